Context: an optimization exercise on an open-source flow, tuned for small area, a short achievable clock period and few clock cycles per item. The choices shown serve that exercise and are no tape-out recipe. The RTL was checked by simulation tests, not by an equivalence proof against the original design. The runs stand in the order in which they began. Some may have run side by side, so a run need not build on the results above it, and the first need not be the original design. The series may have gaps, and a smaller design here may also do less where the tests do not look. No activity file was given, so power comes from the tool's default toggle rates.

==> flow/design.v <==
package ex_isa_pkg;
    localparam int XLEN       = 32;
    localparam int SHAMT_W    = 5;
    localparam int REG_ADDR_W = 5;
    typedef logic [XLEN-1:0]       word_t;
    typedef logic [2*XLEN-1:0]     dword_t;
    typedef logic [REG_ADDR_W-1:0] reg_addr_t;
    typedef enum logic [7:0] {
        OP_NOP   = 8'b0000_0000,
        OP_AND   = 8'b0010_0100,
        OP_OR    = 8'b0010_0101,
        OP_XOR   = 8'b0010_0110,
        OP_NOR   = 8'b0010_0111,
        OP_SLL   = 8'b0111_1100,
        OP_SRL   = 8'b0000_0010,
        OP_SRA   = 8'b0000_0011,
        OP_MFHI  = 8'b0001_0000,
        OP_MTHI  = 8'b0001_0001,
        OP_MFLO  = 8'b0001_0010,
        OP_MTLO  = 8'b0001_0011,
        OP_SLT   = 8'b0010_1010,
        OP_SLTU  = 8'b0010_1011,
        OP_ADD   = 8'b0010_0000,
        OP_ADDU  = 8'b0010_0001,
        OP_SUB   = 8'b0010_0010,
        OP_SUBU  = 8'b0010_0011,
        OP_ADDI  = 8'b0101_0101,
        OP_ADDIU = 8'b0101_0110,
        OP_CLZ   = 8'b1011_0000,
        OP_CLO   = 8'b1011_0001,
        OP_MULT  = 8'b0001_1000,
        OP_MULTU = 8'b0001_1001,
        OP_MUL   = 8'b1010_1001,
        OP_MADD  = 8'b1010_0110,
        OP_MADDU = 8'b1010_1000,
        OP_MSUB  = 8'b1010_1010,
        OP_MSUBU = 8'b1010_1011
    } aluop_e;
    typedef enum logic [2:0] {
        SEL_NOP   = 3'b000,
        SEL_LOGIC = 3'b001,
        SEL_SHIFT = 3'b010,
        SEL_MOVE  = 3'b011,
        SEL_ARITH = 3'b100,
        SEL_MUL   = 3'b101
    } alusel_e;
endpackage
package ex_stage_pkg;
    typedef struct packed {
        logic [7:0]             aluop;
        logic [2:0]            alusel;
        logic [31:0]           reg1;
        logic [31:0]           reg2;
        logic [4:0]            wd;
        logic                  wreg;
    } ex_req_t;
    typedef struct packed {
        logic [4:0]            wd;
        logic                  wreg;
        logic [31:0]           wdata;
    } ex_wb_t;
    typedef struct packed {
        logic [31:0] hi;
        logic [31:0] lo;
    } hilo_half_t;
    typedef union packed {
        logic [63:0]            dword;
        hilo_half_t half;
    } hilo_u;
endpackage
module ex_bitwise (
    input  ex_isa_pkg::aluop_e aluop_i,
    input  ex_isa_pkg::word_t  reg1_i,
    input  ex_isa_pkg::word_t  reg2_i,
    output ex_isa_pkg::word_t  logic_o,
    output ex_isa_pkg::word_t  shift_o
);
    logic [ex_isa_pkg::SHAMT_W-1:0] shamt;
    assign shamt = reg1_i[ex_isa_pkg::SHAMT_W-1:0];
    always_comb begin
        case (aluop_i)
            ex_isa_pkg::OP_OR: begin
                logic_o = reg1_i | reg2_i;
            end
            ex_isa_pkg::OP_AND: begin
                logic_o = reg1_i & reg2_i;
            end
            ex_isa_pkg::OP_NOR: begin
                logic_o = ~(reg1_i | reg2_i);
            end
            ex_isa_pkg::OP_XOR: begin
                logic_o = reg1_i ^ reg2_i;
            end
            default: begin
                logic_o = '0;
            end
        endcase
    end
    always_comb begin
        case (aluop_i)
            ex_isa_pkg::OP_SLL: begin
                shift_o = reg2_i << shamt;
            end
            ex_isa_pkg::OP_SRL: begin
                shift_o = reg2_i >> shamt;
            end
            ex_isa_pkg::OP_SRA: begin
                shift_o = ex_isa_pkg::word_t'($signed(reg2_i) >>> shamt);
            end
            default: begin
                shift_o = '0;
            end
        endcase
    end
endmodule
module ex_arith (
    input  ex_isa_pkg::aluop_e aluop_i,
    input  ex_isa_pkg::word_t  reg1_i,
    input  ex_isa_pkg::word_t  reg2_i,
    output ex_isa_pkg::word_t  arith_o,
    output logic               overflow_o
);
    logic  do_sub;
    ex_isa_pkg::word_t reg2_mux;
    ex_isa_pkg::word_t sum;
    logic  lt_signed;
    logic  lt_unsigned;
    function automatic logic [5:0] lead_count(input ex_isa_pkg::word_t w, input logic val);
        logic [5:0] cnt;
        logic       done;
        cnt  = '0;
        done = 1'b0;
        for (int i = ex_isa_pkg::XLEN - 1; i >= 0; i--) begin
            if (!done) begin
                if (w[i] == val) begin
                    cnt = cnt + 1'b1;
                end else begin
                    done = 1'b1;
                end
            end
        end
        lead_count = cnt;
    endfunction
    assign do_sub   = ((aluop_i == ex_isa_pkg::OP_SUB) || (aluop_i == ex_isa_pkg::OP_SUBU) || (aluop_i == ex_isa_pkg::OP_SLT));
    assign reg2_mux = do_sub ? (~reg2_i + 1'b1) : reg2_i;
    assign sum      = reg1_i + reg2_mux;
    assign overflow_o = (reg1_i[ex_isa_pkg::XLEN-1] == (reg2_i[ex_isa_pkg::XLEN-1] ^ do_sub)) &&
                        (sum[ex_isa_pkg::XLEN-1] != reg1_i[ex_isa_pkg::XLEN-1]);
    assign lt_signed = (reg1_i[ex_isa_pkg::XLEN-1] && !reg2_i[ex_isa_pkg::XLEN-1]) ||
                       ((reg1_i[ex_isa_pkg::XLEN-1] == reg2_i[ex_isa_pkg::XLEN-1]) && sum[ex_isa_pkg::XLEN-1]);
    assign lt_unsigned = reg1_i < reg2_i;
    always_comb begin
        case (aluop_i)
            ex_isa_pkg::OP_ADD, ex_isa_pkg::OP_ADDU, ex_isa_pkg::OP_ADDI, ex_isa_pkg::OP_ADDIU, ex_isa_pkg::OP_SUB, ex_isa_pkg::OP_SUBU: begin
                arith_o = sum;
            end
            ex_isa_pkg::OP_SLT: begin
                arith_o = ex_isa_pkg::word_t'(lt_signed);
            end
            ex_isa_pkg::OP_SLTU: begin
                arith_o = ex_isa_pkg::word_t'(lt_unsigned);
            end
            ex_isa_pkg::OP_CLZ: begin
                arith_o = ex_isa_pkg::word_t'(lead_count(reg1_i, 1'b0));
            end
            ex_isa_pkg::OP_CLO: begin
                arith_o = ex_isa_pkg::word_t'(lead_count(reg1_i, 1'b1));
            end
            default: begin
                arith_o = '0;
            end
        endcase
    end
endmodule
module ex_mul (
    input  logic                clk,
    input  logic                rst_i,
    input  logic                valid_i,
    input  ex_isa_pkg::aluop_e  aluop_i,
    input  ex_isa_pkg::word_t   reg1_i,
    input  ex_isa_pkg::word_t   reg2_i,
    input  ex_stage_pkg::hilo_u hilo_i,
    output logic                stall_o,
    output ex_isa_pkg::word_t   mul_lo_o,
    output logic                hilo_we_o,
    output ex_stage_pkg::hilo_u hilo_wdata_o
);
    logic   is_signed;
    logic   is_acc;
    logic   is_sub;
    logic   phase_q;
    ex_isa_pkg::word_t  op1;
    ex_isa_pkg::word_t  op2;
    ex_isa_pkg::dword_t prod_mag;
    ex_isa_pkg::dword_t prod;
    ex_isa_pkg::dword_t acc_q;
    assign is_signed = ((aluop_i == ex_isa_pkg::OP_MUL) || (aluop_i == ex_isa_pkg::OP_MULT) || (aluop_i == ex_isa_pkg::OP_MADD) || (aluop_i == ex_isa_pkg::OP_MSUB));
    assign is_acc    = ((aluop_i == ex_isa_pkg::OP_MADD) || (aluop_i == ex_isa_pkg::OP_MADDU) || (aluop_i == ex_isa_pkg::OP_MSUB) || (aluop_i == ex_isa_pkg::OP_MSUBU));
    assign is_sub    = ((aluop_i == ex_isa_pkg::OP_MSUB) || (aluop_i == ex_isa_pkg::OP_MSUBU));
    assign op1      = (is_signed && reg1_i[ex_isa_pkg::XLEN-1]) ? -reg1_i : reg1_i;
    assign op2      = (is_signed && reg2_i[ex_isa_pkg::XLEN-1]) ? -reg2_i : reg2_i;
    assign prod_mag = ex_isa_pkg::dword_t'(op1) * ex_isa_pkg::dword_t'(op2);
    assign prod     = (is_signed && (reg1_i[ex_isa_pkg::XLEN-1] ^ reg2_i[ex_isa_pkg::XLEN-1])) ? -prod_mag : prod_mag;
    assign mul_lo_o = prod[ex_isa_pkg::XLEN-1:0];
    assign stall_o = is_acc && !phase_q;
    always_ff @(posedge clk) begin
        if (rst_i) begin
            phase_q <= 1'b0;
        end else if (phase_q && valid_i) begin
            phase_q <= 1'b0;
        end else if (!phase_q && valid_i && is_acc) begin
            phase_q <= 1'b1;
        end
    end
    always_ff @(posedge clk) begin
        if (valid_i && is_acc && !phase_q) begin
            acc_q <= is_sub ? -prod : prod;
        end
    end
    always_comb begin
        hilo_we_o          = 1'b0;
        hilo_wdata_o.dword = prod;
        if (((aluop_i == ex_isa_pkg::OP_MULT) || (aluop_i == ex_isa_pkg::OP_MULTU))) begin
            hilo_we_o = 1'b1;
        end else if (is_acc && phase_q) begin
            hilo_we_o          = 1'b1;
            hilo_wdata_o.dword = acc_q + hilo_i.dword;
        end
    end
endmodule
module ex_hilo (
    input  logic                clk,
    input  logic                rst_i,
    input  logic                en_i,
    input  ex_isa_pkg::aluop_e  aluop_i,
    input  ex_isa_pkg::word_t   reg1_i,
    input  logic                mul_we_i,
    input  ex_stage_pkg::hilo_u mul_hilo_i,
    output ex_stage_pkg::hilo_u hilo_o
);
    ex_stage_pkg::hilo_u hilo_q;
    ex_stage_pkg::hilo_u hilo_d;
    logic  write;
    always_comb begin
        hilo_d = hilo_q;
        write  = 1'b0;
        if (mul_we_i) begin
            hilo_d = mul_hilo_i;
            write  = 1'b1;
        end else begin
            case (aluop_i)
                ex_isa_pkg::OP_MTHI: begin
                    hilo_d.half.hi = reg1_i;
                    write          = 1'b1;
                end
                ex_isa_pkg::OP_MTLO: begin
                    hilo_d.half.lo = reg1_i;
                    write          = 1'b1;
                end
                default: begin
                    write = 1'b0;
                end
            endcase
        end
    end
    always_ff @(posedge clk) begin
        if (rst_i) begin
            hilo_q <= '0;
        end else if (en_i && write) begin
            hilo_q <= hilo_d;
        end
    end
    assign hilo_o = hilo_q;
endmodule
module ex_stage (
    input  logic                  clk,
    input  logic                  rst_i,
    input  logic                  valid_i,
    input  ex_stage_pkg::ex_req_t req_i,
    output logic                  stall_o,
    output logic                  wb_valid_o,
    output ex_stage_pkg::ex_wb_t  wb_o
);
    logic   accept;
    ex_isa_pkg::word_t  logic_res;
    ex_isa_pkg::word_t  shift_res;
    ex_isa_pkg::word_t  arith_res;
    ex_isa_pkg::word_t  move_res;
    ex_isa_pkg::word_t  mul_lo;
    logic   overflow;
    logic   ovf_cancel;
    logic   hilo_we;
    ex_stage_pkg::hilo_u  hilo_wdata;
    ex_stage_pkg::hilo_u  hilo;
    ex_stage_pkg::ex_wb_t wb_d;
    assign accept = valid_i && !stall_o;
    ex_bitwise i_ex_bitwise (
        .aluop_i (req_i.aluop),
        .reg1_i  (req_i.reg1),
        .reg2_i  (req_i.reg2),
        .logic_o (logic_res),
        .shift_o (shift_res)
    );
    ex_arith i_ex_arith (
        .aluop_i    (req_i.aluop),
        .reg1_i     (req_i.reg1),
        .reg2_i     (req_i.reg2),
        .arith_o    (arith_res),
        .overflow_o (overflow)
    );
    ex_mul i_ex_mul (
        .clk          (clk),
        .rst_i        (rst_i),
        .valid_i      (valid_i),
        .aluop_i      (req_i.aluop),
        .reg1_i       (req_i.reg1),
        .reg2_i       (req_i.reg2),
        .hilo_i       (hilo),
        .stall_o      (stall_o),
        .mul_lo_o     (mul_lo),
        .hilo_we_o    (hilo_we),
        .hilo_wdata_o (hilo_wdata)
    );
    ex_hilo i_ex_hilo (
        .clk        (clk),
        .rst_i      (rst_i),
        .en_i       (accept),
        .aluop_i    (req_i.aluop),
        .reg1_i     (req_i.reg1),
        .mul_we_i   (hilo_we),
        .mul_hilo_i (hilo_wdata),
        .hilo_o     (hilo)
    );
    assign move_res = (req_i.aluop == ex_isa_pkg::OP_MFHI) ? hilo.half.hi :
                      (req_i.aluop == ex_isa_pkg::OP_MFLO) ? hilo.half.lo : '0;
    assign ovf_cancel = overflow && (((req_i.aluop == ex_isa_pkg::OP_ADD) || (req_i.aluop == ex_isa_pkg::OP_ADDI) || (req_i.aluop == ex_isa_pkg::OP_SUB)));
    always_comb begin
        wb_d.wd   = req_i.wd;
        wb_d.wreg = req_i.wreg && !ovf_cancel;
        case (req_i.alusel)
            ex_isa_pkg::SEL_LOGIC: wb_d.wdata = logic_res;
            ex_isa_pkg::SEL_SHIFT: wb_d.wdata = shift_res;
            ex_isa_pkg::SEL_MOVE:  wb_d.wdata = move_res;
            ex_isa_pkg::SEL_ARITH: wb_d.wdata = arith_res;
            ex_isa_pkg::SEL_MUL:   wb_d.wdata = mul_lo;
            default:   wb_d.wdata = '0;
        endcase
    end
    always_ff @(posedge clk) begin
        if (rst_i) begin
            wb_valid_o <= 1'b0;
            wb_o.wreg  <= 1'b0;
        end else begin
            wb_valid_o <= accept;
            if (accept) begin
                wb_o <= wb_d;
            end
        end
    end
endmodule
module ex_stage_top (
    input  logic        clk,
    input  logic        rst_i,
    input  logic        valid_i,
    input  logic [7:0]  req_aluop_i,
    input  logic [2:0]  req_alusel_i,
    input  logic [31:0] req_reg1_i,
    input  logic [31:0] req_reg2_i,
    input  logic [4:0]  req_wd_i,
    input  logic        req_wreg_i,
    output logic        stall_o,
    output logic        wb_valid_o,
    output logic [4:0]  wb_wd_o,
    output logic        wb_wreg_o,
    output logic [31:0] wb_wdata_o
);
    ex_stage_pkg::ex_req_t req;
    ex_stage_pkg::ex_wb_t  wb;
    assign req.aluop  = req_aluop_i;
    assign req.alusel = req_alusel_i;
    assign req.reg1   = req_reg1_i;
    assign req.reg2   = req_reg2_i;
    assign req.wd     = req_wd_i;
    assign req.wreg   = req_wreg_i;
    ex_stage i_ex_stage (
        .clk        (clk),
        .rst_i      (rst_i),
        .valid_i    (valid_i),
        .req_i      (req),
        .stall_o    (stall_o),
        .wb_valid_o (wb_valid_o),
        .wb_o       (wb)
    );
    assign wb_wd_o    = wb.wd;
    assign wb_wreg_o  = wb.wreg;
    assign wb_wdata_o = wb.wdata;
endmodule
==> flow/run.sh <==
#!/bin/bash
# synth_recipe.tcl (not shown) runs the flow's synth.tcl, then flattens the netlist and writes it again
# the make line also repeats each setting of config.mk as NAME=value (left out here)
make -C /OpenROAD-flow-scripts/flow DESIGN_CONFIG=/design/flow/config.mk WORK_HOME=/design/flow/orfs CLKGATE_MAP_FILE= SYNTH_SCRIPT=/design/flow/synth_recipe.tcl finish
==> flow/config.mk <==
export PLATFORM = sky130hd
export DESIGN_NAME = ex_stage_top
export DESIGN_NICKNAME = ex_stage_top
export VERILOG_FILES = /design/flow/design.v
export SDC_FILE = /design/flow/constraint.sdc
export NUM_CORES = 4
export LEC_CHECK = 0
export CAP_MARGIN = 20
export CORE_MARGIN = 2
export CORE_UTILIZATION = 40
export SLEW_MARGIN = 20
==> flow/constraint.sdc <==
create_clock -name core_clock -period 18.5 [get_ports {clk}]
set_input_delay 3.7000 -clock core_clock [delete_from_list [all_inputs] [get_ports {clk}]]
set_output_delay 3.7000 -clock core_clock [all_outputs]
set_load 0.01 [all_outputs]
==> results.tsv, run 1 <==
stage	metric	value	unit
outcome	outcome	timing/DRC/antenna clean	
critical_path	maximum fanout along the worst path	7	
sta	Final Hold Fails	0	
critical_path	family with the most delay on the worst path	simple AND/OR/NAND/NOR gates	
hold_path	HP Class	reg -> reg	
global_routing	initial antenna violation count	16	
sta	Tcrit/Tclk final	0.961	
global_routing	number of global-route vias before repair	59905	
synth	Synth area leaders	fa_1 (29%), ha_1 (10%), nand2_1 (7.5%), inv_1 (6.8%), xnor2_1 (5.3%)	
synth	Mapped Area	62600	sq um
critical_path	reg2reg end	i_ex_stage.i_ex_hilo.hilo_q[63]	
cells_and_area	Final Core Density	0.449	
critical_path	crit-path most repeated cell	or3_1	
place	Final HPWL DP	217000	microns
synth	Post-Synthesis Cells	7988	
synth	Yosys reg bits	168	
critical_path	critical path capture point type	flop	
synth	syn_area_per_cell	7.84	sq um
sta	Final Max Slew Viols	0	
hold_path	Worst Hold Path EP	i_ex_stage.i_ex_hilo.hilo_q[22]	
global_routing	GRT Util Overall	0.332	
cells_and_area	Storage cell area	4370	sq um
critical_path	flop-to-flop setup slack	11.53	ns
sta	Worst-Margin Slew	1.22	ns
floorplanning	die width	400	microns
critical_path	Critical Path Stages	46	
floorplanning	core area	156000	sq um
sta	Peak Freq	56.2	MHz
global_routing	GR Overflow Total	0	
sta	Setup-failing EPs final	0	
critical_path	Worst Reg-to-Reg Cells	22	
critical_path	worst path bufs/invs	6	
clock_tree	hold buffers post-CTS	0	
global_routing	largest net degree at the start of global routing	74	
floorplanning	Ports	124	
clock_tree	Worst-Skew Late Latency	0.51	ns
synth	Post-synth EDFFs	101	
clock_tree	H-Tree Depth	4	
cells_and_area	Fill cells	15709	
place	gpl congestion	1.08	
detailed_routing	wire per inst	26.0	microns
cells_and_area	share of layout cells above drive strength 1	0.0944	
detailed_routing	vias	59958	
clock_tree	CTS buffer count	17	
critical_path	crit path DAT	18.03	ns
run	maxcap violations	0	
critical_path	CP max stage delay	0.56	ns
detailed_routing	DR vias/cell	5.83	
synth	post-synth top area cell	fa_1	
clock_tree	maximum clock insertion buffer count	2	
cells_and_area	Final nets	9695	
clock_tree	Root Buffer	clkbuf_16	
critical_path	FF-to-FF Start	i_ex_stage.i_ex_mul.acc_q[1]	
hold_path	HP Start	i_ex_stage.i_ex_hilo.hilo_q[22]	
critical_path	Required @ worst endpoint	18.74	ns
synth	ys flop type	edfxtp_1	
sta	Worst Skew	0.0232	ns
floorplanning	initial core utilization	0.402	
critical_path	crit path launch type	input port	
synth	Post-Syn Nets	9482	
clock_tree	Reg clk slew, reported paths	0.08	ns
sta	Slew headroom	0.175	
floorplanning	number of placement rows	145	
place	IO Port Bufs	123	
clock_tree	clk sink count	168	
synth	FFs w/ async S/R, synth	0	
synth	top-area cell type share of the netlist area	0.287	
detailed_routing	number of DRC markers in iteration 0	5944	
detailed_routing	# DRC	0	
floorplanning	Die Y-Extent	400	microns
hold_path	Cells on Worst Hold Path	2	
cells_and_area	Multi-input gate area	53100	sq um
global_routing	first-pass GRT wire length	393000	microns
synth	yosys warns	5	
critical_path	worst setup path class	in -> reg	
detailed_routing	final wirelength	267000	microns
detailed_routing	Routed Antenna Nets	0	
floorplanning	die area	160000	sq um
synth	Distinct cells, synth	120	
clock_tree	TritonCTS clock tree	done	
sta	Final Critical Period	17.78	ns
detailed_routing	DR pass1 iterations	6	
synth	register area share after synthesis	0.0698	
cells_and_area	Area Overhead vs Synth	11.8	%
critical_path	crit path max-delay cell type	fa_1	
==> timing repair <==
| item | CTS | global route |
|---|---|---|
| setup buffers | 0 | 12 |
| setup endpoints to repair | 0 | 21 |
| gates resized for setup | 0 | 71 |
==> worst max-delay path by stage <==
stage	from	end
after floorplan	req_reg1_i[31]	i_ex_stage.wb_o[4]
after global placement	req_reg1_i[29]	i_ex_stage.wb_o[4]
after detailed placement	req_reg1_i[29]	i_ex_stage.wb_o[4]
after CTS	req_reg1_i[29]	i_ex_stage.wb_o[4]
after global routing	req_reg1_i[30]	i_ex_stage.wb_o[4]
final	req_reg2_i[2]	i_ex_stage.i_ex_mul.acc_q[63]
==> stage by stage <==
step           instances  hold slack [ns]  cell area, sq um  TNS (ns)  setup slack (ns)
6_report           10279            0.484             70000         0             0.717
5_1_grt            10274            0.509             70000   -0.0651           -0.0651
4_1_cts            10260            0.481             69700         0            0.0248
3_5_place_dp       10228            0.471             69100     -1.26            -0.463
3_3_place_gp       10228            0.465             69100    -0.507            -0.305
2_1_floorplan       7988            0.448             62600         0             0.891
==> cells in the final DEF (no fill, tap or decap), drive strengths merged, types with 54 or more instances in the layout <==
master / instances
buf: 496
ha: 512
nand3: 104
edfxtp: 101
nand2: 1251
xnor2: 390
nor2b: 54
mux2i: 139
fa: 898
xor2: 130
a21o: 98
a211oi: 67
nor3: 143
inv: 1152
a21oi: 376
o21ai: 373
nor2: 718
clkdlybuf4s50: 111
dfxtp: 67
and2: 116
==> cells in the mapped netlist (101+ instances only) <==
master and count:
nand3_1 102, a21oi_1 375, o21ai_0 356, clkbuf_1 359
nand2_1 1251, inv_1 1141, edfxtp_1 101, nor3_1 139
nor2_1 714, xnor2_1 377, fa_1 898, ha_1 512
and2_1 115, mux2i_1 139, xor2_1 124
==> kinds of logic (layout without fill, tap and decap cells) <==
| logic type | count (synthesis) | after routing | synth area share |
|---|---|---|---|
| compound gates | 1413 | 1413 | 0.144 |
| xor+xnor | 529 | 529 | 0.0796 |
| fa+ha+maj | 1412 | 1412 | 0.390 |
| buf+inv | 1569 | 1795 | 0.0946 |
| flops | 168 | 168 | 0.0698 |
| mux | 160 | 160 | 0.0271 |
| other cells | 0 | 7 | 0 |
| simple gates | 2737 | 2737 | 0.195 |
==> state kept, by name (all words and copies together), names as in the netlist <==
register                     flops
i_ex_stage.wb_valid_o            1
i_ex_stage.i_ex_mul.phase_q      1
i_ex_stage.i_ex_hilo.hilo_q     64
i_ex_stage.wb_o                 38
i_ex_stage.i_ex_mul.acc_q       64
==> metal layers <==
| metal | part of all wire | global-route usage | up-vias | wire length, microns |
|---|---|---|---|---|
| met5 | 0 | 0 | - | 0 |
| met4 | 0.074 | 0.207 | 0 | 19900 |
| met3 | 0.090 | 0.0571 | 746 | 24000 |
| met2 | 0.46 | 0.531 | 3019 | 122000 |
| met1 | 0.38 | 0.417 | 29746 | 102000 |
| li1 | - | - | 26447 | - |
==> worst register-to-register path, stage by stage, from the launching register on <==
cell,delay [ns]
edfxtp_1,0.41
ha_1,0.30
a21o_1,0.16
a21oi_1,0.22
o21ai_0,0.13
a21o_1,0.23
a2111oi_0,0.96
o31ai_1,0.40
a22o_1,0.36
a41o_1,0.28
a221oi_1,0.54
a31oi_1,0.23
a21oi_1,0.29
o21bai_1,0.17
a211oi_1,0.33
nand2b_1,0.24
o21ai_0,0.26
a211oi_1,0.53
nor4bb_1,0.13
nor3_1,0.33
xnor2_1,0.12
a21oi_1,0.15
nor3_1,0.06
==> cell type report <==
type                       count  area share
multi-input combinational   6251       0.759
timing repair buffer         611      0.0715
sequential                   168      0.0625
inverter                    1152      0.0618
tap                         2058      0.0368
clock buffer                  17     0.00608
clock inverter                15     0.00250
antenna                        7    0.000250
Testbench counts, summed over its fixed seeds: cycles 17,105, items 16,000.
Power of run 1 is not shown: default switching activity piles up to over one toggle a cycle in this logic, so the estimate is an artifact.
==> run 2: too many edits to list; what changed since run 1 <==
flow/design.v: 397 -> 1461 lines; modules unchanged: 0
  ex_bitwise: edited, 45 -> 33 lines
  ex_arith: edited, 59 -> 31 lines
  ex_mul_tree: new, 1161 lines, shown in part
  ex_hilo: edited, 44 -> 17 lines
  ex_stage: edited, 86 -> 116 lines
  ex_stage_top: edited, 37 -> 33 lines
  removed: ex_mul
==> module ex_bitwise as of run 2 <==
module ex_bitwise (
    input  logic [1:0]  lop_i,
    input  logic        left_i,
    input  logic        arith_i,
    input  logic [31:0] reg1_i,
    input  logic [31:0] reg2_i,
    output logic [31:0] logic_o,
    output logic [31:0] shift_o
);
    logic [31:0] src;
    logic [31:0] shr;
    logic        fill;
    always_comb begin
        case (lop_i)
            2'b00:   logic_o = reg1_i & reg2_i;
            2'b01:   logic_o = reg1_i | reg2_i;
            2'b10:   logic_o = reg1_i ^ reg2_i;
            default: logic_o = ~(reg1_i | reg2_i);
        endcase
    end
    always_comb begin
        for (int i = 0; i < 32; i++) begin
            src[i] = left_i ? reg2_i[31-i] : reg2_i[i];
        end
    end
    assign fill = arith_i & reg2_i[31];
    assign shr  = 32'($signed({fill, src}) >>> reg1_i[4:0]);
    always_comb begin
        for (int i = 0; i < 32; i++) begin
            shift_o[i] = left_i ? shr[31-i] : shr[i];
        end
    end
endmodule
==> module ex_arith as of run 2 <==
module ex_arith (
    input  logic        sub_i,
    input  logic        slt_i,
    input  logic        uns_i,
    input  logic        clz_i,
    input  logic        clo_i,
    input  logic [31:0] reg1_i,
    input  logic [31:0] reg2_i,
    output logic [31:0] arith_o,
    output logic        overflow_o
);
    logic [31:0] sum;
    logic [31:0] cw;
    logic [5:0]  cnt;
    logic        lt;
    assign sum = reg1_i + (reg2_i ^ {32{sub_i}}) + {31'b0, sub_i};
    assign overflow_o = (reg1_i[31] == (reg2_i[31] ^ sub_i)) && (sum[31] != reg1_i[31]);
    assign lt = (reg1_i[31] != reg2_i[31]) ? (uns_i ? reg2_i[31] : reg1_i[31]) : sum[31];
    assign cw = reg1_i ^ {32{clo_i}};
    always_comb begin
        cnt = 6'd32;
        for (int i = 0; i < 32; i++) begin
            if (cw[i]) cnt = 6'(31 - i);
        end
    end
    always_comb begin
        if (clz_i)      arith_o = {26'b0, cnt};
        else if (slt_i) arith_o = {31'b0, lt};
        else            arith_o = sum;
    end
endmodule
==> module ex_mul_tree as of run 2, first 14 of 1161 lines <==
module ex_mul_tree (
    input  logic [31:0] a_i,
    input  logic [31:0] b_i,
    input  logic        sgn_i,
    input  logic        neg_i,
    output logic [63:0] row0_o,
    output logic [63:0] row1_o
);
    logic [33:0] x;
    logic [34:0] y;
    logic [34:0] x2;
    logic [16:0][32:0] pp;
    logic [16:0] ns;
    logic [16:0] ng;
==> module ex_hilo as of run 2 <==
module ex_hilo (
    input  logic        clk,
    input  logic        rst_i,
    input  logic        we_hi_i,
    input  logic        we_lo_i,
    input  logic [63:0] wdata_i,
    output logic [63:0] hilo_o
);
    always_ff @(posedge clk) begin
        if (rst_i) begin
            hilo_o <= '0;
        end else begin
            if (we_hi_i) hilo_o[63:32] <= wdata_i[63:32];
            if (we_lo_i) hilo_o[31:0]  <= wdata_i[31:0];
        end
    end
endmodule
==> module ex_stage as of run 2 <==
module ex_stage (
    input  logic        clk,
    input  logic        rst_i,
    input  logic        valid_i,
    input  logic [7:0]  aluop_i,
    input  logic [2:0]  alusel_i,
    input  logic [31:0] reg1_i,
    input  logic [31:0] reg2_i,
    input  logic [4:0]  wd_i,
    input  logic        wreg_i,
    output logic        stall_o,
    output logic        wb_valid_o,
    output logic [4:0]  wb_wd_o,
    output logic        wb_wreg_o,
    output logic [31:0] wb_wdata_o
);
    logic sel_nop, sel_logic, sel_shift, sel_move, sel_arith, sel_mul;
    logic accept;
    logic is_prod, is_acc, is_mt, mul_sgn, mul_neg;
    logic we_hi, we_lo, trap;
    assign sel_nop   = (alusel_i == 3'd0);
    assign sel_logic = (alusel_i == 3'd1);
    assign sel_shift = (alusel_i == 3'd2);
    assign sel_move  = (alusel_i == 3'd3);
    assign sel_arith = (alusel_i == 3'd4);
    assign sel_mul   = (alusel_i == 3'd5);
    assign stall_o = 1'b0;
    assign accept  = valid_i && !rst_i;
    assign is_acc  = sel_nop && aluop_i[7];
    assign is_prod = sel_mul || (sel_nop && (aluop_i[7] || aluop_i[3]));
    assign is_mt   = sel_nop && !aluop_i[7] && !aluop_i[3] && aluop_i[4];
    assign we_hi   = sel_nop && (aluop_i[7] || aluop_i[3] || (aluop_i[4] && !aluop_i[1]));
    assign we_lo   = sel_nop && (aluop_i[7] || aluop_i[3] || (aluop_i[4] && aluop_i[1]));
    assign mul_sgn = sel_mul || (!aluop_i[0] && !(aluop_i[7] && !aluop_i[1]));
    assign mul_neg = aluop_i[7] && aluop_i[3] && aluop_i[1];
    logic [31:0] logic_res, shift_res, arith_res, alu_res;
    logic        overflow;
    logic [63:0] row0, row1;
    logic [63:0] s_d, c_d;
    ex_bitwise i_ex_bitwise (
        .lop_i   (aluop_i[1:0]),
        .left_i  (aluop_i[6]),
        .arith_i (aluop_i[0]),
        .reg1_i  (reg1_i),
        .reg2_i  (reg2_i),
        .logic_o (logic_res),
        .shift_o (shift_res)
    );
    ex_arith i_ex_arith (
        .sub_i      (aluop_i[1] && !aluop_i[6]),
        .slt_i      (aluop_i[3]),
        .uns_i      (aluop_i[0]),
        .clz_i      (aluop_i[7]),
        .clo_i      (aluop_i[0]),
        .reg1_i     (reg1_i),
        .reg2_i     (reg2_i),
        .arith_o    (arith_res),
        .overflow_o (overflow)
    );
    ex_mul_tree i_ex_mul_tree (
        .a_i    (reg1_i),
        .b_i    (reg2_i),
        .sgn_i  (mul_sgn),
        .neg_i  (mul_neg),
        .row0_o (row0),
        .row1_o (row1)
    );
    assign trap = sel_arith && !aluop_i[7] && !aluop_i[3] && !(aluop_i[6] ^ aluop_i[0]);
    assign alu_res = ({32{sel_logic}} & logic_res) |
                     ({32{sel_shift}} & shift_res) |
                     ({32{sel_arith}} & arith_res);
    assign s_d = is_prod ? row0 : (is_mt ? {reg1_i, reg1_i} : {32'b0, alu_res});
    assign c_d = is_prod ? row1 : 64'b0;
    logic [63:0] s_q, c_q;
    logic        v_q, we_hi_q, we_lo_q, acc_q, mfhi_q, mflo_q, out_q;
    logic [4:0]  wd_q;
    logic        wreg_q;
    always_ff @(posedge clk) begin
        if (rst_i) begin
            v_q     <= 1'b0;
            we_hi_q <= 1'b0;
            we_lo_q <= 1'b0;
        end else begin
            v_q     <= accept;
            we_hi_q <= accept && we_hi;
            we_lo_q <= accept && we_lo;
        end
    end
    always_ff @(posedge clk) begin
        s_q    <= s_d;
        c_q    <= c_d;
        acc_q  <= is_acc;
        mfhi_q <= sel_move && !aluop_i[1];
        mflo_q <= sel_move && aluop_i[1];
        out_q  <= !sel_nop;
        wd_q   <= wd_i;
        wreg_q <= wreg_i && !(trap && overflow);
    end
    logic [63:0] hilo, x, t_s, t_c, sum;
    assign x = acc_q ? hilo : {32'b0, (mfhi_q ? hilo[63:32] : 32'b0) | (mflo_q ? hilo[31:0] : 32'b0)};
    assign t_s = x ^ s_q ^ c_q;
    assign t_c = {(x[62:0] & s_q[62:0]) | (x[62:0] & c_q[62:0]) | (s_q[62:0] & c_q[62:0]), 1'b0};
    assign sum = t_s + t_c;
    ex_hilo i_ex_hilo (
        .clk     (clk),
        .rst_i   (rst_i),
        .we_hi_i (we_hi_q),
        .we_lo_i (we_lo_q),
        .wdata_i (sum),
        .hilo_o  (hilo)
    );
    assign wb_valid_o = v_q;
    assign wb_wd_o    = wd_q;
    assign wb_wreg_o  = wreg_q;
    assign wb_wdata_o = sum[31:0] & {32{out_q}};
endmodule
==> module ex_stage_top as of run 2 <==
module ex_stage_top (
    input  logic        clk,
    input  logic        rst_i,
    input  logic        valid_i,
    input  logic [7:0]  req_aluop_i,
    input  logic [2:0]  req_alusel_i,
    input  logic [31:0] req_reg1_i,
    input  logic [31:0] req_reg2_i,
    input  logic [4:0]  req_wd_i,
    input  logic        req_wreg_i,
    output logic        stall_o,
    output logic        wb_valid_o,
    output logic [4:0]  wb_wd_o,
    output logic        wb_wreg_o,
    output logic [31:0] wb_wdata_o
);
    ex_stage i_ex_stage (
        .clk        (clk),
        .rst_i      (rst_i),
        .valid_i    (valid_i),
        .aluop_i    (req_aluop_i),
        .alusel_i   (req_alusel_i),
        .reg1_i     (req_reg1_i),
        .reg2_i     (req_reg2_i),
        .wd_i       (req_wd_i),
        .wreg_i     (req_wreg_i),
        .stall_o    (stall_o),
        .wb_valid_o (wb_valid_o),
        .wb_wd_o    (wb_wd_o),
        .wb_wreg_o  (wb_wreg_o),
        .wb_wdata_o (wb_wdata_o)
    );
endmodule
==> run 2 against run 1 <==
Cell count shrank 39%. Critical path depth shrank 29. Largest cell class unchanged. Maximum frequency grew 79%.
==> results.tsv, run 2 <==
stage	metric	value	unit	change
cells_and_area	most frequent cells in the layout	inv_1 (663), fa_1 (520), a22oi_1 (519)		was nand2_1 (1248), inv_1 (1139), fa_1 (898)
clock_tree	post-cts resize count	0		unchanged
critical_path	Critical Path Stages	17		was 46
synth	synth cell count leaders	inv_1 (663), xnor2_1 (525), fa_1 (520)		was nand2_1 (1251), inv_1 (1141), fa_1 (898)
clock_tree	postcts setup bufs	0		unchanged
synth	Mapped Area	42800	sq um	was 62600 sq um
detailed_routing	DR pass1 iterations	6		unchanged
cells_and_area	share of layout cells above drive strength 1	0.0648		was 0.0944
cells_and_area	Fill cells	10545		was 15709
critical_path	CP endpoint	i_ex_stage.s_q[20]		was i_ex_stage.i_ex_mul.acc_q[63]
floorplanning	number of placement rows	119		was 145
power	logic gate share of total power	0.850		
power	Peak VDD IR	255	uV	
synth	Post-synth EDFFs	0		was 101
sta	Worst Skew	0.0183	ns	was 0.0232 ns
synth	Yosys reg bits	204		was 168
cells_and_area	commonest non-fill, non-tap cell in the layout	inv_1		was nand2_1
power	internal power component	3.39	mW	
power	pwr/cell area	160	nW/um^2	
sta	Peak Freq	101	MHz	was 56.2 MHz
clock_tree	Root Buffer	clkbuf_16		unchanged
global_routing	initial antenna violation count	9		was 16
critical_path	Worst Reg-to-Reg Cells	17		was 22
sta	unrepaired setup endpoints after global routing	no		
detailed_routing	DR vias/cell	6.19		was 5.83
critical_path	flop-to-flop setup slack	12.66	ns	was 11.53 ns
global_routing	GR Overflow Total	0		unchanged
detailed_routing	wire per inst	27.6	microns	was 26.0 microns
cells_and_area	Storage cell area	4090	sq um	was 4370 sq um
critical_path	maximum fanout along the worst path	73		was 7
detailed_routing	Routed Antenna Nets	0		unchanged
power	Clock power frac	0.069		
cells_and_area	Final nets	5692		was 9695
floorplanning	die width	331	microns	was 400 microns
synth	FFs w/ async S/R, synth	0		unchanged
critical_path	reg2reg end	i_ex_stage.i_ex_hilo.hilo_o[62]		was i_ex_stage.i_ex_hilo.hilo_q[63]
global_routing	GRT Util Overall	0.312		was 0.332
critical_path	CP max stage delay	0.69	ns	was 0.56 ns
hold_path	HP Class	reg -> reg		unchanged
synth	yosys warns	4		was 5
sta	Final Hold Fails	0		unchanged
place	Final HPWL DP	114000	microns	was 217000 microns
place	gpl congestion	0.966		was 1.08
global_routing	largest net degree at the start of global routing	76		was 74
synth	Post-Syn Nets	5912		was 9482
detailed_routing	number of DRC markers in iteration 0	4872		was 5944
clock_tree	hold buffers post-CTS	0		unchanged
power	Seq pwr share	0.080		
synth	ys flop type	dfxtp_1		was edfxtp_1
power	Lkg Pwr	19.5	nW	
critical_path	critical path capture point type	flop		unchanged
run	maxcap violations	0		unchanged
clock_tree	Reg clk slew, reported paths	0.06	ns	was 0.08 ns
cells_and_area	Area Overhead vs Synth	6.89	%	was 11.8%
critical_path	crit-path most repeated cell	fa_1		was or3_1
critical_path	Worst setup startpoint	req_aluop_i[7]		was req_reg2_i[2]
power	Net Sw Frac	0.536		
power	Psw	3.91	mW	
sta	Final Critical Period	9.91	ns	was 17.78 ns
synth	top-area cell type share of the netlist area	0.243		was 0.287
global_routing	number of global-route vias before repair	38249		was 59905
floorplanning	Die Y-Extent	331	microns	was 400 microns
synth	count leader, synth	inv_1		was nand2_1
floorplanning	die area	110000	sq um	was 160000 sq um
critical_path	crit path max-delay cell type	a221oi_1		was fa_1
synth	register area share after synthesis	0.0954		was 0.0698
sta	final setup TNS	0	ns	unchanged
critical_path	worst-path cell chain	clkdlybuf4s50_1 -> nand3_4 -> buf_12 -> xnor2_2 -> buf_4 -> inv_1 -> xnor2_1 -> ha_1 -> inv_1 -> fa_1 -> fa_1 -> inv_1 -> fa_1 -> fa_1 -> a221oi_1 -> o21ai_0 -> a31o_2		
critical_path	Required @ worst endpoint	18.94	ns	was 18.74 ns
sta	Tcrit/Tclk final	0.536		was 0.961
detailed_routing	final wirelength	173000	microns	was 267000 microns
sta	Setup-failing EPs final	0		unchanged
floorplanning	core area	106000	sq um	was 156000 sq um
critical_path	FF-to-FF Start	i_ex_stage.acc_q		was i_ex_stage.i_ex_mul.acc_q[1]
global_routing	first-pass GRT wire length	256000	microns	was 393000 microns
critical_path	family with the most delay on the worst path	buffers and inverters		was simple AND/OR/NAND/NOR gates
sta	Slew headroom	0.286		was 0.175
detailed_routing	# DRC	0		unchanged
clock_tree	H-Tree Depth	1		was 4
detailed_routing	vias	38919		was 59958
critical_path	crit path DAT	10.35	ns	was 18.03 ns
critical_path	crit path launch type	input port		unchanged
cells_and_area	Multi-input gate area	34700	sq um	was 53100 sq um
floorplanning	Ports	124		unchanged
synth	Synth area leaders	fa_1 (24%), xnor2_1 (11%), dfxtp_1 (9.5%), a22oi_1 (9.1%), ha_1 (6.3%)		was fa_1 (29%), ha_1 (10%), nand2_1 (7.5%), inv_1 (6.8%), xnor2_1 (5.3%)
clock_tree	Worst-Skew Late Latency	0.57	ns	was 0.51 ns
outcome	outcome	timing/DRC/antenna clean		unchanged
cells_and_area	largest registers	i_ex_stage.i_ex_hilo.hilo_o: 64 flops, i_ex_stage.s_q: 64 flops, i_ex_stage.c_q: 63 flops		was i_ex_stage.i_ex_hilo.hilo_q: 64 flops, i_ex_stage.i_ex_mul.acc_q: 64 flops, i_ex_stage.wb_o: 38 flops
floorplanning	initial core utilization	0.405		was 0.402
clock_tree	maximum clock insertion buffer count	3		was 2
synth	Distinct cells, synth	84		was 120
clock_tree	CTS buffer count	25		was 17
critical_path	worst setup path class	in -> reg		unchanged
synth	Post-Synthesis Cells	5093		was 7988
sta	Worst-Margin Slew	1.07	ns	was 1.22 ns
sta	Final Max Slew Viols	0		unchanged
clock_tree	clk sink count	204		was 168
critical_path	worst path bufs/invs	6		unchanged
clock_tree	TritonCTS clock tree	done		unchanged
sta	hold slack	0.485	ns	was 0.484 ns
synth	post-synth top area cell	fa_1		unchanged
synth	syn_area_per_cell	8.40	sq um	was 7.84 sq um
place	IO Port Bufs	120		was 123
run 2: metal layers:
metal / track usage / part of all wire / vias to the layer above
li1: - / - / 16577
met1: 0.425 / 0.41 / 19414
met2: 0.481 / 0.44 / 2421
met3: 0.0641 / 0.11 / 503
met4: 0.131 / 0.047 / 4
met5: 0 / 0.000098 / -
run 2: worst min-delay path: stages (launching register included):
cell and delay [ns]:
dfxtp_1 0.31, nor2_1 0.08, a211oi_1 0.05
run 2: kinds of logic (layout without fill, tap and decap cells):
logic type | count (synthesis) | in the layout | share of synthesized area
compound gates | 1273 | 1273 | 0.204
buf+inv | 1142 | 940 | 0.102
simple gates | 829 | 829 | 0.0915
fa+ha+maj | 735 | 735 | 0.306
xor+xnor | 717 | 717 | 0.147
flops | 204 | 204 | 0.0954
mux | 192 | 192 | 0.0544
other cells | 1 | 9 | 0.0000876
run 2: area by class of cell:
class	instances	share of cell area
antenna	8	0.000438
clock buffer	31	0.0150
tap	1391	0.0380
inverter	666	0.0546
clock inverter	14	0.00293
multi-input combinational	3747	0.759
timing repair buffer	229	0.0404
sequential	204	0.0893
run 2: metrics by stage:
step / setup WS (ns) / cell area (sq um) / cells / power, mW / util
floorplan: 9.86 / 42800 / 5093 / 4.34 / -
global placement: 8.23 / 44900 / 6237 / 6.53 / 0.425
detailed placement: 8.21 / 44900 / 6237 / 6.62 / 0.425
CTS: 8.76 / 45700 / 6282 / 7.13 / 0.433
global route: 8.43 / 45700 / 6283 / 7.99 / 0.433
finish: 8.59 / 45800 / 6290 / 7.30 / 0.433
run 2: worst min-delay path by stage:
stage	slack [ns]	end	cells past startpoint	startpoint
floorplan	0.44	i_ex_stage.i_ex_hilo.hilo_o[49]	2	i_ex_stage.i_ex_hilo.hilo_o[49]
global placement	0.47	i_ex_stage.i_ex_hilo.hilo_o[2]	2	i_ex_stage.i_ex_hilo.hilo_o[2]
detailed placement	0.48	i_ex_stage.i_ex_hilo.hilo_o[2]	2	i_ex_stage.i_ex_hilo.hilo_o[2]
CTS	0.48	i_ex_stage.i_ex_hilo.hilo_o[2]	2	i_ex_stage.i_ex_hilo.hilo_o[2]
global route	0.53	i_ex_stage.i_ex_hilo.hilo_o[6]	2	i_ex_stage.i_ex_hilo.hilo_o[6]
finish	0.49	i_ex_stage.i_ex_hilo.hilo_o[2]	2	i_ex_stage.i_ex_hilo.hilo_o[2]
run 2: power groups by stage:
stage	Clock [mW]	Combinational [mW]	Sequential (mW)
2_1_floorplan	0	3.78	0.564
3_3_place_gp	0	5.94	0.591
3_5_place_dp	0	6.03	0.592
4_1_cts	0.511	6.03	0.582
5_1_grt	0.526	6.87	0.589
6_report	0.506	6.21	0.585
Testbench counts for the RTL of run 2, summed over its fixed seeds: cycles 16,008, items 16,000.
==> run 3: changes to the inputs <==
==> flow/design.v (replaced) <==
package ex_isa_pkg;
    localparam int XLEN       = 32;
    localparam int SHAMT_W    = 5;
    localparam int REG_ADDR_W = 5;
    typedef logic [XLEN-1:0]       word_t;
    typedef logic [2*XLEN-1:0]     dword_t;
    typedef logic [REG_ADDR_W-1:0] reg_addr_t;
    typedef enum logic [7:0] {
        OP_NOP   = 8'b0000_0000,
        OP_AND   = 8'b0010_0100,
        OP_OR    = 8'b0010_0101,
        OP_XOR   = 8'b0010_0110,
        OP_NOR   = 8'b0010_0111,
        OP_SLL   = 8'b0111_1100,
        OP_SRL   = 8'b0000_0010,
        OP_SRA   = 8'b0000_0011,
        OP_MFHI  = 8'b0001_0000,
        OP_MTHI  = 8'b0001_0001,
        OP_MFLO  = 8'b0001_0010,
        OP_MTLO  = 8'b0001_0011,
        OP_SLT   = 8'b0010_1010,
        OP_SLTU  = 8'b0010_1011,
        OP_ADD   = 8'b0010_0000,
        OP_ADDU  = 8'b0010_0001,
        OP_SUB   = 8'b0010_0010,
        OP_SUBU  = 8'b0010_0011,
        OP_ADDI  = 8'b0101_0101,
        OP_ADDIU = 8'b0101_0110,
        OP_CLZ   = 8'b1011_0000,
        OP_CLO   = 8'b1011_0001,
        OP_MULT  = 8'b0001_1000,
        OP_MULTU = 8'b0001_1001,
        OP_MUL   = 8'b1010_1001,
        OP_MADD  = 8'b1010_0110,
        OP_MADDU = 8'b1010_1000,
        OP_MSUB  = 8'b1010_1010,
        OP_MSUBU = 8'b1010_1011
    } aluop_e;
    typedef enum logic [2:0] {
        SEL_NOP   = 3'b000,
        SEL_LOGIC = 3'b001,
        SEL_SHIFT = 3'b010,
        SEL_MOVE  = 3'b011,
        SEL_ARITH = 3'b100,
        SEL_MUL   = 3'b101
    } alusel_e;
endpackage
package ex_stage_pkg;
    typedef struct packed {
        logic [7:0]             aluop;
        logic [2:0]            alusel;
        logic [31:0]           reg1;
        logic [31:0]           reg2;
        logic [4:0]            wd;
        logic                  wreg;
    } ex_req_t;
    typedef struct packed {
        logic [4:0]            wd;
        logic                  wreg;
        logic [31:0]           wdata;
    } ex_wb_t;
    typedef struct packed {
        logic [31:0] hi;
        logic [31:0] lo;
    } hilo_half_t;
    typedef union packed {
        logic [63:0]            dword;
        hilo_half_t half;
    } hilo_u;
endpackage
module ex_bitwise (
    input  logic [1:0]  lop_i,
    input  logic        left_i,
    input  logic        arith_i,
    input  logic [31:0] reg1_i,
    input  logic [31:0] reg2_i,
    output logic [31:0] logic_o,
    output logic [31:0] shift_o
);
    logic [31:0] src;
    logic [31:0] shr;
    logic        fill;
    always_comb begin
        case (lop_i)
            2'b00:   logic_o = reg1_i & reg2_i;
            2'b01:   logic_o = reg1_i | reg2_i;
            2'b10:   logic_o = reg1_i ^ reg2_i;
            default: logic_o = ~(reg1_i | reg2_i);
        endcase
    end
    always_comb begin
        for (int i = 0; i < 32; i++) begin
            src[i] = left_i ? reg2_i[31-i] : reg2_i[i];
        end
    end
    assign fill = arith_i & reg2_i[31];
    assign shr  = 32'($signed({fill, src}) >>> reg1_i[4:0]);
    always_comb begin
        for (int i = 0; i < 32; i++) begin
            shift_o[i] = left_i ? shr[31-i] : shr[i];
        end
    end
endmodule
module ex_arith (
    input  logic        sub_i,
    input  logic        slt_i,
    input  logic        uns_i,
    input  logic        clz_i,
    input  logic        clo_i,
    input  logic [31:0] reg1_i,
    input  logic [31:0] reg2_i,
    output logic [31:0] arith_o,
    output logic        overflow_o
);
    logic [31:0] sum;
    logic [31:0] cw;
    logic [5:0]  cnt;
    logic        lt;
    assign sum = reg1_i + (reg2_i ^ {32{sub_i}}) + {31'b0, sub_i};
    assign overflow_o = (reg1_i[31] == (reg2_i[31] ^ sub_i)) && (sum[31] != reg1_i[31]);
    assign lt = (reg1_i[31] != reg2_i[31]) ? (uns_i ? reg2_i[31] : reg1_i[31]) : sum[31];
    assign cw = reg1_i ^ {32{clo_i}};
    always_comb begin
        cnt = 6'd32;
        for (int i = 0; i < 32; i++) begin
            if (cw[i]) cnt = 6'(31 - i);
        end
    end
    always_comb begin
        if (clz_i)      arith_o = {26'b0, cnt};
        else if (slt_i) arith_o = {31'b0, lt};
        else            arith_o = sum;
    end
endmodule
module ex_mul_tree (
    input  logic [31:0] a_i,
    input  logic [18:0] win_i,
    input  logic        sgn_i,
    input  logic [63:0] fb_i,
    input  logic [63:0] fb2_i,
    output logic [63:0] row0_o,
    output logic [63:0] row1_o
);
    logic [33:0] x;
    logic [34:0] x2;
    logic [8:0][32:0] pp;
    logic [8:0] ns, ng, one, two;
    logic s1, c2, s3, c4, s5, c6, s7, c8, s9, c10, s11, c12, s13, c14, s15, c16, s17, c18, s19, c20, s21, c22, s23, c24, s25, c26, s27, c28, s29, c30, s31, c32, s33, c34, s35, c36, s37, c38, s39, c40, s41, c42, s43, c44, s45, c46, s47, c48, s49, c50, s51, c52, s53, c54, s55, c56, s57, c58, s59, c60, s61, c62, s63, c64, s65, c66, s67, c68, s69, c70, s71, c72, s73, c74, s75, c76, s77, c78, s79, c80, s81, c82, s83, c84, s85, c86, s87, c88, s89, c90, s91, c92, s93, c94, s95, c96, s97, c98, s99, c100, s101, c102, s103, c104, s105, c106, s107, c108, s109, c110, s111, c112, s113, c114, s115, c116, s117, c118, s119, c120, s121, c122, s123, c124, s125, c126, s127, c128, s129, c130, s131, c132, s133, c134, s135, c136, s137, c138, s139, c140, s141, c142, s143, c144, s145, c146, s147, c148, s149, c150, s151, c152, s153, c154, s155, c156, s157, c158, s159, c160, s161, c162, s163, c164, s165, c166, s167, c168, s169, c170, s171, c172, s173, c174, s175, c176, s177, c178, s179, c180, s181, c182, s183, c184, s185, c186, s187, c188, s189, c190, s191, c192, s193, c194, s195, c196, s197, c198, s199, c200, s201, c202, s203, c204, s205, c206, s207, c208, s209, c210, s211, c212, s213, c214, s215, c216, s217, c218, s219, c220, s221, c222, s223, c224, s225, c226, s227, c228, s229, c230, s231, c232, s233, c234, s235, c236, s237, c238, s239, c240, s241, c242, s243, c244, s245, c246, s247, c248, s249, c250, s251, c252, s253, c254, s255, c256, s257, c258, s259, c260, s261, c262, s263, c264, s265, c266, s267, c268, s269, c270, s271, c272, s273, c274, s275, c276, s277, c278, s279, c280, s281, c282, s283, c284, s285, c286, s287, c288, s289, c290, s291, c292, s293, c294, s295, c296, s297, c298, s299, c300, s301, c302, s303, c304, s305, c306, s307, c308, s309, c310, s311, c312, s313, c314, s315, c316, s317, c318, s319, c320, s321, c322, s323, c324, s325, c326, s327, c328, s329, c330, s331, c332, s333, c334, s335, c336, s337, c338, s339, c340, s341, c342, s343, c344, s345, c346, s347, c348, s349, c350, s351, c352, s353, c354, s355, c356, s357, c358, s359, c360, s361, c362, s363, c364, s365, c366, s367, c368, s369, c370, s371, c372, s373, c374, s375, c376, s377, c378, s379, c380, s381, c382, s383, c384, s385, c386, s387, c388, s389, c390, s391, c392, s393, c394, s395, c396, s397, c398, s399, c400, s401, c402, s403, c404, s405, c406, s407, c408, s409, c410, s411, c412, s413, c414, s415, c416, s417, c418, s419, c420, s421, c422, s423, c424, s425, c426, s427, c428, s429, c430, s431, c432, s433, c434, s435, c436, s437, c438, s439, c440, s441, c442, s443, c444, s445, c446, s447, c448, s449, c450, s451, c452, s453, c454, s455, c456, s457, c458, s459, c460, s461, c462, s463, c464, s465, c466, s467, c468, s469, c470, s471, c472, s473, c474, s475, c476, s477, c478, s479, c480, s481, c482, s483, c484, s485, c486, s487, c488, s489, c490, s491, c492, s493, c494, s495, c496, s497, c498, s499, c500, s501, c502, s503, c504, s505, c506, s507, c508, s509, c510, s511, c512, s513, c514, s515, c516, s517, c518, s519, c520, s521, c522, s523, c524, s525, c526, s527, c528, s529, c530, s531, c532, s533, c534, s535, c536, s537, c538, s539, c540, s541, c542, s543, c544, s545, c546, s547, c548, s549, c550, s551, c552, s553, c554, s555, c556, s557, c558, s559, c560, s561, c562, s563, c564, s565, c566, s567, c568, s569, c570, s571, c572, s573, c574, s575, c576, s577, c578, s579, c580, s581, c582, s583, c584, s585, c586, s587, c588, s589, c590, s591, c592, s593, c594, s595, c596, s597, c598, s599, c600, s601, c602, s603, c604, s605, c606, s607, c608, s609, c610, s611, c612, s613, c614, s615, c616, s617, c618, s619, c620, s621, c622, s623, c624, s625, c626, s627, c628, s629, c630, s631, c632, s633, c634, s635, c636, s637, c638, s639, c640, s641, c642, s643, c644, s645, c646, s647, c648, s649, c650, s651, c652, s653, c654, s655, c656, s657, c658, s659, c660, s661, c662, s663, c664, s665, c666, s667, c668, s669, c670, s671, c672, s673, c674, s675, c676, s677, c678, s679, c680, s681, c682, s683, c684, s685, c686, s687, c688, s689, c690, s691, c692, s693, c694, s695, c696, s697, c698, s699, c700, s701, c702, s703, c704, s705, c706, s707, c708, s709, c710, s711, c712, s713, c714, s715, c716, s717, c718;
    assign x  = {{2{sgn_i & a_i[31]}}, a_i};
    assign x2 = {x, 1'b0};
    assign one[0] = win_i[1] ^ win_i[0];
    assign two[0] = (win_i[2] & ~win_i[1] & ~win_i[0]) | (~win_i[2] & win_i[1] & win_i[0]);
    assign ng[0] = win_i[2];
    assign pp[0] = ((({33{one[0]}} & x[32:0]) | ({33{two[0]}} & x2[32:0])) ^ {33{ng[0]}});
    assign ns[0] = ~(((one[0] | two[0]) & x[33]) ^ ng[0]);
    assign one[1] = win_i[3] ^ win_i[2];
    assign two[1] = (win_i[4] & ~win_i[3] & ~win_i[2]) | (~win_i[4] & win_i[3] & win_i[2]);
    assign ng[1] = win_i[4];
    assign pp[1] = ((({33{one[1]}} & x[32:0]) | ({33{two[1]}} & x2[32:0])) ^ {33{ng[1]}});
    assign ns[1] = ~(((one[1] | two[1]) & x[33]) ^ ng[1]);
    assign one[2] = win_i[5] ^ win_i[4];
    assign two[2] = (win_i[6] & ~win_i[5] & ~win_i[4]) | (~win_i[6] & win_i[5] & win_i[4]);
    assign ng[2] = win_i[6];
    assign pp[2] = ((({33{one[2]}} & x[32:0]) | ({33{two[2]}} & x2[32:0])) ^ {33{ng[2]}});
    assign ns[2] = ~(((one[2] | two[2]) & x[33]) ^ ng[2]);
    assign one[3] = win_i[7] ^ win_i[6];
    assign two[3] = (win_i[8] & ~win_i[7] & ~win_i[6]) | (~win_i[8] & win_i[7] & win_i[6]);
    assign ng[3] = win_i[8];
    assign pp[3] = ((({33{one[3]}} & x[32:0]) | ({33{two[3]}} & x2[32:0])) ^ {33{ng[3]}});
    assign ns[3] = ~(((one[3] | two[3]) & x[33]) ^ ng[3]);
    assign one[4] = win_i[9] ^ win_i[8];
    assign two[4] = (win_i[10] & ~win_i[9] & ~win_i[8]) | (~win_i[10] & win_i[9] & win_i[8]);
    assign ng[4] = win_i[10];
    assign pp[4] = ((({33{one[4]}} & x[32:0]) | ({33{two[4]}} & x2[32:0])) ^ {33{ng[4]}});
    assign ns[4] = ~(((one[4] | two[4]) & x[33]) ^ ng[4]);
    assign one[5] = win_i[11] ^ win_i[10];
    assign two[5] = (win_i[12] & ~win_i[11] & ~win_i[10]) | (~win_i[12] & win_i[11] & win_i[10]);
    assign ng[5] = win_i[12];
    assign pp[5] = ((({33{one[5]}} & x[32:0]) | ({33{two[5]}} & x2[32:0])) ^ {33{ng[5]}});
    assign ns[5] = ~(((one[5] | two[5]) & x[33]) ^ ng[5]);
    assign one[6] = win_i[13] ^ win_i[12];
    assign two[6] = (win_i[14] & ~win_i[13] & ~win_i[12]) | (~win_i[14] & win_i[13] & win_i[12]);
    assign ng[6] = win_i[14];
    assign pp[6] = ((({33{one[6]}} & x[32:0]) | ({33{two[6]}} & x2[32:0])) ^ {33{ng[6]}});
    assign ns[6] = ~(((one[6] | two[6]) & x[33]) ^ ng[6]);
    assign one[7] = win_i[15] ^ win_i[14];
    assign two[7] = (win_i[16] & ~win_i[15] & ~win_i[14]) | (~win_i[16] & win_i[15] & win_i[14]);
    assign ng[7] = win_i[16];
    assign pp[7] = ((({33{one[7]}} & x[32:0]) | ({33{two[7]}} & x2[32:0])) ^ {33{ng[7]}});
    assign ns[7] = ~(((one[7] | two[7]) & x[33]) ^ ng[7]);
    assign one[8] = win_i[17] ^ win_i[16];
    assign two[8] = (win_i[18] & ~win_i[17] & ~win_i[16]) | (~win_i[18] & win_i[17] & win_i[16]);
    assign ng[8] = win_i[18];
    assign pp[8] = ((({33{one[8]}} & x[32:0]) | ({33{two[8]}} & x2[32:0])) ^ {33{ng[8]}});
    assign ns[8] = ~(((one[8] | two[8]) & x[33]) ^ ng[8]);
    assign s1 = pp[0][14] ^ pp[1][12];
    assign c2 = pp[0][14] & pp[1][12];
    assign s3 = pp[0][15] ^ pp[1][13];
    assign c4 = pp[0][15] & pp[1][13];
    assign s5 = pp[0][16] ^ pp[1][14] ^ pp[2][12];
    assign c6 = (pp[0][16] & pp[1][14]) | (pp[0][16] & pp[2][12]) | (pp[1][14] & pp[2][12]);
    assign s7 = pp[3][10] ^ pp[4][8];
    assign c8 = pp[3][10] & pp[4][8];
    assign s9 = pp[0][17] ^ pp[1][15] ^ pp[2][13];
    assign c10 = (pp[0][17] & pp[1][15]) | (pp[0][17] & pp[2][13]) | (pp[1][15] & pp[2][13]);
    assign s11 = pp[3][11] ^ pp[4][9];
    assign c12 = pp[3][11] & pp[4][9];
    assign s13 = pp[0][18] ^ pp[1][16] ^ pp[2][14];
    assign c14 = (pp[0][18] & pp[1][16]) | (pp[0][18] & pp[2][14]) | (pp[1][16] & pp[2][14]);
    assign s15 = pp[3][12] ^ pp[4][10] ^ pp[5][8];
    assign c16 = (pp[3][12] & pp[4][10]) | (pp[3][12] & pp[5][8]) | (pp[4][10] & pp[5][8]);
    assign s17 = pp[0][19] ^ pp[1][17] ^ pp[2][15];
    assign c18 = (pp[0][19] & pp[1][17]) | (pp[0][19] & pp[2][15]) | (pp[1][17] & pp[2][15]);
    assign s19 = pp[3][13] ^ pp[4][11] ^ pp[5][9];
    assign c20 = (pp[3][13] & pp[4][11]) | (pp[3][13] & pp[5][9]) | (pp[4][11] & pp[5][9]);
    assign s21 = pp[0][20] ^ pp[1][18] ^ pp[2][16];
    assign c22 = (pp[0][20] & pp[1][18]) | (pp[0][20] & pp[2][16]) | (pp[1][18] & pp[2][16]);
    assign s23 = pp[3][14] ^ pp[4][12] ^ pp[5][10];
    assign c24 = (pp[3][14] & pp[4][12]) | (pp[3][14] & pp[5][10]) | (pp[4][12] & pp[5][10]);
    assign s25 = pp[0][21] ^ pp[1][19] ^ pp[2][17];
    assign c26 = (pp[0][21] & pp[1][19]) | (pp[0][21] & pp[2][17]) | (pp[1][19] & pp[2][17]);
    assign s27 = pp[3][15] ^ pp[4][13] ^ pp[5][11];
    assign c28 = (pp[3][15] & pp[4][13]) | (pp[3][15] & pp[5][11]) | (pp[4][13] & pp[5][11]);
    assign s29 = pp[0][22] ^ pp[1][20] ^ pp[2][18];
    assign c30 = (pp[0][22] & pp[1][20]) | (pp[0][22] & pp[2][18]) | (pp[1][20] & pp[2][18]);
    assign s31 = pp[3][16] ^ pp[4][14] ^ pp[5][12];
    assign c32 = (pp[3][16] & pp[4][14]) | (pp[3][16] & pp[5][12]) | (pp[4][14] & pp[5][12]);
    assign s33 = pp[0][23] ^ pp[1][21] ^ pp[2][19];
    assign c34 = (pp[0][23] & pp[1][21]) | (pp[0][23] & pp[2][19]) | (pp[1][21] & pp[2][19]);
    assign s35 = pp[3][17] ^ pp[4][15] ^ pp[5][13];
    assign c36 = (pp[3][17] & pp[4][15]) | (pp[3][17] & pp[5][13]) | (pp[4][15] & pp[5][13]);
    assign s37 = pp[0][24] ^ pp[1][22] ^ pp[2][20];
    assign c38 = (pp[0][24] & pp[1][22]) | (pp[0][24] & pp[2][20]) | (pp[1][22] & pp[2][20]);
    assign s39 = pp[3][18] ^ pp[4][16] ^ pp[5][14];
    assign c40 = (pp[3][18] & pp[4][16]) | (pp[3][18] & pp[5][14]) | (pp[4][16] & pp[5][14]);
    assign s41 = pp[0][25] ^ pp[1][23] ^ pp[2][21];
    assign c42 = (pp[0][25] & pp[1][23]) | (pp[0][25] & pp[2][21]) | (pp[1][23] & pp[2][21]);
    assign s43 = pp[3][19] ^ pp[4][17] ^ pp[5][15];
    assign c44 = (pp[3][19] & pp[4][17]) | (pp[3][19] & pp[5][15]) | (pp[4][17] & pp[5][15]);
    assign s45 = pp[0][26] ^ pp[1][24] ^ pp[2][22];
    assign c46 = (pp[0][26] & pp[1][24]) | (pp[0][26] & pp[2][22]) | (pp[1][24] & pp[2][22]);
    assign s47 = pp[3][20] ^ pp[4][18] ^ pp[5][16];
    assign c48 = (pp[3][20] & pp[4][18]) | (pp[3][20] & pp[5][16]) | (pp[4][18] & pp[5][16]);
    assign s49 = pp[0][27] ^ pp[1][25] ^ pp[2][23];
    assign c50 = (pp[0][27] & pp[1][25]) | (pp[0][27] & pp[2][23]) | (pp[1][25] & pp[2][23]);
    assign s51 = pp[3][21] ^ pp[4][19] ^ pp[5][17];
    assign c52 = (pp[3][21] & pp[4][19]) | (pp[3][21] & pp[5][17]) | (pp[4][19] & pp[5][17]);
    assign s53 = pp[0][28] ^ pp[1][26] ^ pp[2][24];
    assign c54 = (pp[0][28] & pp[1][26]) | (pp[0][28] & pp[2][24]) | (pp[1][26] & pp[2][24]);
    assign s55 = pp[3][22] ^ pp[4][20] ^ pp[5][18];
    assign c56 = (pp[3][22] & pp[4][20]) | (pp[3][22] & pp[5][18]) | (pp[4][20] & pp[5][18]);
    assign s57 = pp[0][29] ^ pp[1][27] ^ pp[2][25];
    assign c58 = (pp[0][29] & pp[1][27]) | (pp[0][29] & pp[2][25]) | (pp[1][27] & pp[2][25]);
    assign s59 = pp[3][23] ^ pp[4][21] ^ pp[5][19];
    assign c60 = (pp[3][23] & pp[4][21]) | (pp[3][23] & pp[5][19]) | (pp[4][21] & pp[5][19]);
    assign s61 = pp[0][30] ^ pp[1][28] ^ pp[2][26];
    assign c62 = (pp[0][30] & pp[1][28]) | (pp[0][30] & pp[2][26]) | (pp[1][28] & pp[2][26]);
    assign s63 = pp[3][24] ^ pp[4][22] ^ pp[5][20];
    assign c64 = (pp[3][24] & pp[4][22]) | (pp[3][24] & pp[5][20]) | (pp[4][22] & pp[5][20]);
    assign s65 = pp[0][31] ^ pp[1][29] ^ pp[2][27];
    assign c66 = (pp[0][31] & pp[1][29]) | (pp[0][31] & pp[2][27]) | (pp[1][29] & pp[2][27]);
    assign s67 = pp[3][25] ^ pp[4][23] ^ pp[5][21];
    assign c68 = (pp[3][25] & pp[4][23]) | (pp[3][25] & pp[5][21]) | (pp[4][23] & pp[5][21]);
    assign s69 = pp[0][32] ^ pp[1][30] ^ pp[2][28];
    assign c70 = (pp[0][32] & pp[1][30]) | (pp[0][32] & pp[2][28]) | (pp[1][30] & pp[2][28]);
    assign s71 = pp[3][26] ^ pp[4][24] ^ pp[5][22];
    assign c72 = (pp[3][26] & pp[4][24]) | (pp[3][26] & pp[5][22]) | (pp[4][24] & pp[5][22]);
    assign s73 = ns[0] ^ pp[1][31] ^ pp[2][29];
    assign c74 = (ns[0] & pp[1][31]) | (ns[0] & pp[2][29]) | (pp[1][31] & pp[2][29]);
    assign s75 = pp[3][27] ^ pp[4][25] ^ pp[5][23];
    assign c76 = (pp[3][27] & pp[4][25]) | (pp[3][27] & pp[5][23]) | (pp[4][25] & pp[5][23]);
    assign s77 = pp[6][21] ^ pp[7][19];
    assign c78 = pp[6][21] & pp[7][19];
    assign s79 = pp[1][32] ^ pp[2][30] ^ pp[3][28];
    assign c80 = (pp[1][32] & pp[2][30]) | (pp[1][32] & pp[3][28]) | (pp[2][30] & pp[3][28]);
    assign s81 = pp[4][26] ^ pp[5][24] ^ pp[6][22];
    assign c82 = (pp[4][26] & pp[5][24]) | (pp[4][26] & pp[6][22]) | (pp[5][24] & pp[6][22]);
    assign s83 = pp[7][20] ^ pp[8][18];
    assign c84 = pp[7][20] & pp[8][18];
    assign s85 = ns[1] ^ pp[2][31] ^ pp[3][29];
    assign c86 = (ns[1] & pp[2][31]) | (ns[1] & pp[3][29]) | (pp[2][31] & pp[3][29]);
    assign s87 = pp[4][27] ^ pp[5][25] ^ pp[6][23];
    assign c88 = (pp[4][27] & pp[5][25]) | (pp[4][27] & pp[6][23]) | (pp[5][25] & pp[6][23]);
    assign s89 = pp[2][32] ^ pp[3][30] ^ pp[4][28];
    assign c90 = (pp[2][32] & pp[3][30]) | (pp[2][32] & pp[4][28]) | (pp[3][30] & pp[4][28]);
    assign s91 = pp[5][26] ^ pp[6][24];
    assign c92 = pp[5][26] & pp[6][24];
    assign s93 = ns[2] ^ pp[3][31] ^ pp[4][29];
    assign c94 = (ns[2] & pp[3][31]) | (ns[2] & pp[4][29]) | (pp[3][31] & pp[4][29]);
    assign s95 = pp[3][32] ^ pp[4][30];
    assign c96 = pp[3][32] & pp[4][30];
    assign s97 = pp[0][8] ^ pp[1][6];
    assign c98 = pp[0][8] & pp[1][6];
    assign s99 = pp[0][9] ^ pp[1][7];
    assign c100 = pp[0][9] & pp[1][7];
    assign s101 = pp[0][10] ^ pp[1][8] ^ pp[2][6];
    assign c102 = (pp[0][10] & pp[1][8]) | (pp[0][10] & pp[2][6]) | (pp[1][8] & pp[2][6]);
    assign s103 = pp[3][4] ^ pp[4][2];
    assign c104 = pp[3][4] & pp[4][2];
    assign s105 = pp[0][11] ^ pp[1][9] ^ pp[2][7];
    assign c106 = (pp[0][11] & pp[1][9]) | (pp[0][11] & pp[2][7]) | (pp[1][9] & pp[2][7]);
    assign s107 = pp[3][5] ^ pp[4][3];
    assign c108 = pp[3][5] & pp[4][3];
    assign s109 = pp[0][12] ^ pp[1][10] ^ pp[2][8];
    assign c110 = (pp[0][12] & pp[1][10]) | (pp[0][12] & pp[2][8]) | (pp[1][10] & pp[2][8]);
    assign s111 = pp[3][6] ^ pp[4][4] ^ pp[5][2];
    assign c112 = (pp[3][6] & pp[4][4]) | (pp[3][6] & pp[5][2]) | (pp[4][4] & pp[5][2]);
    assign s113 = pp[6][0] ^ ng[6];
    assign c114 = pp[6][0] & ng[6];
    assign s115 = pp[0][13] ^ pp[1][11] ^ pp[2][9];
    assign c116 = (pp[0][13] & pp[1][11]) | (pp[0][13] & pp[2][9]) | (pp[1][11] & pp[2][9]);
    assign s117 = pp[3][7] ^ pp[4][5] ^ pp[5][3];
    assign c118 = (pp[3][7] & pp[4][5]) | (pp[3][7] & pp[5][3]) | (pp[4][5] & pp[5][3]);
    assign s119 = pp[6][1] ^ fb2_i[13];
    assign c120 = pp[6][1] & fb2_i[13];
    assign s121 = pp[2][10] ^ pp[3][8] ^ pp[4][6];
    assign c122 = (pp[2][10] & pp[3][8]) | (pp[2][10] & pp[4][6]) | (pp[3][8] & pp[4][6]);
    assign s123 = pp[5][4] ^ pp[6][2] ^ pp[7][0];
    assign c124 = (pp[5][4] & pp[6][2]) | (pp[5][4] & pp[7][0]) | (pp[6][2] & pp[7][0]);
    assign s125 = ng[7] ^ fb2_i[14] ^ s1;
    assign c126 = (ng[7] & fb2_i[14]) | (ng[7] & s1) | (fb2_i[14] & s1);
    assign s127 = pp[2][11] ^ pp[3][9] ^ pp[4][7];
    assign c128 = (pp[2][11] & pp[3][9]) | (pp[2][11] & pp[4][7]) | (pp[3][9] & pp[4][7]);
    assign s129 = pp[5][5] ^ pp[6][3] ^ pp[7][1];
    assign c130 = (pp[5][5] & pp[6][3]) | (pp[5][5] & pp[7][1]) | (pp[6][3] & pp[7][1]);
    assign s131 = fb2_i[15] ^ c2 ^ s3;
    assign c132 = (fb2_i[15] & c2) | (fb2_i[15] & s3) | (c2 & s3);
    assign s133 = pp[5][6] ^ pp[6][4] ^ pp[7][2];
    assign c134 = (pp[5][6] & pp[6][4]) | (pp[5][6] & pp[7][2]) | (pp[6][4] & pp[7][2]);
    assign s135 = pp[8][0] ^ ng[8] ^ fb2_i[16];
    assign c136 = (pp[8][0] & ng[8]) | (pp[8][0] & fb2_i[16]) | (ng[8] & fb2_i[16]);
    assign s137 = c4 ^ s5 ^ s7;
    assign c138 = (c4 & s5) | (c4 & s7) | (s5 & s7);
    assign s139 = pp[5][7] ^ pp[6][5] ^ pp[7][3];
    assign c140 = (pp[5][7] & pp[6][5]) | (pp[5][7] & pp[7][3]) | (pp[6][5] & pp[7][3]);
    assign s141 = pp[8][1] ^ fb2_i[17] ^ c6;
    assign c142 = (pp[8][1] & fb2_i[17]) | (pp[8][1] & c6) | (fb2_i[17] & c6);
    assign s143 = c8 ^ s9 ^ s11;
    assign c144 = (c8 & s9) | (c8 & s11) | (s9 & s11);
    assign s145 = pp[6][6] ^ pp[7][4] ^ pp[8][2];
    assign c146 = (pp[6][6] & pp[7][4]) | (pp[6][6] & pp[8][2]) | (pp[7][4] & pp[8][2]);
    assign s147 = fb_i[18] ^ fb2_i[18] ^ c10;
    assign c148 = (fb_i[18] & fb2_i[18]) | (fb_i[18] & c10) | (fb2_i[18] & c10);
    assign s149 = c12 ^ s13 ^ s15;
    assign c150 = (c12 & s13) | (c12 & s15) | (s13 & s15);
    assign s151 = pp[6][7] ^ pp[7][5] ^ pp[8][3];
    assign c152 = (pp[6][7] & pp[7][5]) | (pp[6][7] & pp[8][3]) | (pp[7][5] & pp[8][3]);
    assign s153 = fb_i[19] ^ fb2_i[19] ^ c14;
    assign c154 = (fb_i[19] & fb2_i[19]) | (fb_i[19] & c14) | (fb2_i[19] & c14);
    assign s155 = c16 ^ s17 ^ s19;
    assign c156 = (c16 & s17) | (c16 & s19) | (s17 & s19);
    assign s157 = pp[6][8] ^ pp[7][6] ^ pp[8][4];
    assign c158 = (pp[6][8] & pp[7][6]) | (pp[6][8] & pp[8][4]) | (pp[7][6] & pp[8][4]);
    assign s159 = fb_i[20] ^ fb2_i[20] ^ c18;
    assign c160 = (fb_i[20] & fb2_i[20]) | (fb_i[20] & c18) | (fb2_i[20] & c18);
    assign s161 = c20 ^ s21 ^ s23;
    assign c162 = (c20 & s21) | (c20 & s23) | (s21 & s23);
    assign s163 = pp[6][9] ^ pp[7][7] ^ pp[8][5];
    assign c164 = (pp[6][9] & pp[7][7]) | (pp[6][9] & pp[8][5]) | (pp[7][7] & pp[8][5]);
    assign s165 = fb_i[21] ^ fb2_i[21] ^ c22;
    assign c166 = (fb_i[21] & fb2_i[21]) | (fb_i[21] & c22) | (fb2_i[21] & c22);
    assign s167 = c24 ^ s25 ^ s27;
    assign c168 = (c24 & s25) | (c24 & s27) | (s25 & s27);
    assign s169 = pp[6][10] ^ pp[7][8] ^ pp[8][6];
    assign c170 = (pp[6][10] & pp[7][8]) | (pp[6][10] & pp[8][6]) | (pp[7][8] & pp[8][6]);
    assign s171 = fb_i[22] ^ fb2_i[22] ^ c26;
    assign c172 = (fb_i[22] & fb2_i[22]) | (fb_i[22] & c26) | (fb2_i[22] & c26);
    assign s173 = c28 ^ s29 ^ s31;
    assign c174 = (c28 & s29) | (c28 & s31) | (s29 & s31);
    assign s175 = pp[6][11] ^ pp[7][9] ^ pp[8][7];
    assign c176 = (pp[6][11] & pp[7][9]) | (pp[6][11] & pp[8][7]) | (pp[7][9] & pp[8][7]);
    assign s177 = fb_i[23] ^ fb2_i[23] ^ c30;
    assign c178 = (fb_i[23] & fb2_i[23]) | (fb_i[23] & c30) | (fb2_i[23] & c30);
    assign s179 = c32 ^ s33 ^ s35;
    assign c180 = (c32 & s33) | (c32 & s35) | (s33 & s35);
    assign s181 = pp[6][12] ^ pp[7][10] ^ pp[8][8];
    assign c182 = (pp[6][12] & pp[7][10]) | (pp[6][12] & pp[8][8]) | (pp[7][10] & pp[8][8]);
    assign s183 = fb_i[24] ^ fb2_i[24] ^ c34;
    assign c184 = (fb_i[24] & fb2_i[24]) | (fb_i[24] & c34) | (fb2_i[24] & c34);
    assign s185 = c36 ^ s37 ^ s39;
    assign c186 = (c36 & s37) | (c36 & s39) | (s37 & s39);
    assign s187 = pp[6][13] ^ pp[7][11] ^ pp[8][9];
    assign c188 = (pp[6][13] & pp[7][11]) | (pp[6][13] & pp[8][9]) | (pp[7][11] & pp[8][9]);
    assign s189 = fb_i[25] ^ fb2_i[25] ^ c38;
    assign c190 = (fb_i[25] & fb2_i[25]) | (fb_i[25] & c38) | (fb2_i[25] & c38);
    assign s191 = c40 ^ s41 ^ s43;
    assign c192 = (c40 & s41) | (c40 & s43) | (s41 & s43);
    assign s193 = pp[6][14] ^ pp[7][12] ^ pp[8][10];
    assign c194 = (pp[6][14] & pp[7][12]) | (pp[6][14] & pp[8][10]) | (pp[7][12] & pp[8][10]);
    assign s195 = fb_i[26] ^ fb2_i[26] ^ c42;
    assign c196 = (fb_i[26] & fb2_i[26]) | (fb_i[26] & c42) | (fb2_i[26] & c42);
    assign s197 = c44 ^ s45 ^ s47;
    assign c198 = (c44 & s45) | (c44 & s47) | (s45 & s47);
    assign s199 = pp[6][15] ^ pp[7][13] ^ pp[8][11];
    assign c200 = (pp[6][15] & pp[7][13]) | (pp[6][15] & pp[8][11]) | (pp[7][13] & pp[8][11]);
    assign s201 = fb_i[27] ^ fb2_i[27] ^ c46;
    assign c202 = (fb_i[27] & fb2_i[27]) | (fb_i[27] & c46) | (fb2_i[27] & c46);
    assign s203 = c48 ^ s49 ^ s51;
    assign c204 = (c48 & s49) | (c48 & s51) | (s49 & s51);
    assign s205 = pp[6][16] ^ pp[7][14] ^ pp[8][12];
    assign c206 = (pp[6][16] & pp[7][14]) | (pp[6][16] & pp[8][12]) | (pp[7][14] & pp[8][12]);
    assign s207 = fb_i[28] ^ fb2_i[28] ^ c50;
    assign c208 = (fb_i[28] & fb2_i[28]) | (fb_i[28] & c50) | (fb2_i[28] & c50);
    assign s209 = c52 ^ s53 ^ s55;
    assign c210 = (c52 & s53) | (c52 & s55) | (s53 & s55);
    assign s211 = pp[6][17] ^ pp[7][15] ^ pp[8][13];
    assign c212 = (pp[6][17] & pp[7][15]) | (pp[6][17] & pp[8][13]) | (pp[7][15] & pp[8][13]);
    assign s213 = fb_i[29] ^ fb2_i[29] ^ c54;
    assign c214 = (fb_i[29] & fb2_i[29]) | (fb_i[29] & c54) | (fb2_i[29] & c54);
    assign s215 = c56 ^ s57 ^ s59;
    assign c216 = (c56 & s57) | (c56 & s59) | (s57 & s59);
    assign s217 = pp[6][18] ^ pp[7][16] ^ pp[8][14];
    assign c218 = (pp[6][18] & pp[7][16]) | (pp[6][18] & pp[8][14]) | (pp[7][16] & pp[8][14]);
    assign s219 = fb_i[30] ^ fb2_i[30] ^ c58;
    assign c220 = (fb_i[30] & fb2_i[30]) | (fb_i[30] & c58) | (fb2_i[30] & c58);
    assign s221 = c60 ^ s61 ^ s63;
    assign c222 = (c60 & s61) | (c60 & s63) | (s61 & s63);
    assign s223 = pp[6][19] ^ pp[7][17] ^ pp[8][15];
    assign c224 = (pp[6][19] & pp[7][17]) | (pp[6][19] & pp[8][15]) | (pp[7][17] & pp[8][15]);
    assign s225 = fb_i[31] ^ fb2_i[31] ^ c62;
    assign c226 = (fb_i[31] & fb2_i[31]) | (fb_i[31] & c62) | (fb2_i[31] & c62);
    assign s227 = c64 ^ s65 ^ s67;
    assign c228 = (c64 & s65) | (c64 & s67) | (s65 & s67);
    assign s229 = pp[6][20] ^ pp[7][18] ^ pp[8][16];
    assign c230 = (pp[6][20] & pp[7][18]) | (pp[6][20] & pp[8][16]) | (pp[7][18] & pp[8][16]);
    assign s231 = fb_i[32] ^ fb2_i[32] ^ c66;
    assign c232 = (fb_i[32] & fb2_i[32]) | (fb_i[32] & c66) | (fb2_i[32] & c66);
    assign s233 = c68 ^ s69 ^ s71;
    assign c234 = (c68 & s69) | (c68 & s71) | (s69 & s71);
    assign s235 = pp[8][17] ^ fb_i[33] ^ fb2_i[33];
    assign c236 = (pp[8][17] & fb_i[33]) | (pp[8][17] & fb2_i[33]) | (fb_i[33] & fb2_i[33]);
    assign s237 = 1'b1 ^ c70 ^ c72;
    assign c238 = (1'b1 & c70) | (1'b1 & c72) | (c70 & c72);
    assign s239 = s73 ^ s75 ^ s77;
    assign c240 = (s73 & s75) | (s73 & s77) | (s75 & s77);
    assign s241 = fb_i[34] ^ fb2_i[34] ^ 1'b1;
    assign c242 = (fb_i[34] & fb2_i[34]) | (fb_i[34] & 1'b1) | (fb2_i[34] & 1'b1);
    assign s243 = c74 ^ c76 ^ c78;
    assign c244 = (c74 & c76) | (c74 & c78) | (c76 & c78);
    assign s245 = s79 ^ s81 ^ s83;
    assign c246 = (s79 & s81) | (s79 & s83) | (s81 & s83);
    assign s247 = pp[7][21] ^ pp[8][19] ^ fb_i[35];
    assign c248 = (pp[7][21] & pp[8][19]) | (pp[7][21] & fb_i[35]) | (pp[8][19] & fb_i[35]);
    assign s249 = fb2_i[35] ^ c80 ^ c82;
    assign c250 = (fb2_i[35] & c80) | (fb2_i[35] & c82) | (c80 & c82);
    assign s251 = c84 ^ s85 ^ s87;
    assign c252 = (c84 & s85) | (c84 & s87) | (s85 & s87);
    assign s253 = pp[7][22] ^ pp[8][20] ^ fb_i[36];
    assign c254 = (pp[7][22] & pp[8][20]) | (pp[7][22] & fb_i[36]) | (pp[8][20] & fb_i[36]);
    assign s255 = fb2_i[36] ^ 1'b1 ^ c86;
    assign c256 = (fb2_i[36] & 1'b1) | (fb2_i[36] & c86) | (1'b1 & c86);
    assign s257 = c88 ^ s89 ^ s91;
    assign c258 = (c88 & s89) | (c88 & s91) | (s89 & s91);
    assign s259 = pp[5][27] ^ pp[6][25] ^ pp[7][23];
    assign c260 = (pp[5][27] & pp[6][25]) | (pp[5][27] & pp[7][23]) | (pp[6][25] & pp[7][23]);
    assign s261 = pp[8][21] ^ fb_i[37] ^ fb2_i[37];
    assign c262 = (pp[8][21] & fb_i[37]) | (pp[8][21] & fb2_i[37]) | (fb_i[37] & fb2_i[37]);
    assign s263 = c90 ^ c92 ^ s93;
    assign c264 = (c90 & c92) | (c90 & s93) | (c92 & s93);
    assign s265 = pp[5][28] ^ pp[6][26] ^ pp[7][24];
    assign c266 = (pp[5][28] & pp[6][26]) | (pp[5][28] & pp[7][24]) | (pp[6][26] & pp[7][24]);
    assign s267 = pp[8][22] ^ fb_i[38] ^ fb2_i[38];
    assign c268 = (pp[8][22] & fb_i[38]) | (pp[8][22] & fb2_i[38]) | (fb_i[38] & fb2_i[38]);
    assign s269 = 1'b1 ^ c94 ^ s95;
    assign c270 = (1'b1 & c94) | (1'b1 & s95) | (c94 & s95);
    assign s271 = ns[3] ^ pp[4][31] ^ pp[5][29];
    assign c272 = (ns[3] & pp[4][31]) | (ns[3] & pp[5][29]) | (pp[4][31] & pp[5][29]);
    assign s273 = pp[6][27] ^ pp[7][25] ^ pp[8][23];
    assign c274 = (pp[6][27] & pp[7][25]) | (pp[6][27] & pp[8][23]) | (pp[7][25] & pp[8][23]);
    assign s275 = fb_i[39] ^ fb2_i[39] ^ c96;
    assign c276 = (fb_i[39] & fb2_i[39]) | (fb_i[39] & c96) | (fb2_i[39] & c96);
    assign s277 = pp[4][32] ^ pp[5][30] ^ pp[6][28];
    assign c278 = (pp[4][32] & pp[5][30]) | (pp[4][32] & pp[6][28]) | (pp[5][30] & pp[6][28]);
    assign s279 = pp[7][26] ^ pp[8][24] ^ fb_i[40];
    assign c280 = (pp[7][26] & pp[8][24]) | (pp[7][26] & fb_i[40]) | (pp[8][24] & fb_i[40]);
    assign s281 = fb2_i[40] ^ 1'b1;
    assign c282 = fb2_i[40] & 1'b1;
    assign s283 = ns[4] ^ pp[5][31] ^ pp[6][29];
    assign c284 = (ns[4] & pp[5][31]) | (ns[4] & pp[6][29]) | (pp[5][31] & pp[6][29]);
    assign s285 = pp[7][27] ^ pp[8][25] ^ fb_i[41];
    assign c286 = (pp[7][27] & pp[8][25]) | (pp[7][27] & fb_i[41]) | (pp[8][25] & fb_i[41]);
    assign s287 = pp[5][32] ^ pp[6][30] ^ pp[7][28];
    assign c288 = (pp[5][32] & pp[6][30]) | (pp[5][32] & pp[7][28]) | (pp[6][30] & pp[7][28]);
    assign s289 = pp[8][26] ^ fb_i[42];
    assign c290 = pp[8][26] & fb_i[42];
    assign s291 = ns[5] ^ pp[6][31] ^ pp[7][29];
    assign c292 = (ns[5] & pp[6][31]) | (ns[5] & pp[7][29]) | (pp[6][31] & pp[7][29]);
    assign s293 = pp[6][32] ^ pp[7][30];
    assign c294 = pp[6][32] & pp[7][30];
    assign s295 = pp[0][4] ^ pp[1][2];
    assign c296 = pp[0][4] & pp[1][2];
    assign s297 = pp[0][5] ^ pp[1][3];
    assign c298 = pp[0][5] & pp[1][3];
    assign s299 = pp[0][6] ^ pp[1][4] ^ pp[2][2];
    assign c300 = (pp[0][6] & pp[1][4]) | (pp[0][6] & pp[2][2]) | (pp[1][4] & pp[2][2]);
    assign s301 = pp[3][0] ^ ng[3];
    assign c302 = pp[3][0] & ng[3];
    assign s303 = pp[0][7] ^ pp[1][5] ^ pp[2][3];
    assign c304 = (pp[0][7] & pp[1][5]) | (pp[0][7] & pp[2][3]) | (pp[1][5] & pp[2][3]);
    assign s305 = pp[3][1] ^ fb2_i[7];
    assign c306 = pp[3][1] & fb2_i[7];
    assign s307 = pp[2][4] ^ pp[3][2] ^ pp[4][0];
    assign c308 = (pp[2][4] & pp[3][2]) | (pp[2][4] & pp[4][0]) | (pp[3][2] & pp[4][0]);
    assign s309 = ng[4] ^ fb2_i[8] ^ s97;
    assign c310 = (ng[4] & fb2_i[8]) | (ng[4] & s97) | (fb2_i[8] & s97);
    assign s311 = pp[2][5] ^ pp[3][3] ^ pp[4][1];
    assign c312 = (pp[2][5] & pp[3][3]) | (pp[2][5] & pp[4][1]) | (pp[3][3] & pp[4][1]);
    assign s313 = fb2_i[9] ^ c98 ^ s99;
    assign c314 = (fb2_i[9] & c98) | (fb2_i[9] & s99) | (c98 & s99);
    assign s315 = pp[5][0] ^ ng[5] ^ fb2_i[10];
    assign c316 = (pp[5][0] & ng[5]) | (pp[5][0] & fb2_i[10]) | (ng[5] & fb2_i[10]);
    assign s317 = c100 ^ s101 ^ s103;
    assign c318 = (c100 & s101) | (c100 & s103) | (s101 & s103);
    assign s319 = pp[5][1] ^ fb2_i[11] ^ c102;
    assign c320 = (pp[5][1] & fb2_i[11]) | (pp[5][1] & c102) | (fb2_i[11] & c102);
    assign s321 = c104 ^ s105 ^ s107;
    assign c322 = (c104 & s105) | (c104 & s107) | (s105 & s107);
    assign s323 = fb2_i[12] ^ c106 ^ c108;
    assign c324 = (fb2_i[12] & c106) | (fb2_i[12] & c108) | (c106 & c108);
    assign s325 = s109 ^ s111 ^ s113;
    assign c326 = (s109 & s111) | (s109 & s113) | (s111 & s113);
    assign s327 = c110 ^ c112 ^ c114;
    assign c328 = (c110 & c112) | (c110 & c114) | (c112 & c114);
    assign s329 = s115 ^ s117 ^ s119;
    assign c330 = (s115 & s117) | (s115 & s119) | (s117 & s119);
    assign s331 = c116 ^ c118 ^ c120;
    assign c332 = (c116 & c118) | (c116 & c120) | (c118 & c120);
    assign s333 = s121 ^ s123 ^ s125;
    assign c334 = (s121 & s123) | (s121 & s125) | (s123 & s125);
    assign s335 = c122 ^ c124 ^ s127;
    assign c336 = (c122 & c124) | (c122 & s127) | (c124 & s127);
    assign s337 = s129 ^ c126 ^ s131;
    assign c338 = (s129 & c126) | (s129 & s131) | (c126 & s131);
    assign s339 = c128 ^ c130 ^ s133;
    assign c340 = (c128 & c130) | (c128 & s133) | (c130 & s133);
    assign s341 = s135 ^ c132 ^ s137;
    assign c342 = (s135 & c132) | (s135 & s137) | (c132 & s137);
    assign s343 = c134 ^ c136 ^ s139;
    assign c344 = (c134 & c136) | (c134 & s139) | (c136 & s139);
    assign s345 = c138 ^ s141 ^ s143;
    assign c346 = (c138 & s141) | (c138 & s143) | (s141 & s143);
    assign s347 = c140 ^ s145 ^ c142;
    assign c348 = (c140 & s145) | (c140 & c142) | (s145 & c142);
    assign s349 = c144 ^ s147 ^ s149;
    assign c350 = (c144 & s147) | (c144 & s149) | (s147 & s149);
    assign s351 = c146 ^ s151 ^ c148;
    assign c352 = (c146 & s151) | (c146 & c148) | (s151 & c148);
    assign s353 = c150 ^ s153 ^ s155;
    assign c354 = (c150 & s153) | (c150 & s155) | (s153 & s155);
    assign s355 = c152 ^ s157 ^ c154;
    assign c356 = (c152 & s157) | (c152 & c154) | (s157 & c154);
    assign s357 = c156 ^ s159 ^ s161;
    assign c358 = (c156 & s159) | (c156 & s161) | (s159 & s161);
    assign s359 = c158 ^ s163 ^ c160;
    assign c360 = (c158 & s163) | (c158 & c160) | (s163 & c160);
    assign s361 = c162 ^ s165 ^ s167;
    assign c362 = (c162 & s165) | (c162 & s167) | (s165 & s167);
    assign s363 = c164 ^ s169 ^ c166;
    assign c364 = (c164 & s169) | (c164 & c166) | (s169 & c166);
    assign s365 = c168 ^ s171 ^ s173;
    assign c366 = (c168 & s171) | (c168 & s173) | (s171 & s173);
    assign s367 = c170 ^ s175 ^ c172;
    assign c368 = (c170 & s175) | (c170 & c172) | (s175 & c172);
    assign s369 = c174 ^ s177 ^ s179;
    assign c370 = (c174 & s177) | (c174 & s179) | (s177 & s179);
    assign s371 = c176 ^ s181 ^ c178;
    assign c372 = (c176 & s181) | (c176 & c178) | (s181 & c178);
    assign s373 = c180 ^ s183 ^ s185;
    assign c374 = (c180 & s183) | (c180 & s185) | (s183 & s185);
    assign s375 = c182 ^ s187 ^ c184;
    assign c376 = (c182 & s187) | (c182 & c184) | (s187 & c184);
    assign s377 = c186 ^ s189 ^ s191;
    assign c378 = (c186 & s189) | (c186 & s191) | (s189 & s191);
    assign s379 = c188 ^ s193 ^ c190;
    assign c380 = (c188 & s193) | (c188 & c190) | (s193 & c190);
    assign s381 = c192 ^ s195 ^ s197;
    assign c382 = (c192 & s195) | (c192 & s197) | (s195 & s197);
    assign s383 = c194 ^ s199 ^ c196;
    assign c384 = (c194 & s199) | (c194 & c196) | (s199 & c196);
    assign s385 = c198 ^ s201 ^ s203;
    assign c386 = (c198 & s201) | (c198 & s203) | (s201 & s203);
    assign s387 = c200 ^ s205 ^ c202;
    assign c388 = (c200 & s205) | (c200 & c202) | (s205 & c202);
    assign s389 = c204 ^ s207 ^ s209;
    assign c390 = (c204 & s207) | (c204 & s209) | (s207 & s209);
    assign s391 = c206 ^ s211 ^ c208;
    assign c392 = (c206 & s211) | (c206 & c208) | (s211 & c208);
    assign s393 = c210 ^ s213 ^ s215;
    assign c394 = (c210 & s213) | (c210 & s215) | (s213 & s215);
    assign s395 = c212 ^ s217 ^ c214;
    assign c396 = (c212 & s217) | (c212 & c214) | (s217 & c214);
    assign s397 = c216 ^ s219 ^ s221;
    assign c398 = (c216 & s219) | (c216 & s221) | (s219 & s221);
    assign s399 = c218 ^ s223 ^ c220;
    assign c400 = (c218 & s223) | (c218 & c220) | (s223 & c220);
    assign s401 = c222 ^ s225 ^ s227;
    assign c402 = (c222 & s225) | (c222 & s227) | (s225 & s227);
    assign s403 = c224 ^ s229 ^ c226;
    assign c404 = (c224 & s229) | (c224 & c226) | (s229 & c226);
    assign s405 = c228 ^ s231 ^ s233;
    assign c406 = (c228 & s231) | (c228 & s233) | (s231 & s233);
    assign s407 = c230 ^ s235 ^ c232;
    assign c408 = (c230 & s235) | (c230 & c232) | (s235 & c232);
    assign s409 = c234 ^ s237 ^ s239;
    assign c410 = (c234 & s237) | (c234 & s239) | (s237 & s239);
    assign s411 = c236 ^ s241 ^ c238;
    assign c412 = (c236 & s241) | (c236 & c238) | (s241 & c238);
    assign s413 = c240 ^ s243 ^ s245;
    assign c414 = (c240 & s243) | (c240 & s245) | (s243 & s245);
    assign s415 = c242 ^ s247 ^ c244;
    assign c416 = (c242 & s247) | (c242 & c244) | (s247 & c244);
    assign s417 = c246 ^ s249 ^ s251;
    assign c418 = (c246 & s249) | (c246 & s251) | (s249 & s251);
    assign s419 = c248 ^ s253 ^ c250;
    assign c420 = (c248 & s253) | (c248 & c250) | (s253 & c250);
    assign s421 = c252 ^ s255 ^ s257;
    assign c422 = (c252 & s255) | (c252 & s257) | (s255 & s257);
    assign s423 = c254 ^ s259 ^ s261;
    assign c424 = (c254 & s259) | (c254 & s261) | (s259 & s261);
    assign s425 = c256 ^ c258 ^ s263;
    assign c426 = (c256 & c258) | (c256 & s263) | (c258 & s263);
    assign s427 = c260 ^ c262 ^ s265;
    assign c428 = (c260 & c262) | (c260 & s265) | (c262 & s265);
    assign s429 = s267 ^ c264 ^ s269;
    assign c430 = (s267 & c264) | (s267 & s269) | (c264 & s269);
    assign s431 = c266 ^ c268 ^ s271;
    assign c432 = (c266 & c268) | (c266 & s271) | (c268 & s271);
    assign s433 = s273 ^ c270 ^ s275;
    assign c434 = (s273 & c270) | (s273 & s275) | (c270 & s275);
    assign s435 = c272 ^ c274 ^ s277;
    assign c436 = (c272 & c274) | (c272 & s277) | (c274 & s277);
    assign s437 = s279 ^ s281 ^ c276;
    assign c438 = (s279 & s281) | (s279 & c276) | (s281 & c276);
    assign s439 = fb2_i[41] ^ c278 ^ c280;
    assign c440 = (fb2_i[41] & c278) | (fb2_i[41] & c280) | (c278 & c280);
    assign s441 = c282 ^ s283 ^ s285;
    assign c442 = (c282 & s283) | (c282 & s285) | (s283 & s285);
    assign s443 = fb2_i[42] ^ 1'b1 ^ c284;
    assign c444 = (fb2_i[42] & 1'b1) | (fb2_i[42] & c284) | (1'b1 & c284);
    assign s445 = c286 ^ s287 ^ s289;
    assign c446 = (c286 & s287) | (c286 & s289) | (s287 & s289);
    assign s447 = pp[8][27] ^ fb_i[43] ^ fb2_i[43];
    assign c448 = (pp[8][27] & fb_i[43]) | (pp[8][27] & fb2_i[43]) | (fb_i[43] & fb2_i[43]);
    assign s449 = c288 ^ c290 ^ s291;
    assign c450 = (c288 & c290) | (c288 & s291) | (c290 & s291);
    assign s451 = pp[8][28] ^ fb_i[44] ^ fb2_i[44];
    assign c452 = (pp[8][28] & fb_i[44]) | (pp[8][28] & fb2_i[44]) | (fb_i[44] & fb2_i[44]);
    assign s453 = 1'b1 ^ c292 ^ s293;
    assign c454 = (1'b1 & c292) | (1'b1 & s293) | (c292 & s293);
    assign s455 = ns[6] ^ pp[7][31] ^ pp[8][29];
    assign c456 = (ns[6] & pp[7][31]) | (ns[6] & pp[8][29]) | (pp[7][31] & pp[8][29]);
    assign s457 = fb_i[45] ^ fb2_i[45] ^ c294;
    assign c458 = (fb_i[45] & fb2_i[45]) | (fb_i[45] & c294) | (fb2_i[45] & c294);
    assign s459 = pp[7][32] ^ pp[8][30] ^ fb_i[46];
    assign c460 = (pp[7][32] & pp[8][30]) | (pp[7][32] & fb_i[46]) | (pp[8][30] & fb_i[46]);
    assign s461 = fb2_i[46] ^ 1'b1;
    assign c462 = fb2_i[46] & 1'b1;
    assign s463 = ns[7] ^ pp[8][31] ^ fb_i[47];
    assign c464 = (ns[7] & pp[8][31]) | (ns[7] & fb_i[47]) | (pp[8][31] & fb_i[47]);
    assign s465 = pp[8][32] ^ fb_i[48];
    assign c466 = pp[8][32] & fb_i[48];
    assign s467 = pp[0][2] ^ pp[1][0];
    assign c468 = pp[0][2] & pp[1][0];
    assign s469 = pp[0][3] ^ pp[1][1];
    assign c470 = pp[0][3] & pp[1][1];
    assign s471 = pp[2][0] ^ ng[2] ^ fb2_i[4];
    assign c472 = (pp[2][0] & ng[2]) | (pp[2][0] & fb2_i[4]) | (ng[2] & fb2_i[4]);
    assign s473 = pp[2][1] ^ fb2_i[5] ^ c296;
    assign c474 = (pp[2][1] & fb2_i[5]) | (pp[2][1] & c296) | (fb2_i[5] & c296);
    assign s475 = fb2_i[6] ^ c298 ^ s299;
    assign c476 = (fb2_i[6] & c298) | (fb2_i[6] & s299) | (c298 & s299);
    assign s477 = c300 ^ c302 ^ s303;
    assign c478 = (c300 & c302) | (c300 & s303) | (c302 & s303);
    assign s479 = c304 ^ c306 ^ s307;
    assign c480 = (c304 & c306) | (c304 & s307) | (c306 & s307);
    assign s481 = c308 ^ s311 ^ c310;
    assign c482 = (c308 & s311) | (c308 & c310) | (s311 & c310);
    assign s483 = c312 ^ s315 ^ c314;
    assign c484 = (c312 & s315) | (c312 & c314) | (s315 & c314);
    assign s485 = c316 ^ c318 ^ s319;
    assign c486 = (c316 & c318) | (c316 & s319) | (c318 & s319);
    assign s487 = c320 ^ c322 ^ s323;
    assign c488 = (c320 & c322) | (c320 & s323) | (c322 & s323);
    assign s489 = c324 ^ c326 ^ s327;
    assign c490 = (c324 & c326) | (c324 & s327) | (c326 & s327);
    assign s491 = c328 ^ c330 ^ s331;
    assign c492 = (c328 & c330) | (c328 & s331) | (c330 & s331);
    assign s493 = c332 ^ s335 ^ c334;
    assign c494 = (c332 & s335) | (c332 & c334) | (s335 & c334);
    assign s495 = c336 ^ s339 ^ c338;
    assign c496 = (c336 & s339) | (c336 & c338) | (s339 & c338);
    assign s497 = c340 ^ s343 ^ c342;
    assign c498 = (c340 & s343) | (c340 & c342) | (s343 & c342);
    assign s499 = c344 ^ c346 ^ s347;
    assign c500 = (c344 & c346) | (c344 & s347) | (c346 & s347);
    assign s501 = c348 ^ c350 ^ s351;
    assign c502 = (c348 & c350) | (c348 & s351) | (c350 & s351);
    assign s503 = c352 ^ c354 ^ s355;
    assign c504 = (c352 & c354) | (c352 & s355) | (c354 & s355);
    assign s505 = c356 ^ c358 ^ s359;
    assign c506 = (c356 & c358) | (c356 & s359) | (c358 & s359);
    assign s507 = c360 ^ c362 ^ s363;
    assign c508 = (c360 & c362) | (c360 & s363) | (c362 & s363);
    assign s509 = c364 ^ c366 ^ s367;
    assign c510 = (c364 & c366) | (c364 & s367) | (c366 & s367);
    assign s511 = c368 ^ c370 ^ s371;
    assign c512 = (c368 & c370) | (c368 & s371) | (c370 & s371);
    assign s513 = c372 ^ c374 ^ s375;
    assign c514 = (c372 & c374) | (c372 & s375) | (c374 & s375);
    assign s515 = c376 ^ c378 ^ s379;
    assign c516 = (c376 & c378) | (c376 & s379) | (c378 & s379);
    assign s517 = c380 ^ c382 ^ s383;
    assign c518 = (c380 & c382) | (c380 & s383) | (c382 & s383);
    assign s519 = c384 ^ c386 ^ s387;
    assign c520 = (c384 & c386) | (c384 & s387) | (c386 & s387);
    assign s521 = c388 ^ c390 ^ s391;
    assign c522 = (c388 & c390) | (c388 & s391) | (c390 & s391);
    assign s523 = c392 ^ c394 ^ s395;
    assign c524 = (c392 & c394) | (c392 & s395) | (c394 & s395);
    assign s525 = c396 ^ c398 ^ s399;
    assign c526 = (c396 & c398) | (c396 & s399) | (c398 & s399);
    assign s527 = c400 ^ c402 ^ s403;
    assign c528 = (c400 & c402) | (c400 & s403) | (c402 & s403);
    assign s529 = c404 ^ c406 ^ s407;
    assign c530 = (c404 & c406) | (c404 & s407) | (c406 & s407);
    assign s531 = c408 ^ c410 ^ s411;
    assign c532 = (c408 & c410) | (c408 & s411) | (c410 & s411);
    assign s533 = c412 ^ c414 ^ s415;
    assign c534 = (c412 & c414) | (c412 & s415) | (c414 & s415);
    assign s535 = c416 ^ c418 ^ s419;
    assign c536 = (c416 & c418) | (c416 & s419) | (c418 & s419);
    assign s537 = s423 ^ c420 ^ c422;
    assign c538 = (s423 & c420) | (s423 & c422) | (c420 & c422);
    assign s539 = c424 ^ s427 ^ c426;
    assign c540 = (c424 & s427) | (c424 & c426) | (s427 & c426);
    assign s541 = c428 ^ s431 ^ c430;
    assign c542 = (c428 & s431) | (c428 & c430) | (s431 & c430);
    assign s543 = c432 ^ s435 ^ c434;
    assign c544 = (c432 & s435) | (c432 & c434) | (s435 & c434);
    assign s545 = c436 ^ s439 ^ s441;
    assign c546 = (c436 & s439) | (c436 & s441) | (s439 & s441);
    assign s547 = c440 ^ c442 ^ s443;
    assign c548 = (c440 & c442) | (c440 & s443) | (c442 & s443);
    assign s549 = s447 ^ c444 ^ c446;
    assign c550 = (s447 & c444) | (s447 & c446) | (c444 & c446);
    assign s551 = c448 ^ s451 ^ c450;
    assign c552 = (c448 & s451) | (c448 & c450) | (s451 & c450);
    assign s553 = c452 ^ s455 ^ c454;
    assign c554 = (c452 & s455) | (c452 & c454) | (s455 & c454);
    assign s555 = c456 ^ s459 ^ s461;
    assign c556 = (c456 & s459) | (c456 & s461) | (s459 & s461);
    assign s557 = fb2_i[47] ^ c460 ^ c462;
    assign c558 = (fb2_i[47] & c460) | (fb2_i[47] & c462) | (c460 & c462);
    assign s559 = fb2_i[48] ^ 1'b1 ^ c464;
    assign c560 = (fb2_i[48] & 1'b1) | (fb2_i[48] & c464) | (1'b1 & c464);
    assign s561 = ns[8] ^ fb_i[49] ^ fb2_i[49];
    assign c562 = (ns[8] & fb_i[49]) | (ns[8] & fb2_i[49]) | (fb_i[49] & fb2_i[49]);
    assign s563 = fb_i[50] ^ fb2_i[50];
    assign c564 = fb_i[50] & fb2_i[50];
    assign s565 = fb_i[51] ^ fb2_i[51];
    assign c566 = fb_i[51] & fb2_i[51];
    assign s567 = fb_i[52] ^ fb2_i[52];
    assign c568 = fb_i[52] & fb2_i[52];
    assign s569 = fb_i[53] ^ fb2_i[53];
    assign c570 = fb_i[53] & fb2_i[53];
    assign s571 = fb_i[54] ^ fb2_i[54];
    assign c572 = fb_i[54] & fb2_i[54];
    assign s573 = fb_i[55] ^ fb2_i[55];
    assign c574 = fb_i[55] & fb2_i[55];
    assign s575 = fb_i[56] ^ fb2_i[56];
    assign c576 = fb_i[56] & fb2_i[56];
    assign s577 = fb_i[57] ^ fb2_i[57];
    assign c578 = fb_i[57] & fb2_i[57];
    assign s579 = fb_i[58] ^ fb2_i[58];
    assign c580 = fb_i[58] & fb2_i[58];
    assign s581 = fb_i[59] ^ fb2_i[59];
    assign c582 = fb_i[59] & fb2_i[59];
    assign s583 = fb_i[60] ^ fb2_i[60];
    assign c584 = fb_i[60] & fb2_i[60];
    assign s585 = fb_i[61] ^ fb2_i[61];
    assign c586 = fb_i[61] & fb2_i[61];
    assign s587 = fb_i[62] ^ fb2_i[62];
    assign c588 = fb_i[62] & fb2_i[62];
    assign s589 = fb_i[63] ^ fb2_i[63];
    assign c590 = fb_i[63] & fb2_i[63];
    assign s591 = pp[0][0] ^ ng[0];
    assign c592 = pp[0][0] & ng[0];
    assign s593 = pp[0][1] ^ fb2_i[1];
    assign c594 = pp[0][1] & fb2_i[1];
    assign s595 = ng[1] ^ fb2_i[2] ^ s467;
    assign c596 = (ng[1] & fb2_i[2]) | (ng[1] & s467) | (fb2_i[2] & s467);
    assign s597 = fb2_i[3] ^ c468 ^ s469;
    assign c598 = (fb2_i[3] & c468) | (fb2_i[3] & s469) | (c468 & s469);
    assign s599 = c470 ^ s295 ^ s471;
    assign c600 = (c470 & s295) | (c470 & s471) | (s295 & s471);
    assign s601 = c472 ^ s297 ^ s473;
    assign c602 = (c472 & s297) | (c472 & s473) | (s297 & s473);
    assign s603 = s301 ^ c474 ^ s475;
    assign c604 = (s301 & c474) | (s301 & s475) | (c474 & s475);
    assign s605 = s305 ^ c476 ^ s477;
    assign c606 = (s305 & c476) | (s305 & s477) | (c476 & s477);
    assign s607 = c478 ^ s309 ^ s479;
    assign c608 = (c478 & s309) | (c478 & s479) | (s309 & s479);
    assign s609 = c480 ^ s313 ^ s481;
    assign c610 = (c480 & s313) | (c480 & s481) | (s313 & s481);
    assign s611 = s317 ^ c482 ^ s483;
    assign c612 = (s317 & c482) | (s317 & s483) | (c482 & s483);
    assign s613 = s321 ^ c484 ^ s485;
    assign c614 = (s321 & c484) | (s321 & s485) | (c484 & s485);
    assign s615 = s325 ^ c486 ^ s487;
    assign c616 = (s325 & c486) | (s325 & s487) | (c486 & s487);
    assign s617 = s329 ^ c488 ^ s489;
    assign c618 = (s329 & c488) | (s329 & s489) | (c488 & s489);
    assign s619 = c490 ^ s333 ^ s491;
    assign c620 = (c490 & s333) | (c490 & s491) | (s333 & s491);
    assign s621 = c492 ^ s337 ^ s493;
    assign c622 = (c492 & s337) | (c492 & s493) | (s337 & s493);
    assign s623 = s341 ^ c494 ^ s495;
    assign c624 = (s341 & c494) | (s341 & s495) | (c494 & s495);
    assign s625 = s345 ^ c496 ^ s497;
    assign c626 = (s345 & c496) | (s345 & s497) | (c496 & s497);
    assign s627 = s349 ^ c498 ^ s499;
    assign c628 = (s349 & c498) | (s349 & s499) | (c498 & s499);
    assign s629 = s353 ^ c500 ^ s501;
    assign c630 = (s353 & c500) | (s353 & s501) | (c500 & s501);
    assign s631 = s357 ^ c502 ^ s503;
    assign c632 = (s357 & c502) | (s357 & s503) | (c502 & s503);
    assign s633 = s361 ^ c504 ^ s505;
    assign c634 = (s361 & c504) | (s361 & s505) | (c504 & s505);
    assign s635 = s365 ^ c506 ^ s507;
    assign c636 = (s365 & c506) | (s365 & s507) | (c506 & s507);
    assign s637 = s369 ^ c508 ^ s509;
    assign c638 = (s369 & c508) | (s369 & s509) | (c508 & s509);
    assign s639 = s373 ^ c510 ^ s511;
    assign c640 = (s373 & c510) | (s373 & s511) | (c510 & s511);
    assign s641 = s377 ^ c512 ^ s513;
    assign c642 = (s377 & c512) | (s377 & s513) | (c512 & s513);
    assign s643 = s381 ^ c514 ^ s515;
    assign c644 = (s381 & c514) | (s381 & s515) | (c514 & s515);
    assign s645 = s385 ^ c516 ^ s517;
    assign c646 = (s385 & c516) | (s385 & s517) | (c516 & s517);
    assign s647 = s389 ^ c518 ^ s519;
    assign c648 = (s389 & c518) | (s389 & s519) | (c518 & s519);
    assign s649 = s393 ^ c520 ^ s521;
    assign c650 = (s393 & c520) | (s393 & s521) | (c520 & s521);
    assign s651 = s397 ^ c522 ^ s523;
    assign c652 = (s397 & c522) | (s397 & s523) | (c522 & s523);
    assign s653 = s401 ^ c524 ^ s525;
    assign c654 = (s401 & c524) | (s401 & s525) | (c524 & s525);
    assign s655 = s405 ^ c526 ^ s527;
    assign c656 = (s405 & c526) | (s405 & s527) | (c526 & s527);
    assign s657 = s409 ^ c528 ^ s529;
    assign c658 = (s409 & c528) | (s409 & s529) | (c528 & s529);
    assign s659 = s413 ^ c530 ^ s531;
    assign c660 = (s413 & c530) | (s413 & s531) | (c530 & s531);
    assign s661 = s417 ^ c532 ^ s533;
    assign c662 = (s417 & c532) | (s417 & s533) | (c532 & s533);
    assign s663 = s421 ^ c534 ^ s535;
    assign c664 = (s421 & c534) | (s421 & s535) | (c534 & s535);
    assign s665 = s425 ^ c536 ^ s537;
    assign c666 = (s425 & c536) | (s425 & s537) | (c536 & s537);
    assign s667 = s429 ^ c538 ^ s539;
    assign c668 = (s429 & c538) | (s429 & s539) | (c538 & s539);
    assign s669 = s433 ^ c540 ^ s541;
    assign c670 = (s433 & c540) | (s433 & s541) | (c540 & s541);
    assign s671 = s437 ^ c542 ^ s543;
    assign c672 = (s437 & c542) | (s437 & s543) | (c542 & s543);
    assign s673 = c438 ^ s545 ^ c544;
    assign c674 = (c438 & s545) | (c438 & c544) | (s545 & c544);
    assign s675 = s445 ^ c546 ^ s547;
    assign c676 = (s445 & c546) | (s445 & s547) | (c546 & s547);
    assign s677 = s449 ^ c548 ^ s549;
    assign c678 = (s449 & c548) | (s449 & s549) | (c548 & s549);
    assign s679 = s453 ^ c550 ^ s551;
    assign c680 = (s453 & c550) | (s453 & s551) | (c550 & s551);
    assign s681 = s457 ^ c552 ^ s553;
    assign c682 = (s457 & c552) | (s457 & s553) | (c552 & s553);
    assign s683 = c458 ^ s555 ^ c554;
    assign c684 = (c458 & s555) | (c458 & c554) | (s555 & c554);
    assign s685 = s463 ^ c556 ^ s557;
    assign c686 = (s463 & c556) | (s463 & s557) | (c556 & s557);
    assign s687 = s465 ^ c558 ^ s559;
    assign c688 = (s465 & c558) | (s465 & s559) | (c558 & s559);
    assign s689 = c466 ^ s561 ^ c560;
    assign c690 = (c466 & s561) | (c466 & c560) | (s561 & c560);
    assign s691 = 1'b1 ^ c562 ^ s563;
    assign c692 = (1'b1 & c562) | (1'b1 & s563) | (c562 & s563);
    assign s693 = 1'b1 ^ c564 ^ s565;
    assign c694 = (1'b1 & c564) | (1'b1 & s565) | (c564 & s565);
    assign s695 = 1'b1 ^ c566 ^ s567;
    assign c696 = (1'b1 & c566) | (1'b1 & s567) | (c566 & s567);
    assign s697 = 1'b1 ^ c568 ^ s569;
    assign c698 = (1'b1 & c568) | (1'b1 & s569) | (c568 & s569);
    assign s699 = 1'b1 ^ c570 ^ s571;
    assign c700 = (1'b1 & c570) | (1'b1 & s571) | (c570 & s571);
    assign s701 = 1'b1 ^ c572 ^ s573;
    assign c702 = (1'b1 & c572) | (1'b1 & s573) | (c572 & s573);
    assign s703 = 1'b1 ^ c574 ^ s575;
    assign c704 = (1'b1 & c574) | (1'b1 & s575) | (c574 & s575);
    assign s705 = 1'b1 ^ c576 ^ s577;
    assign c706 = (1'b1 & c576) | (1'b1 & s577) | (c576 & s577);
    assign s707 = 1'b1 ^ c578 ^ s579;
    assign c708 = (1'b1 & c578) | (1'b1 & s579) | (c578 & s579);
    assign s709 = 1'b1 ^ c580 ^ s581;
    assign c710 = (1'b1 & c580) | (1'b1 & s581) | (c580 & s581);
    assign s711 = 1'b1 ^ c582 ^ s583;
    assign c712 = (1'b1 & c582) | (1'b1 & s583) | (c582 & s583);
    assign s713 = 1'b1 ^ c584 ^ s585;
    assign c714 = (1'b1 & c584) | (1'b1 & s585) | (c584 & s585);
    assign s715 = 1'b1 ^ c586 ^ s587;
    assign c716 = (1'b1 & c586) | (1'b1 & s587) | (c586 & s587);
    assign s717 = 1'b1 ^ c588 ^ s589;
    assign c718 = (1'b1 & c588) | (1'b1 & s589) | (c588 & s589);
    assign row0_o = {c716, c714, c712, c710, c708, c706, c704, c702, c700, c698, c696, c694, c692, c690, c688, c686, c684, c682, c680, c678, c676, c674, c672, c670, c668, c666, c664, c662, c660, c658, c656, c654, c652, c650, c648, c646, c644, c642, c640, c638, c636, c634, c632, c630, c628, c626, c624, c622, c620, c618, c616, c614, c612, c610, c608, c606, c604, c602, c600, c598, c596, c594, c592, fb2_i[0]};
    assign row1_o = {s717, s715, s713, s711, s709, s707, s705, s703, s701, s699, s697, s695, s693, s691, s689, s687, s685, s683, s681, s679, s677, s675, s673, s671, s669, s667, s665, s663, s661, s659, s657, s655, s653, s651, s649, s647, s645, s643, s641, s639, s637, s635, s633, s631, s629, s627, s625, s623, s621, s619, s617, s615, s613, s611, s609, s607, s605, s603, s601, s599, s597, s595, s593, s591};
endmodule
module ex_hilo (
    input  logic        clk,
    input  logic        rst_i,
    input  logic        we_hi_i,
    input  logic        we_lo_i,
    input  logic [63:0] wdata_i,
    output logic [63:0] hilo_o
);
    always_ff @(posedge clk) begin
        if (rst_i) begin
            hilo_o <= '0;
        end else begin
            if (we_hi_i) hilo_o[63:32] <= wdata_i[63:32];
            if (we_lo_i) hilo_o[31:0]  <= wdata_i[31:0];
        end
    end
endmodule
module ex_stage (
    input  logic        clk,
    input  logic        rst_i,
    input  logic        valid_i,
    input  logic [7:0]  aluop_i,
    input  logic [2:0]  alusel_i,
    input  logic [31:0] reg1_i,
    input  logic [31:0] reg2_i,
    input  logic [4:0]  wd_i,
    input  logic        wreg_i,
    output logic        stall_o,
    output logic        wb_valid_o,
    output logic [4:0]  wb_wd_o,
    output logic        wb_wreg_o,
    output logic [31:0] wb_wdata_o
);
    localparam int NR = 9;
    localparam int NP = 2;
    localparam int YW = 2 * NR * NP + 1;
    logic sel_nop, sel_logic, sel_shift, sel_move, sel_arith, sel_mul;
    logic accept, is_mulop, last;
    logic is_acc, is_sub, is_mt, mul_sgn;
    logic we_hi, we_lo, trap;
    logic [1:0] cnt_q;
    assign sel_nop   = (alusel_i == 3'd0);
    assign sel_logic = (alusel_i == 3'd1);
    assign sel_shift = (alusel_i == 3'd2);
    assign sel_move  = (alusel_i == 3'd3);
    assign sel_arith = (alusel_i == 3'd4);
    assign sel_mul   = (alusel_i == 3'd5);
    assign is_mulop = !alusel_i[1] && (alusel_i[2] ? (aluop_i[3] && aluop_i[7]) : (aluop_i[3] || aluop_i[7]));
    assign last     = (cnt_q == 2'(NP - 1));
    assign stall_o  = valid_i && is_mulop && !last;
    assign accept   = valid_i && !rst_i && !stall_o;
    always_ff @(posedge clk) begin
        if (rst_i || !stall_o) begin
            cnt_q <= 2'd0;
        end else begin
            cnt_q <= cnt_q + 2'd1;
        end
    end
    assign is_acc  = sel_nop && aluop_i[7];
    assign is_sub  = sel_nop && aluop_i[7] && aluop_i[3] && aluop_i[1];
    assign is_mt   = sel_nop && !aluop_i[7] && !aluop_i[3] && aluop_i[4];
    assign we_hi   = sel_nop && (aluop_i[7] || aluop_i[3] || (aluop_i[4] && !aluop_i[1]));
    assign we_lo   = sel_nop && (aluop_i[7] || aluop_i[3] || (aluop_i[4] && aluop_i[1]));
    assign mul_sgn = sel_mul || (!aluop_i[0] && !(aluop_i[7] && !aluop_i[1]));
    logic [31:0] logic_res, shift_res, arith_res, alu_res;
    logic        overflow;
    logic [63:0] row0, row1, s_d, c_d, fb, fb2, sum, hilo;
    logic [YW-1:0] yext;
    logic [2*NR:0] win;
    logic        acc_p_q, sub_p_q;
    ex_bitwise i_ex_bitwise (
        .lop_i   (aluop_i[1:0]),
        .left_i  (aluop_i[6]),
        .arith_i (aluop_i[0]),
        .reg1_i  (reg1_i),
        .reg2_i  (reg2_i),
        .logic_o (logic_res),
        .shift_o (shift_res)
    );
    ex_arith i_ex_arith (
        .sub_i      (aluop_i[1] && !aluop_i[6]),
        .slt_i      (aluop_i[3]),
        .uns_i      (aluop_i[0]),
        .clz_i      (aluop_i[7]),
        .clo_i      (aluop_i[0]),
        .reg1_i     (reg1_i),
        .reg2_i     (reg2_i),
        .arith_o    (arith_res),
        .overflow_o (overflow)
    );
    assign yext = {{(YW - 33){mul_sgn & reg2_i[31]}}, reg2_i, 1'b0};
    always_comb begin
        win = '0;
        for (int g = 0; g < NP; g++) begin
            if (2'(NP - 1 - g) == cnt_q) win = yext[2*NR*g +: 2*NR+1];
        end
    end
    assign fb = (cnt_q != 2'd0) ? {sum[63-2*NR:0], {(2*NR){1'b0}}} : 64'b0;
    always_ff @(posedge clk) begin
        acc_p_q <= stall_o && is_acc;
        sub_p_q <= stall_o && is_sub;
    end
    assign fb2 = (acc_p_q && last) ? (hilo ^ {64{sub_p_q}}) : 64'b0;
    ex_mul_tree i_ex_mul_tree (
        .a_i    (reg1_i),
        .win_i  (win),
        .sgn_i  (mul_sgn),
        .fb_i   (fb),
        .fb2_i  (fb2),
        .row0_o (row0),
        .row1_o (row1)
    );
    assign trap = sel_arith && !aluop_i[7] && !aluop_i[3] && !(aluop_i[6] ^ aluop_i[0]);
    assign alu_res = ({32{sel_logic}} & logic_res) |
                     ({32{sel_shift}} & shift_res) |
                     ({32{sel_arith}} & arith_res);
    assign s_d = is_mulop ? row0 : (is_mt ? {reg1_i, reg1_i} : {32'b0, alu_res});
    assign c_d = is_mulop ? row1 : 64'b0;
    logic [63:0] s_q, c_q;
    logic        v_q, we_hi_q, we_lo_q, sub_q, mfhi_q, mflo_q, res_q;
    logic [4:0]  wd_q;
    logic        wreg_q;
    always_ff @(posedge clk) begin
        if (rst_i) begin
            v_q     <= 1'b0;
            we_hi_q <= 1'b0;
            we_lo_q <= 1'b0;
        end else begin
            v_q     <= accept;
            we_hi_q <= accept && we_hi;
            we_lo_q <= accept && we_lo;
        end
    end
    always_ff @(posedge clk) begin
        s_q    <= s_d;
        c_q    <= c_d;
        sub_q  <= is_sub;
        mfhi_q <= sel_move && !aluop_i[1];
        mflo_q <= sel_move && aluop_i[1];
        res_q  <= !sel_nop && !sel_move;
        wd_q   <= wd_i;
        wreg_q <= wreg_i && !(trap && overflow);
    end
    assign sum = s_q + c_q;
    ex_hilo i_ex_hilo (
        .clk     (clk),
        .rst_i   (rst_i),
        .we_hi_i (we_hi_q),
        .we_lo_i (we_lo_q),
        .wdata_i (sum ^ {64{sub_q}}),
        .hilo_o  (hilo)
    );
    assign wb_valid_o = v_q;
    assign wb_wd_o    = wd_q;
    assign wb_wreg_o  = wreg_q;
    assign wb_wdata_o = ({32{res_q}} & sum[31:0]) |
                        ({32{mfhi_q}} & hilo[63:32]) |
                        ({32{mflo_q}} & hilo[31:0]);
endmodule
module ex_stage_top (
    input  logic        clk,
    input  logic        rst_i,
    input  logic        valid_i,
    input  logic [7:0]  req_aluop_i,
    input  logic [2:0]  req_alusel_i,
    input  logic [31:0] req_reg1_i,
    input  logic [31:0] req_reg2_i,
    input  logic [4:0]  req_wd_i,
    input  logic        req_wreg_i,
    output logic        stall_o,
    output logic        wb_valid_o,
    output logic [4:0]  wb_wd_o,
    output logic        wb_wreg_o,
    output logic [31:0] wb_wdata_o
);
    ex_stage i_ex_stage (
        .clk        (clk),
        .rst_i      (rst_i),
        .valid_i    (valid_i),
        .aluop_i    (req_aluop_i),
        .alusel_i   (req_alusel_i),
        .reg1_i     (req_reg1_i),
        .reg2_i     (req_reg2_i),
        .wd_i       (req_wd_i),
        .wreg_i     (req_wreg_i),
        .stall_o    (stall_o),
        .wb_valid_o (wb_valid_o),
        .wb_wd_o    (wb_wd_o),
        .wb_wreg_o  (wb_wreg_o),
        .wb_wdata_o (wb_wdata_o)
    );
endmodule
--- a/flow/config.mk
+++ b/flow/config.mk
@@ -7,5 +7,6 @@
 export LEC_CHECK = 0
+export ABC_AREA = 1
 export CAP_MARGIN = 20
 export CORE_MARGIN = 2
-export CORE_UTILIZATION = 40
+export CORE_UTILIZATION = 60
 export SLEW_MARGIN = 20
==> run 3 against run 2 <==
Register-to-register slack worse by 1.6 ns. Hold slack got worse by 0.019 ns. Clock skew rose by 0.0087 ns. Combinational power decreased by 53%. Design area is 23% lower. Via count decreased by 14%. Non-clock buffer count down 3. Critical endpoint is now stall_o. Largest power group unchanged.
==> results.tsv, run 3 <==
stage	metric	value	unit	change
sta	Final Max Slew Viols	0		unchanged
cells_and_area	commonest non-fill, non-tap cell in the layout	nand2_1		was inv_1
power	pwr/cell area	115	nW/um^2	was 160 nW/um^2
sta	Peak Freq	99.2	MHz	was 101 MHz
sta	Setup-failing EPs final	0		unchanged
detailed_routing	DR vias/cell	6.44		was 6.19
detailed_routing	vias	33581		was 38919
critical_path	worst-path cell chain	clkdlybuf4s50_1 -> nor2_1 -> nor3_2 -> buf_4 -> nand3_1 -> inv_1 -> clkdlybuf4s50_1		was clkdlybuf4s50_1 -> nand3_4 -> buf_12 -> xnor2_2 -> buf_4 -> inv_1 -> xnor2_1 -> ha_1 -> inv_1 -> fa_1 -> fa_1 -> inv_1 -> fa_1 -> fa_1 -> a221oi_1 -> o21ai_0 -> a31o_2
sta	Final Hold Fails	0		unchanged
power	Peak VDD IR	98.0	uV	was 255 uV
floorplanning	initial core utilization	0.606		was 0.405
sta	Worst Skew	0.0270	ns	was 0.0183 ns
clock_tree	maximum clock insertion buffer count	3		unchanged
floorplanning	die width	237	microns	was 331 microns
detailed_routing	Routed Antenna Nets	0		unchanged
cells_and_area	Multi-input gate area	24700	sq um	was 34700 sq um
place	gpl congestion	1.12		was 0.966
critical_path	crit-path most repeated cell	clkdlybuf4s50_1		was fa_1
synth	Yosys reg bits	209		was 204
outcome	outcome	timing/DRC/antenna clean		unchanged
clock_tree	hold buffers post-CTS	0		unchanged
critical_path	critical path capture point type	primary output		was flop
detailed_routing	# DRC	0		unchanged
detailed_routing	DR pass1 iterations	8		was 6
clock_tree	Root Buffer	clkbuf_16		unchanged
cells_and_area	Final Core Density	0.659		was 0.433
synth	count leader, synth	nand2_1		was inv_1
synth	FFs w/ async S/R, synth	0		unchanged
global_routing	first-pass GRT wire length	206000	microns	was 256000 microns
sta	hold slack	0.466	ns	was 0.485 ns
sta	final setup TNS	0	ns	unchanged
critical_path	CP max stage delay	0.72	ns	was 0.69 ns
synth	yosys warns	4		unchanged
synth	Post-Syn Nets	5135		was 5912
floorplanning	Ports	124		unchanged
cells_and_area	Storage cell area	4190	sq um	was 4090 sq um
critical_path	crit path max-delay cell type	buf_4		was a221oi_1
detailed_routing	number of DRC markers in iteration 0	4044		was 4872
sta	Slew headroom	0.201		was 0.286
power	Lkg Pwr	16.8	nW	was 19.5 nW
global_routing	number of global-route vias before repair	31934		was 38249
sta	Final Critical Period	10.08	ns	was 9.91 ns
global_routing	GRT Util Overall	0.498		was 0.312
critical_path	crit path DAT	6.38	ns	was 10.35 ns
power	total power	4.09	mW	was 7.30 mW
clock_tree	CTS buffer count	27		was 25
clock_tree	Reg clk slew, reported paths	0.06	ns	about the same
clock_tree	post-cts resize count	0		unchanged
clock_tree	H-Tree Depth	1		unchanged
global_routing	largest net degree at the start of global routing	92		was 76
critical_path	maximum fanout along the worst path	73		unchanged
place	IO Port Bufs	121		was 120
floorplanning	number of placement rows	85		was 119
synth	top-area cell type share of the netlist area	0.182		was 0.243
detailed_routing	wire per inst	27.0	microns	was 27.6 microns
hold_path	HP Class	reg -> reg		unchanged
sta	Tcrit/Tclk final	0.545		was 0.536
synth	Post-Synthesis Cells	4538		was 5093
detailed_routing	final wirelength	141000	microns	was 173000 microns
critical_path	crit path launch type	input port		unchanged
floorplanning	die area	56200	sq um	was 110000 sq um
synth	post-synth top area cell	fa_1		unchanged
clock_tree	clk sink count	209		was 204
synth	Synth area leaders	fa_1 (18%), dfxtp_1 (13%), xor2_1 (10%), ha_1 (8.3%), nand2_1 (8.2%)		was fa_1 (24%), xnor2_1 (11%), dfxtp_1 (9.5%), a22oi_1 (9.1%), ha_1 (6.3%)
place	Final HPWL DP	100000	microns	was 114000 microns
synth	synth cell count leaders	nand2_1 (712), inv_1 (677), xor2_1 (389)		was inv_1 (663), xnor2_1 (525), fa_1 (520)
sta	Worst-Margin Slew	1.19	ns	was 1.07 ns
synth	register area share after synthesis	0.128		was 0.0954
floorplanning	core area	53700	sq um	was 106000 sq um
global_routing	initial antenna violation count	8		was 9
cells_and_area	most frequent cells in the layout	nand2_1 (704), inv_1 (675), xor2_1 (389)		was inv_1 (663), fa_1 (520), a22oi_1 (519)
global_routing	GR Overflow Total	0		unchanged
synth	syn_area_per_cell	7.18	sq um	was 8.40 sq um
synth	Post-synth EDFFs	0		unchanged
critical_path	Required @ worst endpoint	14.80	ns	was 18.94 ns
synth	ys flop type	dfxtp_1		unchanged
cells_and_area	share of layout cells above drive strength 1	0.0554		was 0.0648
cells_and_area	Fill cells	5001		was 10545
synth	Mapped Area	32600	sq um	was 42800 sq um
cells_and_area	Area Overhead vs Synth	8.66	%	was 6.89%
sta	unrepaired setup endpoints after global routing	no		unchanged
cells_and_area	Final nets	5090		was 5692
critical_path	worst setup path class	in -> out		was in -> reg
clock_tree	Worst-Skew Late Latency	0.61	ns	was 0.57 ns
clock_tree	TritonCTS clock tree	done		unchanged
clock_tree	postcts setup bufs	0		unchanged
synth	Distinct cells, synth	60		was 84
run	maxcap violations	0		unchanged
cells_and_area	largest registers	i_ex_stage.c_q: 64 flops, i_ex_stage.i_ex_hilo.hilo_o: 64 flops, i_ex_stage.s_q: 64 flops		was i_ex_stage.i_ex_hilo.hilo_o: 64 flops, i_ex_stage.s_q: 64 flops, i_ex_stage.c_q: 63 flops
floorplanning	Die Y-Extent	237	microns	was 331 microns
[run 3: metal layers]
| metal | GRT usage | routed length (microns) | share of wire | vias up |
|---|---|---|---|---|
| met5 | 0 | 44 | 0.00031 | - |
| met4 | 0.455 | 16300 | 0.12 | 6 |
| met3 | 0.177 | 19500 | 0.14 | 692 |
| met2 | 0.717 | 57000 | 0.41 | 2400 |
| met1 | 0.579 | 47900 | 0.34 | 15728 |
| li1 | - | - | - | 14755 |
[run 3: report_power, final]
part	internal [mW]	switching, mW	leakage, nW
clock network	0.370	0.240	0.486
registers	0.523	0.0313	1.71
logic	1.12	1.81	14.6
total	2.01	2.08	16.8
[run 3: critical path: cells and delay by family]
family / cells / cell delay (ns)
and+or+nand+nor: 3 / 0.69
buffers and inverters: 4 / 1.99
[run 3: worst paths after layout]
kind	cells past startpoint	to	slack [ns]	from
max	7	stall_o	8.42	req_aluop_i[3]
min	1	i_ex_stage.cnt_q[0]	0.47	i_ex_stage.cnt_q[0]
max reg2reg	20	i_ex_stage.s_q[26]	11.09	i_ex_stage.cnt_q[0]
min reg2reg	1	i_ex_stage.cnt_q[0]	0.47	i_ex_stage.cnt_q[0]
[run 3: layout make-up]
| class | count | area share |
|---|---|---|
| inverters | 699 | 0.0741 |
| diodes | 2 | 0.000141 |
| repair buffers | 226 | 0.0562 |
| clock inverters | 16 | 0.00742 |
| multi-input cells | 3330 | 0.698 |
| clock buffers | 34 | 0.0210 |
| flip-flops and latches | 209 | 0.118 |
| well taps | 696 | 0.0246 |
[run 3: logic make-up after synthesis]
group,Yosys count,share of synthesized area
buffers and inverters,999,0.116
flip-flops,209,0.128
XOR/XNOR,453,0.122
AND/OR/NAND/NOR,1163,0.142
multiplexers,50,0.0154
AO/OA/AOI/OAI,1151,0.211
adder cells (fa/ha/maj),513,0.265
[run 3: metrics by stage]
step                area, sq um  setup slack (ns)  instances
finish                    35400              8.42       5212
global route              35400              8.29       5210
global placement          34400              8.45       5158
detailed placement        34400              8.46       5158
CTS                       35400              8.45       5208
floorplan                 32600              9.87       4538
Testbench counts for the RTL of run 3, summed over its fixed seeds: cycles 19,190, items 16,000.
==> run 4: changes to the inputs <==
--- a/flow/design.v
+++ b/flow/design.v
@@ -104,19 +104,8 @@
 module ex_arith (
-    input  logic        sub_i,
-    input  logic        slt_i,
-    input  logic        uns_i,
-    input  logic        clz_i,
     input  logic        clo_i,
     input  logic [31:0] reg1_i,
-    input  logic [31:0] reg2_i,
-    output logic [31:0] arith_o,
-    output logic        overflow_o
+    output logic [31:0] count_o
 );
-    logic [31:0] sum;
     logic [31:0] cw;
     logic [5:0]  cnt;
-    logic        lt;
-    assign sum = reg1_i + (reg2_i ^ {32{sub_i}}) + {31'b0, sub_i};
-    assign overflow_o = (reg1_i[31] == (reg2_i[31] ^ sub_i)) && (sum[31] != reg1_i[31]);
-    assign lt = (reg1_i[31] != reg2_i[31]) ? (uns_i ? reg2_i[31] : reg1_i[31]) : sum[31];
     assign cw = reg1_i ^ {32{clo_i}};
@@ -128,7 +117,3 @@
     end
-    always_comb begin
-        if (clz_i)      arith_o = {26'b0, cnt};
-        else if (slt_i) arith_o = {31'b0, lt};
-        else            arith_o = sum;
-    end
+    assign count_o = {26'b0, cnt};
 endmodule
@@ -963,8 +948,9 @@
     assign sel_mul   = (alusel_i == 3'd5);
-    assign is_mulop = !alusel_i[1] && (alusel_i[2] ? (aluop_i[3] && aluop_i[7]) : (aluop_i[3] || aluop_i[7]));
+    assign is_mulop = sel_mul || (sel_nop && (aluop_i[7] || aluop_i[3]));
     assign last     = (cnt_q == 2'(NP - 1));
-    assign stall_o  = valid_i && is_mulop && !last;
-    assign accept   = valid_i && !rst_i && !stall_o;
+    assign stall_o  = !last && !alusel_i[1] &&
+                      (alusel_i[2] ? (aluop_i[3] && aluop_i[7]) : (aluop_i[3] || aluop_i[7]));
+    assign accept   = valid_i && !rst_i && !(stall_o && valid_i);
     always_ff @(posedge clk) begin
-        if (rst_i || !stall_o) begin
+        if (rst_i || !(stall_o && valid_i)) begin
             cnt_q <= 2'd0;
@@ -979,5 +965,5 @@
     assign we_lo   = sel_nop && (aluop_i[7] || aluop_i[3] || (aluop_i[4] && aluop_i[1]));
-    assign mul_sgn = sel_mul || (!aluop_i[0] && !(aluop_i[7] && !aluop_i[1]));
+    assign mul_sgn = aluop_i[0] ^ (aluop_i[1] || aluop_i[4]);
     logic [31:0] logic_res, shift_res, arith_res, alu_res;
-    logic        overflow;
+    logic        is_addsub, do_sub;
     logic [63:0] row0, row1, s_d, c_d, fb, fb2, sum, hilo;
@@ -996,11 +982,5 @@
     ex_arith i_ex_arith (
-        .sub_i      (aluop_i[1] && !aluop_i[6]),
-        .slt_i      (aluop_i[3]),
-        .uns_i      (aluop_i[0]),
-        .clz_i      (aluop_i[7]),
-        .clo_i      (aluop_i[0]),
-        .reg1_i     (reg1_i),
-        .reg2_i     (reg2_i),
-        .arith_o    (arith_res),
-        .overflow_o (overflow)
+        .clo_i   (aluop_i[0]),
+        .reg1_i  (reg1_i),
+        .count_o (arith_res)
     );
@@ -1015,4 +995,4 @@
     always_ff @(posedge clk) begin
-        acc_p_q <= stall_o && is_acc;
-        sub_p_q <= stall_o && is_sub;
+        acc_p_q <= is_acc;
+        sub_p_q <= is_sub;
     end
@@ -1029,2 +1009,4 @@
     assign trap = sel_arith && !aluop_i[7] && !aluop_i[3] && !(aluop_i[6] ^ aluop_i[0]);
+    assign is_addsub = sel_arith && !aluop_i[7];
+    assign do_sub    = aluop_i[1] && !aluop_i[6];
     assign alu_res = ({32{sel_logic}} & logic_res) |
@@ -1032,6 +1014,7 @@
                      ({32{sel_arith}} & arith_res);
-    assign s_d = is_mulop ? row0 : (is_mt ? {reg1_i, reg1_i} : {32'b0, alu_res});
-    assign c_d = is_mulop ? row1 : 64'b0;
+    assign s_d = is_mulop ? row0 : (is_mt ? {reg1_i, reg1_i} : (is_addsub ? {32'b0, reg1_i} : {32'b0, alu_res}));
+    assign c_d = is_mulop ? row1 : (is_addsub ? {32'b0, reg2_i ^ {32{do_sub}}} : 64'b0);
     logic [63:0] s_q, c_q;
     logic        v_q, we_hi_q, we_lo_q, sub_q, mfhi_q, mflo_q, res_q;
+    logic        cin_q, trap_q, slt_q, uns_q, ovf, lt;
     logic [4:0]  wd_q;
@@ -1055,7 +1038,13 @@
         mflo_q <= sel_move && aluop_i[1];
-        res_q  <= !sel_nop && !sel_move;
+        res_q  <= !sel_nop && !sel_move && !(is_addsub && aluop_i[3]);
+        cin_q  <= is_addsub && do_sub;
+        trap_q <= trap;
+        slt_q  <= is_addsub && aluop_i[3];
+        uns_q  <= aluop_i[0];
         wd_q   <= wd_i;
-        wreg_q <= wreg_i && !(trap && overflow);
+        wreg_q <= wreg_i;
     end
-    assign sum = s_q + c_q;
+    assign sum = s_q + c_q + {63'b0, cin_q};
+    assign ovf = (s_q[31] == c_q[31]) && (sum[31] != s_q[31]);
+    assign lt  = (s_q[31] == c_q[31]) ? (s_q[31] ^ uns_q) : sum[31];
     ex_hilo i_ex_hilo (
@@ -1070,4 +1059,5 @@
     assign wb_wd_o    = wd_q;
-    assign wb_wreg_o  = wreg_q;
+    assign wb_wreg_o  = wreg_q && !(trap_q && ovf);
     assign wb_wdata_o = ({32{res_q}} & sum[31:0]) |
+                        {31'b0, slt_q && lt} |
                         ({32{mfhi_q}} & hilo[63:32]) |
==> run 4 against run 3 <==
Combinational power is 2% lower. Non-clock buffer count is 26 lower. Clock power is 11% lower. Hold slack worse by 0.021 ns. Critical path type is now in -> reg. Critical endpoint is now i_ex_stage.c_q[17]. Via count is 6.5% lower.
==> results.tsv, run 4 <==
stage	metric	value	unit	change
outcome	outcome	timing/DRC/antenna clean		unchanged
floorplanning	initial core utilization	0.609		was 0.606
cells_and_area	ANT cells	0		was 2
synth	register area share after synthesis	0.135		was 0.128
cells_and_area	Storage cell area	4250	sq um	was 4190 sq um
synth	Post-Synthesis Cells	4295		was 4538
place	gpl congestion	1.07		was 1.12
place	Final HPWL DP	98900	microns	was 100000 microns
power	Peak VDD IR	85.9	uV	was 98.0 uV
synth	count leader, synth	nand2_1		unchanged
clock_tree	postcts setup bufs	0		unchanged
cells_and_area	design area	33800	sq um	was 35400 sq um
hold_path	HP Start	i_ex_stage.cnt_q[0]		unchanged
global_routing	initial antenna violation count	5		was 8
sta	Final Hold Fails	0		unchanged
critical_path	crit path launch type	input port		unchanged
synth	post-synth top area cell	fa_1		unchanged
global_routing	GRT Util Overall	0.482		was 0.498
critical_path	maximum fanout along the worst path	32		was 73
cells_and_area	most frequent cells in the layout	nand2_1 (749), inv_1 (596), xor2_1 (389)		was nand2_1 (704), inv_1 (675), xor2_1 (389)
sta	unrepaired setup endpoints after global routing	no		unchanged
global_routing	number of global-route vias before repair	29193		was 31934
power	Net Sw Frac	0.508		was 0.509
power	Psw	2.02	mW	was 2.08 mW
power	Clock power frac	0.137		was 0.149
global_routing	largest net degree at the start of global routing	73		was 92
power	logic gate share of total power	0.721		was 0.715
critical_path	Required @ worst endpoint	18.85	ns	was 14.80 ns
detailed_routing	DR pass1 iterations	9		was 8
clock_tree	CTS buffer count	26		was 27
synth	Distinct cells, synth	60		unchanged
floorplanning	number of placement rows	83		was 85
sta	Final Max Slew Viols	0		unchanged
floorplanning	core area	51500	sq um	was 53700 sq um
detailed_routing	Routed Antenna Nets	0		unchanged
floorplanning	Ports	124		unchanged
global_routing	GR Overflow Total	0		unchanged
critical_path	reg2reg end	i_ex_stage.c_q[17]		was i_ex_stage.s_q[26]
critical_path	worst setup path class	in -> reg		was in -> out
critical_path	FF-to-FF Start	i_ex_stage.cnt_q[0]		unchanged
synth	Mapped Area	31400	sq um	was 32600 sq um
synth	Synth area leaders	fa_1 (19%), dfxtp_1 (14%), xor2_1 (11%), nand2_1 (9.0%), ha_1 (7.4%)		was fa_1 (18%), dfxtp_1 (13%), xor2_1 (10%), ha_1 (8.3%), nand2_1 (8.2%)
power	pwr/cell area	117	nW/um^2	was 115 nW/um^2
synth	yosys warns	4		unchanged
sta	Setup-failing EPs final	0		unchanged
synth	ys flop type	dfxtp_1		unchanged
clock_tree	post-cts resize count	0		unchanged
cells_and_area	Area Overhead vs Synth	7.77	%	was 8.66%
critical_path	Worst Reg-to-Reg Cells	20		unchanged
clock_tree	maximum clock insertion buffer count	3		unchanged
power	internal power component	1.95	mW	was 2.01 mW
clock_tree	H-Tree Depth	1		unchanged
synth	Yosys reg bits	212		was 209
sta	Final Critical Period	10.52	ns	was 10.08 ns
clock_tree	Root Buffer	clkbuf_16		unchanged
clock_tree	hold buffers post-CTS	0		unchanged
synth	Post-synth EDFFs	0		unchanged
sta	Worst-Margin Slew	1.32	ns	was 1.19 ns
hold_path	HP Class	reg -> reg		unchanged
clock_tree	TritonCTS clock tree	done		unchanged
sta	Slew headroom	0.111		was 0.201
floorplanning	Die Y-Extent	233	microns	was 237 microns
floorplanning	die width	233	microns	was 237 microns
detailed_routing	DR vias/cell	6.39		was 6.44
global_routing	first-pass GRT wire length	191000	microns	was 206000 microns
sta	Tcrit/Tclk final	0.568		was 0.545
synth	top-area cell type share of the netlist area	0.189		was 0.182
place	DP Area	32900	sq um	was 34400 sq um
detailed_routing	vias	31410		was 33581
power	Seq pwr share	0.142		was 0.136
synth	syn_area_per_cell	7.30	sq um	was 7.18 sq um
cells_and_area	Fill cells	4723		was 5001
sta	final setup TNS	0	ns	unchanged
cells_and_area	share of layout cells above drive strength 1	0.0500		was 0.0554
clock_tree	Worst-Skew Late Latency	0.56	ns	was 0.61 ns
cells_and_area	commonest non-fill, non-tap cell in the layout	nand2_1		unchanged
sta	hold slack	0.446	ns	was 0.466 ns
clock_tree	clk sink count	212		was 209
detailed_routing	# DRC	0		unchanged
detailed_routing	final wirelength	132000	microns	was 141000 microns
critical_path	critical path capture point type	flop		was primary output
floorplanning	die area	54100	sq um	was 56200 sq um
place	IO Port Bufs	121		unchanged
synth	Post-Syn Nets	4861		was 5135
run	maxcap violations	0		unchanged
cells_and_area	Multi-input gate area	23700	sq um	was 24700 sq um
critical_path	Worst setup startpoint	req_aluop_i[1]		was req_aluop_i[3]
clock_tree	Reg clk slew, reported paths	0.06	ns	about the same
critical_path	flop-to-flop setup slack	10.27	ns	was 11.09 ns
detailed_routing	wire per inst	26.8	microns	was 27.0 microns
sta	Worst Skew	0.0111	ns	was 0.0270 ns
synth	synth cell count leaders	nand2_1 (755), inv_1 (596), xor2_1 (389)		was nand2_1 (712), inv_1 (677), xor2_1 (389)
detailed_routing	number of DRC markers in iteration 0	4615		was 4044
synth	FFs w/ async S/R, synth	0		unchanged
cells_and_area	largest registers	i_ex_stage.c_q: 64 flops, i_ex_stage.i_ex_hilo.hilo_o: 64 flops, i_ex_stage.s_q: 64 flops		unchanged
sta	Peak Freq	95.1	MHz	was 99.2 MHz
critical_path	crit path DAT	10.86	ns	was 6.38 ns
power	Lkg Pwr	15.7	nW	was 16.8 nW
critical_path	CP endpoint	i_ex_stage.c_q[17]		was stall_o
cells_and_area	Final nets	4785		was 5090
[run 4: cell types whose count changed after synthesis, sizes merged, moves of 11 or more]
cell | before | now
o21ai | 373 | 333
inv | 692 | 607
o211ai | 46 | 61
nand3 | 109 | 92
a21oi | 261 | 219
or2 | 12 | 1
nand2 | 722 | 771
ha | 217 | 186
a221oi | 36 | 2
o2111ai | 11 | 29
nor2 | 292 | 244
[run 4: per-stage QoR]
stage	power [mW]	setup WS, ns	instances	utilization
2_1_floorplan	2.45	10.52	4295	-
3_3_place_gp	3.25	7.87	4871	0.638
3_5_place_dp	3.32	7.80	4871	0.638
4_1_cts	3.87	8.36	4917	0.656
5_1_grt	4.30	8.02	4917	0.656
6_report	3.97	7.98	4917	0.656
[run 4: power groups by stage]
stage	Clock (mW)	Sequential, mW	Combinational (mW)
final	0.544	0.562	2.86
after global routing	0.561	0.567	3.17
after CTS	0.544	0.561	2.77
after detailed placement	0	0.570	2.75
after global placement	0	0.569	2.68
after floorplan	0	0.557	1.89
[run 4: worst min-delay path by stage]
stage,endpoint,cells past startpoint
after floorplan,i_ex_stage.cnt_q[0],1
after global placement,i_ex_stage.cnt_q[0],1
after detailed placement,i_ex_stage.cnt_q[0],1
after CTS,i_ex_stage.cnt_q[0],1
after global routing,i_ex_stage.cnt_q[0],1
final,i_ex_stage.cnt_q[0],1
[run 4: critical path, cell delays in order]
cell and delay [ns]:
clkdlybuf4s50_1 0.91, inv_1 0.26, nor2_2 0.14, buf_4 0.39, nor3_1 0.08, a21oi_1 0.50, nand3_1 0.37, nand2_1 0.14
buf_4 0.31, inv_2 0.39, mux2_2 0.87, o22ai_1 0.18, xor2_1 0.20, fa_1 0.46, fa_1 0.55, inv_1 0.05
fa_1 0.56, fa_1 0.42, nand2_1 0.10, o21ai_0 0.24
[run 4: kinds of logic after synthesis]
kind of cell | Yosys count | synth area share
xor+xnor | 457 | 0.128
simple gates | 1132 | 0.143
flops | 212 | 0.135
compound gates | 1044 | 0.203
buf+inv | 919 | 0.112
fa+ha+maj | 482 | 0.263
mux | 49 | 0.0157
[run 4: metal layers]
metal | global-route usage | part of all wire | up-vias
met5 | 0.00276 | 0.00036 | -
met4 | 0.215 | 0.057 | 8
met3 | 0.220 | 0.17 | 471
li1 | - | - | 13826
met1 | 0.633 | 0.38 | 14740
met2 | 0.674 | 0.39 | 2365
[run 4: layout make-up]
type | instances | area share
multi-input cells | 3164 | 0.701
flip-flops and latches | 212 | 0.126
inverters | 615 | 0.0683
repair buffers | 200 | 0.0531
well taps | 680 | 0.0252
clock buffers | 34 | 0.0220
clock inverters | 12 | 0.00474
Testbench counts for the RTL of run 4, summed over its fixed seeds: cycles 19,190, items 16,000.
--- run 5: outline of the changes from run 4 ---
flow/design.v: 1098 -> 1578 lines; modules unchanged: 3
  ex_mul_tree: edited, 782 -> 1285 lines, shown in part
  ex_hilo: edited, 17 -> 20 lines
  ex_stage: edited, 147 -> 121 lines
==> module ex_mul_tree as of run 5, first 12 of 1285 lines <==
module ex_mul_tree (
    input  logic [31:0] a_i,
    input  logic [34:0] win_i,
    input  logic        sgn_i,
    input  logic [63:0] fb2_i,
    output logic [63:0] row0_o,
    output logic [63:0] row1_o
);
    logic [33:0] x;
    logic [34:0] x2;
    logic [16:0][32:0] pp;
    logic [16:0] ns, ng, one, two;
==> module ex_hilo, changes in run 5 <==
@@ -6,4 +6,7 @@
     input  logic [63:0] wdata_i,
-    output logic [63:0] hilo_o
+    output logic [63:0] hilo_o,
+    output logic [63:0] next_o
 );
+    assign next_o = {we_hi_i ? wdata_i[63:32] : hilo_o[63:32],
+                     we_lo_i ? wdata_i[31:0]  : hilo_o[31:0]};
     always_ff @(posedge clk) begin
==> module ex_stage, changes in run 5 <==
@@ -16,10 +16,6 @@
 );
-    localparam int NR = 9;
-    localparam int NP = 2;
-    localparam int YW = 2 * NR * NP + 1;
     logic sel_nop, sel_logic, sel_shift, sel_move, sel_arith, sel_mul;
-    logic accept, is_mulop, last;
+    logic accept, is_mulop;
     logic is_acc, is_sub, is_mt, mul_sgn;
     logic we_hi, we_lo, trap;
-    logic [1:0] cnt_q;
     assign sel_nop   = (alusel_i == 3'd0);
@@ -31,13 +27,4 @@
     assign is_mulop = sel_mul || (sel_nop && (aluop_i[7] || aluop_i[3]));
-    assign last     = (cnt_q == 2'(NP - 1));
-    assign stall_o  = !last && !alusel_i[1] &&
-                      (alusel_i[2] ? (aluop_i[3] && aluop_i[7]) : (aluop_i[3] || aluop_i[7]));
-    assign accept   = valid_i && !rst_i && !(stall_o && valid_i);
-    always_ff @(posedge clk) begin
-        if (rst_i || !(stall_o && valid_i)) begin
-            cnt_q <= 2'd0;
-        end else begin
-            cnt_q <= cnt_q + 2'd1;
-        end
-    end
+    assign stall_o  = 1'b0;
+    assign accept   = valid_i && !rst_i;
     assign is_acc  = sel_nop && aluop_i[7];
@@ -50,6 +37,4 @@
     logic        is_addsub, do_sub;
-    logic [63:0] row0, row1, s_d, c_d, fb, fb2, sum, hilo;
-    logic [YW-1:0] yext;
-    logic [2*NR:0] win;
-    logic        acc_p_q, sub_p_q;
+    logic [63:0] row0, row1, s_d, c_d, fb2, sum, hilo, hilo_n;
+    logic [34:0] yext;
     ex_bitwise i_ex_bitwise (
@@ -68,20 +53,8 @@
     );
-    assign yext = {{(YW - 33){mul_sgn & reg2_i[31]}}, reg2_i, 1'b0};
-    always_comb begin
-        win = '0;
-        for (int g = 0; g < NP; g++) begin
-            if (2'(NP - 1 - g) == cnt_q) win = yext[2*NR*g +: 2*NR+1];
-        end
-    end
-    assign fb = (cnt_q != 2'd0) ? {sum[63-2*NR:0], {(2*NR){1'b0}}} : 64'b0;
-    always_ff @(posedge clk) begin
-        acc_p_q <= is_acc;
-        sub_p_q <= is_sub;
-    end
-    assign fb2 = (acc_p_q && last) ? (hilo ^ {64{sub_p_q}}) : 64'b0;
+    assign yext = {{2{mul_sgn & reg2_i[31]}}, reg2_i, 1'b0};
+    assign fb2 = is_acc ? (hilo_n ^ {64{is_sub}}) : 64'b0;
     ex_mul_tree i_ex_mul_tree (
         .a_i    (reg1_i),
-        .win_i  (win),
+        .win_i  (yext),
         .sgn_i  (mul_sgn),
-        .fb_i   (fb),
         .fb2_i  (fb2),
@@ -137,3 +110,4 @@
         .wdata_i (sum ^ {64{sub_q}}),
-        .hilo_o  (hilo)
+        .hilo_o  (hilo),
+        .next_o  (hilo_n)
     );
==> run 5 against run 4 <==
Clock skew grew 0.020 ns. Flip-flop and latch count shrank 3. Cell count grew 26%. Total power grew 67%. Die area grew 29%. Sequential power grew 5.9%. Via count grew 28%. Core utilization shrank 0.92 points. Synthesized cell count grew 27%. Combinational power grew 91%. Clock power grew 3%.
==> results.tsv, run 5 <==
stage	metric	value	unit	change
sta	Final Max Slew Viols	0		unchanged
cells_and_area	commonest non-fill, non-tap cell in the layout	nand2_1		unchanged
synth	count leader, synth	nand2_1		unchanged
critical_path	crit path max-delay cell type	buf_4		was clkdlybuf4s50_1
clock_tree	Worst-Skew Late Latency	0.58	ns	was 0.56 ns
global_routing	largest net degree at the start of global routing	78		was 73
synth	register area share after synthesis	0.103		was 0.135
hold_path	HP Class	reg -> reg		unchanged
sta	Peak Freq	102	MHz	was 95.1 MHz
synth	Post-Syn Nets	6235		was 4861
critical_path	Required @ worst endpoint	18.96	ns	was 18.85 ns
floorplanning	die width	264	microns	was 233 microns
power	pwr/cell area	153	nW/um^2	was 117 nW/um^2
cells_and_area	Final nets	6103		was 4785
clock_tree	CTS buffer count	26		unchanged
power	Psw	3.61	mW	was 2.02 mW
cells_and_area	share of layout cells above drive strength 1	0.0523		was 0.0500
outcome	outcome	timing/DRC/antenna clean		unchanged
floorplanning	core area	67200	sq um	was 51500 sq um
synth	Yosys reg bits	209		was 212
cells_and_area	Area Overhead vs Synth	6.76	%	was 7.77%
critical_path	worst setup path class	in -> reg		unchanged
power	internal power component	3.02	mW	was 1.95 mW
detailed_routing	wire per inst	28.4	microns	was 26.8 microns
global_routing	number of global-route vias before repair	39245		was 29193
power	Peak VDD IR	185	uV	was 85.9 uV
global_routing	GRT Util Overall	0.497		was 0.482
detailed_routing	number of DRC markers in iteration 0	5602		was 4615
clock_tree	maximum clock insertion buffer count	3		unchanged
sta	Setup-failing EPs final	0		unchanged
synth	Post-synth EDFFs	0		unchanged
power	logic gate share of total power	0.825		was 0.721
sta	Tcrit/Tclk final	0.529		was 0.568
critical_path	CP max stage delay	0.60	ns	was 0.91 ns
clock_tree	Root Buffer	clkbuf_16		unchanged
critical_path	crit path launch type	input port		unchanged
floorplanning	die area	69900	sq um	was 54100 sq um
critical_path	crit-path most repeated cell	fa_1		unchanged
sta	final setup TNS	0	ns	unchanged
global_routing	GR Overflow Total	0		unchanged
clock_tree	Reg clk slew, reported paths	0.07	ns	was 0.06 ns
detailed_routing	DR vias/cell	6.48		was 6.39
synth	post-synth top area cell	fa_1		unchanged
synth	synth cell count leaders	nand2_1 (853), inv_1 (823), xor2_1 (644)		was nand2_1 (755), inv_1 (596), xor2_1 (389)
clock_tree	TritonCTS clock tree	done		unchanged
synth	Post-Synthesis Cells	5444		was 4295
floorplanning	Die Y-Extent	264	microns	was 233 microns
critical_path	worst path bufs/invs	9		was 6
floorplanning	Ports	124		unchanged
global_routing	first-pass GRT wire length	257000	microns	was 191000 microns
synth	syn_area_per_cell	7.47	sq um	was 7.30 sq um
critical_path	crit path DAT	10.24	ns	was 10.86 ns
cells_and_area	Storage cell area	4190	sq um	was 4250 sq um
power	Lkg Pwr	20.6	nW	was 15.7 nW
clock_tree	H-Tree Depth	1		unchanged
clock_tree	post-cts resize count	0		unchanged
cells_and_area	most frequent cells in the layout	nand2_1 (850), inv_1 (809), xor2_1 (644)		was nand2_1 (749), inv_1 (596), xor2_1 (389)
synth	ys flop type	dfxtp_1		unchanged
floorplanning	number of placement rows	95		was 83
synth	Mapped Area	40700	sq um	was 31400 sq um
place	gpl congestion	1.05		was 1.07
place	Final HPWL DP	122000	microns	was 98900 microns
sta	Final Hold Fails	0		unchanged
critical_path	critical path capture point type	flop		unchanged
power	Clock power frac	0.085		was 0.137
clock_tree	postcts setup bufs	0		unchanged
critical_path	maximum fanout along the worst path	43		was 32
sta	Worst-Margin Slew	1.25	ns	was 1.32 ns
synth	FFs w/ async S/R, synth	0		unchanged
cells_and_area	largest registers	i_ex_stage.c_q: 64 flops, i_ex_stage.i_ex_hilo.hilo_o: 64 flops, i_ex_stage.s_q: 64 flops		unchanged
global_routing	initial antenna violation count	2		was 5
cells_and_area	Multi-input gate area	31800	sq um	was 23700 sq um
power	Net Sw Frac	0.544		was 0.508
place	IO Port Bufs	120		was 121
run	maxcap violations	0		unchanged
sta	unrepaired setup endpoints after global routing	no		unchanged
floorplanning	initial core utilization	0.606		was 0.609
power	Seq pwr share	0.090		was 0.142
sta	Worst Skew	0.0308	ns	was 0.0111 ns
detailed_routing	Routed Antenna Nets	0		unchanged
clock_tree	clk sink count	209		was 212
power	total power	6.63	mW	was 3.97 mW
sta	Slew headroom	0.159		was 0.111
detailed_routing	final wirelength	176000	microns	was 132000 microns
critical_path	worst-path cell chain	buf_2 -> buf_4 -> nand2_1 -> buf_4 -> inv_1 -> a21oi_1 -> o21ai_4 -> buf_4 -> o22ai_1 -> xor2_1 -> fa_1 -> fa_1 -> inv_1 -> fa_1 -> inv_1 -> fa_1 -> inv_1 -> fa_1 -> fa_1 -> inv_1 -> nor2_1		was clkdlybuf4s50_1 -> inv_1 -> nor2_2 -> buf_4 -> nor3_1 -> a21oi_1 -> nand3_1 -> nand2_1 -> buf_4 -> inv_2 -> mux2_2 -> o22ai_1 -> xor2_1 -> fa_1 -> fa_1 -> inv_1 -> fa_1 -> fa_1 -> nand2_1 -> o21ai_0
cells_and_area	Fill cells	6074		was 4723
synth	Distinct cells, synth	53		was 60
detailed_routing	DR pass1 iterations	12		was 9
synth	Synth area leaders	fa_1 (26%), xor2_1 (14%), dfxtp_1 (10%), o22ai_1 (7.9%), nand2_1 (7.9%)		was fa_1 (19%), dfxtp_1 (14%), xor2_1 (11%), nand2_1 (9.0%), ha_1 (7.4%)
detailed_routing	vias	40215		was 31410
detailed_routing	# DRC	0		unchanged
critical_path	family with the most delay on the worst path	adder cells		was buffers and inverters
synth	top-area cell type share of the netlist area	0.256		was 0.189
synth	yosys warns	4		unchanged
clock_tree	hold buffers post-CTS	0		unchanged
sta	Final Critical Period	9.78	ns	was 10.52 ns
run 5: cell count changes after synthesis, sizes merged, moves of 88 or more:
cell,delta
o22ai,+193
xor2,+256
clkbuf,+89
fa,+225
nand2,+88
inv,+228
run 5: metal layers:
layer	share of wire	wire length, microns	GRT usage	up-vias
li1	-	-	-	17144
met1	0.36	64100	0.641	18830
met2	0.39	68800	0.698	3404
met3	0.17	30800	0.224	831
met4	0.069	12100	0.254	6
met5	0.0011	187	0.0180	-
run 5: final cells by class:
type                            count  share of cell area
Antenna cell                        1           0.0000576
Clock buffer                       31              0.0168
Clock inverter                     16             0.00432
Inverter                          870              0.0752
Multi-Input combinational cell   3951               0.732
Sequential cell                   209              0.0964
Tap cell                          873              0.0251
Timing Repair Buffer              254              0.0505
run 5: logic make-up after synthesis:
kind of cell             count (synthesis)  share of synthesized area
AND/OR/NAND/NOR                       1243                      0.120
multiplexers                            47                     0.0116
flip-flops                             209                      0.103
other                                    1                  0.0000922
XOR/XNOR                               710                      0.153
buffers and inverters                 1284                      0.119
adder cells (fa/ha/maj)                707                      0.314
AO/OA/AOI/OAI                         1243                      0.180
run 5: through the flow:
| stage | worst slack (ns) | hold WS [ns] | cells | area, sq um | utilization |
|---|---|---|---|---|---|
| after floorplan | 9.88 | 0.468 | 5444 | 40700 | - |
| after global placement | 8.09 | 0.487 | 6155 | 42500 | 0.633 |
| after detailed placement | 8.50 | 0.495 | 6155 | 42500 | 0.633 |
| after CTS | 9.08 | 0.504 | 6202 | 43400 | 0.647 |
| after global routing | 8.67 | 0.518 | 6204 | 43400 | 0.647 |
| final | 8.72 | 0.507 | 6205 | 43400 | 0.647 |
run 5: worst reg2reg max path, delay by kind of cell, from the launching register on:
| family | cells | cell delay (ns) |
|---|---|---|
| AOI/OAI and AO/OA | 12 | 2.83 |
| and+or+nand+nor | 4 | 0.62 |
| DFF | 1 | 0.31 |
| xor gates and xnor gates | 1 | 0.14 |
| adders and majority gates | 7 | 3.12 |
| buffers and inverters | 5 | 0.35 |
run 5: power by group through the flow:
stage	Sequential, mW	Combinational [mW]	Clock (mW)
finish	0.595	5.47	0.563
global route	0.598	6.12	0.577
CTS	0.590	5.27	0.560
detailed placement	0.599	5.25	0
global placement	0.599	5.15	0
floorplan	0.575	3.53	0
run 5: worst paths after layout:
| kind | to | cells after the start | slack (ns) | from |
|---|---|---|---|---|
| worst max register to register | i_ex_stage.c_q[35] | 29 | 11.06 | i_ex_stage.cin_q |
| worst min-delay path | i_ex_stage.i_ex_hilo.hilo_o[44] | 2 | 0.51 | i_ex_stage.i_ex_hilo.hilo_o[44] |
| worst max-delay path | i_ex_stage.c_q[35] | 21 | 8.72 | req_aluop_i[0] |
| worst min register to register | i_ex_stage.i_ex_hilo.hilo_o[44] | 2 | 0.51 | i_ex_stage.i_ex_hilo.hilo_o[44] |
Testbench counts for the RTL of run 5, summed over its fixed seeds: cycles 16,008, items 16,000.
==> run 6: changes to the inputs <==
==> flow/design.v (replaced) <==
package ex_isa_pkg;
    localparam int XLEN       = 32;
    localparam int SHAMT_W    = 5;
    localparam int REG_ADDR_W = 5;
    typedef logic [XLEN-1:0]       word_t;
    typedef logic [2*XLEN-1:0]     dword_t;
    typedef logic [REG_ADDR_W-1:0] reg_addr_t;
    typedef enum logic [7:0] {
        OP_NOP   = 8'b0000_0000,
        OP_AND   = 8'b0010_0100,
        OP_OR    = 8'b0010_0101,
        OP_XOR   = 8'b0010_0110,
        OP_NOR   = 8'b0010_0111,
        OP_SLL   = 8'b0111_1100,
        OP_SRL   = 8'b0000_0010,
        OP_SRA   = 8'b0000_0011,
        OP_MFHI  = 8'b0001_0000,
        OP_MTHI  = 8'b0001_0001,
        OP_MFLO  = 8'b0001_0010,
        OP_MTLO  = 8'b0001_0011,
        OP_SLT   = 8'b0010_1010,
        OP_SLTU  = 8'b0010_1011,
        OP_ADD   = 8'b0010_0000,
        OP_ADDU  = 8'b0010_0001,
        OP_SUB   = 8'b0010_0010,
        OP_SUBU  = 8'b0010_0011,
        OP_ADDI  = 8'b0101_0101,
        OP_ADDIU = 8'b0101_0110,
        OP_CLZ   = 8'b1011_0000,
        OP_CLO   = 8'b1011_0001,
        OP_MULT  = 8'b0001_1000,
        OP_MULTU = 8'b0001_1001,
        OP_MUL   = 8'b1010_1001,
        OP_MADD  = 8'b1010_0110,
        OP_MADDU = 8'b1010_1000,
        OP_MSUB  = 8'b1010_1010,
        OP_MSUBU = 8'b1010_1011
    } aluop_e;
    typedef enum logic [2:0] {
        SEL_NOP   = 3'b000,
        SEL_LOGIC = 3'b001,
        SEL_SHIFT = 3'b010,
        SEL_MOVE  = 3'b011,
        SEL_ARITH = 3'b100,
        SEL_MUL   = 3'b101
    } alusel_e;
endpackage
package ex_stage_pkg;
    typedef struct packed {
        logic [7:0]             aluop;
        logic [2:0]            alusel;
        logic [31:0]           reg1;
        logic [31:0]           reg2;
        logic [4:0]            wd;
        logic                  wreg;
    } ex_req_t;
    typedef struct packed {
        logic [4:0]            wd;
        logic                  wreg;
        logic [31:0]           wdata;
    } ex_wb_t;
    typedef struct packed {
        logic [31:0] hi;
        logic [31:0] lo;
    } hilo_half_t;
    typedef union packed {
        logic [63:0]            dword;
        hilo_half_t half;
    } hilo_u;
endpackage
module ex_bitwise (
    input  logic [1:0]  lop_i,
    input  logic        left_i,
    input  logic        arith_i,
    input  logic [31:0] reg1_i,
    input  logic [31:0] reg2_i,
    output logic [31:0] logic_o,
    output logic [31:0] shift_o
);
    logic [31:0] src;
    logic [31:0] shr;
    logic        fill;
    always_comb begin
        case (lop_i)
            2'b00:   logic_o = reg1_i & reg2_i;
            2'b01:   logic_o = reg1_i | reg2_i;
            2'b10:   logic_o = reg1_i ^ reg2_i;
            default: logic_o = ~(reg1_i | reg2_i);
        endcase
    end
    always_comb begin
        for (int i = 0; i < 32; i++) begin
            src[i] = left_i ? reg2_i[31-i] : reg2_i[i];
        end
    end
    assign fill = arith_i & reg2_i[31];
    assign shr  = 32'($signed({fill, src}) >>> reg1_i[4:0]);
    always_comb begin
        for (int i = 0; i < 32; i++) begin
            shift_o[i] = left_i ? shr[31-i] : shr[i];
        end
    end
endmodule
module ex_arith (
    input  logic        clo_i,
    input  logic [31:0] reg1_i,
    output logic [31:0] count_o
);
    logic [31:0] cw;
    logic [5:0]  cnt;
    assign cw = reg1_i ^ {32{clo_i}};
    always_comb begin
        cnt = 6'd32;
        for (int i = 0; i < 32; i++) begin
            if (cw[i]) cnt = 6'(31 - i);
        end
    end
    assign count_o = {26'b0, cnt};
endmodule
module ex_mul_tree (
    input  logic [31:0] a_i,
    input  logic        sgn_i,
    input  logic [8:0] one_i,
    input  logic [8:0] two_i,
    input  logic [8:0] neg_i,
    input  logic [63:0] fb_i,
    input  logic [63:0] fb2_i,
    output logic [63:0] row0_o,
    output logic [63:0] row1_o
);
    logic [33:0] x;
    logic [34:0] x2;
    logic [8:0][32:0] pp;
    logic [8:0] ns;
    logic s1, c2, s3, c4, s5, c6, s7, c8, s9, c10, s11, c12, s13, c14, s15, c16, s17, c18, s19, c20, s21, c22, s23, c24, s25, c26, s27, c28, s29, c30, s31, c32, s33, c34, s35, c36, s37, c38, s39, c40, s41, c42, s43, c44, s45, c46, s47, c48, s49, c50, s51, c52, s53, c54, s55, c56, s57, c58, s59, c60, s61, c62, s63, c64, s65, c66, s67, c68, s69, c70, s71, c72, s73, c74, s75, c76, s77, c78, s79, c80, s81, c82, s83, c84, s85, c86, s87, c88, s89, c90, s91, c92, s93, c94, s95, c96, s97, c98, s99, c100, s101, c102, s103, c104, s105, c106, s107, c108, s109, c110, s111, c112, s113, c114, s115, c116, s117, c118, s119, c120, s121, c122, s123, c124, s125, c126, s127, c128, s129, c130, s131, c132, s133, c134, s135, c136, s137, c138, s139, c140, s141, c142, s143, c144, s145, c146, s147, c148, s149, c150, s151, c152, s153, c154, s155, c156, s157, c158, s159, c160, s161, c162, s163, c164, s165, c166, s167, c168, s169, c170, s171, c172, s173, c174, s175, c176, s177, c178, s179, c180, s181, c182, s183, c184, s185, c186, s187, c188, s189, c190, s191, c192, s193, c194, s195, c196, s197, c198, s199, c200, s201, c202, s203, c204, s205, c206, s207, c208, s209, c210, s211, c212, s213, c214, s215, c216, s217, c218, s219, c220, s221, c222, s223, c224, s225, c226, s227, c228, s229, c230, s231, c232, s233, c234, s235, c236, s237, c238, s239, c240, s241, c242, s243, c244, s245, c246, s247, c248, s249, c250, s251, c252, s253, c254, s255, c256, s257, c258, s259, c260, s261, c262, s263, c264, s265, c266, s267, c268, s269, c270, s271, c272, s273, c274, s275, c276, s277, c278, s279, c280, s281, c282, s283, c284, s285, c286, s287, c288, s289, c290, s291, c292, s293, c294, s295, c296, s297, c298, s299, c300, s301, c302, s303, c304, s305, c306, s307, c308, s309, c310, s311, c312, s313, c314, s315, c316, s317, c318, s319, c320, s321, c322, s323, c324, s325, c326, s327, c328, s329, c330, s331, c332, s333, c334, s335, c336, s337, c338, s339, c340, s341, c342, s343, c344, s345, c346, s347, c348, s349, c350, s351, c352, s353, c354, s355, c356, s357, c358, s359, c360, s361, c362, s363, c364, s365, c366, s367, c368, s369, c370, s371, c372, s373, c374, s375, c376, s377, c378, s379, c380, s381, c382, s383, c384, s385, c386, s387, c388, s389, c390, s391, c392, s393, c394, s395, c396, s397, c398, s399, c400, s401, c402, s403, c404, s405, c406, s407, c408, s409, c410, s411, c412, s413, c414, s415, c416, s417, c418, s419, c420, s421, c422, s423, c424, s425, c426, s427, c428, s429, c430, s431, c432, s433, c434, s435, c436, s437, c438, s439, c440, s441, c442, s443, c444, s445, c446, s447, c448, s449, c450, s451, c452, s453, c454, s455, c456, s457, c458, s459, c460, s461, c462, s463, c464, s465, c466, s467, c468, s469, c470, s471, c472, s473, c474, s475, c476, s477, c478, s479, c480, s481, c482, s483, c484, s485, c486, s487, c488, s489, c490, s491, c492, s493, c494, s495, c496, s497, c498, s499, c500, s501, c502, s503, c504, s505, c506, s507, c508, s509, c510, s511, c512, s513, c514, s515, c516, s517, c518, s519, c520, s521, c522, s523, c524, s525, c526, s527, c528, s529, c530, s531, c532, s533, c534, s535, c536, s537, c538, s539, c540, s541, c542, s543, c544, s545, c546, s547, c548, s549, c550, s551, c552, s553, c554, s555, c556, s557, c558, s559, c560, s561, c562, s563, c564, s565, c566, s567, c568, s569, c570, s571, c572, s573, c574, s575, c576, s577, c578, s579, c580, s581, c582, s583, c584, s585, c586, s587, c588, s589, c590, s591, c592, s593, c594, s595, c596, s597, c598, s599, c600, s601, c602, s603, c604, s605, c606, s607, c608, s609, c610, s611, c612, s613, c614, s615, c616, s617, c618, s619, c620, s621, c622, s623, c624, s625, c626, s627, c628, s629, c630, s631, c632, s633, c634, s635, c636, s637, c638, s639, c640, s641, c642, s643, c644, s645, c646, s647, c648, s649, c650, s651, c652, s653, c654, s655, c656, s657, c658, s659, c660, s661, c662, s663, c664, s665, c666, s667, c668, s669, c670, s671, c672, s673, c674, s675, c676, s677, c678, s679, c680, s681, c682, s683, c684, s685, c686, s687, c688, s689, c690, s691, c692, s693, c694, s695, c696, s697, c698, s699, c700, s701, c702, s703, c704, s705, c706, s707, c708, s709, c710, s711, c712, s713, c714, s715, c716, s717, c718;
    assign x  = {{2{sgn_i & a_i[31]}}, a_i};
    assign x2 = {x, 1'b0};
    assign pp[0] = ((({33{one_i[0]}} & x[32:0]) | ({33{two_i[0]}} & x2[32:0])) ^ {33{neg_i[0]}});
    assign ns[0] = ~(((one_i[0] | two_i[0]) & x[33]) ^ neg_i[0]);
    assign pp[1] = ((({33{one_i[1]}} & x[32:0]) | ({33{two_i[1]}} & x2[32:0])) ^ {33{neg_i[1]}});
    assign ns[1] = ~(((one_i[1] | two_i[1]) & x[33]) ^ neg_i[1]);
    assign pp[2] = ((({33{one_i[2]}} & x[32:0]) | ({33{two_i[2]}} & x2[32:0])) ^ {33{neg_i[2]}});
    assign ns[2] = ~(((one_i[2] | two_i[2]) & x[33]) ^ neg_i[2]);
    assign pp[3] = ((({33{one_i[3]}} & x[32:0]) | ({33{two_i[3]}} & x2[32:0])) ^ {33{neg_i[3]}});
    assign ns[3] = ~(((one_i[3] | two_i[3]) & x[33]) ^ neg_i[3]);
    assign pp[4] = ((({33{one_i[4]}} & x[32:0]) | ({33{two_i[4]}} & x2[32:0])) ^ {33{neg_i[4]}});
    assign ns[4] = ~(((one_i[4] | two_i[4]) & x[33]) ^ neg_i[4]);
    assign pp[5] = ((({33{one_i[5]}} & x[32:0]) | ({33{two_i[5]}} & x2[32:0])) ^ {33{neg_i[5]}});
    assign ns[5] = ~(((one_i[5] | two_i[5]) & x[33]) ^ neg_i[5]);
    assign pp[6] = ((({33{one_i[6]}} & x[32:0]) | ({33{two_i[6]}} & x2[32:0])) ^ {33{neg_i[6]}});
    assign ns[6] = ~(((one_i[6] | two_i[6]) & x[33]) ^ neg_i[6]);
    assign pp[7] = ((({33{one_i[7]}} & x[32:0]) | ({33{two_i[7]}} & x2[32:0])) ^ {33{neg_i[7]}});
    assign ns[7] = ~(((one_i[7] | two_i[7]) & x[33]) ^ neg_i[7]);
    assign pp[8] = ((({33{one_i[8]}} & x[32:0]) | ({33{two_i[8]}} & x2[32:0])) ^ {33{neg_i[8]}});
    assign ns[8] = ~(((one_i[8] | two_i[8]) & x[33]) ^ neg_i[8]);
    assign s1 = pp[0][14] ^ pp[1][12];
    assign c2 = pp[0][14] & pp[1][12];
    assign s3 = pp[0][15] ^ pp[1][13];
    assign c4 = pp[0][15] & pp[1][13];
    assign s5 = pp[0][16] ^ pp[1][14] ^ pp[2][12];
    assign c6 = (pp[0][16] & pp[1][14]) | (pp[0][16] & pp[2][12]) | (pp[1][14] & pp[2][12]);
    assign s7 = pp[3][10] ^ pp[4][8];
    assign c8 = pp[3][10] & pp[4][8];
    assign s9 = pp[0][17] ^ pp[1][15] ^ pp[2][13];
    assign c10 = (pp[0][17] & pp[1][15]) | (pp[0][17] & pp[2][13]) | (pp[1][15] & pp[2][13]);
    assign s11 = pp[3][11] ^ pp[4][9];
    assign c12 = pp[3][11] & pp[4][9];
    assign s13 = pp[0][18] ^ pp[1][16] ^ pp[2][14];
    assign c14 = (pp[0][18] & pp[1][16]) | (pp[0][18] & pp[2][14]) | (pp[1][16] & pp[2][14]);
    assign s15 = pp[3][12] ^ pp[4][10] ^ pp[5][8];
    assign c16 = (pp[3][12] & pp[4][10]) | (pp[3][12] & pp[5][8]) | (pp[4][10] & pp[5][8]);
    assign s17 = pp[0][19] ^ pp[1][17] ^ pp[2][15];
    assign c18 = (pp[0][19] & pp[1][17]) | (pp[0][19] & pp[2][15]) | (pp[1][17] & pp[2][15]);
    assign s19 = pp[3][13] ^ pp[4][11] ^ pp[5][9];
    assign c20 = (pp[3][13] & pp[4][11]) | (pp[3][13] & pp[5][9]) | (pp[4][11] & pp[5][9]);
    assign s21 = pp[0][20] ^ pp[1][18] ^ pp[2][16];
    assign c22 = (pp[0][20] & pp[1][18]) | (pp[0][20] & pp[2][16]) | (pp[1][18] & pp[2][16]);
    assign s23 = pp[3][14] ^ pp[4][12] ^ pp[5][10];
    assign c24 = (pp[3][14] & pp[4][12]) | (pp[3][14] & pp[5][10]) | (pp[4][12] & pp[5][10]);
    assign s25 = pp[0][21] ^ pp[1][19] ^ pp[2][17];
    assign c26 = (pp[0][21] & pp[1][19]) | (pp[0][21] & pp[2][17]) | (pp[1][19] & pp[2][17]);
    assign s27 = pp[3][15] ^ pp[4][13] ^ pp[5][11];
    assign c28 = (pp[3][15] & pp[4][13]) | (pp[3][15] & pp[5][11]) | (pp[4][13] & pp[5][11]);
    assign s29 = pp[0][22] ^ pp[1][20] ^ pp[2][18];
    assign c30 = (pp[0][22] & pp[1][20]) | (pp[0][22] & pp[2][18]) | (pp[1][20] & pp[2][18]);
    assign s31 = pp[3][16] ^ pp[4][14] ^ pp[5][12];
    assign c32 = (pp[3][16] & pp[4][14]) | (pp[3][16] & pp[5][12]) | (pp[4][14] & pp[5][12]);
    assign s33 = pp[0][23] ^ pp[1][21] ^ pp[2][19];
    assign c34 = (pp[0][23] & pp[1][21]) | (pp[0][23] & pp[2][19]) | (pp[1][21] & pp[2][19]);
    assign s35 = pp[3][17] ^ pp[4][15] ^ pp[5][13];
    assign c36 = (pp[3][17] & pp[4][15]) | (pp[3][17] & pp[5][13]) | (pp[4][15] & pp[5][13]);
    assign s37 = pp[0][24] ^ pp[1][22] ^ pp[2][20];
    assign c38 = (pp[0][24] & pp[1][22]) | (pp[0][24] & pp[2][20]) | (pp[1][22] & pp[2][20]);
    assign s39 = pp[3][18] ^ pp[4][16] ^ pp[5][14];
    assign c40 = (pp[3][18] & pp[4][16]) | (pp[3][18] & pp[5][14]) | (pp[4][16] & pp[5][14]);
    assign s41 = pp[0][25] ^ pp[1][23] ^ pp[2][21];
    assign c42 = (pp[0][25] & pp[1][23]) | (pp[0][25] & pp[2][21]) | (pp[1][23] & pp[2][21]);
    assign s43 = pp[3][19] ^ pp[4][17] ^ pp[5][15];
    assign c44 = (pp[3][19] & pp[4][17]) | (pp[3][19] & pp[5][15]) | (pp[4][17] & pp[5][15]);
    assign s45 = pp[0][26] ^ pp[1][24] ^ pp[2][22];
    assign c46 = (pp[0][26] & pp[1][24]) | (pp[0][26] & pp[2][22]) | (pp[1][24] & pp[2][22]);
    assign s47 = pp[3][20] ^ pp[4][18] ^ pp[5][16];
    assign c48 = (pp[3][20] & pp[4][18]) | (pp[3][20] & pp[5][16]) | (pp[4][18] & pp[5][16]);
    assign s49 = pp[0][27] ^ pp[1][25] ^ pp[2][23];
    assign c50 = (pp[0][27] & pp[1][25]) | (pp[0][27] & pp[2][23]) | (pp[1][25] & pp[2][23]);
    assign s51 = pp[3][21] ^ pp[4][19] ^ pp[5][17];
    assign c52 = (pp[3][21] & pp[4][19]) | (pp[3][21] & pp[5][17]) | (pp[4][19] & pp[5][17]);
    assign s53 = pp[0][28] ^ pp[1][26] ^ pp[2][24];
    assign c54 = (pp[0][28] & pp[1][26]) | (pp[0][28] & pp[2][24]) | (pp[1][26] & pp[2][24]);
    assign s55 = pp[3][22] ^ pp[4][20] ^ pp[5][18];
    assign c56 = (pp[3][22] & pp[4][20]) | (pp[3][22] & pp[5][18]) | (pp[4][20] & pp[5][18]);
    assign s57 = pp[0][29] ^ pp[1][27] ^ pp[2][25];
    assign c58 = (pp[0][29] & pp[1][27]) | (pp[0][29] & pp[2][25]) | (pp[1][27] & pp[2][25]);
    assign s59 = pp[3][23] ^ pp[4][21] ^ pp[5][19];
    assign c60 = (pp[3][23] & pp[4][21]) | (pp[3][23] & pp[5][19]) | (pp[4][21] & pp[5][19]);
    assign s61 = pp[0][30] ^ pp[1][28] ^ pp[2][26];
    assign c62 = (pp[0][30] & pp[1][28]) | (pp[0][30] & pp[2][26]) | (pp[1][28] & pp[2][26]);
    assign s63 = pp[3][24] ^ pp[4][22] ^ pp[5][20];
    assign c64 = (pp[3][24] & pp[4][22]) | (pp[3][24] & pp[5][20]) | (pp[4][22] & pp[5][20]);
    assign s65 = pp[0][31] ^ pp[1][29] ^ pp[2][27];
    assign c66 = (pp[0][31] & pp[1][29]) | (pp[0][31] & pp[2][27]) | (pp[1][29] & pp[2][27]);
    assign s67 = pp[3][25] ^ pp[4][23] ^ pp[5][21];
    assign c68 = (pp[3][25] & pp[4][23]) | (pp[3][25] & pp[5][21]) | (pp[4][23] & pp[5][21]);
    assign s69 = pp[0][32] ^ pp[1][30] ^ pp[2][28];
    assign c70 = (pp[0][32] & pp[1][30]) | (pp[0][32] & pp[2][28]) | (pp[1][30] & pp[2][28]);
    assign s71 = pp[3][26] ^ pp[4][24] ^ pp[5][22];
    assign c72 = (pp[3][26] & pp[4][24]) | (pp[3][26] & pp[5][22]) | (pp[4][24] & pp[5][22]);
    assign s73 = ns[0] ^ pp[1][31] ^ pp[2][29];
    assign c74 = (ns[0] & pp[1][31]) | (ns[0] & pp[2][29]) | (pp[1][31] & pp[2][29]);
    assign s75 = pp[3][27] ^ pp[4][25] ^ pp[5][23];
    assign c76 = (pp[3][27] & pp[4][25]) | (pp[3][27] & pp[5][23]) | (pp[4][25] & pp[5][23]);
    assign s77 = pp[6][21] ^ pp[7][19];
    assign c78 = pp[6][21] & pp[7][19];
    assign s79 = pp[1][32] ^ pp[2][30] ^ pp[3][28];
    assign c80 = (pp[1][32] & pp[2][30]) | (pp[1][32] & pp[3][28]) | (pp[2][30] & pp[3][28]);
    assign s81 = pp[4][26] ^ pp[5][24] ^ pp[6][22];
    assign c82 = (pp[4][26] & pp[5][24]) | (pp[4][26] & pp[6][22]) | (pp[5][24] & pp[6][22]);
    assign s83 = pp[7][20] ^ pp[8][18];
    assign c84 = pp[7][20] & pp[8][18];
    assign s85 = ns[1] ^ pp[2][31] ^ pp[3][29];
    assign c86 = (ns[1] & pp[2][31]) | (ns[1] & pp[3][29]) | (pp[2][31] & pp[3][29]);
    assign s87 = pp[4][27] ^ pp[5][25] ^ pp[6][23];
    assign c88 = (pp[4][27] & pp[5][25]) | (pp[4][27] & pp[6][23]) | (pp[5][25] & pp[6][23]);
    assign s89 = pp[2][32] ^ pp[3][30] ^ pp[4][28];
    assign c90 = (pp[2][32] & pp[3][30]) | (pp[2][32] & pp[4][28]) | (pp[3][30] & pp[4][28]);
    assign s91 = pp[5][26] ^ pp[6][24];
    assign c92 = pp[5][26] & pp[6][24];
    assign s93 = ns[2] ^ pp[3][31] ^ pp[4][29];
    assign c94 = (ns[2] & pp[3][31]) | (ns[2] & pp[4][29]) | (pp[3][31] & pp[4][29]);
    assign s95 = pp[3][32] ^ pp[4][30];
    assign c96 = pp[3][32] & pp[4][30];
    assign s97 = pp[0][8] ^ pp[1][6];
    assign c98 = pp[0][8] & pp[1][6];
    assign s99 = pp[0][9] ^ pp[1][7];
    assign c100 = pp[0][9] & pp[1][7];
    assign s101 = pp[0][10] ^ pp[1][8] ^ pp[2][6];
    assign c102 = (pp[0][10] & pp[1][8]) | (pp[0][10] & pp[2][6]) | (pp[1][8] & pp[2][6]);
    assign s103 = pp[3][4] ^ pp[4][2];
    assign c104 = pp[3][4] & pp[4][2];
    assign s105 = pp[0][11] ^ pp[1][9] ^ pp[2][7];
    assign c106 = (pp[0][11] & pp[1][9]) | (pp[0][11] & pp[2][7]) | (pp[1][9] & pp[2][7]);
    assign s107 = pp[3][5] ^ pp[4][3];
    assign c108 = pp[3][5] & pp[4][3];
    assign s109 = pp[0][12] ^ pp[1][10] ^ pp[2][8];
    assign c110 = (pp[0][12] & pp[1][10]) | (pp[0][12] & pp[2][8]) | (pp[1][10] & pp[2][8]);
    assign s111 = pp[3][6] ^ pp[4][4] ^ pp[5][2];
    assign c112 = (pp[3][6] & pp[4][4]) | (pp[3][6] & pp[5][2]) | (pp[4][4] & pp[5][2]);
    assign s113 = pp[6][0] ^ neg_i[6];
    assign c114 = pp[6][0] & neg_i[6];
    assign s115 = pp[0][13] ^ pp[1][11] ^ pp[2][9];
    assign c116 = (pp[0][13] & pp[1][11]) | (pp[0][13] & pp[2][9]) | (pp[1][11] & pp[2][9]);
    assign s117 = pp[3][7] ^ pp[4][5] ^ pp[5][3];
    assign c118 = (pp[3][7] & pp[4][5]) | (pp[3][7] & pp[5][3]) | (pp[4][5] & pp[5][3]);
    assign s119 = pp[6][1] ^ fb2_i[13];
    assign c120 = pp[6][1] & fb2_i[13];
    assign s121 = pp[2][10] ^ pp[3][8] ^ pp[4][6];
    assign c122 = (pp[2][10] & pp[3][8]) | (pp[2][10] & pp[4][6]) | (pp[3][8] & pp[4][6]);
    assign s123 = pp[5][4] ^ pp[6][2] ^ pp[7][0];
    assign c124 = (pp[5][4] & pp[6][2]) | (pp[5][4] & pp[7][0]) | (pp[6][2] & pp[7][0]);
    assign s125 = neg_i[7] ^ fb2_i[14] ^ s1;
    assign c126 = (neg_i[7] & fb2_i[14]) | (neg_i[7] & s1) | (fb2_i[14] & s1);
    assign s127 = pp[2][11] ^ pp[3][9] ^ pp[4][7];
    assign c128 = (pp[2][11] & pp[3][9]) | (pp[2][11] & pp[4][7]) | (pp[3][9] & pp[4][7]);
    assign s129 = pp[5][5] ^ pp[6][3] ^ pp[7][1];
    assign c130 = (pp[5][5] & pp[6][3]) | (pp[5][5] & pp[7][1]) | (pp[6][3] & pp[7][1]);
    assign s131 = fb2_i[15] ^ c2 ^ s3;
    assign c132 = (fb2_i[15] & c2) | (fb2_i[15] & s3) | (c2 & s3);
    assign s133 = pp[5][6] ^ pp[6][4] ^ pp[7][2];
    assign c134 = (pp[5][6] & pp[6][4]) | (pp[5][6] & pp[7][2]) | (pp[6][4] & pp[7][2]);
    assign s135 = pp[8][0] ^ neg_i[8] ^ fb2_i[16];
    assign c136 = (pp[8][0] & neg_i[8]) | (pp[8][0] & fb2_i[16]) | (neg_i[8] & fb2_i[16]);
    assign s137 = c4 ^ s5 ^ s7;
    assign c138 = (c4 & s5) | (c4 & s7) | (s5 & s7);
    assign s139 = pp[5][7] ^ pp[6][5] ^ pp[7][3];
    assign c140 = (pp[5][7] & pp[6][5]) | (pp[5][7] & pp[7][3]) | (pp[6][5] & pp[7][3]);
    assign s141 = pp[8][1] ^ fb2_i[17] ^ c6;
    assign c142 = (pp[8][1] & fb2_i[17]) | (pp[8][1] & c6) | (fb2_i[17] & c6);
    assign s143 = c8 ^ s9 ^ s11;
    assign c144 = (c8 & s9) | (c8 & s11) | (s9 & s11);
    assign s145 = pp[6][6] ^ pp[7][4] ^ pp[8][2];
    assign c146 = (pp[6][6] & pp[7][4]) | (pp[6][6] & pp[8][2]) | (pp[7][4] & pp[8][2]);
    assign s147 = fb_i[18] ^ fb2_i[18] ^ c10;
    assign c148 = (fb_i[18] & fb2_i[18]) | (fb_i[18] & c10) | (fb2_i[18] & c10);
    assign s149 = c12 ^ s13 ^ s15;
    assign c150 = (c12 & s13) | (c12 & s15) | (s13 & s15);
    assign s151 = pp[6][7] ^ pp[7][5] ^ pp[8][3];
    assign c152 = (pp[6][7] & pp[7][5]) | (pp[6][7] & pp[8][3]) | (pp[7][5] & pp[8][3]);
    assign s153 = fb_i[19] ^ fb2_i[19] ^ c14;
    assign c154 = (fb_i[19] & fb2_i[19]) | (fb_i[19] & c14) | (fb2_i[19] & c14);
    assign s155 = c16 ^ s17 ^ s19;
    assign c156 = (c16 & s17) | (c16 & s19) | (s17 & s19);
    assign s157 = pp[6][8] ^ pp[7][6] ^ pp[8][4];
    assign c158 = (pp[6][8] & pp[7][6]) | (pp[6][8] & pp[8][4]) | (pp[7][6] & pp[8][4]);
    assign s159 = fb_i[20] ^ fb2_i[20] ^ c18;
    assign c160 = (fb_i[20] & fb2_i[20]) | (fb_i[20] & c18) | (fb2_i[20] & c18);
    assign s161 = c20 ^ s21 ^ s23;
    assign c162 = (c20 & s21) | (c20 & s23) | (s21 & s23);
    assign s163 = pp[6][9] ^ pp[7][7] ^ pp[8][5];
    assign c164 = (pp[6][9] & pp[7][7]) | (pp[6][9] & pp[8][5]) | (pp[7][7] & pp[8][5]);
    assign s165 = fb_i[21] ^ fb2_i[21] ^ c22;
    assign c166 = (fb_i[21] & fb2_i[21]) | (fb_i[21] & c22) | (fb2_i[21] & c22);
    assign s167 = c24 ^ s25 ^ s27;
    assign c168 = (c24 & s25) | (c24 & s27) | (s25 & s27);
    assign s169 = pp[6][10] ^ pp[7][8] ^ pp[8][6];
    assign c170 = (pp[6][10] & pp[7][8]) | (pp[6][10] & pp[8][6]) | (pp[7][8] & pp[8][6]);
    assign s171 = fb_i[22] ^ fb2_i[22] ^ c26;
    assign c172 = (fb_i[22] & fb2_i[22]) | (fb_i[22] & c26) | (fb2_i[22] & c26);
    assign s173 = c28 ^ s29 ^ s31;
    assign c174 = (c28 & s29) | (c28 & s31) | (s29 & s31);
    assign s175 = pp[6][11] ^ pp[7][9] ^ pp[8][7];
    assign c176 = (pp[6][11] & pp[7][9]) | (pp[6][11] & pp[8][7]) | (pp[7][9] & pp[8][7]);
    assign s177 = fb_i[23] ^ fb2_i[23] ^ c30;
    assign c178 = (fb_i[23] & fb2_i[23]) | (fb_i[23] & c30) | (fb2_i[23] & c30);
    assign s179 = c32 ^ s33 ^ s35;
    assign c180 = (c32 & s33) | (c32 & s35) | (s33 & s35);
    assign s181 = pp[6][12] ^ pp[7][10] ^ pp[8][8];
    assign c182 = (pp[6][12] & pp[7][10]) | (pp[6][12] & pp[8][8]) | (pp[7][10] & pp[8][8]);
    assign s183 = fb_i[24] ^ fb2_i[24] ^ c34;
    assign c184 = (fb_i[24] & fb2_i[24]) | (fb_i[24] & c34) | (fb2_i[24] & c34);
    assign s185 = c36 ^ s37 ^ s39;
    assign c186 = (c36 & s37) | (c36 & s39) | (s37 & s39);
    assign s187 = pp[6][13] ^ pp[7][11] ^ pp[8][9];
    assign c188 = (pp[6][13] & pp[7][11]) | (pp[6][13] & pp[8][9]) | (pp[7][11] & pp[8][9]);
    assign s189 = fb_i[25] ^ fb2_i[25] ^ c38;
    assign c190 = (fb_i[25] & fb2_i[25]) | (fb_i[25] & c38) | (fb2_i[25] & c38);
    assign s191 = c40 ^ s41 ^ s43;
    assign c192 = (c40 & s41) | (c40 & s43) | (s41 & s43);
    assign s193 = pp[6][14] ^ pp[7][12] ^ pp[8][10];
    assign c194 = (pp[6][14] & pp[7][12]) | (pp[6][14] & pp[8][10]) | (pp[7][12] & pp[8][10]);
    assign s195 = fb_i[26] ^ fb2_i[26] ^ c42;
    assign c196 = (fb_i[26] & fb2_i[26]) | (fb_i[26] & c42) | (fb2_i[26] & c42);
    assign s197 = c44 ^ s45 ^ s47;
    assign c198 = (c44 & s45) | (c44 & s47) | (s45 & s47);
    assign s199 = pp[6][15] ^ pp[7][13] ^ pp[8][11];
    assign c200 = (pp[6][15] & pp[7][13]) | (pp[6][15] & pp[8][11]) | (pp[7][13] & pp[8][11]);
    assign s201 = fb_i[27] ^ fb2_i[27] ^ c46;
    assign c202 = (fb_i[27] & fb2_i[27]) | (fb_i[27] & c46) | (fb2_i[27] & c46);
    assign s203 = c48 ^ s49 ^ s51;
    assign c204 = (c48 & s49) | (c48 & s51) | (s49 & s51);
    assign s205 = pp[6][16] ^ pp[7][14] ^ pp[8][12];
    assign c206 = (pp[6][16] & pp[7][14]) | (pp[6][16] & pp[8][12]) | (pp[7][14] & pp[8][12]);
    assign s207 = fb_i[28] ^ fb2_i[28] ^ c50;
    assign c208 = (fb_i[28] & fb2_i[28]) | (fb_i[28] & c50) | (fb2_i[28] & c50);
    assign s209 = c52 ^ s53 ^ s55;
    assign c210 = (c52 & s53) | (c52 & s55) | (s53 & s55);
    assign s211 = pp[6][17] ^ pp[7][15] ^ pp[8][13];
    assign c212 = (pp[6][17] & pp[7][15]) | (pp[6][17] & pp[8][13]) | (pp[7][15] & pp[8][13]);
    assign s213 = fb_i[29] ^ fb2_i[29] ^ c54;
    assign c214 = (fb_i[29] & fb2_i[29]) | (fb_i[29] & c54) | (fb2_i[29] & c54);
    assign s215 = c56 ^ s57 ^ s59;
    assign c216 = (c56 & s57) | (c56 & s59) | (s57 & s59);
    assign s217 = pp[6][18] ^ pp[7][16] ^ pp[8][14];
    assign c218 = (pp[6][18] & pp[7][16]) | (pp[6][18] & pp[8][14]) | (pp[7][16] & pp[8][14]);
    assign s219 = fb_i[30] ^ fb2_i[30] ^ c58;
    assign c220 = (fb_i[30] & fb2_i[30]) | (fb_i[30] & c58) | (fb2_i[30] & c58);
    assign s221 = c60 ^ s61 ^ s63;
    assign c222 = (c60 & s61) | (c60 & s63) | (s61 & s63);
    assign s223 = pp[6][19] ^ pp[7][17] ^ pp[8][15];
    assign c224 = (pp[6][19] & pp[7][17]) | (pp[6][19] & pp[8][15]) | (pp[7][17] & pp[8][15]);
    assign s225 = fb_i[31] ^ fb2_i[31] ^ c62;
    assign c226 = (fb_i[31] & fb2_i[31]) | (fb_i[31] & c62) | (fb2_i[31] & c62);
    assign s227 = c64 ^ s65 ^ s67;
    assign c228 = (c64 & s65) | (c64 & s67) | (s65 & s67);
    assign s229 = pp[6][20] ^ pp[7][18] ^ pp[8][16];
    assign c230 = (pp[6][20] & pp[7][18]) | (pp[6][20] & pp[8][16]) | (pp[7][18] & pp[8][16]);
    assign s231 = fb_i[32] ^ fb2_i[32] ^ c66;
    assign c232 = (fb_i[32] & fb2_i[32]) | (fb_i[32] & c66) | (fb2_i[32] & c66);
    assign s233 = c68 ^ s69 ^ s71;
    assign c234 = (c68 & s69) | (c68 & s71) | (s69 & s71);
    assign s235 = pp[8][17] ^ fb_i[33] ^ fb2_i[33];
    assign c236 = (pp[8][17] & fb_i[33]) | (pp[8][17] & fb2_i[33]) | (fb_i[33] & fb2_i[33]);
    assign s237 = 1'b1 ^ c70 ^ c72;
    assign c238 = (1'b1 & c70) | (1'b1 & c72) | (c70 & c72);
    assign s239 = s73 ^ s75 ^ s77;
    assign c240 = (s73 & s75) | (s73 & s77) | (s75 & s77);
    assign s241 = fb_i[34] ^ fb2_i[34] ^ 1'b1;
    assign c242 = (fb_i[34] & fb2_i[34]) | (fb_i[34] & 1'b1) | (fb2_i[34] & 1'b1);
    assign s243 = c74 ^ c76 ^ c78;
    assign c244 = (c74 & c76) | (c74 & c78) | (c76 & c78);
    assign s245 = s79 ^ s81 ^ s83;
    assign c246 = (s79 & s81) | (s79 & s83) | (s81 & s83);
    assign s247 = pp[7][21] ^ pp[8][19] ^ fb_i[35];
    assign c248 = (pp[7][21] & pp[8][19]) | (pp[7][21] & fb_i[35]) | (pp[8][19] & fb_i[35]);
    assign s249 = fb2_i[35] ^ c80 ^ c82;
    assign c250 = (fb2_i[35] & c80) | (fb2_i[35] & c82) | (c80 & c82);
    assign s251 = c84 ^ s85 ^ s87;
    assign c252 = (c84 & s85) | (c84 & s87) | (s85 & s87);
    assign s253 = pp[7][22] ^ pp[8][20] ^ fb_i[36];
    assign c254 = (pp[7][22] & pp[8][20]) | (pp[7][22] & fb_i[36]) | (pp[8][20] & fb_i[36]);
    assign s255 = fb2_i[36] ^ 1'b1 ^ c86;
    assign c256 = (fb2_i[36] & 1'b1) | (fb2_i[36] & c86) | (1'b1 & c86);
    assign s257 = c88 ^ s89 ^ s91;
    assign c258 = (c88 & s89) | (c88 & s91) | (s89 & s91);
    assign s259 = pp[5][27] ^ pp[6][25] ^ pp[7][23];
    assign c260 = (pp[5][27] & pp[6][25]) | (pp[5][27] & pp[7][23]) | (pp[6][25] & pp[7][23]);
    assign s261 = pp[8][21] ^ fb_i[37] ^ fb2_i[37];
    assign c262 = (pp[8][21] & fb_i[37]) | (pp[8][21] & fb2_i[37]) | (fb_i[37] & fb2_i[37]);
    assign s263 = c90 ^ c92 ^ s93;
    assign c264 = (c90 & c92) | (c90 & s93) | (c92 & s93);
    assign s265 = pp[5][28] ^ pp[6][26] ^ pp[7][24];
    assign c266 = (pp[5][28] & pp[6][26]) | (pp[5][28] & pp[7][24]) | (pp[6][26] & pp[7][24]);
    assign s267 = pp[8][22] ^ fb_i[38] ^ fb2_i[38];
    assign c268 = (pp[8][22] & fb_i[38]) | (pp[8][22] & fb2_i[38]) | (fb_i[38] & fb2_i[38]);
    assign s269 = 1'b1 ^ c94 ^ s95;
    assign c270 = (1'b1 & c94) | (1'b1 & s95) | (c94 & s95);
    assign s271 = ns[3] ^ pp[4][31] ^ pp[5][29];
    assign c272 = (ns[3] & pp[4][31]) | (ns[3] & pp[5][29]) | (pp[4][31] & pp[5][29]);
    assign s273 = pp[6][27] ^ pp[7][25] ^ pp[8][23];
    assign c274 = (pp[6][27] & pp[7][25]) | (pp[6][27] & pp[8][23]) | (pp[7][25] & pp[8][23]);
    assign s275 = fb_i[39] ^ fb2_i[39] ^ c96;
    assign c276 = (fb_i[39] & fb2_i[39]) | (fb_i[39] & c96) | (fb2_i[39] & c96);
    assign s277 = pp[4][32] ^ pp[5][30] ^ pp[6][28];
    assign c278 = (pp[4][32] & pp[5][30]) | (pp[4][32] & pp[6][28]) | (pp[5][30] & pp[6][28]);
    assign s279 = pp[7][26] ^ pp[8][24] ^ fb_i[40];
    assign c280 = (pp[7][26] & pp[8][24]) | (pp[7][26] & fb_i[40]) | (pp[8][24] & fb_i[40]);
    assign s281 = fb2_i[40] ^ 1'b1;
    assign c282 = fb2_i[40] & 1'b1;
    assign s283 = ns[4] ^ pp[5][31] ^ pp[6][29];
    assign c284 = (ns[4] & pp[5][31]) | (ns[4] & pp[6][29]) | (pp[5][31] & pp[6][29]);
    assign s285 = pp[7][27] ^ pp[8][25] ^ fb_i[41];
    assign c286 = (pp[7][27] & pp[8][25]) | (pp[7][27] & fb_i[41]) | (pp[8][25] & fb_i[41]);
    assign s287 = pp[5][32] ^ pp[6][30] ^ pp[7][28];
    assign c288 = (pp[5][32] & pp[6][30]) | (pp[5][32] & pp[7][28]) | (pp[6][30] & pp[7][28]);
    assign s289 = pp[8][26] ^ fb_i[42];
    assign c290 = pp[8][26] & fb_i[42];
    assign s291 = ns[5] ^ pp[6][31] ^ pp[7][29];
    assign c292 = (ns[5] & pp[6][31]) | (ns[5] & pp[7][29]) | (pp[6][31] & pp[7][29]);
    assign s293 = pp[6][32] ^ pp[7][30];
    assign c294 = pp[6][32] & pp[7][30];
    assign s295 = pp[0][4] ^ pp[1][2];
    assign c296 = pp[0][4] & pp[1][2];
    assign s297 = pp[0][5] ^ pp[1][3];
    assign c298 = pp[0][5] & pp[1][3];
    assign s299 = pp[0][6] ^ pp[1][4] ^ pp[2][2];
    assign c300 = (pp[0][6] & pp[1][4]) | (pp[0][6] & pp[2][2]) | (pp[1][4] & pp[2][2]);
    assign s301 = pp[3][0] ^ neg_i[3];
    assign c302 = pp[3][0] & neg_i[3];
    assign s303 = pp[0][7] ^ pp[1][5] ^ pp[2][3];
    assign c304 = (pp[0][7] & pp[1][5]) | (pp[0][7] & pp[2][3]) | (pp[1][5] & pp[2][3]);
    assign s305 = pp[3][1] ^ fb2_i[7];
    assign c306 = pp[3][1] & fb2_i[7];
    assign s307 = pp[2][4] ^ pp[3][2] ^ pp[4][0];
    assign c308 = (pp[2][4] & pp[3][2]) | (pp[2][4] & pp[4][0]) | (pp[3][2] & pp[4][0]);
    assign s309 = neg_i[4] ^ fb2_i[8] ^ s97;
    assign c310 = (neg_i[4] & fb2_i[8]) | (neg_i[4] & s97) | (fb2_i[8] & s97);
    assign s311 = pp[2][5] ^ pp[3][3] ^ pp[4][1];
    assign c312 = (pp[2][5] & pp[3][3]) | (pp[2][5] & pp[4][1]) | (pp[3][3] & pp[4][1]);
    assign s313 = fb2_i[9] ^ c98 ^ s99;
    assign c314 = (fb2_i[9] & c98) | (fb2_i[9] & s99) | (c98 & s99);
    assign s315 = pp[5][0] ^ neg_i[5] ^ fb2_i[10];
    assign c316 = (pp[5][0] & neg_i[5]) | (pp[5][0] & fb2_i[10]) | (neg_i[5] & fb2_i[10]);
    assign s317 = c100 ^ s101 ^ s103;
    assign c318 = (c100 & s101) | (c100 & s103) | (s101 & s103);
    assign s319 = pp[5][1] ^ fb2_i[11] ^ c102;
    assign c320 = (pp[5][1] & fb2_i[11]) | (pp[5][1] & c102) | (fb2_i[11] & c102);
    assign s321 = c104 ^ s105 ^ s107;
    assign c322 = (c104 & s105) | (c104 & s107) | (s105 & s107);
    assign s323 = fb2_i[12] ^ c106 ^ c108;
    assign c324 = (fb2_i[12] & c106) | (fb2_i[12] & c108) | (c106 & c108);
    assign s325 = s109 ^ s111 ^ s113;
    assign c326 = (s109 & s111) | (s109 & s113) | (s111 & s113);
    assign s327 = c110 ^ c112 ^ c114;
    assign c328 = (c110 & c112) | (c110 & c114) | (c112 & c114);
    assign s329 = s115 ^ s117 ^ s119;
    assign c330 = (s115 & s117) | (s115 & s119) | (s117 & s119);
    assign s331 = c116 ^ c118 ^ c120;
    assign c332 = (c116 & c118) | (c116 & c120) | (c118 & c120);
    assign s333 = s121 ^ s123 ^ s125;
    assign c334 = (s121 & s123) | (s121 & s125) | (s123 & s125);
    assign s335 = c122 ^ c124 ^ s127;
    assign c336 = (c122 & c124) | (c122 & s127) | (c124 & s127);
    assign s337 = s129 ^ c126 ^ s131;
    assign c338 = (s129 & c126) | (s129 & s131) | (c126 & s131);
    assign s339 = c128 ^ c130 ^ s133;
    assign c340 = (c128 & c130) | (c128 & s133) | (c130 & s133);
    assign s341 = s135 ^ c132 ^ s137;
    assign c342 = (s135 & c132) | (s135 & s137) | (c132 & s137);
    assign s343 = c134 ^ c136 ^ s139;
    assign c344 = (c134 & c136) | (c134 & s139) | (c136 & s139);
    assign s345 = c138 ^ s141 ^ s143;
    assign c346 = (c138 & s141) | (c138 & s143) | (s141 & s143);
    assign s347 = c140 ^ s145 ^ c142;
    assign c348 = (c140 & s145) | (c140 & c142) | (s145 & c142);
    assign s349 = c144 ^ s147 ^ s149;
    assign c350 = (c144 & s147) | (c144 & s149) | (s147 & s149);
    assign s351 = c146 ^ s151 ^ c148;
    assign c352 = (c146 & s151) | (c146 & c148) | (s151 & c148);
    assign s353 = c150 ^ s153 ^ s155;
    assign c354 = (c150 & s153) | (c150 & s155) | (s153 & s155);
    assign s355 = c152 ^ s157 ^ c154;
    assign c356 = (c152 & s157) | (c152 & c154) | (s157 & c154);
    assign s357 = c156 ^ s159 ^ s161;
    assign c358 = (c156 & s159) | (c156 & s161) | (s159 & s161);
    assign s359 = c158 ^ s163 ^ c160;
    assign c360 = (c158 & s163) | (c158 & c160) | (s163 & c160);
    assign s361 = c162 ^ s165 ^ s167;
    assign c362 = (c162 & s165) | (c162 & s167) | (s165 & s167);
    assign s363 = c164 ^ s169 ^ c166;
    assign c364 = (c164 & s169) | (c164 & c166) | (s169 & c166);
    assign s365 = c168 ^ s171 ^ s173;
    assign c366 = (c168 & s171) | (c168 & s173) | (s171 & s173);
    assign s367 = c170 ^ s175 ^ c172;
    assign c368 = (c170 & s175) | (c170 & c172) | (s175 & c172);
    assign s369 = c174 ^ s177 ^ s179;
    assign c370 = (c174 & s177) | (c174 & s179) | (s177 & s179);
    assign s371 = c176 ^ s181 ^ c178;
    assign c372 = (c176 & s181) | (c176 & c178) | (s181 & c178);
    assign s373 = c180 ^ s183 ^ s185;
    assign c374 = (c180 & s183) | (c180 & s185) | (s183 & s185);
    assign s375 = c182 ^ s187 ^ c184;
    assign c376 = (c182 & s187) | (c182 & c184) | (s187 & c184);
    assign s377 = c186 ^ s189 ^ s191;
    assign c378 = (c186 & s189) | (c186 & s191) | (s189 & s191);
    assign s379 = c188 ^ s193 ^ c190;
    assign c380 = (c188 & s193) | (c188 & c190) | (s193 & c190);
    assign s381 = c192 ^ s195 ^ s197;
    assign c382 = (c192 & s195) | (c192 & s197) | (s195 & s197);
    assign s383 = c194 ^ s199 ^ c196;
    assign c384 = (c194 & s199) | (c194 & c196) | (s199 & c196);
    assign s385 = c198 ^ s201 ^ s203;
    assign c386 = (c198 & s201) | (c198 & s203) | (s201 & s203);
    assign s387 = c200 ^ s205 ^ c202;
    assign c388 = (c200 & s205) | (c200 & c202) | (s205 & c202);
    assign s389 = c204 ^ s207 ^ s209;
    assign c390 = (c204 & s207) | (c204 & s209) | (s207 & s209);
    assign s391 = c206 ^ s211 ^ c208;
    assign c392 = (c206 & s211) | (c206 & c208) | (s211 & c208);
    assign s393 = c210 ^ s213 ^ s215;
    assign c394 = (c210 & s213) | (c210 & s215) | (s213 & s215);
    assign s395 = c212 ^ s217 ^ c214;
    assign c396 = (c212 & s217) | (c212 & c214) | (s217 & c214);
    assign s397 = c216 ^ s219 ^ s221;
    assign c398 = (c216 & s219) | (c216 & s221) | (s219 & s221);
    assign s399 = c218 ^ s223 ^ c220;
    assign c400 = (c218 & s223) | (c218 & c220) | (s223 & c220);
    assign s401 = c222 ^ s225 ^ s227;
    assign c402 = (c222 & s225) | (c222 & s227) | (s225 & s227);
    assign s403 = c224 ^ s229 ^ c226;
    assign c404 = (c224 & s229) | (c224 & c226) | (s229 & c226);
    assign s405 = c228 ^ s231 ^ s233;
    assign c406 = (c228 & s231) | (c228 & s233) | (s231 & s233);
    assign s407 = c230 ^ s235 ^ c232;
    assign c408 = (c230 & s235) | (c230 & c232) | (s235 & c232);
    assign s409 = c234 ^ s237 ^ s239;
    assign c410 = (c234 & s237) | (c234 & s239) | (s237 & s239);
    assign s411 = c236 ^ s241 ^ c238;
    assign c412 = (c236 & s241) | (c236 & c238) | (s241 & c238);
    assign s413 = c240 ^ s243 ^ s245;
    assign c414 = (c240 & s243) | (c240 & s245) | (s243 & s245);
    assign s415 = c242 ^ s247 ^ c244;
    assign c416 = (c242 & s247) | (c242 & c244) | (s247 & c244);
    assign s417 = c246 ^ s249 ^ s251;
    assign c418 = (c246 & s249) | (c246 & s251) | (s249 & s251);
    assign s419 = c248 ^ s253 ^ c250;
    assign c420 = (c248 & s253) | (c248 & c250) | (s253 & c250);
    assign s421 = c252 ^ s255 ^ s257;
    assign c422 = (c252 & s255) | (c252 & s257) | (s255 & s257);
    assign s423 = c254 ^ s259 ^ s261;
    assign c424 = (c254 & s259) | (c254 & s261) | (s259 & s261);
    assign s425 = c256 ^ c258 ^ s263;
    assign c426 = (c256 & c258) | (c256 & s263) | (c258 & s263);
    assign s427 = c260 ^ c262 ^ s265;
    assign c428 = (c260 & c262) | (c260 & s265) | (c262 & s265);
    assign s429 = s267 ^ c264 ^ s269;
    assign c430 = (s267 & c264) | (s267 & s269) | (c264 & s269);
    assign s431 = c266 ^ c268 ^ s271;
    assign c432 = (c266 & c268) | (c266 & s271) | (c268 & s271);
    assign s433 = s273 ^ c270 ^ s275;
    assign c434 = (s273 & c270) | (s273 & s275) | (c270 & s275);
    assign s435 = c272 ^ c274 ^ s277;
    assign c436 = (c272 & c274) | (c272 & s277) | (c274 & s277);
    assign s437 = s279 ^ s281 ^ c276;
    assign c438 = (s279 & s281) | (s279 & c276) | (s281 & c276);
    assign s439 = fb2_i[41] ^ c278 ^ c280;
    assign c440 = (fb2_i[41] & c278) | (fb2_i[41] & c280) | (c278 & c280);
    assign s441 = c282 ^ s283 ^ s285;
    assign c442 = (c282 & s283) | (c282 & s285) | (s283 & s285);
    assign s443 = fb2_i[42] ^ 1'b1 ^ c284;
    assign c444 = (fb2_i[42] & 1'b1) | (fb2_i[42] & c284) | (1'b1 & c284);
    assign s445 = c286 ^ s287 ^ s289;
    assign c446 = (c286 & s287) | (c286 & s289) | (s287 & s289);
    assign s447 = pp[8][27] ^ fb_i[43] ^ fb2_i[43];
    assign c448 = (pp[8][27] & fb_i[43]) | (pp[8][27] & fb2_i[43]) | (fb_i[43] & fb2_i[43]);
    assign s449 = c288 ^ c290 ^ s291;
    assign c450 = (c288 & c290) | (c288 & s291) | (c290 & s291);
    assign s451 = pp[8][28] ^ fb_i[44] ^ fb2_i[44];
    assign c452 = (pp[8][28] & fb_i[44]) | (pp[8][28] & fb2_i[44]) | (fb_i[44] & fb2_i[44]);
    assign s453 = 1'b1 ^ c292 ^ s293;
    assign c454 = (1'b1 & c292) | (1'b1 & s293) | (c292 & s293);
    assign s455 = ns[6] ^ pp[7][31] ^ pp[8][29];
    assign c456 = (ns[6] & pp[7][31]) | (ns[6] & pp[8][29]) | (pp[7][31] & pp[8][29]);
    assign s457 = fb_i[45] ^ fb2_i[45] ^ c294;
    assign c458 = (fb_i[45] & fb2_i[45]) | (fb_i[45] & c294) | (fb2_i[45] & c294);
    assign s459 = pp[7][32] ^ pp[8][30] ^ fb_i[46];
    assign c460 = (pp[7][32] & pp[8][30]) | (pp[7][32] & fb_i[46]) | (pp[8][30] & fb_i[46]);
    assign s461 = fb2_i[46] ^ 1'b1;
    assign c462 = fb2_i[46] & 1'b1;
    assign s463 = ns[7] ^ pp[8][31] ^ fb_i[47];
    assign c464 = (ns[7] & pp[8][31]) | (ns[7] & fb_i[47]) | (pp[8][31] & fb_i[47]);
    assign s465 = pp[8][32] ^ fb_i[48];
    assign c466 = pp[8][32] & fb_i[48];
    assign s467 = pp[0][2] ^ pp[1][0];
    assign c468 = pp[0][2] & pp[1][0];
    assign s469 = pp[0][3] ^ pp[1][1];
    assign c470 = pp[0][3] & pp[1][1];
    assign s471 = pp[2][0] ^ neg_i[2] ^ fb2_i[4];
    assign c472 = (pp[2][0] & neg_i[2]) | (pp[2][0] & fb2_i[4]) | (neg_i[2] & fb2_i[4]);
    assign s473 = pp[2][1] ^ fb2_i[5] ^ c296;
    assign c474 = (pp[2][1] & fb2_i[5]) | (pp[2][1] & c296) | (fb2_i[5] & c296);
    assign s475 = fb2_i[6] ^ c298 ^ s299;
    assign c476 = (fb2_i[6] & c298) | (fb2_i[6] & s299) | (c298 & s299);
    assign s477 = c300 ^ c302 ^ s303;
    assign c478 = (c300 & c302) | (c300 & s303) | (c302 & s303);
    assign s479 = c304 ^ c306 ^ s307;
    assign c480 = (c304 & c306) | (c304 & s307) | (c306 & s307);
    assign s481 = c308 ^ s311 ^ c310;
    assign c482 = (c308 & s311) | (c308 & c310) | (s311 & c310);
    assign s483 = c312 ^ s315 ^ c314;
    assign c484 = (c312 & s315) | (c312 & c314) | (s315 & c314);
    assign s485 = c316 ^ c318 ^ s319;
    assign c486 = (c316 & c318) | (c316 & s319) | (c318 & s319);
    assign s487 = c320 ^ c322 ^ s323;
    assign c488 = (c320 & c322) | (c320 & s323) | (c322 & s323);
    assign s489 = c324 ^ c326 ^ s327;
    assign c490 = (c324 & c326) | (c324 & s327) | (c326 & s327);
    assign s491 = c328 ^ c330 ^ s331;
    assign c492 = (c328 & c330) | (c328 & s331) | (c330 & s331);
    assign s493 = c332 ^ s335 ^ c334;
    assign c494 = (c332 & s335) | (c332 & c334) | (s335 & c334);
    assign s495 = c336 ^ s339 ^ c338;
    assign c496 = (c336 & s339) | (c336 & c338) | (s339 & c338);
    assign s497 = c340 ^ s343 ^ c342;
    assign c498 = (c340 & s343) | (c340 & c342) | (s343 & c342);
    assign s499 = c344 ^ c346 ^ s347;
    assign c500 = (c344 & c346) | (c344 & s347) | (c346 & s347);
    assign s501 = c348 ^ c350 ^ s351;
    assign c502 = (c348 & c350) | (c348 & s351) | (c350 & s351);
    assign s503 = c352 ^ c354 ^ s355;
    assign c504 = (c352 & c354) | (c352 & s355) | (c354 & s355);
    assign s505 = c356 ^ c358 ^ s359;
    assign c506 = (c356 & c358) | (c356 & s359) | (c358 & s359);
    assign s507 = c360 ^ c362 ^ s363;
    assign c508 = (c360 & c362) | (c360 & s363) | (c362 & s363);
    assign s509 = c364 ^ c366 ^ s367;
    assign c510 = (c364 & c366) | (c364 & s367) | (c366 & s367);
    assign s511 = c368 ^ c370 ^ s371;
    assign c512 = (c368 & c370) | (c368 & s371) | (c370 & s371);
    assign s513 = c372 ^ c374 ^ s375;
    assign c514 = (c372 & c374) | (c372 & s375) | (c374 & s375);
    assign s515 = c376 ^ c378 ^ s379;
    assign c516 = (c376 & c378) | (c376 & s379) | (c378 & s379);
    assign s517 = c380 ^ c382 ^ s383;
    assign c518 = (c380 & c382) | (c380 & s383) | (c382 & s383);
    assign s519 = c384 ^ c386 ^ s387;
    assign c520 = (c384 & c386) | (c384 & s387) | (c386 & s387);
    assign s521 = c388 ^ c390 ^ s391;
    assign c522 = (c388 & c390) | (c388 & s391) | (c390 & s391);
    assign s523 = c392 ^ c394 ^ s395;
    assign c524 = (c392 & c394) | (c392 & s395) | (c394 & s395);
    assign s525 = c396 ^ c398 ^ s399;
    assign c526 = (c396 & c398) | (c396 & s399) | (c398 & s399);
    assign s527 = c400 ^ c402 ^ s403;
    assign c528 = (c400 & c402) | (c400 & s403) | (c402 & s403);
    assign s529 = c404 ^ c406 ^ s407;
    assign c530 = (c404 & c406) | (c404 & s407) | (c406 & s407);
    assign s531 = c408 ^ c410 ^ s411;
    assign c532 = (c408 & c410) | (c408 & s411) | (c410 & s411);
    assign s533 = c412 ^ c414 ^ s415;
    assign c534 = (c412 & c414) | (c412 & s415) | (c414 & s415);
    assign s535 = c416 ^ c418 ^ s419;
    assign c536 = (c416 & c418) | (c416 & s419) | (c418 & s419);
    assign s537 = s423 ^ c420 ^ c422;
    assign c538 = (s423 & c420) | (s423 & c422) | (c420 & c422);
    assign s539 = c424 ^ s427 ^ c426;
    assign c540 = (c424 & s427) | (c424 & c426) | (s427 & c426);
    assign s541 = c428 ^ s431 ^ c430;
    assign c542 = (c428 & s431) | (c428 & c430) | (s431 & c430);
    assign s543 = c432 ^ s435 ^ c434;
    assign c544 = (c432 & s435) | (c432 & c434) | (s435 & c434);
    assign s545 = c436 ^ s439 ^ s441;
    assign c546 = (c436 & s439) | (c436 & s441) | (s439 & s441);
    assign s547 = c440 ^ c442 ^ s443;
    assign c548 = (c440 & c442) | (c440 & s443) | (c442 & s443);
    assign s549 = s447 ^ c444 ^ c446;
    assign c550 = (s447 & c444) | (s447 & c446) | (c444 & c446);
    assign s551 = c448 ^ s451 ^ c450;
    assign c552 = (c448 & s451) | (c448 & c450) | (s451 & c450);
    assign s553 = c452 ^ s455 ^ c454;
    assign c554 = (c452 & s455) | (c452 & c454) | (s455 & c454);
    assign s555 = c456 ^ s459 ^ s461;
    assign c556 = (c456 & s459) | (c456 & s461) | (s459 & s461);
    assign s557 = fb2_i[47] ^ c460 ^ c462;
    assign c558 = (fb2_i[47] & c460) | (fb2_i[47] & c462) | (c460 & c462);
    assign s559 = fb2_i[48] ^ 1'b1 ^ c464;
    assign c560 = (fb2_i[48] & 1'b1) | (fb2_i[48] & c464) | (1'b1 & c464);
    assign s561 = ns[8] ^ fb_i[49] ^ fb2_i[49];
    assign c562 = (ns[8] & fb_i[49]) | (ns[8] & fb2_i[49]) | (fb_i[49] & fb2_i[49]);
    assign s563 = fb_i[50] ^ fb2_i[50];
    assign c564 = fb_i[50] & fb2_i[50];
    assign s565 = fb_i[51] ^ fb2_i[51];
    assign c566 = fb_i[51] & fb2_i[51];
    assign s567 = fb_i[52] ^ fb2_i[52];
    assign c568 = fb_i[52] & fb2_i[52];
    assign s569 = fb_i[53] ^ fb2_i[53];
    assign c570 = fb_i[53] & fb2_i[53];
    assign s571 = fb_i[54] ^ fb2_i[54];
    assign c572 = fb_i[54] & fb2_i[54];
    assign s573 = fb_i[55] ^ fb2_i[55];
    assign c574 = fb_i[55] & fb2_i[55];
    assign s575 = fb_i[56] ^ fb2_i[56];
    assign c576 = fb_i[56] & fb2_i[56];
    assign s577 = fb_i[57] ^ fb2_i[57];
    assign c578 = fb_i[57] & fb2_i[57];
    assign s579 = fb_i[58] ^ fb2_i[58];
    assign c580 = fb_i[58] & fb2_i[58];
    assign s581 = fb_i[59] ^ fb2_i[59];
    assign c582 = fb_i[59] & fb2_i[59];
    assign s583 = fb_i[60] ^ fb2_i[60];
    assign c584 = fb_i[60] & fb2_i[60];
    assign s585 = fb_i[61] ^ fb2_i[61];
    assign c586 = fb_i[61] & fb2_i[61];
    assign s587 = fb_i[62] ^ fb2_i[62];
    assign c588 = fb_i[62] & fb2_i[62];
    assign s589 = fb_i[63] ^ fb2_i[63];
    assign c590 = fb_i[63] & fb2_i[63];
    assign s591 = pp[0][0] ^ neg_i[0];
    assign c592 = pp[0][0] & neg_i[0];
    assign s593 = pp[0][1] ^ fb2_i[1];
    assign c594 = pp[0][1] & fb2_i[1];
    assign s595 = neg_i[1] ^ fb2_i[2] ^ s467;
    assign c596 = (neg_i[1] & fb2_i[2]) | (neg_i[1] & s467) | (fb2_i[2] & s467);
    assign s597 = fb2_i[3] ^ c468 ^ s469;
    assign c598 = (fb2_i[3] & c468) | (fb2_i[3] & s469) | (c468 & s469);
    assign s599 = c470 ^ s295 ^ s471;
    assign c600 = (c470 & s295) | (c470 & s471) | (s295 & s471);
    assign s601 = c472 ^ s297 ^ s473;
    assign c602 = (c472 & s297) | (c472 & s473) | (s297 & s473);
    assign s603 = s301 ^ c474 ^ s475;
    assign c604 = (s301 & c474) | (s301 & s475) | (c474 & s475);
    assign s605 = s305 ^ c476 ^ s477;
    assign c606 = (s305 & c476) | (s305 & s477) | (c476 & s477);
    assign s607 = c478 ^ s309 ^ s479;
    assign c608 = (c478 & s309) | (c478 & s479) | (s309 & s479);
    assign s609 = c480 ^ s313 ^ s481;
    assign c610 = (c480 & s313) | (c480 & s481) | (s313 & s481);
    assign s611 = s317 ^ c482 ^ s483;
    assign c612 = (s317 & c482) | (s317 & s483) | (c482 & s483);
    assign s613 = s321 ^ c484 ^ s485;
    assign c614 = (s321 & c484) | (s321 & s485) | (c484 & s485);
    assign s615 = s325 ^ c486 ^ s487;
    assign c616 = (s325 & c486) | (s325 & s487) | (c486 & s487);
    assign s617 = s329 ^ c488 ^ s489;
    assign c618 = (s329 & c488) | (s329 & s489) | (c488 & s489);
    assign s619 = c490 ^ s333 ^ s491;
    assign c620 = (c490 & s333) | (c490 & s491) | (s333 & s491);
    assign s621 = c492 ^ s337 ^ s493;
    assign c622 = (c492 & s337) | (c492 & s493) | (s337 & s493);
    assign s623 = s341 ^ c494 ^ s495;
    assign c624 = (s341 & c494) | (s341 & s495) | (c494 & s495);
    assign s625 = s345 ^ c496 ^ s497;
    assign c626 = (s345 & c496) | (s345 & s497) | (c496 & s497);
    assign s627 = s349 ^ c498 ^ s499;
    assign c628 = (s349 & c498) | (s349 & s499) | (c498 & s499);
    assign s629 = s353 ^ c500 ^ s501;
    assign c630 = (s353 & c500) | (s353 & s501) | (c500 & s501);
    assign s631 = s357 ^ c502 ^ s503;
    assign c632 = (s357 & c502) | (s357 & s503) | (c502 & s503);
    assign s633 = s361 ^ c504 ^ s505;
    assign c634 = (s361 & c504) | (s361 & s505) | (c504 & s505);
    assign s635 = s365 ^ c506 ^ s507;
    assign c636 = (s365 & c506) | (s365 & s507) | (c506 & s507);
    assign s637 = s369 ^ c508 ^ s509;
    assign c638 = (s369 & c508) | (s369 & s509) | (c508 & s509);
    assign s639 = s373 ^ c510 ^ s511;
    assign c640 = (s373 & c510) | (s373 & s511) | (c510 & s511);
    assign s641 = s377 ^ c512 ^ s513;
    assign c642 = (s377 & c512) | (s377 & s513) | (c512 & s513);
    assign s643 = s381 ^ c514 ^ s515;
    assign c644 = (s381 & c514) | (s381 & s515) | (c514 & s515);
    assign s645 = s385 ^ c516 ^ s517;
    assign c646 = (s385 & c516) | (s385 & s517) | (c516 & s517);
    assign s647 = s389 ^ c518 ^ s519;
    assign c648 = (s389 & c518) | (s389 & s519) | (c518 & s519);
    assign s649 = s393 ^ c520 ^ s521;
    assign c650 = (s393 & c520) | (s393 & s521) | (c520 & s521);
    assign s651 = s397 ^ c522 ^ s523;
    assign c652 = (s397 & c522) | (s397 & s523) | (c522 & s523);
    assign s653 = s401 ^ c524 ^ s525;
    assign c654 = (s401 & c524) | (s401 & s525) | (c524 & s525);
    assign s655 = s405 ^ c526 ^ s527;
    assign c656 = (s405 & c526) | (s405 & s527) | (c526 & s527);
    assign s657 = s409 ^ c528 ^ s529;
    assign c658 = (s409 & c528) | (s409 & s529) | (c528 & s529);
    assign s659 = s413 ^ c530 ^ s531;
    assign c660 = (s413 & c530) | (s413 & s531) | (c530 & s531);
    assign s661 = s417 ^ c532 ^ s533;
    assign c662 = (s417 & c532) | (s417 & s533) | (c532 & s533);
    assign s663 = s421 ^ c534 ^ s535;
    assign c664 = (s421 & c534) | (s421 & s535) | (c534 & s535);
    assign s665 = s425 ^ c536 ^ s537;
    assign c666 = (s425 & c536) | (s425 & s537) | (c536 & s537);
    assign s667 = s429 ^ c538 ^ s539;
    assign c668 = (s429 & c538) | (s429 & s539) | (c538 & s539);
    assign s669 = s433 ^ c540 ^ s541;
    assign c670 = (s433 & c540) | (s433 & s541) | (c540 & s541);
    assign s671 = s437 ^ c542 ^ s543;
    assign c672 = (s437 & c542) | (s437 & s543) | (c542 & s543);
    assign s673 = c438 ^ s545 ^ c544;
    assign c674 = (c438 & s545) | (c438 & c544) | (s545 & c544);
    assign s675 = s445 ^ c546 ^ s547;
    assign c676 = (s445 & c546) | (s445 & s547) | (c546 & s547);
    assign s677 = s449 ^ c548 ^ s549;
    assign c678 = (s449 & c548) | (s449 & s549) | (c548 & s549);
    assign s679 = s453 ^ c550 ^ s551;
    assign c680 = (s453 & c550) | (s453 & s551) | (c550 & s551);
    assign s681 = s457 ^ c552 ^ s553;
    assign c682 = (s457 & c552) | (s457 & s553) | (c552 & s553);
    assign s683 = c458 ^ s555 ^ c554;
    assign c684 = (c458 & s555) | (c458 & c554) | (s555 & c554);
    assign s685 = s463 ^ c556 ^ s557;
    assign c686 = (s463 & c556) | (s463 & s557) | (c556 & s557);
    assign s687 = s465 ^ c558 ^ s559;
    assign c688 = (s465 & c558) | (s465 & s559) | (c558 & s559);
    assign s689 = c466 ^ s561 ^ c560;
    assign c690 = (c466 & s561) | (c466 & c560) | (s561 & c560);
    assign s691 = 1'b1 ^ c562 ^ s563;
    assign c692 = (1'b1 & c562) | (1'b1 & s563) | (c562 & s563);
    assign s693 = 1'b1 ^ c564 ^ s565;
    assign c694 = (1'b1 & c564) | (1'b1 & s565) | (c564 & s565);
    assign s695 = 1'b1 ^ c566 ^ s567;
    assign c696 = (1'b1 & c566) | (1'b1 & s567) | (c566 & s567);
    assign s697 = 1'b1 ^ c568 ^ s569;
    assign c698 = (1'b1 & c568) | (1'b1 & s569) | (c568 & s569);
    assign s699 = 1'b1 ^ c570 ^ s571;
    assign c700 = (1'b1 & c570) | (1'b1 & s571) | (c570 & s571);
    assign s701 = 1'b1 ^ c572 ^ s573;
    assign c702 = (1'b1 & c572) | (1'b1 & s573) | (c572 & s573);
    assign s703 = 1'b1 ^ c574 ^ s575;
    assign c704 = (1'b1 & c574) | (1'b1 & s575) | (c574 & s575);
    assign s705 = 1'b1 ^ c576 ^ s577;
    assign c706 = (1'b1 & c576) | (1'b1 & s577) | (c576 & s577);
    assign s707 = 1'b1 ^ c578 ^ s579;
    assign c708 = (1'b1 & c578) | (1'b1 & s579) | (c578 & s579);
    assign s709 = 1'b1 ^ c580 ^ s581;
    assign c710 = (1'b1 & c580) | (1'b1 & s581) | (c580 & s581);
    assign s711 = 1'b1 ^ c582 ^ s583;
    assign c712 = (1'b1 & c582) | (1'b1 & s583) | (c582 & s583);
    assign s713 = 1'b1 ^ c584 ^ s585;
    assign c714 = (1'b1 & c584) | (1'b1 & s585) | (c584 & s585);
    assign s715 = 1'b1 ^ c586 ^ s587;
    assign c716 = (1'b1 & c586) | (1'b1 & s587) | (c586 & s587);
    assign s717 = 1'b1 ^ c588 ^ s589;
    assign c718 = (1'b1 & c588) | (1'b1 & s589) | (c588 & s589);
    assign row0_o = {c716, c714, c712, c710, c708, c706, c704, c702, c700, c698, c696, c694, c692, c690, c688, c686, c684, c682, c680, c678, c676, c674, c672, c670, c668, c666, c664, c662, c660, c658, c656, c654, c652, c650, c648, c646, c644, c642, c640, c638, c636, c634, c632, c630, c628, c626, c624, c622, c620, c618, c616, c614, c612, c610, c608, c606, c604, c602, c600, c598, c596, c594, c592, fb2_i[0]};
    assign row1_o = {s717, s715, s713, s711, s709, s707, s705, s703, s701, s699, s697, s695, s693, s691, s689, s687, s685, s683, s681, s679, s677, s675, s673, s671, s669, s667, s665, s663, s661, s659, s657, s655, s653, s651, s649, s647, s645, s643, s641, s639, s637, s635, s633, s631, s629, s627, s625, s623, s621, s619, s617, s615, s613, s611, s609, s607, s605, s603, s601, s599, s597, s595, s593, s591};
endmodule
module ex_hilo (
    input  logic        clk,
    input  logic        rst_i,
    input  logic        we_hi_i,
    input  logic        we_lo_i,
    input  logic [63:0] wdata_i,
    output logic [63:0] hilo_o
);
    always_ff @(posedge clk) begin
        if (rst_i) begin
            hilo_o <= '0;
        end else begin
            if (we_hi_i) hilo_o[63:32] <= wdata_i[63:32];
            if (we_lo_i) hilo_o[31:0]  <= wdata_i[31:0];
        end
    end
endmodule
module ex_stage (
    input  logic        clk,
    input  logic        rst_i,
    input  logic        valid_i,
    input  logic [7:0]  aluop_i,
    input  logic [2:0]  alusel_i,
    input  logic [31:0] reg1_i,
    input  logic [31:0] reg2_i,
    input  logic [4:0]  wd_i,
    input  logic        wreg_i,
    output logic        stall_o,
    output logic        wb_valid_o,
    output logic [4:0]  wb_wd_o,
    output logic        wb_wreg_o,
    output logic [31:0] wb_wdata_o
);
    localparam int NR = 9;
    localparam int NP = 2;
    logic sel_nop, sel_logic, sel_shift, sel_move, sel_arith, sel_mul;
    logic accept, is_mulop, last;
    logic is_acc, is_sub, is_mt, mul_sgn;
    logic we_hi, we_lo, trap;
    logic [1:0] cnt_q;
    assign sel_nop   = (alusel_i == 3'd0);
    assign sel_logic = (alusel_i == 3'd1);
    assign sel_shift = (alusel_i == 3'd2);
    assign sel_move  = (alusel_i == 3'd3);
    assign sel_arith = (alusel_i == 3'd4);
    assign sel_mul   = (alusel_i == 3'd5);
    assign is_mulop = sel_mul || (sel_nop && (aluop_i[7] || aluop_i[3]));
    assign last     = (cnt_q == 2'(NP - 1));
    assign stall_o  = !last && !alusel_i[1] &&
                      (alusel_i[2] ? (aluop_i[3] && aluop_i[7]) : (aluop_i[3] || aluop_i[7]));
    assign accept   = valid_i && !rst_i && !(stall_o && valid_i);
    always_ff @(posedge clk) begin
        if (rst_i || !(stall_o && valid_i)) begin
            cnt_q <= 2'd0;
        end else begin
            cnt_q <= cnt_q + 2'd1;
        end
    end
    assign is_acc  = sel_nop && aluop_i[7];
    assign is_sub  = sel_nop && aluop_i[7] && aluop_i[3] && aluop_i[1];
    assign is_mt   = sel_nop && !aluop_i[7] && !aluop_i[3] && aluop_i[4];
    assign we_hi   = sel_nop && (aluop_i[7] || aluop_i[3] || (aluop_i[4] && !aluop_i[1]));
    assign we_lo   = sel_nop && (aluop_i[7] || aluop_i[3] || (aluop_i[4] && aluop_i[1]));
    assign mul_sgn = aluop_i[0] ^ (aluop_i[1] || aluop_i[4]);
    logic [31:0] logic_res, shift_res, arith_res, alu_res;
    logic        is_addsub, do_sub;
    logic [63:0] row0, row1, s_d, c_d, fb, fb2, sum, hilo;
    logic [NR*NP-1:0] d_one, d_two, d_neg;
    logic [NR-1:0]    r_one, r_two, r_neg;
    logic        acc_p_q, sub_p_q;
    ex_bitwise i_ex_bitwise (
        .lop_i   (aluop_i[1:0]),
        .left_i  (aluop_i[6]),
        .arith_i (aluop_i[0]),
        .reg1_i  (reg1_i),
        .reg2_i  (reg2_i),
        .logic_o (logic_res),
        .shift_o (shift_res)
    );
    ex_arith i_ex_arith (
        .clo_i   (aluop_i[0]),
        .reg1_i  (reg1_i),
        .count_o (arith_res)
    );
    always_comb begin
        logic [32:0] y;
        y = {reg2_i, 1'b0};
        for (int i = 0; i < 16; i++) begin
            d_one[i] = y[2*i+1] ^ y[2*i];
            d_two[i] = (y[2*i+2] & ~y[2*i+1] & ~y[2*i]) | (~y[2*i+2] & y[2*i+1] & y[2*i]);
            d_neg[i] = y[2*i+2];
        end
        d_one[16] = reg2_i[31] & ~mul_sgn;
        d_two[16] = 1'b0;
        d_neg[16] = 1'b0;
        d_one[17] = 1'b0;
        d_two[17] = 1'b0;
        d_neg[17] = 1'b0;
    end
    always_comb begin
        for (int r = 0; r < NR; r++) begin
            r_one[r] = '0;
            r_two[r] = '0;
            r_neg[r] = '0;
            for (int g = 0; g < NP; g++) begin
                if (2'(NP - 1 - g) == cnt_q) begin
                    r_one[r] = d_one[NR*g + r];
                    r_two[r] = d_two[NR*g + r];
                    r_neg[r] = d_neg[NR*g + r];
                end
            end
        end
    end
    assign fb = (cnt_q != 2'd0) ? {sum[63-2*NR:0], {(2*NR){1'b0}}} : 64'b0;
    always_ff @(posedge clk) begin
        acc_p_q <= is_acc;
        sub_p_q <= is_sub;
    end
    assign fb2 = (acc_p_q && last) ? (hilo ^ {64{sub_p_q}}) : 64'b0;
    ex_mul_tree i_ex_mul_tree (
        .a_i    (reg1_i),
        .sgn_i  (mul_sgn),
        .one_i  (r_one),
        .two_i  (r_two),
        .neg_i  (r_neg),
        .fb_i   (fb),
        .fb2_i  (fb2),
        .row0_o (row0),
        .row1_o (row1)
    );
    assign trap = sel_arith && !aluop_i[7] && !aluop_i[3] && !(aluop_i[6] ^ aluop_i[0]);
    assign is_addsub = sel_arith && !aluop_i[7];
    assign do_sub    = aluop_i[1] && !aluop_i[6];
    assign alu_res = ({32{sel_logic}} & logic_res) |
                     ({32{sel_shift}} & shift_res) |
                     ({32{sel_arith}} & arith_res);
    assign s_d = is_mulop ? row0 : (is_mt ? {reg1_i, reg1_i} : (is_addsub ? {32'b0, reg1_i} : {32'b0, alu_res}));
    assign c_d = is_mulop ? row1 : (is_addsub ? {32'b0, reg2_i ^ {32{do_sub}}} : 64'b0);
    logic [63:0] s_q, c_q;
    logic        v_q, we_hi_q, we_lo_q, sub_q, mfhi_q, mflo_q, res_q;
    logic        cin_q, trap_q, slt_q, uns_q, ovf, lt;
    logic [4:0]  wd_q;
    logic        wreg_q;
    always_ff @(posedge clk) begin
        if (rst_i) begin
            v_q     <= 1'b0;
            we_hi_q <= 1'b0;
            we_lo_q <= 1'b0;
        end else begin
            v_q     <= accept;
            we_hi_q <= accept && we_hi;
            we_lo_q <= accept && we_lo;
        end
    end
    always_ff @(posedge clk) begin
        s_q    <= s_d;
        c_q    <= c_d;
        sub_q  <= is_sub;
        mfhi_q <= sel_move && !aluop_i[1];
        mflo_q <= sel_move && aluop_i[1];
        res_q  <= !sel_nop && !sel_move && !(is_addsub && aluop_i[3]);
        cin_q  <= is_addsub && do_sub;
        trap_q <= trap;
        slt_q  <= is_addsub && aluop_i[3];
        uns_q  <= aluop_i[0];
        wd_q   <= wd_i;
        wreg_q <= wreg_i;
    end
    assign sum = s_q + c_q + {63'b0, cin_q};
    assign ovf = (s_q[31] == c_q[31]) && (sum[31] != s_q[31]);
    assign lt  = (s_q[31] == c_q[31]) ? (s_q[31] ^ uns_q) : sum[31];
    ex_hilo i_ex_hilo (
        .clk     (clk),
        .rst_i   (rst_i),
        .we_hi_i (we_hi_q),
        .we_lo_i (we_lo_q),
        .wdata_i (sum ^ {64{sub_q}}),
        .hilo_o  (hilo)
    );
    assign wb_valid_o = v_q;
    assign wb_wd_o    = wd_q;
    assign wb_wreg_o  = wreg_q && !(trap_q && ovf);
    assign wb_wdata_o = ({32{res_q}} & sum[31:0]) |
                        {31'b0, slt_q && lt} |
                        ({32{mfhi_q}} & hilo[63:32]) |
                        ({32{mflo_q}} & hilo[31:0]);
endmodule
module ex_stage_top (
    input  logic        clk,
    input  logic        rst_i,
    input  logic        valid_i,
    input  logic [7:0]  req_aluop_i,
    input  logic [2:0]  req_alusel_i,
    input  logic [31:0] req_reg1_i,
    input  logic [31:0] req_reg2_i,
    input  logic [4:0]  req_wd_i,
    input  logic        req_wreg_i,
    output logic        stall_o,
    output logic        wb_valid_o,
    output logic [4:0]  wb_wd_o,
    output logic        wb_wreg_o,
    output logic [31:0] wb_wdata_o
);
    ex_stage i_ex_stage (
        .clk        (clk),
        .rst_i      (rst_i),
        .valid_i    (valid_i),
        .aluop_i    (req_aluop_i),
        .alusel_i   (req_alusel_i),
        .reg1_i     (req_reg1_i),
        .reg2_i     (req_reg2_i),
        .wd_i       (req_wd_i),
        .wreg_i     (req_wreg_i),
        .stall_o    (stall_o),
        .wb_valid_o (wb_valid_o),
        .wb_wd_o    (wb_wd_o),
        .wb_wreg_o  (wb_wreg_o),
        .wb_wdata_o (wb_wdata_o)
    );
endmodule
==> run 6 against run 5 <==
Flip-flop and latch count rose by 3. Die area fell by 23%. Maximum frequency rose by 3.9%. First-iteration DRC count fell by 14%. Critical path type unchanged. Core utilization rose by 0.78 points.
==> results.tsv, run 6 <==
stage	metric	value	unit	change
outcome	outcome	timing/DRC/antenna clean		unchanged
global_routing	largest net degree at the start of global routing	82		was 78
clock_tree	TritonCTS clock tree	done		unchanged
detailed_routing	DR vias/cell	6.41		was 6.48
synth	Mapped Area	31100	sq um	was 40700 sq um
global_routing	first-pass GRT wire length	192000	microns	was 257000 microns
critical_path	Required @ worst endpoint	18.89	ns	was 18.96 ns
critical_path	worst-path cell chain	clkdlybuf4s50_1 -> inv_1 -> o21ai_1 -> buf_4 -> inv_2 -> xor2_1 -> fa_1 -> fa_1 -> fa_1 -> inv_1 -> fa_1 -> fa_1 -> nand2_1 -> o21ai_0		was buf_2 -> buf_4 -> nand2_1 -> buf_4 -> inv_1 -> a21oi_1 -> o21ai_4 -> buf_4 -> o22ai_1 -> xor2_1 -> fa_1 -> fa_1 -> inv_1 -> fa_1 -> inv_1 -> fa_1 -> inv_1 -> fa_1 -> fa_1 -> inv_1 -> nor2_1
critical_path	crit path launch type	input port		unchanged
power	Lkg Pwr	15.3	nW	was 20.6 nW
critical_path	worst setup path class	in -> reg		unchanged
hold_path	HP Class	reg -> reg		unchanged
sta	Worst-Margin Slew	1.28	ns	was 1.25 ns
sta	unrepaired setup endpoints after global routing	no		unchanged
floorplanning	die area	53700	sq um	was 69900 sq um
clock_tree	clk sink count	212		was 209
place	Final HPWL DP	96600	microns	was 122000 microns
floorplanning	Ports	124		unchanged
sta	worst setup margin	9.08	ns	was 8.72 ns
clock_tree	Worst-Skew Late Latency	0.56	ns	was 0.58 ns
synth	Synth area leaders	fa_1 (19%), dfxtp_1 (14%), nand2_1 (9.2%), xor2_1 (9.1%), ha_1 (7.4%)		was fa_1 (26%), xor2_1 (14%), dfxtp_1 (10%), o22ai_1 (7.9%), nand2_1 (7.9%)
global_routing	GRT Util Overall	0.482		was 0.497
synth	register area share after synthesis	0.136		was 0.103
clock_tree	hold buffers post-CTS	0		unchanged
floorplanning	initial core utilization	0.607		was 0.606
clock_tree	post-cts resize count	0		unchanged
clock_tree	Root Buffer	clkbuf_16		unchanged
detailed_routing	Routed Antenna Nets	0		unchanged
global_routing	initial antenna violation count	5		was 2
power	Peak VDD IR	61.2	uV	was 185 uV
detailed_routing	wire per inst	26.6	microns	was 28.4 microns
cells_and_area	Final Core Density	0.655		was 0.647
sta	Peak Freq	106	MHz	was 102 MHz
power	pwr/cell area	106	nW/um^2	was 153 nW/um^2
detailed_routing	number of DRC markers in iteration 0	4815		was 5602
detailed_routing	DR pass1 iterations	7		was 12
cells_and_area	Fill cells	4634		was 6074
synth	synth cell count leaders	nand2_1 (766), inv_1 (554), xor2_1 (325)		was nand2_1 (853), inv_1 (823), xor2_1 (644)
floorplanning	die width	232	microns	was 264 microns
power	total power	3.57	mW	was 6.63 mW
synth	yosys warns	4		unchanged
synth	count leader, synth	nand2_1		unchanged
place	gpl congestion	1.07		was 1.05
clock_tree	postcts setup bufs	0		unchanged
sta	Worst Skew	0.0234	ns	was 0.0308 ns
synth	Distinct cells, synth	54		was 53
synth	Post-Syn Nets	4863		was 6235
place	worst slack at placement	9.01	ns	was 8.50 ns
synth	Yosys reg bits	212		was 209
sta	Final Max Slew Viols	0		unchanged
cells_and_area	Final nets	4777		was 6103
critical_path	family with the most delay on the worst path	adder cells		unchanged
critical_path	crit-path most repeated cell	fa_1		unchanged
clock_tree	H-Tree Depth	1		unchanged
synth	ys flop type	dfxtp_1		unchanged
detailed_routing	# DRC	0		unchanged
synth	Post-Synthesis Cells	4300		was 5444
sta	final setup TNS	0	ns	unchanged
critical_path	crit path DAT	9.81	ns	was 10.24 ns
detailed_routing	final wirelength	131000	microns	was 176000 microns
sta	Final Critical Period	9.42	ns	was 9.78 ns
critical_path	flop-to-flop setup slack	11.17	ns	was 11.06 ns
cells_and_area	share of layout cells above drive strength 1	0.0395		was 0.0523
cells_and_area	Area Overhead vs Synth	7.84	%	was 6.76%
sta	Tcrit/Tclk final	0.509		was 0.529
critical_path	worst path bufs/invs	5		was 9
global_routing	number of global-route vias before repair	29348		was 39245
floorplanning	core area	51300	sq um	was 67200 sq um
synth	Post-synth EDFFs	0		unchanged
global_routing	GR Overflow Total	0		unchanged
detailed_routing	vias	31536		was 40215
cells_and_area	commonest non-fill, non-tap cell in the layout	nand2_1		unchanged
floorplanning	number of placement rows	83		was 95
place	IO Port Bufs	121		was 120
run	maxcap violations	0		unchanged
sta	Setup-failing EPs final	0		unchanged
floorplanning	Die Y-Extent	232	microns	was 264 microns
synth	FFs w/ async S/R, synth	0		unchanged
critical_path	CP max stage delay	0.90	ns	was 0.60 ns
critical_path	maximum fanout along the worst path	26		was 43
synth	post-synth top area cell	fa_1		unchanged
cells_and_area	most frequent cells in the layout	nand2_1 (761), inv_1 (552), xor2_1 (325)		was nand2_1 (850), inv_1 (809), xor2_1 (644)
synth	top-area cell type share of the netlist area	0.190		was 0.256
sta	Final Hold Fails	0		unchanged
cells_and_area	largest registers	i_ex_stage.c_q: 64 flops, i_ex_stage.i_ex_hilo.hilo_o: 64 flops, i_ex_stage.s_q: 64 flops		unchanged
synth	syn_area_per_cell	7.24	sq um	was 7.47 sq um
clock_tree	CTS buffer count	24		was 26
clock_tree	Reg clk slew, reported paths	0.06	ns	was 0.07 ns
sta	Slew headroom	0.137		was 0.159
critical_path	critical path capture point type	flop		unchanged
clock_tree	maximum clock insertion buffer count	3		unchanged
critical_path	crit path max-delay cell type	clkdlybuf4s50_1		was buf_4
[run 6: changes by cell type after synthesis, moves of 32 or more]
cell | previous run | this run
clkbuf_1 | 329 | 240
fa_1 | 521 | 296
inv_1 | 823 | 554
nand2_1 | 853 | 766
o211ai_1 | 43 | 75
o21ai_0 | 351 | 298
o22ai_1 | 513 | 319
xnor2_1 | 65 | 139
xor2_1 | 644 | 325
[run 6: metrics by stage]
step	hold slack [ns]	cells	instance area (sq um)
global placement	0.430	4868	32700
floorplan	0.417	4300	31100
finish	0.480	4916	33600
CTS	0.497	4912	33600
global route	0.511	4913	33600
detailed placement	0.452	4868	32700
[run 6: power by group]
part	internal (mW)	leakage [nW]	switching, mW
Sequential	0.532	1.74	0.0346
Combinational	0.913	13.1	1.53
Clock	0.336	0.437	0.215
[run 6: metal layers]
layer / track usage / share of wire / wire (microns) / vias to the layer above
met5: 0.00643 / 0.00050 / 65 / -
li1: - / - / - / 13906
met4: 0.207 / 0.054 / 7120 / 6
met2: 0.651 / 0.38 / 50400 / 2479
met1: 0.653 / 0.38 / 50200 / 14662
met3: 0.225 / 0.18 / 23200 / 483
[run 6: cells by family (layout without fill, tap and decap cells)]
group,Yosys count,in the layout,synth area share
flip-flops,212,212,0.136
XOR/XNOR,464,464,0.130
AO/OA/AOI/OAI,1045,1045,0.199
AND/OR/NAND/NOR,1175,1175,0.149
buffers and inverters,880,812,0.107
other,0,4,0
adder cells (fa/ha/maj),479,479,0.264
multiplexers,45,45,0.0145
[run 6: worst paths after layout]
kind	start	endpoint	cells after the start
worst max-delay path	req_reg2_i[3]	i_ex_stage.c_q[18]	14
worst min-delay path	i_ex_stage.cnt_q[0]	i_ex_stage.cnt_q[0]	1
worst max register to register	i_ex_stage.cnt_q[0]	i_ex_stage.c_q[18]	16
worst min register to register	i_ex_stage.cnt_q[0]	i_ex_stage.cnt_q[0]	1
[run 6: area by class of cell]
class	instances	area, sq um	area share
inverter	571	2140	0.0638
tap	680	851	0.0253
timing repair buffer	197	1770	0.0528
clock inverter	15	239	0.00712
sequential	212	4250	0.127
multi-input combinational	3208	23700	0.705
clock buffer	29	651	0.0194
antenna	4	10.0	0.000298
Testbench counts for the RTL of run 6, summed over its fixed seeds: cycles 19,190, items 16,000.
==> run 7: changes to the inputs <==
--- a/flow/design.v
+++ b/flow/design.v
@@ -82,10 +82,11 @@
     logic        fill;
-    always_comb begin
-        case (lop_i)
-            2'b00:   logic_o = reg1_i & reg2_i;
-            2'b01:   logic_o = reg1_i | reg2_i;
-            2'b10:   logic_o = reg1_i ^ reg2_i;
-            default: logic_o = ~(reg1_i | reg2_i);
-        endcase
-    end
+    logic l_and, l_or, l_xor, l_nor;
+    assign l_and = !lop_i[1] && !lop_i[0];
+    assign l_or  = !lop_i[1] &&  lop_i[0];
+    assign l_xor =  lop_i[1] && !lop_i[0];
+    assign l_nor =  lop_i[1] &&  lop_i[0];
+    assign logic_o = ({32{l_and}} & (reg1_i & reg2_i)) |
+                     ({32{l_or}}  & (reg1_i | reg2_i)) |
+                     ({32{l_xor}} & (reg1_i ^ reg2_i)) |
+                     ({32{l_nor}} & ~(reg1_i | reg2_i));
     always_comb begin
@@ -128,3 +129,4 @@
     output logic [63:0] row0_o,
-    output logic [63:0] row1_o
+    output logic [63:0] row1_o,
+    output logic [63:0] row2_o
 );
@@ -134,3 +136,3 @@
     logic [8:0] ns;
-    logic s1, c2, s3, c4, s5, c6, s7, c8, s9, c10, s11, c12, s13, c14, s15, c16, s17, c18, s19, c20, s21, c22, s23, c24, s25, c26, s27, c28, s29, c30, s31, c32, s33, c34, s35, c36, s37, c38, s39, c40, s41, c42, s43, c44, s45, c46, s47, c48, s49, c50, s51, c52, s53, c54, s55, c56, s57, c58, s59, c60, s61, c62, s63, c64, s65, c66, s67, c68, s69, c70, s71, c72, s73, c74, s75, c76, s77, c78, s79, c80, s81, c82, s83, c84, s85, c86, s87, c88, s89, c90, s91, c92, s93, c94, s95, c96, s97, c98, s99, c100, s101, c102, s103, c104, s105, c106, s107, c108, s109, c110, s111, c112, s113, c114, s115, c116, s117, c118, s119, c120, s121, c122, s123, c124, s125, c126, s127, c128, s129, c130, s131, c132, s133, c134, s135, c136, s137, c138, s139, c140, s141, c142, s143, c144, s145, c146, s147, c148, s149, c150, s151, c152, s153, c154, s155, c156, s157, c158, s159, c160, s161, c162, s163, c164, s165, c166, s167, c168, s169, c170, s171, c172, s173, c174, s175, c176, s177, c178, s179, c180, s181, c182, s183, c184, s185, c186, s187, c188, s189, c190, s191, c192, s193, c194, s195, c196, s197, c198, s199, c200, s201, c202, s203, c204, s205, c206, s207, c208, s209, c210, s211, c212, s213, c214, s215, c216, s217, c218, s219, c220, s221, c222, s223, c224, s225, c226, s227, c228, s229, c230, s231, c232, s233, c234, s235, c236, s237, c238, s239, c240, s241, c242, s243, c244, s245, c246, s247, c248, s249, c250, s251, c252, s253, c254, s255, c256, s257, c258, s259, c260, s261, c262, s263, c264, s265, c266, s267, c268, s269, c270, s271, c272, s273, c274, s275, c276, s277, c278, s279, c280, s281, c282, s283, c284, s285, c286, s287, c288, s289, c290, s291, c292, s293, c294, s295, c296, s297, c298, s299, c300, s301, c302, s303, c304, s305, c306, s307, c308, s309, c310, s311, c312, s313, c314, s315, c316, s317, c318, s319, c320, s321, c322, s323, c324, s325, c326, s327, c328, s329, c330, s331, c332, s333, c334, s335, c336, s337, c338, s339, c340, s341, c342, s343, c344, s345, c346, s347, c348, s349, c350, s351, c352, s353, c354, s355, c356, s357, c358, s359, c360, s361, c362, s363, c364, s365, c366, s367, c368, s369, c370, s371, c372, s373, c374, s375, c376, s377, c378, s379, c380, s381, c382, s383, c384, s385, c386, s387, c388, s389, c390, s391, c392, s393, c394, s395, c396, s397, c398, s399, c400, s401, c402, s403, c404, s405, c406, s407, c408, s409, c410, s411, c412, s413, c414, s415, c416, s417, c418, s419, c420, s421, c422, s423, c424, s425, c426, s427, c428, s429, c430, s431, c432, s433, c434, s435, c436, s437, c438, s439, c440, s441, c442, s443, c444, s445, c446, s447, c448, s449, c450, s451, c452, s453, c454, s455, c456, s457, c458, s459, c460, s461, c462, s463, c464, s465, c466, s467, c468, s469, c470, s471, c472, s473, c474, s475, c476, s477, c478, s479, c480, s481, c482, s483, c484, s485, c486, s487, c488, s489, c490, s491, c492, s493, c494, s495, c496, s497, c498, s499, c500, s501, c502, s503, c504, s505, c506, s507, c508, s509, c510, s511, c512, s513, c514, s515, c516, s517, c518, s519, c520, s521, c522, s523, c524, s525, c526, s527, c528, s529, c530, s531, c532, s533, c534, s535, c536, s537, c538, s539, c540, s541, c542, s543, c544, s545, c546, s547, c548, s549, c550, s551, c552, s553, c554, s555, c556, s557, c558, s559, c560, s561, c562, s563, c564, s565, c566, s567, c568, s569, c570, s571, c572, s573, c574, s575, c576, s577, c578, s579, c580, s581, c582, s583, c584, s585, c586, s587, c588, s589, c590, s591, c592, s593, c594, s595, c596, s597, c598, s599, c600, s601, c602, s603, c604, s605, c606, s607, c608, s609, c610, s611, c612, s613, c614, s615, c616, s617, c618, s619, c620, s621, c622, s623, c624, s625, c626, s627, c628, s629, c630, s631, c632, s633, c634, s635, c636, s637, c638, s639, c640, s641, c642, s643, c644, s645, c646, s647, c648, s649, c650, s651, c652, s653, c654, s655, c656, s657, c658, s659, c660, s661, c662, s663, c664, s665, c666, s667, c668, s669, c670, s671, c672, s673, c674, s675, c676, s677, c678, s679, c680, s681, c682, s683, c684, s685, c686, s687, c688, s689, c690, s691, c692, s693, c694, s695, c696, s697, c698, s699, c700, s701, c702, s703, c704, s705, c706, s707, c708, s709, c710, s711, c712, s713, c714, s715, c716, s717, c718;
+    logic s1, c2, s3, c4, s5, c6, s7, c8, s9, c10, s11, c12, s13, c14, s15, c16, s17, c18, s19, c20, s21, c22, s23, c24, s25, c26, s27, c28, s29, c30, s31, c32, s33, c34, s35, c36, s37, c38, s39, c40, s41, c42, s43, c44, s45, c46, s47, c48, s49, c50, s51, c52, s53, c54, s55, c56, s57, c58, s59, c60, s61, c62, s63, c64, s65, c66, s67, c68, s69, c70, s71, c72, s73, c74, s75, c76, s77, c78, s79, c80, s81, c82, s83, c84, s85, c86, s87, c88, s89, c90, s91, c92, s93, c94, s95, c96, s97, c98, s99, c100, s101, c102, s103, c104, s105, c106, s107, c108, s109, c110, s111, c112, s113, c114, s115, c116, s117, c118, s119, c120, s121, c122, s123, c124, s125, c126, s127, c128, s129, c130, s131, c132, s133, c134, s135, c136, s137, c138, s139, c140, s141, c142, s143, c144, s145, c146, s147, c148, s149, c150, s151, c152, s153, c154, s155, c156, s157, c158, s159, c160, s161, c162, s163, c164, s165, c166, s167, c168, s169, c170, s171, c172, s173, c174, s175, c176, s177, c178, s179, c180, s181, c182, s183, c184, s185, c186, s187, c188, s189, c190, s191, c192, s193, c194, s195, c196, s197, c198, s199, c200, s201, c202, s203, c204, s205, c206, s207, c208, s209, c210, s211, c212, s213, c214, s215, c216, s217, c218, s219, c220, s221, c222, s223, c224, s225, c226, s227, c228, s229, c230, s231, c232, s233, c234, s235, c236, s237, c238, s239, c240, s241, c242, s243, c244, s245, c246, s247, c248, s249, c250, s251, c252, s253, c254, s255, c256, s257, c258, s259, c260, s261, c262, s263, c264, s265, c266, s267, c268, s269, c270, s271, c272, s273, c274, s275, c276, s277, c278, s279, c280, s281, c282, s283, c284, s285, c286, s287, c288, s289, c290, s291, c292, s293, c294, s295, c296, s297, c298, s299, c300, s301, c302, s303, c304, s305, c306, s307, c308, s309, c310, s311, c312, s313, c314, s315, c316, s317, c318, s319, c320, s321, c322, s323, c324, s325, c326, s327, c328, s329, c330, s331, c332, s333, c334, s335, c336, s337, c338, s339, c340, s341, c342, s343, c344, s345, c346, s347, c348, s349, c350, s351, c352, s353, c354, s355, c356, s357, c358, s359, c360, s361, c362, s363, c364, s365, c366, s367, c368, s369, c370, s371, c372, s373, c374, s375, c376, s377, c378, s379, c380, s381, c382, s383, c384, s385, c386, s387, c388, s389, c390, s391, c392, s393, c394, s395, c396, s397, c398, s399, c400, s401, c402, s403, c404, s405, c406, s407, c408, s409, c410, s411, c412, s413, c414, s415, c416, s417, c418, s419, c420, s421, c422, s423, c424, s425, c426, s427, c428, s429, c430, s431, c432, s433, c434, s435, c436, s437, c438, s439, c440, s441, c442, s443, c444, s445, c446, s447, c448, s449, c450, s451, c452, s453, c454, s455, c456, s457, c458, s459, c460, s461, c462, s463, c464, s465, c466, s467, c468, s469, c470, s471, c472, s473, c474, s475, c476, s477, c478, s479, c480, s481, c482, s483, c484, s485, c486, s487, c488, s489, c490, s491, c492, s493, c494, s495, c496, s497, c498, s499, c500, s501, c502, s503, c504, s505, c506, s507, c508, s509, c510, s511, c512, s513, c514, s515, c516, s517, c518, s519, c520, s521, c522, s523, c524, s525, c526, s527, c528, s529, c530, s531, c532, s533, c534, s535, c536, s537, c538, s539, c540, s541, c542, s543, c544, s545, c546, s547, c548, s549, c550, s551, c552, s553, c554, s555, c556, s557, c558, s559, c560, s561, c562, s563, c564, s565, c566, s567, c568, s569, c570, s571, c572, s573, c574, s575, c576, s577, c578, s579, c580, s581, c582, s583, c584, s585, c586, s587, c588, s589, c590;
     assign x  = {{2{sgn_i & a_i[31]}}, a_i};
@@ -745,132 +747,5 @@
     assign c590 = fb_i[63] & fb2_i[63];
-    assign s591 = pp[0][0] ^ neg_i[0];
-    assign c592 = pp[0][0] & neg_i[0];
-    assign s593 = pp[0][1] ^ fb2_i[1];
-    assign c594 = pp[0][1] & fb2_i[1];
-    assign s595 = neg_i[1] ^ fb2_i[2] ^ s467;
-    assign c596 = (neg_i[1] & fb2_i[2]) | (neg_i[1] & s467) | (fb2_i[2] & s467);
-    assign s597 = fb2_i[3] ^ c468 ^ s469;
-    assign c598 = (fb2_i[3] & c468) | (fb2_i[3] & s469) | (c468 & s469);
-    assign s599 = c470 ^ s295 ^ s471;
-    assign c600 = (c470 & s295) | (c470 & s471) | (s295 & s471);
-    assign s601 = c472 ^ s297 ^ s473;
-    assign c602 = (c472 & s297) | (c472 & s473) | (s297 & s473);
-    assign s603 = s301 ^ c474 ^ s475;
-    assign c604 = (s301 & c474) | (s301 & s475) | (c474 & s475);
-    assign s605 = s305 ^ c476 ^ s477;
-    assign c606 = (s305 & c476) | (s305 & s477) | (c476 & s477);
-    assign s607 = c478 ^ s309 ^ s479;
-    assign c608 = (c478 & s309) | (c478 & s479) | (s309 & s479);
-    assign s609 = c480 ^ s313 ^ s481;
-    assign c610 = (c480 & s313) | (c480 & s481) | (s313 & s481);
-    assign s611 = s317 ^ c482 ^ s483;
-    assign c612 = (s317 & c482) | (s317 & s483) | (c482 & s483);
-    assign s613 = s321 ^ c484 ^ s485;
-    assign c614 = (s321 & c484) | (s321 & s485) | (c484 & s485);
-    assign s615 = s325 ^ c486 ^ s487;
-    assign c616 = (s325 & c486) | (s325 & s487) | (c486 & s487);
-    assign s617 = s329 ^ c488 ^ s489;
-    assign c618 = (s329 & c488) | (s329 & s489) | (c488 & s489);
-    assign s619 = c490 ^ s333 ^ s491;
-    assign c620 = (c490 & s333) | (c490 & s491) | (s333 & s491);
-    assign s621 = c492 ^ s337 ^ s493;
-    assign c622 = (c492 & s337) | (c492 & s493) | (s337 & s493);
-    assign s623 = s341 ^ c494 ^ s495;
-    assign c624 = (s341 & c494) | (s341 & s495) | (c494 & s495);
-    assign s625 = s345 ^ c496 ^ s497;
-    assign c626 = (s345 & c496) | (s345 & s497) | (c496 & s497);
-    assign s627 = s349 ^ c498 ^ s499;
-    assign c628 = (s349 & c498) | (s349 & s499) | (c498 & s499);
-    assign s629 = s353 ^ c500 ^ s501;
-    assign c630 = (s353 & c500) | (s353 & s501) | (c500 & s501);
-    assign s631 = s357 ^ c502 ^ s503;
-    assign c632 = (s357 & c502) | (s357 & s503) | (c502 & s503);
-    assign s633 = s361 ^ c504 ^ s505;
-    assign c634 = (s361 & c504) | (s361 & s505) | (c504 & s505);
-    assign s635 = s365 ^ c506 ^ s507;
-    assign c636 = (s365 & c506) | (s365 & s507) | (c506 & s507);
-    assign s637 = s369 ^ c508 ^ s509;
-    assign c638 = (s369 & c508) | (s369 & s509) | (c508 & s509);
-    assign s639 = s373 ^ c510 ^ s511;
-    assign c640 = (s373 & c510) | (s373 & s511) | (c510 & s511);
-    assign s641 = s377 ^ c512 ^ s513;
-    assign c642 = (s377 & c512) | (s377 & s513) | (c512 & s513);
-    assign s643 = s381 ^ c514 ^ s515;
-    assign c644 = (s381 & c514) | (s381 & s515) | (c514 & s515);
-    assign s645 = s385 ^ c516 ^ s517;
-    assign c646 = (s385 & c516) | (s385 & s517) | (c516 & s517);
-    assign s647 = s389 ^ c518 ^ s519;
-    assign c648 = (s389 & c518) | (s389 & s519) | (c518 & s519);
-    assign s649 = s393 ^ c520 ^ s521;
-    assign c650 = (s393 & c520) | (s393 & s521) | (c520 & s521);
-    assign s651 = s397 ^ c522 ^ s523;
-    assign c652 = (s397 & c522) | (s397 & s523) | (c522 & s523);
-    assign s653 = s401 ^ c524 ^ s525;
-    assign c654 = (s401 & c524) | (s401 & s525) | (c524 & s525);
-    assign s655 = s405 ^ c526 ^ s527;
-    assign c656 = (s405 & c526) | (s405 & s527) | (c526 & s527);
-    assign s657 = s409 ^ c528 ^ s529;
-    assign c658 = (s409 & c528) | (s409 & s529) | (c528 & s529);
-    assign s659 = s413 ^ c530 ^ s531;
-    assign c660 = (s413 & c530) | (s413 & s531) | (c530 & s531);
-    assign s661 = s417 ^ c532 ^ s533;
-    assign c662 = (s417 & c532) | (s417 & s533) | (c532 & s533);
-    assign s663 = s421 ^ c534 ^ s535;
-    assign c664 = (s421 & c534) | (s421 & s535) | (c534 & s535);
-    assign s665 = s425 ^ c536 ^ s537;
-    assign c666 = (s425 & c536) | (s425 & s537) | (c536 & s537);
-    assign s667 = s429 ^ c538 ^ s539;
-    assign c668 = (s429 & c538) | (s429 & s539) | (c538 & s539);
-    assign s669 = s433 ^ c540 ^ s541;
-    assign c670 = (s433 & c540) | (s433 & s541) | (c540 & s541);
-    assign s671 = s437 ^ c542 ^ s543;
-    assign c672 = (s437 & c542) | (s437 & s543) | (c542 & s543);
-    assign s673 = c438 ^ s545 ^ c544;
-    assign c674 = (c438 & s545) | (c438 & c544) | (s545 & c544);
-    assign s675 = s445 ^ c546 ^ s547;
-    assign c676 = (s445 & c546) | (s445 & s547) | (c546 & s547);
-    assign s677 = s449 ^ c548 ^ s549;
-    assign c678 = (s449 & c548) | (s449 & s549) | (c548 & s549);
-    assign s679 = s453 ^ c550 ^ s551;
-    assign c680 = (s453 & c550) | (s453 & s551) | (c550 & s551);
-    assign s681 = s457 ^ c552 ^ s553;
-    assign c682 = (s457 & c552) | (s457 & s553) | (c552 & s553);
-    assign s683 = c458 ^ s555 ^ c554;
-    assign c684 = (c458 & s555) | (c458 & c554) | (s555 & c554);
-    assign s685 = s463 ^ c556 ^ s557;
-    assign c686 = (s463 & c556) | (s463 & s557) | (c556 & s557);
-    assign s687 = s465 ^ c558 ^ s559;
-    assign c688 = (s465 & c558) | (s465 & s559) | (c558 & s559);
-    assign s689 = c466 ^ s561 ^ c560;
-    assign c690 = (c466 & s561) | (c466 & c560) | (s561 & c560);
-    assign s691 = 1'b1 ^ c562 ^ s563;
-    assign c692 = (1'b1 & c562) | (1'b1 & s563) | (c562 & s563);
-    assign s693 = 1'b1 ^ c564 ^ s565;
-    assign c694 = (1'b1 & c564) | (1'b1 & s565) | (c564 & s565);
-    assign s695 = 1'b1 ^ c566 ^ s567;
-    assign c696 = (1'b1 & c566) | (1'b1 & s567) | (c566 & s567);
-    assign s697 = 1'b1 ^ c568 ^ s569;
-    assign c698 = (1'b1 & c568) | (1'b1 & s569) | (c568 & s569);
-    assign s699 = 1'b1 ^ c570 ^ s571;
-    assign c700 = (1'b1 & c570) | (1'b1 & s571) | (c570 & s571);
-    assign s701 = 1'b1 ^ c572 ^ s573;
-    assign c702 = (1'b1 & c572) | (1'b1 & s573) | (c572 & s573);
-    assign s703 = 1'b1 ^ c574 ^ s575;
-    assign c704 = (1'b1 & c574) | (1'b1 & s575) | (c574 & s575);
-    assign s705 = 1'b1 ^ c576 ^ s577;
-    assign c706 = (1'b1 & c576) | (1'b1 & s577) | (c576 & s577);
-    assign s707 = 1'b1 ^ c578 ^ s579;
-    assign c708 = (1'b1 & c578) | (1'b1 & s579) | (c578 & s579);
-    assign s709 = 1'b1 ^ c580 ^ s581;
-    assign c710 = (1'b1 & c580) | (1'b1 & s581) | (c580 & s581);
-    assign s711 = 1'b1 ^ c582 ^ s583;
-    assign c712 = (1'b1 & c582) | (1'b1 & s583) | (c582 & s583);
-    assign s713 = 1'b1 ^ c584 ^ s585;
-    assign c714 = (1'b1 & c584) | (1'b1 & s585) | (c584 & s585);
-    assign s715 = 1'b1 ^ c586 ^ s587;
-    assign c716 = (1'b1 & c586) | (1'b1 & s587) | (c586 & s587);
-    assign s717 = 1'b1 ^ c588 ^ s589;
-    assign c718 = (1'b1 & c588) | (1'b1 & s589) | (c588 & s589);
-    assign row0_o = {c716, c714, c712, c710, c708, c706, c704, c702, c700, c698, c696, c694, c692, c690, c688, c686, c684, c682, c680, c678, c676, c674, c672, c670, c668, c666, c664, c662, c660, c658, c656, c654, c652, c650, c648, c646, c644, c642, c640, c638, c636, c634, c632, c630, c628, c626, c624, c622, c620, c618, c616, c614, c612, c610, c608, c606, c604, c602, c600, c598, c596, c594, c592, fb2_i[0]};
-    assign row1_o = {s717, s715, s713, s711, s709, s707, s705, s703, s701, s699, s697, s695, s693, s691, s689, s687, s685, s683, s681, s679, s677, s675, s673, s671, s669, s667, s665, s663, s661, s659, s657, s655, s653, s651, s649, s647, s645, s643, s641, s639, s637, s635, s633, s631, s629, s627, s625, s623, s621, s619, s617, s615, s613, s611, s609, s607, s605, s603, s601, s599, s597, s595, s593, s591};
+    assign row0_o = {c588, c586, c584, c582, c580, c578, c576, c574, c572, c570, c568, c566, c564, c562, c560, c558, c556, c554, c552, c550, c548, c546, c544, c542, c540, c538, c536, c534, c532, c530, c528, c526, c524, c522, c520, c518, c516, c514, c512, c510, c508, c506, c504, c502, c500, c498, c496, c494, c492, c490, c488, c486, c484, c482, c480, c478, c476, c474, c472, c470, c468, neg_i[1], pp[0][1], pp[0][0]};
+    assign row1_o = {1'b1, 1'b1, 1'b1, 1'b1, 1'b1, 1'b1, 1'b1, 1'b1, 1'b1, 1'b1, 1'b1, 1'b1, 1'b1, 1'b1, c466, s465, s463, c458, s457, s453, s449, s445, c438, s437, s433, s429, s425, s421, s417, s413, s409, s405, s401, s397, s393, s389, s385, s381, s377, s373, s369, s365, s361, s357, s353, s349, s345, s341, s337, s333, s329, s325, s321, s317, s313, s309, s305, s301, s297, s295, fb2_i[3], fb2_i[2], fb2_i[1], neg_i[0]};
+    assign row2_o = {s589, s587, s585, s583, s581, s579, s577, s575, s573, s571, s569, s567, s565, s563, s561, s559, s557, s555, s553, s551, s549, s547, s545, s543, s541, s539, s537, s535, s533, s531, s529, s527, s525, s523, s521, s519, s517, s515, s513, s511, s509, s507, s505, s503, s501, s499, s497, s495, s493, s491, s489, s487, s485, s483, s481, s479, s477, s475, s473, s471, s469, s467, 1'b0, fb2_i[0]};
 endmodule
@@ -893,2 +768,30 @@
 endmodule
+module ex_add64 (
+    input  logic [63:0] a_i,
+    input  logic [63:0] b_i,
+    input  logic        ci_i,
+    output logic [63:0] sum_o
+);
+    logic [63:0] g0, p0, g, p, gn, pn;
+    assign g0 = a_i & b_i;
+    assign p0 = a_i ^ b_i;
+    always_comb begin
+        g    = g0;
+        p    = p0;
+        g[0] = g0[0] | (p0[0] & ci_i);
+        for (int k = 1; k < 64; k = k * 2) begin
+            gn = g;
+            pn = p;
+            for (int i = 0; i < 64; i++) begin
+                if ((i / k) % 2 == 1) begin
+                    gn[i] = g[i] | (p[i] & g[(i / k) * k - 1]);
+                    pn[i] = p[i] & p[(i / k) * k - 1];
+                end
+            end
+            g = gn;
+            p = pn;
+        end
+    end
+    assign sum_o = p0 ^ {g[62:0], ci_i};
+endmodule
 module ex_stage (
@@ -912,3 +815,3 @@
     logic sel_nop, sel_logic, sel_shift, sel_move, sel_arith, sel_mul;
-    logic accept, is_mulop, last;
+    logic accept, is_mulop, last, stall;
     logic is_acc, is_sub, is_mt, mul_sgn;
@@ -926,5 +829,6 @@
                       (alusel_i[2] ? (aluop_i[3] && aluop_i[7]) : (aluop_i[3] || aluop_i[7]));
-    assign accept   = valid_i && !rst_i && !(stall_o && valid_i);
+    assign stall    = valid_i && is_mulop && !last;
+    assign accept   = valid_i && !rst_i && !stall;
     always_ff @(posedge clk) begin
-        if (rst_i || !(stall_o && valid_i)) begin
+        if (rst_i || !stall) begin
             cnt_q <= 2'd0;
@@ -942,3 +846,3 @@
     logic        is_addsub, do_sub;
-    logic [63:0] row0, row1, s_d, c_d, fb, fb2, sum, hilo;
+    logic [63:0] row0, row1, row2, s_d, c_d, d_d, fb, fb2, sum, hilo;
     logic [NR*NP-1:0] d_one, d_two, d_neg;
@@ -956,3 +860,3 @@
     ex_arith i_ex_arith (
-        .clo_i   (aluop_i[0]),
+        .clo_i   (aluop_i[7] && aluop_i[0]),
         .reg1_i  (reg1_i),
@@ -1004,3 +908,4 @@
         .row0_o (row0),
-        .row1_o (row1)
+        .row1_o (row1),
+        .row2_o (row2)
     );
@@ -1014,3 +919,4 @@
     assign c_d = is_mulop ? row1 : (is_addsub ? {32'b0, reg2_i ^ {32{do_sub}}} : 64'b0);
-    logic [63:0] s_q, c_q;
+    assign d_d = is_mulop ? row2 : 64'b0;
+    logic [63:0] s_q, c_q, d_q, t_s, t_c;
     logic        v_q, we_hi_q, we_lo_q, sub_q, mfhi_q, mflo_q, res_q;
@@ -1033,2 +939,3 @@
         c_q    <= c_d;
+        d_q    <= d_d;
         sub_q  <= is_sub;
@@ -1044,3 +951,10 @@
     end
-    assign sum = s_q + c_q + {63'b0, cin_q};
+    assign t_s = s_q ^ c_q ^ d_q;
+    assign t_c = {(s_q[62:0] & c_q[62:0]) | (s_q[62:0] & d_q[62:0]) | (c_q[62:0] & d_q[62:0]), 1'b0};
+    ex_add64 i_ex_add64 (
+        .a_i   (t_s),
+        .b_i   (t_c),
+        .ci_i  (cin_q),
+        .sum_o (sum)
+    );
     assign ovf = (s_q[31] == c_q[31]) && (sum[31] != s_q[31]);
==> run 7 against run 6 <==
Still clean on timing, DRC and antenna. Via count decreased by 4.1%. Worst setup slack got worse by 0.029 ns. Sequential power increased by 23%.
==> results.tsv, run 7 <==
stage	metric	value	unit	change
outcome	outcome	timing/DRC/antenna clean		unchanged
floorplanning	die area	54400	sq um	was 53700 sq um
place	IO Port Bufs	121		unchanged
clock_tree	Reg clk slew, reported paths	0.06	ns	about the same
synth	count leader, synth	nand2_1		unchanged
floorplanning	initial core utilization	0.604		was 0.607
power	Peak VDD IR	130	uV	was 61.2 uV
synth	register area share after synthesis	0.166		was 0.136
floorplanning	Ports	124		unchanged
sta	Peak Freq	106	MHz	about the same
sta	Final Critical Period	9.45	ns	was 9.42 ns
synth	Post-synth EDFFs	0		unchanged
floorplanning	number of placement rows	84		was 83
cells_and_area	Final nets	4677		was 4777
clock_tree	Worst-Skew Late Latency	0.63	ns	was 0.56 ns
detailed_routing	DR vias/cell	6.27		was 6.41
synth	compound-gate portion of the synthesized area	0.189		was 0.199
critical_path	Required @ worst endpoint	14.80	ns	was 18.89 ns
cells_and_area	Multi-input gate area	23100	sq um	was 23700 sq um
cells_and_area	share of layout cells above drive strength 1	0.0474		was 0.0395
sta	Final Hold Fails	0		unchanged
clock_tree	post-cts resize count	0		unchanged
clock_tree	hold buffers post-CTS	0		unchanged
clock_tree	maximum clock insertion buffer count	3		unchanged
cells_and_area	design area	34100	sq um	was 33600 sq um
floorplanning	Die Y-Extent	233	microns	was 232 microns
place	Final HPWL DP	89600	microns	was 96600 microns
synth	fraction of the mapped netlist area in simple logic gates	0.136		was 0.149
global_routing	number of global-route vias before repair	28323		was 29348
clock_tree	H-Tree Depth	1		unchanged
synth	Synth area leaders	fa_1 (20%), dfxtp_1 (17%), xor2_1 (10%), nand2_1 (7.2%), ha_1 (6.8%)		was fa_1 (19%), dfxtp_1 (14%), nand2_1 (9.2%), xor2_1 (9.1%), ha_1 (7.4%)
sta	Tcrit/Tclk final	0.511		was 0.509
synth	combinational family with the most area after synthesis	adder cells		unchanged
synth	Distinct cells, synth	57		was 54
synth	synth cell count leaders	nand2_1 (605), inv_1 (539), o21ai_0 (402)		was nand2_1 (766), inv_1 (554), xor2_1 (325)
critical_path	worst setup path class	reg -> out		was in -> reg
critical_path	crit path DAT	5.75	ns	was 9.81 ns
global_routing	first-pass GRT wire length	184000	microns	was 192000 microns
sta	Slew headroom	0.183		was 0.137
critical_path	crit path launch type	flop		was input port
global_routing	GR Overflow Total	0		unchanged
synth	Post-Synthesis Cells	4198		was 4300
synth	fraction of the mapped netlist area in adder cells	0.267		was 0.264
power	Lkg Pwr	15.6	nW	was 15.3 nW
critical_path	Worst setup startpoint	i_ex_stage.d_q[0]		was req_reg2_i[3]
sta	final setup TNS	0	ns	unchanged
detailed_routing	final wirelength	125000	microns	was 131000 microns
critical_path	critical path capture point type	primary output		was flop
floorplanning	die width	233	microns	was 232 microns
detailed_routing	wire per inst	25.8	microns	was 26.6 microns
synth	Post-Syn Nets	4767		was 4863
synth	top-area cell type share of the netlist area	0.199		was 0.190
global_routing	largest net degree at the start of global routing	98		was 82
detailed_routing	Routed Antenna Nets	0		unchanged
sta	Final Max Slew Viols	0		unchanged
global_routing	initial antenna violation count	4		was 5
place	DP Area	33100	sq um	was 32700 sq um
cells_and_area	Area Overhead vs Synth	8.17	%	was 7.84%
synth	ys flop type	dfxtp_1		unchanged
detailed_routing	# DRC	0		unchanged
synth	Yosys reg bits	262		was 212
sta	Worst-Margin Slew	1.22	ns	was 1.28 ns
synth	syn_area_per_cell	7.51	sq um	was 7.24 sq um
clock_tree	postcts setup bufs	0		unchanged
cells_and_area	most frequent cells in the layout	nand2_1 (600), inv_1 (536), o21ai_0 (395)		was nand2_1 (761), inv_1 (552), xor2_1 (325)
power	pwr/cell area	105	nW/um^2	was 106 nW/um^2
clock_tree	clk sink count	262		was 212
sta	Worst Skew	0.0270	ns	was 0.0234 ns
sta	Setup-failing EPs final	0		unchanged
synth	mux cell area share after synthesis	0.0143		was 0.0145
synth	FFs w/ async S/R, synth	0		unchanged
clock_tree	TritonCTS clock tree	done		unchanged
synth	yosys warns	5		was 4
clock_tree	Root Buffer	clkbuf_16		unchanged
synth	post-synth top area cell	fa_1		unchanged
hold_path	HP Class	reg -> reg		unchanged
synth	Mapped Area	31500	sq um	was 31100 sq um
cells_and_area	commonest non-fill, non-tap cell in the layout	nand2_1		unchanged
hold_path	HP Start	i_ex_stage.cnt_q[0]		unchanged
cells_and_area	Storage cell area	5250	sq um	was 4250 sq um
cells_and_area	largest registers	i_ex_stage.i_ex_hilo.hilo_o: 64 flops, i_ex_stage.s_q: 64 flops, i_ex_stage.d_q: 63 flops		was i_ex_stage.c_q: 64 flops, i_ex_stage.i_ex_hilo.hilo_o: 64 flops, i_ex_stage.s_q: 64 flops
place	gpl congestion	1.05		was 1.07
critical_path	FF-to-FF Start	i_ex_stage.cnt_q[1]		was i_ex_stage.cnt_q[0]
detailed_routing	number of DRC markers in iteration 0	3920		was 4815
global_routing	GRT Util Overall	0.460		was 0.482
synth	xor/xnor share of the synthesized area	0.122		was 0.130
critical_path	maximum fanout along the worst path	5		was 26
run	maxcap violations	0		unchanged
floorplanning	core area	52200	sq um	was 51300 sq um
sta	unrepaired setup endpoints after global routing	no		unchanged
detailed_routing	vias	30253		was 31536
cells_and_area	Fill cells	4665		was 4634
clock_tree	CTS buffer count	31		was 24
detailed_routing	DR pass1 iterations	10		was 7
-- run 7: cell types whose count changed in the layout (fill, tap and decap cells not counted), sizes merged, moves of 41 or more --
| cell | change |
|---|---|
| nand3 | +41 |
| o21ai | +93 |
| dfxtp | +50 |
| nand2 | -157 |
| xnor2 | -79 |
| a21oi | -49 |
| xor2 | +53 |
-- run 7: critical path, stage by stage, from the launching register on --
cell and delay [ns]:
dfxtp_1 0.32, fa_1 0.47, ha_1 0.22, fa_1 0.42, nand3_1 0.11, nand2_1 0.09
nand3_2 0.08, nand2_2 0.05, nand2_2 0.07, nand2_2 0.05, nand2_2 0.08, nand2_4 0.07
a21boi_4 0.18, o21ai_4 0.14, a21oi_4 0.34, o21bai_1 0.15, a21o_1 0.19, xor2_1 0.84
inv_1 0.26, o211ai_1 0.25, o21ai_0 0.14, inv_1 0.07, clkdlybuf4s50_1 0.52
-- run 7: stage by stage --
step	utilization	hold WS [ns]	setup slack, ns	total power, mW	cells
CTS	0.653	0.449	9.15	3.52	4818
floorplan	-	0.417	10.48	2.07	4198
global placement	0.633	0.429	9.16	2.87	4762
global route	0.653	0.468	8.79	3.86	4819
finish	0.653	0.446	9.05	3.60	4825
detailed placement	0.633	0.435	9.16	2.89	4762
-- run 7: power by group --
group	switching, mW	leakage (nW)	internal, mW
combinational	1.45	13.0	0.834
sequential	0.0499	2.14	0.650
clock	0.269	0.474	0.345
-- run 7: layer usage --
metal | vias up | track usage | share of wire
met5 | - | 0 | 0.000072
met4 | 2 | 0.175 | 0.047
met3 | 419 | 0.211 | 0.17
met2 | 2179 | 0.653 | 0.40
met1 | 14148 | 0.606 | 0.38
li1 | 13505 | - | -
-- run 7: path summary, 6_finish.rpt --
kind	end	slack, ns	cells after the start
hold / removal	i_ex_stage.cnt_q[0]	0.45	1
setup reg to reg	i_ex_stage.s_q[31]	12.26	19
setup / recovery	wb_wreg_o	9.05	22
hold reg to reg	i_ex_stage.cnt_q[0]	0.45	1
-- run 7: layout make-up --
type,count,share of cell area
Multi-Input combinational cell,3051,0.677
Sequential cell,262,0.154
Inverter,563,0.0621
Timing Repair Buffer,199,0.0526
Tap cell,688,0.0252
Clock buffer,39,0.0242
Clock inverter,17,0.00506
Antenna cell,6,0.000440
-- run 7: cells by family (layout without fill, tap and decap cells) --
| family | count (synthesis) | after routing |
|---|---|---|
| simple gates | 1056 | 1056 |
| mux | 45 | 45 |
| fa+ha+maj | 485 | 485 |
| buf+inv | 885 | 818 |
| flops | 262 | 262 |
| other cells | 0 | 6 |
| xor+xnor | 438 | 438 |
| compound gates | 1027 | 1027 |
Testbench counts for the RTL of run 7, summed over its fixed seeds: cycles 19,190, items 16,000.
==> run 8: changes to the inputs <==
--- a/flow/design.v
+++ b/flow/design.v
@@ -129,4 +129,3 @@
     output logic [63:0] row0_o,
-    output logic [63:0] row1_o,
-    output logic [63:0] row2_o
+    output logic [63:0] row1_o
 );
@@ -136,3 +135,3 @@
     logic [8:0] ns;
-    logic s1, c2, s3, c4, s5, c6, s7, c8, s9, c10, s11, c12, s13, c14, s15, c16, s17, c18, s19, c20, s21, c22, s23, c24, s25, c26, s27, c28, s29, c30, s31, c32, s33, c34, s35, c36, s37, c38, s39, c40, s41, c42, s43, c44, s45, c46, s47, c48, s49, c50, s51, c52, s53, c54, s55, c56, s57, c58, s59, c60, s61, c62, s63, c64, s65, c66, s67, c68, s69, c70, s71, c72, s73, c74, s75, c76, s77, c78, s79, c80, s81, c82, s83, c84, s85, c86, s87, c88, s89, c90, s91, c92, s93, c94, s95, c96, s97, c98, s99, c100, s101, c102, s103, c104, s105, c106, s107, c108, s109, c110, s111, c112, s113, c114, s115, c116, s117, c118, s119, c120, s121, c122, s123, c124, s125, c126, s127, c128, s129, c130, s131, c132, s133, c134, s135, c136, s137, c138, s139, c140, s141, c142, s143, c144, s145, c146, s147, c148, s149, c150, s151, c152, s153, c154, s155, c156, s157, c158, s159, c160, s161, c162, s163, c164, s165, c166, s167, c168, s169, c170, s171, c172, s173, c174, s175, c176, s177, c178, s179, c180, s181, c182, s183, c184, s185, c186, s187, c188, s189, c190, s191, c192, s193, c194, s195, c196, s197, c198, s199, c200, s201, c202, s203, c204, s205, c206, s207, c208, s209, c210, s211, c212, s213, c214, s215, c216, s217, c218, s219, c220, s221, c222, s223, c224, s225, c226, s227, c228, s229, c230, s231, c232, s233, c234, s235, c236, s237, c238, s239, c240, s241, c242, s243, c244, s245, c246, s247, c248, s249, c250, s251, c252, s253, c254, s255, c256, s257, c258, s259, c260, s261, c262, s263, c264, s265, c266, s267, c268, s269, c270, s271, c272, s273, c274, s275, c276, s277, c278, s279, c280, s281, c282, s283, c284, s285, c286, s287, c288, s289, c290, s291, c292, s293, c294, s295, c296, s297, c298, s299, c300, s301, c302, s303, c304, s305, c306, s307, c308, s309, c310, s311, c312, s313, c314, s315, c316, s317, c318, s319, c320, s321, c322, s323, c324, s325, c326, s327, c328, s329, c330, s331, c332, s333, c334, s335, c336, s337, c338, s339, c340, s341, c342, s343, c344, s345, c346, s347, c348, s349, c350, s351, c352, s353, c354, s355, c356, s357, c358, s359, c360, s361, c362, s363, c364, s365, c366, s367, c368, s369, c370, s371, c372, s373, c374, s375, c376, s377, c378, s379, c380, s381, c382, s383, c384, s385, c386, s387, c388, s389, c390, s391, c392, s393, c394, s395, c396, s397, c398, s399, c400, s401, c402, s403, c404, s405, c406, s407, c408, s409, c410, s411, c412, s413, c414, s415, c416, s417, c418, s419, c420, s421, c422, s423, c424, s425, c426, s427, c428, s429, c430, s431, c432, s433, c434, s435, c436, s437, c438, s439, c440, s441, c442, s443, c444, s445, c446, s447, c448, s449, c450, s451, c452, s453, c454, s455, c456, s457, c458, s459, c460, s461, c462, s463, c464, s465, c466, s467, c468, s469, c470, s471, c472, s473, c474, s475, c476, s477, c478, s479, c480, s481, c482, s483, c484, s485, c486, s487, c488, s489, c490, s491, c492, s493, c494, s495, c496, s497, c498, s499, c500, s501, c502, s503, c504, s505, c506, s507, c508, s509, c510, s511, c512, s513, c514, s515, c516, s517, c518, s519, c520, s521, c522, s523, c524, s525, c526, s527, c528, s529, c530, s531, c532, s533, c534, s535, c536, s537, c538, s539, c540, s541, c542, s543, c544, s545, c546, s547, c548, s549, c550, s551, c552, s553, c554, s555, c556, s557, c558, s559, c560, s561, c562, s563, c564, s565, c566, s567, c568, s569, c570, s571, c572, s573, c574, s575, c576, s577, c578, s579, c580, s581, c582, s583, c584, s585, c586, s587, c588, s589, c590;
+    logic s1, c2, s3, c4, s5, c6, s7, c8, s9, c10, s11, c12, s13, c14, s15, c16, s17, c18, s19, c20, s21, c22, s23, c24, s25, c26, s27, c28, s29, c30, s31, c32, s33, c34, s35, c36, s37, c38, s39, c40, s41, c42, s43, c44, s45, c46, s47, c48, s49, c50, s51, c52, s53, c54, s55, c56, s57, c58, s59, c60, s61, c62, s63, c64, s65, c66, s67, c68, s69, c70, s71, c72, s73, c74, s75, c76, s77, c78, s79, c80, s81, c82, s83, c84, s85, c86, s87, c88, s89, c90, s91, c92, s93, c94, s95, c96, s97, c98, s99, c100, s101, c102, s103, c104, s105, c106, s107, c108, s109, c110, s111, c112, s113, c114, s115, c116, s117, c118, s119, c120, s121, c122, s123, c124, s125, c126, s127, c128, s129, c130, s131, c132, s133, c134, s135, c136, s137, c138, s139, c140, s141, c142, s143, c144, s145, c146, s147, c148, s149, c150, s151, c152, s153, c154, s155, c156, s157, c158, s159, c160, s161, c162, s163, c164, s165, c166, s167, c168, s169, c170, s171, c172, s173, c174, s175, c176, s177, c178, s179, c180, s181, c182, s183, c184, s185, c186, s187, c188, s189, c190, s191, c192, s193, c194, s195, c196, s197, c198, s199, c200, s201, c202, s203, c204, s205, c206, s207, c208, s209, c210, s211, c212, s213, c214, s215, c216, s217, c218, s219, c220, s221, c222, s223, c224, s225, c226, s227, c228, s229, c230, s231, c232, s233, c234, s235, c236, s237, c238, s239, c240, s241, c242, s243, c244, s245, c246, s247, c248, s249, c250, s251, c252, s253, c254, s255, c256, s257, c258, s259, c260, s261, c262, s263, c264, s265, c266, s267, c268, s269, c270, s271, c272, s273, c274, s275, c276, s277, c278, s279, c280, s281, c282, s283, c284, s285, c286, s287, c288, s289, c290, s291, c292, s293, c294, s295, c296, s297, c298, s299, c300, s301, c302, s303, c304, s305, c306, s307, c308, s309, c310, s311, c312, s313, c314, s315, c316, s317, c318, s319, c320, s321, c322, s323, c324, s325, c326, s327, c328, s329, c330, s331, c332, s333, c334, s335, c336, s337, c338, s339, c340, s341, c342, s343, c344, s345, c346, s347, c348, s349, c350, s351, c352, s353, c354, s355, c356, s357, c358, s359, c360, s361, c362, s363, c364, s365, c366, s367, c368, s369, c370, s371, c372, s373, c374, s375, c376, s377, c378, s379, c380, s381, c382, s383, c384, s385, c386, s387, c388, s389, c390, s391, c392, s393, c394, s395, c396, s397, c398, s399, c400, s401, c402, s403, c404, s405, c406, s407, c408, s409, c410, s411, c412, s413, c414, s415, c416, s417, c418, s419, c420, s421, c422, s423, c424, s425, c426, s427, c428, s429, c430, s431, c432, s433, c434, s435, c436, s437, c438, s439, c440, s441, c442, s443, c444, s445, c446, s447, c448, s449, c450, s451, c452, s453, c454, s455, c456, s457, c458, s459, c460, s461, c462, s463, c464, s465, c466, s467, c468, s469, c470, s471, c472, s473, c474, s475, c476, s477, c478, s479, c480, s481, c482, s483, c484, s485, c486, s487, c488, s489, c490, s491, c492, s493, c494, s495, c496, s497, c498, s499, c500, s501, c502, s503, c504, s505, c506, s507, c508, s509, c510, s511, c512, s513, c514, s515, c516, s517, c518, s519, c520, s521, c522, s523, c524, s525, c526, s527, c528, s529, c530, s531, c532, s533, c534, s535, c536, s537, c538, s539, c540, s541, c542, s543, c544, s545, c546, s547, c548, s549, c550, s551, c552, s553, c554, s555, c556, s557, c558, s559, c560, s561, c562, s563, c564, s565, c566, s567, c568, s569, c570, s571, c572, s573, c574, s575, c576, s577, c578, s579, c580, s581, c582, s583, c584, s585, c586, s587, c588, s589, c590, s591, c592, s593, c594, s595, c596, s597, c598, s599, c600, s601, c602, s603, c604, s605, c606, s607, c608, s609, c610, s611, c612, s613, c614, s615, c616, s617, c618, s619, c620, s621, c622, s623, c624, s625, c626, s627, c628, s629, c630, s631, c632, s633, c634, s635, c636, s637, c638, s639, c640, s641, c642, s643, c644, s645, c646, s647, c648, s649, c650, s651, c652, s653, c654, s655, c656, s657, c658, s659, c660, s661, c662, s663, c664, s665, c666, s667, c668, s669, c670, s671, c672, s673, c674, s675, c676, s677, c678, s679, c680, s681, c682, s683, c684, s685, c686, s687, c688, s689, c690, s691, c692, s693, c694, s695, c696, s697, c698, s699, c700, s701, c702, s703, c704, s705, c706, s707, c708, s709, c710, s711, c712, s713, c714, s715, c716, s717, c718;
     assign x  = {{2{sgn_i & a_i[31]}}, a_i};
@@ -747,5 +746,132 @@
     assign c590 = fb_i[63] & fb2_i[63];
-    assign row0_o = {c588, c586, c584, c582, c580, c578, c576, c574, c572, c570, c568, c566, c564, c562, c560, c558, c556, c554, c552, c550, c548, c546, c544, c542, c540, c538, c536, c534, c532, c530, c528, c526, c524, c522, c520, c518, c516, c514, c512, c510, c508, c506, c504, c502, c500, c498, c496, c494, c492, c490, c488, c486, c484, c482, c480, c478, c476, c474, c472, c470, c468, neg_i[1], pp[0][1], pp[0][0]};
-    assign row1_o = {1'b1, 1'b1, 1'b1, 1'b1, 1'b1, 1'b1, 1'b1, 1'b1, 1'b1, 1'b1, 1'b1, 1'b1, 1'b1, 1'b1, c466, s465, s463, c458, s457, s453, s449, s445, c438, s437, s433, s429, s425, s421, s417, s413, s409, s405, s401, s397, s393, s389, s385, s381, s377, s373, s369, s365, s361, s357, s353, s349, s345, s341, s337, s333, s329, s325, s321, s317, s313, s309, s305, s301, s297, s295, fb2_i[3], fb2_i[2], fb2_i[1], neg_i[0]};
-    assign row2_o = {s589, s587, s585, s583, s581, s579, s577, s575, s573, s571, s569, s567, s565, s563, s561, s559, s557, s555, s553, s551, s549, s547, s545, s543, s541, s539, s537, s535, s533, s531, s529, s527, s525, s523, s521, s519, s517, s515, s513, s511, s509, s507, s505, s503, s501, s499, s497, s495, s493, s491, s489, s487, s485, s483, s481, s479, s477, s475, s473, s471, s469, s467, 1'b0, fb2_i[0]};
+    assign s591 = pp[0][0] ^ neg_i[0];
+    assign c592 = pp[0][0] & neg_i[0];
+    assign s593 = pp[0][1] ^ fb2_i[1];
+    assign c594 = pp[0][1] & fb2_i[1];
+    assign s595 = neg_i[1] ^ fb2_i[2] ^ s467;
+    assign c596 = (neg_i[1] & fb2_i[2]) | (neg_i[1] & s467) | (fb2_i[2] & s467);
+    assign s597 = fb2_i[3] ^ c468 ^ s469;
+    assign c598 = (fb2_i[3] & c468) | (fb2_i[3] & s469) | (c468 & s469);
+    assign s599 = c470 ^ s295 ^ s471;
+    assign c600 = (c470 & s295) | (c470 & s471) | (s295 & s471);
+    assign s601 = c472 ^ s297 ^ s473;
+    assign c602 = (c472 & s297) | (c472 & s473) | (s297 & s473);
+    assign s603 = s301 ^ c474 ^ s475;
+    assign c604 = (s301 & c474) | (s301 & s475) | (c474 & s475);
+    assign s605 = s305 ^ c476 ^ s477;
+    assign c606 = (s305 & c476) | (s305 & s477) | (c476 & s477);
+    assign s607 = c478 ^ s309 ^ s479;
+    assign c608 = (c478 & s309) | (c478 & s479) | (s309 & s479);
+    assign s609 = c480 ^ s313 ^ s481;
+    assign c610 = (c480 & s313) | (c480 & s481) | (s313 & s481);
+    assign s611 = s317 ^ c482 ^ s483;
+    assign c612 = (s317 & c482) | (s317 & s483) | (c482 & s483);
+    assign s613 = s321 ^ c484 ^ s485;
+    assign c614 = (s321 & c484) | (s321 & s485) | (c484 & s485);
+    assign s615 = s325 ^ c486 ^ s487;
+    assign c616 = (s325 & c486) | (s325 & s487) | (c486 & s487);
+    assign s617 = s329 ^ c488 ^ s489;
+    assign c618 = (s329 & c488) | (s329 & s489) | (c488 & s489);
+    assign s619 = c490 ^ s333 ^ s491;
+    assign c620 = (c490 & s333) | (c490 & s491) | (s333 & s491);
+    assign s621 = c492 ^ s337 ^ s493;
+    assign c622 = (c492 & s337) | (c492 & s493) | (s337 & s493);
+    assign s623 = s341 ^ c494 ^ s495;
+    assign c624 = (s341 & c494) | (s341 & s495) | (c494 & s495);
+    assign s625 = s345 ^ c496 ^ s497;
+    assign c626 = (s345 & c496) | (s345 & s497) | (c496 & s497);
+    assign s627 = s349 ^ c498 ^ s499;
+    assign c628 = (s349 & c498) | (s349 & s499) | (c498 & s499);
+    assign s629 = s353 ^ c500 ^ s501;
+    assign c630 = (s353 & c500) | (s353 & s501) | (c500 & s501);
+    assign s631 = s357 ^ c502 ^ s503;
+    assign c632 = (s357 & c502) | (s357 & s503) | (c502 & s503);
+    assign s633 = s361 ^ c504 ^ s505;
+    assign c634 = (s361 & c504) | (s361 & s505) | (c504 & s505);
+    assign s635 = s365 ^ c506 ^ s507;
+    assign c636 = (s365 & c506) | (s365 & s507) | (c506 & s507);
+    assign s637 = s369 ^ c508 ^ s509;
+    assign c638 = (s369 & c508) | (s369 & s509) | (c508 & s509);
+    assign s639 = s373 ^ c510 ^ s511;
+    assign c640 = (s373 & c510) | (s373 & s511) | (c510 & s511);
+    assign s641 = s377 ^ c512 ^ s513;
+    assign c642 = (s377 & c512) | (s377 & s513) | (c512 & s513);
+    assign s643 = s381 ^ c514 ^ s515;
+    assign c644 = (s381 & c514) | (s381 & s515) | (c514 & s515);
+    assign s645 = s385 ^ c516 ^ s517;
+    assign c646 = (s385 & c516) | (s385 & s517) | (c516 & s517);
+    assign s647 = s389 ^ c518 ^ s519;
+    assign c648 = (s389 & c518) | (s389 & s519) | (c518 & s519);
+    assign s649 = s393 ^ c520 ^ s521;
+    assign c650 = (s393 & c520) | (s393 & s521) | (c520 & s521);
+    assign s651 = s397 ^ c522 ^ s523;
+    assign c652 = (s397 & c522) | (s397 & s523) | (c522 & s523);
+    assign s653 = s401 ^ c524 ^ s525;
+    assign c654 = (s401 & c524) | (s401 & s525) | (c524 & s525);
+    assign s655 = s405 ^ c526 ^ s527;
+    assign c656 = (s405 & c526) | (s405 & s527) | (c526 & s527);
+    assign s657 = s409 ^ c528 ^ s529;
+    assign c658 = (s409 & c528) | (s409 & s529) | (c528 & s529);
+    assign s659 = s413 ^ c530 ^ s531;
+    assign c660 = (s413 & c530) | (s413 & s531) | (c530 & s531);
+    assign s661 = s417 ^ c532 ^ s533;
+    assign c662 = (s417 & c532) | (s417 & s533) | (c532 & s533);
+    assign s663 = s421 ^ c534 ^ s535;
+    assign c664 = (s421 & c534) | (s421 & s535) | (c534 & s535);
+    assign s665 = s425 ^ c536 ^ s537;
+    assign c666 = (s425 & c536) | (s425 & s537) | (c536 & s537);
+    assign s667 = s429 ^ c538 ^ s539;
+    assign c668 = (s429 & c538) | (s429 & s539) | (c538 & s539);
+    assign s669 = s433 ^ c540 ^ s541;
+    assign c670 = (s433 & c540) | (s433 & s541) | (c540 & s541);
+    assign s671 = s437 ^ c542 ^ s543;
+    assign c672 = (s437 & c542) | (s437 & s543) | (c542 & s543);
+    assign s673 = c438 ^ s545 ^ c544;
+    assign c674 = (c438 & s545) | (c438 & c544) | (s545 & c544);
+    assign s675 = s445 ^ c546 ^ s547;
+    assign c676 = (s445 & c546) | (s445 & s547) | (c546 & s547);
+    assign s677 = s449 ^ c548 ^ s549;
+    assign c678 = (s449 & c548) | (s449 & s549) | (c548 & s549);
+    assign s679 = s453 ^ c550 ^ s551;
+    assign c680 = (s453 & c550) | (s453 & s551) | (c550 & s551);
+    assign s681 = s457 ^ c552 ^ s553;
+    assign c682 = (s457 & c552) | (s457 & s553) | (c552 & s553);
+    assign s683 = c458 ^ s555 ^ c554;
+    assign c684 = (c458 & s555) | (c458 & c554) | (s555 & c554);
+    assign s685 = s463 ^ c556 ^ s557;
+    assign c686 = (s463 & c556) | (s463 & s557) | (c556 & s557);
+    assign s687 = s465 ^ c558 ^ s559;
+    assign c688 = (s465 & c558) | (s465 & s559) | (c558 & s559);
+    assign s689 = c466 ^ s561 ^ c560;
+    assign c690 = (c466 & s561) | (c466 & c560) | (s561 & c560);
+    assign s691 = 1'b1 ^ c562 ^ s563;
+    assign c692 = (1'b1 & c562) | (1'b1 & s563) | (c562 & s563);
+    assign s693 = 1'b1 ^ c564 ^ s565;
+    assign c694 = (1'b1 & c564) | (1'b1 & s565) | (c564 & s565);
+    assign s695 = 1'b1 ^ c566 ^ s567;
+    assign c696 = (1'b1 & c566) | (1'b1 & s567) | (c566 & s567);
+    assign s697 = 1'b1 ^ c568 ^ s569;
+    assign c698 = (1'b1 & c568) | (1'b1 & s569) | (c568 & s569);
+    assign s699 = 1'b1 ^ c570 ^ s571;
+    assign c700 = (1'b1 & c570) | (1'b1 & s571) | (c570 & s571);
+    assign s701 = 1'b1 ^ c572 ^ s573;
+    assign c702 = (1'b1 & c572) | (1'b1 & s573) | (c572 & s573);
+    assign s703 = 1'b1 ^ c574 ^ s575;
+    assign c704 = (1'b1 & c574) | (1'b1 & s575) | (c574 & s575);
+    assign s705 = 1'b1 ^ c576 ^ s577;
+    assign c706 = (1'b1 & c576) | (1'b1 & s577) | (c576 & s577);
+    assign s707 = 1'b1 ^ c578 ^ s579;
+    assign c708 = (1'b1 & c578) | (1'b1 & s579) | (c578 & s579);
+    assign s709 = 1'b1 ^ c580 ^ s581;
+    assign c710 = (1'b1 & c580) | (1'b1 & s581) | (c580 & s581);
+    assign s711 = 1'b1 ^ c582 ^ s583;
+    assign c712 = (1'b1 & c582) | (1'b1 & s583) | (c582 & s583);
+    assign s713 = 1'b1 ^ c584 ^ s585;
+    assign c714 = (1'b1 & c584) | (1'b1 & s585) | (c584 & s585);
+    assign s715 = 1'b1 ^ c586 ^ s587;
+    assign c716 = (1'b1 & c586) | (1'b1 & s587) | (c586 & s587);
+    assign s717 = 1'b1 ^ c588 ^ s589;
+    assign c718 = (1'b1 & c588) | (1'b1 & s589) | (c588 & s589);
+    assign row0_o = {c716, c714, c712, c710, c708, c706, c704, c702, c700, c698, c696, c694, c692, c690, c688, c686, c684, c682, c680, c678, c676, c674, c672, c670, c668, c666, c664, c662, c660, c658, c656, c654, c652, c650, c648, c646, c644, c642, c640, c638, c636, c634, c632, c630, c628, c626, c624, c622, c620, c618, c616, c614, c612, c610, c608, c606, c604, c602, c600, c598, c596, c594, c592, fb2_i[0]};
+    assign row1_o = {s717, s715, s713, s711, s709, s707, s705, s703, s701, s699, s697, s695, s693, s691, s689, s687, s685, s683, s681, s679, s677, s675, s673, s671, s669, s667, s665, s663, s661, s659, s657, s655, s653, s651, s649, s647, s645, s643, s641, s639, s637, s635, s633, s631, s629, s627, s625, s623, s621, s619, s617, s615, s613, s611, s609, s607, s605, s603, s601, s599, s597, s595, s593, s591};
 endmodule
@@ -846,3 +972,3 @@
     logic        is_addsub, do_sub;
-    logic [63:0] row0, row1, row2, s_d, c_d, d_d, fb, fb2, sum, hilo;
+    logic [63:0] row0, row1, s_d, c_d, fb, fb2, sum, hilo;
     logic [NR*NP-1:0] d_one, d_two, d_neg;
@@ -908,4 +1034,3 @@
         .row0_o (row0),
-        .row1_o (row1),
-        .row2_o (row2)
+        .row1_o (row1)
     );
@@ -919,4 +1044,3 @@
     assign c_d = is_mulop ? row1 : (is_addsub ? {32'b0, reg2_i ^ {32{do_sub}}} : 64'b0);
-    assign d_d = is_mulop ? row2 : 64'b0;
-    logic [63:0] s_q, c_q, d_q, t_s, t_c;
+    logic [63:0] s_q, c_q;
     logic        v_q, we_hi_q, we_lo_q, sub_q, mfhi_q, mflo_q, res_q;
@@ -939,3 +1063,2 @@
         c_q    <= c_d;
-        d_q    <= d_d;
         sub_q  <= is_sub;
@@ -951,7 +1074,5 @@
     end
-    assign t_s = s_q ^ c_q ^ d_q;
-    assign t_c = {(s_q[62:0] & c_q[62:0]) | (s_q[62:0] & d_q[62:0]) | (c_q[62:0] & d_q[62:0]), 1'b0};
     ex_add64 i_ex_add64 (
-        .a_i   (t_s),
-        .b_i   (t_c),
+        .a_i   (s_q),
+        .b_i   (c_q),
         .ci_i  (cin_q),
==> run 8 against run 7 <==
Die area down 3.4%. Critical endpoint is now i_ex_stage.s_q[38]. Maximum frequency up 0.23%. Largest cell class unchanged. Cell count down 2.3%. Clock-buffer cell count down 5. Hold slack better by 0.022 ns. Design area down 3.1%. Clock skew down 0.0050 ns. Highest routed layer unchanged. Critical path type is now in -> reg. Synthesized cell count down 2.1%. Still clean on timing, DRC and antenna. Non-clock buffer count down 2.
==> results.tsv, run 8 <==
stage	metric	value	unit	change
sta	Final Max Slew Viols	0		unchanged
critical_path	maximum fanout along the worst path	35		was 5
detailed_routing	DR pass1 iterations	10		unchanged
synth	Yosys reg bits	212		was 262
detailed_routing	final wirelength	127000	microns	was 125000 microns
cells_and_area	Final nets	4587		was 4677
clock_tree	Root Buffer	clkbuf_16		unchanged
synth	synth cell count leaders	nand2_1 (617), inv_1 (550), o21ai_0 (349)		was nand2_1 (605), inv_1 (539), o21ai_0 (402)
sta	Peak Freq	106	MHz	about the same
synth	syn_area_per_cell	7.41	sq um	was 7.51 sq um
place	IO Port Bufs	121		unchanged
critical_path	family with the most delay on the worst path	buffers and inverters		was compound AO/OA/AOI/OAI gates
cells_and_area	Area Overhead vs Synth	8.58	%	was 8.17%
detailed_routing	vias	31195		was 30253
critical_path	CP max stage delay	0.92	ns	was 0.84 ns
critical_path	worst setup path class	in -> reg		was reg -> out
floorplanning	number of placement rows	82		was 84
synth	Post-Synthesis Cells	4108		was 4198
sta	Worst-Margin Slew	1.30	ns	was 1.22 ns
sta	Slew headroom	0.135		was 0.183
global_routing	GRT Util Overall	0.477		was 0.460
power	pwr/cell area	109	nW/um^2	was 105 nW/um^2
critical_path	worst-path cell chain	clkdlybuf4s50_1 -> clkinv_1 -> buf_4 -> xor2_1 -> inv_1 -> nor2_1 -> clkinv_1 -> o22ai_1 -> xor2_1 -> fa_1 -> inv_1 -> fa_1 -> inv_1 -> fa_1 -> inv_1 -> fa_1 -> fa_1 -> nand2_1 -> o21ai_0		was fa_1 -> ha_1 -> fa_1 -> nand3_1 -> nand2_1 -> nand3_2 -> nand2_2 -> nand2_2 -> nand2_2 -> nand2_2 -> nand2_4 -> a21boi_4 -> o21ai_4 -> a21oi_4 -> o21bai_1 -> a21o_1 -> xor2_1 -> inv_1 -> o211ai_1 -> o21ai_0 -> inv_1 -> clkdlybuf4s50_1
floorplanning	Die Y-Extent	229	microns	was 233 microns
clock_tree	Worst-Skew Late Latency	0.61	ns	was 0.63 ns
synth	Mapped Area	30400	sq um	was 31500 sq um
synth	ys flop type	dfxtp_1		unchanged
detailed_routing	# DRC	0		unchanged
floorplanning	die area	52500	sq um	was 54400 sq um
place	gpl congestion	1.05		about the same
cells_and_area	commonest non-fill, non-tap cell in the layout	nand2_1		unchanged
cells_and_area	share of layout cells above drive strength 1	0.0515		was 0.0474
detailed_routing	DR vias/cell	6.62		was 6.27
clock_tree	clk sink count	212		was 262
clock_tree	H-Tree Depth	1		unchanged
clock_tree	Reg clk slew, reported paths	0.06	ns	about the same
floorplanning	initial core utilization	0.608		was 0.604
synth	yosys warns	5		unchanged
global_routing	GR Overflow Total	0		unchanged
critical_path	crit path DAT	9.89	ns	was 5.75 ns
clock_tree	postcts setup bufs	0		unchanged
floorplanning	die width	229	microns	was 233 microns
synth	register area share after synthesis	0.139		was 0.166
sta	Worst Skew	0.0220	ns	was 0.0270 ns
critical_path	crit path max-delay cell type	clkdlybuf4s50_1		was xor2_1
clock_tree	hold buffers post-CTS	0		unchanged
synth	top-area cell type share of the netlist area	0.198		was 0.199
sta	worst setup margin	9.08	ns	was 9.05 ns
synth	post-synth top area cell	fa_1		unchanged
critical_path	Required @ worst endpoint	18.96	ns	was 14.80 ns
synth	Post-Syn Nets	4675		was 4767
detailed_routing	Routed Antenna Nets	0		unchanged
sta	unrepaired setup endpoints after global routing	no		unchanged
global_routing	first-pass GRT wire length	189000	microns	was 184000 microns
power	Peak VDD IR	113	uV	was 130 uV
synth	FFs w/ async S/R, synth	0		unchanged
global_routing	initial antenna violation count	4		unchanged
critical_path	crit-path most repeated cell	fa_1		was nand2_2
detailed_routing	number of DRC markers in iteration 0	4353		was 3920
place	Final HPWL DP	90700	microns	was 89600 microns
clock_tree	maximum clock insertion buffer count	3		unchanged
clock_tree	post-cts resize count	0		unchanged
floorplanning	core area	50100	sq um	was 52200 sq um
cells_and_area	Final Core Density	0.660		was 0.653
power	Lkg Pwr	15.1	nW	was 15.6 nW
synth	Synth area leaders	fa_1 (20%), dfxtp_1 (14%), xor2_1 (9.7%), nand2_1 (7.6%), ha_1 (7.5%)		was fa_1 (20%), dfxtp_1 (17%), xor2_1 (10%), nand2_1 (7.2%), ha_1 (6.8%)
outcome	outcome	timing/DRC/antenna clean		unchanged
sta	Tcrit/Tclk final	0.509		was 0.511
critical_path	worst path bufs/invs	8		was 3
place	worst slack at placement	8.79	ns	was 9.16 ns
sta	Final Hold Fails	0		unchanged
cells_and_area	largest registers	i_ex_stage.c_q: 64 flops, i_ex_stage.i_ex_hilo.hilo_o: 64 flops, i_ex_stage.s_q: 64 flops		was i_ex_stage.i_ex_hilo.hilo_o: 64 flops, i_ex_stage.s_q: 64 flops, i_ex_stage.d_q: 63 flops
sta	final setup TNS	0	ns	unchanged
hold_path	HP Class	reg -> reg		unchanged
synth	Distinct cells, synth	58		was 57
critical_path	crit path launch type	input port		was flop
synth	count leader, synth	nand2_1		unchanged
power	total power	3.60	mW	about the same
cells_and_area	most frequent cells in the layout	nand2_1 (612), inv_1 (548), o21ai_0 (345)		was nand2_1 (600), inv_1 (536), o21ai_0 (395)
global_routing	largest net degree at the start of global routing	83		was 98
detailed_routing	wire per inst	27.0	microns	was 25.8 microns
critical_path	critical path capture point type	flop		was primary output
sta	Final Critical Period	9.42	ns	was 9.45 ns
run	maxcap violations	0		unchanged
sta	hold slack	0.468	ns	was 0.446 ns
floorplanning	Ports	124		unchanged
clock_tree	CTS buffer count	28		was 31
clock_tree	TritonCTS clock tree	done		unchanged
sta	Setup-failing EPs final	0		unchanged
global_routing	number of global-route vias before repair	30907		was 28323
synth	Post-synth EDFFs	0		unchanged
-- run 8: cell types whose count changed in the layout (fill, tap and decap cells not counted), moves of 8 or more --
cell and delta:
dfxtp_1 -50, o21ai_0 -50, xor2_1 -41, a22o_1 +32, xnor2_1 +30, nand3_1 -25, nor2_1 -24, fa_1 -13
inv_1 +12, nand2_1 +12, ha_1 +11, a21oi_1 +8
-- run 8: per-stage QoR --
| stage | instance area [sq um] | std cells |
|---|---|---|
| after floorplan | 30400 | 4108 |
| after global placement | 31900 | 4659 |
| after detailed placement | 31900 | 4659 |
| after CTS | 33000 | 4710 |
| after global routing | 33000 | 4714 |
| final | 33000 | 4714 |
-- run 8: cell families after synthesis --
kind of cell | after synthesis | share of synthesized area
AO/OA/AOI/OAI | 1015 | 0.198
XOR/XNOR | 428 | 0.123
adder cells (fa/ha/maj) | 483 | 0.273
buffers and inverters | 888 | 0.111
flip-flops | 212 | 0.139
multiplexers | 48 | 0.0158
AND/OR/NAND/NOR | 1034 | 0.140
-- run 8: path summary, 6_finish.rpt --
kind                  startpoint             endpoint  slack (ns)  depth (start not counted)
max               req_aluop_i[0]   i_ex_stage.s_q[38]        9.08                         19
min          i_ex_stage.cnt_q[0]  i_ex_stage.cnt_q[0]        0.47                          1
max reg2reg  i_ex_stage.cnt_q[0]   i_ex_stage.c_q[31]       12.00                         17
min reg2reg  i_ex_stage.cnt_q[0]  i_ex_stage.cnt_q[0]        0.47                          1
-- run 8: routing by layer --
metal,track usage,share of wire,vias to the layer above
li1,-,-,13217
met1,0.586,0.35,14597
met2,0.690,0.40,2642
met3,0.200,0.17,729
met4,0.286,0.076,10
met5,0.0506,0.0032,-
-- run 8: worst reg2reg max path: cells and delay by family (launching register included) --
kind / cells / cell delay (ns)
compound gates: 2 / 1.06
simple gates: 2 / 0.75
buf+inv: 6 / 1.39
flops: 1 / 0.36
xor+xnor: 1 / 0.29
fa+ha+maj: 6 / 2.52
-- run 8: area by class of cell --
class | count | area, sq um
fillers | 4369 | 17000
flip-flops and latches | 212 | 4250
well taps | 672 | 841
multi-input cells | 3008 | 22900
inverters | 573 | 2150
diodes | 1 | 2.50
clock buffers | 34 | 763
repair buffers | 197 | 1810
clock inverters | 17 | 297
-- run 8: power by group --
| group | switching (mW) | leakage (nW) | internal [mW] |
|---|---|---|---|
| Clock | 0.240 | 0.523 | 0.392 |
| Sequential | 0.0317 | 1.74 | 0.533 |
| Combinational | 1.48 | 12.9 | 0.920 |
| Total | 1.75 | 15.1 | 1.84 |
Testbench counts for the RTL of run 8, summed over its fixed seeds: cycles 19,190, items 16,000.
==> run 9: changes to the inputs <==
--- a/flow/design.v
+++ b/flow/design.v
@@ -71,3 +71,2 @@
 module ex_bitwise (
-    input  logic [1:0]  lop_i,
     input  logic        left_i,
@@ -76,3 +75,2 @@
     input  logic [31:0] reg2_i,
-    output logic [31:0] logic_o,
     output logic [31:0] shift_o
@@ -82,11 +80,2 @@
     logic        fill;
-    logic l_and, l_or, l_xor, l_nor;
-    assign l_and = !lop_i[1] && !lop_i[0];
-    assign l_or  = !lop_i[1] &&  lop_i[0];
-    assign l_xor =  lop_i[1] && !lop_i[0];
-    assign l_nor =  lop_i[1] &&  lop_i[0];
-    assign logic_o = ({32{l_and}} & (reg1_i & reg2_i)) |
-                     ({32{l_or}}  & (reg1_i | reg2_i)) |
-                     ({32{l_xor}} & (reg1_i ^ reg2_i)) |
-                     ({32{l_nor}} & ~(reg1_i | reg2_i));
     always_comb begin
@@ -898,3 +887,5 @@
     input  logic        ci_i,
-    output logic [63:0] sum_o
+    output logic [63:0] sum_o,
+    output logic [63:0] and_o,
+    output logic [63:0] xor_o
 );
@@ -921,2 +912,4 @@
     assign sum_o = p0 ^ {g[62:0], ci_i};
+    assign and_o = g0;
+    assign xor_o = p0;
 endmodule
@@ -970,4 +963,4 @@
     assign mul_sgn = aluop_i[0] ^ (aluop_i[1] || aluop_i[4]);
-    logic [31:0] logic_res, shift_res, arith_res, alu_res;
-    logic        is_addsub, do_sub;
+    logic [31:0] shift_res, arith_res, alu_res;
+    logic        is_addsub, do_sub, is_pass;
     logic [63:0] row0, row1, s_d, c_d, fb, fb2, sum, hilo;
@@ -977,3 +970,2 @@
     ex_bitwise i_ex_bitwise (
-        .lop_i   (aluop_i[1:0]),
         .left_i  (aluop_i[6]),
@@ -982,3 +974,2 @@
         .reg2_i  (reg2_i),
-        .logic_o (logic_res),
         .shift_o (shift_res)
@@ -1039,9 +1030,11 @@
     assign do_sub    = aluop_i[1] && !aluop_i[6];
-    assign alu_res = ({32{sel_logic}} & logic_res) |
-                     ({32{sel_shift}} & shift_res) |
+    assign is_pass = is_addsub || sel_logic;
+    assign alu_res = ({32{sel_shift}} & shift_res) |
                      ({32{sel_arith}} & arith_res);
-    assign s_d = is_mulop ? row0 : (is_mt ? {reg1_i, reg1_i} : (is_addsub ? {32'b0, reg1_i} : {32'b0, alu_res}));
-    assign c_d = is_mulop ? row1 : (is_addsub ? {32'b0, reg2_i ^ {32{do_sub}}} : 64'b0);
+    assign s_d = is_mulop ? row0 : (is_mt ? {reg1_i, reg1_i} : (is_pass ? {32'b0, reg1_i} : {32'b0, alu_res}));
+    assign c_d = is_mulop ? row1 : (is_pass ? {32'b0, reg2_i ^ {32{is_addsub && do_sub}}} : 64'b0);
     logic [63:0] s_q, c_q;
     logic        v_q, we_hi_q, we_lo_q, sub_q, mfhi_q, mflo_q, res_q;
+    logic        and_q, or_q, xor_q, nor_q;
+    logic [63:0] andv, xorv;
     logic        cin_q, trap_q, slt_q, uns_q, ovf, lt;
@@ -1066,3 +1059,7 @@
         mflo_q <= sel_move && aluop_i[1];
-        res_q  <= !sel_nop && !sel_move && !(is_addsub && aluop_i[3]);
+        res_q  <= !sel_nop && !sel_move && !sel_logic && !(is_addsub && aluop_i[3]);
+        and_q  <= sel_logic && !aluop_i[1] && !aluop_i[0];
+        or_q   <= sel_logic && !aluop_i[1] &&  aluop_i[0];
+        xor_q  <= sel_logic &&  aluop_i[1] && !aluop_i[0];
+        nor_q  <= sel_logic &&  aluop_i[1] &&  aluop_i[0];
         cin_q  <= is_addsub && do_sub;
@@ -1078,3 +1075,5 @@
         .ci_i  (cin_q),
-        .sum_o (sum)
+        .sum_o (sum),
+        .and_o (andv),
+        .xor_o (xorv)
     );
@@ -1094,2 +1093,6 @@
     assign wb_wdata_o = ({32{res_q}} & sum[31:0]) |
+                        ({32{and_q}} & andv[31:0]) |
+                        ({32{xor_q}} & xorv[31:0]) |
+                        ({32{or_q}}  & (andv[31:0] | xorv[31:0])) |
+                        ({32{nor_q}} & ~(andv[31:0] | xorv[31:0])) |
                         {31'b0, slt_q && lt} |
==> run 9 against run 8 <==
Combinational power rose by 15%. Routed wire length grew 3.2%. Clock power is 19% lower. Sequential power grew 3%. Hold slack worse by 0.012 ns. Critical path type is now in -> out. Largest cell class unchanged.
==> results.tsv, run 9 <==
stage	metric	value	unit	change
global_routing	GRT Util Overall	0.503		was 0.477
power	Net Sw Frac	0.525		was 0.487
place	worst slack at placement	8.98	ns	was 8.79 ns
detailed_routing	# DRC	0		unchanged
detailed_routing	number of DRC markers in iteration 0	4977		was 4353
sta	Slew headroom	0.164		was 0.135
cells_and_area	most frequent cells in the layout	inv_1 (587), nand2_1 (574), o22ai_1 (318)		was nand2_1 (612), inv_1 (548), o21ai_0 (345)
critical_path	critical path capture point type	primary output		was flop
power	Lkg Pwr	14.4	nW	was 15.1 nW
sta	Final Max Slew Viols	0		unchanged
global_routing	initial antenna violation count	12		was 4
place	gpl congestion	1.07		was 1.05
global_routing	GR Overflow Total	0		unchanged
hold_path	HP Start	i_ex_stage.cnt_q[0]		unchanged
sta	unrepaired setup endpoints after global routing	no		unchanged
sta	Final Critical Period	9.45	ns	was 9.42 ns
critical_path	crit path launch type	input port		unchanged
synth	Synth area leaders	fa_1 (20%), dfxtp_1 (14%), xor2_1 (9.2%), inv_1 (7.4%), nand2_1 (7.2%)		was fa_1 (20%), dfxtp_1 (14%), xor2_1 (9.7%), nand2_1 (7.6%), ha_1 (7.5%)
critical_path	reg2reg end	i_ex_stage.s_q[18]		was i_ex_stage.c_q[31]
synth	top-area cell type share of the netlist area	0.201		was 0.198
critical_path	flop-to-flop setup slack	11.23	ns	was 12.00 ns
global_routing	number of global-route vias before repair	29605		was 30907
detailed_routing	wire per inst	28.1	microns	was 27.0 microns
sta	Final Hold Fails	0		unchanged
clock_tree	clk sink count	216		was 212
critical_path	maximum fanout along the worst path	8		was 35
sta	Worst Skew	0.0465	ns	was 0.0220 ns
clock_tree	TritonCTS clock tree	done		unchanged
critical_path	Required @ worst endpoint	14.80	ns	was 18.96 ns
critical_path	crit path DAT	5.75	ns	was 9.89 ns
floorplanning	die area	51700	sq um	was 52500 sq um
cells_and_area	largest registers	i_ex_stage.c_q: 64 flops, i_ex_stage.i_ex_hilo.hilo_o: 64 flops, i_ex_stage.s_q: 64 flops		unchanged
run	maxcap violations	0		unchanged
critical_path	Worst Reg-to-Reg Cells	20		was 17
detailed_routing	DR vias/cell	6.67		was 6.62
power	Psw	2.02	mW	was 1.75 mW
sta	Peak Freq	106	MHz	about the same
critical_path	worst-path cell chain	clkdlybuf4s50_1 -> nor2_1 -> nor4_1 -> clkdlybuf4s50_1		was clkdlybuf4s50_1 -> clkinv_1 -> buf_4 -> xor2_1 -> inv_1 -> nor2_1 -> clkinv_1 -> o22ai_1 -> xor2_1 -> fa_1 -> inv_1 -> fa_1 -> inv_1 -> fa_1 -> inv_1 -> fa_1 -> fa_1 -> nand2_1 -> o21ai_0
synth	mux cell area share after synthesis	0.0157		was 0.0158
power	internal power component	1.83	mW	was 1.84 mW
sta	Worst-Margin Slew	1.24	ns	was 1.30 ns
sta	worst setup margin	9.05	ns	was 9.08 ns
critical_path	CP max stage delay	0.91	ns	was 0.92 ns
synth	combinational family with the most area after synthesis	adder cells		unchanged
floorplanning	Die Y-Extent	227	microns	was 229 microns
floorplanning	Ports	124		unchanged
synth	ys flop type	dfxtp_1		unchanged
detailed_routing	DR pass1 iterations	10		unchanged
clock_tree	Root Buffer	clkbuf_16		unchanged
synth	syn_area_per_cell	7.38	sq um	was 7.41 sq um
synth	Yosys reg bits	216		was 212
global_routing	first-pass GRT wire length	190000	microns	was 189000 microns
hold_path	HP Class	reg -> reg		unchanged
clock_tree	CTS buffer count	24		was 28
synth	count leader, synth	inv_1		was nand2_1
synth	fraction of the mapped netlist area in adder cells	0.265		was 0.273
sta	Tcrit/Tclk final	0.511		was 0.509
floorplanning	core area	49100	sq um	was 50100 sq um
hold_path	Worst Hold Path EP	i_ex_stage.cnt_q[0]		unchanged
clock_tree	hold buffers post-CTS	0		unchanged
outcome	outcome	timing/DRC/antenna clean		unchanged
cells_and_area	Area Overhead vs Synth	8.09	%	was 8.58%
critical_path	crit-path most repeated cell	clkdlybuf4s50_1		was fa_1
synth	Distinct cells, synth	56		was 58
sta	Setup-failing EPs final	0		unchanged
sta	final setup TNS	0	ns	unchanged
place	IO Port Bufs	121		unchanged
floorplanning	initial core utilization	0.610		was 0.608
cells_and_area	share of layout cells above drive strength 1	0.0467		was 0.0515
synth	Post-synth EDFFs	0		unchanged
clock_tree	H-Tree Depth	1		unchanged
power	pwr/cell area	119	nW/um^2	was 109 nW/um^2
global_routing	largest net degree at the start of global routing	83		unchanged
synth	yosys warns	5		unchanged
cells_and_area	Final nets	4527		was 4587
critical_path	worst setup path class	in -> out		was in -> reg
clock_tree	Worst-Skew Late Latency	0.58	ns	was 0.61 ns
synth	xor/xnor share of the synthesized area	0.119		was 0.123
critical_path	FF-to-FF Start	i_ex_stage.cnt_q[0]		unchanged
hold_path	Cells on Worst Hold Path	1		unchanged
floorplanning	die width	227	microns	was 229 microns
critical_path	crit path max-delay cell type	clkdlybuf4s50_1		unchanged
synth	Post-Synthesis Cells	4054		was 4108
synth	FFs w/ async S/R, synth	0		unchanged
clock_tree	post-cts resize count	0		unchanged
clock_tree	postcts setup bufs	0		unchanged
synth	compound-gate portion of the synthesized area	0.206		was 0.198
detailed_routing	Routed Antenna Nets	0		unchanged
clock_tree	maximum clock insertion buffer count	3		unchanged
clock_tree	Reg clk slew, reported paths	0.06	ns	about the same
synth	Post-Syn Nets	4591		was 4675
detailed_routing	vias	31166		was 31195
synth	register area share after synthesis	0.144		was 0.139
synth	post-synth top area cell	fa_1		unchanged
power	Seq pwr share	0.151		was 0.157
synth	synth cell count leaders	inv_1 (592), nand2_1 (577), o22ai_1 (320)		was nand2_1 (617), inv_1 (550), o21ai_0 (349)
power	Peak VDD IR	127	uV	was 113 uV
power	Clock power frac	0.132		was 0.176
floorplanning	number of placement rows	81		was 82
synth	Mapped Area	29900	sq um	was 30400 sq um
place	Final HPWL DP	94600	microns	was 90700 microns
synth	fraction of the mapped netlist area in simple logic gates	0.134		was 0.140
detailed_routing	final wirelength	131000	microns	was 127000 microns
cells_and_area	commonest non-fill, non-tap cell in the layout	inv_1		was nand2_1
power	logic gate share of total power	0.717		was 0.667
-- run 9: power groups by stage --
stage	logic (mW)	clock network [mW]	registers, mW
final	2.76	0.509	0.580
after global routing	2.91	0.518	0.584
after CTS	2.62	0.502	0.577
after detailed placement	2.60	0	0.587
after global placement	2.53	0	0.584
after floorplan	1.55	0	0.569
-- run 9: final cells by class --
cell class / instances / area (sq um)
Fill cell: 4132 / 16700
Inverter: 643 / 2410
Antenna cell: 3 / 7.51
Multi-Input combinational cell: 2919 / 22200
Clock inverter: 13 / 148
Clock buffer: 31 / 667
Tap cell: 664 / 831
Sequential cell: 216 / 4330
Timing Repair Buffer: 186 / 1710
-- run 9: per-stage QoR --
| step | cell area [sq um] | total power, mW | hold slack [ns] | std cells | utilization |
|---|---|---|---|---|---|
| after global placement | 31500 | 3.11 | 0.424 | 4626 | 0.642 |
| after detailed placement | 31500 | 3.19 | 0.449 | 4627 | 0.642 |
| after CTS | 32300 | 3.70 | 0.456 | 4671 | 0.659 |
| final | 32400 | 3.85 | 0.456 | 4675 | 0.660 |
| after global routing | 32300 | 4.01 | 0.493 | 4672 | 0.659 |
| after floorplan | 29900 | 2.12 | 0.417 | 4054 | - |
-- run 9: how the worst max path moves through the flow --
stage / from / endpoint / depth (start not counted)
finish: req_aluop_i[7] / stall_o / 4
global route: req_aluop_i[7] / stall_o / 4
CTS: req_aluop_i[7] / stall_o / 4
detailed placement: req_reg2_i[21] / i_ex_stage.s_q[19] / 17
global placement: req_reg2_i[21] / i_ex_stage.s_q[19] / 17
floorplan: req_aluop_i[7] / stall_o / 3
-- run 9: layer usage --
layer	GRT usage	vias to the layer above	share of wire
met1	0.605	14453	0.34
li1	-	13129	-
met5	0	-	0.0015
met2	0.716	2761	0.40
met4	0.374	10	0.095
met3	0.211	813	0.16
-- run 9: kinds of logic (layout without fill, tap and decap cells) --
| kind of cell | Yosys count | in the layout |
|---|---|---|
| AOI/OAI and AO/OA | 1033 | 1033 |
| and+or+nand+nor | 982 | 982 |
| buffers and inverters | 919 | 873 |
| adders and majority gates | 453 | 453 |
| xor gates and xnor gates | 404 | 404 |
| DFF | 216 | 216 |
| muxes | 47 | 47 |
| other | 0 | 3 |
-- run 9: worst max-delay path, delay by kind of cell --
family	cells	cell delay, ns
simple gates	2	0.53
buf+inv	2	1.52
Testbench counts for the RTL of run 9, summed over its fixed seeds: cycles 19,190, items 16,000.
==> run 10: changes to the inputs <==
--- a/flow/design.v
+++ b/flow/design.v
@@ -889,3 +889,4 @@
     output logic [63:0] and_o,
-    output logic [63:0] xor_o
+    output logic [63:0] xor_o,
+    output logic [63:0] carry_o
 );
@@ -914,2 +915,3 @@
     assign xor_o = p0;
+    assign carry_o = g;
 endmodule
@@ -1038,3 +1040,3 @@
     logic        and_q, or_q, xor_q, nor_q;
-    logic [63:0] andv, xorv;
+    logic [63:0] andv, xorv, carry;
     logic        cin_q, trap_q, slt_q, uns_q, ovf, lt;
@@ -1077,6 +1079,7 @@
         .and_o (andv),
-        .xor_o (xorv)
+        .xor_o (xorv),
+        .carry_o (carry)
     );
-    assign ovf = (s_q[31] == c_q[31]) && (sum[31] != s_q[31]);
-    assign lt  = (s_q[31] == c_q[31]) ? (s_q[31] ^ uns_q) : sum[31];
+    assign ovf = (s_q[31] == c_q[31]) && (carry[30] != s_q[31]);
+    assign lt  = (s_q[31] == c_q[31]) ? (s_q[31] ^ uns_q) : !carry[30];
     ex_hilo i_ex_hilo (
==> run 10 against run 9 <==
Still clean on timing, DRC and antenna. Routed wire length decreased by 1.0%. Non-clock buffer count decreased by 1. Via count increased by 0.20%. Register-to-register slack improved by 0.53 ns. Critical path depth unchanged. Die area increased by 0.12%. Worst setup slack got worse by 0.057 ns. Flip-flop and latch count unchanged.
==> results.tsv, run 10 <==
stage	metric	value	unit	change
outcome	outcome	timing/DRC/antenna clean		unchanged
sta	Slew headroom	0.120		was 0.164
synth	Distinct cells, synth	58		was 56
detailed_routing	vias	31227		was 31166
power	Peak VDD IR	115	uV	was 127 uV
synth	Post-Synthesis Cells	4072		was 4054
clock_tree	Reg clk slew, reported paths	0.06	ns	about the same
critical_path	CP max stage delay	0.89	ns	was 0.91 ns
cells_and_area	Final nets	4538		was 4527
sta	unrepaired setup endpoints after global routing	no		unchanged
synth	Post-Syn Nets	4609		was 4591
detailed_routing	number of DRC markers in iteration 0	5138		was 4977
synth	Mapped Area	30000	sq um	was 29900 sq um
sta	Setup-failing EPs final	0		unchanged
synth	ys flop type	dfxtp_1		unchanged
cells_and_area	Final Core Density	0.657		was 0.660
synth	synth cell count leaders	inv_1 (606), nand2_1 (581), o22ai_1 (326)		was inv_1 (592), nand2_1 (577), o22ai_1 (320)
critical_path	reg2reg end	i_ex_stage.c_q[20]		was i_ex_stage.s_q[18]
critical_path	critical path capture point type	primary output		unchanged
critical_path	crit path DAT	5.80	ns	was 5.75 ns
power	total power	3.88	mW	was 3.85 mW
floorplanning	core area	49200	sq um	was 49100 sq um
detailed_routing	wire per inst	27.8	microns	was 28.1 microns
global_routing	GRT Util Overall	0.499		was 0.503
global_routing	number of global-route vias before repair	29674		was 29605
sta	Final Critical Period	9.50	ns	was 9.45 ns
cells_and_area	Area Overhead vs Synth	7.70	%	was 8.09%
synth	yosys warns	5		unchanged
detailed_routing	final wirelength	130000	microns	was 131000 microns
sta	Worst-Margin Slew	1.31	ns	was 1.24 ns
run	maxcap violations	0		unchanged
global_routing	largest net degree at the start of global routing	99		was 83
critical_path	crit path max-delay cell type	clkdlybuf4s50_1		unchanged
hold_path	HP Start	i_ex_stage.cnt_q[0]		unchanged
power	Lkg Pwr	14.3	nW	was 14.4 nW
clock_tree	TritonCTS clock tree	done		unchanged
critical_path	FF-to-FF Start	i_ex_stage.cnt_q[0]		unchanged
sta	Final Max Slew Viols	0		unchanged
synth	post-synth top area cell	fa_1		unchanged
detailed_routing	DR pass1 iterations	13		was 10
clock_tree	H-Tree Depth	1		unchanged
synth	compound-gate portion of the synthesized area	0.210		was 0.206
detailed_routing	Routed Antenna Nets	0		unchanged
critical_path	crit-path most repeated cell	clkdlybuf4s50_1		unchanged
synth	syn_area_per_cell	7.36	sq um	was 7.38 sq um
hold_path	Cells on Worst Hold Path	1		unchanged
critical_path	worst setup path class	in -> out		unchanged
clock_tree	postcts setup bufs	0		unchanged
synth	mux cell area share after synthesis	0.0144		was 0.0157
place	Final HPWL DP	94100	microns	was 94600 microns
synth	Synth area leaders	fa_1 (20%), dfxtp_1 (14%), xor2_1 (9.1%), inv_1 (7.6%), nand2_1 (7.3%)		was fa_1 (20%), dfxtp_1 (14%), xor2_1 (9.2%), inv_1 (7.4%), nand2_1 (7.2%)
floorplanning	Ports	124		unchanged
sta	Final Hold Fails	0		unchanged
synth	xor/xnor share of the synthesized area	0.117		was 0.119
clock_tree	hold buffers post-CTS	0		unchanged
cells_and_area	largest registers	i_ex_stage.c_q: 64 flops, i_ex_stage.i_ex_hilo.hilo_o: 64 flops, i_ex_stage.s_q: 64 flops		unchanged
critical_path	crit path launch type	input port		unchanged
place	gpl congestion	1.05		was 1.07
critical_path	worst-path cell chain	clkdlybuf4s50_1 -> nor2_1 -> nor4_1 -> clkdlybuf4s50_1		unchanged
sta	final setup TNS	0	ns	unchanged
critical_path	maximum fanout along the worst path	8		unchanged
critical_path	Required @ worst endpoint	14.80	ns	about the same
synth	Yosys reg bits	216		unchanged
synth	Post-synth EDFFs	0		unchanged
cells_and_area	commonest non-fill, non-tap cell in the layout	inv_1		unchanged
floorplanning	Die Y-Extent	227	microns	about the same
sta	Peak Freq	105	MHz	was 106 MHz
clock_tree	post-cts resize count	0		unchanged
synth	top-area cell type share of the netlist area	0.201		about the same
synth	fraction of the mapped netlist area in simple logic gates	0.132		was 0.134
global_routing	GR Overflow Total	0		unchanged
clock_tree	maximum clock insertion buffer count	3		unchanged
sta	Tcrit/Tclk final	0.514		was 0.511
floorplanning	number of placement rows	81		unchanged
synth	fraction of the mapped netlist area in adder cells	0.265		about the same
global_routing	first-pass GRT wire length	188000	microns	was 190000 microns
clock_tree	clk sink count	216		unchanged
critical_path	Worst Reg-to-Reg Cells	20		unchanged
synth	register area share after synthesis	0.144		about the same
synth	combinational family with the most area after synthesis	adder cells		unchanged
global_routing	initial antenna violation count	12		unchanged
sta	Worst Skew	0.0149	ns	was 0.0465 ns
synth	FFs w/ async S/R, synth	0		unchanged
detailed_routing	DR vias/cell	6.66		was 6.67
place	IO Port Bufs	121		unchanged
clock_tree	Worst-Skew Late Latency	0.54	ns	was 0.58 ns
hold_path	HP Class	reg -> reg		unchanged
cells_and_area	share of layout cells above drive strength 1	0.0441		was 0.0467
floorplanning	initial core utilization	0.610		about the same
power	pwr/cell area	120	nW/um^2	was 119 nW/um^2
floorplanning	die area	51800	sq um	was 51700 sq um
clock_tree	Root Buffer	clkbuf_16		unchanged
critical_path	flop-to-flop setup slack	11.76	ns	was 11.23 ns
synth	count leader, synth	inv_1		unchanged
clock_tree	CTS buffer count	23		was 24
hold_path	Worst Hold Path EP	i_ex_stage.cnt_q[0]		unchanged
cells_and_area	most frequent cells in the layout	inv_1 (603), nand2_1 (579), o22ai_1 (324)		was inv_1 (587), nand2_1 (574), o22ai_1 (318)
detailed_routing	# DRC	0		unchanged
floorplanning	die width	227	microns	about the same
-- run 10: cell types whose count changed after synthesis, sizes merged, moves of 5 or more --
| cell | change |
|---|---|
| a21oi | +6 |
| clkbuf | -7 |
| xor2 | -5 |
| inv | +12 |
| buf | +12 |
| o22ai | +6 |
-- run 10: worst max path at each step --
stage,from,slack [ns],to,depth (start not counted)
2_1_floorplan,req_aluop_i[7],10.45,stall_o,3
3_3_place_gp,req_reg2_i[21],8.78,i_ex_stage.s_q[21],17
3_5_place_dp,req_reg2_i[5],8.91,i_ex_stage.c_q[26],13
4_1_cts,req_aluop_i[7],9.07,stall_o,4
5_1_grt,req_aluop_i[7],9.04,stall_o,4
6_report,req_aluop_i[7],9.00,stall_o,4
-- run 10: metrics by stage --
| stage | area [sq um] | hold slack, ns | setup slack [ns] | cells |
|---|---|---|---|---|
| 2_1_floorplan | 30000 | 0.417 | 10.45 | 4072 |
| 3_3_place_gp | 31500 | 0.424 | 8.78 | 4640 |
| 3_5_place_dp | 31500 | 0.450 | 8.91 | 4640 |
| 4_1_cts | 32300 | 0.464 | 9.07 | 4681 |
| 5_1_grt | 32300 | 0.484 | 9.04 | 4681 |
| 6_report | 32300 | 0.460 | 9.00 | 4689 |
-- run 10: area by class of cell --
| class | count | area [sq um] |
|---|---|---|
| diodes | 8 | 20.0 |
| clock buffers | 27 | 611 |
| clock inverters | 14 | 146 |
| repair buffers | 185 | 1690 |
| multi-input cells | 2924 | 22200 |
| flip-flops and latches | 216 | 4330 |
| well taps | 664 | 831 |
| inverters | 651 | 2450 |
| fillers | 4232 | 16900 |
-- run 10: per-layer routing --
layer | track usage | part of all wire | up-vias
li1 | - | - | 13156
met1 | 0.606 | 0.34 | 14596
met2 | 0.720 | 0.40 | 2739
met3 | 0.204 | 0.17 | 728
met4 | 0.344 | 0.089 | 8
met5 | 0 | 0.00044 | -
-- run 10: kinds of logic after synthesis --
kind of cell,count (synthesis)
AO/OA/AOI/OAI,1051
XOR/XNOR,399
adder cells (fa/ha/maj),453
buffers and inverters,932
flip-flops,216
multiplexers,43
AND/OR/NAND/NOR,978
-- run 10: worst max-delay path: cells and delay by family --
kind,cells,cell delay [ns]
buf+inv,2,1.50
simple gates,2,0.61
-- run 10: where the power goes --
group / switching [mW] / leakage, nW / total [mW] / internal [mW]
sequential: 0.0418 / 1.77 / 0.576 / 0.535
combinational: 1.81 / 12.2 / 2.83 / 1.02
clock: 0.208 / 0.366 / 0.475 / 0.267
total: 2.06 / 14.3 / 3.88 / 1.82
Testbench counts for the RTL of run 10, summed over its fixed seeds: cycles 19,190, items 16,000.
==> run 11: changes to the inputs <==
--- a/flow/design.v
+++ b/flow/design.v
@@ -946,3 +946,3 @@
     assign sel_mul   = (alusel_i == 3'd5);
-    assign is_mulop = sel_mul || (sel_nop && (aluop_i[7] || aluop_i[3]));
+    assign is_mulop = sel_mul || (sel_nop && (aluop_i[5] || aluop_i[3]));
     assign last     = (cnt_q == 2'(NP - 1));
@@ -959,10 +959,10 @@
     end
-    assign is_acc  = sel_nop && aluop_i[7];
-    assign is_sub  = sel_nop && aluop_i[7] && aluop_i[3] && aluop_i[1];
-    assign is_mt   = sel_nop && !aluop_i[7] && !aluop_i[3] && aluop_i[4];
-    assign we_hi   = sel_nop && (aluop_i[7] || aluop_i[3] || (aluop_i[4] && !aluop_i[1]));
-    assign we_lo   = sel_nop && (aluop_i[7] || aluop_i[3] || (aluop_i[4] && aluop_i[1]));
+    assign is_acc  = sel_nop && aluop_i[5];
+    assign is_sub  = sel_nop && aluop_i[5] && aluop_i[3] && aluop_i[1];
+    assign is_mt   = sel_nop && !aluop_i[5] && !aluop_i[3] && aluop_i[4];
+    assign we_hi   = sel_nop && (aluop_i[5] || aluop_i[3] || (aluop_i[4] && !aluop_i[1]));
+    assign we_lo   = sel_nop && (aluop_i[5] || aluop_i[3] || (aluop_i[4] && aluop_i[1]));
     assign mul_sgn = aluop_i[0] ^ (aluop_i[1] || aluop_i[4]);
-    logic [31:0] shift_res, arith_res, alu_res;
-    logic        is_addsub, do_sub, is_pass;
+    logic [31:0] shift_res, arith_res;
+    logic        is_addsub, do_sub, is_pass, is_clz;
     logic [63:0] row0, row1, s_d, c_d, fb, fb2, sum, hilo;
@@ -978,7 +978,2 @@
     );
-    ex_arith i_ex_arith (
-        .clo_i   (aluop_i[7] && aluop_i[0]),
-        .reg1_i  (reg1_i),
-        .count_o (arith_res)
-    );
     always_comb begin
@@ -1029,9 +1024,8 @@
     );
-    assign trap = sel_arith && !aluop_i[7] && !aluop_i[3] && !(aluop_i[6] ^ aluop_i[0]);
-    assign is_addsub = sel_arith && !aluop_i[7];
+    assign trap = sel_arith && !is_clz && !aluop_i[3] && !(aluop_i[6] ^ aluop_i[0]);
+    assign is_clz    = aluop_i[5] && aluop_i[4];
+    assign is_addsub = sel_arith && !is_clz;
     assign do_sub    = aluop_i[1] && !aluop_i[6];
-    assign is_pass = is_addsub || sel_logic;
-    assign alu_res = ({32{sel_shift}} & shift_res) |
-                     ({32{sel_arith}} & arith_res);
-    assign s_d = is_mulop ? row0 : (is_mt ? {reg1_i, reg1_i} : (is_pass ? {32'b0, reg1_i} : {32'b0, alu_res}));
+    assign is_pass = sel_arith || sel_logic;
+    assign s_d = is_mulop ? row0 : (is_mt ? {reg1_i, reg1_i} : (is_pass ? {32'b0, reg1_i} : {32'b0, shift_res}));
     assign c_d = is_mulop ? row1 : (is_pass ? {32'b0, reg2_i ^ {32{is_addsub && do_sub}}} : 64'b0);
@@ -1039,3 +1033,3 @@
     logic        v_q, we_hi_q, we_lo_q, sub_q, mfhi_q, mflo_q, res_q;
-    logic        and_q, or_q, xor_q, nor_q;
+    logic        and_q, or_q, xor_q, nor_q, clz_q, clo_q;
     logic [63:0] andv, xorv, carry;
@@ -1061,3 +1055,5 @@
         mflo_q <= sel_move && aluop_i[1];
-        res_q  <= !sel_nop && !sel_move && !sel_logic && !(is_addsub && aluop_i[3]);
+        res_q  <= sel_shift || sel_mul || (is_addsub && !aluop_i[3]);
+        clz_q  <= sel_arith && is_clz;
+        clo_q  <= aluop_i[0];
         and_q  <= sel_logic && !aluop_i[1] && !aluop_i[0];
@@ -1082,2 +1078,7 @@
     );
+    ex_arith i_ex_arith (
+        .clo_i   (clo_q),
+        .reg1_i  (s_q[31:0]),
+        .count_o (arith_res)
+    );
     assign ovf = (s_q[31] == c_q[31]) && (carry[30] != s_q[31]);
@@ -1096,2 +1097,3 @@
     assign wb_wdata_o = ({32{res_q}} & sum[31:0]) |
+                        ({32{clz_q}} & arith_res) |
                         ({32{and_q}} & andv[31:0]) |
==> run 11 against run 10 <==
Still clean. Clock skew rose by 0.027 ns. Clock power grew 6.7%. First-iteration DRC count fell by 3.3%. Worst setup slack improved by 0.46 ns. Die area shrank 0.55%. Routed wire length down 1.6%. Register-to-register slack worse by 1.2 ns. Synthesized area fell by 0.56%. Hold slack worse by 0.0054 ns. Maximum frequency rose by 5.0%.
==> results.tsv, run 11 <==
stage	metric	value	unit	change
synth	ys flop type	dfxtp_1		unchanged
detailed_routing	number of DRC markers in iteration 0	4966		was 5138
floorplanning	core area	49000	sq um	was 49200 sq um
detailed_routing	Routed Antenna Nets	0		unchanged
clock_tree	maximum clock insertion buffer count	3		unchanged
clock_tree	Root Buffer	clkbuf_16		unchanged
sta	worst setup margin	9.45	ns	was 9.00 ns
sta	Worst Skew	0.0415	ns	was 0.0149 ns
place	IO Port Bufs	122		was 121
floorplanning	number of placement rows	81		unchanged
cells_and_area	share of layout cells above drive strength 1	0.0422		was 0.0441
synth	syn_area_per_cell	7.39	sq um	was 7.36 sq um
synth	FFs w/ async S/R, synth	0		unchanged
detailed_routing	final wirelength	128000	microns	was 130000 microns
sta	final setup TNS	0	ns	unchanged
cells_and_area	Area Overhead vs Synth	8.06	%	was 7.70%
cells_and_area	commonest non-fill, non-tap cell in the layout	inv_1		unchanged
synth	Post-Synthesis Cells	4035		was 4072
sta	Worst-Margin Slew	1.22	ns	was 1.31 ns
sta	Final Critical Period	9.05	ns	was 9.50 ns
synth	Distinct cells, synth	51		was 58
global_routing	initial antenna violation count	12		unchanged
cells_and_area	Final Core Density	0.658		was 0.657
synth	Post-Syn Nets	4572		was 4609
cells_and_area	largest registers	i_ex_stage.c_q: 64 flops, i_ex_stage.i_ex_hilo.hilo_o: 64 flops, i_ex_stage.s_q: 64 flops		unchanged
clock_tree	Worst-Skew Late Latency	0.57	ns	was 0.54 ns
place	gpl congestion	1.06		was 1.05
power	logic gate share of total power	0.710		was 0.729
global_routing	first-pass GRT wire length	185000	microns	was 188000 microns
power	Psw	2.03	mW	was 2.06 mW
hold_path	HP Class	reg -> reg		unchanged
critical_path	worst-path cell chain	clkdlybuf4s50_1 -> inv_1 -> o21ai_1 -> clkinv_1 -> buf_4 -> xor2_1 -> fa_1 -> fa_1 -> fa_1 -> inv_1 -> fa_1 -> fa_1 -> nand2_1 -> o21ai_0		was clkdlybuf4s50_1 -> nor2_1 -> nor4_1 -> clkdlybuf4s50_1
sta	Final Max Slew Viols	0		unchanged
sta	Setup-failing EPs final	0		unchanged
power	pwr/cell area	120	nW/um^2	about the same
synth	Yosys reg bits	217		was 216
critical_path	worst setup path class	in -> reg		was in -> out
clock_tree	TritonCTS clock tree	done		unchanged
clock_tree	Reg clk slew, reported paths	0.06	ns	about the same
power	Clock power frac	0.131		was 0.122
cells_and_area	design area	32200	sq um	was 32300 sq um
synth	post-synth top area cell	fa_1		unchanged
power	Net Sw Frac	0.524		was 0.531
cells_and_area	Multi-input gate area	22100	sq um	was 22200 sq um
clock_tree	H-Tree Depth	1		unchanged
synth	Mapped Area	29800	sq um	was 30000 sq um
power	Seq pwr share	0.160		was 0.149
cells_and_area	most frequent cells in the layout	inv_1 (589), nand2_1 (505), o21ai_0 (341)		was inv_1 (603), nand2_1 (579), o22ai_1 (324)
power	internal power component	1.85	mW	was 1.82 mW
detailed_routing	wire per inst	27.5	microns	was 27.8 microns
sta	Slew headroom	0.176		was 0.120
clock_tree	post-cts resize count	0		unchanged
floorplanning	die area	51500	sq um	was 51800 sq um
critical_path	CP max stage delay	0.80	ns	was 0.89 ns
synth	count leader, synth	inv_1		unchanged
critical_path	critical path capture point type	flop		was primary output
power	Lkg Pwr	14.3	nW	about the same
cells_and_area	Final nets	4505		was 4538
clock_tree	clk sink count	217		was 216
detailed_routing	# DRC	0		unchanged
floorplanning	Ports	124		unchanged
synth	top-area cell type share of the netlist area	0.202		was 0.201
critical_path	Required @ worst endpoint	18.76	ns	was 14.80 ns
run	maxcap violations	0		unchanged
cells_and_area	Fill cells	4297		was 4232
clock_tree	hold buffers post-CTS	0		unchanged
critical_path	crit path DAT	9.31	ns	was 5.80 ns
clock_tree	CTS buffer count	23		unchanged
detailed_routing	vias	30900		was 31227
global_routing	largest net degree at the start of global routing	63		was 99
detailed_routing	DR vias/cell	6.64		was 6.66
synth	register area share after synthesis	0.146		was 0.144
critical_path	crit path max-delay cell type	o21ai_1		was clkdlybuf4s50_1
sta	Peak Freq	111	MHz	was 105 MHz
critical_path	crit path launch type	input port		unchanged
synth	synth cell count leaders	inv_1 (591), nand2_1 (508), o21ai_0 (343)		was inv_1 (606), nand2_1 (581), o22ai_1 (326)
synth	Post-synth EDFFs	0		unchanged
place	worst slack at placement	9.24	ns	was 8.91 ns
detailed_routing	DR pass1 iterations	8		was 13
sta	Final Hold Fails	0		unchanged
floorplanning	Die Y-Extent	227	microns	about the same
place	DP Area	31400	sq um	was 31500 sq um
global_routing	GRT Util Overall	0.492		was 0.499
floorplanning	die width	227	microns	about the same
cells_and_area	Storage cell area	4350	sq um	was 4330 sq um
power	Peak VDD IR	110	uV	was 115 uV
global_routing	GR Overflow Total	0		unchanged
floorplanning	initial core utilization	0.609		was 0.610
place	Final HPWL DP	93300	microns	was 94100 microns
outcome	outcome	timing/DRC/antenna clean		unchanged
critical_path	crit-path most repeated cell	fa_1		was clkdlybuf4s50_1
synth	yosys warns	5		unchanged
sta	unrepaired setup endpoints after global routing	no		unchanged
global_routing	number of global-route vias before repair	29384		was 29674
critical_path	maximum fanout along the worst path	29		was 8
synth	Synth area leaders	fa_1 (20%), dfxtp_1 (15%), xor2_1 (9.3%), inv_1 (7.4%), o22ai_1 (6.7%)		was fa_1 (20%), dfxtp_1 (14%), xor2_1 (9.1%), inv_1 (7.6%), nand2_1 (7.3%)
sta	Tcrit/Tclk final	0.489		was 0.514
clock_tree	postcts setup bufs	0		unchanged
run 11: changes by cell type after synthesis, moves of 8 or more:
cell,previous run,this run
a32o_1,31,1
clkbuf_1,222,230
inv_1,606,591
nand2_1,581,508
nand3_1,86,65
nor2_1,247,269
o211ai_1,31,47
o21ai_0,286,343
xnor2_1,86,100
run 11: per-layer routing:
layer,global-route usage,up-vias,share of wire
met1,0.609,14394,0.35
li1,-,13038,-
met2,0.712,2787,0.41
met4,0.297,8,0.079
met5,0,-,0.00039
met3,0.203,673,0.17
run 11: critical path: cells and delay by family:
| family | cells | cell delay, ns |
|---|---|---|
| adder cells (fa/ha/maj) | 5 | 2.27 |
| buffers and inverters | 5 | 1.63 |
| AO/OA/AOI/OAI | 2 | 1.21 |
| AND/OR/NAND/NOR | 1 | 0.20 |
| XOR/XNOR | 1 | 0.25 |
run 11: path summary, 6_finish.rpt:
| kind | from | to | slack, ns | cells past startpoint |
|---|---|---|---|---|
| max | req_reg2_i[5] | i_ex_stage.c_q[18] | 9.45 | 14 |
| max reg2reg | i_ex_stage.cnt_q[0] | i_ex_stage.c_q[18] | 10.55 | 16 |
| min | i_ex_stage.cnt_q[0] | i_ex_stage.cnt_q[0] | 0.45 | 1 |
| min reg2reg | i_ex_stage.cnt_q[0] | i_ex_stage.cnt_q[0] | 0.45 | 1 |
run 11: final cells by class:
cell class,instances,area share
Tap cell,664,0.0258
Timing Repair Buffer,183,0.0524
Multi-Input combinational cell,2907,0.687
Clock inverter,12,0.00517
Clock buffer,30,0.0202
Sequential cell,217,0.135
Antenna cell,6,0.000466
Inverter,636,0.0742
run 11: cells by family after synthesis:
logic type,count (synthesis),share of synthesized area
AOI/OAI and AO/OA,1088,0.212
buffers and inverters,911,0.115
and+or+nand+nor,904,0.123
adders and majority gates,453,0.266
xor gates and xnor gates,418,0.123
DFF,217,0.146
muxes,44,0.0148
run 11: power groups by stage:
| stage | Combinational (mW) | Clock (mW) | Sequential, mW |
|---|---|---|---|
| 3_5_place_dp | 2.60 | 0 | 0.626 |
| 2_1_floorplan | 1.69 | 0 | 0.593 |
| 4_1_cts | 2.62 | 0.505 | 0.615 |
| 6_report | 2.75 | 0.507 | 0.619 |
| 3_3_place_gp | 2.54 | 0 | 0.622 |
| 5_1_grt | 2.96 | 0.523 | 0.623 |
run 11: stage by stage:
step           power, mW  instances  hold WS [ns]
3_3_place_gp        3.16       4606         0.426
2_1_floorplan       2.29       4035         0.417
3_5_place_dp        3.22       4607         0.457
5_1_grt             4.11       4649         0.481
6_report            3.88       4655         0.455
4_1_cts             3.74       4649         0.465
Testbench counts for the RTL of run 11, summed over its fixed seeds: cycles 19,190, items 16,000.
==> run 12: changes to the inputs <==
--- a/flow/config.mk
+++ b/flow/config.mk
@@ -11,2 +11,3 @@
 export CORE_UTILIZATION = 60
+export PLACE_DENSITY = 0.72
 export SLEW_MARGIN = 20
==> run 12 against run 11 <==
Critical path depth did not move. Non-clock buffer count grew 7. Largest cell class unchanged. Still clean. Clock power down 3%. Routed wire length fell by 5.6%. Worst setup slack worse by 0.65 ns. Via count is 3.9% lower.
==> results.tsv, run 12 <==
stage	metric	value	unit	change
clock_tree	Worst-Skew Late Latency	0.54	ns	was 0.57 ns
power	Psw	1.97	mW	was 2.03 mW
synth	Post-synth EDFFs	0		unchanged
synth	Yosys reg bits	217		unchanged
synth	Post-Synthesis Cells	4035		unchanged
synth	ys flop type	dfxtp_1		unchanged
clock_tree	maximum clock insertion buffer count	3		unchanged
power	Seq pwr share	0.163		was 0.160
synth	Distinct cells, synth	51		unchanged
power	Peak VDD IR	78.5	uV	was 110 uV
place	Final HPWL DP	87800	microns	was 93300 microns
synth	syn_area_per_cell	7.39	sq um	unchanged
clock_tree	Root Buffer	clkbuf_16		unchanged
power	Clock power frac	0.130		was 0.131
floorplanning	initial core utilization	0.609		unchanged
floorplanning	number of placement rows	81		unchanged
synth	register area share after synthesis	0.146		unchanged
floorplanning	Die Y-Extent	227	microns	unchanged
clock_tree	H-Tree Depth	1		unchanged
global_routing	number of global-route vias before repair	27765		was 29384
clock_tree	hold buffers post-CTS	0		unchanged
power	internal power component	1.82	mW	was 1.85 mW
synth	FFs w/ async S/R, synth	0		unchanged
sta	Final Hold Fails	0		unchanged
detailed_routing	final wirelength	121000	microns	was 128000 microns
power	total power	3.80	mW	was 3.88 mW
cells_and_area	Fill cells	4502		was 4297
detailed_routing	vias	29698		was 30900
synth	Mapped Area	29800	sq um	unchanged
critical_path	critical path capture point type	flop		unchanged
clock_tree	CTS buffer count	23		unchanged
sta	Tcrit/Tclk final	0.524		was 0.489
sta	Final Max Slew Viols	0		unchanged
clock_tree	Reg clk slew, reported paths	0.07	ns	was 0.06 ns
place	gpl congestion	1.10		was 1.06
floorplanning	core area	49000	sq um	unchanged
detailed_routing	# DRC	0		unchanged
run	maxcap violations	0		unchanged
critical_path	Required @ worst endpoint	18.85	ns	was 18.76 ns
detailed_routing	Routed Antenna Nets	0		unchanged
power	Lkg Pwr	14.3	nW	about the same
cells_and_area	most frequent cells in the layout	inv_1 (589), nand2_1 (505), o21ai_0 (340)		was inv_1 (589), nand2_1 (505), o21ai_0 (341)
place	worst slack at placement	8.57	ns	was 9.24 ns
cells_and_area	commonest non-fill, non-tap cell in the layout	inv_1		unchanged
clock_tree	postcts setup bufs	0		unchanged
outcome	outcome	timing/DRC/antenna clean		unchanged
detailed_routing	DR vias/cell	6.37		was 6.64
synth	post-synth top area cell	fa_1		unchanged
sta	Peak Freq	103	MHz	was 111 MHz
synth	Post-Syn Nets	4572		unchanged
power	pwr/cell area	118	nW/um^2	was 120 nW/um^2
detailed_routing	DR pass1 iterations	7		was 8
critical_path	crit path launch type	input port		unchanged
global_routing	first-pass GRT wire length	178000	microns	was 185000 microns
floorplanning	Ports	124		unchanged
sta	Worst-Margin Slew	1.12	ns	was 1.22 ns
sta	hold slack	0.447	ns	was 0.455 ns
synth	count leader, synth	inv_1		unchanged
global_routing	GR Overflow Total	0		unchanged
sta	Final Critical Period	9.70	ns	was 9.05 ns
detailed_routing	number of DRC markers in iteration 0	4118		was 4966
sta	worst setup margin	8.80	ns	was 9.45 ns
global_routing	largest net degree at the start of global routing	78		was 63
cells_and_area	largest registers	i_ex_stage.c_q: 64 flops, i_ex_stage.i_ex_hilo.hilo_o: 64 flops, i_ex_stage.s_q: 64 flops		unchanged
critical_path	maximum fanout along the worst path	17		was 29
clock_tree	clk sink count	217		unchanged
power	Net Sw Frac	0.520		was 0.524
power	logic gate share of total power	0.708		was 0.710
hold_path	HP Class	reg -> reg		unchanged
synth	yosys warns	5		unchanged
floorplanning	die area	51500	sq um	unchanged
sta	Setup-failing EPs final	0		unchanged
critical_path	worst setup path class	in -> reg		unchanged
cells_and_area	Area Overhead vs Synth	8.04	%	was 8.06%
sta	Slew headroom	0.255		was 0.176
synth	Synth area leaders	fa_1 (20%), dfxtp_1 (15%), xor2_1 (9.3%), inv_1 (7.4%), o22ai_1 (6.7%)		unchanged
cells_and_area	share of layout cells above drive strength 1	0.0438		was 0.0422
cells_and_area	Final nets	4512		was 4505
detailed_routing	wire per inst	25.9	microns	was 27.5 microns
synth	top-area cell type share of the netlist area	0.202		unchanged
sta	unrepaired setup endpoints after global routing	no		unchanged
synth	synth cell count leaders	inv_1 (591), nand2_1 (508), o21ai_0 (343)		unchanged
global_routing	GRT Util Overall	0.473		was 0.492
place	IO Port Bufs	122		unchanged
clock_tree	post-cts resize count	0		unchanged
floorplanning	die width	227	microns	unchanged
clock_tree	TritonCTS clock tree	done		unchanged
critical_path	crit path DAT	10.05	ns	was 9.31 ns
global_routing	initial antenna violation count	8		was 12
sta	final setup TNS	0	ns	unchanged
sta	Worst Skew	0.0131	ns	was 0.0415 ns
## run 12: path summary, 6_finish.rpt
path,from,endpoint,slack (ns),cells after the start
worst max-delay path,req_reg2_i[5],i_ex_stage.c_q[31],8.80,14
worst min-delay path,i_ex_stage.cnt_q[0],i_ex_stage.cnt_q[0],0.45,1
worst max register to register,i_ex_stage.cnt_q[1],i_ex_stage.c_q[31],10.93,19
worst min register to register,i_ex_stage.cnt_q[0],i_ex_stage.cnt_q[0],0.45,1
## run 12: layout make-up
class	instances	area (sq um)	area share
clock buffers	30	652	0.0202
flip-flops and latches	217	4350	0.135
inverters	636	2390	0.0742
diodes	5	12.5	0.000389
clock inverters	12	136	0.00424
well taps	664	831	0.0258
multi-input cells	2907	22100	0.687
repair buffers	190	1720	0.0535
## run 12: cells by family (layout without fill, tap and decap cells)
| logic type | after synthesis | count (layout) | share of synthesized area |
|---|---|---|---|
| compound gates | 1088 | 1088 | 0.212 |
| fa+ha+maj | 453 | 453 | 0.266 |
| xor+xnor | 418 | 418 | 0.123 |
| flops | 217 | 217 | 0.146 |
| buf+inv | 911 | 868 | 0.115 |
| mux | 44 | 44 | 0.0148 |
| other cells | 0 | 5 | 0 |
| simple gates | 904 | 904 | 0.123 |
## run 12: metal layers
metal  global-route usage  up-vias  wire [microns]
li1                     -    13066               -
met1                0.616    13895           44600
met2                0.671     2267           48800
met3                0.164      468           18700
met4                0.286        2            8810
met5                    0        -              13
## run 12: worst max-delay path, cell delays in order
cell,delay (ns)
clkdlybuf4s50_1,0.62
inv_1,0.16
o21ai_1,0.86
clkinv_1,1.06
buf_4,0.56
xor2_1,0.24
fa_1,0.47
fa_1,0.52
fa_1,0.38
inv_1,0.08
fa_1,0.43
fa_1,0.56
nand2_1,0.07
o21ai_0,0.32
## run 12: power groups by stage
stage,clock (mW),combinational [mW],sequential (mW)
after floorplan,0,1.69,0.593
after global placement,0,2.52,0.622
after detailed placement,0,2.57,0.624
after global routing,0.513,2.93,0.623
final,0.493,2.69,0.618
after CTS,0.494,2.59,0.614
## run 12: metrics by stage
stage / std cells / instance area [sq um] / utilization
floorplan: 4035 / 29800 / -
global placement: 4614 / 31400 / 0.641
detailed placement: 4614 / 31400 / 0.641
CTS: 4656 / 32200 / 0.657
global route: 4656 / 32200 / 0.657
finish: 4661 / 32200 / 0.658
==> run 13: changes to the inputs <==
--- a/flow/config.mk
+++ b/flow/config.mk
@@ -11,3 +11,2 @@
 export CORE_UTILIZATION = 60
-export PLACE_DENSITY = 0.72
-export SLEW_MARGIN = 20
+export SLEW_MARGIN = 50
==> run 13 against run 12 <==
Still clean. Flip-flop and latch count is the same. Clock skew grew 0.017 ns. Hold slack gained 0.0047 ns. Combinational power grew 2%. Total power grew 2.7%. Global-route usage grew 1.7 points. Clock-buffer cell count shrank 6. Critical path type is now in -> out. Critical endpoint is now stall_o.
==> results.tsv, run 13 <==
stage	metric	value	unit	change
cells_and_area	Fill cells	4225		was 4502
power	Net Sw Frac	0.521		was 0.520
floorplanning	die area	51500	sq um	unchanged
floorplanning	Ports	124		unchanged
sta	Worst Skew	0.0301	ns	was 0.0131 ns
power	pwr/cell area	121	nW/um^2	was 118 nW/um^2
clock_tree	TritonCTS clock tree	done		unchanged
synth	top-area cell type share of the netlist area	0.202		unchanged
power	internal power component	1.87	mW	was 1.82 mW
power	logic gate share of total power	0.705		was 0.708
detailed_routing	vias	30755		was 29698
floorplanning	die width	227	microns	unchanged
place	DP Area	31400	sq um	about the same
sta	Peak Freq	113	MHz	was 103 MHz
clock_tree	Worst-Skew Late Latency	0.55	ns	was 0.54 ns
synth	Post-synth EDFFs	0		unchanged
floorplanning	number of placement rows	81		unchanged
critical_path	crit path launch type	input port		unchanged
critical_path	crit-path most repeated cell	clkdlybuf4s50_1		was fa_1
place	IO Port Bufs	122		unchanged
global_routing	first-pass GRT wire length	185000	microns	was 178000 microns
critical_path	worst-path cell chain	clkdlybuf4s50_1 -> nor2_1 -> nor4_1 -> clkdlybuf4s50_1		was clkdlybuf4s50_1 -> inv_1 -> o21ai_1 -> clkinv_1 -> buf_4 -> xor2_1 -> fa_1 -> fa_1 -> fa_1 -> inv_1 -> fa_1 -> fa_1 -> nand2_1 -> o21ai_0
synth	Post-Synthesis Cells	4035		unchanged
power	Clock power frac	0.136		was 0.130
detailed_routing	number of DRC markers in iteration 0	4947		was 4118
critical_path	critical path capture point type	primary output		was flop
place	Final HPWL DP	93100	microns	was 87800 microns
clock_tree	CTS buffer count	23		unchanged
detailed_routing	# DRC	0		unchanged
critical_path	Critical Path Stages	4		was 14
synth	syn_area_per_cell	7.39	sq um	unchanged
clock_tree	H-Tree Depth	1		unchanged
floorplanning	core area	49000	sq um	unchanged
synth	Mapped Area	29800	sq um	unchanged
critical_path	maximum fanout along the worst path	4		was 17
power	Peak VDD IR	145	uV	was 78.5 uV
hold_path	HP Class	reg -> reg		unchanged
global_routing	number of global-route vias before repair	29361		was 27765
cells_and_area	design area	32300	sq um	was 32200 sq um
detailed_routing	DR vias/cell	6.61		was 6.37
critical_path	Worst Reg-to-Reg Cells	16		was 19
sta	worst setup margin	9.66	ns	was 8.80 ns
critical_path	CP max stage delay	0.58	ns	was 1.06 ns
cells_and_area	largest registers	i_ex_stage.c_q: 64 flops, i_ex_stage.i_ex_hilo.hilo_o: 64 flops, i_ex_stage.s_q: 64 flops		unchanged
clock_tree	post-cts resize count	0		unchanged
power	Seq pwr share	0.159		was 0.163
outcome	outcome	timing/DRC/antenna clean		unchanged
synth	yosys warns	5		unchanged
critical_path	family with the most delay on the worst path	buffers and inverters		unchanged
cells_and_area	Final nets	4506		was 4512
power	Lkg Pwr	14.4	nW	was 14.3 nW
detailed_routing	final wirelength	127000	microns	was 121000 microns
place	gpl congestion	1.06		was 1.10
sta	hold slack	0.452	ns	was 0.447 ns
critical_path	crit path max-delay cell type	clkdlybuf4s50_1		was clkinv_1
run	maxcap violations	0		unchanged
sta	Final Critical Period	8.84	ns	was 9.70 ns
synth	post-synth top area cell	fa_1		unchanged
global_routing	GRT Util Overall	0.489		was 0.473
clock_tree	maximum clock insertion buffer count	3		unchanged
critical_path	worst path bufs/invs	2		was 5
place	worst slack at placement	9.48	ns	was 8.57 ns
critical_path	CP endpoint	stall_o		was i_ex_stage.c_q[31]
floorplanning	Die Y-Extent	227	microns	unchanged
clock_tree	postcts setup bufs	0		unchanged
sta	Worst-Margin Slew	0.852	ns	was 1.12 ns
clock_tree	hold buffers post-CTS	0		unchanged
detailed_routing	DR pass1 iterations	9		was 7
global_routing	initial antenna violation count	8		unchanged
floorplanning	initial core utilization	0.609		unchanged
critical_path	flop-to-flop setup slack	11.54	ns	was 10.93 ns
power	Psw	2.03	mW	was 1.97 mW
critical_path	crit path DAT	5.14	ns	was 10.05 ns
cells_and_area	share of layout cells above drive strength 1	0.0544		was 0.0438
synth	Synth area leaders	fa_1 (20%), dfxtp_1 (15%), xor2_1 (9.3%), inv_1 (7.4%), o22ai_1 (6.7%)		unchanged
cells_and_area	Area Overhead vs Synth	8.40	%	was 8.04%
synth	synth cell count leaders	inv_1 (591), nand2_1 (508), o21ai_0 (343)		unchanged
clock_tree	Root Buffer	clkbuf_16		unchanged
synth	Post-Syn Nets	4572		unchanged
synth	Yosys reg bits	217		unchanged
critical_path	FF-to-FF Start	i_ex_stage.cnt_q[0]		was i_ex_stage.cnt_q[1]
critical_path	Worst setup startpoint	req_aluop_i[3]		was req_reg2_i[5]
critical_path	reg2reg end	i_ex_stage.c_q[19]		was i_ex_stage.c_q[31]
sta	Final Hold Fails	0		unchanged
cells_and_area	commonest non-fill, non-tap cell in the layout	inv_1		unchanged
detailed_routing	wire per inst	27.3	microns	was 25.9 microns
sta	Slew headroom	0.426		was 0.255
hold_path	HP Start	i_ex_stage.cnt_q[0]		unchanged
sta	Tcrit/Tclk final	0.478		was 0.524
cells_and_area	most frequent cells in the layout	inv_1 (584), nand2_1 (504), o22ai_1 (320)		was inv_1 (589), nand2_1 (505), o21ai_0 (340)
clock_tree	Reg clk slew, reported paths	0.07	ns	about the same
synth	count leader, synth	inv_1		unchanged
synth	register area share after synthesis	0.146		unchanged
synth	Distinct cells, synth	51		unchanged
critical_path	Required @ worst endpoint	14.80	ns	was 18.85 ns
detailed_routing	Routed Antenna Nets	0		unchanged
global_routing	GR Overflow Total	0		unchanged
sta	final setup TNS	0	ns	unchanged
sta	Setup-failing EPs final	0		unchanged
global_routing	largest net degree at the start of global routing	63		was 78
clock_tree	clk sink count	217		unchanged
critical_path	worst setup path class	in -> out		was in -> reg
sta	unrepaired setup endpoints after global routing	no		unchanged
synth	ys flop type	dfxtp_1		unchanged
sta	Final Max Slew Viols	0		unchanged
hold_path	Cells on Worst Hold Path	1		unchanged
synth	FFs w/ async S/R, synth	0		unchanged
==> run 13: cell type report <==
cell class / instances / area (sq um) / share of cell area
antenna: 3 / 7.51 / 0.000232
clock buffer: 24 / 601 / 0.0186
clock inverter: 18 / 256 / 0.00794
inverter: 636 / 2440 / 0.0754
multi-input combinational: 2907 / 22100 / 0.686
sequential: 217 / 4350 / 0.135
tap: 664 / 831 / 0.0257
timing repair buffer: 184 / 1680 / 0.0519
==> run 13: power by group through the flow <==
| stage | sequential (mW) | combinational (mW) | clock (mW) |
|---|---|---|---|
| after global placement | 0.622 | 2.54 | 0 |
| final | 0.620 | 2.75 | 0.531 |
| after global routing | 0.624 | 2.96 | 0.548 |
| after detailed placement | 0.626 | 2.60 | 0 |
| after floorplan | 0.593 | 1.69 | 0 |
| after CTS | 0.616 | 2.63 | 0.528 |
==> run 13: metrics by stage <==
stage,power (mW),instances,utilization
3_5_place_dp,3.22,4608,0.642
3_3_place_gp,3.16,4606,0.640
4_1_cts,3.77,4650,0.660
2_1_floorplan,2.29,4035,-
5_1_grt,4.13,4650,0.660
6_report,3.90,4653,0.660
==> run 13: worst register-to-register path, delay by kind of cell (launching register included) <==
family | cells | cell delay (ns)
adders and majority gates | 6 | 2.74
buffers and inverters | 5 | 1.63
AOI/OAI and AO/OA | 2 | 0.97
and+or+nand+nor | 2 | 0.71
DFF | 1 | 0.35
xor gates and xnor gates | 1 | 0.29
==> run 13: cells by family after synthesis <==
logic type               share of synthesized area
AND/OR/NAND/NOR                              0.123
multiplexers                                0.0148
flip-flops                                   0.146
AO/OA/AOI/OAI                                0.212
adder cells (fa/ha/maj)                      0.266
XOR/XNOR                                     0.123
buffers and inverters                        0.115
==> run 13: worst min path at each step <==
stage / end / slack [ns]
global placement: i_ex_stage.cnt_q[0] / 0.43
global route: i_ex_stage.cnt_q[0] / 0.48
finish: i_ex_stage.cnt_q[0] / 0.45
detailed placement: i_ex_stage.cnt_q[0] / 0.46
floorplan: i_ex_stage.cnt_q[0] / 0.42
CTS: i_ex_stage.cnt_q[0] / 0.47
==> run 13: per-layer routing <==
| layer | vias up | track usage | wire, microns |
|---|---|---|---|
| met1 | 14267 | 0.603 | 43500 |
| met3 | 720 | 0.193 | 20800 |
| li1 | 13067 | - | - |
| met4 | 10 | 0.318 | 10600 |
| met5 | - | 0 | 143 |
| met2 | 2691 | 0.709 | 52000 |
==> run 14: changes to the inputs <==
--- a/flow/config.mk
+++ b/flow/config.mk
@@ -11,2 +11,2 @@
 export CORE_UTILIZATION = 60
-export SLEW_MARGIN = 50
+export SLEW_MARGIN = 65
==> run 14 against run 13 <==
Flip-flop and latch count did not move. Largest power group unchanged. Still clean. Sequential share of layout area fell by 0.11 points. Maximum frequency rose by 0.20%. Core utilization rose by 0.53 points. Die area did not move. Clock skew barely moved. Critical path depth did not move. Total power rose by 0.41%. Hold slack got worse by 0.0027 ns. Global-route usage rose by 0.40 points. Critical path type unchanged. Via count rose by 0.31%.
==> results.tsv, run 14 <==
stage	metric	value	unit	change
outcome	outcome	timing/DRC/antenna clean		unchanged
synth	Mapped Area	29800	sq um	unchanged
floorplanning	core area	49000	sq um	unchanged
synth	Post-synth EDFFs	0		unchanged
clock_tree	TritonCTS clock tree	done		unchanged
power	Clock power frac	0.127		was 0.136
clock_tree	H-Tree Depth	1		unchanged
cells_and_area	Layout Cells excl Fill	4655		was 4653
detailed_routing	# DRC	0		unchanged
synth	yosys warns	5		unchanged
sta	Worst-Margin Slew	0.587	ns	was 0.852 ns
critical_path	worst-path cell chain	clkdlybuf4s50_1 -> nor2_1 -> nor4_1 -> clkdlybuf4s50_1		unchanged
synth	Post-Syn Nets	4572		unchanged
critical_path	Required @ worst endpoint	14.80	ns	about the same
place	gpl congestion	1.06		unchanged
detailed_routing	final wirelength	128000	microns	was 127000 microns
detailed_routing	vias	30850		was 30755
floorplanning	die area	51500	sq um	unchanged
critical_path	crit path DAT	5.12	ns	was 5.14 ns
power	Peak VDD IR	160	uV	was 145 uV
synth	Post-Synthesis Cells	4035		unchanged
clock_tree	CTS buffer count	23		unchanged
cells_and_area	Final nets	4509		was 4506
hold_path	HP Class	reg -> reg		unchanged
cells_and_area	commonest non-fill, non-tap cell in the layout	inv_1		unchanged
synth	synth cell count leaders	inv_1 (591), nand2_1 (508), o21ai_0 (343)		unchanged
synth	Synth area leaders	fa_1 (20%), dfxtp_1 (15%), xor2_1 (9.3%), inv_1 (7.4%), o22ai_1 (6.7%)		unchanged
power	Net Sw Frac	0.524		was 0.521
sta	Final Hold Fails	0		unchanged
global_routing	GR Overflow Total	0		unchanged
sta	final setup TNS	0	ns	unchanged
global_routing	first-pass GRT wire length	186000	microns	was 185000 microns
clock_tree	post-cts resize count	0		unchanged
run	maxcap violations	0		unchanged
place	Final HPWL DP	93400	microns	was 93100 microns
global_routing	GRT Util Overall	0.493		was 0.489
critical_path	CP max stage delay	0.58	ns	about the same
detailed_routing	Routed Antenna Nets	0		unchanged
global_routing	number of global-route vias before repair	29558		was 29361
power	Lkg Pwr	14.4	nW	about the same
sta	Slew headroom	0.606		was 0.426
detailed_routing	number of DRC markers in iteration 0	5149		was 4947
sta	Final Max Slew Viols	0		unchanged
synth	post-synth top area cell	fa_1		unchanged
clock_tree	Root Buffer	clkbuf_16		unchanged
floorplanning	initial core utilization	0.609		unchanged
power	logic gate share of total power	0.715		was 0.705
synth	register area share after synthesis	0.146		unchanged
synth	count leader, synth	inv_1		unchanged
power	internal power component	1.86	mW	was 1.87 mW
clock_tree	postcts setup bufs	0		unchanged
floorplanning	Die Y-Extent	227	microns	unchanged
detailed_routing	DR pass1 iterations	9		unchanged
detailed_routing	wire per inst	27.5	microns	was 27.3 microns
cells_and_area	most frequent cells in the layout	inv_1 (582), nand2_1 (504), o22ai_1 (320)		was inv_1 (584), nand2_1 (504), o22ai_1 (320)
sta	Final Critical Period	8.82	ns	was 8.84 ns
global_routing	initial antenna violation count	7		was 8
sta	Setup-failing EPs final	0		unchanged
clock_tree	Reg clk slew, reported paths	0.06	ns	was 0.07 ns
floorplanning	die width	227	microns	unchanged
cells_and_area	Multi-input gate area	22300	sq um	was 22100 sq um
critical_path	crit-path most repeated cell	clkdlybuf4s50_1		unchanged
sta	Tcrit/Tclk final	0.477		was 0.478
floorplanning	number of placement rows	81		unchanged
sta	Peak Freq	113	MHz	about the same
critical_path	maximum fanout along the worst path	4		unchanged
clock_tree	maximum clock insertion buffer count	3		unchanged
floorplanning	Ports	124		unchanged
sta	Worst Skew	0.0301	ns	about the same
power	Psw	2.05	mW	was 2.03 mW
cells_and_area	Storage cell area	4350	sq um	unchanged
sta	unrepaired setup endpoints after global routing	no		unchanged
cells_and_area	Fill cells	4200		was 4225
power	Seq pwr share	0.158		was 0.159
power	pwr/cell area	120	nW/um^2	was 121 nW/um^2
clock_tree	hold buffers post-CTS	0		unchanged
synth	Distinct cells, synth	51		unchanged
clock_tree	Worst-Skew Late Latency	0.56	ns	was 0.55 ns
synth	top-area cell type share of the netlist area	0.202		unchanged
cells_and_area	Area Overhead vs Synth	9.27	%	was 8.40%
critical_path	critical path capture point type	primary output		unchanged
clock_tree	clk sink count	217		unchanged
synth	Yosys reg bits	217		unchanged
synth	syn_area_per_cell	7.39	sq um	unchanged
place	placed cells	4610		was 4608
critical_path	worst setup path class	in -> out		unchanged
cells_and_area	share of layout cells above drive strength 1	0.0642		was 0.0544
cells_and_area	largest registers	i_ex_stage.c_q: 64 flops, i_ex_stage.i_ex_hilo.hilo_o: 64 flops, i_ex_stage.s_q: 64 flops		unchanged
synth	ys flop type	dfxtp_1		unchanged
critical_path	crit path launch type	input port		unchanged
place	IO Port Bufs	122		unchanged
synth	FFs w/ async S/R, synth	0		unchanged
global_routing	largest net degree at the start of global routing	63		unchanged
detailed_routing	DR vias/cell	6.63		was 6.61
critical_path	crit path max-delay cell type	clkdlybuf4s50_1		unchanged
-- run 14: changes by cell type in the layout (fill, tap and decap cells not counted), sizes merged --
cell,delta
inv,-1
diode,-1
clkinvlp,-3
bufinv,-2
clkinv,-2
clkdlybuf4s50,-2
clkbuf,+9
buf,+4
-- run 14: per-layer routing --
| layer | routed length, microns | GRT usage |
|---|---|---|
| met2 | 51700 | 0.708 |
| met4 | 11200 | 0.325 |
| met3 | 20600 | 0.196 |
| met5 | 87 | 0 |
| met1 | 44500 | 0.611 |
-- run 14: cell families after synthesis --
group	after synthesis	synth area share
AOI/OAI and AO/OA	1088	0.212
buffers and inverters	911	0.115
and+or+nand+nor	904	0.123
adders and majority gates	453	0.266
xor gates and xnor gates	418	0.123
DFF	217	0.146
muxes	44	0.0148
-- run 14: path summary, 6_finish.rpt --
kind	startpoint	endpoint	slack, ns	cells past startpoint
min reg2reg	i_ex_stage.cnt_q[0]	i_ex_stage.cnt_q[0]	0.45	1
min	i_ex_stage.cnt_q[0]	i_ex_stage.cnt_q[0]	0.45	1
max reg2reg	i_ex_stage.cnt_q[1]	i_ex_stage.c_q[20]	12.30	18
max	req_aluop_i[3]	stall_o	9.68	4
-- run 14: worst max-delay path: cells and delay by family --
| kind | cells | cell delay, ns |
|---|---|---|
| buffers and inverters | 2 | 1.12 |
| AND/OR/NAND/NOR | 2 | 0.29 |
-- run 14: area by class of cell --
cell class              count  share of cell area
multi-input cells        2907               0.686
diodes                      2            0.000154
clock inverters            10             0.00457
repair buffers            187              0.0548
inverters                 636              0.0756
clock buffers              32              0.0199
flip-flops and latches    217               0.134
well taps                 664              0.0255
-- run 14: stage by stage --
| step | utilization | area [sq um] | hold slack, ns | setup slack [ns] | total power [mW] |
|---|---|---|---|---|---|
| floorplan | - | 29800 | 0.417 | 10.61 | 2.29 |
| global placement | 0.640 | 31300 | 0.426 | 9.21 | 3.16 |
| detailed placement | 0.647 | 31700 | 0.450 | 9.69 | 3.25 |
| CTS | 0.663 | 32400 | 0.458 | 9.69 | 3.77 |
| global route | 0.665 | 32600 | 0.475 | 9.61 | 4.15 |
| finish | 0.665 | 32600 | 0.449 | 9.68 | 3.92 |
-- run 14: power groups by stage --
stage          Combinational [mW]  Clock [mW]  Sequential [mW]
6_report                     2.80       0.498            0.619
5_1_grt                      3.01       0.514            0.623
4_1_cts                      2.66       0.497            0.616
3_5_place_dp                 2.62           0            0.626
3_3_place_gp                 2.54           0            0.622
2_1_floorplan                1.69           0            0.593

separate check: timing with driven ports:
How much do the figures lean on ideal ports? The routed layouts below were timed once more, with nothing changed but the port constraints. Step 1: set_driving_cell puts a clkbuf_16 on clk and a buf_2 on each other input, an assumption about the parent block. Step 2 moves the port delays by t, midway between the first and last clock arrival at a register: inputs arrive t later, outputs are due t later. That takes back most of the time a late clock gives input paths. a / b / c = ideal ports / drivers / drivers and shift; a / b = the first two.
run	shift t [ns]	setup WS [ns]	latest minus earliest clock arrival (ns)	worst data-port slew with drivers (ns)	pins driven straight from the clock port
run 1	0.548	0.717 / 0.742 / 0.194	0.023 / 0.024	0.17	1
run 2	0.617	8.591 / 8.622 / 8.005	0.018 / 0.018	0.10	1
run 3	0.657	8.418 / 8.390 / 8.288	0.028 / 0.027	0.06	1
run 4	0.609	7.983 / 8.016 / 7.407	0.012 / 0.011	0.05	1
run 5	0.619	8.715 / 8.736 / 8.118	0.030 / 0.031	0.08	1
run 6	0.602	9.083 / 9.111 / 8.509	0.023 / 0.024	0.06	1
run 7	0.681	9.054 / 8.990 / 9.104	0.027 / 0.027	0.05	1
run 8	0.645	9.076 / 9.100 / 8.456	0.023 / 0.023	0.05	1
run 9	0.609	9.053 / 9.031 / 8.574	0.047 / 0.047	0.06	1
run 10	0.587	8.996 / 8.974 / 8.825	0.015 / 0.015	0.05	1
run 11	0.601	9.451 / 9.471 / 8.870	0.042 / 0.043	0.05	1
run 12	0.581	8.801 / 8.822 / 8.241	0.014 / 0.014	0.04	1
run 13	0.590	9.665 / 9.641 / 9.213	0.030 / 0.030	0.06	1
run 14	0.597	9.682 / 9.659 / 9.534	0.031 / 0.030	0.06	1
After both steps setup and hold are still met in every run listed. For run 8, which loses most, drivers alone change the setup slack by +0.024 ns; drivers and shift together by -0.620 ns.
